What follows belongs to an exercise in optimizing a design on an open flow for small area, a short achievable clock period and few clock cycles per item; a production flow would make more cautious choices. Function was checked by simulation only, so behaviour that the tests miss may differ from the original. Order is by start time. A run may have started before the one above it ended, and the first run may already hold edits. Not every run is shown, and edits may drop behaviour that the tests do not exercise. Power is estimated from default activity; no workload was simulated.

==> flow/design.v <==
package fc_pkg;
    typedef enum logic [1:0] {
        IDLE,
        ACCUM,
        FINAL,
        DRAIN
    } fc_state_t;
    localparam int SAT_W = 64;
    function automatic int idx_w(input int n);
        if (n > 1) begin
            idx_w = $clog2(n);
        end else begin
            idx_w = 1;
        end
    endfunction
    function automatic logic signed [SAT_W-1:0] sat_signed(
        input logic signed [SAT_W-1:0] value,
        input int                      out_width
    );
        logic signed [SAT_W-1:0] hi;
        logic signed [SAT_W-1:0] lo;
        hi = (64'sd1 <<< (out_width - 1)) - 64'sd1;
        lo = -hi - 64'sd1;
        if (value > hi) begin
            sat_signed = hi;
        end else if (value < lo) begin
            sat_signed = lo;
        end else begin
            sat_signed = value;
        end
    endfunction
endpackage
module fc_mac_lane #(
    parameter int DW   = 10,
    parameter int WW   = 9,
    parameter int ACCW = 25
) (
    input  logic                   clk,
    input  logic                   rst_n,
    input  logic                   load,
    input  logic                   acc_en,
    input  logic signed [DW-1:0]   in_data,
    input  logic signed [WW-1:0]   weight,
    output logic signed [ACCW-1:0] acc
);
    logic signed [DW+WW-1:0] w_prod;
    logic signed [ACCW-1:0]  w_prod_ext;
    logic signed [ACCW-1:0]  r_acc;
    assign w_prod     = in_data * weight;
    assign w_prod_ext = ACCW'(w_prod);
    always_ff @(posedge clk or negedge rst_n) begin
        if (!rst_n) begin
            r_acc <= '0;
        end else if (load) begin
            r_acc <= w_prod_ext;
        end else if (acc_en) begin
            r_acc <= r_acc + w_prod_ext;
        end
    end
    assign acc = r_acc;
endmodule
module fc_layer_engine #(
    parameter int N_IN  = 64,
    parameter int N_OUT = 16,
    parameter int DW    = 10,
    parameter int WW    = 9,
    parameter int BW    = 11,
    parameter int ACCW  = 25,
    parameter int OW    = 16,
    parameter int SHIFT = 0
) (
    input  logic                       clk,
    input  logic                       rst_n,
    input  logic                       in_valid,
    input  logic [DW-1:0]              in_data,
    output logic                       in_ready,
    output logic [fc_pkg::idx_w(N_IN)-1:0] w_addr,
    input  logic [N_OUT*WW-1:0]        weight,
    input  logic [N_OUT*BW-1:0]        bias,
    output logic                       out_valid,
    input  logic                       out_ready,
    output logic [OW-1:0]              out_data,
    output logic [fc_pkg::idx_w(N_OUT)-1:0] out_idx,
    output logic                       layer_done
);
    localparam int IN_W  = fc_pkg::idx_w(N_IN);
    localparam int OUT_W = fc_pkg::idx_w(N_OUT);
    fc_pkg::fc_state_t              r_state;
    fc_pkg::fc_state_t              w_next_state;
    logic [IN_W-1:0]        r_in_cnt;
    logic [OUT_W-1:0]       r_out_idx;
    logic                   r_done;
    logic signed [OW-1:0]   r_obuf [N_OUT];
    logic signed [OW-1:0]   w_res  [N_OUT];
    logic signed [ACCW-1:0] w_acc  [N_OUT];
    logic                   w_in_fire;
    logic                   w_last_in;
    logic                   w_out_fire;
    logic                   w_last_out;
    assign in_ready   = rst_n && ((r_state == fc_pkg::IDLE) || (r_state == fc_pkg::ACCUM));
    assign w_in_fire  = in_valid && in_ready;
    assign w_last_in  = w_in_fire && (r_in_cnt == IN_W'(N_IN - 1));
    assign out_valid  = (r_state == fc_pkg::DRAIN);
    assign w_out_fire = out_valid && out_ready;
    assign w_last_out = w_out_fire && (r_out_idx == OUT_W'(N_OUT - 1));
    assign w_addr     = r_in_cnt;
    assign out_idx    = r_out_idx;
    assign out_data   = out_valid ? r_obuf[r_out_idx] : '0;
    assign layer_done = r_done;
    always_ff @(posedge clk or negedge rst_n) begin
        if (!rst_n) begin
            r_state <= fc_pkg::IDLE;
        end else begin
            r_state <= w_next_state;
        end
    end
    always_comb begin
        w_next_state = r_state;
        case (r_state)
            fc_pkg::IDLE:    if (w_in_fire) w_next_state = w_last_in ? fc_pkg::FINAL : fc_pkg::ACCUM;
            fc_pkg::ACCUM:   if (w_last_in) w_next_state = fc_pkg::FINAL;
            fc_pkg::FINAL:   w_next_state = fc_pkg::DRAIN;
            fc_pkg::DRAIN:   if (w_last_out) w_next_state = fc_pkg::IDLE;
            default: w_next_state = fc_pkg::IDLE;
        endcase
    end
    always_ff @(posedge clk or negedge rst_n) begin
        if (!rst_n) begin
            r_in_cnt  <= '0;
            r_out_idx <= '0;
            r_done    <= 1'b0;
        end else begin
            r_done <= w_last_out;
            if (w_in_fire) begin
                r_in_cnt <= w_last_in ? '0 : r_in_cnt + IN_W'(1);
            end
            if (w_last_out) begin
                r_out_idx <= '0;
            end else if (w_out_fire) begin
                r_out_idx <= r_out_idx + OUT_W'(1);
            end
        end
    end
    genvar k;
    generate
        for (k = 0; k < N_OUT; k++) begin : g_lane
            logic signed [ACCW:0]   w_sum;
            logic signed [ACCW:0]   w_shifted;
            logic signed [OW-1:0]   w_clip;
            fc_mac_lane #(
                .DW   (DW),
                .WW   (WW),
                .ACCW (ACCW)
            ) u_lane (
                .clk     (clk),
                .rst_n   (rst_n),
                .load    (w_in_fire && (r_state == fc_pkg::IDLE)),
                .acc_en  (w_in_fire && (r_state == fc_pkg::ACCUM)),
                .in_data (in_data),
                .weight  (weight[k*WW +: WW]),
                .acc     (w_acc[k])
            );
            assign w_sum     = (ACCW+1)'(w_acc[k]) + (ACCW+1)'($signed(bias[k*BW +: BW]));
            assign w_shifted = w_sum >>> SHIFT;
            assign w_clip    = OW'(fc_pkg::sat_signed(fc_pkg::SAT_W'(w_shifted), OW));
            assign w_res[k]  = w_clip;
        end
    endgenerate
    always_ff @(posedge clk or negedge rst_n) begin
        if (!rst_n) begin
            for (int i = 0; i < N_OUT; i++) begin
                r_obuf[i] <= '0;
            end
        end else if (r_state == fc_pkg::FINAL) begin
            for (int i = 0; i < N_OUT; i++) begin
                r_obuf[i] <= w_res[i];
            end
        end
    end
endmodule
==> flow/run.sh <==
#!/bin/bash
# synth_recipe.tcl (not shown) runs the flow's synth.tcl, then flattens the netlist and writes it again
# the make line also repeats each setting of config.mk as NAME=value (left out here)
make -C /OpenROAD-flow-scripts/flow DESIGN_CONFIG=/design/flow/config.mk WORK_HOME=/design/flow/orfs CLKGATE_MAP_FILE= SYNTH_SCRIPT=/design/flow/synth_recipe.tcl finish
==> flow/config.mk <==
export PLATFORM = sky130hd
export DESIGN_NAME = fc_layer_engine
export DESIGN_NICKNAME = fc_layer_engine
export VERILOG_FILES = /design/flow/design.v
export SDC_FILE = /design/flow/constraint.sdc
export NUM_CORES = 4
export LEC_CHECK = 0
export CAP_MARGIN = 20
export CORE_MARGIN = 2
export CORE_UTILIZATION = 40
export SETUP_SLACK_MARGIN = 0.4
export SLEW_MARGIN = 20
==> flow/constraint.sdc <==
create_clock -name core_clock -period 8.5 [get_ports {clk}]
set_input_delay 1.7000 -clock core_clock [delete_from_list [all_inputs] [get_ports {clk}]]
set_output_delay 1.7000 -clock core_clock [all_outputs]
set_load 0.01 [all_outputs]
==> results of run 1 <==
==> path summary, 6_finish.rpt <==
| check | slack (ns) | cells past startpoint | to |
|---|---|---|---|
| worst max-delay path | 0.55 | 32 | g_lane[6].u_lane.r_acc[24] |
| max in group asynchronous | 4.54 | 4 | g_lane[15].u_lane.r_acc[11] |
| worst max register to register | 3.40 | 13 | r_obuf[15][12] |
| worst min register to register | 0.50 | 1 | r_in_cnt[4] |
| worst min-delay path | 0.50 | 1 | r_in_cnt[4] |
| min in group asynchronous | 0.92 | 1 | g_lane[1].u_lane.r_acc[6] |
==> per-stage QoR <==
| step | instance area (µm²) | util | std cells | worst slack, ns | setup TNS, ns |
|---|---|---|---|---|---|
| 5_1_grt | 143000 | 0.486 | 19600 | 0.303 | 0 |
| 6_report | 143000 | 0.486 | 19600 | 0.555 | 0 |
| 4_1_cts | 140000 | 0.477 | 19500 | 0.345 | 0 |
| 3_5_place_dp | 137000 | 0.465 | 19300 | -0.802 | -38.77 |
| 3_3_place_gp | 137000 | 0.465 | 19300 | -0.633 | -30.41 |
| 2_1_floorplan | 119000 | - | 14200 | -0.0815 | -0.0815 |
==> final cells by class <==
cell class,instances,share of cell area
Tap cell,3919,0.0343
Sequential cell,669,0.117
Inverter,1561,0.0410
Multi-Input combinational cell,11400,0.668
Clock inverter,56,0.00615
Clock buffer,108,0.0168
Antenna cell,45,0.000788
Timing Repair Buffer,1911,0.116
==> cells in the final DEF, fill, tap and decap left out, types with 50 or more instances in the layout <==
cell type	instances
a211oi_1	80
a21o_1	345
a21oi_1	1003
a22oi_1	59
a31oi_1	104
and2_1	628
and3_1	107
buf_4	1451
clkbuf_16	103
clkdlybuf4s50_1	279
dfrtp_1	669
fa_1	1249
ha_1	1433
inv_1	1551
mux2i_1	75
nand2_1	1489
nand2b_1	156
nand3_1	175
nand4_1	85
nor2_1	1070
nor2b_1	113
nor3_1	216
o211ai_1	74
o21a_1	130
o21ai_0	641
o21ai_1	54
o21bai_1	99
or2_2	50
or3_1	78
xnor2_1	576
xor2_1	280
==> kinds of logic after synthesis <==
logic type | after synthesis | synth area share
muxes | 84 | 0.00718
xor gates and xnor gates | 874 | 0.0646
AOI/OAI and AO/OA | 3299 | 0.177
DFF | 669 | 0.141
buffers and inverters | 2122 | 0.0678
and+or+nand+nor | 4378 | 0.174
adders and majority gates | 2729 | 0.368
==> layer usage <==
layer | routed length [µm] | part of all wire | global-route usage | vias up
met2 | 197000 | 0.47 | 0.449 | 2798
met1 | 169000 | 0.41 | 0.332 | 52300
met4 | 24200 | 0.058 | 0.131 | 16
met3 | 25700 | 0.062 | 0.0383 | 716
li1 | - | - | - | 50800
met5 | 97 | 0.00023 | 0 | -
==> registers in the layout, indices dropped and copies added, names as in the netlist <==
name                 flops
r_obuf                 256
r_out_idx                4
r_in_cnt                 6
r_state                  2
r_done                   1
g_lane.u_lane.r_acc    400
==> what timing repair did <==
item,in CTS,in global routing
resized for setup,91,440
hold buffers,0,0
setup buffers,15,64
gates cloned,0,14
pin swaps,40,181
setup endpoints to repair,47,112
==> impl_results.md, run 1 <==
- Post-route clock skew: 0.0473 ns
- Critical path peak fanout: 4
- Total core area: 294000 µm²
- WL/cell: 21.2 µm
- Critical Path Start: weight[55]
- Minimum hold slack: 0.499 ns
- Most used cell, CP: fa_1
- Largest stage delay on the critical path: 0.55 ns
- Hold WC Path Type: flop to flop
- Synth area leader: fa_1
- Via density: 5.43
- Synth cell count leaders: inv_1 (1559), nand2_1 (1503), ha_1 (1465)
- Mapped Nets: 17200
- H-tree depth: 3
- Synthesis-stage register bit count: 669
- Cell variety after synth: 103
- Worst slew pin tran: 1.17 ns
- Routed WL: 416000 µm
- Initial core utilization: 0.403
- Critical Path Sink Type: flop
- Buffers on Ports: 362
- Critical path class: input pin to flop
- Period utilization: 0.935
- Hold Fails Final Rpt: 0
- Post-synth EDFFs: 0
- Count leader, synth: inv_1
- CTS buffer count: 89
- # IOs: 363
- Vias in the first global route: 104000
- Slew Viols, Final: 0
- RePlAce Congestion: 0.994
- Worst EP arrival: 8.54 ns
- DR vias: 107000
- Clk root buf: clkbuf_16
- Fillers: 28600
- Min-delay src: r_in_cnt[4]
- Post-route ant nets: 0
- Gr usage total: 0.266
- Post-Syn Instances: 14200
- Initial antenna violation count: 80
- Syn Std Cell Area: 119000 µm²
- Chip width: 548 µm
- Synth warn: 7
- Fmax: 126 MHz
- Setup violators final: 0
- Slew margin rel.: 0.220
- Clk slew on worst S/H paths: 0.07 ns
- Worst R2R Start: g_lane[15].u_lane.r_acc[1]
- Area Growth Syn to Fin: 20.6%
- Max Root-Sink Buffers: 3
- TritonCTS clock tree: done
- Crit path time final: 7.95 ns
- Clk latency of the worst-skew pair: 0.76 ns
- Sequential cell area fraction in the yosys report: 0.141
- GRT overflow: 0
- Synth Flop Type: dfrtp_1
- Area of the multi-input gates: 95500 µm²
- Detailed-placement wirelength estimate: 338000 µm
- Top post-synthesis cells by area: fa_1 (21%), ha_1 (15%), dfrtp_1 (14%)
- Post-layout net count: 18700
- Status: complete, no violations
- Mapped Avg Cell Area: 8.38 µm²
- # DRC: 0
- DIE AREA: 301000 µm²
- Die Span Y: 548 µm
- Crit path max-delay family: adder cells
- Synth top area share: 0.213
- Max_cap viols: 0
- Startpoint types: input pin
- Share of cells above drive strength 1: 0.138
- Storage element area: 16700 µm²
- DRT Pass-1 Iters: 7
- CP max-delay cell: fa_1
- Crit path required time: 9.09 ns
- Clk sinks: 669
- Rows: 199
- Largest net degree at the start of global routing: 194
- Ys async rst share: 1.00
- Unrepaired setup endpoints after global routing: yes
- Bufs and invs on worst path: 7
- First-pass GRT wire length: 618000 µm
- Drt first-iter violations: 7559
Testbench counts, summed over its fixed seeds: cycles 15,552, items 192.
Power of run 1 is left out: the tool's default activity adds up to more than one toggle a clock period on the data nets, which glitch-free logic cannot reach.
==> run 2: changes to the inputs <==
==> flow/design.v (replaced) <==
package fc_pkg;
    localparam int SAT_W = 64;
    function automatic int idx_w(input int n);
        if (n > 1) begin
            idx_w = $clog2(n);
        end else begin
            idx_w = 1;
        end
    endfunction
endpackage
module fc_mac_lane #(
    parameter int WW   = 9,
    parameter int BW   = 11,
    parameter int ACCW = 25
) (
    input  logic                   clk,
    input  logic                   first,
    input  logic [4:0]             one,
    input  logic [4:0]             two,
    input  logic [4:0]             neg,
    input  logic [WW-1:0]          weight,
    input  logic [BW-1:0]          bias,
    output logic [ACCW-1:0]        acc
);
    localparam logic [ACCW-1:0] PP_C = ACCW'(-(1 << 9) - (1 << 11) - (1 << 13) - (1 << 15) - (1 << 17));
    logic [ACCW-1:0] r_acc;
    logic [ACCW-1:0] w_acc_in;
    logic [ACCW-1:0] w_row [5];
    logic [ACCW-1:0] w_negrow;
    logic [WW:0]     w_w1;
    logic [WW:0]     w_w2;
    assign w_w1 = {weight[WW-1], weight};
    assign w_w2 = {weight, 1'b0};
    genvar i;
    generate
        for (i = 0; i < 5; i++) begin : g_pp
            logic [WW:0] w_m;
            logic [WW:0] w_p;
            assign w_m = ({(WW+1){one[i]}} & w_w1) | ({(WW+1){two[i]}} & w_w2);
            assign w_p = w_m ^ {(WW+1){neg[i]}};
            assign w_row[i] = ACCW'({~w_p[WW], w_p[WW-1:0]}) << (2 * i);
        end
    endgenerate
    assign w_negrow = ACCW'({neg[4], 1'b0, neg[3], 1'b0, neg[2], 1'b0, neg[1], 1'b0, neg[0]});
    assign w_acc_in = first ? {{(ACCW-BW){bias[BW-1]}}, bias} : r_acc;
    always_ff @(posedge clk) begin
        r_acc <= w_acc_in + w_row[0] + w_row[1] + w_row[2] + w_row[3] + w_row[4]
                 + (w_negrow | PP_C);
    end
    assign acc = r_acc;
endmodule
module fc_layer_engine #(
    parameter int N_IN  = 64,
    parameter int N_OUT = 16,
    parameter int DW    = 10,
    parameter int WW    = 9,
    parameter int BW    = 11,
    parameter int ACCW  = 25,
    parameter int OW    = 16,
    parameter int SHIFT = 0
) (
    input  logic                       clk,
    input  logic                       rst_n,
    input  logic                       in_valid,
    input  logic [DW-1:0]              in_data,
    output logic                       in_ready,
    output logic [fc_pkg::idx_w(N_IN)-1:0] w_addr,
    input  logic [N_OUT*WW-1:0]        weight,
    input  logic [N_OUT*BW-1:0]        bias,
    output logic                       out_valid,
    input  logic                       out_ready,
    output logic [OW-1:0]              out_data,
    output logic [fc_pkg::idx_w(N_OUT)-1:0] out_idx,
    output logic                       layer_done
);
    localparam int IN_W  = fc_pkg::idx_w(N_IN);
    localparam int OUT_W = fc_pkg::idx_w(N_OUT);
    localparam int ND    = (DW + 1) / 2;       
    logic                   r_in_ready;
    logic [IN_W-1:0]        r_in_cnt;
    logic                   r_pend;      
    logic                   r_first;     
    logic                   r_last;      
    logic                   r_fin;       
    logic                   r_ob_valid;
    logic [OUT_W-1:0]       r_ob_idx;
    logic                   r_done;
    logic [ND-1:0]          r_one, r_two, r_neg;
    logic [N_OUT*WW-1:0]    r_w;
    logic [ACCW-1:0]        w_acc [N_OUT];
    logic signed [OW-1:0]   w_res [N_OUT];
    logic [OW-1:0]          r_obuf [1:N_OUT-1];
    logic [OW-1:0]          r_out_data;
    logic                   w_in_fire;
    logic                   w_cnt_last;
    logic                   w_out_fire;
    logic                   w_out_last;
    logic                   w_capture;
    logic [IN_W-1:0]        w_in_cnt_n;
    logic                   w_pend_n;
    logic                   w_ob_valid_n;
    logic [ND-1:0]          w_one, w_two, w_neg;
    logic [DW:0]            w_xe;
    assign in_ready   = r_in_ready;
    assign w_addr     = r_in_cnt;
    assign out_valid  = r_ob_valid;
    assign out_idx    = r_ob_idx;
    assign out_data   = r_out_data;
    assign layer_done = r_done;
    assign w_in_fire  = in_valid && r_in_ready;
    assign w_cnt_last = (r_in_cnt == IN_W'(N_IN - 1));
    assign w_out_fire = r_ob_valid && out_ready;
    assign w_out_last = (r_ob_idx == OUT_W'(N_OUT - 1));
    assign w_capture  = r_fin && !r_ob_valid;
    assign w_in_cnt_n   = w_in_fire ? ((w_cnt_last) ? '0 : r_in_cnt + IN_W'(1)) : r_in_cnt;
    assign w_pend_n     = (w_in_fire && w_cnt_last) || (r_pend && !w_capture);
    assign w_ob_valid_n = w_capture || (r_ob_valid && !(w_out_fire && w_out_last));
    assign w_xe = {in_data, 1'b0};
    genvar d;
    generate
        for (d = 0; d < ND; d++) begin : g_booth
            logic b2, b1, b0;
            assign b0 = w_xe[2*d];
            assign b1 = w_xe[2*d+1];
            assign b2 = (2*d+2 <= DW) ? w_xe[2*d+2] : w_xe[DW];
            assign w_one[d] = b1 ^ b0;
            assign w_two[d] = (b2 & ~b1 & ~b0) | (~b2 & b1 & b0);
            assign w_neg[d] = b2 & ~(b1 & b0);
        end
    endgenerate
    always_ff @(posedge clk or negedge rst_n) begin
        if (!rst_n) begin
            r_in_ready <= 1'b0;
            r_in_cnt   <= '0;
            r_pend     <= 1'b0;
            r_first    <= 1'b0;
            r_last     <= 1'b0;
            r_fin      <= 1'b0;
            r_ob_valid <= 1'b0;
            r_ob_idx   <= '0;
            r_done     <= 1'b0;
        end else begin
            r_in_cnt   <= w_in_cnt_n;
            r_pend     <= w_pend_n;
            r_in_ready <= (w_in_cnt_n != '0) || !w_pend_n || !w_ob_valid_n;
            r_first    <= w_in_fire && (r_in_cnt == '0);
            r_last     <= w_in_fire && w_cnt_last;
            r_fin      <= r_last || (r_fin && !w_capture);
            r_ob_valid <= w_ob_valid_n;
            if (w_capture) begin
                r_ob_idx <= '0;
            end else if (w_out_fire) begin
                r_ob_idx <= r_ob_idx + OUT_W'(1);
            end
            r_done     <= w_out_fire && w_out_last;
        end
    end
    always_ff @(posedge clk) begin
        r_one <= w_in_fire ? w_one : '0;
        r_two <= w_in_fire ? w_two : '0;
        r_neg <= w_in_fire ? w_neg : '0;
        r_w   <= weight;
    end
    genvar k;
    generate
        for (k = 0; k < N_OUT; k++) begin : g_lane
            logic [ACCW-1:0] a;
            logic            ovf;
            fc_mac_lane #(
                .WW   (WW),
                .BW   (BW),
                .ACCW (ACCW)
            ) u_lane (
                .clk    (clk),
                .first  (r_first),
                .one    (r_one),
                .two    (r_two),
                .neg    (r_neg),
                .weight (r_w[k*WW +: WW]),
                .bias   (bias[k*BW +: BW]),
                .acc    (w_acc[k])
            );
            assign a        = w_acc[k];
            assign ovf      = !((&a[ACCW-1:OW-1]) || !(|a[ACCW-1:OW-1]));
            assign w_res[k] = ovf ? {a[ACCW-1], {(OW-1){!a[ACCW-1]}}} : a[OW-1:0];
        end
    endgenerate
    always_ff @(posedge clk) begin
        if (w_capture) begin
            for (int i = 1; i < N_OUT; i++) begin
                r_obuf[i] <= w_res[i];
            end
        end
    end
    always_ff @(posedge clk) begin
        if (w_capture) begin
            r_out_data <= w_res[0];
        end else if (w_out_fire && !w_out_last) begin
            r_out_data <= r_obuf[r_ob_idx + OUT_W'(1)];
        end
    end
endmodule
==> impl_results.md, run 2 <==
- Post-Syn Instances: 8764 (was 14200)
- Post-route clock skew: 0.0403 ns (was 0.0473 ns)
- # IOs: 363 (unchanged)
- Chip width: 459 µm (was 548 µm)
- Detailed-placement wirelength estimate: 212000 µm (was 338000 µm)
- Uppermost layer routed: met5 (unchanged)
- Placed Area: 88600 µm² (was 137000 µm²)
- Hold WC Path Type: flop to flop (unchanged)
- Hold-fix buffers, CTS: 0 (unchanged)
- Setup WS pre-CTS: 1.52 ns (was -0.802 ns)
- Most used cell, CP: fa_1 (unchanged)
- Initial antenna violation count: 12 (was 80)
- Cell Chain, Critical Path: or2_2, buf_4, nand2_1, xor2_1, fa_1, fa_1, inv_1, fa_1, inv_1, ha_1, ha_1, a21o_1, a21o_1, a21oi_1, o221ai_1, a221oi_1, mux2i_1, nand4_1
- Fillers: 19500 (was 28600)
- Routed wl met2: 121000 µm (was 197000 µm)
- Clk sinks: 832 (was 669)
- GRT overflow: 0 (unchanged)
- Ys async rst share: 0.0204 (was 1.00)
- Initial core utilization: 0.403 (about the same)
- H-tree depth: 3 (unchanged)
- Gr usage total: 0.255 (was 0.266)
- Synth top area share: 0.183 (was 0.213)
- Largest stage delay on the critical path: 0.83 ns (was 0.55 ns)
- DR vias: 65900 (was 107000)
- Unrepaired setup endpoints after global routing: no (was yes)
- Commonest cells after routing, fill and taps aside: ha_1 (1211), inv_1 (982), a22oi_1 (715) (was inv_1 (1551), nand2_1 (1489), buf_4 (1451))
- Aggregate negative setup slack: 0 ns (unchanged)
- Status: complete, no violations (unchanged)
- Crit path required time: 9.15 ns (was 9.09 ns)
- Crit path time final: 6.22 ns (was 7.95 ns)
- Commonest non-fill, non-tap cell in the layout: ha_1 (was inv_1)
- Synth Flop Type: dfxtp_1 (was dfrtp_1)
- Critical path peak fanout: 24 (was 4)
- CTS buffer count: 104 (was 89)
- Fmax: 161 MHz (was 126 MHz)
- Synth cell count leaders: ha_1 (1211), inv_1 (983), a22oi_1 (715) (was inv_1 (1559), nand2_1 (1503), ha_1 (1465))
- Rows: 166 (was 199)
- Design Area, Final: 92400 µm² (was 143000 µm²)
- Worst setup margin: 2.28 ns (was 0.555 ns)
- Sequential cell area fraction in the yosys report: 0.233 (was 0.141)
- CP max-delay cell: a221oi_1 (was fa_1)
- Top post-synthesis cells by area: ha_1 (18%), dfxtp_1 (14%), fa_1 (13%) (was fa_1 (21%), ha_1 (15%), dfrtp_1 (14%))
- Worst slew pin tran: 1.05 ns (was 1.17 ns)
- TritonCTS clock tree: done (unchanged)
- Startpoint types: flop (was input pin)
- Hold Fails Final Rpt: 0 (unchanged)
- Minimum hold slack: 0.426 ns (was 0.499 ns)
- Mapped Avg Cell Area: 9.44 µm² (was 8.38 µm²)
- First-pass GRT wire length: 410000 µm (was 618000 µm)
- Clk latency of the worst-skew pair: 0.77 ns (was 0.76 ns)
- PostCTS Resize Cnt: 0 (was 91)
- Clk root buf: clkbuf_16 (unchanged)
- DRT Pass-1 Iters: 10 (was 7)
- Cell variety after synth: 91 (was 103)
- Post-layout net count: 10800 (was 18700)
- Met3 WL: 18500 µm (was 25700 µm)
- Biggest register: g_lane.u_lane.r_acc (unchanged)
- Clk slew on worst S/H paths: 0.06 ns (was 0.07 ns)
- # DRC: 0 (unchanged)
- Slew margin rel.: 0.301 (was 0.220)
- Critical path class: flop to flop (was input pin to flop)
- Setup Buffers After CTS: 0 (was 15)
- Max reg flops: 400 (unchanged)
- Post-route ant nets: 0 (unchanged)
- Area Growth Syn to Fin: 11.7% (was 20.6%)
- Max Root-Sink Buffers: 3 (unchanged)
- Total core area: 205000 µm² (was 294000 µm²)
- Synth warn: 24 (was 7)
- Critical Path Sink Type: flop (unchanged)
- Buffers on Ports: 362 (unchanged)
- Vias in the first global route: 65700 (was 104000)
- Period utilization: 0.732 (was 0.935)
- Share of cells above drive strength 1: 0.0499 (was 0.138)
- Setup slack, reg-to-reg: 2.28 ns (was 3.40 ns)
- Die Span Y: 459 µm (was 548 µm)
- Largest net degree at the start of global routing: 98 (was 194)
- WL/cell: 23.6 µm (was 21.2 µm)
- Max_cap viols: 0 (unchanged)
- Worst EP arrival: 6.87 ns (was 8.54 ns)
- Drt first-iter violations: 6078 (was 7559)
- Count leader, synth: ha_1 (was inv_1)
- Syn Std Cell Area: 82700 µm² (was 119000 µm²)
- Slew Viols, Final: 0 (unchanged)
- Post-synth EDFFs: 256 (was 0)
- Biggest regs: g_lane.u_lane.r_acc x400, r_obuf x240, r_w x144 (was g_lane.u_lane.r_acc x400, r_obuf x256, r_in_cnt x6)
- Routed WL: 273000 µm (was 416000 µm)
- DIE AREA: 210000 µm² (was 301000 µm²)
- RePlAce Congestion: 0.966 (was 0.994)
- Mapped Nets: 10800 (was 17200)
- Synth area leader: ha_1 (was fa_1)
- Synthesis-stage register bit count: 832 (was 669)
- WL met1: 117000 µm (was 169000 µm)
- Setup violators final: 0 (unchanged)
- Via density: 5.71 (was 5.43)
run 2: worst paths after layout:
kind                       startpoint                         end  cells past startpoint
max                          r_one[2]  g_lane[4].u_lane.r_acc[24]                     18
min                            r_last                       r_fin                      1
max reg2reg                  r_one[2]  g_lane[4].u_lane.r_acc[24]                     18
min reg2reg                    r_last                       r_fin                      1
max in group asynchronous       rst_n                     r_first                      1
min in group asynchronous       rst_n                      r_done                      1
run 2: metal layers:
metal / GRT usage / up-vias
met1: 0.338 / 32500
met5: 0 / -
met2: 0.401 / 2438
li1: - / 30500
met3: 0.0376 / 475
met4: 0.136 / 10
run 2: final cells by class:
| type | instances | area, µm² | area share |
|---|---|---|---|
| diodes | 8 | 20.0 | 0.000217 |
| clock buffers | 116 | 2740 | 0.0296 |
| clock inverters | 82 | 1000 | 0.0108 |
| inverters | 984 | 3710 | 0.0401 |
| multi-input cells | 6386 | 57600 | 0.624 |
| flip-flops and latches | 832 | 19400 | 0.210 |
| well taps | 2688 | 3360 | 0.0364 |
| repair buffers | 459 | 4560 | 0.0494 |
run 2: worst max-delay path, delay by kind of cell, from the launching register on:
| kind | cells | cell delay (ns) |
|---|---|---|
| AO/OA/AOI/OAI | 5 | 1.55 |
| XOR/XNOR | 1 | 0.22 |
| adder cells (fa/ha/maj) | 5 | 2.06 |
| buffers and inverters | 3 | 0.44 |
| flip-flops | 1 | 0.63 |
| multiplexers | 1 | 0.26 |
| AND/OR/NAND/NOR | 3 | 0.93 |
run 2: kinds of logic (layout without fill, tap and decap cells):
family          after synthesis  after routing  share of synthesized area
compound gates             2071           2071                      0.169
fa+ha+maj                  1739           1739                      0.311
buf+inv                    1546           1641                     0.0703
simple gates               1272           1272                     0.0740
xor+xnor                   1112           1112                      0.118
flops                       832            832                      0.233
mux                         192            192                     0.0247
other cells                   0              8                          0
run 2: stage by stage:
step,util,std cells
2_1_floorplan,-,8764
3_3_place_gp,0.432,11300
3_5_place_dp,0.432,11300
4_1_cts,0.450,11500
5_1_grt,0.450,11500
6_report,0.450,11600
Testbench counts for the RTL of run 2, summed over its fixed seeds: cycles 12,432, items 192.
Power of run 2 is not shown: the default activity estimate is doubtful for this run.
==> run 3: changes to the inputs <==
--- a/flow/design.v
+++ b/flow/design.v
@@ -8,46 +8,179 @@
         end
     endfunction
 endpackage
-module fc_mac_lane #(
-    parameter int WW   = 9,
-    parameter int BW   = 11,
-    parameter int ACCW = 25
-) (
+module fc_mac_lane (
     input  logic                   clk,
     input  logic                   first,
     input  logic [4:0]             one,
     input  logic [4:0]             two,
     input  logic [4:0]             neg,
-    input  logic [WW-1:0]          weight,
-    input  logic [BW-1:0]          bias,
-    output logic [ACCW-1:0]        acc
+    input  logic [4:0]             nsg,
+    input  logic [8:0]             weight,
+    input  logic [10:0]            bias,
+    output logic [24:0]            acc
 );
-    localparam logic [ACCW-1:0] PP_C = ACCW'(-(1 << 9) - (1 << 11) - (1 << 13) - (1 << 15) - (1 << 17));
-    logic [ACCW-1:0] r_acc;
-    logic [ACCW-1:0] w_acc_in;
-    logic [ACCW-1:0] w_row [5];
-    logic [ACCW-1:0] w_negrow;
-    logic [WW:0]     w_w1;
-    logic [WW:0]     w_w2;
-    assign w_w1 = {weight[WW-1], weight};
-    assign w_w2 = {weight, 1'b0};
-    genvar i;
-    generate
-        for (i = 0; i < 5; i++) begin : g_pp
-            logic [WW:0] w_m;
-            logic [WW:0] w_p;
-            assign w_m = ({(WW+1){one[i]}} & w_w1) | ({(WW+1){two[i]}} & w_w2);
-            assign w_p = w_m ^ {(WW+1){neg[i]}};
-            assign w_row[i] = ACCW'({~w_p[WW], w_p[WW-1:0]}) << (2 * i);
-        end
-    endgenerate
-    assign w_negrow = ACCW'({neg[4], 1'b0, neg[3], 1'b0, neg[2], 1'b0, neg[1], 1'b0, neg[0]});
-    assign w_acc_in = first ? {{(ACCW-BW){bias[BW-1]}}, bias} : r_acc;
+    localparam logic [9:0] KC_HI = 10'd683;
+    localparam logic [9:0] KC_HM = 10'd682;
+    logic [24:0] r_a, r_b;
+    logic [24:0] x, bg, k;
+    logic [9:0] w1, w2;
+    logic [53:0] fs, fc;
+    logic [10:0] hs, hc;
+    assign w1 = {weight[8], weight};
+    assign w2 = {weight, 1'b0};
+    assign k = {bias[10] ? KC_HM : KC_HI, {4{bias[10]}}, bias};
+    assign x  = first ? k : r_a;
+    assign bg = first ? 25'd0 : r_b;
+    logic [9:0] m0, pp0;
+    assign m0 = ({10{one[0]}} & w1) | ({10{two[0]}} & w2);
+    assign pp0 = {~(m0[9] ^ nsg[0]), m0[8:0] ^ {9{neg[0]}}};
+    logic [9:0] m1, pp1;
+    assign m1 = ({10{one[1]}} & w1) | ({10{two[1]}} & w2);
+    assign pp1 = {~(m1[9] ^ nsg[1]), m1[8:0] ^ {9{neg[1]}}};
+    logic [9:0] m2, pp2;
+    assign m2 = ({10{one[2]}} & w1) | ({10{two[2]}} & w2);
+    assign pp2 = {~(m2[9] ^ nsg[2]), m2[8:0] ^ {9{neg[2]}}};
+    logic [9:0] m3, pp3;
+    assign m3 = ({10{one[3]}} & w1) | ({10{two[3]}} & w2);
+    assign pp3 = {~(m3[9] ^ nsg[3]), m3[8:0] ^ {9{neg[3]}}};
+    logic [9:0] m4, pp4;
+    assign m4 = ({10{one[4]}} & w1) | ({10{two[4]}} & w2);
+    assign pp4 = {~(m4[9] ^ nsg[4]), m4[8:0] ^ {9{neg[4]}}};
+    assign fs[0] = neg[0] ^ pp0[0] ^ bg[0];
+    assign fc[0] = (neg[0] & pp0[0]) | (bg[0] & (neg[0] ^ pp0[0]));
+    assign fs[1] = pp0[1] ^ bg[1] ^ fc[0];
+    assign fc[1] = (pp0[1] & bg[1]) | (fc[0] & (pp0[1] ^ bg[1]));
+    assign fs[2] = neg[1] ^ pp0[2] ^ pp1[0];
+    assign fc[2] = (neg[1] & pp0[2]) | (pp1[0] & (neg[1] ^ pp0[2]));
+    assign fs[3] = bg[2] ^ fs[2] ^ fc[1];
+    assign fc[3] = (bg[2] & fs[2]) | (fc[1] & (bg[2] ^ fs[2]));
+    assign fs[4] = pp0[3] ^ pp1[1] ^ bg[3];
+    assign fc[4] = (pp0[3] & pp1[1]) | (bg[3] & (pp0[3] ^ pp1[1]));
+    assign fs[5] = fc[2] ^ fs[4] ^ x[3];
+    assign fc[5] = (fc[2] & fs[4]) | (x[3] & (fc[2] ^ fs[4]));
+    assign fs[6] = neg[2] ^ pp0[4] ^ pp1[2];
+    assign fc[6] = (neg[2] & pp0[4]) | (pp1[2] & (neg[2] ^ pp0[4]));
+    assign fs[7] = pp2[0] ^ bg[4] ^ fc[4];
+    assign fc[7] = (pp2[0] & bg[4]) | (fc[4] & (pp2[0] ^ bg[4]));
+    assign fs[8] = fs[6] ^ x[4] ^ fs[7];
+    assign fc[8] = (fs[6] & x[4]) | (fs[7] & (fs[6] ^ x[4]));
+    assign fs[9] = pp0[5] ^ pp1[3] ^ pp2[1];
+    assign fc[9] = (pp0[5] & pp1[3]) | (pp2[1] & (pp0[5] ^ pp1[3]));
+    assign fs[10] = bg[5] ^ fc[6] ^ fs[9];
+    assign fc[10] = (bg[5] & fc[6]) | (fs[9] & (bg[5] ^ fc[6]));
+    assign fs[11] = fc[7] ^ x[5] ^ fs[10];
+    assign fc[11] = (fc[7] & x[5]) | (fs[10] & (fc[7] ^ x[5]));
+    assign fs[12] = neg[3] ^ pp0[6] ^ pp1[4];
+    assign fc[12] = (neg[3] & pp0[6]) | (pp1[4] & (neg[3] ^ pp0[6]));
+    assign fs[13] = pp2[2] ^ pp3[0] ^ bg[6];
+    assign fc[13] = (pp2[2] & pp3[0]) | (bg[6] & (pp2[2] ^ pp3[0]));
+    assign fs[14] = fc[9] ^ fs[12] ^ fs[13];
+    assign fc[14] = (fc[9] & fs[12]) | (fs[13] & (fc[9] ^ fs[12]));
+    assign fs[15] = x[6] ^ fc[10] ^ fs[14];
+    assign fc[15] = (x[6] & fc[10]) | (fs[14] & (x[6] ^ fc[10]));
+    assign fs[16] = pp0[7] ^ pp1[5] ^ pp2[3];
+    assign fc[16] = (pp0[7] & pp1[5]) | (pp2[3] & (pp0[7] ^ pp1[5]));
+    assign fs[17] = pp3[1] ^ bg[7] ^ fc[12];
+    assign fc[17] = (pp3[1] & bg[7]) | (fc[12] & (pp3[1] ^ bg[7]));
+    assign fs[18] = fc[13] ^ fs[16] ^ x[7];
+    assign fc[18] = (fc[13] & fs[16]) | (x[7] & (fc[13] ^ fs[16]));
+    assign fs[19] = fc[14] ^ fs[17] ^ fc[15];
+    assign fc[19] = (fc[14] & fs[17]) | (fc[15] & (fc[14] ^ fs[17]));
+    assign fs[20] = neg[4] ^ pp0[8] ^ pp1[6];
+    assign fc[20] = (neg[4] & pp0[8]) | (pp1[6] & (neg[4] ^ pp0[8]));
+    assign fs[21] = pp2[4] ^ pp3[2] ^ pp4[0];
+    assign fc[21] = (pp2[4] & pp3[2]) | (pp4[0] & (pp2[4] ^ pp3[2]));
+    assign fs[22] = bg[8] ^ fc[16] ^ fs[20];
+    assign fc[22] = (bg[8] & fc[16]) | (fs[20] & (bg[8] ^ fc[16]));
+    assign fs[23] = fs[21] ^ fc[17] ^ x[8];
+    assign fc[23] = (fs[21] & fc[17]) | (x[8] & (fs[21] ^ fc[17]));
+    assign fs[24] = fs[22] ^ fc[18] ^ fs[23];
+    assign fc[24] = (fs[22] & fc[18]) | (fs[23] & (fs[22] ^ fc[18]));
+    assign fs[25] = pp0[9] ^ pp1[7] ^ pp2[5];
+    assign fc[25] = (pp0[9] & pp1[7]) | (pp2[5] & (pp0[9] ^ pp1[7]));
+    assign fs[26] = pp3[3] ^ pp4[1] ^ bg[9];
+    assign fc[26] = (pp3[3] & pp4[1]) | (bg[9] & (pp3[3] ^ pp4[1]));
+    assign fs[27] = fc[20] ^ fc[21] ^ fs[25];
+    assign fc[27] = (fc[20] & fc[21]) | (fs[25] & (fc[20] ^ fc[21]));
+    assign fs[28] = fs[26] ^ x[9] ^ fc[22];
+    assign fc[28] = (fs[26] & x[9]) | (fc[22] & (fs[26] ^ x[9]));
+    assign fs[29] = fs[27] ^ fc[23] ^ fs[28];
+    assign fc[29] = (fs[27] & fc[23]) | (fs[28] & (fs[27] ^ fc[23]));
+    assign fs[30] = pp1[8] ^ pp2[6] ^ pp3[4];
+    assign fc[30] = (pp1[8] & pp2[6]) | (pp3[4] & (pp1[8] ^ pp2[6]));
+    assign fs[31] = pp4[2] ^ bg[10] ^ fc[25];
+    assign fc[31] = (pp4[2] & bg[10]) | (fc[25] & (pp4[2] ^ bg[10]));
+    assign fs[32] = fc[26] ^ fs[30] ^ x[10];
+    assign fc[32] = (fc[26] & fs[30]) | (x[10] & (fc[26] ^ fs[30]));
+    assign fs[33] = fc[27] ^ fs[31] ^ fc[28];
+    assign fc[33] = (fc[27] & fs[31]) | (fc[28] & (fc[27] ^ fs[31]));
+    assign fs[34] = pp1[9] ^ pp2[7] ^ pp3[5];
+    assign fc[34] = (pp1[9] & pp2[7]) | (pp3[5] & (pp1[9] ^ pp2[7]));
+    assign fs[35] = pp4[3] ^ bg[11] ^ fc[30];
+    assign fc[35] = (pp4[3] & bg[11]) | (fc[30] & (pp4[3] ^ bg[11]));
+    assign fs[36] = fs[34] ^ fc[31] ^ x[11];
+    assign fc[36] = (fs[34] & fc[31]) | (x[11] & (fs[34] ^ fc[31]));
+    assign fs[37] = fs[35] ^ fc[32] ^ fs[36];
+    assign fc[37] = (fs[35] & fc[32]) | (fs[36] & (fs[35] ^ fc[32]));
+    assign fs[38] = pp2[8] ^ pp3[6] ^ pp4[4];
+    assign fc[38] = (pp2[8] & pp3[6]) | (pp4[4] & (pp2[8] ^ pp3[6]));
+    assign fs[39] = bg[12] ^ fc[34] ^ fs[38];
+    assign fc[39] = (bg[12] & fc[34]) | (fs[38] & (bg[12] ^ fc[34]));
+    assign fs[40] = fc[35] ^ x[12] ^ fs[39];
+    assign fc[40] = (fc[35] & x[12]) | (fs[39] & (fc[35] ^ x[12]));
+    assign fs[41] = fc[36] ^ fs[40] ^ fc[37];
+    assign fc[41] = (fc[36] & fs[40]) | (fc[37] & (fc[36] ^ fs[40]));
+    assign fs[42] = pp2[9] ^ pp3[7] ^ pp4[5];
+    assign fc[42] = (pp2[9] & pp3[7]) | (pp4[5] & (pp2[9] ^ pp3[7]));
+    assign fs[43] = bg[13] ^ fc[38] ^ fs[42];
+    assign fc[43] = (bg[13] & fc[38]) | (fs[42] & (bg[13] ^ fc[38]));
+    assign fs[44] = x[13] ^ fc[39] ^ fs[43];
+    assign fc[44] = (x[13] & fc[39]) | (fs[43] & (x[13] ^ fc[39]));
+    assign fs[45] = pp3[8] ^ pp4[6] ^ bg[14];
+    assign fc[45] = (pp3[8] & pp4[6]) | (bg[14] & (pp3[8] ^ pp4[6]));
+    assign fs[46] = fc[42] ^ fs[45] ^ x[14];
+    assign fc[46] = (fc[42] & fs[45]) | (x[14] & (fc[42] ^ fs[45]));
+    assign fs[47] = fc[43] ^ fc[44] ^ fs[46];
+    assign fc[47] = (fc[43] & fc[44]) | (fs[46] & (fc[43] ^ fc[44]));
+    assign fs[48] = pp3[9] ^ pp4[7] ^ bg[15];
+    assign fc[48] = (pp3[9] & pp4[7]) | (bg[15] & (pp3[9] ^ pp4[7]));
+    assign fs[49] = fc[45] ^ fs[48] ^ x[15];
+    assign fc[49] = (fc[45] & fs[48]) | (x[15] & (fc[45] ^ fs[48]));
+    assign fs[50] = pp4[8] ^ bg[16] ^ fc[48];
+    assign fc[50] = (pp4[8] & bg[16]) | (fc[48] & (pp4[8] ^ bg[16]));
+    assign fs[51] = x[16] ^ fs[50] ^ fc[49];
+    assign fc[51] = (x[16] & fs[50]) | (fc[49] & (x[16] ^ fs[50]));
+    assign fs[52] = pp4[9] ^ bg[17] ^ fc[50];
+    assign fc[52] = (pp4[9] & bg[17]) | (fc[50] & (pp4[9] ^ bg[17]));
+    assign fs[53] = bg[18] ^ x[18] ^ fc[52];
+    assign fc[53] = (bg[18] & x[18]) | (fc[52] & (bg[18] ^ x[18]));
+    assign hs[0] = fs[32] ^ fc[29];
+    assign hc[0] = fs[32] & fc[29];
+    assign hs[1] = fc[33] ^ fs[37];
+    assign hc[1] = fc[33] & fs[37];
+    assign hs[2] = fc[40] ^ fs[44];
+    assign hc[2] = fc[40] & fs[44];
+    assign hs[3] = fc[46] ^ fs[49];
+    assign hc[3] = fc[46] & fs[49];
+    assign hs[4] = x[17] ^ fs[52];
+    assign hc[4] = x[17] & fs[52];
+    assign hs[5] = bg[19] ^ x[19];
+    assign hc[5] = bg[19] & x[19];
+    assign hs[6] = bg[20] ^ x[20];
+    assign hc[6] = bg[20] & x[20];
+    assign hs[7] = bg[21] ^ x[21];
+    assign hc[7] = bg[21] & x[21];
+    assign hs[8] = bg[22] ^ x[22];
+    assign hc[8] = bg[22] & x[22];
+    assign hs[9] = bg[23] ^ x[23];
+    assign hc[9] = bg[23] & x[23];
+    assign hs[10] = bg[24] ^ x[24];
+    assign hc[10] = bg[24] & x[24];
     always_ff @(posedge clk) begin
-        r_acc <= w_acc_in + w_row[0] + w_row[1] + w_row[2] + w_row[3] + w_row[4]
-                 + (w_negrow | PP_C);
-    end
-    assign acc = r_acc;
+        r_a <= {hc[9], hc[8], hc[7], hc[6], hc[5], hs[5], hc[4], hs[4], hc[3], hs[3], hc[2], hs[2], hc[1], hc[0], fs[33], fc[24], fc[19], fs[18], fc[11], fc[8], fc[5], fc[3], x[2], x[1], fs[0]};
+        r_b <= {hs[10], hs[9], hs[8], hs[7], hs[6], fc[53], fs[53], fc[51], fs[51], fc[47], fs[47], fc[41], fs[41], hs[1], hs[0], fs[29], fs[24], fs[19], fs[15], fs[11], fs[8], fs[5], fs[3], fs[1], x[0]};
+    end
+    assign acc = r_a + r_b;
 endmodule
 module fc_layer_engine #(
     parameter int N_IN  = 64,
@@ -85,7 +218,7 @@
     logic                   r_ob_valid;
     logic [OUT_W-1:0]       r_ob_idx;
     logic                   r_done;
-    logic [ND-1:0]          r_one, r_two, r_neg;
+    logic [ND-1:0]          r_one, r_two, r_neg, r_nsg;
     logic [N_OUT*WW-1:0]    r_w;
     logic [ACCW-1:0]        w_acc [N_OUT];
     logic signed [OW-1:0]   w_res [N_OUT];
@@ -159,6 +292,7 @@
         r_one <= w_in_fire ? w_one : '0;
         r_two <= w_in_fire ? w_two : '0;
         r_neg <= w_in_fire ? w_neg : '0;
+        r_nsg <= w_in_fire ? w_neg : '1;
         r_w   <= weight;
     end
     genvar k;
@@ -166,16 +300,13 @@
         for (k = 0; k < N_OUT; k++) begin : g_lane
             logic [ACCW-1:0] a;
             logic            ovf;
-            fc_mac_lane #(
-                .WW   (WW),
-                .BW   (BW),
-                .ACCW (ACCW)
-            ) u_lane (
+            fc_mac_lane u_lane (
                 .clk    (clk),
                 .first  (r_first),
                 .one    (r_one),
                 .two    (r_two),
                 .neg    (r_neg),
+                .nsg    (r_nsg),
                 .weight (r_w[k*WW +: WW]),
                 .bias   (bias[k*BW +: BW]),
                 .acc    (w_acc[k])
==> impl_results.md, run 3 <==
- Critical path peak fanout: 49 (was 24)
- Startpoint types: flop (unchanged)
- Cell Chain, Critical Path: or2_2, buf_4, nand2_1, xnor2_1, fa_1, inv_1, fa_1, fa_1, fa_1, inv_1, fa_1, inv_1 (was or2_2, buf_4, nand2_1, xor2_1, fa_1, fa_1, inv_1, fa_1, inv_1, ha_1, ha_1, a21o_1, a21o_1, a21oi_1, o221ai_1, a221oi_1, mux2i_1, nand4_1)
- CP max-delay cell: dfxtp_4 (was a221oi_1)
- Synth Flop Type: dfxtp_1 (unchanged)
- Cell variety after synth: 90 (was 91)
- Period utilization: 0.532 (was 0.732)
- Initial core utilization: 0.403 (about the same)
- Synth cell count leaders: inv_1 (984), dfxtp_1 (932), fa_1 (848) (was ha_1 (1211), inv_1 (983), a22oi_1 (715))
- Multiplexer area fraction after synthesis: 0.0297 (was 0.0247)
- Post-route clock skew: 0.0662 ns (was 0.0403 ns)
- P_leak: 0.0449 µW
- Largest stage delay on the critical path: 0.83 ns (about the same)
- Fmax: 221 MHz (was 161 MHz)
- Unrepaired setup endpoints after global routing: no (unchanged)
- Rows: 177 (was 166)
- Post-layout net count: 11200 (was 10800)
- Hold Fails Final Rpt: 0 (unchanged)
- Largest family of logic cells by synthesized area: adder cells (unchanged)
- Post-synthesis xor/xnor area fraction: 0.107 (was 0.118)
- Max Root-Sink Buffers: 3 (unchanged)
- WL/cell: 23.8 µm (was 23.6 µm)
- PostCTS Resize Cnt: 0 (unchanged)
- Setup violators final: 0 (unchanged)
- Worst R2R Start: r_one[0] (was r_one[2])
- Syn Std Cell Area: 94000 µm² (was 82700 µm²)
- DR vias: 71200 (was 65900)
- Slew margin rel.: 0.0947 (was 0.301)
- TritonCTS clock tree: done (unchanged)
- Synthesis-stage register bit count: 1237 (was 832)
- Clk latency of the worst-skew pair: 0.85 ns (was 0.77 ns)
- Ys async rst share: 0.0137 (was 0.0204)
- Via density: 5.58 (was 5.71)
- Synth area leader: dfxtp_1 (was ha_1)
- Routed WL: 303000 µm (was 273000 µm)
- GRT overflow: 0 (unchanged)
- Most used cell, CP: fa_1 (unchanged)
- Commonest non-fill, non-tap cell in the layout: inv_1 (was ha_1)
- Min-delay src: r_last (unchanged)
- Clk slew on worst S/H paths: 0.07 ns (was 0.06 ns)
- Die Span Y: 489 µm (was 459 µm)
- RePlAce Congestion: 0.965 (was 0.966)
- Simple logic cell fraction of the synthesized area: 0.0936 (was 0.0740)
- Initial antenna violation count: 23 (was 12)
- Max_cap viols: 0 (unchanged)
- Mapped Avg Cell Area: 9.91 µm² (was 9.44 µm²)
- Fillers: 22000 (was 19500)
- Total core area: 233000 µm² (was 205000 µm²)
- Post-route ant nets: 0 (unchanged)
- Crit path required time: 9.25 ns (was 9.15 ns)
- Mapped Nets: 11200 (was 10800)
- Aggregate negative setup slack: 0 ns (unchanged)
- First-pass GRT wire length: 459000 µm (was 410000 µm)
- Detailed-placement wirelength estimate: 223000 µm (was 212000 µm)
- Synth warn: 23 (was 24)
- Chip width: 489 µm (was 459 µm)
- Share of cells above drive strength 1: 0.0600 (was 0.0499)
- DRT Pass-1 Iters: 7 (was 10)
- Critical Path Sink Type: flop (unchanged)
- Area Growth Syn to Fin: 12.0% (was 11.7%)
- Clk sinks: 1237 (was 832)
- Slew Viols, Final: 0 (unchanged)
- Largest net degree at the start of global routing: 120 (was 98)
- DIE AREA: 239000 µm² (was 210000 µm²)
- Hold-fix buffers, CTS: 0 (unchanged)
- Post-Syn Instances: 9487 (was 8764)
- Biggest regs: g_lane.u_lane.r_a x400, g_lane.u_lane.r_b x400, r_obuf x240 (was g_lane.u_lane.r_acc x400, r_obuf x240, r_w x144)
- Minimum hold slack: 0.449 ns (was 0.426 ns)
- Adder-cell area share of the yosys netlist: 0.254 (was 0.311)
- Top post-synthesis cells by area: dfxtp_1 (20%), fa_1 (18%), edfxtp_1 (9.2%) (was ha_1 (18%), dfxtp_1 (14%), fa_1 (13%))
- Buffers on Ports: 362 (unchanged)
- Post-synth EDFFs: 288 (was 256)
- Critical path class: flop to flop (unchanged)
- Commonest cells after routing, fill and taps aside: inv_1 (983), dfxtp_1 (912), fa_1 (848) (was ha_1 (1211), inv_1 (982), a22oi_1 (715))
- Critical Path Start: r_one[0] (was r_one[2])
- Count leader, synth: inv_1 (was ha_1)
- Post-synthesis compound-gate area fraction: 0.156 (was 0.169)
- Status: complete, no violations (unchanged)
- Synth top area share: 0.199 (was 0.183)
- Power Dens Cells: 415 nW/µm²
- Drt first-iter violations: 6823 (was 6078)
- # IOs: 363 (unchanged)
- Clk root buf: clkbuf_16 (unchanged)
- Sequential cell area fraction in the yosys report: 0.295 (was 0.233)
- Max VDD drop: 233 µV
- Setup Buffers After CTS: 0 (unchanged)
- H-tree depth: 4 (was 3)
- Hold WC Path Type: flop to flop (unchanged)
- Vias in the first global route: 73300 (was 65700)
- Worst EP arrival: 5.27 ns (was 6.87 ns)
- Gr usage total: 0.252 (was 0.255)
- CTS buffer count: 153 (was 104)
- # DRC: 0 (unchanged)
- Worst slew pin tran: 1.35 ns (was 1.05 ns)
- Crit path time final: 4.52 ns (was 6.22 ns)
- Fin util: 0.452 (was 0.450)
==> run 3: changes by cell type in the layout (fill, tap and decap cells not counted), moves of 43 or more <==
| cell | before | now |
|---|---|---|
| o21a_1 | 114 | 35 |
| nor2_1 | 332 | 226 |
| o21ai_0 | 347 | 304 |
| fa_1 | 528 | 848 |
| clkbuf_16 | 105 | 158 |
| nand2b_1 | 37 | 215 |
| a211oi_1 | 33 | 88 |
| xor2_1 | 415 | 497 |
| ha_1 | 1211 | 555 |
| or2_2 | 20 | 84 |
| nor2b_1 | 63 | 306 |
| nand2_1 | 391 | 465 |
| mux2i_1 | 96 | 150 |
| dfxtp_1 | 544 | 912 |
==> run 3: cell type report <==
type,count,area (µm²),share of cell area
inverter,985,3710,0.0353
antenna,6,15.0,0.000143
multi-input combinational,6673,60400,0.573
clock inverter,76,838,0.00796
timing repair buffer,440,4330,0.0412
tap,3132,3920,0.0372
clock buffer,204,4300,0.0408
sequential,1237,27800,0.264
==> run 3: through the flow <==
stage          std cells  cell area (µm²)  total power (µW)  setup slack [ns]
2_1_floorplan       9487            94000             28400              3.74
3_3_place_gp       12500           100000             36000              3.98
3_5_place_dp       12500           100000             36700              4.02
4_1_cts            12700           105000             43800              3.97
5_1_grt            12700           105000             47700              3.75
6_report           12800           105000             43700              3.98
==> run 3: cell families (layout without fill, tap and decap cells) <==
group                    after synthesis  after routing
buffers and inverters               1577           1705
AO/OA/AOI/OAI                       2157           2157
flip-flops                          1237           1237
multiplexers                         264            264
AND/OR/NAND/NOR                     1696           1696
other                                  0              6
adder cells (fa/ha/maj)             1403           1403
XOR/XNOR                            1153           1153
==> run 3: metal layers <==
metal,up-vias,part of all wire,GRT usage
li1,32300,-,-
met1,35600,0.44,0.347
met2,2736,0.44,0.393
met3,545,0.075,0.0458
met4,8,0.041,0.0965
met5,-,0.00019,0
==> run 3: final timing paths <==
| check | to | slack [ns] | depth (start not counted) |
|---|---|---|---|
| max in group asynchronous | r_first | 6.60 | 1 |
| max | g_lane[10].u_lane.r_b[12] | 3.98 | 12 |
| max reg2reg | g_lane[10].u_lane.r_b[12] | 3.98 | 12 |
| min in group asynchronous | r_last | 1.33 | 1 |
| min | r_fin | 0.45 | 1 |
| min reg2reg | r_fin | 0.45 | 1 |
==> run 3: critical path, delay by kind of cell (launching register included) <==
kind | cells | cell delay (ns)
buf+inv | 4 | 0.72
fa+ha+maj | 5 | 2.00
xor+xnor | 1 | 0.22
simple gates | 2 | 0.64
flops | 1 | 0.83
==> run 3: power by group <==
part | internal [µW] | switching [µW]
logic | 10600 | 16500
registers | 8460 | 1330
clock network | 3890 | 2860
Testbench counts for the RTL of run 3, summed over its fixed seeds: cycles 12,432, items 192.
==> run 4: changes to the inputs <==
--- a/flow/design.v
+++ b/flow/design.v
@@ -17,7 +17,7 @@
     input  logic [4:0]             nsg,
     input  logic [8:0]             weight,
     input  logic [10:0]            bias,
-    output logic [24:0]            acc
+    output logic [15:0]            res
 );
     localparam logic [9:0] KC_HI = 10'd683;
     localparam logic [9:0] KC_HM = 10'd682;
@@ -180,7 +180,165 @@
         r_a <= {hc[9], hc[8], hc[7], hc[6], hc[5], hs[5], hc[4], hs[4], hc[3], hs[3], hc[2], hs[2], hc[1], hc[0], fs[33], fc[24], fc[19], fs[18], fc[11], fc[8], fc[5], fc[3], x[2], x[1], fs[0]};
         r_b <= {hs[10], hs[9], hs[8], hs[7], hs[6], fc[53], fs[53], fc[51], fs[51], fc[47], fs[47], fc[41], fs[41], hs[1], hs[0], fs[29], fs[24], fs[19], fs[15], fs[11], fs[8], fs[5], fs[3], fs[1], x[0]};
     end
-    assign acc = r_a + r_b;
+    logic [24:0] acc, cy;
+    logic [24:0] bk_g0, bk_p0;
+    assign bk_g0 = r_a & r_b;
+    assign bk_p0 = r_a ^ r_b;
+    logic bk_g0_, bk_p0_;
+    assign bk_g0_ = bk_g0[1] | (bk_p0[1] & bk_g0[0]);
+    assign bk_p0_ = bk_p0[1] & bk_p0[0];
+    logic bk_g1_, bk_p1_;
+    assign bk_g1_ = bk_g0[3] | (bk_p0[3] & bk_g0[2]);
+    assign bk_p1_ = bk_p0[3] & bk_p0[2];
+    logic bk_g2_, bk_p2_;
+    assign bk_g2_ = bk_g0[5] | (bk_p0[5] & bk_g0[4]);
+    assign bk_p2_ = bk_p0[5] & bk_p0[4];
+    logic bk_g3_, bk_p3_;
+    assign bk_g3_ = bk_g0[7] | (bk_p0[7] & bk_g0[6]);
+    assign bk_p3_ = bk_p0[7] & bk_p0[6];
+    logic bk_g4_, bk_p4_;
+    assign bk_g4_ = bk_g0[9] | (bk_p0[9] & bk_g0[8]);
+    assign bk_p4_ = bk_p0[9] & bk_p0[8];
+    logic bk_g5_, bk_p5_;
+    assign bk_g5_ = bk_g0[11] | (bk_p0[11] & bk_g0[10]);
+    assign bk_p5_ = bk_p0[11] & bk_p0[10];
+    logic bk_g6_, bk_p6_;
+    assign bk_g6_ = bk_g0[13] | (bk_p0[13] & bk_g0[12]);
+    assign bk_p6_ = bk_p0[13] & bk_p0[12];
+    logic bk_g7_, bk_p7_;
+    assign bk_g7_ = bk_g0[15] | (bk_p0[15] & bk_g0[14]);
+    assign bk_p7_ = bk_p0[15] & bk_p0[14];
+    logic bk_g8_, bk_p8_;
+    assign bk_g8_ = bk_g0[17] | (bk_p0[17] & bk_g0[16]);
+    assign bk_p8_ = bk_p0[17] & bk_p0[16];
+    logic bk_g9_, bk_p9_;
+    assign bk_g9_ = bk_g0[19] | (bk_p0[19] & bk_g0[18]);
+    assign bk_p9_ = bk_p0[19] & bk_p0[18];
+    logic bk_g10_, bk_p10_;
+    assign bk_g10_ = bk_g0[21] | (bk_p0[21] & bk_g0[20]);
+    assign bk_p10_ = bk_p0[21] & bk_p0[20];
+    logic bk_g11_, bk_p11_;
+    assign bk_g11_ = bk_g0[23] | (bk_p0[23] & bk_g0[22]);
+    assign bk_p11_ = bk_p0[23] & bk_p0[22];
+    logic bk_g12_, bk_p12_;
+    assign bk_g12_ = bk_g1_ | (bk_p1_ & bk_g0_);
+    assign bk_p12_ = bk_p1_ & bk_p0_;
+    logic bk_g13_, bk_p13_;
+    assign bk_g13_ = bk_g3_ | (bk_p3_ & bk_g2_);
+    assign bk_p13_ = bk_p3_ & bk_p2_;
+    logic bk_g14_, bk_p14_;
+    assign bk_g14_ = bk_g5_ | (bk_p5_ & bk_g4_);
+    assign bk_p14_ = bk_p5_ & bk_p4_;
+    logic bk_g15_, bk_p15_;
+    assign bk_g15_ = bk_g7_ | (bk_p7_ & bk_g6_);
+    assign bk_p15_ = bk_p7_ & bk_p6_;
+    logic bk_g16_, bk_p16_;
+    assign bk_g16_ = bk_g9_ | (bk_p9_ & bk_g8_);
+    assign bk_p16_ = bk_p9_ & bk_p8_;
+    logic bk_g17_, bk_p17_;
+    assign bk_g17_ = bk_g11_ | (bk_p11_ & bk_g10_);
+    assign bk_p17_ = bk_p11_ & bk_p10_;
+    logic bk_g18_, bk_p18_;
+    assign bk_g18_ = bk_g13_ | (bk_p13_ & bk_g12_);
+    assign bk_p18_ = bk_p13_ & bk_p12_;
+    logic bk_g19_, bk_p19_;
+    assign bk_g19_ = bk_g15_ | (bk_p15_ & bk_g14_);
+    assign bk_p19_ = bk_p15_ & bk_p14_;
+    logic bk_g20_, bk_p20_;
+    assign bk_g20_ = bk_g17_ | (bk_p17_ & bk_g16_);
+    assign bk_p20_ = bk_p17_ & bk_p16_;
+    logic bk_g21_, bk_p21_;
+    assign bk_g21_ = bk_g19_ | (bk_p19_ & bk_g18_);
+    assign bk_p21_ = bk_p19_ & bk_p18_;
+    logic bk_g22_, bk_p22_;
+    assign bk_g22_ = bk_g20_ | (bk_p20_ & bk_g21_);
+    assign bk_p22_ = bk_p20_ & bk_p21_;
+    logic bk_g23_, bk_p23_;
+    assign bk_g23_ = bk_g14_ | (bk_p14_ & bk_g18_);
+    assign bk_p23_ = bk_p14_ & bk_p18_;
+    logic bk_g24_, bk_p24_;
+    assign bk_g24_ = bk_g16_ | (bk_p16_ & bk_g21_);
+    assign bk_p24_ = bk_p16_ & bk_p21_;
+    logic bk_g25_, bk_p25_;
+    assign bk_g25_ = bk_g2_ | (bk_p2_ & bk_g12_);
+    assign bk_p25_ = bk_p2_ & bk_p12_;
+    logic bk_g26_, bk_p26_;
+    assign bk_g26_ = bk_g4_ | (bk_p4_ & bk_g18_);
+    assign bk_p26_ = bk_p4_ & bk_p18_;
+    logic bk_g27_, bk_p27_;
+    assign bk_g27_ = bk_g6_ | (bk_p6_ & bk_g23_);
+    assign bk_p27_ = bk_p6_ & bk_p23_;
+    logic bk_g28_, bk_p28_;
+    assign bk_g28_ = bk_g8_ | (bk_p8_ & bk_g21_);
+    assign bk_p28_ = bk_p8_ & bk_p21_;
+    logic bk_g29_, bk_p29_;
+    assign bk_g29_ = bk_g10_ | (bk_p10_ & bk_g24_);
+    assign bk_p29_ = bk_p10_ & bk_p24_;
+    logic bk_g30_, bk_p30_;
+    assign bk_g30_ = bk_g0[2] | (bk_p0[2] & bk_g0_);
+    assign bk_p30_ = bk_p0[2] & bk_p0_;
+    logic bk_g31_, bk_p31_;
+    assign bk_g31_ = bk_g0[4] | (bk_p0[4] & bk_g12_);
+    assign bk_p31_ = bk_p0[4] & bk_p12_;
+    logic bk_g32_, bk_p32_;
+    assign bk_g32_ = bk_g0[6] | (bk_p0[6] & bk_g25_);
+    assign bk_p32_ = bk_p0[6] & bk_p25_;
+    logic bk_g33_, bk_p33_;
+    assign bk_g33_ = bk_g0[8] | (bk_p0[8] & bk_g18_);
+    assign bk_p33_ = bk_p0[8] & bk_p18_;
+    logic bk_g34_, bk_p34_;
+    assign bk_g34_ = bk_g0[10] | (bk_p0[10] & bk_g26_);
+    assign bk_p34_ = bk_p0[10] & bk_p26_;
+    logic bk_g35_, bk_p35_;
+    assign bk_g35_ = bk_g0[12] | (bk_p0[12] & bk_g23_);
+    assign bk_p35_ = bk_p0[12] & bk_p23_;
+    logic bk_g36_, bk_p36_;
+    assign bk_g36_ = bk_g0[14] | (bk_p0[14] & bk_g27_);
+    assign bk_p36_ = bk_p0[14] & bk_p27_;
+    logic bk_g37_, bk_p37_;
+    assign bk_g37_ = bk_g0[16] | (bk_p0[16] & bk_g21_);
+    assign bk_p37_ = bk_p0[16] & bk_p21_;
+    logic bk_g38_, bk_p38_;
+    assign bk_g38_ = bk_g0[18] | (bk_p0[18] & bk_g28_);
+    assign bk_p38_ = bk_p0[18] & bk_p28_;
+    logic bk_g39_, bk_p39_;
+    assign bk_g39_ = bk_g0[20] | (bk_p0[20] & bk_g24_);
+    assign bk_p39_ = bk_p0[20] & bk_p24_;
+    logic bk_g40_, bk_p40_;
+    assign bk_g40_ = bk_g0[22] | (bk_p0[22] & bk_g29_);
+    assign bk_p40_ = bk_p0[22] & bk_p29_;
+    logic bk_g41_, bk_p41_;
+    assign bk_g41_ = bk_g0[24] | (bk_p0[24] & bk_g22_);
+    assign bk_p41_ = bk_p0[24] & bk_p22_;
+    assign cy[0] = bk_g0[0];
+    assign cy[1] = bk_g0_;
+    assign cy[2] = bk_g30_;
+    assign cy[3] = bk_g12_;
+    assign cy[4] = bk_g31_;
+    assign cy[5] = bk_g25_;
+    assign cy[6] = bk_g32_;
+    assign cy[7] = bk_g18_;
+    assign cy[8] = bk_g33_;
+    assign cy[9] = bk_g26_;
+    assign cy[10] = bk_g34_;
+    assign cy[11] = bk_g23_;
+    assign cy[12] = bk_g35_;
+    assign cy[13] = bk_g27_;
+    assign cy[14] = bk_g36_;
+    assign cy[15] = bk_g21_;
+    assign cy[16] = bk_g37_;
+    assign cy[17] = bk_g28_;
+    assign cy[18] = bk_g38_;
+    assign cy[19] = bk_g24_;
+    assign cy[20] = bk_g39_;
+    assign cy[21] = bk_g29_;
+    assign cy[22] = bk_g40_;
+    assign cy[23] = bk_g22_;
+    assign cy[24] = bk_g41_;
+    assign acc = bk_p0 ^ {cy[23:0], 1'b0};
+    logic ovf;
+    assign ovf = !((&acc[24:15]) || !(|acc[24:15]));
+    assign res = ovf ? {acc[24], {15{!acc[24]}}} : acc[15:0];
 endmodule
 module fc_layer_engine #(
     parameter int N_IN  = 64,
@@ -219,8 +377,9 @@
     logic [OUT_W-1:0]       r_ob_idx;
     logic                   r_done;
     logic [ND-1:0]          r_one, r_two, r_neg, r_nsg;
+    logic [ND-1:0]          r_one_n, r_two_n, r_neg_n, r_nsg_n;
+    logic                   r_first_n;
     logic [N_OUT*WW-1:0]    r_w;
-    logic [ACCW-1:0]        w_acc [N_OUT];
     logic signed [OW-1:0]   w_res [N_OUT];
     logic [OW-1:0]          r_obuf [1:N_OUT-1];
     logic [OW-1:0]          r_out_data;
@@ -267,6 +426,7 @@
             r_in_cnt   <= '0;
             r_pend     <= 1'b0;
             r_first    <= 1'b0;
+            r_first_n  <= 1'b1;
             r_last     <= 1'b0;
             r_fin      <= 1'b0;
             r_ob_valid <= 1'b0;
@@ -277,6 +437,7 @@
             r_pend     <= w_pend_n;
             r_in_ready <= (w_in_cnt_n != '0) || !w_pend_n || !w_ob_valid_n;
             r_first    <= w_in_fire && (r_in_cnt == '0);
+            r_first_n  <= !(w_in_fire && (r_in_cnt == '0));
             r_last     <= w_in_fire && w_cnt_last;
             r_fin      <= r_last || (r_fin && !w_capture);
             r_ob_valid <= w_ob_valid_n;
@@ -293,27 +454,28 @@
         r_two <= w_in_fire ? w_two : '0;
         r_neg <= w_in_fire ? w_neg : '0;
         r_nsg <= w_in_fire ? w_neg : '1;
+        r_one_n <= ~(w_in_fire ? w_one : '0);
+        r_two_n <= ~(w_in_fire ? w_two : '0);
+        r_neg_n <= ~(w_in_fire ? w_neg : '0);
+        r_nsg_n <= ~(w_in_fire ? w_neg : '1);
         r_w   <= weight;
     end
     genvar k;
     generate
         for (k = 0; k < N_OUT; k++) begin : g_lane
-            logic [ACCW-1:0] a;
-            logic            ovf;
+            logic lo;
+            assign lo = (k < N_OUT / 2);
             fc_mac_lane u_lane (
                 .clk    (clk),
-                .first  (r_first),
-                .one    (r_one),
-                .two    (r_two),
-                .neg    (r_neg),
-                .nsg    (r_nsg),
+                .first  (lo ? r_first : !r_first_n),
+                .one    (lo ? r_one : ~r_one_n),
+                .two    (lo ? r_two : ~r_two_n),
+                .neg    (lo ? r_neg : ~r_neg_n),
+                .nsg    (lo ? r_nsg : ~r_nsg_n),
                 .weight (r_w[k*WW +: WW]),
                 .bias   (bias[k*BW +: BW]),
-                .acc    (w_acc[k])
+                .res    (w_res[k])
             );
-            assign a        = w_acc[k];
-            assign ovf      = !((&a[ACCW-1:OW-1]) || !(|a[ACCW-1:OW-1]));
-            assign w_res[k] = ovf ? {a[ACCW-1], {(OW-1){!a[ACCW-1]}}} : a[OW-1:0];
         end
     endgenerate
     always_ff @(posedge clk) begin
--- a/flow/config.mk
+++ b/flow/config.mk
@@ -7,6 +7,6 @@
 export LEC_CHECK = 0
 export CAP_MARGIN = 20
 export CORE_MARGIN = 2
-export CORE_UTILIZATION = 40
+export CORE_UTILIZATION = 55
 export SETUP_SLACK_MARGIN = 0.4
 export SLEW_MARGIN = 20
==> impl_results.md, run 4 <==
- Critical path peak fanout: 11 (was 49)
- Max Root-Sink Buffers: 3 (unchanged)
- Cell Chain, Critical Path: ha_1, fa_1, a211oi_1, o211ai_1, a221oi_2, o22ai_1, or2_2, a21o_1, a21o_1, fa_1, and4_1, nand2_1, or4b_1, a41oi_1, nand2_1, o221ai_1 (was or2_2, buf_4, nand2_1, xnor2_1, fa_1, inv_1, fa_1, fa_1, fa_1, inv_1, fa_1, inv_1)
- WL/cell: 25.6 µm (was 23.8 µm)
- Max VDD drop: 246 µV (was 233 µV)
- Seq pwr share: 0.252 (was 0.224)
- Synth cell count leaders: inv_1 (1151), fa_1 (1024), dfxtp_1 (952) (was inv_1 (984), dfxtp_1 (932), fa_1 (848))
- Critical path class: flop to flop (unchanged)
- Die Span Y: 417 µm (was 489 µm)
- Share of cells above drive strength 1: 0.0619 (was 0.0600)
- Design Area, Final: 104000 µm² (was 105000 µm²)
- Worst setup margin: 3.06 ns (was 3.98 ns)
- Ys async rst share: 0.0143 (was 0.0137)
- Drt first-iter violations: 6160 (was 6823)
- Psw: 18100 µW (was 20700 µW)
- CTS buffer count: 150 (was 153)
- # IOs: 363 (unchanged)
- Slew margin rel.: 0.186 (was 0.0947)
- Bufs and invs on worst path: 0 (was 4)
- CP max-delay cell: or4b_1 (was dfxtp_4)
- Syn Std Cell Area: 93600 µm² (was 94000 µm²)
- Post-Syn Instances: 9103 (was 9487)
- Status: complete, no violations (unchanged)
- Clk root buf: clkbuf_16 (unchanged)
- Clk slew on worst S/H paths: 0.06 ns (was 0.07 ns)
- Biggest regs: g_lane.u_lane.r_a x400, g_lane.u_lane.r_b x400, r_obuf x240 (unchanged)
- Post-route ant nets: 0 (unchanged)
- Post-layout net count: 11100 (was 11200)
- H-tree depth: 4 (unchanged)
- Mapped Avg Cell Area: 10.3 µm² (was 9.91 µm²)
- DRT Pass-1 Iters: 10 (was 7)
- Period utilization: 0.640 (was 0.532)
- Sw Share: 0.451 (was 0.475)
- Placed Area: 98800 µm² (was 100000 µm²)
- DIE AREA: 173000 µm² (was 239000 µm²)
- Hold Fails Final Rpt: 0 (unchanged)
- TritonCTS clock tree: done (unchanged)
- Routed WL: 295000 µm (was 303000 µm)
- Area Growth Syn to Fin: 11.1% (was 12.0%)
- Clock power share: 0.167 (was 0.155)
- GRT overflow: 0 (unchanged)
- RePlAce Congestion: 1.00 (was 0.965)
- Commonest cells after routing, fill and taps aside: inv_1 (1149), fa_1 (1024), dfxtp_1 (920) (was inv_1 (983), dfxtp_1 (912), fa_1 (848))
- Hold-fix buffers, CTS: 0 (unchanged)
- Setup WS pre-CTS: 3.10 ns (was 4.02 ns)
- Max_cap viols: 0 (unchanged)
- Vias in the first global route: 70700 (was 73300)
- Sequential cell area fraction in the yosys report: 0.301 (was 0.295)
- Initial core utilization: 0.553 (was 0.403)
- Commonest non-fill, non-tap cell in the layout: inv_1 (unchanged)
- Via density: 5.95 (was 5.58)
- Crit path time final: 5.44 ns (was 4.52 ns)
- Top post-synthesis cells by area: fa_1 (22%), dfxtp_1 (20%), edfxtp_1 (9.2%) (was dfxtp_1 (20%), fa_1 (18%), edfxtp_1 (9.2%))
- Power Dens Cells: 387 nW/µm² (was 415 nW/µm²)
- Buffers on Ports: 362 (unchanged)
- Aggregate negative setup slack: 0 ns (unchanged)
- Count leader, synth: inv_1 (unchanged)
- Largest net degree at the start of global routing: 137 (was 120)
- DR vias: 68700 (was 71200)
- Setup violators final: 0 (unchanged)
- Post-route clock skew: 0.0289 ns (was 0.0662 ns)
- First-pass GRT wire length: 448000 µm (was 459000 µm)
- Startpoint types: flop (unchanged)
- Crit path max-delay family: compound AO/OA/AOI/OAI gates (was adder cells)
- Clk sinks: 1258 (was 1237)
- Synthesis-stage register bit count: 1258 (was 1237)
- Gr usage total: 0.343 (was 0.252)
- Critical Path Sink Type: flop (unchanged)
- PostCTS Resize Cnt: 0 (unchanged)
- Detailed-placement wirelength estimate: 220000 µm (was 223000 µm)
- # DRC: 0 (unchanged)
- Unrepaired setup endpoints after global routing: no (unchanged)
- Logic pwr share: 0.581 (was 0.621)
- Crit path required time: 9.12 ns (was 9.25 ns)
- P_leak: 0.0459 µW (was 0.0449 µW)
- Hold WC Path Type: flop to flop (unchanged)
- Synth warn: 21 (was 23)
- Int Power: 22100 µW (was 22900 µW)
- Chip width: 417 µm (was 489 µm)
- Worst EP arrival: 6.07 ns (was 5.27 ns)
- Slew Viols, Final: 0 (unchanged)
- Worst slew pin tran: 1.22 ns (was 1.35 ns)
- Synth top area share: 0.219 (was 0.199)
- Initial antenna violation count: 10 (was 23)
- Largest stage delay on the critical path: 0.58 ns (was 0.83 ns)
- Total core area: 169000 µm² (was 233000 µm²)
- Rows: 151 (was 177)
- Cell variety after synth: 86 (was 90)
- Clk latency of the worst-skew pair: 0.82 ns (was 0.85 ns)
- Mapped Nets: 11000 (was 11200)
- Synth area leader: fa_1 (was dfxtp_1)
- Fmax: 184 MHz (was 221 MHz)
- Setup Buffers After CTS: 0 (unchanged)
- Synth Flop Type: dfxtp_1 (unchanged)
- Post-synth EDFFs: 288 (unchanged)
-- run 4: cells by family after synthesis --
logic type,synth area share
DFF,0.301
adders and majority gates,0.291
xor gates and xnor gates,0.0964
buffers and inverters,0.0707
muxes,0.0265
and+or+nand+nor,0.0871
AOI/OAI and AO/OA,0.127
-- run 4: cell type report --
cell class	count	area (µm²)
Clock inverter	73	741
Inverter	1218	4580
Antenna cell	3	7.51
Sequential cell	1258	28200
Fill cell	14200	65300
Timing Repair Buffer	456	4390
Tap cell	2218	2780
Multi-Input combinational cell	6112	58900
Clock buffer	204	4360
-- run 4: worst paths after layout --
path	start	end	slack, ns	depth (start not counted)
setup / recovery	g_lane[0].u_lane.r_b[0]	r_out_data[6]	3.06	16
hold / removal	r_last	r_fin	0.43	1
setup reg to reg	g_lane[0].u_lane.r_b[0]	r_out_data[6]	3.06	16
hold reg to reg	r_last	r_fin	0.43	1
max in group asynchronous	rst_n	r_first	6.53	1
min in group asynchronous	rst_n	r_ob_idx[3]	1.37	1
-- run 4: power by group through the flow --
stage               Clock [µW]  Sequential, µW  Combinational [µW]
floorplan                    0            9560               16400
detailed placement           0           10200               23100
CTS                       6830           10100               23400
global route              7060           10300               26700
finish                    6720           10100               23400
global placement             0           10200               22500
-- run 4: per-stage QoR --
step           hold slack, ns  total power [µW]  instances  utilization
2_1_floorplan           0.404             25900       9103            -
3_3_place_gp            0.408             32700      11300        0.584
3_5_place_dp            0.421             33300      11300        0.584
4_1_cts                 0.434             40300      11500        0.614
5_1_grt                 0.445             44100      11500        0.614
6_report                0.432             40200      11500        0.614
-- run 4: per-layer routing --
layer / up-vias / wire (µm) / part of all wire / track usage
met3: 710 / 22900 / 0.078 / 0.0691
met2: 2885 / 135000 / 0.46 / 0.545
met5: - / 80 / 0.00027 / 0
met4: 12 / 14900 / 0.051 / 0.156
met1: 34300 / 122000 / 0.41 / 0.453
li1: 30800 / - / - / -
Testbench counts for the RTL of run 4, summed over its fixed seeds: cycles 12,432, items 192.
==> run 5: changes to the inputs <==
==> flow/design.v (replaced) <==
package fc_pkg;
    localparam int SAT_W = 64;
    function automatic int idx_w(input int n);
        if (n > 1) begin
            idx_w = $clog2(n);
        end else begin
            idx_w = 1;
        end
    endfunction
endpackage
module fc_mac_lane (
    input  logic                   clk,
    input  logic                   first,
    input  logic [4:0]             one,
    input  logic [4:0]             two,
    input  logic [4:0]             neg,
    input  logic [4:0]             nsg,
    input  logic [4:0]             nz,
    input  logic [8:0]             weight,
    input  logic [10:0]            bias,
    output logic [15:0]            res
);
    localparam logic [9:0] KC_HI = 10'd683;
    localparam logic [9:0] KC_HM = 10'd682;
    logic [24:0] r_a, r_b;
    logic [24:0] x, bg, k;
    logic [9:0] w1, w2;
    logic [53:0] fs, fc;
    logic [10:0] hs, hc;
    assign w1 = {weight[8], weight};
    assign w2 = {weight, 1'b0};
    assign k = {bias[10] ? KC_HM : KC_HI, {4{bias[10]}}, bias};
    assign x  = first ? k : r_a;
    assign bg = first ? 25'd0 : r_b;
    logic [9:0] m0, pp0;
    assign m0 = ({10{one[0]}} & w1) | ({10{two[0]}} & w2);
    assign pp0 = {~((nz[0] & weight[8]) ^ nsg[0]), m0[8:0] ^ {9{neg[0]}}};
    logic [9:0] m1, pp1;
    assign m1 = ({10{one[1]}} & w1) | ({10{two[1]}} & w2);
    assign pp1 = {~((nz[1] & weight[8]) ^ nsg[1]), m1[8:0] ^ {9{neg[1]}}};
    logic [9:0] m2, pp2;
    assign m2 = ({10{one[2]}} & w1) | ({10{two[2]}} & w2);
    assign pp2 = {~((nz[2] & weight[8]) ^ nsg[2]), m2[8:0] ^ {9{neg[2]}}};
    logic [9:0] m3, pp3;
    assign m3 = ({10{one[3]}} & w1) | ({10{two[3]}} & w2);
    assign pp3 = {~((nz[3] & weight[8]) ^ nsg[3]), m3[8:0] ^ {9{neg[3]}}};
    logic [9:0] m4, pp4;
    assign m4 = ({10{one[4]}} & w1) | ({10{two[4]}} & w2);
    assign pp4 = {~((nz[4] & weight[8]) ^ nsg[4]), m4[8:0] ^ {9{neg[4]}}};
    assign fs[0] = neg[0] ^ bg[0] ^ pp0[0];
    assign fc[0] = (neg[0] & bg[0]) | (pp0[0] & (neg[0] ^ bg[0]));
    assign fs[1] = bg[1] ^ pp0[1] ^ fc[0];
    assign fc[1] = (bg[1] & pp0[1]) | (fc[0] & (bg[1] ^ pp0[1]));
    assign fs[2] = neg[1] ^ bg[2] ^ pp1[0];
    assign fc[2] = (neg[1] & bg[2]) | (pp1[0] & (neg[1] ^ bg[2]));
    assign fs[3] = pp0[2] ^ x[2] ^ fs[2];
    assign fc[3] = (pp0[2] & x[2]) | (fs[2] & (pp0[2] ^ x[2]));
    assign fs[4] = bg[3] ^ pp0[3] ^ pp1[1];
    assign fc[4] = (bg[3] & pp0[3]) | (pp1[1] & (bg[3] ^ pp0[3]));
    assign fs[5] = fc[2] ^ x[3] ^ fs[4];
    assign fc[5] = (fc[2] & x[3]) | (fs[4] & (fc[2] ^ x[3]));
    assign fs[6] = neg[2] ^ bg[4] ^ pp0[4];
    assign fc[6] = (neg[2] & bg[4]) | (pp0[4] & (neg[2] ^ bg[4]));
    assign fs[7] = pp2[0] ^ pp1[2] ^ x[4];
    assign fc[7] = (pp2[0] & pp1[2]) | (x[4] & (pp2[0] ^ pp1[2]));
    assign fs[8] = fs[6] ^ fc[4] ^ fs[7];
    assign fc[8] = (fs[6] & fc[4]) | (fs[7] & (fs[6] ^ fc[4]));
    assign fs[9] = pp2[1] ^ pp1[3] ^ pp0[5];
    assign fc[9] = (pp2[1] & pp1[3]) | (pp0[5] & (pp2[1] ^ pp1[3]));
    assign fs[10] = bg[5] ^ fc[6] ^ fs[9];
    assign fc[10] = (bg[5] & fc[6]) | (fs[9] & (bg[5] ^ fc[6]));
    assign fs[11] = x[5] ^ fc[7] ^ fs[10];
    assign fc[11] = (x[5] & fc[7]) | (fs[10] & (x[5] ^ fc[7]));
    assign fs[12] = neg[3] ^ bg[6] ^ pp2[2];
    assign fc[12] = (neg[3] & bg[6]) | (pp2[2] & (neg[3] ^ bg[6]));
    assign fs[13] = pp1[4] ^ pp0[6] ^ pp3[0];
    assign fc[13] = (pp1[4] & pp0[6]) | (pp3[0] & (pp1[4] ^ pp0[6]));
    assign fs[14] = x[6] ^ fs[12] ^ fs[13];
    assign fc[14] = (x[6] & fs[12]) | (fs[13] & (x[6] ^ fs[12]));
    assign fs[15] = fc[9] ^ fs[14] ^ fc[10];
    assign fc[15] = (fc[9] & fs[14]) | (fc[10] & (fc[9] ^ fs[14]));
    assign fs[16] = pp2[3] ^ pp3[1] ^ bg[7];
    assign fc[16] = (pp2[3] & pp3[1]) | (bg[7] & (pp2[3] ^ pp3[1]));
    assign fs[17] = pp0[7] ^ pp1[5] ^ fc[13];
    assign fc[17] = (pp0[7] & pp1[5]) | (fc[13] & (pp0[7] ^ pp1[5]));
    assign fs[18] = fc[12] ^ x[7] ^ fs[16];
    assign fc[18] = (fc[12] & x[7]) | (fs[16] & (fc[12] ^ x[7]));
    assign fs[19] = fs[18] ^ fc[14] ^ fs[17];
    assign fc[19] = (fs[18] & fc[14]) | (fs[17] & (fs[18] ^ fc[14]));
    assign fs[20] = neg[4] ^ bg[8] ^ pp1[6];
    assign fc[20] = (neg[4] & bg[8]) | (pp1[6] & (neg[4] ^ bg[8]));
    assign fs[21] = pp4[0] ^ pp3[2] ^ pp0[8];
    assign fc[21] = (pp4[0] & pp3[2]) | (pp0[8] & (pp4[0] ^ pp3[2]));
    assign fs[22] = pp2[4] ^ x[8] ^ fs[21];
    assign fc[22] = (pp2[4] & x[8]) | (fs[21] & (pp2[4] ^ x[8]));
    assign fs[23] = fc[16] ^ fs[20] ^ fc[17];
    assign fc[23] = (fc[16] & fs[20]) | (fc[17] & (fc[16] ^ fs[20]));
    assign fs[24] = fc[18] ^ fs[22] ^ fs[23];
    assign fc[24] = (fc[18] & fs[22]) | (fs[23] & (fc[18] ^ fs[22]));
    assign fs[25] = pp3[3] ^ pp0[9] ^ pp1[7];
    assign fc[25] = (pp3[3] & pp0[9]) | (pp1[7] & (pp3[3] ^ pp0[9]));
    assign fs[26] = bg[9] ^ pp4[1] ^ pp2[5];
    assign fc[26] = (bg[9] & pp4[1]) | (pp2[5] & (bg[9] ^ pp4[1]));
    assign fs[27] = fc[21] ^ fs[26] ^ x[9];
    assign fc[27] = (fc[21] & fs[26]) | (x[9] & (fc[21] ^ fs[26]));
    assign fs[28] = fc[20] ^ fs[25] ^ fs[27];
    assign fc[28] = (fc[20] & fs[25]) | (fs[27] & (fc[20] ^ fs[25]));
    assign fs[29] = fc[22] ^ fc[23] ^ fs[28];
    assign fc[29] = (fc[22] & fc[23]) | (fs[28] & (fc[22] ^ fc[23]));
    assign fs[30] = bg[10] ^ pp1[8] ^ pp3[4];
    assign fc[30] = (bg[10] & pp1[8]) | (pp3[4] & (bg[10] ^ pp1[8]));
    assign fs[31] = pp4[2] ^ pp2[6] ^ fc[25];
    assign fc[31] = (pp4[2] & pp2[6]) | (fc[25] & (pp4[2] ^ pp2[6]));
    assign fs[32] = x[10] ^ fc[26] ^ fs[30];
    assign fc[32] = (x[10] & fc[26]) | (fs[30] & (x[10] ^ fc[26]));
    assign fs[33] = fs[32] ^ fs[31] ^ fc[27];
    assign fc[33] = (fs[32] & fs[31]) | (fc[27] & (fs[32] ^ fs[31]));
    assign fs[34] = pp1[9] ^ pp4[3] ^ bg[11];
    assign fc[34] = (pp1[9] & pp4[3]) | (bg[11] & (pp1[9] ^ pp4[3]));
    assign fs[35] = pp3[5] ^ pp2[7] ^ fc[30];
    assign fc[35] = (pp3[5] & pp2[7]) | (fc[30] & (pp3[5] ^ pp2[7]));
    assign fs[36] = fs[34] ^ x[11] ^ fs[35];
    assign fc[36] = (fs[34] & x[11]) | (fs[35] & (fs[34] ^ x[11]));
    assign fs[37] = fc[31] ^ fc[32] ^ hc[0];
    assign fc[37] = (fc[31] & fc[32]) | (hc[0] & (fc[31] ^ fc[32]));
    assign fs[38] = pp2[8] ^ pp4[4] ^ pp3[6];
    assign fc[38] = (pp2[8] & pp4[4]) | (pp3[6] & (pp2[8] ^ pp4[4]));
    assign fs[39] = bg[12] ^ x[12] ^ fs[38];
    assign fc[39] = (bg[12] & x[12]) | (fs[38] & (bg[12] ^ x[12]));
    assign fs[40] = fc[34] ^ fc[35] ^ fs[39];
    assign fc[40] = (fc[34] & fc[35]) | (fs[39] & (fc[34] ^ fc[35]));
    assign fs[41] = fc[36] ^ fs[40] ^ hc[1];
    assign fc[41] = (fc[36] & fs[40]) | (hc[1] & (fc[36] ^ fs[40]));
    assign fs[42] = pp3[7] ^ bg[13] ^ pp2[9];
    assign fc[42] = (pp3[7] & bg[13]) | (pp2[9] & (pp3[7] ^ bg[13]));
    assign fs[43] = pp4[5] ^ x[13] ^ fs[42];
    assign fc[43] = (pp4[5] & x[13]) | (fs[42] & (pp4[5] ^ x[13]));
    assign fs[44] = fc[38] ^ fs[43] ^ fc[39];
    assign fc[44] = (fc[38] & fs[43]) | (fc[39] & (fc[38] ^ fs[43]));
    assign fs[45] = pp4[6] ^ pp3[8] ^ bg[14];
    assign fc[45] = (pp4[6] & pp3[8]) | (bg[14] & (pp4[6] ^ pp3[8]));
    assign fs[46] = x[14] ^ fc[42] ^ fs[45];
    assign fc[46] = (x[14] & fc[42]) | (fs[45] & (x[14] ^ fc[42]));
    assign fs[47] = fc[43] ^ fs[46] ^ fc[44];
    assign fc[47] = (fc[43] & fs[46]) | (fc[44] & (fc[43] ^ fs[46]));
    assign fs[48] = bg[15] ^ pp4[7] ^ pp3[9];
    assign fc[48] = (bg[15] & pp4[7]) | (pp3[9] & (bg[15] ^ pp4[7]));
    assign fs[49] = fc[45] ^ fs[48] ^ x[15];
    assign fc[49] = (fc[45] & fs[48]) | (x[15] & (fc[45] ^ fs[48]));
    assign fs[50] = bg[16] ^ pp4[8] ^ fc[48];
    assign fc[50] = (bg[16] & pp4[8]) | (fc[48] & (bg[16] ^ pp4[8]));
    assign fs[51] = x[16] ^ fs[50] ^ fc[49];
    assign fc[51] = (x[16] & fs[50]) | (fc[49] & (x[16] ^ fs[50]));
    assign fs[52] = bg[17] ^ pp4[9] ^ x[17];
    assign fc[52] = (bg[17] & pp4[9]) | (x[17] & (bg[17] ^ pp4[9]));
    assign fs[53] = bg[18] ^ x[18] ^ fc[52];
    assign fc[53] = (bg[18] & x[18]) | (fc[52] & (bg[18] ^ x[18]));
    assign hs[0] = fc[28] ^ fs[33];
    assign hc[0] = fc[28] & fs[33];
    assign hs[1] = fs[36] ^ fc[33];
    assign hc[1] = fs[36] & fc[33];
    assign hs[2] = fc[40] ^ fs[44];
    assign hc[2] = fc[40] & fs[44];
    assign hs[3] = fc[46] ^ fs[49];
    assign hc[3] = fc[46] & fs[49];
    assign hs[4] = fc[50] ^ fs[52];
    assign hc[4] = fc[50] & fs[52];
    assign hs[5] = bg[19] ^ x[19];
    assign hc[5] = bg[19] & x[19];
    assign hs[6] = bg[20] ^ x[20];
    assign hc[6] = bg[20] & x[20];
    assign hs[7] = bg[21] ^ x[21];
    assign hc[7] = bg[21] & x[21];
    assign hs[8] = bg[22] ^ x[22];
    assign hc[8] = bg[22] & x[22];
    assign hs[9] = bg[23] ^ x[23];
    assign hc[9] = bg[23] & x[23];
    assign hs[10] = bg[24] ^ x[24];
    assign hc[10] = bg[24] & x[24];
    always_ff @(posedge clk) begin
        r_a <= {hc[9], hc[8], hc[7], hc[6], hc[5], hs[5], hc[4], hs[4], hc[3], hs[3], hc[2], hs[2], fc[37], hs[1], hs[0], fc[24], fc[19], fc[15], fc[11], fc[8], fc[5], fc[3], fc[1], x[1], x[0]};
        r_b <= {hs[10], hs[9], hs[8], hs[7], hs[6], fc[53], fs[53], fc[51], fs[51], fc[47], fs[47], fc[41], fs[41], fs[37], fc[29], fs[29], fs[24], fs[19], fs[15], fs[11], fs[8], fs[5], fs[3], fs[1], fs[0]};
    end
    logic [24:0] cg, cp;
    assign cg = r_a & r_b;
    assign cp = r_a ^ r_b;
    logic lo_g0, lo_p0;
    assign lo_g0 = cg[1] | (cp[1] & cg[0]);
    assign lo_p0 = cp[1] & cp[0];
    logic lo_g1, lo_p1;
    assign lo_g1 = cg[3] | (cp[3] & cg[2]);
    assign lo_p1 = cp[3] & cp[2];
    logic lo_g2, lo_p2;
    assign lo_g2 = cg[5] | (cp[5] & cg[4]);
    assign lo_p2 = cp[5] & cp[4];
    logic lo_g3, lo_p3;
    assign lo_g3 = cg[7] | (cp[7] & cg[6]);
    assign lo_p3 = cp[7] & cp[6];
    logic lo_g4, lo_p4;
    assign lo_g4 = cg[9] | (cp[9] & cg[8]);
    assign lo_p4 = cp[9] & cp[8];
    logic lo_g5, lo_p5;
    assign lo_g5 = cg[11] | (cp[11] & cg[10]);
    assign lo_p5 = cp[11] & cp[10];
    logic lo_g6, lo_p6;
    assign lo_g6 = cg[13] | (cp[13] & cg[12]);
    assign lo_p6 = cp[13] & cp[12];
    logic lo_g7, lo_p7;
    assign lo_g7 = lo_g1 | (lo_p1 & lo_g0);
    assign lo_p7 = lo_p1 & lo_p0;
    logic lo_g8, lo_p8;
    assign lo_g8 = lo_g3 | (lo_p3 & lo_g2);
    assign lo_p8 = lo_p3 & lo_p2;
    logic lo_g9, lo_p9;
    assign lo_g9 = lo_g5 | (lo_p5 & lo_g4);
    assign lo_p9 = lo_p5 & lo_p4;
    logic lo_g10, lo_p10;
    assign lo_g10 = lo_g8 | (lo_p8 & lo_g7);
    assign lo_p10 = lo_p8 & lo_p7;
    logic lo_g11, lo_p11;
    assign lo_g11 = lo_g9 | (lo_p9 & lo_g10);
    assign lo_p11 = lo_p9 & lo_p10;
    logic lo_g12, lo_p12;
    assign lo_g12 = lo_g2 | (lo_p2 & lo_g7);
    assign lo_p12 = lo_p2 & lo_p7;
    logic lo_g13, lo_p13;
    assign lo_g13 = lo_g4 | (lo_p4 & lo_g10);
    assign lo_p13 = lo_p4 & lo_p10;
    logic lo_g14, lo_p14;
    assign lo_g14 = lo_g6 | (lo_p6 & lo_g11);
    assign lo_p14 = lo_p6 & lo_p11;
    logic lo_g15, lo_p15;
    assign lo_g15 = cg[2] | (cp[2] & lo_g0);
    assign lo_p15 = cp[2] & lo_p0;
    logic lo_g16, lo_p16;
    assign lo_g16 = cg[4] | (cp[4] & lo_g7);
    assign lo_p16 = cp[4] & lo_p7;
    logic lo_g17, lo_p17;
    assign lo_g17 = cg[6] | (cp[6] & lo_g12);
    assign lo_p17 = cp[6] & lo_p12;
    logic lo_g18, lo_p18;
    assign lo_g18 = cg[8] | (cp[8] & lo_g10);
    assign lo_p18 = cp[8] & lo_p10;
    logic lo_g19, lo_p19;
    assign lo_g19 = cg[10] | (cp[10] & lo_g13);
    assign lo_p19 = cp[10] & lo_p13;
    logic lo_g20, lo_p20;
    assign lo_g20 = cg[12] | (cp[12] & lo_g11);
    assign lo_p20 = cp[12] & lo_p11;
    logic lo_g21, lo_p21;
    assign lo_g21 = cg[14] | (cp[14] & lo_g14);
    assign lo_p21 = cp[14] & lo_p14;
    logic hi_g0, hi_p0;
    assign hi_g0 = cg[16] | (cp[16] & cg[15]);
    assign hi_p0 = cp[16] & cp[15];
    logic hi_g1, hi_p1;
    assign hi_g1 = cg[18] | (cp[18] & cg[17]);
    assign hi_p1 = cp[18] & cp[17];
    logic hi_g2, hi_p2;
    assign hi_g2 = cg[20] | (cp[20] & cg[19]);
    assign hi_p2 = cp[20] & cp[19];
    logic hi_g3, hi_p3;
    assign hi_g3 = cg[22] | (cp[22] & cg[21]);
    assign hi_p3 = cp[22] & cp[21];
    logic hi_g4, hi_p4;
    assign hi_g4 = cg[24] | (cp[24] & cg[23]);
    assign hi_p4 = cp[24] & cp[23];
    logic hi_g5, hi_p5;
    assign hi_g5 = hi_g1 | (hi_p1 & hi_g0);
    assign hi_p5 = hi_p1 & hi_p0;
    logic hi_g6, hi_p6;
    assign hi_g6 = hi_g3 | (hi_p3 & hi_g2);
    assign hi_p6 = hi_p3 & hi_p2;
    logic hi_g7, hi_p7;
    assign hi_g7 = hi_g6 | (hi_p6 & hi_g5);
    assign hi_p7 = hi_p6 & hi_p5;
    logic hi_g8, hi_p8;
    assign hi_g8 = hi_g2 | (hi_p2 & hi_g5);
    assign hi_p8 = hi_p2 & hi_p5;
    logic hi_g9, hi_p9;
    assign hi_g9 = hi_g4 | (hi_p4 & hi_g7);
    assign hi_p9 = hi_p4 & hi_p7;
    logic hi_g10, hi_p10;
    assign hi_g10 = cg[17] | (cp[17] & hi_g0);
    assign hi_p10 = cp[17] & hi_p0;
    logic hi_g11, hi_p11;
    assign hi_g11 = cg[19] | (cp[19] & hi_g5);
    assign hi_p11 = cp[19] & hi_p5;
    logic hi_g12, hi_p12;
    assign hi_g12 = cg[21] | (cp[21] & hi_g8);
    assign hi_p12 = cp[21] & hi_p8;
    logic hi_g13, hi_p13;
    assign hi_g13 = cg[23] | (cp[23] & hi_g7);
    assign hi_p13 = cp[23] & hi_p7;
    logic [14:0] lo_s;
    logic c15;
    logic [9:0] hi0, hi1;
    assign lo_s[0] = cp[0];
    assign lo_s[1] = cp[1] ^ cg[0];
    assign lo_s[2] = cp[2] ^ lo_g0;
    assign lo_s[3] = cp[3] ^ lo_g15;
    assign lo_s[4] = cp[4] ^ lo_g7;
    assign lo_s[5] = cp[5] ^ lo_g16;
    assign lo_s[6] = cp[6] ^ lo_g12;
    assign lo_s[7] = cp[7] ^ lo_g17;
    assign lo_s[8] = cp[8] ^ lo_g10;
    assign lo_s[9] = cp[9] ^ lo_g18;
    assign lo_s[10] = cp[10] ^ lo_g13;
    assign lo_s[11] = cp[11] ^ lo_g19;
    assign lo_s[12] = cp[12] ^ lo_g11;
    assign lo_s[13] = cp[13] ^ lo_g20;
    assign lo_s[14] = cp[14] ^ lo_g14;
    assign c15 = lo_g21;
    assign hi0[0] = cp[15];
    assign hi1[0] = ~cp[15];
    assign hi0[1] = cp[16] ^ cg[15];
    assign hi1[1] = cp[16] ^ (cg[15] | cp[15]);
    assign hi0[2] = cp[17] ^ hi_g0;
    assign hi1[2] = cp[17] ^ (hi_g0 | hi_p0);
    assign hi0[3] = cp[18] ^ hi_g10;
    assign hi1[3] = cp[18] ^ (hi_g10 | hi_p10);
    assign hi0[4] = cp[19] ^ hi_g5;
    assign hi1[4] = cp[19] ^ (hi_g5 | hi_p5);
    assign hi0[5] = cp[20] ^ hi_g11;
    assign hi1[5] = cp[20] ^ (hi_g11 | hi_p11);
    assign hi0[6] = cp[21] ^ hi_g8;
    assign hi1[6] = cp[21] ^ (hi_g8 | hi_p8);
    assign hi0[7] = cp[22] ^ hi_g12;
    assign hi1[7] = cp[22] ^ (hi_g12 | hi_p12);
    assign hi0[8] = cp[23] ^ hi_g7;
    assign hi1[8] = cp[23] ^ (hi_g7 | hi_p7);
    assign hi0[9] = cp[24] ^ hi_g13;
    assign hi1[9] = cp[24] ^ (hi_g13 | hi_p13);
    logic ovf0, ovf1, ovf, sgn, s15;
    assign ovf0 = !((&hi0) || !(|hi0));
    assign ovf1 = !((&hi1) || !(|hi1));
    assign ovf = c15 ? ovf1 : ovf0;
    assign sgn = c15 ? hi1[9] : hi0[9];
    assign s15 = c15 ? hi1[0] : hi0[0];
    assign res = ovf ? {sgn, {15{!sgn}}} : {s15, lo_s};
endmodule
module fc_layer_engine #(
    parameter int N_IN  = 64,
    parameter int N_OUT = 16,
    parameter int DW    = 10,
    parameter int WW    = 9,
    parameter int BW    = 11,
    parameter int ACCW  = 25,
    parameter int OW    = 16,
    parameter int SHIFT = 0
) (
    input  logic                       clk,
    input  logic                       rst_n,
    input  logic                       in_valid,
    input  logic [DW-1:0]              in_data,
    output logic                       in_ready,
    output logic [fc_pkg::idx_w(N_IN)-1:0] w_addr,
    input  logic [N_OUT*WW-1:0]        weight,
    input  logic [N_OUT*BW-1:0]        bias,
    output logic                       out_valid,
    input  logic                       out_ready,
    output logic [OW-1:0]              out_data,
    output logic [fc_pkg::idx_w(N_OUT)-1:0] out_idx,
    output logic                       layer_done
);
    localparam int IN_W  = fc_pkg::idx_w(N_IN);
    localparam int OUT_W = fc_pkg::idx_w(N_OUT);
    localparam int ND    = (DW + 1) / 2;       
    logic                   r_in_ready;
    logic [IN_W-1:0]        r_in_cnt;
    logic                   r_pend;      
    logic                   r_last;      
    logic                   r_fin;       
    logic                   r_ob_valid;
    logic [OUT_W-1:0]       r_ob_idx;
    logic                   r_done;
    localparam int NG = 4;
    logic [ND-1:0]          g_one [NG];
    logic [ND-1:0]          g_two [NG];
    logic [ND-1:0]          g_neg [NG];
    logic [ND-1:0]          g_nsg [NG];
    logic [ND-1:0]          g_nz  [NG];
    logic                   g_first [NG];
    logic [N_OUT*WW-1:0]    r_w;
    logic                   w_first_n;
    logic signed [OW-1:0]   w_res [N_OUT];
    logic [OW-1:0]          r_obuf [1:N_OUT-1];
    logic [OW-1:0]          r_out_data;
    logic                   w_in_fire;
    logic                   w_cnt_last;
    logic                   w_out_fire;
    logic                   w_out_last;
    logic                   w_capture;
    logic [IN_W-1:0]        w_in_cnt_n;
    logic                   w_pend_n;
    logic                   w_ob_valid_n;
    logic [ND-1:0]          w_one, w_two, w_neg;
    logic [DW:0]            w_xe;
    assign in_ready   = r_in_ready;
    assign w_addr     = r_in_cnt;
    assign out_valid  = r_ob_valid;
    assign out_idx    = r_ob_idx;
    assign out_data   = r_out_data;
    assign layer_done = r_done;
    assign w_in_fire  = in_valid && r_in_ready;
    assign w_cnt_last = (r_in_cnt == IN_W'(N_IN - 1));
    assign w_out_fire = r_ob_valid && out_ready;
    assign w_out_last = (r_ob_idx == OUT_W'(N_OUT - 1));
    assign w_capture  = r_fin && !r_ob_valid;
    assign w_in_cnt_n   = w_in_fire ? ((w_cnt_last) ? '0 : r_in_cnt + IN_W'(1)) : r_in_cnt;
    assign w_pend_n     = (w_in_fire && w_cnt_last) || (r_pend && !w_capture);
    assign w_ob_valid_n = w_capture || (r_ob_valid && !(w_out_fire && w_out_last));
    assign w_xe = {in_data, 1'b0};
    genvar d;
    generate
        for (d = 0; d < ND; d++) begin : g_booth
            logic b2, b1, b0;
            assign b0 = w_xe[2*d];
            assign b1 = w_xe[2*d+1];
            assign b2 = (2*d+2 <= DW) ? w_xe[2*d+2] : w_xe[DW];
            assign w_one[d] = b1 ^ b0;
            assign w_two[d] = (b2 & ~b1 & ~b0) | (~b2 & b1 & b0);
            assign w_neg[d] = b2 & ~(b1 & b0);
        end
    endgenerate
    always_ff @(posedge clk or negedge rst_n) begin
        if (!rst_n) begin
            r_in_ready <= 1'b0;
            r_in_cnt   <= '0;
            r_pend     <= 1'b0;
            r_last     <= 1'b0;
            r_fin      <= 1'b0;
            r_ob_valid <= 1'b0;
            r_ob_idx   <= '0;
            r_done     <= 1'b0;
        end else begin
            r_in_cnt   <= w_in_cnt_n;
            r_pend     <= w_pend_n;
            r_in_ready <= (w_in_cnt_n != '0) || !w_pend_n || !w_ob_valid_n;
            r_last     <= w_in_fire && w_cnt_last;
            r_fin      <= r_last || (r_fin && !w_capture);
            r_ob_valid <= w_ob_valid_n;
            if (w_capture) begin
                r_ob_idx <= '0;
            end else if (w_out_fire) begin
                r_ob_idx <= r_ob_idx + OUT_W'(1);
            end
            r_done     <= w_out_fire && w_out_last;
        end
    end
    assign w_first_n = w_in_fire && (r_in_cnt == '0);
    always_ff @(posedge clk) begin
        r_w <= weight;
    end
    genvar g;
    generate
        for (g = 0; g < NG; g++) begin : g_stage1
            logic [ND-1:0] one_q, two_q, neg_q, nsg_q, nz_q;
            logic          first_q;
            logic [ND-1:0] one_d, two_d, neg_d, nsg_d, nz_d;
            logic          first_d;
            localparam bit INV = (g % 2) == 1;
            assign one_d   = w_in_fire ? w_one : '0;
            assign two_d   = w_in_fire ? w_two : '0;
            assign neg_d   = w_in_fire ? w_neg : '0;
            assign nsg_d   = w_in_fire ? w_neg : '1;
            assign nz_d    = w_in_fire ? (w_one | w_two) : '0;
            assign first_d = w_first_n;
            if (g < 2) begin : g_plain
                always_ff @(posedge clk) begin
                    one_q   <= INV ? ~one_d : one_d;
                    two_q   <= INV ? ~two_d : two_d;
                    neg_q   <= INV ? ~neg_d : neg_d;
                    nsg_q   <= INV ? ~nsg_d : nsg_d;
                    nz_q    <= INV ? ~nz_d  : nz_d;
                    first_q <= INV ? ~first_d : first_d;
                end
            end else begin : g_reset
                always_ff @(posedge clk or negedge rst_n) begin
                    if (!rst_n) begin
                        one_q   <= INV ? '1 : '0;
                        two_q   <= INV ? '1 : '0;
                        neg_q   <= INV ? '1 : '0;
                        nsg_q   <= INV ? '0 : '1;
                        nz_q    <= INV ? '1 : '0;
                        first_q <= INV ? 1'b1 : 1'b0;
                    end else begin
                        one_q   <= INV ? ~one_d : one_d;
                        two_q   <= INV ? ~two_d : two_d;
                        neg_q   <= INV ? ~neg_d : neg_d;
                        nsg_q   <= INV ? ~nsg_d : nsg_d;
                        nz_q    <= INV ? ~nz_d  : nz_d;
                        first_q <= INV ? ~first_d : first_d;
                    end
                end
            end
            assign g_one[g]   = INV ? ~one_q : one_q;
            assign g_two[g]   = INV ? ~two_q : two_q;
            assign g_neg[g]   = INV ? ~neg_q : neg_q;
            assign g_nsg[g]   = INV ? ~nsg_q : nsg_q;
            assign g_nz[g]    = INV ? ~nz_q  : nz_q;
            assign g_first[g] = INV ? ~first_q : first_q;
        end
    endgenerate
    genvar k;
    generate
        for (k = 0; k < N_OUT; k++) begin : g_lane
            localparam int G = k / (N_OUT / NG);
            fc_mac_lane u_lane (
                .clk    (clk),
                .first  (g_first[G]),
                .one    (g_one[G]),
                .two    (g_two[G]),
                .neg    (g_neg[G]),
                .nsg    (g_nsg[G]),
                .nz     (g_nz[G]),
                .weight (r_w[k*WW +: WW]),
                .bias   (bias[k*BW +: BW]),
                .res    (w_res[k])
            );
        end
    endgenerate
    always_ff @(posedge clk) begin
        if (w_capture) begin
            for (int i = 1; i < N_OUT; i++) begin
                r_obuf[i] <= w_res[i];
            end
        end
    end
    always_ff @(posedge clk) begin
        if (w_capture) begin
            r_out_data <= w_res[0];
        end else if (w_out_fire && !w_out_last) begin
            r_out_data <= r_obuf[r_ob_idx + OUT_W'(1)];
        end
    end
endmodule
==> impl_results.md, run 5 <==
- Status: complete, no violations (unchanged)
- Area Growth Syn to Fin: 11.1% (about the same)
- Post-layout net count: 11200 (was 11100)
- Psw: 19400 µW (was 18100 µW)
- Crit path time final: 4.94 ns (was 5.44 ns)
- Slew Viols, Final: 0 (unchanged)
- Chip width: 422 µm (was 417 µm)
- Clk root buf: clkbuf_16 (unchanged)
- Most used cell, CP: a21o_1
- Mapped Avg Cell Area: 10.4 µm² (was 10.3 µm²)
- CP max-delay cell: xor2_1 (was or4b_1)
- Minimum hold slack: 0.427 ns (was 0.432 ns)
- Seq pwr share: 0.246 (was 0.252)
- Synth cell count leaders: inv_1 (1063), fa_1 (1040), dfxtp_1 (964) (was inv_1 (1151), fa_1 (1024), dfxtp_1 (952))
- H-tree depth: 4 (unchanged)
- Sw Share: 0.447 (was 0.451)
- Area of the multi-input gates: 60200 µm² (was 58900 µm²)
- Max_cap viols: 0 (unchanged)
- Critical Path Sink Type: flop (unchanged)
- Crit path required time: 9.05 ns (was 9.12 ns)
- Post-route clock skew: 0.0281 ns (was 0.0289 ns)
- Top post-synthesis cells by area: fa_1 (22%), dfxtp_1 (20%), edfxtp_1 (9.0%) (was fa_1 (22%), dfxtp_1 (20%), edfxtp_1 (9.2%))
- Gr usage total: 0.342 (was 0.343)
- Cell variety after synth: 98 (was 86)
- Adder-cell area share of the yosys netlist: 0.287 (was 0.291)
- Max Root-Sink Buffers: 3 (unchanged)
- Buffers on Ports: 362 (unchanged)
- Synthesis-stage register bit count: 1320 (was 1258)
- Slew margin rel.: 0.198 (was 0.186)
- Setup violators final: 0 (unchanged)
- Bufs and invs on worst path: 0 (unchanged)
- GRT overflow: 0 (unchanged)
- Fmax: 202 MHz (was 184 MHz)
- Die Span Y: 422 µm (was 417 µm)
- Power Dens Cells: 407 nW/µm² (was 387 nW/µm²)
- Setup Buffers After CTS: 0 (unchanged)
- Startpoint types: flop (unchanged)
- Unrepaired setup endpoints after global routing: no (unchanged)
- Commonest cells after routing, fill and taps aside: inv_1 (1062), fa_1 (1040), dfxtp_1 (954) (was inv_1 (1149), fa_1 (1024), dfxtp_1 (920))
- TritonCTS clock tree: done (unchanged)
- Total core area: 174000 µm² (was 169000 µm²)
- Storage element area: 29700 µm² (was 28200 µm²)
- DRT Pass-1 Iters: 6 (was 10)
- Rows: 153 (was 151)
- DIE AREA: 178000 µm² (was 173000 µm²)
- First-pass GRT wire length: 460000 µm (was 448000 µm)
- Worst slew pin tran: 1.20 ns (was 1.22 ns)
- Clk slew on worst S/H paths: 0.06 ns (about the same)
- Simple logic cell fraction of the synthesized area: 0.0921 (was 0.0871)
- Crit path max-delay family: compound AO/OA/AOI/OAI gates (unchanged)
- P_leak: 0.0466 µW (was 0.0459 µW)
- Via density: 5.88 (was 5.95)
- Syn Std Cell Area: 96000 µm² (was 93600 µm²)
- # IOs: 363 (unchanged)
- Synth warn: 33 (was 21)
- Aggregate negative setup slack: 0 ns (unchanged)
- Post-route ant nets: 0 (unchanged)
- RePlAce Congestion: 1.03 (was 1.00)
- DR vias: 69100 (was 68700)
- Max VDD drop: 234 µV (was 246 µV)
- Drt first-iter violations: 5817 (was 6160)
- Initial core utilization: 0.553 (about the same)
- Largest net degree at the start of global routing: 134 (was 137)
- Hold WC Path Type: flop to flop (unchanged)
- CTS buffer count: 157 (was 150)
- Post-Syn Instances: 9197 (was 9103)
- Routed WL: 303000 µm (was 295000 µm)
- Worst EP arrival: 5.49 ns (was 6.07 ns)
- PostCTS Resize Cnt: 0 (unchanged)
- Detailed-placement wirelength estimate: 226000 µm (was 220000 µm)
- Post-synthesis compound-gate area fraction: 0.118 (was 0.127)
- # DRC: 0 (unchanged)
- Int Power: 24000 µW (was 22100 µW)
- Critical path peak fanout: 9 (was 11)
- Largest stage delay on the critical path: 0.72 ns (was 0.58 ns)
- Period utilization: 0.582 (was 0.640)
- Critical path class: flop to flop (unchanged)
- Cell Chain, Critical Path: ha_1, fa_1, a21o_1, a21o_1, a21o_1, a31oi_1, o2111ai_1, a21o_1, a21o_1, a31o_2, fa_1, a41oi_1, xor2_1, a21oi_1, a21o_1 (was ha_1, fa_1, a211oi_1, o211ai_1, a221oi_2, o22ai_1, or2_2, a21o_1, a21o_1, fa_1, and4_1, nand2_1, or4b_1, a41oi_1, nand2_1, o221ai_1)
- Count leader, synth: inv_1 (unchanged)
- Clock power share: 0.161 (was 0.167)
- Synth top area share: 0.217 (was 0.219)
- Commonest non-fill, non-tap cell in the layout: inv_1 (unchanged)
- Hold Fails Final Rpt: 0 (unchanged)
- Clk latency of the worst-skew pair: 0.81 ns (was 0.82 ns)
- Initial antenna violation count: 8 (was 10)
- Synth area leader: fa_1 (unchanged)
- Vias in the first global route: 72300 (was 70700)
- Fillers: 14600 (was 14200)
- WL/cell: 25.7 µm (was 25.6 µm)
- Largest family of logic cells by synthesized area: adder cells (unchanged)
- Share of cells above drive strength 1: 0.0634 (was 0.0619)
- Multiplexer area fraction after synthesis: 0.0298 (was 0.0265)
- Sequential cell area fraction in the yosys report: 0.309 (was 0.301)
- Mapped Nets: 11100 (was 11000)
- Synth Flop Type: dfxtp_1 (unchanged)
- Hold-fix buffers, CTS: 0 (unchanged)
- Clk sinks: 1320 (was 1258)
- Post-synthesis xor/xnor area fraction: 0.0998 (was 0.0964)
- Biggest regs: g_lane.u_lane.r_a x400, g_lane.u_lane.r_b x400, r_obuf x240 (unchanged)
- Post-synth EDFFs: 288 (unchanged)
- Ys async rst share: 0.0515 (was 0.0143)
- Logic pwr share: 0.593 (was 0.581)
==> run 5: cell types whose count changed in the layout (fill, tap and decap cells not counted), sizes merged, moves of 43 or more <==
cell	delta
xor2	-56
o311ai	-59
nor2	+63
inv	-93
nand2	-47
o21ai	-43
nand3	-47
xnor2	+120
nor3	+61
==> run 5: metal layers <==
metal | GRT usage | share of wire | up-vias
li1 | - | - | 31000
met1 | 0.461 | 0.42 | 34800
met2 | 0.541 | 0.46 | 2609
met3 | 0.0557 | 0.067 | 635
met4 | 0.160 | 0.053 | 8
met5 | 0 | 0.00015 | -
==> run 5: cell families (layout without fill, tap and decap cells) <==
logic type               after synthesis  after routing
XOR/XNOR                            1094           1094
AO/OA/AOI/OAI                       1611           1611
buffers and inverters               1633           1871
flip-flops                          1320           1320
AND/OR/NAND/NOR                     1688           1688
adder cells (fa/ha/maj)             1579           1579
multiplexers                         272            272
other                                  0              1
==> run 5: final cells by class <==
| class | count | share of cell area |
|---|---|---|
| well taps | 2325 | 0.0273 |
| clock inverters | 59 | 0.00636 |
| flip-flops and latches | 1320 | 0.278 |
| clock buffers | 225 | 0.0431 |
| diodes | 1 | 0.0000235 |
| repair buffers | 463 | 0.0412 |
| multi-input cells | 6244 | 0.564 |
| inverters | 1124 | 0.0396 |
==> run 5: power by group through the flow <==
| stage | clock, µW | combinational [µW] | sequential [µW] |
|---|---|---|---|
| after floorplan | 0 | 18100 | 10100 |
| after global placement | 0 | 24900 | 10800 |
| after detailed placement | 0 | 25600 | 10800 |
| after CTS | 7100 | 25900 | 10700 |
| after global routing | 7340 | 29400 | 10900 |
| final | 6990 | 25800 | 10700 |
==> run 5: per-stage QoR <==
step	total power, µW	cell area [µm²]	util	setup slack, ns	instances
after floorplan	28300	96000	-	3.28	9197
after global placement	35600	101000	0.584	3.67	11500
after detailed placement	36400	101000	0.584	3.59	11500
after CTS	43700	107000	0.614	3.58	11800
after global routing	47600	107000	0.615	3.26	11800
final	43500	107000	0.615	3.56	11800
==> run 5: worst paths after layout <==
path	startpoint	to	slack (ns)	depth (start not counted)
max	g_lane[14].u_lane.r_a[0]	r_obuf[14][14]	3.56	15
min	r_last	r_fin	0.43	1
max reg2reg	g_lane[14].u_lane.r_a[0]	r_obuf[14][14]	3.56	15
min reg2reg	r_last	r_fin	0.43	1
max in group asynchronous	rst_n	g_stage1[2].first_q	6.50	2
min in group asynchronous	rst_n	g_stage1[3].nsg_q[4]	0.89	1
Testbench counts for the RTL of run 5, summed over its fixed seeds: cycles 12,432, items 192.
==> run 6: changes to the inputs <==
--- a/flow/design.v
+++ b/flow/design.v
@@ -18,7 +18,7 @@
     input  logic [4:0]             nz,
     input  logic [8:0]             weight,
     input  logic [10:0]            bias,
-    output logic [15:0]            res
+    output logic [17:0]            res
 );
     localparam logic [9:0] KC_HI = 10'd683;
     localparam logic [9:0] KC_HM = 10'd682;
@@ -337,7 +337,7 @@
     assign ovf = c15 ? ovf1 : ovf0;
     assign sgn = c15 ? hi1[9] : hi0[9];
     assign s15 = c15 ? hi1[0] : hi0[0];
-    assign res = ovf ? {sgn, {15{!sgn}}} : {s15, lo_s};
+    assign res = {sgn, ovf, s15, lo_s};
 endmodule
 module fc_layer_engine #(
     parameter int N_IN  = 64,
@@ -366,14 +366,26 @@
     localparam int IN_W  = fc_pkg::idx_w(N_IN);
     localparam int OUT_W = fc_pkg::idx_w(N_OUT);
     localparam int ND    = (DW + 1) / 2;       
+    localparam int RW    = OW + 2;             
     logic                   r_in_ready;
+    logic                   r_in_stall;  
     logic [IN_W-1:0]        r_in_cnt;
+    logic                   r_cnt_zero;  
+    logic                   r_cnt_last;  
     logic                   r_pend;      
     logic                   r_last;      
     logic                   r_fin;       
-    logic                   r_ob_valid;
-    logic [OUT_W-1:0]       r_ob_idx;
+    logic                   r_ob_full;   
+    logic [OUT_W-1:0]       r_rd_idx;    
+    logic                   r_rd_last;   
+    logic                   r_out_valid;
+    logic                   r_out_vint;  
+    logic [OUT_W-1:0]       r_out_idx;
+    logic                   r_out_last;  
+    logic [OW-1:0]          r_out_data;
     logic                   r_done;
+    logic [RW-1:0]          r_obuf [N_OUT];
+    logic [RW-1:0]          w_raw  [N_OUT];
     localparam int NG = 4;
     logic [ND-1:0]          g_one [NG];
     logic [ND-1:0]          g_two [NG];
@@ -383,33 +395,31 @@
     logic                   g_first [NG];
     logic [N_OUT*WW-1:0]    r_w;
     logic                   w_first_n;
-    logic signed [OW-1:0]   w_res [N_OUT];
-    logic [OW-1:0]          r_obuf [1:N_OUT-1];
-    logic [OW-1:0]          r_out_data;
     logic                   w_in_fire;
-    logic                   w_cnt_last;
     logic                   w_out_fire;
-    logic                   w_out_last;
     logic                   w_capture;
+    logic                   w_move;
     logic [IN_W-1:0]        w_in_cnt_n;
     logic                   w_pend_n;
-    logic                   w_ob_valid_n;
+    logic                   w_ob_full_n;
+    logic                   w_in_ready_n;
     logic [ND-1:0]          w_one, w_two, w_neg;
     logic [DW:0]            w_xe;
+    logic [RW-1:0]          w_rd;
     assign in_ready   = r_in_ready;
     assign w_addr     = r_in_cnt;
-    assign out_valid  = r_ob_valid;
-    assign out_idx    = r_ob_idx;
+    assign out_valid  = r_out_valid;
+    assign out_idx    = r_out_idx;
     assign out_data   = r_out_data;
     assign layer_done = r_done;
-    assign w_in_fire  = in_valid && r_in_ready;
-    assign w_cnt_last = (r_in_cnt == IN_W'(N_IN - 1));
-    assign w_out_fire = r_ob_valid && out_ready;
-    assign w_out_last = (r_ob_idx == OUT_W'(N_OUT - 1));
-    assign w_capture  = r_fin && !r_ob_valid;
-    assign w_in_cnt_n   = w_in_fire ? ((w_cnt_last) ? '0 : r_in_cnt + IN_W'(1)) : r_in_cnt;
-    assign w_pend_n     = (w_in_fire && w_cnt_last) || (r_pend && !w_capture);
-    assign w_ob_valid_n = w_capture || (r_ob_valid && !(w_out_fire && w_out_last));
+    assign w_in_fire  = in_valid && !r_in_stall;
+    assign w_out_fire = r_out_vint && out_ready;
+    assign w_capture  = r_fin && !r_ob_full;
+    assign w_move     = r_ob_full && (!r_out_vint || out_ready);
+    assign w_in_cnt_n  = w_in_fire ? r_in_cnt + IN_W'(1) : r_in_cnt;
+    assign w_pend_n    = (w_in_fire && r_cnt_last) || (r_pend && !w_capture);
+    assign w_ob_full_n = w_capture || (r_ob_full && !(w_move && r_rd_last));
+    assign w_in_ready_n = !(w_in_fire ? r_cnt_last : r_cnt_zero) || !w_pend_n || !w_ob_full_n;
     assign w_xe = {in_data, 1'b0};
     genvar d;
     generate
@@ -425,30 +435,52 @@
     endgenerate
     always_ff @(posedge clk or negedge rst_n) begin
         if (!rst_n) begin
-            r_in_ready <= 1'b0;
-            r_in_cnt   <= '0;
-            r_pend     <= 1'b0;
-            r_last     <= 1'b0;
-            r_fin      <= 1'b0;
-            r_ob_valid <= 1'b0;
-            r_ob_idx   <= '0;
-            r_done     <= 1'b0;
+            r_in_ready  <= 1'b0;
+            r_in_stall  <= 1'b1;
+            r_in_cnt    <= '0;
+            r_cnt_zero  <= 1'b1;
+            r_cnt_last  <= 1'b0;
+            r_pend      <= 1'b0;
+            r_last      <= 1'b0;
+            r_fin       <= 1'b0;
+            r_ob_full   <= 1'b0;
+            r_rd_idx    <= '0;
+            r_rd_last   <= 1'b0;
+            r_out_valid <= 1'b0;
+            r_out_vint  <= 1'b0;
+            r_out_idx   <= '0;
+            r_out_last  <= 1'b0;
+            r_done      <= 1'b0;
         end else begin
-            r_in_cnt   <= w_in_cnt_n;
-            r_pend     <= w_pend_n;
-            r_in_ready <= (w_in_cnt_n != '0) || !w_pend_n || !w_ob_valid_n;
-            r_last     <= w_in_fire && w_cnt_last;
-            r_fin      <= r_last || (r_fin && !w_capture);
-            r_ob_valid <= w_ob_valid_n;
+            r_in_cnt    <= w_in_cnt_n;
+            r_cnt_zero  <= (w_in_cnt_n == '0);
+            r_cnt_last  <= (w_in_cnt_n == IN_W'(N_IN - 1));
+            r_pend      <= w_pend_n;
+            r_in_ready  <= w_in_ready_n;
+            r_in_stall  <= !w_in_ready_n;
+            r_last      <= w_in_fire && r_cnt_last;
+            r_fin       <= r_last || (r_fin && !w_capture);
+            r_ob_full   <= w_ob_full_n;
             if (w_capture) begin
-                r_ob_idx <= '0;
+                r_rd_idx  <= '0;
+                r_rd_last <= 1'b0;
+            end else if (w_move) begin
+                r_rd_idx  <= r_rd_idx + OUT_W'(1);
+                r_rd_last <= (r_rd_idx == OUT_W'(N_OUT - 2));
+            end
+            if (w_move) begin
+                r_out_valid <= 1'b1;
+                r_out_vint  <= 1'b1;
+                r_out_idx   <= r_rd_idx;
+                r_out_last  <= r_rd_last;
             end else if (w_out_fire) begin
-                r_ob_idx <= r_ob_idx + OUT_W'(1);
+                r_out_valid <= 1'b0;
+                r_out_vint  <= 1'b0;
             end
-            r_done     <= w_out_fire && w_out_last;
+            r_done      <= w_out_fire && r_out_last;
         end
     end
-    assign w_first_n = w_in_fire && (r_in_cnt == '0);
+    assign w_first_n = w_in_fire && r_cnt_zero;
     always_ff @(posedge clk) begin
         r_w <= weight;
     end
@@ -516,22 +548,21 @@
                 .nz     (g_nz[G]),
                 .weight (r_w[k*WW +: WW]),
                 .bias   (bias[k*BW +: BW]),
-                .res    (w_res[k])
+                .res    (w_raw[k])
             );
         end
     endgenerate
     always_ff @(posedge clk) begin
         if (w_capture) begin
-            for (int i = 1; i < N_OUT; i++) begin
-                r_obuf[i] <= w_res[i];
+            for (int i = 0; i < N_OUT; i++) begin
+                r_obuf[i] <= w_raw[i];
             end
         end
     end
+    assign w_rd = r_obuf[r_rd_idx];
     always_ff @(posedge clk) begin
-        if (w_capture) begin
-            r_out_data <= w_res[0];
-        end else if (w_out_fire && !w_out_last) begin
-            r_out_data <= r_obuf[r_ob_idx + OUT_W'(1)];
+        if (w_move) begin
+            r_out_data <= w_rd[OW] ? {w_rd[OW+1], {(OW-1){!w_rd[OW+1]}}} : w_rd[OW-1:0];
         end
     end
 endmodule
==> impl_results.md, run 6 <==
- Status: complete, no violations (unchanged)
- Fin util: 0.615 (about the same)
- CTS buffer count: 160 (was 157)
- Commonest non-fill, non-tap cell in the layout: fa_1 (was inv_1)
- Sw Share: 0.448 (was 0.447)
- Via density: 5.87 (was 5.88)
- Max VDD drop: 259 µV (was 234 µV)
- Crit path required time: 9.05 ns (about the same)
- Critical R2R Capture: r_obuf[7][16] (was r_obuf[14][14])
- Max Root-Sink Buffers: 3 (unchanged)
- Period utilization: 0.523 (was 0.582)
- Logic pwr share: 0.574 (was 0.593)
- Synth Flop Type: dfxtp_1 (unchanged)
- Slew Viols, Final: 0 (unchanged)
- Largest net degree at the start of global routing: 169 (was 134)
- Chip width: 418 µm (was 422 µm)
- Initial antenna violation count: 32 (was 8)
- Post-route clock skew: 0.0343 ns (was 0.0281 ns)
- Mapped Nets: 10700 (was 11100)
- # IOs: 363 (unchanged)
- Setup Buffers After CTS: 0 (unchanged)
- Synthesis-stage register bit count: 1378 (was 1320)
- Buffers on Ports: 362 (unchanged)
- Startpoint types: flop (unchanged)
- Syn Std Cell Area: 94400 µm² (was 96000 µm²)
- Cell Chain, Critical Path: ha_1, fa_1, a21oi_1, nor2b_1, a311o_1, a21oi_1, o21ai_0, a21boi_0, o21ai_0, fa_1, nand2b_1, a2111oi_0, nand4_1, nor4_1, o311a_1, a311oi_1 (was ha_1, fa_1, a21o_1, a21o_1, a21o_1, a31oi_1, o2111ai_1, a21o_1, a21o_1, a31o_2, fa_1, a41oi_1, xor2_1, a21oi_1, a21o_1)
- Post-Syn Instances: 8782 (was 9197)
- H-tree depth: 4 (unchanged)
- Design Area, Final: 105000 µm² (was 107000 µm²)
- Share of cells above drive strength 1: 0.0630 (was 0.0634)
- Max_cap viols: 0 (unchanged)
- Hold Fails Final Rpt: 0 (unchanged)
- GRT overflow: 0 (unchanged)
- Worst slew pin tran: 1.23 ns (was 1.20 ns)
- Synth cell count leaders: fa_1 (1040), inv_1 (1022), dfxtp_1 (964) (was inv_1 (1063), fa_1 (1040), dfxtp_1 (964))
- Routed WL: 300000 µm (was 303000 µm)
- Clock power share: 0.167 (was 0.161)
- Min-delay src: r_last (unchanged)
- Fmax: 225 MHz (was 202 MHz)
- Reg2reg path depth: 16 (was 15)
- Placed Area: 99800 µm² (was 101000 µm²)
- Minimum hold slack: 0.433 ns (was 0.427 ns)
- Count leader, synth: fa_1 (was inv_1)
- DIE AREA: 175000 µm² (was 178000 µm²)
- CP max-delay cell: a2111oi_0 (was xor2_1)
- Slew margin rel.: 0.174 (was 0.198)
- Int Power: 24000 µW (about the same)
- Synth warn: 17 (was 33)
- PostCTS Resize Cnt: 0 (unchanged)
- Drt first-iter violations: 6176 (was 5817)
- Critical path class: flop to flop (unchanged)
- Setup slack, reg-to-reg: 4.05 ns (was 3.56 ns)
- Rows: 152 (was 153)
- P_leak: 0.0453 µW (was 0.0466 µW)
- Clk slew on worst S/H paths: 0.06 ns (about the same)
- DRT Pass-1 Iters: 6 (unchanged)
- Post-route ant nets: 0 (unchanged)
- Setup violators final: 0 (unchanged)
- Min-Delay Endpoint: r_fin (unchanged)
- Die Span Y: 418 µm (was 422 µm)
- Gr usage total: 0.346 (was 0.342)
- Post-layout net count: 10800 (was 11200)
- Worst EP arrival: 5.00 ns (was 5.49 ns)
- TritonCTS clock tree: done (unchanged)
- Sequential cell area fraction in the yosys report: 0.332 (was 0.309)
- Commonest cells after routing, fill and taps aside: fa_1 (1040), inv_1 (1021), dfxtp_1 (954) (was inv_1 (1062), fa_1 (1040), dfxtp_1 (954))
- Worst R2R Start: g_lane[7].u_lane.r_b[0] (was g_lane[14].u_lane.r_a[0])
- Top post-synthesis cells by area: fa_1 (22%), dfxtp_1 (20%), edfxtp_1 (11%) (was fa_1 (22%), dfxtp_1 (20%), edfxtp_1 (9.0%))
- # DRC: 0 (unchanged)
- Unrepaired setup endpoints after global routing: no (unchanged)
- Vias in the first global route: 68500 (was 72300)
- Critical path peak fanout: 6 (was 9)
- Seq pwr share: 0.260 (was 0.246)
- Power Dens Cells: 413 nW/µm² (was 407 nW/µm²)
- RePlAce Congestion: 0.944 (was 1.03)
- Synth area leader: fa_1 (unchanged)
- Synth top area share: 0.220 (was 0.217)
- Total core area: 171000 µm² (was 174000 µm²)
- Psw: 19500 µW (was 19400 µW)
- Aggregate negative setup slack: 0 ns (unchanged)
- Clk root buf: clkbuf_16 (unchanged)
- Post-synth EDFFs: 336 (was 288)
- Largest stage delay on the critical path: 0.61 ns (was 0.72 ns)
- Cell variety after synth: 78 (was 98)
- Biggest regs: g_lane.u_lane.r_a x400, g_lane.u_lane.r_b x400, r_obuf x288 (was g_lane.u_lane.r_a x400, g_lane.u_lane.r_b x400, r_obuf x240)
- Initial core utilization: 0.552 (was 0.553)
- Clk latency of the worst-skew pair: 0.83 ns (was 0.81 ns)
- Area Growth Syn to Fin: 11.5% (was 11.1%)
- Ys async rst share: 0.0566 (was 0.0515)
- Fillers: 14200 (was 14600)
- Detailed-placement wirelength estimate: 222000 µm (was 226000 µm)
- DR vias: 66300 (was 69100)
- Clk sinks: 1378 (was 1320)
- WL/cell: 26.5 µm (was 25.7 µm)
- First-pass GRT wire length: 447000 µm (was 460000 µm)
- Hold WC Path Type: flop to flop (unchanged)
- Hold Path Depth: 1 (unchanged)
- Hold-fix buffers, CTS: 0 (unchanged)
- Mapped Avg Cell Area: 10.8 µm² (was 10.4 µm²)
- Critical Path Sink Type: flop (unchanged)
- Crit path time final: 4.45 ns (was 4.94 ns)
## run 6: routing by layer
metal  part of all wire  global-route usage  vias to the layer above
met2               0.46               0.539                     2712
met4              0.051               0.157                       30
li1                   -                   -                    29500
met1               0.41               0.470                    33400
met3              0.078              0.0641                      656
met5            0.00072                   0                        -
## run 6: worst max path at each step
stage               slack (ns)                    start                        end  cells after the start
detailed placement        3.72                bias[164]  g_lane[14].u_lane.r_b[11]                     10
global placement          3.74                bias[142]  g_lane[12].u_lane.r_b[11]                     10
global route              3.68  g_lane[7].u_lane.r_b[0]              r_obuf[7][16]                     16
finish                    4.05  g_lane[7].u_lane.r_b[0]              r_obuf[7][16]                     16
CTS                       4.13  g_lane[9].u_lane.r_a[0]              r_obuf[9][16]                     14
floorplan                 1.67                r_ob_full               r_obuf[0][0]                      2
## run 6: logic make-up (layout without fill, tap and decap cells)
family          Yosys count  after routing  synth area share
compound gates         1409           1409             0.100
other cells               0              3                 0
mux                     209            209            0.0243
flops                  1378           1378             0.332
fa+ha+maj              1577           1577             0.292
xor+xnor               1112           1112             0.103
simple gates           1545           1545            0.0864
buf+inv                1552           1835            0.0619
## run 6: per-stage QoR
step / power [µW] / instances / setup WS [ns]
3_5_place_dp: 36200 / 11000 / 3.72
3_3_place_gp: 35400 / 11000 / 3.74
2_1_floorplan: 27500 / 8782 / 1.67
6_report: 43500 / 11300 / 4.05
4_1_cts: 43800 / 11300 / 4.13
5_1_grt: 47500 / 11300 / 3.68
## run 6: area by class of cell
cell class | instances | area (µm²) | area share
Clock buffer | 205 | 4510 | 0.0428
Sequential cell | 1378 | 31400 | 0.298
Timing Repair Buffer | 448 | 4310 | 0.0410
Antenna cell | 3 | 7.51 | 0.0000713
Inverter | 1086 | 4080 | 0.0388
Multi-Input combinational cell | 5852 | 57200 | 0.543
Clock inverter | 96 | 991 | 0.00941
Tap cell | 2233 | 2790 | 0.0265
## run 6: power by group through the flow
| stage | logic, µW | registers [µW] | clock network (µW) |
|---|---|---|---|
| floorplan | 16700 | 10700 | 0 |
| global placement | 24100 | 11400 | 0 |
| detailed placement | 24800 | 11400 | 0 |
| CTS | 25100 | 11300 | 7360 |
| global route | 28300 | 11500 | 7640 |
| finish | 25000 | 11300 | 7260 |
## run 6: worst max-delay path: cells and delay by family (launching register included)
family          cells  cell delay [ns]
compound gates      9             2.17
fa+ha+maj           3             0.86
flops               1             0.36
simple gates        4             0.79
Testbench counts for the RTL of run 6, summed over its fixed seeds: cycles 12,440, items 192.
==> run 7: changes to the inputs <==
--- a/flow/config.mk
+++ b/flow/config.mk
@@ -8,5 +8,5 @@
 export CAP_MARGIN = 20
 export CORE_MARGIN = 2
 export CORE_UTILIZATION = 55
-export SETUP_SLACK_MARGIN = 0.4
+export SETUP_SLACK_MARGIN = 5.0
 export SLEW_MARGIN = 20
==> impl_results.md, run 7 <==
- Crit path required time: 9.21 ns (was 9.05 ns)
- Post-Syn Instances: 8782 (unchanged)
- Routed WL: 327000 µm (was 300000 µm)
- Cell Chain, Critical Path: buf_12, buf_16, buf_8, o22ai_4, xnor2_2, fa_2, inv_2, fa_1, fa_1, inv_1, ha_2, inv_2, fa_2, inv_1 (was ha_1, fa_1, a21oi_1, nor2b_1, a311o_1, a21oi_1, o21ai_0, a21boi_0, o21ai_0, fa_1, nand2b_1, a2111oi_0, nand4_1, nor4_1, o311a_1, a311oi_1)
- TritonCTS clock tree: done (unchanged)
- Max Root-Sink Buffers: 3 (unchanged)
- Worst EP arrival: 4.36 ns (was 5.00 ns)
- Psw: 20700 µW (was 19500 µW)
- Setup WS pre-CTS: 4.04 ns (was 3.72 ns)
- Unrepaired setup endpoints after global routing: yes (was no)
- Die Span Y: 418 µm (unchanged)
- Count leader, synth: fa_1 (unchanged)
- Mapped Nets: 10700 (unchanged)
- Total core area: 171000 µm² (unchanged)
- Startpoint types: flop (unchanged)
- Synth area leader: fa_1 (unchanged)
- Sequential cell area fraction in the yosys report: 0.332 (unchanged)
- Syn Std Cell Area: 94400 µm² (unchanged)
- Synth warn: 17 (unchanged)
- Clk slew on worst S/H paths: 0.06 ns (about the same)
- Fmax: 273 MHz (was 225 MHz)
- Largest stage delay on the critical path: 0.54 ns (was 0.61 ns)
- Worst setup margin: 4.84 ns (was 4.05 ns)
- Critical Path Sink Type: flop (unchanged)
- Initial core utilization: 0.552 (unchanged)
- Clock power share: 0.156 (was 0.167)
- Post-layout net count: 11100 (was 10800)
- Period utilization: 0.430 (was 0.523)
- Hold Fails Final Rpt: 0 (unchanged)
- Clk latency of the worst-skew pair: 0.84 ns (was 0.83 ns)
- Top post-synthesis cells by area: fa_1 (22%), dfxtp_1 (20%), edfxtp_1 (11%) (unchanged)
- First-pass GRT wire length: 471000 µm (was 447000 µm)
- DIE AREA: 175000 µm² (unchanged)
- Detailed-placement wirelength estimate: 225000 µm (was 222000 µm)
- P_leak: 0.0478 µW (was 0.0453 µW)
- Logic pwr share: 0.595 (was 0.574)
- Mapped Avg Cell Area: 10.8 µm² (unchanged)
- Synthesis-stage register bit count: 1378 (unchanged)
- Largest net degree at the start of global routing: 159 (was 169)
- Sw Share: 0.452 (was 0.448)
- Drt first-iter violations: 6681 (was 6176)
- DR vias: 69400 (was 66300)
- Rows: 152 (unchanged)
- CTS buffer count: 160 (unchanged)
- Synth cell count leaders: fa_1 (1040), inv_1 (1022), dfxtp_1 (964) (unchanged)
- Buffers on Ports: 362 (unchanged)
- Status: complete, no violations (unchanged)
- Slew margin rel.: 0.168 (was 0.174)
- RePlAce Congestion: 0.985 (was 0.944)
- Slew Viols, Final: 0 (unchanged)
- Chip width: 418 µm (unchanged)
- Post-synth EDFFs: 336 (unchanged)
- Critical path peak fanout: 5 (was 6)
- WL/cell: 28.2 µm (was 26.5 µm)
- Ys async rst share: 0.0566 (unchanged)
- Biggest regs: g_lane.u_lane.r_a x400, g_lane.u_lane.r_b x400, r_obuf x288 (unchanged)
- Share of cells above drive strength 1: 0.142 (was 0.0630)
- Max_cap viols: 0 (unchanged)
- Initial antenna violation count: 32 (unchanged)
- Worst slew pin tran: 1.25 ns (was 1.23 ns)
- DRT Pass-1 Iters: 6 (unchanged)
- # DRC: 0 (unchanged)
- Fin util: 0.651 (was 0.615)
- Fillers: 13600 (was 14200)
- Post-route clock skew: 0.0372 ns (was 0.0343 ns)
- Gr usage total: 0.368 (was 0.346)
- Post-route ant nets: 0 (unchanged)
- Commonest cells after routing, fill and taps aside: inv_1 (987), fa_1 (957), dfxtp_1 (866) (was fa_1 (1040), inv_1 (1021), dfxtp_1 (954))
- Max VDD drop: 254 µV (was 259 µV)
- Tot Pwr: 45700 µW (was 43500 µW)
- Commonest non-fill, non-tap cell in the layout: inv_1 (was fa_1)
- Synth Flop Type: dfxtp_1 (unchanged)
- Crit path time final: 3.66 ns (was 4.45 ns)
- H-tree depth: 4 (unchanged)
- Power Dens Cells: 410 nW/µm² (was 413 nW/µm²)
- GRT overflow: 0 (unchanged)
- Area Growth Syn to Fin: 18.1% (was 11.5%)
- Int Power: 25000 µW (was 24000 µW)
- Setup violators final: 0 (unchanged)
- Via density: 5.99 (was 5.87)
- Aggregate negative setup slack: 0 ns (unchanged)
- Crit path max-delay family: adder cells (was compound AO/OA/AOI/OAI gates)
- Clk sinks: 1378 (unchanged)
- Cell variety after synth: 78 (unchanged)
- Synth top area share: 0.220 (unchanged)
- CP max-delay cell: dfstp_2 (was a2111oi_0)
- # IOs: 363 (unchanged)
- Critical path class: flop to flop (unchanged)
- Vias in the first global route: 70900 (was 68500)
- Clk root buf: clkbuf_16 (unchanged)
- Seq pwr share: 0.248 (was 0.260)
- Hold WC Path Type: flop to flop (unchanged)
- Bufs and invs on worst path: 7 (was 0)
==> run 7: power groups by stage <==
stage	clock network, µW	logic, µW	registers (µW)
floorplan	0	16800	10700
global placement	0	24400	11400
detailed placement	0	25100	11400
CTS	7240	26500	11300
global route	7520	30300	11500
finish	7150	27200	11400
==> run 7: logic make-up (layout without fill, tap and decap cells) <==
group           count (synthesis)  after routing  share of synthesized area
mux                           209            209                     0.0243
other cells                     0             14                          0
flops                        1378           1378                      0.332
xor+xnor                     1112           1112                      0.103
simple gates                 1545           1545                     0.0864
buf+inv                      1552           2114                     0.0619
fa+ha+maj                    1577           1577                      0.292
compound gates               1409           1410                      0.100
==> run 7: cell type report <==
type                            count  area (µm²)  area share
Antenna cell                       14        35.0    0.000314
Multi-Input combinational cell   5853       59000       0.529
Clock buffer                      211        4470      0.0401
Sequential cell                  1378       31600       0.283
Timing Repair Buffer              727        8450      0.0758
Inverter                         1086        4200      0.0377
Clock inverter                     90         913     0.00819
Tap cell                         2233        2790      0.0251
==> run 7: path summary, 6_finish.rpt <==
kind	start	to	slack (ns)	cells past startpoint
max	g_stage1[3].two_q[3]	g_lane[15].u_lane.r_b[11]	4.84	14
min	r_last	r_fin	0.43	1
max reg2reg	g_stage1[3].two_q[3]	g_lane[15].u_lane.r_b[11]	4.84	14
min reg2reg	r_last	r_fin	0.43	1
max in group asynchronous	rst_n	g_stage1[2].first_q	6.25	2
min in group asynchronous	rst_n	r_rd_idx[1]	0.79	1
==> run 7: per-layer routing <==
metal,GRT usage,part of all wire,vias up
met5,0,0.00053,-
li1,-,-,30100
met3,0.0689,0.082,817
met4,0.194,0.061,20
met1,0.477,0.39,35300
met2,0.586,0.46,3199
==> run 7: what timing repair did <==
action / 4_1_cts / 5_1_grt
hold buffers: 0 / 0
setup buffers: 144 / 84
pin swaps: 177 / 199
gates cloned: 25 / 19
setup endpoints to repair: 292 / 121
gates resized for setup: 451 / 373
==> run 7: per-stage QoR <==
step                area, µm²  std cells  hold slack (ns)
floorplan               94700       8782            0.404
global placement       100000      11000            0.411
detailed placement     100000      11000            0.426
CTS                    109000      11500            0.434
global route           111000      11600            0.445
finish                 111000      11600            0.433
==> run 7: worst register-to-register path: cells and delay by family, from the launching register on <==
kind / cells / cell delay, ns
adders and majority gates: 5 / 2.16
DFF: 1 / 0.54
AOI/OAI and AO/OA: 1 / 0.07
buffers and inverters: 7 / 0.60
xor gates and xnor gates: 1 / 0.15
==> run 8: changes to the inputs <==
--- a/flow/design.v
+++ b/flow/design.v
@@ -18,20 +18,23 @@
     input  logic [4:0]             nz,
     input  logic [8:0]             weight,
     input  logic [10:0]            bias,
-    output logic [17:0]            res
+    output logic [19:0]            res
 );
     localparam logic [9:0] KC_HI = 10'd683;
     localparam logic [9:0] KC_HM = 10'd682;
-    logic [24:0] r_a, r_b;
-    logic [24:0] x, bg, k;
+    logic [18:0] r_a, r_b;
+    logic [5:0] r_u;
+    logic r_c;
+    logic [18:0] x, bg;
+    logic [24:0] k;
     logic [9:0] w1, w2;
     logic [53:0] fs, fc;
-    logic [10:0] hs, hc;
+    logic [4:0] hs, hc;
     assign w1 = {weight[8], weight};
     assign w2 = {weight, 1'b0};
     assign k = {bias[10] ? KC_HM : KC_HI, {4{bias[10]}}, bias};
-    assign x  = first ? k : r_a;
-    assign bg = first ? 25'd0 : r_b;
+    assign x  = first ? k[18:0] : r_a;
+    assign bg = first ? 19'd0 : r_b;
     logic [9:0] m0, pp0;
     assign m0 = ({10{one[0]}} & w1) | ({10{two[0]}} & w2);
     assign pp0 = {~((nz[0] & weight[8]) ^ nsg[0]), m0[8:0] ^ {9{neg[0]}}};
@@ -165,25 +168,18 @@
     assign hc[3] = fc[46] & fs[49];
     assign hs[4] = fc[50] ^ fs[52];
     assign hc[4] = fc[50] & fs[52];
-    assign hs[5] = bg[19] ^ x[19];
-    assign hc[5] = bg[19] & x[19];
-    assign hs[6] = bg[20] ^ x[20];
-    assign hc[6] = bg[20] & x[20];
-    assign hs[7] = bg[21] ^ x[21];
-    assign hc[7] = bg[21] & x[21];
-    assign hs[8] = bg[22] ^ x[22];
-    assign hc[8] = bg[22] & x[22];
-    assign hs[9] = bg[23] ^ x[23];
-    assign hc[9] = bg[23] & x[23];
-    assign hs[10] = bg[24] ^ x[24];
-    assign hc[10] = bg[24] & x[24];
     always_ff @(posedge clk) begin
-        r_a <= {hc[9], hc[8], hc[7], hc[6], hc[5], hs[5], hc[4], hs[4], hc[3], hs[3], hc[2], hs[2], fc[37], hs[1], hs[0], fc[24], fc[19], fc[15], fc[11], fc[8], fc[5], fc[3], fc[1], x[1], x[0]};
-        r_b <= {hs[10], hs[9], hs[8], hs[7], hs[6], fc[53], fs[53], fc[51], fs[51], fc[47], fs[47], fc[41], fs[41], fs[37], fc[29], fs[29], fs[24], fs[19], fs[15], fs[11], fs[8], fs[5], fs[3], fs[1], fs[0]};
+        r_a <= {hc[4], hs[4], hc[3], hs[3], hc[2], hs[2], fc[37], hs[1], hs[0], fc[24], fc[19], fc[15], fc[11], fc[8], fc[5], fc[3], fc[1], x[1], x[0]};
+        r_b <= {fs[53], fc[51], fs[51], fc[47], fs[47], fc[41], fs[41], fs[37], fc[29], fs[29], fs[24], fs[19], fs[15], fs[11], fs[8], fs[5], fs[3], fs[1], fs[0]};
+        r_c <= fc[53];
+        r_u <= first ? k[24:19] : r_u + 6'(r_c);
     end
+    logic [24:0] acc_a, acc_b;
+    assign acc_a = {r_u, r_a};
+    assign acc_b = {5'd0, r_c, r_b};
     logic [24:0] cg, cp;
-    assign cg = r_a & r_b;
-    assign cp = r_a ^ r_b;
+    assign cg = acc_a & acc_b;
+    assign cp = acc_a ^ acc_b;
     logic lo_g0, lo_p0;
     assign lo_g0 = cg[1] | (cp[1] & cg[0]);
     assign lo_p0 = cp[1] & cp[0];
@@ -331,13 +327,10 @@
     assign hi1[8] = cp[23] ^ (hi_g7 | hi_p7);
     assign hi0[9] = cp[24] ^ hi_g13;
     assign hi1[9] = cp[24] ^ (hi_g13 | hi_p13);
-    logic ovf0, ovf1, ovf, sgn, s15;
+    logic ovf0, ovf1;
     assign ovf0 = !((&hi0) || !(|hi0));
     assign ovf1 = !((&hi1) || !(|hi1));
-    assign ovf = c15 ? ovf1 : ovf0;
-    assign sgn = c15 ? hi1[9] : hi0[9];
-    assign s15 = c15 ? hi1[0] : hi0[0];
-    assign res = {sgn, ovf, s15, lo_s};
+    assign res = {hi1[9], hi0[9], ovf1, ovf0, c15, lo_s};
 endmodule
 module fc_layer_engine #(
     parameter int N_IN  = 64,
@@ -366,7 +359,7 @@
     localparam int IN_W  = fc_pkg::idx_w(N_IN);
     localparam int OUT_W = fc_pkg::idx_w(N_OUT);
     localparam int ND    = (DW + 1) / 2;       
-    localparam int RW    = OW + 2;             
+    localparam int RW    = OW + 4;             
     logic                   r_in_ready;
     logic                   r_in_stall;  
     logic [IN_W-1:0]        r_in_cnt;
@@ -378,6 +371,7 @@
     logic                   r_ob_full;   
     logic [OUT_W-1:0]       r_rd_idx;    
     logic                   r_rd_last;   
+    logic [N_OUT-1:0]       r_rd_oh;     
     logic                   r_out_valid;
     logic                   r_out_vint;  
     logic [OUT_W-1:0]       r_out_idx;
@@ -406,6 +400,7 @@
     logic [ND-1:0]          w_one, w_two, w_neg;
     logic [DW:0]            w_xe;
     logic [RW-1:0]          w_rd;
+    logic                   w_sgn, w_ovf;
     assign in_ready   = r_in_ready;
     assign w_addr     = r_in_cnt;
     assign out_valid  = r_out_valid;
@@ -559,10 +554,24 @@
             end
         end
     end
-    assign w_rd = r_obuf[r_rd_idx];
+    always_ff @(posedge clk) begin
+        if (w_capture) begin
+            r_rd_oh <= N_OUT'(1);
+        end else if (w_move) begin
+            r_rd_oh <= {r_rd_oh[N_OUT-2:0], r_rd_oh[N_OUT-1]};
+        end
+    end
+    always_comb begin
+        w_rd = '0;
+        for (int i = 0; i < N_OUT; i++) begin
+            w_rd = w_rd | (r_rd_oh[i] ? r_obuf[i] : '0);
+        end
+    end
+    assign w_sgn = w_rd[OW-1] ? w_rd[OW+3] : w_rd[OW+2];
+    assign w_ovf = w_rd[OW-1] ? w_rd[OW+1] : w_rd[OW];
     always_ff @(posedge clk) begin
         if (w_move) begin
-            r_out_data <= w_rd[OW] ? {w_rd[OW+1], {(OW-1){!w_rd[OW+1]}}} : w_rd[OW-1:0];
+            r_out_data <= {w_sgn, w_ovf ? {(OW-1){!w_sgn}} : w_rd[OW-2:0]};
         end
     end
 endmodule
==> impl_results.md, run 8 <==
- Slew Viols, Final: 0 (unchanged)
- # DRC: 0 (unchanged)
- Post-layout net count: 10700 (was 11100)
- Power Dens Cells: 407 nW/µm² (was 410 nW/µm²)
- Fin util: 0.653 (was 0.651)
- Commonest cells after routing, fill and taps aside: inv_1 (1095), fa_1 (952), dfxtp_1 (820) (was inv_1 (987), fa_1 (957), dfxtp_1 (866))
- Storage element area: 31200 µm² (was 31600 µm²)
- Worst EP arrival: 4.27 ns (was 4.36 ns)
- Max VDD drop: 276 µV (was 254 µV)
- # IOs: 363 (unchanged)
- Vias in the first global route: 67500 (was 70900)
- Sequential cell area fraction in the yosys report: 0.339 (was 0.332)
- GRT busiest layer: met2 (unchanged)
- Synth cell count leaders: inv_1 (1149), fa_1 (1008), dfxtp_1 (900) (was fa_1 (1040), inv_1 (1022), dfxtp_1 (964))
- Share of cells above drive strength 1: 0.133 (was 0.142)
- Startpoint types: flop (unchanged)
- Commonest non-fill, non-tap cell in the layout: inv_1 (unchanged)
- WL/cell: 28.5 µm (was 28.2 µm)
- Met2 Usage GRT: 0.549 (was 0.586)
- GR Layer Usage met1: 0.527 (was 0.477)
- Fillers: 13100 (was 13600)
- Post-synth EDFFs: 368 (was 336)
- DR vias: 67800 (was 69400)
- Post-route clock skew: 0.0245 ns (was 0.0372 ns)
- Area of the multi-input gates: 55800 µm² (was 59000 µm²)
- Cell variety after synth: 74 (was 78)
- Fmax: 280 MHz (was 273 MHz)
- Clk sinks: 1346 (was 1378)
- Clk slew on worst S/H paths: 0.06 ns (about the same)
- Hold Fails Final Rpt: 0 (unchanged)
- Fin cells: 11300 (was 11600)
- Reg2reg path depth: 12 (was 14)
- Max reg flops: 320
- Period utilization: 0.420 (was 0.430)
- Routed WL: 321000 µm (was 327000 µm)
- Synth area leader: fa_1 (unchanged)
- Synth warn: 17 (unchanged)
- Initial antenna violation count: 48 (was 32)
- Setup slack, reg-to-reg: 4.93 ns (was 4.84 ns)
- Rows: 149 (was 152)
- H-tree depth: 4 (unchanged)
- DRT Pass-1 Iters: 7 (was 6)
- Critical path peak fanout: 6 (was 5)
- Syn Std Cell Area: 91700 µm² (was 94400 µm²)
- Synth top area share: 0.220 (about the same)
- Worst R2R Start: g_stage1[3].one_q[3] (was g_stage1[3].two_q[3])
- Inst Count DP: 10700 (was 11000)
- Mapped Avg Cell Area: 10.7 µm² (was 10.8 µm²)
- Critical Path Sink Type: flop (unchanged)
- Via density: 6.03 (was 5.99)
- Unrepaired setup endpoints after global routing: yes (unchanged)
- Setup violators final: 0 (unchanged)
- Max Root-Sink Buffers: 3 (unchanged)
- Top post-synthesis cells by area: fa_1 (22%), dfxtp_1 (20%), edfxtp_1 (12%) (was fa_1 (22%), dfxtp_1 (20%), edfxtp_1 (11%))
- Initial core utilization: 0.555 (was 0.552)
- TritonCTS clock tree: done (unchanged)
- Gr usage total: 0.370 (was 0.368)
- Post-route ant nets: 0 (unchanged)
- Hold WC Path Type: flop to flop (unchanged)
- Count leader, synth: inv_1 (was fa_1)
- Post-Syn Instances: 8542 (was 8782)
- Hold-fix buffers, CTS: 0 (unchanged)
- Total core area: 165000 µm² (was 171000 µm²)
- Biggest register: r_obuf
- Critical R2R Capture: g_lane[14].u_lane.r_b[11] (was g_lane[15].u_lane.r_b[11])
- Hold Path Depth: 1 (unchanged)
- RePlAce Congestion: 0.985 (about the same)
- Ys async rst share: 0.0579 (was 0.0566)
- Synthesis-stage register bit count: 1346 (was 1378)
- Min-delay src: r_last (unchanged)
- Min-Delay Endpoint: r_fin (unchanged)
- Detailed-placement wirelength estimate: 225000 µm (about the same)
- P_leak: 0.0463 µW (was 0.0478 µW)
- Mapped Nets: 10300 (was 10700)
- Met3 Usage GRT: 0.0833 (was 0.0689)
- Area Growth Syn to Fin: 17.7% (was 18.1%)
- Biggest regs: r_obuf x320, g_lane.u_lane.r_a x304, g_lane.u_lane.r_b x304 (was g_lane.u_lane.r_a x400, g_lane.u_lane.r_b x400, r_obuf x288)
- Crit path required time: 9.20 ns (was 9.21 ns)
- Max_cap viols: 0 (unchanged)
- Largest net degree at the start of global routing: 180 (was 159)
- CTS buffer count: 158 (was 160)
- Worst slew pin tran: 1.09 ns (was 1.25 ns)
- Clk root buf: clkbuf_16 (unchanged)
- Status: complete, no violations (unchanged)
- Clk latency of the worst-skew pair: 0.82 ns (was 0.84 ns)
- Slew margin rel.: 0.271 (was 0.168)
- First-pass GRT wire length: 458000 µm (was 471000 µm)
- Drt first-iter violations: 7556 (was 6681)
- Buffers on Ports: 362 (unchanged)
- Synth Flop Type: dfxtp_1 (unchanged)
- GRT overflow: 0 (unchanged)
- Crit path time final: 3.57 ns (was 3.66 ns)
- DIE AREA: 170000 µm² (was 175000 µm²)
- Critical path class: flop to flop (unchanged)
- Die Span Y: 412 µm (was 418 µm)
- Chip width: 412 µm (was 418 µm)
- Aggregate negative setup slack: 0 ns (unchanged)
[run 8: cell families (layout without fill, tap and decap cells)]
group / Yosys count / count (layout) / share of synthesized area
flip-flops: 1346 / 1346 / 0.339
adder cells (fa/ha/maj): 1447 / 1447 / 0.280
AND/OR/NAND/NOR: 1392 / 1392 / 0.0787
multiplexers: 176 / 176 / 0.0205
AO/OA/AOI/OAI: 1343 / 1343 / 0.103
buffers and inverters: 1687 / 2200 / 0.0692
XOR/XNOR: 1151 / 1151 / 0.110
other: 0 / 6 / 0
[run 8: what timing repair did]
| item | CTS | global route |
|---|---|---|
| setup buffers | 77 | 103 |
| cloned | 17 | 21 |
| endpoints found under the setup margin | 210 | 100 |
| pin swaps | 14 | 66 |
| gates resized for setup | 294 | 312 |
[run 8: area by class of cell]
type / instances / area share
flip-flops and latches: 1346 / 0.289
clock inverters: 90 / 0.00964
diodes: 6 / 0.000139
repair buffers: 680 / 0.0730
inverters: 1223 / 0.0441
well taps: 2189 / 0.0254
multi-input cells: 5509 / 0.516
clock buffers: 207 / 0.0419
[run 8: worst max path at each step]
stage,start,end,cells past startpoint
finish,g_stage1[3].one_q[3],g_lane[14].u_lane.r_b[11],12
global route,g_stage1[3].one_q[3],g_lane[13].u_lane.r_b[11],14
CTS,g_lane[6].u_lane.r_b[0],r_obuf[6][14],12
detailed placement,bias[142],g_lane[12].u_lane.r_b[11],10
global placement,bias[142],g_lane[12].u_lane.r_b[11],10
floorplan,r_ob_full,r_obuf[0][0],2
[run 8: layer usage]
| layer | vias to the layer above | part of all wire |
|---|---|---|
| met5 | - | 0.00074 |
| li1 | 29000 | - |
| met1 | 34200 | 0.41 |
| met2 | 3731 | 0.43 |
| met4 | 36 | 0.048 |
| met3 | 801 | 0.11 |
[run 8: critical path, cell delays in order, from the launching register on]
cell and delay [ns]:
dfstp_2 0.62, buf_12 0.16, o22ai_1 0.08, xnor2_1 0.17
fa_2 0.57, inv_1 0.05, fa_1 0.51, fa_2 0.44
inv_1 0.08, ha_2 0.17, inv_2 0.04, fa_2 0.51
inv_1 0.04
[run 8: per-stage QoR]
step	area, µm²	hold WS [ns]	power [µW]	setup WS, ns
4_1_cts	105000	0.438	43400	4.78
6_report	108000	0.435	44000	4.93
5_1_grt	108000	0.451	47600	4.87
2_1_floorplan	92200	0.404	26700	2.78
3_3_place_gp	97500	0.414	34600	4.05
3_5_place_dp	97500	0.425	35400	4.01
[run 8: power by group]
| part | switching, µW | leakage (µW) | internal, µW |
|---|---|---|---|
| registers | 1900 | 0.0119 | 9440 |
| logic | 15000 | 0.0317 | 10300 |
| clock network | 3030 | 0.00275 | 4330 |
Testbench counts for the RTL of run 8, summed over its fixed seeds: cycles 12,440, items 192.
==> run 9: changes to the inputs <==
--- a/flow/design.v
+++ b/flow/design.v
@@ -50,118 +50,118 @@
     logic [9:0] m4, pp4;
     assign m4 = ({10{one[4]}} & w1) | ({10{two[4]}} & w2);
     assign pp4 = {~((nz[4] & weight[8]) ^ nsg[4]), m4[8:0] ^ {9{neg[4]}}};
-    assign fs[0] = neg[0] ^ bg[0] ^ pp0[0];
-    assign fc[0] = (neg[0] & bg[0]) | (pp0[0] & (neg[0] ^ bg[0]));
-    assign fs[1] = bg[1] ^ pp0[1] ^ fc[0];
-    assign fc[1] = (bg[1] & pp0[1]) | (fc[0] & (bg[1] ^ pp0[1]));
-    assign fs[2] = neg[1] ^ bg[2] ^ pp1[0];
-    assign fc[2] = (neg[1] & bg[2]) | (pp1[0] & (neg[1] ^ bg[2]));
-    assign fs[3] = pp0[2] ^ x[2] ^ fs[2];
-    assign fc[3] = (pp0[2] & x[2]) | (fs[2] & (pp0[2] ^ x[2]));
-    assign fs[4] = bg[3] ^ pp0[3] ^ pp1[1];
-    assign fc[4] = (bg[3] & pp0[3]) | (pp1[1] & (bg[3] ^ pp0[3]));
-    assign fs[5] = fc[2] ^ x[3] ^ fs[4];
-    assign fc[5] = (fc[2] & x[3]) | (fs[4] & (fc[2] ^ x[3]));
-    assign fs[6] = neg[2] ^ bg[4] ^ pp0[4];
-    assign fc[6] = (neg[2] & bg[4]) | (pp0[4] & (neg[2] ^ bg[4]));
-    assign fs[7] = pp2[0] ^ pp1[2] ^ x[4];
-    assign fc[7] = (pp2[0] & pp1[2]) | (x[4] & (pp2[0] ^ pp1[2]));
+    assign fs[0] = neg[0] ^ x[0] ^ bg[0];
+    assign fc[0] = (neg[0] & x[0]) | (bg[0] & (neg[0] ^ x[0]));
+    assign fs[1] = x[1] ^ bg[1] ^ pp0[1];
+    assign fc[1] = (x[1] & bg[1]) | (pp0[1] & (x[1] ^ bg[1]));
+    assign fs[2] = neg[1] ^ x[2] ^ bg[2];
+    assign fc[2] = (neg[1] & x[2]) | (bg[2] & (neg[1] ^ x[2]));
+    assign fs[3] = pp0[2] ^ pp1[0] ^ fs[2];
+    assign fc[3] = (pp0[2] & pp1[0]) | (fs[2] & (pp0[2] ^ pp1[0]));
+    assign fs[4] = x[3] ^ bg[3] ^ pp0[3];
+    assign fc[4] = (x[3] & bg[3]) | (pp0[3] & (x[3] ^ bg[3]));
+    assign fs[5] = pp1[1] ^ fc[2] ^ fs[4];
+    assign fc[5] = (pp1[1] & fc[2]) | (fs[4] & (pp1[1] ^ fc[2]));
+    assign fs[6] = neg[2] ^ x[4] ^ bg[4];
+    assign fc[6] = (neg[2] & x[4]) | (bg[4] & (neg[2] ^ x[4]));
+    assign fs[7] = pp0[4] ^ pp1[2] ^ pp2[0];
+    assign fc[7] = (pp0[4] & pp1[2]) | (pp2[0] & (pp0[4] ^ pp1[2]));
     assign fs[8] = fs[6] ^ fc[4] ^ fs[7];
     assign fc[8] = (fs[6] & fc[4]) | (fs[7] & (fs[6] ^ fc[4]));
-    assign fs[9] = pp2[1] ^ pp1[3] ^ pp0[5];
-    assign fc[9] = (pp2[1] & pp1[3]) | (pp0[5] & (pp2[1] ^ pp1[3]));
-    assign fs[10] = bg[5] ^ fc[6] ^ fs[9];
-    assign fc[10] = (bg[5] & fc[6]) | (fs[9] & (bg[5] ^ fc[6]));
-    assign fs[11] = x[5] ^ fc[7] ^ fs[10];
-    assign fc[11] = (x[5] & fc[7]) | (fs[10] & (x[5] ^ fc[7]));
-    assign fs[12] = neg[3] ^ bg[6] ^ pp2[2];
-    assign fc[12] = (neg[3] & bg[6]) | (pp2[2] & (neg[3] ^ bg[6]));
-    assign fs[13] = pp1[4] ^ pp0[6] ^ pp3[0];
-    assign fc[13] = (pp1[4] & pp0[6]) | (pp3[0] & (pp1[4] ^ pp0[6]));
-    assign fs[14] = x[6] ^ fs[12] ^ fs[13];
-    assign fc[14] = (x[6] & fs[12]) | (fs[13] & (x[6] ^ fs[12]));
-    assign fs[15] = fc[9] ^ fs[14] ^ fc[10];
-    assign fc[15] = (fc[9] & fs[14]) | (fc[10] & (fc[9] ^ fs[14]));
-    assign fs[16] = pp2[3] ^ pp3[1] ^ bg[7];
-    assign fc[16] = (pp2[3] & pp3[1]) | (bg[7] & (pp2[3] ^ pp3[1]));
-    assign fs[17] = pp0[7] ^ pp1[5] ^ fc[13];
-    assign fc[17] = (pp0[7] & pp1[5]) | (fc[13] & (pp0[7] ^ pp1[5]));
-    assign fs[18] = fc[12] ^ x[7] ^ fs[16];
-    assign fc[18] = (fc[12] & x[7]) | (fs[16] & (fc[12] ^ x[7]));
-    assign fs[19] = fs[18] ^ fc[14] ^ fs[17];
-    assign fc[19] = (fs[18] & fc[14]) | (fs[17] & (fs[18] ^ fc[14]));
-    assign fs[20] = neg[4] ^ bg[8] ^ pp1[6];
-    assign fc[20] = (neg[4] & bg[8]) | (pp1[6] & (neg[4] ^ bg[8]));
-    assign fs[21] = pp4[0] ^ pp3[2] ^ pp0[8];
-    assign fc[21] = (pp4[0] & pp3[2]) | (pp0[8] & (pp4[0] ^ pp3[2]));
-    assign fs[22] = pp2[4] ^ x[8] ^ fs[21];
-    assign fc[22] = (pp2[4] & x[8]) | (fs[21] & (pp2[4] ^ x[8]));
-    assign fs[23] = fc[16] ^ fs[20] ^ fc[17];
-    assign fc[23] = (fc[16] & fs[20]) | (fc[17] & (fc[16] ^ fs[20]));
+    assign fs[9] = x[5] ^ bg[5] ^ pp0[5];
+    assign fc[9] = (x[5] & bg[5]) | (pp0[5] & (x[5] ^ bg[5]));
+    assign fs[10] = pp1[3] ^ pp2[1] ^ fc[6];
+    assign fc[10] = (pp1[3] & pp2[1]) | (fc[6] & (pp1[3] ^ pp2[1]));
+    assign fs[11] = fc[7] ^ fs[9] ^ fs[10];
+    assign fc[11] = (fc[7] & fs[9]) | (fs[10] & (fc[7] ^ fs[9]));
+    assign fs[12] = neg[3] ^ x[6] ^ bg[6];
+    assign fc[12] = (neg[3] & x[6]) | (bg[6] & (neg[3] ^ x[6]));
+    assign fs[13] = pp0[6] ^ pp1[4] ^ pp2[2];
+    assign fc[13] = (pp0[6] & pp1[4]) | (pp2[2] & (pp0[6] ^ pp1[4]));
+    assign fs[14] = pp3[0] ^ fs[12] ^ fc[9];
+    assign fc[14] = (pp3[0] & fs[12]) | (fc[9] & (pp3[0] ^ fs[12]));
+    assign fs[15] = fs[13] ^ fc[10] ^ fs[14];
+    assign fc[15] = (fs[13] & fc[10]) | (fs[14] & (fs[13] ^ fc[10]));
+    assign fs[16] = x[7] ^ bg[7] ^ pp0[7];
+    assign fc[16] = (x[7] & bg[7]) | (pp0[7] & (x[7] ^ bg[7]));
+    assign fs[17] = pp1[5] ^ pp2[3] ^ pp3[1];
+    assign fc[17] = (pp1[5] & pp2[3]) | (pp3[1] & (pp1[5] ^ pp2[3]));
+    assign fs[18] = fc[12] ^ fc[13] ^ fs[16];
+    assign fc[18] = (fc[12] & fc[13]) | (fs[16] & (fc[12] ^ fc[13]));
+    assign fs[19] = fs[17] ^ fc[14] ^ fs[18];
+    assign fc[19] = (fs[17] & fc[14]) | (fs[18] & (fs[17] ^ fc[14]));
+    assign fs[20] = neg[4] ^ x[8] ^ bg[8];
+    assign fc[20] = (neg[4] & x[8]) | (bg[8] & (neg[4] ^ x[8]));
+    assign fs[21] = pp0[8] ^ pp1[6] ^ pp2[4];
+    assign fc[21] = (pp0[8] & pp1[6]) | (pp2[4] & (pp0[8] ^ pp1[6]));
+    assign fs[22] = pp3[2] ^ pp4[0] ^ fs[20];
+    assign fc[22] = (pp3[2] & pp4[0]) | (fs[20] & (pp3[2] ^ pp4[0]));
+    assign fs[23] = fc[16] ^ fc[17] ^ fs[21];
+    assign fc[23] = (fc[16] & fc[17]) | (fs[21] & (fc[16] ^ fc[17]));
     assign fs[24] = fc[18] ^ fs[22] ^ fs[23];
     assign fc[24] = (fc[18] & fs[22]) | (fs[23] & (fc[18] ^ fs[22]));
-    assign fs[25] = pp3[3] ^ pp0[9] ^ pp1[7];
-    assign fc[25] = (pp3[3] & pp0[9]) | (pp1[7] & (pp3[3] ^ pp0[9]));
-    assign fs[26] = bg[9] ^ pp4[1] ^ pp2[5];
-    assign fc[26] = (bg[9] & pp4[1]) | (pp2[5] & (bg[9] ^ pp4[1]));
-    assign fs[27] = fc[21] ^ fs[26] ^ x[9];
-    assign fc[27] = (fc[21] & fs[26]) | (x[9] & (fc[21] ^ fs[26]));
-    assign fs[28] = fc[20] ^ fs[25] ^ fs[27];
-    assign fc[28] = (fc[20] & fs[25]) | (fs[27] & (fc[20] ^ fs[25]));
-    assign fs[29] = fc[22] ^ fc[23] ^ fs[28];
-    assign fc[29] = (fc[22] & fc[23]) | (fs[28] & (fc[22] ^ fc[23]));
-    assign fs[30] = bg[10] ^ pp1[8] ^ pp3[4];
-    assign fc[30] = (bg[10] & pp1[8]) | (pp3[4] & (bg[10] ^ pp1[8]));
-    assign fs[31] = pp4[2] ^ pp2[6] ^ fc[25];
-    assign fc[31] = (pp4[2] & pp2[6]) | (fc[25] & (pp4[2] ^ pp2[6]));
-    assign fs[32] = x[10] ^ fc[26] ^ fs[30];
-    assign fc[32] = (x[10] & fc[26]) | (fs[30] & (x[10] ^ fc[26]));
-    assign fs[33] = fs[32] ^ fs[31] ^ fc[27];
-    assign fc[33] = (fs[32] & fs[31]) | (fc[27] & (fs[32] ^ fs[31]));
-    assign fs[34] = pp1[9] ^ pp4[3] ^ bg[11];
-    assign fc[34] = (pp1[9] & pp4[3]) | (bg[11] & (pp1[9] ^ pp4[3]));
-    assign fs[35] = pp3[5] ^ pp2[7] ^ fc[30];
-    assign fc[35] = (pp3[5] & pp2[7]) | (fc[30] & (pp3[5] ^ pp2[7]));
-    assign fs[36] = fs[34] ^ x[11] ^ fs[35];
-    assign fc[36] = (fs[34] & x[11]) | (fs[35] & (fs[34] ^ x[11]));
-    assign fs[37] = fc[31] ^ fc[32] ^ hc[0];
-    assign fc[37] = (fc[31] & fc[32]) | (hc[0] & (fc[31] ^ fc[32]));
-    assign fs[38] = pp2[8] ^ pp4[4] ^ pp3[6];
-    assign fc[38] = (pp2[8] & pp4[4]) | (pp3[6] & (pp2[8] ^ pp4[4]));
-    assign fs[39] = bg[12] ^ x[12] ^ fs[38];
-    assign fc[39] = (bg[12] & x[12]) | (fs[38] & (bg[12] ^ x[12]));
-    assign fs[40] = fc[34] ^ fc[35] ^ fs[39];
-    assign fc[40] = (fc[34] & fc[35]) | (fs[39] & (fc[34] ^ fc[35]));
-    assign fs[41] = fc[36] ^ fs[40] ^ hc[1];
-    assign fc[41] = (fc[36] & fs[40]) | (hc[1] & (fc[36] ^ fs[40]));
-    assign fs[42] = pp3[7] ^ bg[13] ^ pp2[9];
-    assign fc[42] = (pp3[7] & bg[13]) | (pp2[9] & (pp3[7] ^ bg[13]));
-    assign fs[43] = pp4[5] ^ x[13] ^ fs[42];
-    assign fc[43] = (pp4[5] & x[13]) | (fs[42] & (pp4[5] ^ x[13]));
-    assign fs[44] = fc[38] ^ fs[43] ^ fc[39];
-    assign fc[44] = (fc[38] & fs[43]) | (fc[39] & (fc[38] ^ fs[43]));
-    assign fs[45] = pp4[6] ^ pp3[8] ^ bg[14];
-    assign fc[45] = (pp4[6] & pp3[8]) | (bg[14] & (pp4[6] ^ pp3[8]));
-    assign fs[46] = x[14] ^ fc[42] ^ fs[45];
-    assign fc[46] = (x[14] & fc[42]) | (fs[45] & (x[14] ^ fc[42]));
+    assign fs[25] = x[9] ^ bg[9] ^ pp0[9];
+    assign fc[25] = (x[9] & bg[9]) | (pp0[9] & (x[9] ^ bg[9]));
+    assign fs[26] = pp1[7] ^ pp2[5] ^ pp3[3];
+    assign fc[26] = (pp1[7] & pp2[5]) | (pp3[3] & (pp1[7] ^ pp2[5]));
+    assign fs[27] = pp4[1] ^ fc[20] ^ fc[21];
+    assign fc[27] = (pp4[1] & fc[20]) | (fc[21] & (pp4[1] ^ fc[20]));
+    assign fs[28] = fs[25] ^ fs[26] ^ fc[22];
+    assign fc[28] = (fs[25] & fs[26]) | (fc[22] & (fs[25] ^ fs[26]));
+    assign fs[29] = fc[23] ^ fs[27] ^ fs[28];
+    assign fc[29] = (fc[23] & fs[27]) | (fs[28] & (fc[23] ^ fs[27]));
+    assign fs[30] = x[10] ^ bg[10] ^ pp1[8];
+    assign fc[30] = (x[10] & bg[10]) | (pp1[8] & (x[10] ^ bg[10]));
+    assign fs[31] = pp2[6] ^ pp3[4] ^ pp4[2];
+    assign fc[31] = (pp2[6] & pp3[4]) | (pp4[2] & (pp2[6] ^ pp3[4]));
+    assign fs[32] = fc[25] ^ fc[26] ^ fs[30];
+    assign fc[32] = (fc[25] & fc[26]) | (fs[30] & (fc[25] ^ fc[26]));
+    assign fs[33] = fs[31] ^ fc[27] ^ fs[32];
+    assign fc[33] = (fs[31] & fc[27]) | (fs[32] & (fs[31] ^ fc[27]));
+    assign fs[34] = x[11] ^ bg[11] ^ pp1[9];
+    assign fc[34] = (x[11] & bg[11]) | (pp1[9] & (x[11] ^ bg[11]));
+    assign fs[35] = pp2[7] ^ pp3[5] ^ pp4[3];
+    assign fc[35] = (pp2[7] & pp3[5]) | (pp4[3] & (pp2[7] ^ pp3[5]));
+    assign fs[36] = fc[30] ^ fc[31] ^ fs[34];
+    assign fc[36] = (fc[30] & fc[31]) | (fs[34] & (fc[30] ^ fc[31]));
+    assign fs[37] = fs[35] ^ fc[32] ^ fs[36];
+    assign fc[37] = (fs[35] & fc[32]) | (fs[36] & (fs[35] ^ fc[32]));
+    assign fs[38] = x[12] ^ bg[12] ^ pp2[8];
+    assign fc[38] = (x[12] & bg[12]) | (pp2[8] & (x[12] ^ bg[12]));
+    assign fs[39] = pp3[6] ^ pp4[4] ^ fc[34];
+    assign fc[39] = (pp3[6] & pp4[4]) | (fc[34] & (pp3[6] ^ pp4[4]));
+    assign fs[40] = fc[35] ^ fs[38] ^ fc[36];
+    assign fc[40] = (fc[35] & fs[38]) | (fc[36] & (fc[35] ^ fs[38]));
+    assign fs[41] = fs[39] ^ fc[37] ^ fs[40];
+    assign fc[41] = (fs[39] & fc[37]) | (fs[40] & (fs[39] ^ fc[37]));
+    assign fs[42] = x[13] ^ bg[13] ^ pp2[9];
+    assign fc[42] = (x[13] & bg[13]) | (pp2[9] & (x[13] ^ bg[13]));
+    assign fs[43] = pp3[7] ^ pp4[5] ^ fc[38];
+    assign fc[43] = (pp3[7] & pp4[5]) | (fc[38] & (pp3[7] ^ pp4[5]));
+    assign fs[44] = fs[42] ^ fc[39] ^ fs[43];
+    assign fc[44] = (fs[42] & fc[39]) | (fs[43] & (fs[42] ^ fc[39]));
+    assign fs[45] = x[14] ^ bg[14] ^ pp3[8];
+    assign fc[45] = (x[14] & bg[14]) | (pp3[8] & (x[14] ^ bg[14]));
+    assign fs[46] = pp4[6] ^ fc[42] ^ fs[45];
+    assign fc[46] = (pp4[6] & fc[42]) | (fs[45] & (pp4[6] ^ fc[42]));
     assign fs[47] = fc[43] ^ fs[46] ^ fc[44];
     assign fc[47] = (fc[43] & fs[46]) | (fc[44] & (fc[43] ^ fs[46]));
-    assign fs[48] = bg[15] ^ pp4[7] ^ pp3[9];
-    assign fc[48] = (bg[15] & pp4[7]) | (pp3[9] & (bg[15] ^ pp4[7]));
-    assign fs[49] = fc[45] ^ fs[48] ^ x[15];
-    assign fc[49] = (fc[45] & fs[48]) | (x[15] & (fc[45] ^ fs[48]));
-    assign fs[50] = bg[16] ^ pp4[8] ^ fc[48];
-    assign fc[50] = (bg[16] & pp4[8]) | (fc[48] & (bg[16] ^ pp4[8]));
-    assign fs[51] = x[16] ^ fs[50] ^ fc[49];
-    assign fc[51] = (x[16] & fs[50]) | (fc[49] & (x[16] ^ fs[50]));
-    assign fs[52] = bg[17] ^ pp4[9] ^ x[17];
-    assign fc[52] = (bg[17] & pp4[9]) | (x[17] & (bg[17] ^ pp4[9]));
-    assign fs[53] = bg[18] ^ x[18] ^ fc[52];
-    assign fc[53] = (bg[18] & x[18]) | (fc[52] & (bg[18] ^ x[18]));
+    assign fs[48] = x[15] ^ bg[15] ^ pp3[9];
+    assign fc[48] = (x[15] & bg[15]) | (pp3[9] & (x[15] ^ bg[15]));
+    assign fs[49] = pp4[7] ^ fc[45] ^ fs[48];
+    assign fc[49] = (pp4[7] & fc[45]) | (fs[48] & (pp4[7] ^ fc[45]));
+    assign fs[50] = x[16] ^ bg[16] ^ pp4[8];
+    assign fc[50] = (x[16] & bg[16]) | (pp4[8] & (x[16] ^ bg[16]));
+    assign fs[51] = fc[48] ^ fs[50] ^ fc[49];
+    assign fc[51] = (fc[48] & fs[50]) | (fc[49] & (fc[48] ^ fs[50]));
+    assign fs[52] = x[17] ^ bg[17] ^ pp4[9];
+    assign fc[52] = (x[17] & bg[17]) | (pp4[9] & (x[17] ^ bg[17]));
+    assign fs[53] = x[18] ^ bg[18] ^ fc[52];
+    assign fc[53] = (x[18] & bg[18]) | (fc[52] & (x[18] ^ bg[18]));
     assign hs[0] = fc[28] ^ fs[33];
     assign hc[0] = fc[28] & fs[33];
-    assign hs[1] = fs[36] ^ fc[33];
-    assign hc[1] = fs[36] & fc[33];
+    assign hs[1] = fc[33] ^ fs[37];
+    assign hc[1] = fc[33] & fs[37];
     assign hs[2] = fc[40] ^ fs[44];
     assign hc[2] = fc[40] & fs[44];
     assign hs[3] = fc[46] ^ fs[49];
@@ -169,8 +169,8 @@
     assign hs[4] = fc[50] ^ fs[52];
     assign hc[4] = fc[50] & fs[52];
     always_ff @(posedge clk) begin
-        r_a <= {hc[4], hs[4], hc[3], hs[3], hc[2], hs[2], fc[37], hs[1], hs[0], fc[24], fc[19], fc[15], fc[11], fc[8], fc[5], fc[3], fc[1], x[1], x[0]};
-        r_b <= {fs[53], fc[51], fs[51], fc[47], fs[47], fc[41], fs[41], fs[37], fc[29], fs[29], fs[24], fs[19], fs[15], fs[11], fs[8], fs[5], fs[3], fs[1], fs[0]};
+        r_a <= {hc[4], hs[4], hc[3], hs[3], hc[2], hs[2], hc[1], hc[0], hs[0], fc[24], fc[19], fc[15], fc[11], fc[8], fc[5], fc[3], fc[1], fc[0], pp0[0]};
+        r_b <= {fs[53], fc[51], fs[51], fc[47], fs[47], fc[41], fs[41], hs[1], fc[29], fs[29], fs[24], fs[19], fs[15], fs[11], fs[8], fs[5], fs[3], fs[1], fs[0]};
         r_c <= fc[53];
         r_u <= first ? k[24:19] : r_u + 6'(r_c);
     end
@@ -388,7 +388,7 @@
     logic [ND-1:0]          g_nz  [NG];
     logic                   g_first [NG];
     logic [N_OUT*WW-1:0]    r_w;
-    logic                   w_first_n;
+    logic [N_OUT*BW-1:0]    r_bias;      
     logic                   w_in_fire;
     logic                   w_out_fire;
     logic                   w_capture;
@@ -475,9 +475,9 @@
             r_done      <= w_out_fire && r_out_last;
         end
     end
-    assign w_first_n = w_in_fire && r_cnt_zero;
     always_ff @(posedge clk) begin
         r_w <= weight;
+        r_bias <= bias;
     end
     genvar g;
     generate
@@ -487,39 +487,21 @@
             logic [ND-1:0] one_d, two_d, neg_d, nsg_d, nz_d;
             logic          first_d;
             localparam bit INV = (g % 2) == 1;
-            assign one_d   = w_in_fire ? w_one : '0;
-            assign two_d   = w_in_fire ? w_two : '0;
-            assign neg_d   = w_in_fire ? w_neg : '0;
-            assign nsg_d   = w_in_fire ? w_neg : '1;
-            assign nz_d    = w_in_fire ? (w_one | w_two) : '0;
-            assign first_d = w_first_n;
-            if (g < 2) begin : g_plain
-                always_ff @(posedge clk) begin
-                    one_q   <= INV ? ~one_d : one_d;
-                    two_q   <= INV ? ~two_d : two_d;
-                    neg_q   <= INV ? ~neg_d : neg_d;
-                    nsg_q   <= INV ? ~nsg_d : nsg_d;
-                    nz_q    <= INV ? ~nz_d  : nz_d;
-                    first_q <= INV ? ~first_d : first_d;
-                end
-            end else begin : g_reset
-                always_ff @(posedge clk or negedge rst_n) begin
-                    if (!rst_n) begin
-                        one_q   <= INV ? '1 : '0;
-                        two_q   <= INV ? '1 : '0;
-                        neg_q   <= INV ? '1 : '0;
-                        nsg_q   <= INV ? '0 : '1;
-                        nz_q    <= INV ? '1 : '0;
-                        first_q <= INV ? 1'b1 : 1'b0;
-                    end else begin
-                        one_q   <= INV ? ~one_d : one_d;
-                        two_q   <= INV ? ~two_d : two_d;
-                        neg_q   <= INV ? ~neg_d : neg_d;
-                        nsg_q   <= INV ? ~nsg_d : nsg_d;
-                        nz_q    <= INV ? ~nz_d  : nz_d;
-                        first_q <= INV ? ~first_d : first_d;
-                    end
-                end
+            logic fire;
+            assign fire    = (g < 2) ? (in_valid && r_in_ready) : (in_valid && !r_in_stall);
+            assign one_d   = fire ? w_one : '0;
+            assign two_d   = fire ? w_two : '0;
+            assign neg_d   = fire ? w_neg : '0;
+            assign nsg_d   = fire ? w_neg : '1;
+            assign nz_d    = fire ? (w_one | w_two) : '0;
+            assign first_d = fire && r_cnt_zero;
+            always_ff @(posedge clk) begin
+                one_q   <= INV ? ~one_d : one_d;
+                two_q   <= INV ? ~two_d : two_d;
+                neg_q   <= INV ? ~neg_d : neg_d;
+                nsg_q   <= INV ? ~nsg_d : nsg_d;
+                nz_q    <= INV ? ~nz_d  : nz_d;
+                first_q <= INV ? ~first_d : first_d;
             end
             assign g_one[g]   = INV ? ~one_q : one_q;
             assign g_two[g]   = INV ? ~two_q : two_q;
@@ -542,7 +524,7 @@
                 .nsg    (g_nsg[G]),
                 .nz     (g_nz[G]),
                 .weight (r_w[k*WW +: WW]),
-                .bias   (bias[k*BW +: BW]),
+                .bias   (r_bias[k*BW +: BW]),
                 .res    (w_raw[k])
             );
         end
==> impl_results.md, run 9 <==
- Status: complete, no violations (unchanged)
- Worst slew pin tran: 1.28 ns (was 1.09 ns)
- Inst Count DP: 11100 (was 10700)
- Slew margin rel.: 0.146 (was 0.271)
- Synth top area share: 0.243 (was 0.220)
- Largest net degree at the start of global routing: 188 (was 180)
- Hold WC Path Type: flop to flop (unchanged)
- Max Root-Sink Buffers: 3 (unchanged)
- DR vias: 66200 (was 67800)
- Biggest regs: r_obuf x320, g_lane.u_lane.r_a x304, g_lane.u_lane.r_b x304 (unchanged)
- Share of cells above drive strength 1: 0.0675 (was 0.133)
- Startpoint types: flop (unchanged)
- TritonCTS clock tree: done (unchanged)
- WL/cell: 26.4 µm (was 28.5 µm)
- Total core area: 172000 µm² (was 165000 µm²)
- Cell variety after synth: 77 (was 74)
- Gr usage total: 0.342 (was 0.370)
- CP max-delay cell: fa_1 (was dfstp_2)
- Post-synth EDFFs: 336 (was 368)
- Detailed-placement wirelength estimate: 225000 µm (about the same)
- Post-Syn Instances: 8803 (was 8542)
- Fin cells: 11400 (was 11300)
- # DRC: 0 (unchanged)
- Max reg flops: 320 (unchanged)
- Synth Flop Type: dfxtp_1 (unchanged)
- Biggest register: r_obuf (unchanged)
- Slew Viols, Final: 0 (unchanged)
- Max VDD drop: 238 µV (was 276 µV)
- Commonest cells after routing, fill and taps aside: dfxtp_1 (1139), inv_1 (1104), fa_1 (1030) (was inv_1 (1095), fa_1 (952), dfxtp_1 (820))
- Critical R2R Capture: r_obuf[3][17] (was g_lane[14].u_lane.r_b[11])
- Synth area leader: dfxtp_1 (was fa_1)
- P_leak: 0.0458 µW (was 0.0463 µW)
- Setup slack, reg-to-reg: 5.05 ns (was 4.93 ns)
- Synth cell count leaders: dfxtp_1 (1160), inv_1 (1106), fa_1 (1040) (was inv_1 (1149), fa_1 (1008), dfxtp_1 (900))
- CTS buffer count: 171 (was 158)
- Area Growth Syn to Fin: 12.8% (was 17.7%)
- Post-route ant nets: 0 (unchanged)
- Top post-synthesis cells by area: dfxtp_1 (24%), fa_1 (22%), edfxtp_1 (11%) (was fa_1 (22%), dfxtp_1 (20%), edfxtp_1 (12%))
- Synthesis-stage register bit count: 1522 (was 1346)
- Synth warn: 17 (unchanged)
- First-pass GRT wire length: 444000 µm (was 458000 µm)
- # IOs: 363 (unchanged)
- Vias in the first global route: 67000 (was 67500)
- DIE AREA: 177000 µm² (was 170000 µm²)
- Ys async rst share: 0.0171 (was 0.0579)
- Setup violators final: 0 (unchanged)
- Worst EP arrival: 4.00 ns (was 4.27 ns)
- Worst setup endpoint: r_obuf[3][17] (was g_lane[14].u_lane.r_b[11])
- DRT Pass-1 Iters: 6 (was 7)
- Fmax: 290 MHz (was 280 MHz)
- Count leader, synth: dfxtp_1 (was inv_1)
- Crit path time final: 3.45 ns (was 3.57 ns)
- Buffers on Ports: 362 (unchanged)
- Fillers: 14100 (was 13100)
- Routed WL: 302000 µm (was 321000 µm)
- Post-layout net count: 10800 (was 10700)
- Clk root buf: clkbuf_16 (unchanged)
- Cell Chain, Critical Path: ha_1, inv_1, fa_1, nor2b_1, o21ai_0, and2_1, fa_1, a21oi_1, nand3_1, o31ai_1, o21ai_0, a2111oi_1, a21oi_2 (was buf_12, o22ai_1, xnor2_1, fa_2, inv_1, fa_1, fa_2, inv_1, ha_2, inv_2, fa_2, inv_1)
- Drt first-iter violations: 6079 (was 7556)
- Critical path peak fanout: 6 (unchanged)
- Hold Fails Final Rpt: 0 (unchanged)
- Critical Path Sink Type: flop (unchanged)
- Post-route clock skew: 0.0326 ns (was 0.0245 ns)
- Chip width: 420 µm (was 412 µm)
- Initial antenna violation count: 35 (was 48)
- Largest stage delay on the critical path: 0.47 ns (was 0.62 ns)
- Crit path required time: 9.05 ns (was 9.20 ns)
- Mapped Avg Cell Area: 10.8 µm² (was 10.7 µm²)
- H-tree depth: 4 (unchanged)
- Initial core utilization: 0.555 (about the same)
- Commonest non-fill, non-tap cell in the layout: dfxtp_1 (was inv_1)
- Syn Std Cell Area: 95400 µm² (was 91700 µm²)
- Critical path class: flop to flop (unchanged)
- Hold-fix buffers, CTS: 0 (unchanged)
- GRT overflow: 0 (unchanged)
- Critical Path Start: g_lane[3].u_lane.r_b[15] (was g_stage1[3].one_q[3])
- Unrepaired setup endpoints after global routing: yes (unchanged)
- Worst R2R Start: g_lane[3].u_lane.r_b[15] (was g_stage1[3].one_q[3])
- Clk latency of the worst-skew pair: 0.84 ns (was 0.82 ns)
- Reg2reg path depth: 13 (was 12)
- Via density: 5.78 (was 6.03)
- Mapped Nets: 10600 (was 10300)
- Aggregate negative setup slack: 0 ns (unchanged)
- Period utilization: 0.406 (was 0.420)
- Power Dens Cells: 421 nW/µm² (was 407 nW/µm²)
- Rows: 152 (was 149)
- Sequential cell area fraction in the yosys report: 0.356 (was 0.339)
- Clk sinks: 1522 (was 1346)
- Max_cap viols: 0 (unchanged)
- Die Span Y: 420 µm (was 412 µm)
- Clk slew on worst S/H paths: 0.06 ns (about the same)
- RePlAce Congestion: 0.966 (was 0.985)
run 9: cell types whose count changed after synthesis, moves of 29 or more:
cell | previous run | this run
dfxtp_1 | 900 | 1160
xor2_1 | 422 | 334
xnor2_1 | 727 | 809
nand2_1 | 368 | 424
inv_1 | 1149 | 1106
and2_1 | 100 | 139
edfxtp_1 | 368 | 336
fa_1 | 1008 | 1040
clkbuf_1 | 358 | 387
o21ai_0 | 89 | 118
run 9: cells by family (layout without fill, tap and decap cells):
group | count (synthesis) | count (layout) | share of synthesized area
flops | 1522 | 1522 | 0.356
compound gates | 1351 | 1351 | 0.0981
fa+ha+maj | 1479 | 1479 | 0.276
xor+xnor | 1143 | 1143 | 0.105
mux | 188 | 188 | 0.0208
buf+inv | 1656 | 1975 | 0.0654
simple gates | 1464 | 1464 | 0.0789
other cells | 0 | 8 | 0
run 9: per-stage QoR:
stage          cell area [µm²]  total power, µW  hold slack, ns  worst slack [ns]   util
4_1_cts                 107000            45200           0.442              4.98  0.623
2_1_floorplan            95400            28100           0.404              2.78      -
5_1_grt                 108000            49200           0.456              4.78  0.626
6_report                108000            45300           0.438              5.05  0.626
3_5_place_dp            101000            36900           0.429              4.25  0.587
3_3_place_gp            101000            36000           0.423              4.33  0.587
run 9: worst max-delay path: cells and delay by family, from the launching register on:
family                     cells  cell delay (ns)
DFF                            1             0.40
AOI/OAI and AO/OA              6             1.09
adders and majority gates      3             1.12
buffers and inverters          1             0.07
and+or+nand+nor                3             0.49
run 9: layout make-up:
class,instances,area (µm²),area share
inverters,1182,4480,0.0417
multi-input cells,5625,55500,0.516
clock buffers,236,5030,0.0467
repair buffers,473,4720,0.0439
diodes,8,20.0,0.000186
well taps,2310,2890,0.0269
flip-flops and latches,1522,34000,0.316
clock inverters,84,945,0.00878
run 9: report_power, final:
part	internal [µW]	switching (µW)	leakage (µW)	total, µW
registers	10400	1940	0.0130	12300
logic	10300	14800	0.0299	25100
clock network	4590	3250	0.00292	7840
run 9: how the worst min path moves through the flow:
stage | startpoint | to | slack [ns] | depth (start not counted)
2_1_floorplan | r_last | r_fin | 0.40 | 1
3_3_place_gp | r_last | r_fin | 0.42 | 1
3_5_place_dp | r_last | r_fin | 0.43 | 1
4_1_cts | r_last | r_fin | 0.44 | 1
5_1_grt | r_last | r_fin | 0.46 | 1
6_report | r_last | r_fin | 0.44 | 1
run 9: repair_timing:
item | 4_1_cts | 5_1_grt
pin swaps | 4 | 13
setup buffers | 6 | 10
gates cloned | 2 | 2
resized for setup | 71 | 81
endpoints found under the hold margin | 0 | 0
endpoints found under the setup margin | 286 | 102
run 9: metal layers:
layer	GRT usage	share of wire	vias up
li1	-	-	29400
met1	0.464	0.41	33300
met2	0.535	0.46	2813
met3	0.0636	0.080	596
met4	0.157	0.052	16
met5	0	0.00026	-
Testbench counts for the RTL of run 9, summed over its fixed seeds: cycles 12,440, items 192.
==> run 10: changes to the inputs <==
--- a/flow/design.v
+++ b/flow/design.v
@@ -327,9 +327,30 @@
     assign hi1[8] = cp[23] ^ (hi_g7 | hi_p7);
     assign hi0[9] = cp[24] ^ hi_g13;
     assign hi1[9] = cp[24] ^ (hi_g13 | hi_p13);
-    logic ovf0, ovf1;
-    assign ovf0 = !((&hi0) || !(|hi0));
-    assign ovf1 = !((&hi1) || !(|hi1));
+    logic [8:0] eq_z, eq_o;
+    assign eq_z[0] = (acc_a[15] | acc_b[15]) == cp[16];
+    assign eq_o[0] = (acc_a[15] & acc_b[15]) != cp[16];
+    assign eq_z[1] = (acc_a[16] | acc_b[16]) == cp[17];
+    assign eq_o[1] = (acc_a[16] & acc_b[16]) != cp[17];
+    assign eq_z[2] = (acc_a[17] | acc_b[17]) == cp[18];
+    assign eq_o[2] = (acc_a[17] & acc_b[17]) != cp[18];
+    assign eq_z[3] = (acc_a[18] | acc_b[18]) == cp[19];
+    assign eq_o[3] = (acc_a[18] & acc_b[18]) != cp[19];
+    assign eq_z[4] = (acc_a[19] | acc_b[19]) == cp[20];
+    assign eq_o[4] = (acc_a[19] & acc_b[19]) != cp[20];
+    assign eq_z[5] = (acc_a[20] | acc_b[20]) == cp[21];
+    assign eq_o[5] = (acc_a[20] & acc_b[20]) != cp[21];
+    assign eq_z[6] = (acc_a[21] | acc_b[21]) == cp[22];
+    assign eq_o[6] = (acc_a[21] & acc_b[21]) != cp[22];
+    assign eq_z[7] = (acc_a[22] | acc_b[22]) == cp[23];
+    assign eq_o[7] = (acc_a[22] & acc_b[22]) != cp[23];
+    assign eq_z[8] = (acc_a[23] | acc_b[23]) == cp[24];
+    assign eq_o[8] = (acc_a[23] & acc_b[23]) != cp[24];
+    logic all_z, all_o, ovf0, ovf1;
+    assign all_z = &eq_z;
+    assign all_o = &eq_o;
+    assign ovf0 = !((all_z && !cp[15]) || (all_o && cp[15]));
+    assign ovf1 = !((all_z && cp[15]) || (all_o && !cp[15]));
     assign res = {hi1[9], hi0[9], ovf1, ovf0, c15, lo_s};
 endmodule
 module fc_layer_engine #(
==> impl_results.md, run 10 <==
- Largest family of logic cells by synthesized area: adder cells (unchanged)
- Hold Fails Final Rpt: 0 (unchanged)
- Count leader, synth: dfxtp_1 (unchanged)
- Minimum hold slack: 0.443 ns (was 0.438 ns)
- Aggregate negative setup slack: 0 ns (unchanged)
- Hold Path Depth: 1 (unchanged)
- Clk root buf: clkbuf_16 (unchanged)
- Chip width: 416 µm (was 420 µm)
- Share of cells above drive strength 1: 0.0601 (was 0.0675)
- Synth area leader: dfxtp_1 (unchanged)
- Fmax: 288 MHz (was 290 MHz)
- Via density: 5.72 (was 5.78)
- Clk latency of the worst-skew pair: 0.82 ns (was 0.84 ns)
- Critical path peak fanout: 2 (was 6)
- P_leak: 0.0447 µW (was 0.0458 µW)
- Worst slew pin tran: 1.12 ns (was 1.28 ns)
- Mapped Nets: 10300 (was 10600)
- Cell variety after synth: 51 (was 77)
- Hold WC Path Type: flop to flop (unchanged)
- Initial antenna violation count: 33 (was 35)
- Post-Syn Instances: 8402 (was 8803)
- RePlAce Congestion: 1.06 (was 0.966)
- Setup slack, reg-to-reg: 5.03 ns (was 5.05 ns)
- Biggest register: r_obuf (unchanged)
- Max VDD drop: 242 µV (was 238 µV)
- Multiplexer area fraction after synthesis: 0.0252 (was 0.0208)
- Status: complete, no violations (unchanged)
- Die Span Y: 416 µm (was 420 µm)
- Routed WL: 290000 µm (was 302000 µm)
- Post-synthesis compound-gate area fraction: 0.0876 (was 0.0981)
- Max reg flops: 320 (unchanged)
- Fillers: 13800 (was 14100)
- Top post-synthesis cells by area: dfxtp_1 (25%), fa_1 (22%), edfxtp_1 (11%) (was dfxtp_1 (24%), fa_1 (22%), edfxtp_1 (11%))
- First-pass GRT wire length: 430000 µm (was 444000 µm)
- Detailed-placement wirelength estimate: 215000 µm (was 225000 µm)
- Post-synthesis xor/xnor area fraction: 0.104 (was 0.105)
- Biggest regs: r_obuf x320, g_lane.u_lane.r_a x304, g_lane.u_lane.r_b x304 (unchanged)
- Critical Path Sink Type: output pin (was flop)
- Crit path required time: 6.80 ns (was 9.05 ns)
- Vias in the first global route: 65000 (was 67000)
- Crit path max-delay family: flip-flops (was adder cells)
- Simple logic cell fraction of the synthesized area: 0.0654 (was 0.0789)
- Post-synth EDFFs: 336 (unchanged)
- Sequential cell area fraction in the yosys report: 0.364 (was 0.356)
- Adder-cell area share of the yosys netlist: 0.289 (was 0.276)
- Synth top area share: 0.249 (was 0.243)
- Drt first-iter violations: 5446 (was 6079)
- Mapped Avg Cell Area: 11.1 µm² (was 10.8 µm²)
- Min-Delay Endpoint: r_fin (unchanged)
- Inst Count DP: 10600 (was 11100)
- Slew Viols, Final: 0 (unchanged)
- Total core area: 169000 µm² (was 172000 µm²)
- Critical R2R Capture: r_obuf[8][9] (was r_obuf[3][17])
- Commonest non-fill, non-tap cell in the layout: dfxtp_1 (unchanged)
- Hold-fix buffers, CTS: 0 (unchanged)
- WL/cell: 26.5 µm (was 26.4 µm)
- Startpoint types: flop (unchanged)
- Slew margin rel.: 0.253 (was 0.146)
- Clk sinks: 1522 (unchanged)
- Power Dens Cells: 411 nW/µm² (was 421 nW/µm²)
- Synth cell count leaders: dfxtp_1 (1160), inv_1 (1075), fa_1 (1024) (was dfxtp_1 (1160), inv_1 (1106), fa_1 (1040))
- Gr usage total: 0.338 (was 0.342)
- Reg2reg path depth: 9 (was 13)
- Bufs and invs on worst path: 1 (unchanged)
- Buffers on Ports: 362 (unchanged)
- Crit path time final: 3.48 ns (was 3.45 ns)
- TritonCTS clock tree: done (unchanged)
- Initial core utilization: 0.552 (was 0.555)
- Design Area, Final: 105000 µm² (was 108000 µm²)
- Max Root-Sink Buffers: 3 (unchanged)
- Worst EP arrival: 1.78 ns (was 4.00 ns)
- Critical Path Start: r_out_data[11] (was g_lane[3].u_lane.r_b[15])
- DIE AREA: 173000 µm² (was 177000 µm²)
- Worst R2R Start: g_lane[8].u_lane.r_b[0] (was g_lane[3].u_lane.r_b[15])
- Tot Pwr: 43200 µW (was 45300 µW)
- Synthesis-stage register bit count: 1522 (unchanged)
- Unrepaired setup endpoints after global routing: yes (unchanged)
- # DRC: 0 (unchanged)
- Syn Std Cell Area: 93400 µm² (was 95400 µm²)
- Period utilization: 0.409 (was 0.406)
- Fin cells: 11000 (was 11400)
- Post-route ant nets: 0 (unchanged)
- Largest net degree at the start of global routing: 177 (was 188)
- Area Growth Syn to Fin: 12.5% (was 12.8%)
- Min-delay src: r_last (unchanged)
- Max_cap viols: 0 (unchanged)
- # IOs: 363 (unchanged)
- Clk slew on worst S/H paths: 0.06 ns (about the same)
- Synth warn: 17 (unchanged)
- Post-route clock skew: 0.0252 ns (was 0.0326 ns)
- CP max-delay cell: edfxtp_1 (was fa_1)
- Critical path class: flop to output pin (was flop to flop)
- Commonest cells after routing, fill and taps aside: dfxtp_1 (1138), inv_1 (1074), fa_1 (1023) (was dfxtp_1 (1139), inv_1 (1104), fa_1 (1030))
- Post-layout net count: 10500 (was 10800)
- Placed Area: 98800 µm² (was 101000 µm²)
- DR vias: 62700 (was 66200)
- DRT Pass-1 Iters: 6 (unchanged)
- CTS buffer count: 170 (was 171)
- Ys async rst share: 0.0171 (unchanged)
- Largest stage delay on the critical path: 0.58 ns (was 0.47 ns)
- H-tree depth: 4 (unchanged)
- Synth Flop Type: dfxtp_1 (unchanged)
- Setup violators final: 0 (unchanged)
- Rows: 151 (was 152)
- GRT overflow: 0 (unchanged)
- Cell Chain, Critical Path: dlygate4sd2_1 (was ha_1, inv_1, fa_1, nor2b_1, o21ai_0, and2_1, fa_1, a21oi_1, nand3_1, o31ai_1, o21ai_0, a2111oi_1, a21oi_2)
## run 10: changes by cell type in the layout (fill, tap and decap cells not counted), moves of 15 or more
cell	previous run	this run
buf_4	86	71
nand3_1	127	74
and3_1	33	17
o21a_1	2	18
a21o_1	130	34
a311o_1	1	16
ha_1	437	519
nand2_1	423	356
mux2i_1	104	142
nand3b_1	23	4
inv_1	1104	1074
nor3_1	41	16
## run 10: logic make-up after synthesis
logic type | after synthesis
simple gates | 1217
compound gates | 1191
buf+inv | 1594
fa+ha+maj | 1543
mux | 224
flops | 1522
xor+xnor | 1111
## run 10: routing by layer
layer | up-vias | global-route usage | wire length, µm
met4 | 18 | 0.142 | 14200
li1 | 27900 | - | -
met3 | 553 | 0.0598 | 21400
met1 | 31700 | 0.473 | 125000
met2 | 2527 | 0.519 | 130000
met5 | - | 0 | 126
## run 10: worst reg2reg max path, stage by stage (launching register included)
cell     delay [ns]
dfxtp_1        0.31
ha_1           0.19
inv_1          0.07
fa_1           0.31
nor2b_1        0.09
o31a_1         0.31
a311o_1        0.37
a21o_1         0.21
fa_1           0.43
xor2_1         0.81
## run 10: through the flow
step / utilization / setup WS, ns
after floorplan: - / 2.63
after global placement: 0.584 / 4.27
after detailed placement: 0.584 / 4.18
after CTS: 0.621 / 5.00
after global routing: 0.621 / 5.00
final: 0.621 / 5.02
## run 10: power by group
group / internal, µW / switching [µW]
Sequential: 10400 / 1900
Clock: 4670 / 3190
Combinational: 9430 / 13600
Total: 24500 / 18700
## run 10: cell type report
| type | instances | area (µm²) | area share |
|---|---|---|---|
| Timing Repair Buffer | 455 | 4540 | 0.0432 |
| Clock inverter | 72 | 798 | 0.00760 |
| Tap cell | 2218 | 2780 | 0.0264 |
| Clock buffer | 243 | 5170 | 0.0492 |
| Inverter | 1151 | 4360 | 0.0415 |
| Antenna cell | 7 | 17.5 | 0.000167 |
| Sequential cell | 1522 | 34000 | 0.324 |
| Multi-Input combinational cell | 5286 | 53400 | 0.508 |
## run 10: worst max path at each step
stage	cells past startpoint	end	slack (ns)
CTS	9	g_lane[4].u_lane.r_b[12]	5.00
global placement	7	g_lane[1].u_lane.r_b[9]	4.27
detailed placement	7	g_lane[2].u_lane.r_b[9]	4.18
global route	9	g_lane[4].u_lane.r_b[12]	5.00
finish	1	out_data[11]	5.02
floorplan	3	r_obuf[0][0]	2.63
## run 10: repair_timing
action	CTS	global route
setup endpoints to repair	273	43
setup buffers	5	1
gates cloned	2	0
pin swaps	0	0
gates resized for setup	58	26
Testbench counts for the RTL of run 10, summed over its fixed seeds: cycles 12,440, items 192.
==> run 11: changes to the inputs <==
==> flow/flow/run.sh (new file) <==
#!/bin/bash
set -euo pipefail
MARGIN=$(cat flow/margin.txt)
bash standard.sh finish SETUP_SLACK_MARGIN="$MARGIN" > standard_flow.log 2>&1
test -f out/final.def
==> flow/flow/margin.txt (new file) <==
5.4
==> flow/standard.sh (new file) <==
#!/bin/bash
# synth_recipe.tcl (not shown) runs the flow's synth.tcl, then flattens the netlist and writes it again
# the make line also repeats each setting of config.mk as NAME=value (left out here)
make -C /OpenROAD-flow-scripts/flow DESIGN_CONFIG=/design/flow/config.mk WORK_HOME=/design/flow/orfs CLKGATE_MAP_FILE= SYNTH_SCRIPT=/design/flow/synth_recipe.tcl "${@:-finish}"
removed: flow/run.sh
==> impl_results.md, run 11 <==
- Post-Syn Instances: 8402 (unchanged)
- Post-layout net count: 10600 (was 10500)
- Status: complete, no violations (unchanged)
- Post-route ant nets: 0 (unchanged)
- RePlAce Congestion: 1.02 (was 1.06)
- Biggest regs: r_obuf x320, g_lane.u_lane.r_a x304, g_lane.u_lane.r_b x304 (unchanged)
- Ys async rst share: 0.0171 (unchanged)
- Largest net degree at the start of global routing: 186 (was 177)
- Synth warn: 17 (unchanged)
- Synth cell count leaders: dfxtp_1 (1160), inv_1 (1075), fa_1 (1024) (unchanged)
- Post-synth EDFFs: 336 (unchanged)
- Period utilization: 0.387 (was 0.409)
- Initial core utilization: 0.552 (unchanged)
- Synth Flop Type: dfxtp_1 (unchanged)
- Fmax: 304 MHz (was 288 MHz)
- Unrepaired setup endpoints after global routing: yes (unchanged)
- Worst EP arrival: 1.59 ns (was 1.78 ns)
- Design Area, Final: 107000 µm² (was 105000 µm²)
- WL/cell: 27.2 µm (was 26.5 µm)
- Hold WC Path Type: flop to flop (unchanged)
- # IOs: 363 (unchanged)
- Share of cells above drive strength 1: 0.0952 (was 0.0601)
- Worst slew pin tran: 1.19 ns (was 1.12 ns)
- Detailed-placement wirelength estimate: 215000 µm (about the same)
- Max Root-Sink Buffers: 3 (unchanged)
- Bufs and invs on worst path: 1 (unchanged)
- Sequential cell area fraction in the yosys report: 0.364 (unchanged)
- P_leak: 0.0456 µW (was 0.0447 µW)
- Mapped Avg Cell Area: 11.1 µm² (unchanged)
- Post-route clock skew: 0.0306 ns (was 0.0252 ns)
- Cell Chain, Critical Path: buf_2 (was dlygate4sd2_1)
- Critical path peak fanout: 1 (was 2)
- Crit path time final: 3.29 ns (was 3.48 ns)
- Biggest register: r_obuf (unchanged)
- DRT Pass-1 Iters: 9 (was 6)
- Startpoint types: flop (unchanged)
- GRT overflow: 0 (unchanged)
- Crit path max-delay family: flip-flops (unchanged)
- Cell variety after synth: 51 (unchanged)
- Synth top area share: 0.249 (unchanged)
- First-pass GRT wire length: 437000 µm (was 430000 µm)
- Buffers on Ports: 362 (unchanged)
- Synthesis-stage register bit count: 1522 (unchanged)
- Largest stage delay on the critical path: 0.54 ns (was 0.58 ns)
- Rows: 151 (unchanged)
- Placed Area: 98800 µm² (about the same)
- Setup violators final: 0 (unchanged)
- CTS buffer count: 172 (was 170)
- Critical Path Sink Type: output pin (unchanged)
- Area Growth Syn to Fin: 15.0% (was 12.5%)
- Critical path class: flop to output pin (unchanged)
- # DRC: 0 (unchanged)
- Die Span Y: 416 µm (unchanged)
- Initial antenna violation count: 29 (was 33)
- H-tree depth: 4 (unchanged)
- Syn Std Cell Area: 93400 µm² (unchanged)
- Synth area leader: dfxtp_1 (unchanged)
- Vias in the first global route: 65400 (was 65000)
- Gr usage total: 0.344 (was 0.338)
- Top post-synthesis cells by area: dfxtp_1 (25%), fa_1 (22%), edfxtp_1 (11%) (unchanged)
- TritonCTS clock tree: done (unchanged)
- Count leader, synth: dfxtp_1 (unchanged)
- Max VDD drop: 223 µV (was 242 µV)
- Slew Viols, Final: 0 (unchanged)
- Hold Fails Final Rpt: 0 (unchanged)
- Max reg flops: 320 (unchanged)
- Chip width: 416 µm (unchanged)
- Crit path required time: 6.80 ns (about the same)
- Via density: 5.78 (was 5.72)
- Slew margin rel.: 0.207 (was 0.253)
- CP max-delay cell: edfxtp_1 (unchanged)
- Aggregate negative setup slack: 0 ns (unchanged)
- Max_cap viols: 0 (unchanged)
- Clk sinks: 1522 (unchanged)
- DR vias: 63900 (was 62700)
- Total core area: 169000 µm² (unchanged)
- Commonest non-fill, non-tap cell in the layout: dfxtp_1 (unchanged)
- Routed WL: 300000 µm (was 290000 µm)
- Clk root buf: clkbuf_16 (unchanged)
- Power Dens Cells: 408 nW/µm² (was 411 nW/µm²)
- Commonest cells after routing, fill and taps aside: dfxtp_1 (1086), inv_1 (1069), fa_1 (1001) (was dfxtp_1 (1138), inv_1 (1074), fa_1 (1023))
- DIE AREA: 173000 µm² (unchanged)
- Drt first-iter violations: 5950 (was 5446)
- Clk slew on worst S/H paths: 0.06 ns (about the same)
- Clk latency of the worst-skew pair: 0.83 ns (was 0.82 ns)
- Mapped Nets: 10300 (unchanged)
run 11: cell counts after synthesis:
Identical to the previous run, type by type.
run 11: routing by layer:
layer | global-route usage | part of all wire
met4 | 0.142 | 0.046
met3 | 0.0648 | 0.083
met1 | 0.471 | 0.41
met2 | 0.538 | 0.46
met5 | 0 | 0.00031
run 11: kinds of logic after synthesis:
| kind of cell | synth area share |
|---|---|
| adder cells (fa/ha/maj) | 0.289 |
| XOR/XNOR | 0.104 |
| flip-flops | 0.364 |
| buffers and inverters | 0.0650 |
| AO/OA/AOI/OAI | 0.0876 |
| multiplexers | 0.0252 |
| AND/OR/NAND/NOR | 0.0654 |
run 11: final cells by class:
cell class / instances / area (µm²)
diodes: 8 / 20.0
clock buffers: 226 / 4920
clock inverters: 93 / 922
fillers: 13700 / 61700
inverters: 1151 / 4540
multi-input cells: 5286 / 54000
flip-flops and latches: 1522 / 34100
well taps: 2218 / 2780
repair buffers: 541 / 6160
run 11: repair_timing:
action                                  CTS  global route
cloned                                   14            12
setup buffers                            23            42
pin swaps                                 7            47
resized for setup                       292           258
endpoints found under the setup margin  424           343
hold buffers                              0             0
run 11: metrics by stage:
| step | setup slack (ns) | instances | util | total power, µW | hold WS, ns |
|---|---|---|---|---|---|
| after global placement | 3.57 | 10600 | 0.584 | 34400 | 0.409 |
| after CTS | 5.16 | 11000 | 0.626 | 43600 | 0.445 |
| after detailed placement | 3.60 | 10600 | 0.584 | 35300 | 0.432 |
| after floorplan | 2.63 | 8402 | - | 26600 | 0.404 |
| after global routing | 5.21 | 11000 | 0.635 | 47700 | 0.454 |
| final | 5.21 | 11000 | 0.635 | 43800 | 0.445 |
run 11: final timing paths:
| check | from | endpoint | slack, ns | cells after the start |
|---|---|---|---|---|
| min in group asynchronous | rst_n | r_rd_idx[2] | 0.93 | 1 |
| hold / removal | r_last | r_fin | 0.45 | 1 |
| setup reg to reg | g_lane[5].u_lane.r_b[0] | r_obuf[5][13] | 5.43 | 12 |
| setup / recovery | r_out_data[11] | out_data[11] | 5.21 | 1 |
| max in group asynchronous | rst_n | r_out_idx[0] | 7.06 | 1 |
| hold reg to reg | r_last | r_fin | 0.45 | 1 |
run 11: where the power goes:
part / internal, µW / switching, µW
clock network: 4440 / 3250
logic: 9820 / 14000
registers: 10400 / 1910
==> run 12: changes to the inputs <==
--- a/flow/design.v
+++ b/flow/design.v
@@ -418,6 +418,8 @@
     logic                   w_pend_n;
     logic                   w_ob_full_n;
     logic                   w_in_ready_n;
+    logic                   w_out_vint_n;
+    logic [N_OUT-1:0]       w_sel;
     logic [ND-1:0]          w_one, w_two, w_neg;
     logic [DW:0]            w_xe;
     logic [RW-1:0]          w_rd;
@@ -430,12 +432,14 @@
     assign layer_done = r_done;
     assign w_in_fire  = in_valid && !r_in_stall;
     assign w_out_fire = r_out_vint && out_ready;
-    assign w_capture  = r_fin && !r_ob_full;
+    assign w_capture  = r_fin && !r_ob_full && (!r_out_vint || out_ready);
     assign w_move     = r_ob_full && (!r_out_vint || out_ready);
     assign w_in_cnt_n  = w_in_fire ? r_in_cnt + IN_W'(1) : r_in_cnt;
     assign w_pend_n    = (w_in_fire && r_cnt_last) || (r_pend && !w_capture);
     assign w_ob_full_n = w_capture || (r_ob_full && !(w_move && r_rd_last));
-    assign w_in_ready_n = !(w_in_fire ? r_cnt_last : r_cnt_zero) || !w_pend_n || !w_ob_full_n;
+    assign w_out_vint_n = w_move || (r_out_vint && !w_out_fire);
+    assign w_in_ready_n = !(w_in_fire ? r_cnt_last : r_cnt_zero) || !w_pend_n
+                          || (!w_ob_full_n && !w_out_vint_n);
     assign w_xe = {in_data, 1'b0};
     genvar d;
     generate
@@ -564,17 +568,16 @@
             r_rd_oh <= {r_rd_oh[N_OUT-2:0], r_rd_oh[N_OUT-1]};
         end
     end
+    assign w_sel = w_move ? r_rd_oh : {r_rd_oh[0], r_rd_oh[N_OUT-1:1]};
     always_comb begin
         w_rd = '0;
         for (int i = 0; i < N_OUT; i++) begin
-            w_rd = w_rd | (r_rd_oh[i] ? r_obuf[i] : '0);
+            w_rd = w_rd | (w_sel[i] ? r_obuf[i] : '0);
         end
     end
     assign w_sgn = w_rd[OW-1] ? w_rd[OW+3] : w_rd[OW+2];
     assign w_ovf = w_rd[OW-1] ? w_rd[OW+1] : w_rd[OW];
     always_ff @(posedge clk) begin
-        if (w_move) begin
-            r_out_data <= {w_sgn, w_ovf ? {(OW-1){!w_sgn}} : w_rd[OW-2:0]};
-        end
+        r_out_data <= {w_sgn, w_ovf ? {(OW-1){!w_sgn}} : w_rd[OW-2:0]};
     end
 endmodule
==> flow/flow/run.sh (replaced) <==
#!/bin/bash
# Own layout flow, built on the standard flow (standard.sh):
#  1. the standard synthesis, unchanged (bash standard.sh synth);
#  2. flow/polarity.py re-wires the inverters around full-adder cells in the synthesized
#     netlist (a full adder fed complemented inputs gives complemented outputs), which removes
#     inverters; no flip-flop, port or other cell changes (the original netlist is kept as
#     1_2_yosys.std.v);
#  3. the standard ORFS layout steps (bash standard.sh finish) with the port buffers made of
#     plain buffers and a larger setup-repair margin, so that timing repair keeps working
#     towards a shorter clock period. The clock period and constraints are the design's.
# Each step writes its full output to a log file of its own in this folder.
set -euo pipefail
MARGIN=$(cat flow/margin.txt)
R=orfs/results/${FLOW_PLATFORM:-sky130hd}/fc_layer_engine/base
bash standard.sh synth > synth.log 2>&1
cp "$R/1_2_yosys.v" "$R/1_2_yosys.std.v"
python3 flow/polarity.py "$R/1_2_yosys.std.v" "$R/1_2_yosys.pol.v" > polarity.log 2>&1
mv "$R/1_2_yosys.pol.v" "$R/1_2_yosys.v"
rm -f "$R/1_synth.odb" "$R/1_synth.sdc"
bash standard.sh finish SETUP_SLACK_MARGIN="$MARGIN" \
    BUFFER_PORTS_ARGS="-buffer_cell sky130_fd_sc_hd__buf_1" > layout.log 2>&1
test -f out/final.def
==> flow/flow/margin.txt (replaced) <==
5.5
==> flow/flow/polarity.py (new file) <==
#!/usr/bin/env python3
"""Re-wire inverters around full-adder cells in a flat Yosys netlist.

A full adder with all three inputs complemented produces both outputs complemented, so each
fa cell may be fed complemented inputs if its readers are given complemented outputs. This
picks, per fa cell, whether to do so (local search) to minimise the inverters needed, then
writes the netlist with the inverters rebuilt: one inverter per net that some reader needs
complemented. Only inverter cells and the nets around fa cells change; other cells, the
flip-flops and the ports stay as they are.
usage: polarity.py in.v out.v
"""
import re
import sys
import random
from collections import defaultdict

INV_RE = re.compile(r'^sky130_fd_sc_hd__(inv|clkinv)_\d+$')
FA_RE = re.compile(r'^sky130_fd_sc_hd__fa_\d+$')


def main():
    src = open(sys.argv[1]).read()
    m = re.search(r'(module\s+(\w+)\s*\(.*?\);)(.*?)(endmodule)', src, re.S)
    head, body = m.group(1), m.group(3)
    # split body into statements
    stmts = [s.strip() for s in re.split(r';', body) if s.strip()]
    decls, cells, assigns = [], [], []
    for s in stmts:
        if re.match(r'^(input|output|inout|wire|reg)\b', s):
            decls.append(s)
        elif s.startswith('assign'):
            assigns.append(s)
        else:
            mm = re.match(r'^(\S+)\s+(\S+)\s*\((.*)\)$', s, re.S)
            if not mm:
                raise SystemExit(f"cannot parse: {s[:80]}")
            typ, name, conns = mm.groups()
            pins = {}
            for p, n in re.findall(r'\.(\w+)\(([^()]*)\)', conns):
                pins[p] = n.strip()
            cells.append([typ, name, pins])
    outpins = {'X', 'Y', 'Q', 'Q_N', 'SUM', 'COUT', 'HI', 'LO'}
    # inverter graph
    inv_of = {}  # output net -> input net
    for typ, name, pins in cells:
        if INV_RE.match(typ):
            inv_of[pins['Y']] = pins['A']

    def resolve(net):
        """net -> (base net, parity) through inverter chains"""
        p = 0
        seen = 0
        while net in inv_of:
            net = inv_of[net]
            p ^= 1
            seen += 1
            if seen > 100:
                raise SystemExit("inverter loop")
        return net, p

    assign_nets = set()
    for a in assigns:
        for n in re.findall(r"[A-Za-z_\\][\w\\\[\]\.$:]*(?:\[\d+\])?", a):
            assign_nets.add(n)
    port_nets = set()
    for d in decls:
        if d.startswith('output'):
            for n in re.findall(r'(\w+)\s*$', d):
                port_nets.add(n)
    fa_cells = [c for c in cells if FA_RE.match(c[0])]
    fa_index = {c[1]: i for i, c in enumerate(fa_cells)}
    fa_out = {}  # base net -> fa idx driving it
    for i, (typ, name, pins) in enumerate(fa_cells):
        for p in ('SUM', 'COUT'):
            if p in pins and pins[p]:
                fa_out[pins[p]] = i
    # readers: list of (base net, parity, consumer fa idx or -1, cell ref, pin)
    readers = []
    for ci, (typ, name, pins) in enumerate(cells):
        if INV_RE.match(typ):
            continue
        for p, n in pins.items():
            if p in outpins or n == '' or p == 'CLK':
                continue
            b, par = resolve(n)
            fi = fa_index.get(name, -1) if FA_RE.match(typ) else -1
            readers.append([b, par, fi, ci, p])
    fixed_reads = []
    for n in assign_nets | port_nets:
        if n in inv_of:
            b, par = resolve(n)
            fixed_reads.append((b, par, n))
    by_net = defaultdict(list)
    for r in readers:
        by_net[r[0]].append(r)
    for b, par, n in fixed_reads:
        by_net[b].append([b, par, -1, None, n])
    nets_of_fa = defaultdict(set)
    for b, rs in by_net.items():
        if b in fa_out:
            nets_of_fa[fa_out[b]].add(b)
        for r in rs:
            if r[2] >= 0:
                nets_of_fa[r[2]].add(b)
    x = [0] * len(fa_cells)

    def net_cost(b):
        xd = x[fa_out[b]] if b in fa_out else 0
        need = False
        for r in by_net[b]:
            xc = x[r[2]] if r[2] >= 0 else 0
            if r[1] ^ xd ^ xc:
                need = True
                break
        return 1 if need else 0

    def total():
        return sum(net_cost(b) for b in by_net)

    before_inv = sum(1 for c in cells if INV_RE.match(c[0]))
    best = total()
    sys.stderr.write(f"inverter cells before: {before_inv}, needed with no flips: {best}\n")
    best_x = list(x)
    best_c = best
    for seed in range(6):
        rng = random.Random(seed)
        x[:] = [0] * len(fa_cells) if seed == 0 else [rng.randint(0, 1) for _ in fa_cells]
        order = list(range(len(fa_cells)))
        for it in range(60):
            improved = False
            rng.shuffle(order)
            for i in order:
                nets = nets_of_fa[i]
                c0 = sum(net_cost(b) for b in nets)
                x[i] ^= 1
                c1 = sum(net_cost(b) for b in nets)
                if c1 < c0 or (c1 == c0 and rng.random() < 0.3):
                    improved |= c1 < c0
                else:
                    x[i] ^= 1
            if not improved and it > 10:
                break
        c = total()
        if c < best_c:
            best_c, best_x = c, list(x)
    x[:] = best_x
    after = total()
    sys.stderr.write(f"needed after flips: {after}, flipped fa: {sum(x)}\n")
    # rebuild: drop all inverters; for each base net that needs a complement, one inverter
    new_cells = []
    for c in cells:
        if not INV_RE.match(c[0]):
            new_cells.append(c)
    comp = {}
    k = 0

    def comp_net(b):
        nonlocal k
        if b not in comp:
            nn = f"_pinv{k}_"
            k += 1
            comp[b] = nn
            new_cells.append(["sky130_fd_sc_hd__inv_1", f"_pinvc{k}_", {"A": b, "Y": nn}])
        return comp[b]

    extra_assign = []
    for b, rs in by_net.items():
        xd = x[fa_out[b]] if b in fa_out else 0
        for r in rs:
            xc = x[r[2]] if r[2] >= 0 else 0
            need = r[1] ^ xd ^ xc
            if r[3] is None:
                # a net read by an assign/port: drive it from b or its complement
                extra_assign.append((r[4], comp_net(b) if need else b))
                continue
            cells[r[3]][2][r[4]] = comp_net(b) if need else b
    # fa outputs keep their nets; every reference now uses base nets or new complements
    # the outputs of flipped fa cells carry complemented values: give those nets new names
    ren = {}
    for i, (typ, name, pins) in enumerate(fa_cells):
        if x[i]:
            for p in ('SUM', 'COUT'):
                if p in pins and pins[p]:
                    ren[pins[p]] = f"_pflip{len(ren)}_"
    for i, c in enumerate(fa_cells):
        if x[i]:
            c[1] = c[1] + "_pf" if not c[1].startswith("\\") else c[1] + "_pf"
    for b in list(ren):
        if b in port_nets or b in assign_nets:
            raise SystemExit(f"flipped fa drives a port or assign: {b}")
    for c in new_cells:
        for p in list(c[2]):
            if c[2][p] in ren:
                c[2][p] = ren[c[2][p]]
    extra_assign = [(l, ren.get(r, r)) for l, r in extra_assign]

    def esc(n):
        return n + " " if n.startswith("\\") else n

    out = [head]
    for d in decls:
        out.append("  " + d + " ;")
    for nn in list(comp.values()) + list(ren.values()):
        out.append(f"  wire {nn};")
    for typ, name, pins in new_cells:
        conns = ", ".join(f".{p}({esc(n)})" for p, n in pins.items())
        out.append(f"  {typ} {esc(name)} ({conns});")
    for a in assigns:
        out.append("  " + a + " ;")
    for lhs, rhs in extra_assign:
        out.append(f"  assign {esc(lhs)} = {esc(rhs)};")
    out.append("endmodule")
    open(sys.argv[2], 'w').write("\n".join(out) + "\n")
    sys.stderr.write(f"inverter cells after: {len(comp)}\n")


if __name__ == "__main__":
    main()
==> impl_results.md, run 12 <==
- Setup violators final: 0 (unchanged)
- Period utilization: 0.390 (was 0.387)
- Hold Fails Final Rpt: 0 (unchanged)
- Uppermost layer routed: met5 (unchanged)
- Synth warn: 17 (unchanged)
- WL met1: 132000 µm (was 124000 µm)
- Clk slew on worst S/H paths: 0.07 ns (was 0.06 ns)
- WL/cell: 29.7 µm (was 27.2 µm)
- Routed WL: 322000 µm (was 300000 µm)
- Power Dens Cells: 403 nW/µm² (was 408 nW/µm²)
- H-tree depth: 4 (unchanged)
- Cell Chain, Critical Path: buf_8, nand2b_4, nand2_8, buf_6, mux2_4, buf_4, buf_4, a222oi_1, nand4_1, buf_4, a21o_4, o22ai_2 (was buf_2)
- Commonest cells after routing, fill and taps aside: dfxtp_1 (1069), fa_1 (938), xnor2_1 (792) (was dfxtp_1 (1086), inv_1 (1069), fa_1 (1001))
- Vias in the first global route: 65600 (was 65400)
- Initial antenna violation count: 32 (was 29)
- Worst slew pin tran: 0.948 ns (was 1.19 ns)
- Via density: 5.97 (was 5.78)
- Post-Syn Instances: 7956 (was 8402)
- Syn Std Cell Area: 91600 µm² (was 93400 µm²)
- Unrepaired setup endpoints after global routing: yes (unchanged)
- Critical path class: input pin to flop (was flop to output pin)
- Fin cells: 10800 (was 11000)
- Critical Path Sink Type: flop (was output pin)
- Detailed-placement wirelength estimate: 221000 µm (was 215000 µm)
- Critical path peak fanout: 7 (was 1)
- Worst setup margin: 5.19 ns (was 5.21 ns)
- Worst EP arrival: 4.06 ns (was 1.59 ns)
- Slew margin rel.: 0.368 (was 0.207)
- Area Growth Syn to Fin: 18.3% (was 15.0%)
- First-pass GRT wire length: 460000 µm (was 437000 µm)
- Post-route clock skew: 0.0300 ns (was 0.0306 ns)
- Max VDD drop: 243 µV (was 223 µV)
- Die Span Y: 412 µm (was 416 µm)
- Clk latency of the worst-skew pair: 0.84 ns (was 0.83 ns)
- Gr usage total: 0.376 (was 0.344)
- Fmax: 302 MHz (was 304 MHz)
- Met3 WL: 31600 µm (was 25000 µm)
- DIE AREA: 170000 µm² (was 173000 µm²)
- Commonest non-fill, non-tap cell in the layout: dfxtp_1 (unchanged)
- Largest net degree at the start of global routing: 82 (was 186)
- DR vias: 64700 (was 63900)
- Hold-fix buffers, CTS: 0 (unchanged)
- Inst Count DP: 10100 (was 10600)
- Clk root buf: clkbuf_16 (unchanged)
- GRT overflow: 0 (unchanged)
- Startpoint types: input pin (was flop)
- DRT Pass-1 Iters: 6 (was 9)
- Share of cells above drive strength 1: 0.155 (was 0.0952)
- Crit path time final: 3.31 ns (was 3.29 ns)
- Most used cell, CP: buf_4
- # DRC: 0 (unchanged)
- # IOs: 363 (unchanged)
- RePlAce Congestion: 0.997 (was 1.02)
- Initial core utilization: 0.554 (was 0.552)
- Max Root-Sink Buffers: 3 (unchanged)
- P_leak: 0.0458 µW (was 0.0456 µW)
- Biggest register: r_obuf (unchanged)
- Mapped Nets: 9833 (was 10300)
- TritonCTS clock tree: done (unchanged)
- Buffers on Ports: 362 (unchanged)
- Slew Viols, Final: 0 (unchanged)
- Max reg flops: 320 (unchanged)
- Crit path required time: 9.25 ns (was 6.80 ns)
- Chip width: 412 µm (was 416 µm)
- Routed wl met2: 144000 µm (was 137000 µm)
- Status: complete, no violations (unchanged)
- Rows: 149 (was 151)
- Largest stage delay on the critical path: 0.33 ns (was 0.54 ns)
- Max_cap viols: 0 (unchanged)
- Fillers: 12700 (was 13700)
- Post-route ant nets: 0 (unchanged)
- Post-layout net count: 10400 (was 10600)
- Setup WS pre-CTS: 3.33 ns (was 3.60 ns)
- Clk sinks: 1522 (unchanged)
- Biggest regs: r_obuf x320, g_lane.u_lane.r_a x304, g_lane.u_lane.r_b x304 (unchanged)
- Aggregate negative setup slack: 0 ns (unchanged)
- Hold WC Path Type: flop to flop (unchanged)
- Mapped Avg Cell Area: 11.5 µm² (was 11.1 µm²)
- Total core area: 165000 µm² (was 169000 µm²)
- Drt first-iter violations: 6722 (was 5950)
- CTS buffer count: 171 (was 172)
- Setup slack, reg-to-reg: 5.38 ns (was 5.43 ns)
- Minimum hold slack: 0.429 ns (was 0.445 ns)
- CP max-delay cell: mux2_4 (was edfxtp_1)
run 12: report_power, final:
group / internal (µW) / switching [µW] / leakage (µW) / total (µW)
logic: 10400 / 13100 / 0.0299 / 23400
clock network: 4700 / 3280 / 0.00294 / 7980
registers: 10300 / 1910 / 0.0130 / 12200
run 12: metrics by stage:
step           utilization  total power, µW  cell area (µm²)
2_1_floorplan            -            26000            91900
3_3_place_gp         0.574            32800            94700
3_5_place_dp         0.574            33600            94700
4_1_cts              0.641            43000           106000
5_1_grt              0.656            47200           108000
6_report             0.656            43600           108000
run 12: final timing paths:
kind | to | from | depth (start not counted)
min in group asynchronous | r_done | rst_n | 1
max in group asynchronous | r_in_ready | rst_n | 1
min reg2reg | r_fin | r_last | 1
min | r_fin | r_last | 1
max reg2reg | r_out_data[10] | r_ob_full | 10
max | r_out_data[10] | out_ready | 12
run 12: per-layer routing:
| layer | track usage | vias up |
|---|---|---|
| li1 | - | 27700 |
| met1 | 0.519 | 33100 |
| met2 | 0.574 | 3274 |
| met3 | 0.0829 | 650 |
| met4 | 0.156 | 20 |
| met5 | 0 | - |
run 12: worst max-delay path: cells and delay by family:
kind | cells | cell delay (ns)
multiplexers | 1 | 0.33
buffers and inverters | 5 | 0.78
AO/OA/AOI/OAI | 3 | 0.67
AND/OR/NAND/NOR | 3 | 0.56
run 12: layout make-up:
cell class,instances,area (µm²),area share
multi-input cells,5278,55200,0.510
flip-flops and latches,1522,34100,0.315
repair buffers,794,7310,0.0675
clock buffers,219,4920,0.0455
inverters,733,2910,0.0268
well taps,2189,2740,0.0253
clock inverters,100,1140,0.0105
diodes,9,22.5,0.000208
run 12: timing repair:
action | in CTS | in global routing
setup buffers | 167 | 138
gates cloned | 49 | 16
endpoints found under the setup margin | 788 | 176
pin swaps | 114 | 147
gates resized for setup | 580 | 288
Testbench counts for the RTL of run 12, summed over its fixed seeds: cycles 12,440, items 192.
==> run 13: changes to the inputs <==
==> flow/flow/run.sh (replaced) <==
#!/bin/bash
set -euo pipefail
MARGIN=$(cat flow/margin.txt)
bash standard.sh finish SETUP_SLACK_MARGIN="$MARGIN" \
    BUFFER_PORTS_ARGS="-buffer_cell sky130_fd_sc_hd__buf_1" > layout.log 2>&1
test -f out/final.def
removed: flow/flow/polarity.py
==> impl_results.md, run 13 <==
- Min-delay src: r_last (unchanged)
- Clock power share: 0.174 (was 0.183)
- Total core area: 169000 µm² (was 165000 µm²)
- Period utilization: 0.380 (was 0.390)
- Clk sinks: 1522 (unchanged)
- RePlAce Congestion: 0.984 (was 0.997)
- Ys async rst share: 0.0171
- Slew Viols, Final: 0 (unchanged)
- Via density: 5.93 (was 5.97)
- Drt first-iter violations: 6755 (was 6722)
- Synth cell count leaders: dfxtp_1 (1176), inv_1 (1079), fa_1 (1024)
- Power Dens Cells: 401 nW/µm² (was 403 nW/µm²)
- Startpoint types: input pin (unchanged)
- Area Growth Syn to Fin: 17.4% (was 18.3%)
- Sw Share: 0.430 (was 0.419)
- Fillers: 13400 (was 12700)
- Fmax: 309 MHz (was 302 MHz)
- Synth Flop Type: dfxtp_1
- Critical Path Sink Type: flop (unchanged)
- Worst R2R Start: r_ob_full (unchanged)
- Gr usage total: 0.368 (was 0.376)
- TritonCTS clock tree: done (unchanged)
- Biggest regs: r_obuf x320, g_lane.u_lane.r_a x304, g_lane.u_lane.r_b x304 (unchanged)
- Max Root-Sink Buffers: 3 (unchanged)
- H-tree depth: 4 (unchanged)
- Tot Pwr: 43900 µW (was 43600 µW)
- Crit path required time: 9.20 ns (was 9.25 ns)
- GRT overflow: 0 (unchanged)
- Mapped Nets: 10300 (was 9833)
- Seq pwr share: 0.276 (was 0.280)
- Worst EP arrival: 3.94 ns (was 4.06 ns)
- Fin util: 0.648 (was 0.656)
- DIE AREA: 173000 µm² (was 170000 µm²)
- Hold WC Path Type: flop to flop (unchanged)
- Int Power: 25000 µW (was 25400 µW)
- # IOs: 363 (unchanged)
- Synth top area share: 0.253
- Clk root buf: clkbuf_16 (unchanged)
- Crit path max-delay family: buffers and inverters (unchanged)
- Sequential cell area fraction in the yosys report: 0.363
- Commonest cells after routing, fill and taps aside: inv_1 (1038), dfxtp_1 (1038), fa_1 (972) (was dfxtp_1 (1069), fa_1 (938), xnor2_1 (792))
- Post-layout net count: 10700 (was 10400)
- CTS buffer count: 168 (was 171)
- Syn Std Cell Area: 93200 µm² (was 91600 µm²)
- Buffers on Ports: 362 (unchanged)
- Crit path time final: 3.23 ns (was 3.31 ns)
- Initial antenna violation count: 31 (was 32)
- Critical path peak fanout: 8 (was 7)
- Biggest register: r_obuf (unchanged)
- Synth area leader: dfxtp_1
- Routed WL: 329000 µm (was 322000 µm)
- DRT Pass-1 Iters: 6 (unchanged)
- Post-route clock skew: 0.0296 ns (was 0.0300 ns)
- Slew margin rel.: 0.346 (was 0.368)
- Clk slew on worst S/H paths: 0.06 ns (was 0.07 ns)
- Share of cells above drive strength 1: 0.147 (was 0.155)
- Minimum hold slack: 0.437 ns (was 0.429 ns)
- Hold Fails Final Rpt: 0 (unchanged)
- Unrepaired setup endpoints after global routing: yes (unchanged)
- DR vias: 66600 (was 64700)
- Post-route ant nets: 0 (unchanged)
- Die Span Y: 416 µm (was 412 µm)
- Rows: 151 (was 149)
- Critical Path Start: out_ready (unchanged)
- Top post-synthesis cells by area: dfxtp_1 (25%), fa_1 (22%), edfxtp_1 (10%)
- Clk latency of the worst-skew pair: 0.82 ns (was 0.84 ns)
- Aggregate negative setup slack: 0 ns (unchanged)
- Chip width: 416 µm (was 412 µm)
- Synthesis-stage register bit count: 1522
- Max reg flops: 320 (unchanged)
- Psw: 18900 µW (was 18300 µW)
- Post-synth EDFFs: 320
- Inst Count DP: 10600 (was 10100)
- P_leak: 0.0469 µW (was 0.0458 µW)
- Largest net degree at the start of global routing: 122 (was 82)
- Cell variety after synth: 60
- # DRC: 0 (unchanged)
- Setup violators final: 0 (unchanged)
- Post-Syn Instances: 8378 (was 7956)
- CP max-delay cell: mux2_4 (unchanged)
- Worst slew pin tran: 0.978 ns (was 0.948 ns)
- Max_cap viols: 0 (unchanged)
- First-pass GRT wire length: 463000 µm (was 460000 µm)
- Vias in the first global route: 66800 (was 65600)
- Detailed-placement wirelength estimate: 223000 µm (was 221000 µm)
- Logic pwr share: 0.550 (was 0.537)
- WL/cell: 29.3 µm (was 29.7 µm)
- Cell Chain, Critical Path: buf_8, nand2b_4, nand2_8, buf_8, mux2_4, buf_12, a22o_1, a221oi_2, nand4_4, buf_12, mux2i_1, a22oi_2 (was buf_8, nand2b_4, nand2_8, buf_6, mux2_4, buf_4, buf_4, a222oi_1, nand4_1, buf_4, a21o_4, o22ai_2)
- Initial core utilization: 0.552 (was 0.554)
- Critical path class: input pin to flop (unchanged)
- Status: complete, no violations (unchanged)
- Bufs and invs on worst path: 4 (was 5)
- Synth warn: 17 (unchanged)
- Fin cells: 11200 (was 10800)
- Largest stage delay on the critical path: 0.33 ns (about the same)
- Count leader, synth: dfxtp_1
- Max VDD drop: 242 µV (was 243 µV)
- Mapped Avg Cell Area: 11.1 µm² (was 11.5 µm²)
run 13: changes by cell type in the layout (fill, tap and decap cells not counted), sizes merged:
cell,before,now
buf,746,679
clkinvlp,58,31
inv,708,1105
clkbuf,237,259
bufinv,19,17
clkinv,48,94
diode,9,11
bufbuf,30,18
run 13: area by class of cell:
cell class                 instances  area (µm²)  area share
tap                             2218        2780      0.0254
multi-input combinational       5278       55200       0.505
sequential                      1522       34100       0.312
antenna                           11        27.5    0.000252
inverter                        1155        4660      0.0426
clock buffer                     219        4720      0.0431
timing repair buffer             737        6850      0.0626
clock inverter                    92        1000     0.00916
run 13: power by group through the flow:
stage | clock network (µW) | logic, µW | registers (µW)
final | 7630 | 24100 | 12100
after global routing | 8010 | 27300 | 12300
after CTS | 7720 | 23300 | 12000
after detailed placement | 0 | 21900 | 12200
after global placement | 0 | 21200 | 12100
after floorplan | 0 | 14900 | 11500
run 13: cell families (layout without fill, tap and decap cells):
group,count (synthesis),in the layout,share of synthesized area
buffers and inverters,1591,2203,0.0645
adders and majority gates,1543,1543,0.290
muxes,228,233,0.0260
AOI/OAI and AO/OA,1189,1190,0.0878
DFF,1522,1522,0.363
other,0,11,0
and+or+nand+nor,1193,1200,0.0645
xor gates and xnor gates,1112,1112,0.105
run 13: final timing paths:
kind	endpoint	slack [ns]	cells after the start
worst max-delay path	r_out_data[0]	5.27	12
worst min-delay path	r_fin	0.44	1
worst max register to register	r_out_data[0]	5.44	7
worst min register to register	r_fin	0.44	1
max in group asynchronous	r_out_vint	6.89	1
min in group asynchronous	r_rd_last	0.99	1
run 13: per-stage QoR:
step	instance area, µm²	setup slack, ns
3_5_place_dp	96300	3.34
2_1_floorplan	93400	4.88
4_1_cts	106000	5.33
5_1_grt	109000	5.22
6_report	109000	5.27
3_3_place_gp	96300	3.34
run 13: worst reg2reg max path, cell delays in order, from the launching register on:
cell and delay (ns):
dfrtp_1 0.94, and2_4 0.39, mux2_4 0.47, a221oi_2 0.42
nand4_4 0.20, buf_6 0.17, a21o_4 0.25, a22oi_2 0.15
run 13: layer usage:
| layer | share of wire | vias up | track usage |
|---|---|---|---|
| met4 | 0.057 | 16 | 0.163 |
| met5 | 0.00057 | - | 0 |
| met1 | 0.40 | 33900 | 0.507 |
| met3 | 0.091 | 787 | 0.0670 |
| li1 | - | 28500 | - |
| met2 | 0.45 | 3396 | 0.570 |
run 13: what timing repair did:
item,4_1_cts,5_1_grt
endpoints found under the setup margin,784,422
gates resized for setup,527,438
cloned,40,38
pin swaps,82,188
hold buffers,0,0
setup buffers,115,125
==> run 14: changes to the inputs <==
--- a/flow/design.v
+++ b/flow/design.v
@@ -418,8 +418,6 @@
     logic                   w_pend_n;
     logic                   w_ob_full_n;
     logic                   w_in_ready_n;
-    logic                   w_out_vint_n;
-    logic [N_OUT-1:0]       w_sel;
     logic [ND-1:0]          w_one, w_two, w_neg;
     logic [DW:0]            w_xe;
     logic [RW-1:0]          w_rd;
@@ -432,14 +430,12 @@
     assign layer_done = r_done;
     assign w_in_fire  = in_valid && !r_in_stall;
     assign w_out_fire = r_out_vint && out_ready;
-    assign w_capture  = r_fin && !r_ob_full && (!r_out_vint || out_ready);
+    assign w_capture  = r_fin && !r_ob_full;
     assign w_move     = r_ob_full && (!r_out_vint || out_ready);
     assign w_in_cnt_n  = w_in_fire ? r_in_cnt + IN_W'(1) : r_in_cnt;
     assign w_pend_n    = (w_in_fire && r_cnt_last) || (r_pend && !w_capture);
     assign w_ob_full_n = w_capture || (r_ob_full && !(w_move && r_rd_last));
-    assign w_out_vint_n = w_move || (r_out_vint && !w_out_fire);
-    assign w_in_ready_n = !(w_in_fire ? r_cnt_last : r_cnt_zero) || !w_pend_n
-                          || (!w_ob_full_n && !w_out_vint_n);
+    assign w_in_ready_n = !(w_in_fire ? r_cnt_last : r_cnt_zero) || !w_pend_n || !w_ob_full_n;
     assign w_xe = {in_data, 1'b0};
     genvar d;
     generate
@@ -568,16 +564,17 @@
             r_rd_oh <= {r_rd_oh[N_OUT-2:0], r_rd_oh[N_OUT-1]};
         end
     end
-    assign w_sel = w_move ? r_rd_oh : {r_rd_oh[0], r_rd_oh[N_OUT-1:1]};
     always_comb begin
         w_rd = '0;
         for (int i = 0; i < N_OUT; i++) begin
-            w_rd = w_rd | (w_sel[i] ? r_obuf[i] : '0);
+            w_rd = w_rd | (r_rd_oh[i] ? r_obuf[i] : '0);
         end
     end
     assign w_sgn = w_rd[OW-1] ? w_rd[OW+3] : w_rd[OW+2];
     assign w_ovf = w_rd[OW-1] ? w_rd[OW+1] : w_rd[OW];
     always_ff @(posedge clk) begin
-        r_out_data <= {w_sgn, w_ovf ? {(OW-1){!w_sgn}} : w_rd[OW-2:0]};
+        if (w_move) begin
+            r_out_data <= {w_sgn, w_ovf ? {(OW-1){!w_sgn}} : w_rd[OW-2:0]};
+        end
     end
 endmodule
==> flow/flow/run.sh (replaced) <==
#!/bin/bash
# Own layout flow, built on the standard flow (standard.sh):
#  1. the standard synthesis, unchanged (bash standard.sh synth);
#  2. flow/polarity.py re-wires the inverters around full-adder cells in the synthesized
#     netlist (a full adder fed complemented inputs gives complemented outputs), which removes
#     inverters; no flip-flop, port or other cell changes (the original netlist is kept as
#     1_2_yosys.std.v);
#  3. the standard ORFS layout steps (bash standard.sh finish) with the port buffers made of
#     plain buffers and a larger setup-repair margin, so that timing repair keeps working
#     towards a shorter clock period. The clock period and constraints are the design's.
# Each step writes its full output to a log file of its own in this folder.
set -euo pipefail
MARGIN=$(cat flow/margin.txt)
R=orfs/results/${FLOW_PLATFORM:-sky130hd}/fc_layer_engine/base
bash standard.sh synth > synth.log 2>&1
cp "$R/1_2_yosys.v" "$R/1_2_yosys.std.v"
python3 flow/polarity.py "$R/1_2_yosys.std.v" "$R/1_2_yosys.pol.v" > polarity.log 2>&1
mv "$R/1_2_yosys.pol.v" "$R/1_2_yosys.v"
rm -f "$R/1_synth.odb" "$R/1_synth.sdc"
bash standard.sh finish SETUP_SLACK_MARGIN="$MARGIN" \
    BUFFER_PORTS_ARGS="-buffer_cell sky130_fd_sc_hd__buf_1" > layout.log 2>&1
test -f out/final.def
==> flow/flow/margin.txt (replaced) <==
5.4
==> flow/flow/polarity.py: back to that of run 12 <==
==> impl_results.md, run 14 <==
- Largest stage delay on the critical path: 0.53 ns (was 0.33 ns)
- Biggest regs: r_obuf x320, g_lane.u_lane.r_a x304, g_lane.u_lane.r_b x304 (unchanged)
- Rows: 150 (was 151)
- # IOs: 363 (unchanged)
- Initial core utilization: 0.552 (about the same)
- Max VDD drop: 220 µV (was 242 µV)
- Hold WC Path Type: flop to flop (unchanged)
- Aggregate negative setup slack: 0 ns (unchanged)
- GRT overflow: 0 (unchanged)
- DR vias: 62500 (was 66600)
- # DRC: 0 (unchanged)
- Biggest register: r_obuf (unchanged)
- Post-route clock skew: 0.0363 ns (was 0.0296 ns)
- Tot Pwr: 42900 µW (was 43900 µW)
- Max reg flops: 320 (unchanged)
- Clock power share: 0.183 (was 0.174)
- P_leak: 0.0438 µW (was 0.0469 µW)
- CTS buffer count: 168 (unchanged)
- Setup violators final: 0 (unchanged)
- TritonCTS clock tree: done (unchanged)
- Max Root-Sink Buffers: 3 (unchanged)
- WL/cell: 27.3 µm (was 29.3 µm)
- Max_cap viols: 0 (unchanged)
- DIE AREA: 170000 µm² (was 173000 µm²)
- Hold-fix buffers, CTS: 0 (unchanged)
- Worst EP arrival: 1.55 ns (was 3.94 ns)
- Logic pwr share: 0.529 (was 0.550)
- Power Dens Cells: 411 nW/µm² (was 401 nW/µm²)
- Commonest non-fill, non-tap cell in the layout: dfxtp_1
- RePlAce Congestion: 1.03 (was 0.984)
- Crit path required time: 6.80 ns (was 9.20 ns)
- Critical path class: flop to output pin (was input pin to flop)
- Critical Path Start: r_out_data[0] (was out_ready)
- Clk sinks: 1522 (unchanged)
- H-tree depth: 4 (unchanged)
- Buffers on Ports: 362 (unchanged)
- Min-delay src: r_last (unchanged)
- CP max-delay cell: edfxtp_1 (was mux2_4)
- Sw Share: 0.423 (was 0.430)
- Hold Fails Final Rpt: 0 (unchanged)
- Initial antenna violation count: 36 (was 31)
- Synth warn: 17 (unchanged)
- Slew margin rel.: 0.184 (was 0.346)
- Share of cells above drive strength 1: 0.0984 (was 0.147)
- Critical path depth: 1 (was 12)
- Routed WL: 292000 µm (was 329000 µm)
- First-pass GRT wire length: 426000 µm (was 463000 µm)
- Post-layout net count: 10200 (was 10700)
- Post-route ant nets: 0 (unchanged)
- Drt first-iter violations: 5984 (was 6755)
- Total core area: 166000 µm² (was 169000 µm²)
- Clk root buf: clkbuf_16 (unchanged)
- Detailed-placement wirelength estimate: 209000 µm (was 223000 µm)
- Clk latency of the worst-skew pair: 0.83 ns (was 0.82 ns)
- Worst slew pin tran: 1.21 ns (was 0.978 ns)
- Int Power: 24700 µW (was 25000 µW)
- Fillers: 13400 (about the same)
- Period utilization: 0.382 (was 0.380)
- Via density: 5.84 (was 5.93)
- Status: complete, no violations (unchanged)
- Fmax: 308 MHz (was 309 MHz)
- Area Growth Syn to Fin: 13.4% (was 17.4%)
- Syn Std Cell Area: 91900 µm² (was 93200 µm²)
- Reg2reg path depth: 7 (unchanged)
- Seq pwr share: 0.288 (was 0.276)
- Unrepaired setup endpoints after global routing: yes (unchanged)
- Cell Chain, Critical Path: clkbuf_2 (was buf_8, nand2b_4, nand2_8, buf_8, mux2_4, buf_12, a22o_1, a221oi_2, nand4_4, buf_12, mux2i_1, a22oi_2)
- Critical Path Sink Type: output pin (was flop)
- Hold Path Depth: 1 (unchanged)
- Crit path max-delay family: flip-flops (was buffers and inverters)
- Psw: 18100 µW (was 18900 µW)
- Slew Viols, Final: 0 (unchanged)
- Die Span Y: 413 µm (was 416 µm)
- Startpoint types: flop (was input pin)
- Chip width: 413 µm (was 416 µm)
- Post-Syn Instances: 7999 (was 8378)
- Gr usage total: 0.342 (was 0.368)
- DRT Pass-1 Iters: 6 (unchanged)
- Crit path time final: 3.25 ns (was 3.23 ns)
- Mapped Nets: 9876 (was 10300)
- Commonest cells after routing, fill and taps aside: dfxtp_1 (1089), fa_1 (999), xnor2_1 (789) (was inv_1 (1038), dfxtp_1 (1038), fa_1 (972))
- Critical path peak fanout: 1 (was 8)
- Worst R2R Start: g_stage1[1].first_q (was r_ob_full)
- Vias in the first global route: 63600 (was 66800)
- Clk slew on worst S/H paths: 0.07 ns (was 0.06 ns)
- Mapped Avg Cell Area: 11.5 µm² (was 11.1 µm²)
- Largest net degree at the start of global routing: 168 (was 122)
- Bufs and invs on worst path: 1 (was 4)
[run 14: power groups by stage]
stage | clock (µW) | sequential (µW) | combinational [µW]
2_1_floorplan | 0 | 11700 | 14500
3_3_place_gp | 0 | 12500 | 20900
3_5_place_dp | 0 | 12500 | 21800
4_1_cts | 7960 | 12300 | 22500
5_1_grt | 8250 | 12600 | 25700
6_report | 7840 | 12400 | 22700
[run 14: final timing paths]
kind	to	slack, ns
min reg2reg	r_fin	0.43
max	out_data[0]	5.25
min in group asynchronous	r_ob_full	0.94
max in group asynchronous	r_out_idx[3]	7.08
max reg2reg	g_lane[4].u_lane.r_b[12]	5.43
min	r_fin	0.43
[run 14: layout make-up]
cell class | count | area (µm²) | share of cell area
flip-flops and latches | 1522 | 34100 | 0.327
diodes | 9 | 22.5 | 0.000216
well taps | 2204 | 2760 | 0.0265
inverters | 748 | 2890 | 0.0277
repair inverters | 1 | 5.00 | 0.0000480
multi-input cells | 5286 | 53800 | 0.516
clock inverters | 96 | 1230 | 0.0118
repair buffers | 621 | 4760 | 0.0457
clock buffers | 216 | 4660 | 0.0447
[run 14: repair_timing]
item,in CTS,in global routing
resized for setup,179,183
pin swaps,1,13
setup endpoints to repair,412,122
cloned,16,15
setup buffers,56,83
[run 14: worst register-to-register path, delay by kind of cell (launching register included)]
family / cells / cell delay [ns]
fa+ha+maj: 4 / 1.79
buf+inv: 2 / 0.56
flops: 1 / 0.42
simple gates: 1 / 0.19
[run 14: through the flow]
step | hold WS (ns) | cells | utilization | setup slack [ns] | cell area [µm²]
floorplan | 0.404 | 7999 | - | 2.63 | 92000
global placement | 0.410 | 10200 | 0.571 | 4.44 | 95000
detailed placement | 0.415 | 10200 | 0.571 | 4.38 | 95000
CTS | 0.429 | 10600 | 0.616 | 5.22 | 103000
global route | 0.463 | 10700 | 0.626 | 5.23 | 104000
finish | 0.426 | 10700 | 0.626 | 5.25 | 104000
[run 14: routing by layer]
metal	global-route usage	part of all wire	vias up
met5	0	0.00040	-
met2	0.522	0.45	2817
met4	0.151	0.052	20
met1	0.472	0.42	31700
li1	-	-	27400
met3	0.0695	0.084	656
Testbench counts for the RTL of run 14, summed over its fixed seeds: cycles 12,440, items 192.
==> run 15: changes to the inputs <==
--- a/flow/design.v
+++ b/flow/design.v
@@ -398,6 +398,8 @@
     logic [OUT_W-1:0]       r_out_idx;
     logic                   r_out_last;  
     logic [OW-1:0]          r_out_data;
+    logic [OW-1:0]          r_out_q;     
+    logic [OW-1:0]          w_out_new;
     logic                   r_done;
     logic [RW-1:0]          r_obuf [N_OUT];
     logic [RW-1:0]          w_raw  [N_OUT];
@@ -426,7 +428,7 @@
     assign w_addr     = r_in_cnt;
     assign out_valid  = r_out_valid;
     assign out_idx    = r_out_idx;
-    assign out_data   = r_out_data;
+    assign out_data   = r_out_q;
     assign layer_done = r_done;
     assign w_in_fire  = in_valid && !r_in_stall;
     assign w_out_fire = r_out_vint && out_ready;
@@ -572,9 +574,9 @@
     end
     assign w_sgn = w_rd[OW-1] ? w_rd[OW+3] : w_rd[OW+2];
     assign w_ovf = w_rd[OW-1] ? w_rd[OW+1] : w_rd[OW];
+    assign w_out_new = {w_sgn, w_ovf ? {(OW-1){!w_sgn}} : w_rd[OW-2:0]};
     always_ff @(posedge clk) begin
-        if (w_move) begin
-            r_out_data <= {w_sgn, w_ovf ? {(OW-1){!w_sgn}} : w_rd[OW-2:0]};
-        end
+        r_out_data <= w_move ? w_out_new : r_out_q;
+        r_out_q    <= w_move ? w_out_new : r_out_data;
     end
 endmodule
==> impl_results.md, run 15 <==
- Status: complete, no violations (unchanged)
- # IOs: 363 (unchanged)
- Biggest register: r_obuf (unchanged)
- Logic pwr share: 0.528 (was 0.529)
- Min-Delay Endpoint: r_out_q[15] (was r_fin)
- Worst R2R Start: g_lane[3].u_lane.r_b[0] (was g_stage1[1].first_q)
- Vias in the first global route: 64100 (was 63600)
- Max VDD drop: 252 µV (was 220 µV)
- Crit path time final: 3.16 ns (was 3.25 ns)
- Initial antenna violation count: 32 (was 36)
- Share of cells above drive strength 1: 0.106 (was 0.0984)
- Hold WC Path Type: flop to flop (unchanged)
- P_leak: 0.0441 µW (was 0.0438 µW)
- Critical R2R Capture: r_obuf[3][9] (was g_lane[4].u_lane.r_b[12])
- Largest stage delay on the critical path: 0.49 ns (was 0.53 ns)
- Setup violators final: 0 (unchanged)
- # DRC: 0 (unchanged)
- Sw Share: 0.418 (was 0.423)
- Slew Viols, Final: 0 (unchanged)
- Rows: 150 (unchanged)
- Largest net degree at the start of global routing: 163 (was 168)
- Initial core utilization: 0.553 (was 0.552)
- Fillers: 13400 (about the same)
- Mapped Avg Cell Area: 11.5 µm² (about the same)
- Clk sinks: 1538 (was 1522)
- Post-route ant nets: 0 (unchanged)
- Cell Chain, Critical Path: buf_6 (was clkbuf_2)
- Mapped Nets: 9892 (was 9876)
- Period utilization: 0.372 (was 0.382)
- Max Root-Sink Buffers: 3 (unchanged)
- Reg2reg path depth: 10 (was 7)
- TritonCTS clock tree: done (unchanged)
- Hold Path Depth: 2 (was 1)
- Worst slew pin tran: 1.43 ns (was 1.21 ns)
- H-tree depth: 4 (unchanged)
- CTS buffer count: 171 (was 168)
- Int Power: 24900 µW (was 24700 µW)
- Via density: 5.86 (was 5.84)
- Min-delay src: r_out_data[15] (was r_last)
- Max_cap viols: 0 (unchanged)
- First-pass GRT wire length: 430000 µm (was 426000 µm)
- Post-layout net count: 10200 (about the same)
- Detailed-placement wirelength estimate: 211000 µm (was 209000 µm)
- DRT Pass-1 Iters: 6 (unchanged)
- Chip width: 413 µm (about the same)
- Critical Path Sink Type: output pin (unchanged)
- Routed WL: 296000 µm (was 292000 µm)
- Buffers on Ports: 362 (unchanged)
- Hold Fails Final Rpt: 0 (unchanged)
- DIE AREA: 171000 µm² (was 170000 µm²)
- Gr usage total: 0.346 (was 0.342)
- Critical path class: flop to output pin (unchanged)
- CP max-delay cell: dfrtp_2 (was edfxtp_1)
- Psw: 17900 µW (was 18100 µW)
- Unrepaired setup endpoints after global routing: yes (unchanged)
- Slew margin rel.: 0.0440 (was 0.184)
- Biggest regs: r_obuf x320, g_lane.u_lane.r_a x304, g_lane.u_lane.r_b x304 (unchanged)
- WL/cell: 27.6 µm (was 27.3 µm)
- Die Span Y: 413 µm (about the same)
- Seq pwr share: 0.287 (was 0.288)
- Power Dens Cells: 408 nW/µm² (was 411 nW/µm²)
- Clk root buf: clkbuf_16 (unchanged)
- Crit path required time: 6.80 ns (about the same)
- Commonest non-fill, non-tap cell in the layout: dfxtp_1 (unchanged)
- Total core area: 167000 µm² (was 166000 µm²)
- Clock power share: 0.185 (was 0.183)
- Area Growth Syn to Fin: 14.0% (was 13.4%)
- Commonest cells after routing, fill and taps aside: dfxtp_1 (1110), fa_1 (986), xnor2_1 (793) (was dfxtp_1 (1089), fa_1 (999), xnor2_1 (789))
- Critical path peak fanout: 2 (was 1)
- Setup slack, reg-to-reg: 5.38 ns (was 5.43 ns)
- Tot Pwr: 42800 µW (was 42900 µW)
- Drt first-iter violations: 5852 (was 5984)
- Bufs and invs on worst path: 1 (unchanged)
- RePlAce Congestion: 1.01 (was 1.03)
- Startpoint types: flop (unchanged)
- Post-Syn Instances: 8015 (was 7999)
- Max reg flops: 320 (unchanged)
- Syn Std Cell Area: 92100 µm² (was 91900 µm²)
- Worst EP arrival: 1.46 ns (was 1.55 ns)
- Aggregate negative setup slack: 0 ns (unchanged)
- Clk latency of the worst-skew pair: 0.82 ns (was 0.83 ns)
- Synth warn: 17 (unchanged)
- Clk slew on worst S/H paths: 0.06 ns (was 0.07 ns)
- Fmax: 316 MHz (was 308 MHz)
- GRT overflow: 0 (unchanged)
- DR vias: 62800 (was 62500)
- Post-route clock skew: 0.0280 ns (was 0.0363 ns)
- Crit path max-delay family: flip-flops (unchanged)
[run 15: final cells by class]
type | count | area [µm²] | share of cell area
Sequential cell | 1538 | 34300 | 0.327
Antenna cell | 6 | 15.0 | 0.000143
Tap cell | 2204 | 2760 | 0.0263
Inverter | 733 | 2810 | 0.0268
Clock inverter | 98 | 1190 | 0.0113
Timing Repair Buffer | 632 | 4960 | 0.0472
Multi-Input combinational cell | 5294 | 54100 | 0.516
Clock buffer | 218 | 4800 | 0.0457
[run 15: worst max-delay path by stage]
stage	from	slack [ns]	end	depth (start not counted)
final	r_in_ready	5.34	in_ready	1
after global routing	g_lane[6].u_lane.r_b[0]	5.28	r_obuf[6][14]	11
after CTS	r_out_q[9]	5.29	out_data[9]	1
after detailed placement	g_stage1[0].first_q	4.15	g_lane[0].u_lane.r_a[10]	8
after global placement	g_stage1[0].first_q	4.15	g_lane[0].u_lane.r_a[10]	8
after floorplan	r_ob_full	2.76	r_obuf[0][0]	2
[run 15: repair_timing]
action | in CTS | in global routing
endpoints found under the hold margin | 0 | 0
gates cloned | 18 | 10
pin swaps | 55 | 18
gates resized for setup | 278 | 156
setup buffers | 51 | 94
setup endpoints to repair | 446 | 130
hold buffers | 0 | 0
[run 15: metal layers]
metal / global-route usage / part of all wire / vias up
met5: 0 / 0.00055 / -
met4: 0.134 / 0.046 / 26
met3: 0.0707 / 0.087 / 587
met2: 0.539 / 0.45 / 2724
met1: 0.476 / 0.41 / 32000
li1: - / - / 27500
[run 15: power groups by stage]
| stage | sequential, µW | clock, µW | combinational, µW |
|---|---|---|---|
| finish | 12300 | 7930 | 22600 |
| global route | 12500 | 8320 | 25600 |
| CTS | 12300 | 8040 | 22600 |
| detailed placement | 12400 | 0 | 21800 |
| global placement | 12400 | 0 | 21000 |
| floorplan | 11700 | 0 | 14500 |
[run 15: metrics by stage]
step,std cells,hold slack [ns],util,worst slack (ns),area (µm²)
global placement,10200,0.412,0.572,4.15,95400
finish,10700,0.438,0.630,5.34,105000
global route,10700,0.464,0.630,5.28,105000
floorplan,8015,0.399,-,2.76,92300
CTS,10600,0.432,0.621,5.29,103000
detailed placement,10200,0.420,0.572,4.15,95400
Testbench counts for the RTL of run 15, summed over its fixed seeds: cycles 12,440, items 192.
==> run 16: changes to the inputs <==
==> flow/flow/margin.txt (replaced) <==
5.5
==> impl_results.md, run 16 <==
- Clk root buf: clkbuf_16 (unchanged)
- Syn Std Cell Area: 92100 µm² (unchanged)
- Mapped Nets: 9892 (unchanged)
- Commonest cells after routing, fill and taps aside: dfxtp_1 (1067), fa_1 (914), xnor2_1 (793) (was dfxtp_1 (1110), fa_1 (986), xnor2_1 (793))
- Biggest regs: r_obuf x320, g_lane.u_lane.r_a x304, g_lane.u_lane.r_b x304 (unchanged)
- Status: complete, no violations (unchanged)
- Crit path required time: 9.04 ns (was 6.80 ns)
- Tot Pwr: 43900 µW (was 42800 µW)
- TritonCTS clock tree: done (unchanged)
- Aggregate negative setup slack: 0 ns (unchanged)
- Chip width: 413 µm (unchanged)
- GRT overflow: 0 (unchanged)
- Startpoint types: flop (unchanged)
- CTS buffer count: 170 (was 171)
- P_leak: 0.0446 µW (was 0.0441 µW)
- Unrepaired setup endpoints after global routing: yes (unchanged)
- H-tree depth: 4 (unchanged)
- Buffers on Ports: 362 (unchanged)
- Vias in the first global route: 65000 (was 64100)
- Drt first-iter violations: 6334 (was 5852)
- Commonest non-fill, non-tap cell in the layout: dfxtp_1 (unchanged)
- Max reg flops: 320 (unchanged)
- WL/cell: 27.9 µm (was 27.6 µm)
- Setup slack, reg-to-reg: 5.29 ns (was 5.38 ns)
- Fin cells: 10800 (was 10700)
- Worst setup margin: 5.29 ns (was 5.34 ns)
- Setup WS pre-CTS: 4.31 ns (was 4.15 ns)
- # DRC: 0 (unchanged)
- Worst slew pin tran: 1.31 ns (was 1.43 ns)
- Max_cap viols: 0 (unchanged)
- First-pass GRT wire length: 435000 µm (was 430000 µm)
- Via density: 5.86 (about the same)
- Post-route clock skew: 0.0298 ns (was 0.0280 ns)
- Post-Syn Instances: 8015 (unchanged)
- Initial core utilization: 0.553 (unchanged)
- Slew Viols, Final: 0 (unchanged)
- Share of cells above drive strength 1: 0.137 (was 0.106)
- Synth warn: 17 (unchanged)
- Inst Count DP: 10200 (about the same)
- Post-route ant nets: 0 (unchanged)
- Largest net degree at the start of global routing: 157 (was 163)
- Reg2reg path depth: 11 (was 10)
- Power Dens Cells: 411 nW/µm² (was 408 nW/µm²)
- Hold Fails Final Rpt: 0 (unchanged)
- # IOs: 363 (unchanged)
- Period utilization: 0.377 (was 0.372)
- Detailed-placement wirelength estimate: 210000 µm (was 211000 µm)
- Fmax: 312 MHz (was 316 MHz)
- Hold Path Depth: 2 (unchanged)
- RePlAce Congestion: 1.08 (was 1.01)
- Max VDD drop: 264 µV (was 252 µV)
- Biggest register: r_obuf (unchanged)
- Die Span Y: 413 µm (unchanged)
- Clk latency of the worst-skew pair: 0.84 ns (was 0.82 ns)
- Worst EP arrival: 3.75 ns (was 1.46 ns)
- Critical path class: flop to flop (was flop to output pin)
- Gr usage total: 0.351 (was 0.346)
- Post-layout net count: 10300 (was 10200)
- Slew margin rel.: 0.129 (was 0.0440)
- Area Growth Syn to Fin: 16.0% (was 14.0%)
- Crit path time final: 3.21 ns (was 3.16 ns)
- Critical path peak fanout: 2 (unchanged)
- Total core area: 167000 µm² (unchanged)
- DIE AREA: 171000 µm² (unchanged)
- DR vias: 63200 (was 62800)
- Clk sinks: 1538 (unchanged)
- Hold WC Path Type: flop to flop (unchanged)
- Clk slew on worst S/H paths: 0.06 ns (about the same)
- Setup violators final: 0 (unchanged)
- Mapped Avg Cell Area: 11.5 µm² (unchanged)
- Initial antenna violation count: 28 (was 32)
- Max Root-Sink Buffers: 3 (unchanged)
- DRT Pass-1 Iters: 6 (unchanged)
- Rows: 150 (unchanged)
- Fillers: 13200 (was 13400)
- Critical Path Sink Type: flop (was output pin)
- Routed WL: 301000 µm (was 296000 µm)
[run 16: through the flow]
step	util	instance area, µm²	hold slack [ns]
floorplan	-	92400	0.399
global placement	0.572	95400	0.412
detailed placement	0.572	95400	0.416
CTS	0.629	105000	0.427
global route	0.641	107000	0.456
finish	0.641	107000	0.427
[run 16: layer usage]
layer  track usage  wire (µm)  up-vias
met4         0.124      12000       20
li1              -          -    27600
met1         0.478     124000    32200
met3        0.0817      27800      531
met5             0        147        -
met2         0.549     138000     2856
[run 16: critical path, stage by stage, from the launching register on]
cell and delay (ns):
dfxtp_2 0.34, ha_4 0.16, fa_2 0.44, inv_2 0.08
nor2b_2 0.05, o31a_1 0.26, a311o_1 0.36, a2111oi_4 0.35
o31ai_4 0.10, a31oi_1 0.17, inv_1 0.08, fa_2 0.53
[run 16: power by group]
group          switching, µW  internal (µW)
sequential              1910          10400
combinational          13300          10400
clock                   3280           4560
[run 16: final cells by class]
cell class	instances	area (µm²)	share of cell area
Multi-Input combinational cell	5294	54900	0.514
Sequential cell	1538	34400	0.322
Timing Repair Buffer	695	5910	0.0554
Clock buffer	230	4860	0.0455
Inverter	733	2880	0.0269
Tap cell	2204	2760	0.0258
Clock inverter	84	1060	0.00989
Antenna cell	15	37.5	0.000351
[run 16: path summary, 6_finish.rpt]
| check | start | end |
|---|---|---|
| min reg2reg | r_out_data[15] | r_out_q[15] |
| min in group asynchronous | rst_n | r_in_cnt[3] |
| max in group asynchronous | rst_n | r_out_vint |
| max | g_lane[3].u_lane.r_b[0] | r_obuf[3][14] |
| min | r_out_data[15] | r_out_q[15] |
| max reg2reg | g_lane[3].u_lane.r_b[0] | r_obuf[3][14] |
[run 16: timing repair]
item / in CTS / in global routing
endpoints found under the setup margin: 514 / 200
endpoints found under the hold margin: 0 / 0
pin swaps: 86 / 80
resized for setup: 449 / 270
hold buffers: 0 / 0
cloned: 29 / 10
setup buffers: 103 / 92
==> run 17: changes to the inputs <==
==> flow/flow/margin.txt (replaced) <==
5.4
--- a/flow/config.mk
+++ b/flow/config.mk
@@ -10,3 +10,4 @@
 export CORE_UTILIZATION = 55
 export SETUP_SLACK_MARGIN = 5.0
 export SLEW_MARGIN = 20
+export TNS_END_PERCENT = 30
==> impl_results.md, run 17 <==
- Status: complete, no violations (unchanged)
- Power Dens Cells: 409 nW/µm² (was 411 nW/µm²)
- Clk sinks: 1538 (unchanged)
- Chip width: 413 µm (unchanged)
- Unrepaired setup endpoints after global routing: yes (unchanged)
- Max_cap viols: 0 (unchanged)
- Clock power share: 0.184 (was 0.179)
- Slew Viols, Final: 0 (unchanged)
- Commonest non-fill, non-tap cell in the layout: dfxtp_1 (unchanged)
- # IOs: 363 (unchanged)
- Initial antenna violation count: 22 (was 28)
- Startpoint types: flop (unchanged)
- Max Root-Sink Buffers: 3 (unchanged)
- Post-route ant nets: 0 (unchanged)
- Period utilization: 0.379 (was 0.377)
- Area Growth Syn to Fin: 13.3% (was 16.0%)
- Setup WS pre-CTS: 4.49 ns (was 4.31 ns)
- GRT overflow: 0 (unchanged)
- Syn Std Cell Area: 92100 µm² (unchanged)
- Fmax: 310 MHz (was 312 MHz)
- Sw Share: 0.421 (was 0.422)
- Biggest regs: r_obuf x320, g_lane.u_lane.r_a x304, g_lane.u_lane.r_b x304 (unchanged)
- Aggregate negative setup slack: 0 ns (unchanged)
- Slew margin rel.: 0.164 (was 0.129)
- Vias in the first global route: 64200 (was 65000)
- Largest stage delay on the critical path: 0.44 ns (was 0.53 ns)
- Critical path peak fanout: 2 (unchanged)
- # DRC: 0 (unchanged)
- Crit path max-delay family: compound AO/OA/AOI/OAI gates (unchanged)
- Commonest cells after routing, fill and taps aside: dfxtp_1 (1114), fa_1 (997), xnor2_1 (795) (was dfxtp_1 (1067), fa_1 (914), xnor2_1 (793))
- CTS buffer count: 172 (was 170)
- Critical Path Sink Type: flop (unchanged)
- Logic pwr share: 0.527 (was 0.540)
- First-pass GRT wire length: 429000 µm (was 435000 µm)
- Clk root buf: clkbuf_16 (unchanged)
- Crit path required time: 9.08 ns (was 9.04 ns)
- Max VDD drop: 226 µV (was 264 µV)
- H-tree depth: 4 (unchanged)
- Hold WC Path Type: flop to flop (unchanged)
- Post-route clock skew: 0.0311 ns (was 0.0298 ns)
- Mapped Nets: 9892 (unchanged)
- Gr usage total: 0.345 (was 0.351)
- DRT Pass-1 Iters: 6 (unchanged)
- DR vias: 62700 (was 63200)
- CP max-delay cell: fa_1 (was fa_2)
- Seq pwr share: 0.289 (was 0.281)
- Setup slack, reg-to-reg: 5.28 ns (was 5.29 ns)
- Via density: 5.87 (was 5.86)
- Detailed-placement wirelength estimate: 211000 µm (was 210000 µm)
- Total core area: 167000 µm² (unchanged)
- Worst setup margin: 5.28 ns (was 5.29 ns)
- Share of cells above drive strength 1: 0.0961 (was 0.137)
- Psw: 18000 µW (was 18500 µW)
- Die Span Y: 413 µm (unchanged)
- RePlAce Congestion: 0.979 (was 1.08)
- Bufs and invs on worst path: 1 (was 2)
- Initial core utilization: 0.553 (unchanged)
- Cell Chain, Critical Path: ha_4, fa_2, inv_2, nor2b_1, o31a_1, a311o_1, a2111oi_4, nor2_1, fa_1, xor2_1 (was ha_4, fa_2, inv_2, nor2b_2, o31a_1, a311o_1, a2111oi_4, o31ai_4, a31oi_1, inv_1, fa_2)
- Crit path time final: 3.22 ns (was 3.21 ns)
- Post-Syn Instances: 8015 (unchanged)
- Drt first-iter violations: 5226 (was 6334)
- Hold Fails Final Rpt: 0 (unchanged)
- Hold-fix buffers, CTS: 0 (unchanged)
- DIE AREA: 171000 µm² (unchanged)
- WL/cell: 27.7 µm (was 27.9 µm)
- Worst EP arrival: 3.81 ns (was 3.75 ns)
- Rows: 150 (unchanged)
- Synth warn: 17 (unchanged)
- Setup violators final: 0 (unchanged)
- Biggest register: r_obuf (unchanged)
- Critical path class: flop to flop (unchanged)
- Buffers on Ports: 362 (unchanged)
- TritonCTS clock tree: done (unchanged)
- Worst slew pin tran: 1.25 ns (was 1.31 ns)
- Largest net degree at the start of global routing: 164 (was 157)
- Mapped Avg Cell Area: 11.5 µm² (unchanged)
- Clk slew on worst S/H paths: 0.07 ns (was 0.06 ns)
- Int Power: 24700 µW (was 25400 µW)
- Routed WL: 296000 µm (was 301000 µm)
- Clk latency of the worst-skew pair: 0.84 ns (about the same)
- Post-layout net count: 10200 (was 10300)
- P_leak: 0.0438 µW (was 0.0446 µW)
- Max reg flops: 320 (unchanged)
## run 17: cell types whose count changed in the layout (fill, tap and decap cells not counted), sizes merged
cell	delta
clkbuf	-3
clkinv	+11
buf	-87
clkinvlp	-20
bufinv	+1
inv	+16
diode	-8
bufbuf	-9
## run 17: area by class of cell
cell class	instances	area, µm²
clock buffer	231	4870
sequential	1538	34300
timing repair buffer	595	4420
fill	13500	62300
inverter	733	2800
clock inverter	92	1100
antenna	7	17.5
multi-input combinational	5294	54100
tap	2204	2760
## run 17: timing repair
action / CTS / global route
setup buffers: 39 / 68
pin swaps: 32 / 59
endpoints found under the setup margin: 398 / 202
gates resized for setup: 210 / 109
cloned: 18 / 13
## run 17: per-layer routing
metal  up-vias  GRT usage  share of wire
met1     32100      0.466           0.41
met4        20      0.133          0.042
met3       550     0.0779          0.087
met2      2626      0.544           0.46
met5         -          0        0.00046
li1      27400          -              -
## run 17: metrics by stage
stage | util | power, µW | cells | instance area (µm²) | hold slack (ns)
floorplan | - | 26100 | 8015 | 92100 | 0.399
global placement | 0.572 | 33300 | 10200 | 95300 | 0.413
detailed placement | 0.572 | 34100 | 10200 | 95300 | 0.416
CTS | 0.619 | 42800 | 10600 | 103000 | 0.429
global route | 0.626 | 46300 | 10700 | 104000 | 0.469
finish | 0.626 | 42700 | 10700 | 104000 | 0.433
## run 17: final timing paths
kind	cells after the start	to	startpoint
worst max-delay path	10	r_obuf[4][11]	g_lane[4].u_lane.r_b[0]
worst min-delay path	2	r_out_q[15]	r_out_data[15]
worst max register to register	10	r_obuf[4][11]	g_lane[4].u_lane.r_b[0]
worst min register to register	2	r_out_q[15]	r_out_data[15]
max in group asynchronous	1	r_in_cnt[1]	rst_n
min in group asynchronous	1	r_done	rst_n
## run 17: power by group through the flow
stage | combinational (µW) | clock (µW) | sequential (µW)
6_report | 22500 | 7880 | 12300
5_1_grt | 25500 | 8280 | 12600
4_1_cts | 22500 | 8000 | 12300
3_5_place_dp | 21700 | 0 | 12400
3_3_place_gp | 20900 | 0 | 12400
2_1_floorplan | 14500 | 0 | 11700
## run 17: tightest hold or removal path: stages, from the launching register on
cell and delay (ns):
dfxtp_1 0.30, nand2_1 0.05, nand2_1 0.05
==> run 18: changes to the inputs <==
--- a/flow/config.mk
+++ b/flow/config.mk
@@ -7,7 +7,6 @@
 export LEC_CHECK = 0
 export CAP_MARGIN = 20
 export CORE_MARGIN = 2
-export CORE_UTILIZATION = 55
+export CORE_UTILIZATION = 62
 export SETUP_SLACK_MARGIN = 5.0
 export SLEW_MARGIN = 20
-export TNS_END_PERCENT = 30
==> impl_results.md, run 18 <==
- Hold-fix buffers, CTS: 0 (unchanged)
- Detailed-placement wirelength estimate: 205000 µm (was 211000 µm)
- Setup violators final: 0 (unchanged)
- CTS buffer count: 166 (was 172)
- Clk sinks: 1538 (unchanged)
- Fin cells: 10400 (was 10700)
- WL/cell: 27.7 µm (about the same)
- Storage element area: 34300 µm² (about the same)
- Post-route clock skew: 0.0397 ns (was 0.0311 ns)
- Fin util: 0.707 (was 0.626)
- Syn Std Cell Area: 92100 µm² (unchanged)
- Share of cells above drive strength 1: 0.106 (was 0.0961)
- Largest net degree at the start of global routing: 93 (was 164)
- Rows: 141 (was 150)
- Slew margin rel.: 0.0294 (was 0.164)
- RePlAce Congestion: 1.04 (was 0.979)
- Synth warn: 17 (unchanged)
- Total core area: 148000 µm² (was 167000 µm²)
- Mapped Nets: 9892 (unchanged)
- Biggest regs: r_obuf x320, g_lane.u_lane.r_a x304, g_lane.u_lane.r_b x304 (unchanged)
- Status: complete, no violations (unchanged)
- Max VDD drop: 268 µV (was 226 µV)
- Power Dens Cells: 408 nW/µm² (was 409 nW/µm²)
- Inst Count DP: 9953 (was 10200)
- Max_cap viols: 0 (unchanged)
- DRT Pass-1 Iters: 6 (unchanged)
- Setup slack, reg-to-reg: 5.32 ns (was 5.28 ns)
- Die Span Y: 389 µm (was 413 µm)
- Critical path peak fanout: 2 (unchanged)
- Post-route ant nets: 0 (unchanged)
- Biggest register: r_obuf (unchanged)
- Post-Syn Instances: 8015 (unchanged)
- Worst slew pin tran: 1.46 ns (was 1.25 ns)
- Critical path class: flop to flop (unchanged)
- Hold WC Path Type: flop to flop (unchanged)
- Fillers: 10700 (was 13500)
- H-tree depth: 4 (unchanged)
- Unrepaired setup endpoints after global routing: yes (unchanged)
- Startpoint types: flop (unchanged)
- Post-layout net count: 10300 (was 10200)
- TritonCTS clock tree: done (unchanged)
- Commonest non-fill, non-tap cell in the layout: dfxtp_1 (unchanged)
- Initial core utilization: 0.624 (was 0.553)
- Period utilization: 0.374 (was 0.379)
- Initial antenna violation count: 24 (was 22)
- Aggregate negative setup slack: 0 ns (unchanged)
- Largest stage delay on the critical path: 0.46 ns (was 0.44 ns)
- Worst EP arrival: 3.70 ns (was 3.81 ns)
- Max Root-Sink Buffers: 3 (unchanged)
- Drt first-iter violations: 6276 (was 5226)
- Clk slew on worst S/H paths: 0.06 ns (was 0.07 ns)
- Crit path required time: 9.02 ns (was 9.08 ns)
- CP max-delay cell: xor2_1 (was fa_1)
- Vias in the first global route: 64700 (was 64200)
- Clk root buf: clkbuf_16 (unchanged)
- Cell Chain, Critical Path: ha_4, fa_2, inv_2, nor2b_4, o31a_1, a311o_1, buf_4, a21o_1, fa_1, xor2_1 (was ha_4, fa_2, inv_2, nor2b_1, o31a_1, a311o_1, a2111oi_4, nor2_1, fa_1, xor2_1)
- Clk latency of the worst-skew pair: 0.81 ns (was 0.84 ns)
- Crit path time final: 3.18 ns (was 3.22 ns)
- Max reg flops: 320 (unchanged)
- Hold Fails Final Rpt: 0 (unchanged)
- DIE AREA: 152000 µm² (was 171000 µm²)
- GRT overflow: 0 (unchanged)
- Commonest cells after routing, fill and taps aside: dfxtp_1 (1114), fa_1 (987), xnor2_1 (795) (was dfxtp_1 (1114), fa_1 (997), xnor2_1 (795))
- # IOs: 363 (unchanged)
- First-pass GRT wire length: 421000 µm (was 429000 µm)
- Fmax: 314 MHz (was 310 MHz)
- Mapped Avg Cell Area: 11.5 µm² (unchanged)
- Gr usage total: 0.379 (was 0.345)
- Buffers on Ports: 362 (unchanged)
- DR vias: 63500 (was 62700)
- Routed WL: 289000 µm (was 296000 µm)
- Slew Viols, Final: 0 (unchanged)
- Area of the multi-input gates: 54200 µm² (was 54100 µm²)
- Chip width: 389 µm (was 413 µm)
- Critical Path Sink Type: flop (unchanged)
- Via density: 6.08 (was 5.87)
- Area Growth Syn to Fin: 13.4% (was 13.3%)
- P_leak: 0.0440 µW (was 0.0438 µW)
- # DRC: 0 (unchanged)
[run 18: layout make-up]
class,count,share of cell area
multi-input cells,5294,0.519
flip-flops and latches,1538,0.328
repair buffers,642,0.0468
clock buffers,223,0.0462
inverters,733,0.0270
well taps,1930,0.0231
clock inverters,83,0.00951
diodes,5,0.000120
repair inverters,1,0.0000719
[run 18: final timing paths]
check,from,end,depth (start not counted)
max,g_lane[3].u_lane.r_b[0],r_obuf[3][9],10
min,r_last,r_fin,1
max reg2reg,g_lane[3].u_lane.r_b[0],r_obuf[3][9],10
min reg2reg,r_last,r_fin,1
max in group asynchronous,rst_n,r_in_cnt[5],1
min in group asynchronous,rst_n,r_done,1
[run 18: metrics by stage]
step | hold slack [ns] | total power [µW] | area, µm² | worst slack [ns]
after global routing | 0.451 | 46000 | 104000 | 5.25
after CTS | 0.429 | 42300 | 103000 | 5.32
after detailed placement | 0.415 | 33900 | 95000 | 4.61
final | 0.436 | 42600 | 104000 | 5.32
after floorplan | 0.399 | 26200 | 92300 | 2.76
after global placement | 0.412 | 32800 | 95000 | 4.66
[run 18: what timing repair did]
| action | 4_1_cts | 5_1_grt |
|---|---|---|
| setup buffers | 47 | 106 |
| resized for setup | 230 | 177 |
| pin swaps | 56 | 22 |
| endpoints found under the setup margin | 482 | 202 |
| gates cloned | 16 | 15 |
[run 18: critical path, delay by kind of cell (launching register included)]
family	cells	cell delay (ns)
AO/OA/AOI/OAI	3	0.85
XOR/XNOR	1	0.46
adder cells (fa/ha/maj)	3	0.95
buffers and inverters	2	0.25
flip-flops	1	0.34
AND/OR/NAND/NOR	1	0.06
[run 18: routing by layer]
layer | GRT usage | up-vias | part of all wire
li1 | - | 27500 | -
met1 | 0.505 | 32100 | 0.39
met2 | 0.587 | 3301 | 0.45
met3 | 0.0966 | 666 | 0.11
met4 | 0.169 | 26 | 0.053
met5 | 0 | - | 0.00059
[run 18: power by group]
part           switching (µW)  total (µW)  internal [µW]
Clock                    3150        7730           4580
Sequential               1910       12300          10400
Combinational           12700       22500           9780
==> run 19: changes to the inputs <==
--- a/flow/design.v
+++ b/flow/design.v
@@ -50,118 +50,118 @@
     logic [9:0] m4, pp4;
     assign m4 = ({10{one[4]}} & w1) | ({10{two[4]}} & w2);
     assign pp4 = {~((nz[4] & weight[8]) ^ nsg[4]), m4[8:0] ^ {9{neg[4]}}};
-    assign fs[0] = neg[0] ^ x[0] ^ bg[0];
-    assign fc[0] = (neg[0] & x[0]) | (bg[0] & (neg[0] ^ x[0]));
-    assign fs[1] = x[1] ^ bg[1] ^ pp0[1];
-    assign fc[1] = (x[1] & bg[1]) | (pp0[1] & (x[1] ^ bg[1]));
-    assign fs[2] = neg[1] ^ x[2] ^ bg[2];
-    assign fc[2] = (neg[1] & x[2]) | (bg[2] & (neg[1] ^ x[2]));
-    assign fs[3] = pp0[2] ^ pp1[0] ^ fs[2];
-    assign fc[3] = (pp0[2] & pp1[0]) | (fs[2] & (pp0[2] ^ pp1[0]));
-    assign fs[4] = x[3] ^ bg[3] ^ pp0[3];
-    assign fc[4] = (x[3] & bg[3]) | (pp0[3] & (x[3] ^ bg[3]));
-    assign fs[5] = pp1[1] ^ fc[2] ^ fs[4];
-    assign fc[5] = (pp1[1] & fc[2]) | (fs[4] & (pp1[1] ^ fc[2]));
-    assign fs[6] = neg[2] ^ x[4] ^ bg[4];
-    assign fc[6] = (neg[2] & x[4]) | (bg[4] & (neg[2] ^ x[4]));
-    assign fs[7] = pp0[4] ^ pp1[2] ^ pp2[0];
-    assign fc[7] = (pp0[4] & pp1[2]) | (pp2[0] & (pp0[4] ^ pp1[2]));
+    assign fs[0] = neg[0] ^ bg[0] ^ pp0[0];
+    assign fc[0] = (neg[0] & bg[0]) | (pp0[0] & (neg[0] ^ bg[0]));
+    assign fs[1] = bg[1] ^ pp0[1] ^ fc[0];
+    assign fc[1] = (bg[1] & pp0[1]) | (fc[0] & (bg[1] ^ pp0[1]));
+    assign fs[2] = neg[1] ^ bg[2] ^ pp1[0];
+    assign fc[2] = (neg[1] & bg[2]) | (pp1[0] & (neg[1] ^ bg[2]));
+    assign fs[3] = pp0[2] ^ x[2] ^ fs[2];
+    assign fc[3] = (pp0[2] & x[2]) | (fs[2] & (pp0[2] ^ x[2]));
+    assign fs[4] = bg[3] ^ pp0[3] ^ pp1[1];
+    assign fc[4] = (bg[3] & pp0[3]) | (pp1[1] & (bg[3] ^ pp0[3]));
+    assign fs[5] = fc[2] ^ x[3] ^ fs[4];
+    assign fc[5] = (fc[2] & x[3]) | (fs[4] & (fc[2] ^ x[3]));
+    assign fs[6] = neg[2] ^ bg[4] ^ pp0[4];
+    assign fc[6] = (neg[2] & bg[4]) | (pp0[4] & (neg[2] ^ bg[4]));
+    assign fs[7] = pp2[0] ^ pp1[2] ^ x[4];
+    assign fc[7] = (pp2[0] & pp1[2]) | (x[4] & (pp2[0] ^ pp1[2]));
     assign fs[8] = fs[6] ^ fc[4] ^ fs[7];
     assign fc[8] = (fs[6] & fc[4]) | (fs[7] & (fs[6] ^ fc[4]));
-    assign fs[9] = x[5] ^ bg[5] ^ pp0[5];
-    assign fc[9] = (x[5] & bg[5]) | (pp0[5] & (x[5] ^ bg[5]));
-    assign fs[10] = pp1[3] ^ pp2[1] ^ fc[6];
-    assign fc[10] = (pp1[3] & pp2[1]) | (fc[6] & (pp1[3] ^ pp2[1]));
-    assign fs[11] = fc[7] ^ fs[9] ^ fs[10];
-    assign fc[11] = (fc[7] & fs[9]) | (fs[10] & (fc[7] ^ fs[9]));
-    assign fs[12] = neg[3] ^ x[6] ^ bg[6];
-    assign fc[12] = (neg[3] & x[6]) | (bg[6] & (neg[3] ^ x[6]));
-    assign fs[13] = pp0[6] ^ pp1[4] ^ pp2[2];
-    assign fc[13] = (pp0[6] & pp1[4]) | (pp2[2] & (pp0[6] ^ pp1[4]));
-    assign fs[14] = pp3[0] ^ fs[12] ^ fc[9];
-    assign fc[14] = (pp3[0] & fs[12]) | (fc[9] & (pp3[0] ^ fs[12]));
-    assign fs[15] = fs[13] ^ fc[10] ^ fs[14];
-    assign fc[15] = (fs[13] & fc[10]) | (fs[14] & (fs[13] ^ fc[10]));
-    assign fs[16] = x[7] ^ bg[7] ^ pp0[7];
-    assign fc[16] = (x[7] & bg[7]) | (pp0[7] & (x[7] ^ bg[7]));
-    assign fs[17] = pp1[5] ^ pp2[3] ^ pp3[1];
-    assign fc[17] = (pp1[5] & pp2[3]) | (pp3[1] & (pp1[5] ^ pp2[3]));
-    assign fs[18] = fc[12] ^ fc[13] ^ fs[16];
-    assign fc[18] = (fc[12] & fc[13]) | (fs[16] & (fc[12] ^ fc[13]));
-    assign fs[19] = fs[17] ^ fc[14] ^ fs[18];
-    assign fc[19] = (fs[17] & fc[14]) | (fs[18] & (fs[17] ^ fc[14]));
-    assign fs[20] = neg[4] ^ x[8] ^ bg[8];
-    assign fc[20] = (neg[4] & x[8]) | (bg[8] & (neg[4] ^ x[8]));
-    assign fs[21] = pp0[8] ^ pp1[6] ^ pp2[4];
-    assign fc[21] = (pp0[8] & pp1[6]) | (pp2[4] & (pp0[8] ^ pp1[6]));
-    assign fs[22] = pp3[2] ^ pp4[0] ^ fs[20];
-    assign fc[22] = (pp3[2] & pp4[0]) | (fs[20] & (pp3[2] ^ pp4[0]));
-    assign fs[23] = fc[16] ^ fc[17] ^ fs[21];
-    assign fc[23] = (fc[16] & fc[17]) | (fs[21] & (fc[16] ^ fc[17]));
+    assign fs[9] = pp2[1] ^ pp1[3] ^ pp0[5];
+    assign fc[9] = (pp2[1] & pp1[3]) | (pp0[5] & (pp2[1] ^ pp1[3]));
+    assign fs[10] = bg[5] ^ fc[6] ^ fs[9];
+    assign fc[10] = (bg[5] & fc[6]) | (fs[9] & (bg[5] ^ fc[6]));
+    assign fs[11] = x[5] ^ fc[7] ^ fs[10];
+    assign fc[11] = (x[5] & fc[7]) | (fs[10] & (x[5] ^ fc[7]));
+    assign fs[12] = neg[3] ^ bg[6] ^ pp2[2];
+    assign fc[12] = (neg[3] & bg[6]) | (pp2[2] & (neg[3] ^ bg[6]));
+    assign fs[13] = pp1[4] ^ pp0[6] ^ pp3[0];
+    assign fc[13] = (pp1[4] & pp0[6]) | (pp3[0] & (pp1[4] ^ pp0[6]));
+    assign fs[14] = x[6] ^ fs[12] ^ fs[13];
+    assign fc[14] = (x[6] & fs[12]) | (fs[13] & (x[6] ^ fs[12]));
+    assign fs[15] = fc[9] ^ fs[14] ^ fc[10];
+    assign fc[15] = (fc[9] & fs[14]) | (fc[10] & (fc[9] ^ fs[14]));
+    assign fs[16] = pp2[3] ^ pp3[1] ^ bg[7];
+    assign fc[16] = (pp2[3] & pp3[1]) | (bg[7] & (pp2[3] ^ pp3[1]));
+    assign fs[17] = pp0[7] ^ pp1[5] ^ fc[13];
+    assign fc[17] = (pp0[7] & pp1[5]) | (fc[13] & (pp0[7] ^ pp1[5]));
+    assign fs[18] = fc[12] ^ x[7] ^ fs[16];
+    assign fc[18] = (fc[12] & x[7]) | (fs[16] & (fc[12] ^ x[7]));
+    assign fs[19] = fs[18] ^ fc[14] ^ fs[17];
+    assign fc[19] = (fs[18] & fc[14]) | (fs[17] & (fs[18] ^ fc[14]));
+    assign fs[20] = neg[4] ^ bg[8] ^ pp1[6];
+    assign fc[20] = (neg[4] & bg[8]) | (pp1[6] & (neg[4] ^ bg[8]));
+    assign fs[21] = pp4[0] ^ pp3[2] ^ pp0[8];
+    assign fc[21] = (pp4[0] & pp3[2]) | (pp0[8] & (pp4[0] ^ pp3[2]));
+    assign fs[22] = pp2[4] ^ x[8] ^ fs[21];
+    assign fc[22] = (pp2[4] & x[8]) | (fs[21] & (pp2[4] ^ x[8]));
+    assign fs[23] = fc[16] ^ fs[20] ^ fc[17];
+    assign fc[23] = (fc[16] & fs[20]) | (fc[17] & (fc[16] ^ fs[20]));
     assign fs[24] = fc[18] ^ fs[22] ^ fs[23];
     assign fc[24] = (fc[18] & fs[22]) | (fs[23] & (fc[18] ^ fs[22]));
-    assign fs[25] = x[9] ^ bg[9] ^ pp0[9];
-    assign fc[25] = (x[9] & bg[9]) | (pp0[9] & (x[9] ^ bg[9]));
-    assign fs[26] = pp1[7] ^ pp2[5] ^ pp3[3];
-    assign fc[26] = (pp1[7] & pp2[5]) | (pp3[3] & (pp1[7] ^ pp2[5]));
-    assign fs[27] = pp4[1] ^ fc[20] ^ fc[21];
-    assign fc[27] = (pp4[1] & fc[20]) | (fc[21] & (pp4[1] ^ fc[20]));
-    assign fs[28] = fs[25] ^ fs[26] ^ fc[22];
-    assign fc[28] = (fs[25] & fs[26]) | (fc[22] & (fs[25] ^ fs[26]));
-    assign fs[29] = fc[23] ^ fs[27] ^ fs[28];
-    assign fc[29] = (fc[23] & fs[27]) | (fs[28] & (fc[23] ^ fs[27]));
-    assign fs[30] = x[10] ^ bg[10] ^ pp1[8];
-    assign fc[30] = (x[10] & bg[10]) | (pp1[8] & (x[10] ^ bg[10]));
-    assign fs[31] = pp2[6] ^ pp3[4] ^ pp4[2];
-    assign fc[31] = (pp2[6] & pp3[4]) | (pp4[2] & (pp2[6] ^ pp3[4]));
-    assign fs[32] = fc[25] ^ fc[26] ^ fs[30];
-    assign fc[32] = (fc[25] & fc[26]) | (fs[30] & (fc[25] ^ fc[26]));
-    assign fs[33] = fs[31] ^ fc[27] ^ fs[32];
-    assign fc[33] = (fs[31] & fc[27]) | (fs[32] & (fs[31] ^ fc[27]));
-    assign fs[34] = x[11] ^ bg[11] ^ pp1[9];
-    assign fc[34] = (x[11] & bg[11]) | (pp1[9] & (x[11] ^ bg[11]));
-    assign fs[35] = pp2[7] ^ pp3[5] ^ pp4[3];
-    assign fc[35] = (pp2[7] & pp3[5]) | (pp4[3] & (pp2[7] ^ pp3[5]));
-    assign fs[36] = fc[30] ^ fc[31] ^ fs[34];
-    assign fc[36] = (fc[30] & fc[31]) | (fs[34] & (fc[30] ^ fc[31]));
-    assign fs[37] = fs[35] ^ fc[32] ^ fs[36];
-    assign fc[37] = (fs[35] & fc[32]) | (fs[36] & (fs[35] ^ fc[32]));
-    assign fs[38] = x[12] ^ bg[12] ^ pp2[8];
-    assign fc[38] = (x[12] & bg[12]) | (pp2[8] & (x[12] ^ bg[12]));
-    assign fs[39] = pp3[6] ^ pp4[4] ^ fc[34];
-    assign fc[39] = (pp3[6] & pp4[4]) | (fc[34] & (pp3[6] ^ pp4[4]));
-    assign fs[40] = fc[35] ^ fs[38] ^ fc[36];
-    assign fc[40] = (fc[35] & fs[38]) | (fc[36] & (fc[35] ^ fs[38]));
-    assign fs[41] = fs[39] ^ fc[37] ^ fs[40];
-    assign fc[41] = (fs[39] & fc[37]) | (fs[40] & (fs[39] ^ fc[37]));
-    assign fs[42] = x[13] ^ bg[13] ^ pp2[9];
-    assign fc[42] = (x[13] & bg[13]) | (pp2[9] & (x[13] ^ bg[13]));
-    assign fs[43] = pp3[7] ^ pp4[5] ^ fc[38];
-    assign fc[43] = (pp3[7] & pp4[5]) | (fc[38] & (pp3[7] ^ pp4[5]));
-    assign fs[44] = fs[42] ^ fc[39] ^ fs[43];
-    assign fc[44] = (fs[42] & fc[39]) | (fs[43] & (fs[42] ^ fc[39]));
-    assign fs[45] = x[14] ^ bg[14] ^ pp3[8];
-    assign fc[45] = (x[14] & bg[14]) | (pp3[8] & (x[14] ^ bg[14]));
-    assign fs[46] = pp4[6] ^ fc[42] ^ fs[45];
-    assign fc[46] = (pp4[6] & fc[42]) | (fs[45] & (pp4[6] ^ fc[42]));
+    assign fs[25] = pp3[3] ^ pp0[9] ^ pp1[7];
+    assign fc[25] = (pp3[3] & pp0[9]) | (pp1[7] & (pp3[3] ^ pp0[9]));
+    assign fs[26] = bg[9] ^ pp4[1] ^ pp2[5];
+    assign fc[26] = (bg[9] & pp4[1]) | (pp2[5] & (bg[9] ^ pp4[1]));
+    assign fs[27] = fc[21] ^ fs[26] ^ x[9];
+    assign fc[27] = (fc[21] & fs[26]) | (x[9] & (fc[21] ^ fs[26]));
+    assign fs[28] = fc[20] ^ fs[25] ^ fs[27];
+    assign fc[28] = (fc[20] & fs[25]) | (fs[27] & (fc[20] ^ fs[25]));
+    assign fs[29] = fc[22] ^ fc[23] ^ fs[28];
+    assign fc[29] = (fc[22] & fc[23]) | (fs[28] & (fc[22] ^ fc[23]));
+    assign fs[30] = bg[10] ^ pp1[8] ^ pp3[4];
+    assign fc[30] = (bg[10] & pp1[8]) | (pp3[4] & (bg[10] ^ pp1[8]));
+    assign fs[31] = pp4[2] ^ pp2[6] ^ fc[25];
+    assign fc[31] = (pp4[2] & pp2[6]) | (fc[25] & (pp4[2] ^ pp2[6]));
+    assign fs[32] = x[10] ^ fc[26] ^ fs[30];
+    assign fc[32] = (x[10] & fc[26]) | (fs[30] & (x[10] ^ fc[26]));
+    assign fs[33] = fs[32] ^ fs[31] ^ fc[27];
+    assign fc[33] = (fs[32] & fs[31]) | (fc[27] & (fs[32] ^ fs[31]));
+    assign fs[34] = pp1[9] ^ pp4[3] ^ bg[11];
+    assign fc[34] = (pp1[9] & pp4[3]) | (bg[11] & (pp1[9] ^ pp4[3]));
+    assign fs[35] = pp3[5] ^ pp2[7] ^ fc[30];
+    assign fc[35] = (pp3[5] & pp2[7]) | (fc[30] & (pp3[5] ^ pp2[7]));
+    assign fs[36] = fs[34] ^ x[11] ^ fs[35];
+    assign fc[36] = (fs[34] & x[11]) | (fs[35] & (fs[34] ^ x[11]));
+    assign fs[37] = fc[31] ^ fc[32] ^ hc[0];
+    assign fc[37] = (fc[31] & fc[32]) | (hc[0] & (fc[31] ^ fc[32]));
+    assign fs[38] = pp2[8] ^ pp4[4] ^ pp3[6];
+    assign fc[38] = (pp2[8] & pp4[4]) | (pp3[6] & (pp2[8] ^ pp4[4]));
+    assign fs[39] = bg[12] ^ x[12] ^ fs[38];
+    assign fc[39] = (bg[12] & x[12]) | (fs[38] & (bg[12] ^ x[12]));
+    assign fs[40] = fc[34] ^ fc[35] ^ fs[39];
+    assign fc[40] = (fc[34] & fc[35]) | (fs[39] & (fc[34] ^ fc[35]));
+    assign fs[41] = fc[36] ^ fs[40] ^ hc[1];
+    assign fc[41] = (fc[36] & fs[40]) | (hc[1] & (fc[36] ^ fs[40]));
+    assign fs[42] = pp3[7] ^ bg[13] ^ pp2[9];
+    assign fc[42] = (pp3[7] & bg[13]) | (pp2[9] & (pp3[7] ^ bg[13]));
+    assign fs[43] = pp4[5] ^ x[13] ^ fs[42];
+    assign fc[43] = (pp4[5] & x[13]) | (fs[42] & (pp4[5] ^ x[13]));
+    assign fs[44] = fc[38] ^ fs[43] ^ fc[39];
+    assign fc[44] = (fc[38] & fs[43]) | (fc[39] & (fc[38] ^ fs[43]));
+    assign fs[45] = pp4[6] ^ pp3[8] ^ bg[14];
+    assign fc[45] = (pp4[6] & pp3[8]) | (bg[14] & (pp4[6] ^ pp3[8]));
+    assign fs[46] = x[14] ^ fc[42] ^ fs[45];
+    assign fc[46] = (x[14] & fc[42]) | (fs[45] & (x[14] ^ fc[42]));
     assign fs[47] = fc[43] ^ fs[46] ^ fc[44];
     assign fc[47] = (fc[43] & fs[46]) | (fc[44] & (fc[43] ^ fs[46]));
-    assign fs[48] = x[15] ^ bg[15] ^ pp3[9];
-    assign fc[48] = (x[15] & bg[15]) | (pp3[9] & (x[15] ^ bg[15]));
-    assign fs[49] = pp4[7] ^ fc[45] ^ fs[48];
-    assign fc[49] = (pp4[7] & fc[45]) | (fs[48] & (pp4[7] ^ fc[45]));
-    assign fs[50] = x[16] ^ bg[16] ^ pp4[8];
-    assign fc[50] = (x[16] & bg[16]) | (pp4[8] & (x[16] ^ bg[16]));
-    assign fs[51] = fc[48] ^ fs[50] ^ fc[49];
-    assign fc[51] = (fc[48] & fs[50]) | (fc[49] & (fc[48] ^ fs[50]));
-    assign fs[52] = x[17] ^ bg[17] ^ pp4[9];
-    assign fc[52] = (x[17] & bg[17]) | (pp4[9] & (x[17] ^ bg[17]));
-    assign fs[53] = x[18] ^ bg[18] ^ fc[52];
-    assign fc[53] = (x[18] & bg[18]) | (fc[52] & (x[18] ^ bg[18]));
+    assign fs[48] = bg[15] ^ pp4[7] ^ pp3[9];
+    assign fc[48] = (bg[15] & pp4[7]) | (pp3[9] & (bg[15] ^ pp4[7]));
+    assign fs[49] = fc[45] ^ fs[48] ^ x[15];
+    assign fc[49] = (fc[45] & fs[48]) | (x[15] & (fc[45] ^ fs[48]));
+    assign fs[50] = bg[16] ^ pp4[8] ^ fc[48];
+    assign fc[50] = (bg[16] & pp4[8]) | (fc[48] & (bg[16] ^ pp4[8]));
+    assign fs[51] = x[16] ^ fs[50] ^ fc[49];
+    assign fc[51] = (x[16] & fs[50]) | (fc[49] & (x[16] ^ fs[50]));
+    assign fs[52] = bg[17] ^ pp4[9] ^ x[17];
+    assign fc[52] = (bg[17] & pp4[9]) | (x[17] & (bg[17] ^ pp4[9]));
+    assign fs[53] = bg[18] ^ x[18] ^ fc[52];
+    assign fc[53] = (bg[18] & x[18]) | (fc[52] & (bg[18] ^ x[18]));
     assign hs[0] = fc[28] ^ fs[33];
     assign hc[0] = fc[28] & fs[33];
-    assign hs[1] = fc[33] ^ fs[37];
-    assign hc[1] = fc[33] & fs[37];
+    assign hs[1] = fs[36] ^ fc[33];
+    assign hc[1] = fs[36] & fc[33];
     assign hs[2] = fc[40] ^ fs[44];
     assign hc[2] = fc[40] & fs[44];
     assign hs[3] = fc[46] ^ fs[49];
@@ -169,8 +169,8 @@
     assign hs[4] = fc[50] ^ fs[52];
     assign hc[4] = fc[50] & fs[52];
     always_ff @(posedge clk) begin
-        r_a <= {hc[4], hs[4], hc[3], hs[3], hc[2], hs[2], hc[1], hc[0], hs[0], fc[24], fc[19], fc[15], fc[11], fc[8], fc[5], fc[3], fc[1], fc[0], pp0[0]};
-        r_b <= {fs[53], fc[51], fs[51], fc[47], fs[47], fc[41], fs[41], hs[1], fc[29], fs[29], fs[24], fs[19], fs[15], fs[11], fs[8], fs[5], fs[3], fs[1], fs[0]};
+        r_a <= {hc[4], hs[4], hc[3], hs[3], hc[2], hs[2], fc[37], hs[1], hs[0], fc[24], fc[19], fc[15], fc[11], fc[8], fc[5], fc[3], fc[1], x[1], x[0]};
+        r_b <= {fs[53], fc[51], fs[51], fc[47], fs[47], fc[41], fs[41], fs[37], fc[29], fs[29], fs[24], fs[19], fs[15], fs[11], fs[8], fs[5], fs[3], fs[1], fs[0]};
         r_c <= fc[53];
         r_u <= first ? k[24:19] : r_u + 6'(r_c);
     end
@@ -411,7 +411,6 @@
     logic [ND-1:0]          g_nz  [NG];
     logic                   g_first [NG];
     logic [N_OUT*WW-1:0]    r_w;
-    logic [N_OUT*BW-1:0]    r_bias;      
     logic                   w_in_fire;
     logic                   w_out_fire;
     logic                   w_capture;
@@ -500,7 +499,6 @@
     end
     always_ff @(posedge clk) begin
         r_w <= weight;
-        r_bias <= bias;
     end
     genvar g;
     generate
@@ -547,7 +545,7 @@
                 .nsg    (g_nsg[G]),
                 .nz     (g_nz[G]),
                 .weight (r_w[k*WW +: WW]),
-                .bias   (r_bias[k*BW +: BW]),
+                .bias   (bias[k*BW +: BW]),
                 .res    (w_raw[k])
             );
         end
--- a/flow/config.mk
+++ b/flow/config.mk
@@ -7,6 +7,6 @@
 export LEC_CHECK = 0
 export CAP_MARGIN = 20
 export CORE_MARGIN = 2
-export CORE_UTILIZATION = 62
+export CORE_UTILIZATION = 55
 export SETUP_SLACK_MARGIN = 5.0
 export SLEW_MARGIN = 20
==> impl_results.md, run 19 <==
- Status: complete, no violations (unchanged)
- Critical path peak fanout: 2 (unchanged)
- Initial antenna violation count: 62 (was 24)
- Crit path max-delay family: compound AO/OA/AOI/OAI gates (was adder cells)
- Inst Count DP: 9893 (was 9953)
- # DRC: 0 (unchanged)
- Slew Viols, Final: 0 (unchanged)
- Rows: 146 (was 141)
- DIE AREA: 164000 µm² (was 152000 µm²)
- H-tree depth: 4 (unchanged)
- Bufs and invs on worst path: 2 (unchanged)
- Fmax: 305 MHz (was 314 MHz)
- Biggest register: r_obuf (unchanged)
- Min-delay src: r_out_data[15] (was r_last)
- RePlAce Congestion: 1.02 (was 1.04)
- Buffers on Ports: 362 (unchanged)
- Gr usage total: 0.370 (was 0.379)
- Slew margin rel.: 0.192 (was 0.0294)
- Total core area: 159000 µm² (was 148000 µm²)
- Fillers: 12000 (was 10700)
- # IOs: 363 (unchanged)
- Syn Std Cell Area: 88200 µm² (was 92100 µm²)
- Largest net degree at the start of global routing: 83 (was 93)
- Drt first-iter violations: 6695 (was 6276)
- Period utilization: 0.386 (was 0.374)
- CTS buffer count: 156 (was 166)
- Critical path class: flop to flop (unchanged)
- Crit path required time: 9.00 ns (was 9.02 ns)
- Max_cap viols: 0 (unchanged)
- Power Dens Cells: 397 nW/µm² (was 408 nW/µm²)
- Area Growth Syn to Fin: 21.6% (was 13.4%)
- Mapped Nets: 9660 (was 9892)
- Post-route clock skew: 0.0218 ns (was 0.0397 ns)
- TritonCTS clock tree: done (unchanged)
- Max VDD drop: 281 µV (was 268 µV)
- Worst R2R Start: g_lane[5].u_lane.r_a[0] (was g_lane[3].u_lane.r_b[0])
- Commonest cells after routing, fill and taps aside: dfxtp_1 (811), fa_1 (779), xnor2_1 (660) (was dfxtp_1 (1114), fa_1 (987), xnor2_1 (795))
- Unrepaired setup endpoints after global routing: yes (unchanged)
- Fin cells: 10700 (was 10400)
- Commonest non-fill, non-tap cell in the layout: dfxtp_1 (unchanged)
- Worst slew pin tran: 1.21 ns (was 1.46 ns)
- Hold Fails Final Rpt: 0 (unchanged)
- Critical Path Start: g_lane[5].u_lane.r_a[0] (was g_lane[3].u_lane.r_b[0])
- Mapped Avg Cell Area: 11.3 µm² (was 11.5 µm²)
- Most used cell, CP: fa_2
- Via density: 6.02 (was 6.08)
- Initial core utilization: 0.555 (was 0.624)
- Clk root buf: clkbuf_16 (unchanged)
- Largest stage delay on the critical path: 0.56 ns (was 0.46 ns)
- First-pass GRT wire length: 441000 µm (was 421000 µm)
- Max reg flops: 320 (unchanged)
- Post-Syn Instances: 7815 (was 8015)
- P_leak: 0.0447 µW (was 0.0440 µW)
- Critical Path Sink Type: flop (unchanged)
- Clk sinks: 1362 (was 1538)
- Post-route ant nets: 0 (unchanged)
- Chip width: 405 µm (was 389 µm)
- Post-layout net count: 10300 (about the same)
- Synth warn: 17 (unchanged)
- CP max-delay cell: fa_2 (was xor2_1)
- DR vias: 64200 (was 63500)
- Die Span Y: 405 µm (was 389 µm)
- Vias in the first global route: 64600 (was 64700)
- Detailed-placement wirelength estimate: 205000 µm (about the same)
- Startpoint types: flop (unchanged)
- DRT Pass-1 Iters: 6 (unchanged)
- Routed WL: 309000 µm (was 289000 µm)
- Worst EP arrival: 3.78 ns (was 3.70 ns)
- Setup violators final: 0 (unchanged)
- Crit path time final: 3.28 ns (was 3.18 ns)
- WL/cell: 29.0 µm (was 27.7 µm)
- GRT overflow: 0 (unchanged)
- Share of cells above drive strength 1: 0.215 (was 0.106)
- Biggest regs: r_obuf x320, g_lane.u_lane.r_a x304, g_lane.u_lane.r_b x304 (unchanged)
- Hold WC Path Type: flop to flop (unchanged)
- Hold-fix buffers, CTS: 0 (unchanged)
- Cell Chain, Critical Path: ha_2, fa_2, inv_2, nor2b_2, o31a_1, a311o_2, a2111oi_4, o31ai_4, a31oi_1, inv_1, fa_2 (was ha_4, fa_2, inv_2, nor2b_4, o31a_1, a311o_1, buf_4, a21o_1, fa_1, xor2_1)
- Clk slew on worst S/H paths: 0.06 ns (about the same)
- Aggregate negative setup slack: 0 ns (unchanged)
- Max Root-Sink Buffers: 3 (unchanged)
- Clk latency of the worst-skew pair: 0.82 ns (was 0.81 ns)
==> run 19: path summary, 6_finish.rpt <==
check                                endpoint  slack, ns  cells past startpoint
worst max-delay path            r_obuf[5][14]       5.22                     11
worst min register to register    r_out_q[15]       0.42                      2
max in group asynchronous          r_in_stall       7.34                      2
worst min-delay path              r_out_q[15]       0.42                      2
worst max register to register  r_obuf[5][14]       5.22                     11
min in group asynchronous         r_in_cnt[5]       0.87                      2
==> run 19: final cells by class <==
cell class | count | area, µm² | share of cell area
clock buffers | 198 | 4240 | 0.0395
diodes | 15 | 37.5 | 0.000350
repair inverters | 2 | 10.0 | 0.0000933
inverters | 755 | 3050 | 0.0285
flip-flops and latches | 1362 | 31300 | 0.292
repair buffers | 921 | 8700 | 0.0811
clock inverters | 90 | 958 | 0.00893
well taps | 2072 | 2590 | 0.0242
multi-input cells | 5249 | 56400 | 0.526
==> run 19: repair_timing <==
| item | CTS | global route |
|---|---|---|
| gates resized for setup | 730 | 356 |
| pin swaps | 218 | 191 |
| setup buffers | 229 | 162 |
| setup endpoints to repair | 591 | 267 |
| gates cloned | 56 | 20 |
==> run 19: per-layer routing <==
metal	share of wire	track usage	routed length (µm)
met5	0.00079	0	244
met1	0.41	0.519	127000
met2	0.44	0.552	135000
met4	0.054	0.158	16800
met3	0.098	0.0830	30200
==> run 19: worst register-to-register path, stage by stage (launching register included) <==
cell and delay (ns):
edfxtp_1 0.38, ha_2 0.19, fa_2 0.36, inv_2 0.07
nor2b_2 0.04, o31a_1 0.29, a311o_2 0.40, a2111oi_4 0.33
o31ai_4 0.11, a31oi_1 0.18, inv_1 0.09, fa_2 0.56
==> run 19: where the power goes <==
part	internal, µW	switching, µW	total [µW]
clock network	4030	2940	6970
logic	10700	13600	24300
registers	9470	1840	11300
total	24200	18400	42600
==> run 19: through the flow <==
| stage | power, µW | hold slack, ns | utilization | area, µm² | setup WS [ns] |
|---|---|---|---|---|---|
| 3_5_place_dp | 33100 | 0.418 | 0.580 | 92200 | 3.94 |
| 3_3_place_gp | 32300 | 0.410 | 0.580 | 92200 | 4.04 |
| 5_1_grt | 45800 | 0.437 | 0.675 | 107000 | 5.12 |
| 6_report | 42600 | 0.422 | 0.675 | 107000 | 5.22 |
| 4_1_cts | 41500 | 0.423 | 0.653 | 104000 | 5.21 |
| 2_1_floorplan | 25300 | 0.399 | - | 89300 | 2.76 |
Testbench counts for the RTL of run 19, summed over its fixed seeds: cycles 12,440, items 192.
==> run 20: changes to the inputs <==
--- a/flow/design.v
+++ b/flow/design.v
@@ -50,118 +50,118 @@
     logic [9:0] m4, pp4;
     assign m4 = ({10{one[4]}} & w1) | ({10{two[4]}} & w2);
     assign pp4 = {~((nz[4] & weight[8]) ^ nsg[4]), m4[8:0] ^ {9{neg[4]}}};
-    assign fs[0] = neg[0] ^ bg[0] ^ pp0[0];
-    assign fc[0] = (neg[0] & bg[0]) | (pp0[0] & (neg[0] ^ bg[0]));
-    assign fs[1] = bg[1] ^ pp0[1] ^ fc[0];
-    assign fc[1] = (bg[1] & pp0[1]) | (fc[0] & (bg[1] ^ pp0[1]));
-    assign fs[2] = neg[1] ^ bg[2] ^ pp1[0];
-    assign fc[2] = (neg[1] & bg[2]) | (pp1[0] & (neg[1] ^ bg[2]));
-    assign fs[3] = pp0[2] ^ x[2] ^ fs[2];
-    assign fc[3] = (pp0[2] & x[2]) | (fs[2] & (pp0[2] ^ x[2]));
-    assign fs[4] = bg[3] ^ pp0[3] ^ pp1[1];
-    assign fc[4] = (bg[3] & pp0[3]) | (pp1[1] & (bg[3] ^ pp0[3]));
-    assign fs[5] = fc[2] ^ x[3] ^ fs[4];
-    assign fc[5] = (fc[2] & x[3]) | (fs[4] & (fc[2] ^ x[3]));
-    assign fs[6] = neg[2] ^ bg[4] ^ pp0[4];
-    assign fc[6] = (neg[2] & bg[4]) | (pp0[4] & (neg[2] ^ bg[4]));
-    assign fs[7] = pp2[0] ^ pp1[2] ^ x[4];
-    assign fc[7] = (pp2[0] & pp1[2]) | (x[4] & (pp2[0] ^ pp1[2]));
+    assign fs[0] = neg[0] ^ x[0] ^ bg[0];
+    assign fc[0] = (neg[0] & x[0]) | (bg[0] & (neg[0] ^ x[0]));
+    assign fs[1] = x[1] ^ bg[1] ^ pp0[1];
+    assign fc[1] = (x[1] & bg[1]) | (pp0[1] & (x[1] ^ bg[1]));
+    assign fs[2] = neg[1] ^ x[2] ^ bg[2];
+    assign fc[2] = (neg[1] & x[2]) | (bg[2] & (neg[1] ^ x[2]));
+    assign fs[3] = pp0[2] ^ pp1[0] ^ fs[2];
+    assign fc[3] = (pp0[2] & pp1[0]) | (fs[2] & (pp0[2] ^ pp1[0]));
+    assign fs[4] = x[3] ^ bg[3] ^ pp0[3];
+    assign fc[4] = (x[3] & bg[3]) | (pp0[3] & (x[3] ^ bg[3]));
+    assign fs[5] = pp1[1] ^ fc[2] ^ fs[4];
+    assign fc[5] = (pp1[1] & fc[2]) | (fs[4] & (pp1[1] ^ fc[2]));
+    assign fs[6] = neg[2] ^ x[4] ^ bg[4];
+    assign fc[6] = (neg[2] & x[4]) | (bg[4] & (neg[2] ^ x[4]));
+    assign fs[7] = pp0[4] ^ pp1[2] ^ pp2[0];
+    assign fc[7] = (pp0[4] & pp1[2]) | (pp2[0] & (pp0[4] ^ pp1[2]));
     assign fs[8] = fs[6] ^ fc[4] ^ fs[7];
     assign fc[8] = (fs[6] & fc[4]) | (fs[7] & (fs[6] ^ fc[4]));
-    assign fs[9] = pp2[1] ^ pp1[3] ^ pp0[5];
-    assign fc[9] = (pp2[1] & pp1[3]) | (pp0[5] & (pp2[1] ^ pp1[3]));
-    assign fs[10] = bg[5] ^ fc[6] ^ fs[9];
-    assign fc[10] = (bg[5] & fc[6]) | (fs[9] & (bg[5] ^ fc[6]));
-    assign fs[11] = x[5] ^ fc[7] ^ fs[10];
-    assign fc[11] = (x[5] & fc[7]) | (fs[10] & (x[5] ^ fc[7]));
-    assign fs[12] = neg[3] ^ bg[6] ^ pp2[2];
-    assign fc[12] = (neg[3] & bg[6]) | (pp2[2] & (neg[3] ^ bg[6]));
-    assign fs[13] = pp1[4] ^ pp0[6] ^ pp3[0];
-    assign fc[13] = (pp1[4] & pp0[6]) | (pp3[0] & (pp1[4] ^ pp0[6]));
-    assign fs[14] = x[6] ^ fs[12] ^ fs[13];
-    assign fc[14] = (x[6] & fs[12]) | (fs[13] & (x[6] ^ fs[12]));
-    assign fs[15] = fc[9] ^ fs[14] ^ fc[10];
-    assign fc[15] = (fc[9] & fs[14]) | (fc[10] & (fc[9] ^ fs[14]));
-    assign fs[16] = pp2[3] ^ pp3[1] ^ bg[7];
-    assign fc[16] = (pp2[3] & pp3[1]) | (bg[7] & (pp2[3] ^ pp3[1]));
-    assign fs[17] = pp0[7] ^ pp1[5] ^ fc[13];
-    assign fc[17] = (pp0[7] & pp1[5]) | (fc[13] & (pp0[7] ^ pp1[5]));
-    assign fs[18] = fc[12] ^ x[7] ^ fs[16];
-    assign fc[18] = (fc[12] & x[7]) | (fs[16] & (fc[12] ^ x[7]));
-    assign fs[19] = fs[18] ^ fc[14] ^ fs[17];
-    assign fc[19] = (fs[18] & fc[14]) | (fs[17] & (fs[18] ^ fc[14]));
-    assign fs[20] = neg[4] ^ bg[8] ^ pp1[6];
-    assign fc[20] = (neg[4] & bg[8]) | (pp1[6] & (neg[4] ^ bg[8]));
-    assign fs[21] = pp4[0] ^ pp3[2] ^ pp0[8];
-    assign fc[21] = (pp4[0] & pp3[2]) | (pp0[8] & (pp4[0] ^ pp3[2]));
-    assign fs[22] = pp2[4] ^ x[8] ^ fs[21];
-    assign fc[22] = (pp2[4] & x[8]) | (fs[21] & (pp2[4] ^ x[8]));
-    assign fs[23] = fc[16] ^ fs[20] ^ fc[17];
-    assign fc[23] = (fc[16] & fs[20]) | (fc[17] & (fc[16] ^ fs[20]));
+    assign fs[9] = x[5] ^ bg[5] ^ pp0[5];
+    assign fc[9] = (x[5] & bg[5]) | (pp0[5] & (x[5] ^ bg[5]));
+    assign fs[10] = pp1[3] ^ pp2[1] ^ fc[6];
+    assign fc[10] = (pp1[3] & pp2[1]) | (fc[6] & (pp1[3] ^ pp2[1]));
+    assign fs[11] = fc[7] ^ fs[9] ^ fs[10];
+    assign fc[11] = (fc[7] & fs[9]) | (fs[10] & (fc[7] ^ fs[9]));
+    assign fs[12] = neg[3] ^ x[6] ^ bg[6];
+    assign fc[12] = (neg[3] & x[6]) | (bg[6] & (neg[3] ^ x[6]));
+    assign fs[13] = pp0[6] ^ pp1[4] ^ pp2[2];
+    assign fc[13] = (pp0[6] & pp1[4]) | (pp2[2] & (pp0[6] ^ pp1[4]));
+    assign fs[14] = pp3[0] ^ fs[12] ^ fc[9];
+    assign fc[14] = (pp3[0] & fs[12]) | (fc[9] & (pp3[0] ^ fs[12]));
+    assign fs[15] = fs[13] ^ fc[10] ^ fs[14];
+    assign fc[15] = (fs[13] & fc[10]) | (fs[14] & (fs[13] ^ fc[10]));
+    assign fs[16] = x[7] ^ bg[7] ^ pp0[7];
+    assign fc[16] = (x[7] & bg[7]) | (pp0[7] & (x[7] ^ bg[7]));
+    assign fs[17] = pp1[5] ^ pp2[3] ^ pp3[1];
+    assign fc[17] = (pp1[5] & pp2[3]) | (pp3[1] & (pp1[5] ^ pp2[3]));
+    assign fs[18] = fc[12] ^ fc[13] ^ fs[16];
+    assign fc[18] = (fc[12] & fc[13]) | (fs[16] & (fc[12] ^ fc[13]));
+    assign fs[19] = fs[17] ^ fc[14] ^ fs[18];
+    assign fc[19] = (fs[17] & fc[14]) | (fs[18] & (fs[17] ^ fc[14]));
+    assign fs[20] = neg[4] ^ x[8] ^ bg[8];
+    assign fc[20] = (neg[4] & x[8]) | (bg[8] & (neg[4] ^ x[8]));
+    assign fs[21] = pp0[8] ^ pp1[6] ^ pp2[4];
+    assign fc[21] = (pp0[8] & pp1[6]) | (pp2[4] & (pp0[8] ^ pp1[6]));
+    assign fs[22] = pp3[2] ^ pp4[0] ^ fs[20];
+    assign fc[22] = (pp3[2] & pp4[0]) | (fs[20] & (pp3[2] ^ pp4[0]));
+    assign fs[23] = fc[16] ^ fc[17] ^ fs[21];
+    assign fc[23] = (fc[16] & fc[17]) | (fs[21] & (fc[16] ^ fc[17]));
     assign fs[24] = fc[18] ^ fs[22] ^ fs[23];
     assign fc[24] = (fc[18] & fs[22]) | (fs[23] & (fc[18] ^ fs[22]));
-    assign fs[25] = pp3[3] ^ pp0[9] ^ pp1[7];
-    assign fc[25] = (pp3[3] & pp0[9]) | (pp1[7] & (pp3[3] ^ pp0[9]));
-    assign fs[26] = bg[9] ^ pp4[1] ^ pp2[5];
-    assign fc[26] = (bg[9] & pp4[1]) | (pp2[5] & (bg[9] ^ pp4[1]));
-    assign fs[27] = fc[21] ^ fs[26] ^ x[9];
-    assign fc[27] = (fc[21] & fs[26]) | (x[9] & (fc[21] ^ fs[26]));
-    assign fs[28] = fc[20] ^ fs[25] ^ fs[27];
-    assign fc[28] = (fc[20] & fs[25]) | (fs[27] & (fc[20] ^ fs[25]));
-    assign fs[29] = fc[22] ^ fc[23] ^ fs[28];
-    assign fc[29] = (fc[22] & fc[23]) | (fs[28] & (fc[22] ^ fc[23]));
-    assign fs[30] = bg[10] ^ pp1[8] ^ pp3[4];
-    assign fc[30] = (bg[10] & pp1[8]) | (pp3[4] & (bg[10] ^ pp1[8]));
-    assign fs[31] = pp4[2] ^ pp2[6] ^ fc[25];
-    assign fc[31] = (pp4[2] & pp2[6]) | (fc[25] & (pp4[2] ^ pp2[6]));
-    assign fs[32] = x[10] ^ fc[26] ^ fs[30];
-    assign fc[32] = (x[10] & fc[26]) | (fs[30] & (x[10] ^ fc[26]));
-    assign fs[33] = fs[32] ^ fs[31] ^ fc[27];
-    assign fc[33] = (fs[32] & fs[31]) | (fc[27] & (fs[32] ^ fs[31]));
-    assign fs[34] = pp1[9] ^ pp4[3] ^ bg[11];
-    assign fc[34] = (pp1[9] & pp4[3]) | (bg[11] & (pp1[9] ^ pp4[3]));
-    assign fs[35] = pp3[5] ^ pp2[7] ^ fc[30];
-    assign fc[35] = (pp3[5] & pp2[7]) | (fc[30] & (pp3[5] ^ pp2[7]));
-    assign fs[36] = fs[34] ^ x[11] ^ fs[35];
-    assign fc[36] = (fs[34] & x[11]) | (fs[35] & (fs[34] ^ x[11]));
-    assign fs[37] = fc[31] ^ fc[32] ^ hc[0];
-    assign fc[37] = (fc[31] & fc[32]) | (hc[0] & (fc[31] ^ fc[32]));
-    assign fs[38] = pp2[8] ^ pp4[4] ^ pp3[6];
-    assign fc[38] = (pp2[8] & pp4[4]) | (pp3[6] & (pp2[8] ^ pp4[4]));
-    assign fs[39] = bg[12] ^ x[12] ^ fs[38];
-    assign fc[39] = (bg[12] & x[12]) | (fs[38] & (bg[12] ^ x[12]));
-    assign fs[40] = fc[34] ^ fc[35] ^ fs[39];
-    assign fc[40] = (fc[34] & fc[35]) | (fs[39] & (fc[34] ^ fc[35]));
-    assign fs[41] = fc[36] ^ fs[40] ^ hc[1];
-    assign fc[41] = (fc[36] & fs[40]) | (hc[1] & (fc[36] ^ fs[40]));
-    assign fs[42] = pp3[7] ^ bg[13] ^ pp2[9];
-    assign fc[42] = (pp3[7] & bg[13]) | (pp2[9] & (pp3[7] ^ bg[13]));
-    assign fs[43] = pp4[5] ^ x[13] ^ fs[42];
-    assign fc[43] = (pp4[5] & x[13]) | (fs[42] & (pp4[5] ^ x[13]));
-    assign fs[44] = fc[38] ^ fs[43] ^ fc[39];
-    assign fc[44] = (fc[38] & fs[43]) | (fc[39] & (fc[38] ^ fs[43]));
-    assign fs[45] = pp4[6] ^ pp3[8] ^ bg[14];
-    assign fc[45] = (pp4[6] & pp3[8]) | (bg[14] & (pp4[6] ^ pp3[8]));
-    assign fs[46] = x[14] ^ fc[42] ^ fs[45];
-    assign fc[46] = (x[14] & fc[42]) | (fs[45] & (x[14] ^ fc[42]));
+    assign fs[25] = x[9] ^ bg[9] ^ pp0[9];
+    assign fc[25] = (x[9] & bg[9]) | (pp0[9] & (x[9] ^ bg[9]));
+    assign fs[26] = pp1[7] ^ pp2[5] ^ pp3[3];
+    assign fc[26] = (pp1[7] & pp2[5]) | (pp3[3] & (pp1[7] ^ pp2[5]));
+    assign fs[27] = pp4[1] ^ fc[20] ^ fc[21];
+    assign fc[27] = (pp4[1] & fc[20]) | (fc[21] & (pp4[1] ^ fc[20]));
+    assign fs[28] = fs[25] ^ fs[26] ^ fc[22];
+    assign fc[28] = (fs[25] & fs[26]) | (fc[22] & (fs[25] ^ fs[26]));
+    assign fs[29] = fc[23] ^ fs[27] ^ fs[28];
+    assign fc[29] = (fc[23] & fs[27]) | (fs[28] & (fc[23] ^ fs[27]));
+    assign fs[30] = x[10] ^ bg[10] ^ pp1[8];
+    assign fc[30] = (x[10] & bg[10]) | (pp1[8] & (x[10] ^ bg[10]));
+    assign fs[31] = pp2[6] ^ pp3[4] ^ pp4[2];
+    assign fc[31] = (pp2[6] & pp3[4]) | (pp4[2] & (pp2[6] ^ pp3[4]));
+    assign fs[32] = fc[25] ^ fc[26] ^ fs[30];
+    assign fc[32] = (fc[25] & fc[26]) | (fs[30] & (fc[25] ^ fc[26]));
+    assign fs[33] = fs[31] ^ fc[27] ^ fs[32];
+    assign fc[33] = (fs[31] & fc[27]) | (fs[32] & (fs[31] ^ fc[27]));
+    assign fs[34] = x[11] ^ bg[11] ^ pp1[9];
+    assign fc[34] = (x[11] & bg[11]) | (pp1[9] & (x[11] ^ bg[11]));
+    assign fs[35] = pp2[7] ^ pp3[5] ^ pp4[3];
+    assign fc[35] = (pp2[7] & pp3[5]) | (pp4[3] & (pp2[7] ^ pp3[5]));
+    assign fs[36] = fc[30] ^ fc[31] ^ fs[34];
+    assign fc[36] = (fc[30] & fc[31]) | (fs[34] & (fc[30] ^ fc[31]));
+    assign fs[37] = fs[35] ^ fc[32] ^ fs[36];
+    assign fc[37] = (fs[35] & fc[32]) | (fs[36] & (fs[35] ^ fc[32]));
+    assign fs[38] = x[12] ^ bg[12] ^ pp2[8];
+    assign fc[38] = (x[12] & bg[12]) | (pp2[8] & (x[12] ^ bg[12]));
+    assign fs[39] = pp3[6] ^ pp4[4] ^ fc[34];
+    assign fc[39] = (pp3[6] & pp4[4]) | (fc[34] & (pp3[6] ^ pp4[4]));
+    assign fs[40] = fc[35] ^ fs[38] ^ fc[36];
+    assign fc[40] = (fc[35] & fs[38]) | (fc[36] & (fc[35] ^ fs[38]));
+    assign fs[41] = fs[39] ^ fc[37] ^ fs[40];
+    assign fc[41] = (fs[39] & fc[37]) | (fs[40] & (fs[39] ^ fc[37]));
+    assign fs[42] = x[13] ^ bg[13] ^ pp2[9];
+    assign fc[42] = (x[13] & bg[13]) | (pp2[9] & (x[13] ^ bg[13]));
+    assign fs[43] = pp3[7] ^ pp4[5] ^ fc[38];
+    assign fc[43] = (pp3[7] & pp4[5]) | (fc[38] & (pp3[7] ^ pp4[5]));
+    assign fs[44] = fs[42] ^ fc[39] ^ fs[43];
+    assign fc[44] = (fs[42] & fc[39]) | (fs[43] & (fs[42] ^ fc[39]));
+    assign fs[45] = x[14] ^ bg[14] ^ pp3[8];
+    assign fc[45] = (x[14] & bg[14]) | (pp3[8] & (x[14] ^ bg[14]));
+    assign fs[46] = pp4[6] ^ fc[42] ^ fs[45];
+    assign fc[46] = (pp4[6] & fc[42]) | (fs[45] & (pp4[6] ^ fc[42]));
     assign fs[47] = fc[43] ^ fs[46] ^ fc[44];
     assign fc[47] = (fc[43] & fs[46]) | (fc[44] & (fc[43] ^ fs[46]));
-    assign fs[48] = bg[15] ^ pp4[7] ^ pp3[9];
-    assign fc[48] = (bg[15] & pp4[7]) | (pp3[9] & (bg[15] ^ pp4[7]));
-    assign fs[49] = fc[45] ^ fs[48] ^ x[15];
-    assign fc[49] = (fc[45] & fs[48]) | (x[15] & (fc[45] ^ fs[48]));
-    assign fs[50] = bg[16] ^ pp4[8] ^ fc[48];
-    assign fc[50] = (bg[16] & pp4[8]) | (fc[48] & (bg[16] ^ pp4[8]));
-    assign fs[51] = x[16] ^ fs[50] ^ fc[49];
-    assign fc[51] = (x[16] & fs[50]) | (fc[49] & (x[16] ^ fs[50]));
-    assign fs[52] = bg[17] ^ pp4[9] ^ x[17];
-    assign fc[52] = (bg[17] & pp4[9]) | (x[17] & (bg[17] ^ pp4[9]));
-    assign fs[53] = bg[18] ^ x[18] ^ fc[52];
-    assign fc[53] = (bg[18] & x[18]) | (fc[52] & (bg[18] ^ x[18]));
+    assign fs[48] = x[15] ^ bg[15] ^ pp3[9];
+    assign fc[48] = (x[15] & bg[15]) | (pp3[9] & (x[15] ^ bg[15]));
+    assign fs[49] = pp4[7] ^ fc[45] ^ fs[48];
+    assign fc[49] = (pp4[7] & fc[45]) | (fs[48] & (pp4[7] ^ fc[45]));
+    assign fs[50] = x[16] ^ bg[16] ^ pp4[8];
+    assign fc[50] = (x[16] & bg[16]) | (pp4[8] & (x[16] ^ bg[16]));
+    assign fs[51] = fc[48] ^ fs[50] ^ fc[49];
+    assign fc[51] = (fc[48] & fs[50]) | (fc[49] & (fc[48] ^ fs[50]));
+    assign fs[52] = x[17] ^ bg[17] ^ pp4[9];
+    assign fc[52] = (x[17] & bg[17]) | (pp4[9] & (x[17] ^ bg[17]));
+    assign fs[53] = x[18] ^ bg[18] ^ fc[52];
+    assign fc[53] = (x[18] & bg[18]) | (fc[52] & (x[18] ^ bg[18]));
     assign hs[0] = fc[28] ^ fs[33];
     assign hc[0] = fc[28] & fs[33];
-    assign hs[1] = fs[36] ^ fc[33];
-    assign hc[1] = fs[36] & fc[33];
+    assign hs[1] = fc[33] ^ fs[37];
+    assign hc[1] = fc[33] & fs[37];
     assign hs[2] = fc[40] ^ fs[44];
     assign hc[2] = fc[40] & fs[44];
     assign hs[3] = fc[46] ^ fs[49];
@@ -169,8 +169,8 @@
     assign hs[4] = fc[50] ^ fs[52];
     assign hc[4] = fc[50] & fs[52];
     always_ff @(posedge clk) begin
-        r_a <= {hc[4], hs[4], hc[3], hs[3], hc[2], hs[2], fc[37], hs[1], hs[0], fc[24], fc[19], fc[15], fc[11], fc[8], fc[5], fc[3], fc[1], x[1], x[0]};
-        r_b <= {fs[53], fc[51], fs[51], fc[47], fs[47], fc[41], fs[41], fs[37], fc[29], fs[29], fs[24], fs[19], fs[15], fs[11], fs[8], fs[5], fs[3], fs[1], fs[0]};
+        r_a <= {hc[4], hs[4], hc[3], hs[3], hc[2], hs[2], hc[1], hc[0], hs[0], fc[24], fc[19], fc[15], fc[11], fc[8], fc[5], fc[3], fc[1], fc[0], pp0[0]};
+        r_b <= {fs[53], fc[51], fs[51], fc[47], fs[47], fc[41], fs[41], hs[1], fc[29], fs[29], fs[24], fs[19], fs[15], fs[11], fs[8], fs[5], fs[3], fs[1], fs[0]};
         r_c <= fc[53];
         r_u <= first ? k[24:19] : r_u + 6'(r_c);
     end
@@ -403,7 +403,7 @@
     logic                   r_done;
     logic [RW-1:0]          r_obuf [N_OUT];
     logic [RW-1:0]          w_raw  [N_OUT];
-    localparam int NG = 4;
+    localparam int NG = 2;
     logic [ND-1:0]          g_one [NG];
     logic [ND-1:0]          g_two [NG];
     logic [ND-1:0]          g_neg [NG];
@@ -411,6 +411,7 @@
     logic [ND-1:0]          g_nz  [NG];
     logic                   g_first [NG];
     logic [N_OUT*WW-1:0]    r_w;
+    logic [N_OUT*BW-1:0]    r_bias;      
     logic                   w_in_fire;
     logic                   w_out_fire;
     logic                   w_capture;
@@ -499,6 +500,7 @@
     end
     always_ff @(posedge clk) begin
         r_w <= weight;
+        r_bias <= bias;
     end
     genvar g;
     generate
@@ -545,7 +547,7 @@
                 .nsg    (g_nsg[G]),
                 .nz     (g_nz[G]),
                 .weight (r_w[k*WW +: WW]),
-                .bias   (bias[k*BW +: BW]),
+                .bias   (r_bias[k*BW +: BW]),
                 .res    (w_raw[k])
             );
         end
==> impl_results.md, run 20 <==
- Worst R2R Start: g_lane[5].u_lane.r_b[0] (was g_lane[5].u_lane.r_a[0])
- Bufs and invs on worst path: 3 (was 2)
- Min-delay src: r_out_data[15] (unchanged)
- Gr usage total: 0.377 (was 0.370)
- Hold Path Depth: 2 (unchanged)
- Mapped Avg Cell Area: 11.5 µm² (was 11.3 µm²)
- Post-layout net count: 10200 (was 10300)
- Share of cells above drive strength 1: 0.125 (was 0.215)
- Slew Viols, Final: 0 (unchanged)
- Commonest cells after routing, fill and taps aside: dfxtp_1 (1073), fa_1 (929), xnor2_1 (796) (was dfxtp_1 (811), fa_1 (779), xnor2_1 (660))
- Max reg flops: 320 (unchanged)
- Aggregate negative setup slack: 0 ns (unchanged)
- Initial core utilization: 0.552 (was 0.555)
- Commonest non-fill, non-tap cell in the layout: dfxtp_1 (unchanged)
- Int Power: 25000 µW (was 24200 µW)
- GRT overflow: 0 (unchanged)
- TritonCTS clock tree: done (unchanged)
- Slew margin rel.: 0.196 (was 0.192)
- Crit path required time: 9.05 ns (was 9.00 ns)
- Area Growth Syn to Fin: 16.6% (was 21.6%)
- Clk sinks: 1486 (was 1362)
- Buffers on Ports: 362 (unchanged)
- Area of the multi-input gates: 54600 µm² (was 56400 µm²)
- Largest net degree at the start of global routing: 150 (was 83)
- First-pass GRT wire length: 458000 µm (was 441000 µm)
- Fin cells: 10700 (about the same)
- Max Root-Sink Buffers: 3 (unchanged)
- Critical Path Sink Type: flop (unchanged)
- Critical path depth: 12 (was 11)
- Setup violators final: 0 (unchanged)
- Total core area: 165000 µm² (was 159000 µm²)
- Fmax: 308 MHz (was 305 MHz)
- Hold WC Path Type: flop to flop (unchanged)
- Design Area, Final: 106000 µm² (was 107000 µm²)
- Reg2reg path depth: 12 (was 11)
- Logic pwr share: 0.553 (was 0.570)
- CTS buffer count: 169 (was 156)
- Biggest regs: r_obuf x320, g_lane.u_lane.r_a x304, g_lane.u_lane.r_b x304 (unchanged)
- Critical Path Start: g_lane[5].u_lane.r_b[0] (was g_lane[5].u_lane.r_a[0])
- Placed Area: 94000 µm² (was 92200 µm²)
- Clock power share: 0.176 (was 0.164)
- Critical path class: flop to flop (unchanged)
- Status: complete, no violations (unchanged)
- Biggest register: r_obuf (unchanged)
- Post-Syn Instances: 7920 (was 7815)
- RePlAce Congestion: 0.958 (was 1.02)
- Vias in the first global route: 66000 (was 64600)
- Routed WL: 321000 µm (was 309000 µm)
- Die Span Y: 410 µm (was 405 µm)
- Max_cap viols: 0 (unchanged)
- Crit path max-delay family: compound AO/OA/AOI/OAI gates (unchanged)
- CP max-delay cell: fa_2 (unchanged)
- Inst Count DP: 10100 (was 9893)
- Unrepaired setup endpoints after global routing: yes (unchanged)
- Clk slew on worst S/H paths: 0.06 ns (about the same)
- Worst EP arrival: 3.79 ns (was 3.78 ns)
- Psw: 19200 µW (was 18400 µW)
- Initial antenna violation count: 45 (was 62)
- Syn Std Cell Area: 90900 µm² (was 88200 µm²)
- DRT Pass-1 Iters: 8 (was 6)
- Detailed-placement wirelength estimate: 216000 µm (was 205000 µm)
- Storage element area: 33300 µm² (was 31300 µm²)
- Sw Share: 0.435 (was 0.432)
- Synth warn: 17 (unchanged)
- Clk latency of the worst-skew pair: 0.84 ns (was 0.82 ns)
- # DRC: 0 (unchanged)
- Max VDD drop: 333 µV (was 281 µV)
- P_leak: 0.0444 µW (was 0.0447 µW)
- Fillers: 12900 (was 12000)
- Post-route clock skew: 0.0298 ns (was 0.0218 ns)
- Rows: 149 (was 146)
- Via density: 6.00 (was 6.02)
- Mapped Nets: 9797 (was 9660)
- Power Dens Cells: 418 nW/µm² (was 397 nW/µm²)
- Hold Fails Final Rpt: 0 (unchanged)
- Most used cell, CP: fa_2 (unchanged)
- Drt first-iter violations: 6759 (was 6695)
- Period utilization: 0.381 (was 0.386)
- Largest stage delay on the critical path: 0.50 ns (was 0.56 ns)
- H-tree depth: 4 (unchanged)
- # IOs: 363 (unchanged)
- Startpoint types: flop (unchanged)
- Crit path time final: 3.24 ns (was 3.28 ns)
- DIE AREA: 168000 µm² (was 164000 µm²)
- Chip width: 410 µm (was 405 µm)
- Clk root buf: clkbuf_16 (unchanged)
- Worst slew pin tran: 1.21 ns (about the same)
- Seq pwr share: 0.271 (was 0.266)
- Critical path peak fanout: 2 (unchanged)
- DR vias: 64200 (about the same)
- Post-route ant nets: 0 (unchanged)
- Cell Chain, Critical Path: ha_4, fa_2, inv_2, nor2b_2, o31a_1, a311o_1, a2111oi_4, buf_4, o31ai_4, a31oi_1, inv_1, fa_2 (was ha_2, fa_2, inv_2, nor2b_2, o31a_1, a311o_2, a2111oi_4, o31ai_4, a31oi_1, inv_1, fa_2)
- WL/cell: 30.0 µm (was 29.0 µm)
-- run 20: power by group through the flow --
stage          clock network, µW  logic, µW  registers [µW]
5_1_grt                     8140      27100           12200
2_1_floorplan                  0      14400           11300
6_report                    7780      24500           12000
3_3_place_gp                   0      21600           12100
3_5_place_dp                   0      22300           12100
4_1_cts                     7850      23700           11900
-- run 20: metal layers --
metal  part of all wire  vias up  track usage  wire length (µm)
met5            0.00051        -            0               165
met4              0.076       26        0.230             24600
met3              0.097      924       0.0850             31200
met2               0.45     3497        0.580            143000
met1               0.38    32400        0.486            122000
li1                   -    27400            -                 -
-- run 20: worst paths after layout --
kind / to / slack (ns)
max in group asynchronous: r_cnt_zero / 7.32
min in group asynchronous: r_out_idx[0] / 0.87
min reg2reg: r_out_q[15] / 0.43
min: r_out_q[15] / 0.43
max: r_obuf[5][14] / 5.26
max reg2reg: r_obuf[5][14] / 5.26
-- run 20: cell type report --
cell class | count | share of cell area
antenna | 12 | 0.000283
clock buffer | 227 | 0.0445
clock inverter | 89 | 0.0109
inverter | 702 | 0.0256
multi-input combinational | 5266 | 0.516
sequential | 1486 | 0.314
tap | 2189 | 0.0259
timing repair buffer | 720 | 0.0633
timing repair inverter | 1 | 0.0000472
-- run 20: tightest hold or removal path, delay by kind of cell, from the launching register on --
family	cells	cell delay, ns
AND/OR/NAND/NOR	2	0.09
flip-flops	1	0.31
-- run 20: through the flow --
step	worst slack [ns]	util	total power [µW]	hold WS (ns)
2_1_floorplan	2.77	-	25700	0.399
4_1_cts	5.22	0.633	43500	0.431
3_5_place_dp	4.14	0.571	34400	0.416
5_1_grt	5.18	0.643	47400	0.457
6_report	5.26	0.644	44200	0.426
3_3_place_gp	4.20	0.571	33600	0.411
-- run 20: repair_timing --
item,4_1_cts,5_1_grt
endpoints found under the setup margin,501,225
gates cloned,45,13
hold buffers,0,0
pin swaps,72,90
setup buffers,129,84
gates resized for setup,378,201
Testbench counts for the RTL of run 20, summed over its fixed seeds: cycles 12,440, items 192.
==> run 21: changes to the inputs <==
--- a/flow/design.v
+++ b/flow/design.v
@@ -403,7 +403,7 @@
     logic                   r_done;
     logic [RW-1:0]          r_obuf [N_OUT];
     logic [RW-1:0]          w_raw  [N_OUT];
-    localparam int NG = 2;
+    localparam int NG = 4;
     logic [ND-1:0]          g_one [NG];
     logic [ND-1:0]          g_two [NG];
     logic [ND-1:0]          g_neg [NG];
--- a/flow/config.mk
+++ b/flow/config.mk
@@ -8,5 +8,7 @@
 export CAP_MARGIN = 20
 export CORE_MARGIN = 2
 export CORE_UTILIZATION = 55
+export CTS_CLUSTER_DIAMETER = 100
+export CTS_CLUSTER_SIZE = 25
 export SETUP_SLACK_MARGIN = 5.0
 export SLEW_MARGIN = 20
==> impl_results.md, run 21 <==
- Area Growth Syn to Fin: 9.86% (was 16.6%)
- Hold WC Path Type: flop to flop (unchanged)
- Setup WS pre-CTS: 4.15 ns (was 4.14 ns)
- Tot Pwr: 39300 µW (was 44200 µW)
- Setup violators final: 0 (unchanged)
- Critical path class: flop to flop (unchanged)
- Max VDD drop: 269 µV (was 333 µV)
- First-pass GRT wire length: 425000 µm (was 458000 µm)
- Hold-fix buffers, CTS: 0 (unchanged)
- Aggregate negative setup slack: 0 ns (unchanged)
- CTS buffer count: 74 (was 169)
- Worst setup endpoint: r_obuf[3][9] (was r_obuf[5][14])
- Via density: 5.90 (was 6.00)
- Biggest register: r_obuf (unchanged)
- Max Root-Sink Buffers: 3 (unchanged)
- Critical Path Sink Type: flop (unchanged)
- H-tree depth: 3 (was 4)
- Worst EP arrival: 3.66 ns (was 3.79 ns)
- Critical path peak fanout: 2 (unchanged)
- Routed WL: 294000 µm (was 321000 µm)
- Clk sinks: 1538 (was 1486)
- Mapped Avg Cell Area: 11.5 µm² (about the same)
- WL/cell: 27.9 µm (was 30.0 µm)
- Clk latency of the worst-skew pair: 0.78 ns (was 0.84 ns)
- Largest net degree at the start of global routing: 163 (was 150)
- Detailed-placement wirelength estimate: 211000 µm (was 216000 µm)
- Drt first-iter violations: 5855 (was 6759)
- Fmax: 318 MHz (was 308 MHz)
- Die Span Y: 413 µm (was 410 µm)
- DR vias: 62100 (was 64200)
- Status: complete, no violations (unchanged)
- Slew margin rel.: 0.104 (was 0.196)
- # DRC: 0 (unchanged)
- Buffers on Ports: 362 (unchanged)
- Worst R2R Start: g_lane[3].u_lane.r_b[0] (was g_lane[5].u_lane.r_b[0])
- Commonest non-fill, non-tap cell in the layout: dfxtp_1 (unchanged)
- Post-layout net count: 10100 (was 10200)
- Max reg flops: 320 (unchanged)
- Chip width: 413 µm (was 410 µm)
- Power Dens Cells: 388 nW/µm² (was 418 nW/µm²)
- Synth warn: 17 (unchanged)
- Max_cap viols: 0 (unchanged)
- Vias in the first global route: 63000 (was 66000)
- Clk slew on worst S/H paths: 0.10 ns (was 0.06 ns)
- P_leak: 0.0422 µW (was 0.0444 µW)
- Commonest cells after routing, fill and taps aside: dfxtp_1 (1100), fa_1 (986), xnor2_1 (793) (was dfxtp_1 (1073), fa_1 (929), xnor2_1 (796))
- Post-Syn Instances: 8015 (was 7920)
- Crit path time final: 3.14 ns (was 3.24 ns)
- Post-route clock skew: 0.0381 ns (was 0.0298 ns)
- Reg2reg path depth: 10 (was 12)
- Biggest regs: r_obuf x320, g_lane.u_lane.r_a x304, g_lane.u_lane.r_b x304 (unchanged)
- Rows: 150 (was 149)
- Setup slack, reg-to-reg: 5.36 ns (was 5.26 ns)
- DRT Pass-1 Iters: 7 (was 8)
- Critical R2R Capture: r_obuf[3][9] (was r_obuf[5][14])
- Slew Viols, Final: 0 (unchanged)
- Hold Fails Final Rpt: 0 (unchanged)
- DIE AREA: 171000 µm² (was 168000 µm²)
- Clk root buf: clkbuf_16 (unchanged)
- Min-delay src: r_out_data[15] (unchanged)
- Startpoint types: flop (unchanged)
- Initial antenna violation count: 29 (was 45)
- Critical Path Start: g_lane[3].u_lane.r_b[0] (was g_lane[5].u_lane.r_b[0])
- Mapped Nets: 9892 (was 9797)
- Unrepaired setup endpoints after global routing: yes (unchanged)
- Crit path required time: 9.01 ns (was 9.05 ns)
- Post-route ant nets: 0 (unchanged)
- Period utilization: 0.370 (was 0.381)
- Syn Std Cell Area: 92100 µm² (was 90900 µm²)
- Total core area: 167000 µm² (was 165000 µm²)
- Gr usage total: 0.342 (was 0.377)
- Initial core utilization: 0.553 (was 0.552)
- Worst setup margin: 5.36 ns (was 5.26 ns)
- Worst slew pin tran: 1.34 ns (was 1.21 ns)
- TritonCTS clock tree: done (unchanged)
- GRT overflow: 0 (unchanged)
- # IOs: 363 (unchanged)
- Share of cells above drive strength 1: 0.0841 (was 0.125)
- RePlAce Congestion: 1.01 (was 0.958)
-- run 21: cell count changes in the layout (fill, tap and decap cells not counted), sizes merged, moves of 16 or more --
cell | before | now
dfxtp | 1140 | 1192
clkbuf | 241 | 133
bufbuf | 34 | 18
inv | 704 | 722
buf | 672 | 582
nand2 | 372 | 392
bufinv | 21 | 0
clkinv | 44 | 7
-- run 21: stage by stage --
step / area [µm²] / hold slack [ns] / util / instances
after global routing: 101000 / 0.473 / 0.607 / 10500
after detailed placement: 95400 / 0.420 / 0.572 / 10200
after CTS: 99700 / 0.440 / 0.598 / 10400
final: 101000 / 0.449 / 0.607 / 10500
after global placement: 95400 / 0.412 / 0.572 / 10200
after floorplan: 92300 / 0.399 / - / 8015
-- run 21: worst max-delay path: stages (launching register included) --
cell	delay (ns)
dfxtp_2	0.34
ha_4	0.15
fa_2	0.43
inv_2	0.07
nor2b_1	0.05
o31a_1	0.25
a311o_1	0.36
buf_4	0.17
a21o_1	0.19
fa_1	0.47
xor2_2	0.43
-- run 21: what timing repair did --
item | in CTS | in global routing
gates cloned | 18 | 11
setup buffers | 53 | 76
resized for setup | 251 | 173
pin swaps | 53 | 25
endpoints found under the setup margin | 449 | 131
-- run 21: layout make-up --
| class | count | area (µm²) |
|---|---|---|
| fillers | 13800 | 65500 |
| clock inverters | 11 | 105 |
| inverters | 733 | 2810 |
| clock buffers | 117 | 2190 |
| repair buffers | 616 | 4740 |
| flip-flops and latches | 1538 | 34300 |
| well taps | 2204 | 2760 |
| multi-input cells | 5294 | 54200 |
| diodes | 11 | 27.5 |
-- run 21: metal layers --
layer | wire length, µm | up-vias | global-route usage | part of all wire
met5 | 138 | - | 0 | 0.00047
met3 | 24400 | 482 | 0.0618 | 0.083
met2 | 135000 | 2565 | 0.536 | 0.46
met4 | 12100 | 24 | 0.119 | 0.041
li1 | - | 27100 | - | -
met1 | 123000 | 31900 | 0.477 | 0.42
-- run 21: report_power, final --
part	switching, µW	internal [µW]
clock	2550	1820
combinational	12800	9810
sequential	1880	10400
-- run 21: how the worst min path moves through the flow --
stage / end / slack, ns / depth (start not counted)
after global routing: r_out_q[15] / 0.47 / 2
after global placement: r_out_q[15] / 0.41 / 2
after detailed placement: r_out_q[15] / 0.42 / 2
after CTS: r_out_q[15] / 0.44 / 2
final: r_out_q[15] / 0.45 / 2
after floorplan: r_out_q[15] / 0.40 / 2
Testbench counts for the RTL of run 21, summed over its fixed seeds: cycles 12,440, items 192.
==> run 22: changes to the inputs <==
--- a/flow/config.mk
+++ b/flow/config.mk
@@ -7,7 +7,7 @@
 export LEC_CHECK = 0
 export CAP_MARGIN = 20
 export CORE_MARGIN = 2
-export CORE_UTILIZATION = 55
+export CORE_UTILIZATION = 62
 export CTS_CLUSTER_DIAMETER = 100
 export CTS_CLUSTER_SIZE = 25
 export SETUP_SLACK_MARGIN = 5.0
==> impl_results.md, run 22 <==
- Slew margin rel.: 0.184 (was 0.104)
- Total core area: 148000 µm² (was 167000 µm²)
- Drt first-iter violations: 6323 (was 5855)
- Crit path time final: 3.19 ns (was 3.14 ns)
- CP max-delay cell: xor2_1 (was fa_1)
- Commonest cells after routing, fill and taps aside: dfxtp_1 (1105), fa_1 (985), xnor2_1 (795) (was dfxtp_1 (1100), fa_1 (986), xnor2_1 (793))
- First-pass GRT wire length: 415000 µm (was 425000 µm)
- Initial antenna violation count: 22 (was 29)
- Worst slew pin tran: 1.22 ns (was 1.34 ns)
- Clk sinks: 1538 (unchanged)
- Area Growth Syn to Fin: 9.21% (was 9.86%)
- Fmax: 314 MHz (was 318 MHz)
- Routed WL: 286000 µm (was 294000 µm)
- Fillers: 11200 (was 13800)
- TritonCTS clock tree: done (unchanged)
- Max VDD drop: 268 µV (was 269 µV)
- Mapped Nets: 9892 (unchanged)
- Rows: 141 (was 150)
- Period utilization: 0.375 (was 0.370)
- Critical path class: flop to flop (unchanged)
- Die Span Y: 389 µm (was 413 µm)
- Area of the multi-input gates: 54100 µm² (was 54200 µm²)
- Worst setup margin: 5.31 ns (was 5.36 ns)
- Hold WC Path Type: flop to flop (unchanged)
- WL/cell: 27.9 µm (about the same)
- Biggest regs: r_obuf x320, g_lane.u_lane.r_a x304, g_lane.u_lane.r_b x304 (unchanged)
- Power Dens Cells: 388 nW/µm² (about the same)
- Vias in the first global route: 63500 (was 63000)
- Largest net degree at the start of global routing: 93 (was 163)
- Chip width: 389 µm (was 413 µm)
- Initial core utilization: 0.624 (was 0.553)
- Max Root-Sink Buffers: 3 (unchanged)
- Setup violators final: 0 (unchanged)
- Aggregate negative setup slack: 0 ns (unchanged)
- Slew Viols, Final: 0 (unchanged)
- P_leak: 0.0421 µW (was 0.0422 µW)
- CTS buffer count: 74 (unchanged)
- Max reg flops: 320 (unchanged)
- DIE AREA: 152000 µm² (was 171000 µm²)
- Crit path max-delay family: adder cells (unchanged)
- H-tree depth: 3 (unchanged)
- Via density: 6.11 (was 5.90)
- Post-Syn Instances: 8015 (unchanged)
- GRT busiest layer: met2 (unchanged)
- GRT overflow: 0 (unchanged)
- DR vias: 62600 (was 62100)
- GR Layer Usage met1: 0.495 (was 0.477)
- Hold-fix buffers, CTS: 0 (unchanged)
- Clk latency of the worst-skew pair: 0.73 ns (was 0.78 ns)
- Bufs and invs on worst path: 2 (unchanged)
- Setup WS pre-CTS: 4.61 ns (was 4.15 ns)
- Cell Chain, Critical Path: ha_4, fa_2, inv_2, nor2b_4, o31a_1, a311o_1, buf_4, a21o_1, fa_1, xor2_1 (was ha_4, fa_2, inv_2, nor2b_1, o31a_1, a311o_1, buf_4, a21o_1, fa_1, xor2_2)
- Tot Pwr: 39100 µW (was 39300 µW)
- Commonest non-fill, non-tap cell in the layout: dfxtp_1 (unchanged)
- Worst EP arrival: 3.65 ns (was 3.66 ns)
- Largest stage delay on the critical path: 0.47 ns (about the same)
- Syn Std Cell Area: 92100 µm² (unchanged)
- DRT Pass-1 Iters: 6 (was 7)
- Buffers on Ports: 362 (unchanged)
- Startpoint types: flop (unchanged)
- Post-route clock skew: 0.0230 ns (was 0.0381 ns)
- Met2 Usage GRT: 0.581 (was 0.536)
- Share of cells above drive strength 1: 0.0819 (was 0.0841)
- Crit path required time: 8.97 ns (was 9.01 ns)
- Status: complete, no violations (unchanged)
- Gr usage total: 0.373 (was 0.342)
- Setup slack, reg-to-reg: 5.31 ns (was 5.36 ns)
- Detailed-placement wirelength estimate: 205000 µm (was 211000 µm)
- Critical Path Sink Type: flop (unchanged)
- Clk slew on worst S/H paths: 0.11 ns (was 0.10 ns)
- # DRC: 0 (unchanged)
- Biggest register: r_obuf (unchanged)
- Unrepaired setup endpoints after global routing: yes (unchanged)
- Met3 Usage GRT: 0.0967 (was 0.0618)
- Post-layout net count: 10100 (about the same)
- # IOs: 363 (unchanged)
- Inst Count DP: 9953 (was 10200)
- Max_cap viols: 0 (unchanged)
- Post-route ant nets: 0 (unchanged)
- Hold Fails Final Rpt: 0 (unchanged)
- Critical path peak fanout: 2 (unchanged)
- Clk root buf: clkbuf_16 (unchanged)
- Fin cells: 10200 (was 10500)
- Storage element area: 34300 µm² (about the same)
- Mapped Avg Cell Area: 11.5 µm² (unchanged)
- RePlAce Congestion: 1.04 (was 1.01)
- Synth warn: 17 (unchanged)
## run 22: final timing paths
check / to / cells past startpoint / startpoint
setup / recovery: r_obuf[3][9] / 10 / g_lane[3].u_lane.r_b[0]
hold / removal: r_out_q[8] / 2 / r_out_data[8]
setup reg to reg: r_obuf[3][9] / 10 / g_lane[3].u_lane.r_b[0]
hold reg to reg: r_out_q[8] / 2 / r_out_data[8]
max in group asynchronous: r_in_cnt[5] / 1 / rst_n
min in group asynchronous: r_out_vint / 1 / rst_n
## run 22: layout make-up
cell class	instances	area share
antenna	3	0.0000746
clock buffer	116	0.0217
clock inverter	13	0.00129
inverter	733	0.0279
multi-input combinational	5294	0.538
sequential	1538	0.341
tap	1930	0.0240
timing repair buffer	608	0.0457
timing repair inverter	1	0.0000746
## run 22: per-layer routing
| layer | up-vias | routed length (µm) |
|---|---|---|
| met2 | 3105 | 129000 |
| li1 | 27100 | - |
| met3 | 636 | 30000 |
| met4 | 32 | 15500 |
| met5 | - | 212 |
| met1 | 31700 | 111000 |
## run 22: timing repair
| action | 4_1_cts | 5_1_grt |
|---|---|---|
| cloned | 16 | 16 |
| resized for setup | 222 | 168 |
| setup endpoints to repair | 484 | 195 |
| pin swaps | 55 | 23 |
| setup buffers | 46 | 71 |
## run 22: metrics by stage
stage | utilization | area [µm²] | hold WS, ns
6_report | 0.681 | 101000 | 0.438
5_1_grt | 0.681 | 101000 | 0.461
4_1_cts | 0.671 | 99100 | 0.439
3_5_place_dp | 0.644 | 95000 | 0.415
3_3_place_gp | 0.644 | 95000 | 0.412
2_1_floorplan | - | 92300 | 0.399
## run 22: report_power, final
group	switching, µW	internal (µW)
combinational	12700	9730
clock	2510	1840
sequential	1910	10400
## run 22: worst register-to-register path, cell delays in order, from the launching register on
cell,delay (ns)
dfxtp_2,0.35
ha_4,0.16
fa_2,0.36
inv_2,0.08
nor2b_4,0.06
o31a_1,0.31
a311o_1,0.35
buf_4,0.16
a21o_1,0.19
fa_1,0.44
xor2_1,0.47

[port drivers added, routing unchanged]
In the flow no input, the clock included, has a driving cell. The finished layouts below were timed again as built, in two steps.
Step 1 (the two cells are an assumption about what drives the block):
set clk [get_ports {clk}]
set_driving_cell -lib_cell sky130_fd_sc_hd__clkbuf_16 $clk
set_driving_cell -lib_cell sky130_fd_sc_hd__buf_2 [delete_from_list [all_inputs] $clk]
Step 2 adds t to the input delays and takes it off the output delays; t is the mean of the earliest and latest rising clock arrival at the registers after step 1. Input paths then give back, and output paths get back, about the clock's delay inside the block.
Three values: ideal ports, drivers, drivers and shift; two values: the first two.
run	shift t [ns]	slack for setup (ns)	hold slack, ns	latest minus earliest clock arrival (ns)	worst register clock-pin slew, ns
run 1	0.840	0.555 / 0.389 / -0.451	0.499 / 0.499 / 0.499	0.055 / 0.056	0.07 / 0.07
run 2	0.837	2.275 / 2.275 / 1.517	0.426 / 0.426 / 0.426	0.053 / 0.053	0.08 / 0.08
run 3	0.900	3.977 / 3.977 / 3.659	0.449 / 0.449 / 0.449	0.070 / 0.070	0.07 / 0.07
run 4	0.899	3.058 / 3.058 / 3.058	0.432 / 0.432 / 0.432	0.037 / 0.037	0.07 / 0.07
run 5	0.894	3.555 / 3.555 / 3.555	0.427 / 0.427 / 0.427	0.030 / 0.030	0.07 / 0.07
run 6	0.901	4.053 / 4.053 / 3.716	0.433 / 0.433 / 0.433	0.038 / 0.039	0.07 / 0.07
run 7	0.908	4.843 / 4.843 / 4.087	0.433 / 0.433 / 0.433	0.037 / 0.038	0.07 / 0.07
run 8	0.907	4.933 / 4.931 / 4.102	0.435 / 0.435 / 0.435	0.026 / 0.025	0.07 / 0.07
run 9	0.913	5.049 / 4.976 / 4.237	0.438 / 0.438 / 0.438	0.036 / 0.035	0.07 / 0.07
run 10	0.893	5.023 / 4.940 / 4.333	0.443 / 0.443 / 0.443	0.027 / 0.027	0.07 / 0.07
run 11	0.907	5.210 / 5.117 / 4.583	0.445 / 0.445 / 0.445	0.031 / 0.032	0.07 / 0.07
run 12	0.908	5.189 / 5.219 / 4.311	0.429 / 0.429 / 0.429	0.030 / 0.030	0.07 / 0.07
run 13	0.909	5.267 / 5.295 / 4.409	0.437 / 0.437 / 0.437	0.034 / 0.034	0.07 / 0.07
run 14	0.891	5.249 / 5.166 / 4.828	0.426 / 0.426 / 0.426	0.036 / 0.037	0.07 / 0.07
run 15	0.904	5.337 / 5.245 / 4.918	0.438 / 0.438 / 0.438	0.035 / 0.036	0.07 / 0.07
run 16	0.909	5.294 / 5.242 / 4.718	0.427 / 0.427 / 0.427	0.032 / 0.032	0.07 / 0.07
run 17	0.921	5.278 / 5.211 / 4.912	0.433 / 0.433 / 0.433	0.032 / 0.033	0.07 / 0.07
run 18	0.883	5.317 / 5.258 / 4.882	0.436 / 0.436 / 0.436	0.042 / 0.042	0.07 / 0.07
run 19	0.887	5.221 / 5.221 / 4.405	0.422 / 0.422 / 0.422	0.028 / 0.029	0.07 / 0.07
run 20	0.920	5.258 / 5.258 / 4.843	0.426 / 0.426 / 0.426	0.030 / 0.030	0.07 / 0.07
run 21	0.845	5.356 / 5.296 / 4.880	0.449 / 0.449 / 0.449	0.039 / 0.040	0.12 / 0.12
run 22	0.810	5.314 / 5.302 / 4.906	0.438 / 0.438 / 0.438	0.024 / 0.025	0.11 / 0.11
Met with ideal ports but missed after step 2: setup timing in run 1. For run 1, which loses most, drivers alone change the setup slack by -0.166 ns; drivers and shift together by -1.006 ns.
